Source: an optimization exercise on an open RTL-to-GDS flow (aim: small area, a short achievable clock period and few clock cycles per item). Production flows keep margins and buffers that such runs may drop.
At most, simulation tests tie the RTL to the original design; equivalence was not proved.
The runs stand in the order in which they began. Some may have run side by side, so a run need not build on the results above it, and the first need not be the original design.
Not every run is shown, and edits may drop behaviour that the tests do not exercise.
Function not checked in runs 4, 16, 17, 19 to 23 and 26: the RTL went through the layout flow alone.

File: flow/design.v
package sramMapPkg;
	typedef logic [17:0] sramAddr_t;
	typedef struct packed {
		logic [7:0] hi;
		logic [7:0] lo;
	} sramBytes_t;
	typedef union packed {
		logic [15:0] raw;
		sramBytes_t bytes;
	} sramWord_u;
	typedef enum logic [1:0] {
		PlaneY,
		PlaneU,
		PlaneV
	} plane_e;
	typedef struct packed {
		plane_e plane;
		sramAddr_t address;
	} readReq_t;
	typedef struct packed {
		plane_e plane;
		sramWord_u word;
	} readRet_t;
endpackage
package colorPkg;
	typedef logic [7:0] sample_t;
	typedef logic signed [31:0] fixed_t;
	typedef struct packed {
		fixed_t uEven;
		fixed_t uOdd;
		fixed_t vEven;
		fixed_t vOdd;
	} chromaPair_t;
	typedef struct packed {
		sample_t y0;
		sample_t y1;
		chromaPair_t chroma;
	} yuvPair_t;
	typedef struct packed {
		sample_t r;
		sample_t g;
		sample_t b;
	} rgbPixel_t;
	typedef struct packed {
		rgbPixel_t p0;
		rgbPixel_t p1;
	} rgbPair_t;
	localparam fixed_t Tap5 = 32'sd21;
	localparam fixed_t Tap3 = -32'sd52;
	localparam fixed_t Tap1 = 32'sd159;
	localparam fixed_t CoefY = 32'sd76284;
	localparam fixed_t CoefRv = 32'sd104595;
	localparam fixed_t CoefGu = -32'sd25624;
	localparam fixed_t CoefGv = -32'sd53281;
	localparam fixed_t CoefBu = 32'sd132251;
	localparam fixed_t LumaOffset = 32'sd16;
	localparam fixed_t ChromaOffset = 32'sd128;
	localparam fixed_t FilterRound = 32'sd128;
	localparam int FilterShift = 8;
endpackage
`timescale 1ns/1ns
module rowSequencer #(
	parameter logic [17:0] YBase = 18'd0,
	parameter logic [17:0] UBase = 18'd38400,
	parameter logic [17:0] VBase = 18'd57600,
	parameter int PairsPerRow = 160
) (
	input logic Clock,
	input logic resetn,
	input logic start,
	output sramMapPkg::readReq_t readReq,
	output logic reqValid,
	input logic reqReady,
	input sramMapPkg::readRet_t readRet,
	input logic retValid,
	output sramMapPkg::sramWord_u chromaWordU,
	output sramMapPkg::sramWord_u chromaWordV,
	output logic chromaValid,
	input logic chromaReady,
	output sramMapPkg::sramWord_u lumaWord,
	output logic lumaValid,
	input logic lumaReady,
	input logic rowWritten,
	output logic done
);
	localparam logic [17:0] ULast = UBase + 18'(PairsPerRow / 2);
	localparam int LumaDepth = 4;
	logic busy;
	logic [1:0] sel;
	sramMapPkg::sramAddr_t uAddr, vAddr, yAddr;
	logic occU, occV;
	logic fullU, fullV;
	logic [2:0] occY, heldY;
	logic [15:0] lumaBuf [LumaDepth];
	logic [1:0] lumaHead, lumaTail;
	logic credit, issuing, issue, issueY, retY;
	logic chromaMove, lumaMove;
	always_comb begin
		case (sel)
			2'd0: begin
				readReq.plane = sramMapPkg::PlaneU;
				readReq.address = uAddr;
				credit = !occU;
			end
			2'd1: begin
				readReq.plane = sramMapPkg::PlaneV;
				readReq.address = vAddr;
				credit = !occV;
			end
			default: begin
				readReq.plane = sramMapPkg::PlaneY;
				readReq.address = yAddr;
				credit = (occY != 3'(LumaDepth));
			end
		endcase
	end
	assign issuing = busy && (sel != 2'd0 || uAddr != ULast);
	assign reqValid = issuing && credit;
	assign issue = reqValid && reqReady;
	assign issueY = issue && sel[1];
	assign retY = retValid && (readRet.plane == sramMapPkg::PlaneY);
	assign chromaValid = fullU && fullV;
	assign lumaValid = (heldY != 3'd0);
	assign lumaWord = lumaBuf[lumaHead];
	assign chromaMove = chromaValid && chromaReady;
	assign lumaMove = lumaValid && lumaReady;
	always_ff @(posedge Clock or negedge resetn) begin
		if (!resetn) begin
			busy <= 1'b0;
			done <= 1'b0;
			sel <= 2'd0;
			uAddr <= UBase;
			vAddr <= VBase;
			yAddr <= YBase;
			occU <= 1'b0;
			occV <= 1'b0;
			fullU <= 1'b0;
			fullV <= 1'b0;
			occY <= 3'd0;
			heldY <= 3'd0;
			lumaHead <= 2'd0;
			lumaTail <= 2'd0;
		end else begin
			if (start && !busy) begin
				busy <= 1'b1;
				done <= 1'b0;
				sel <= 2'd0;
				uAddr <= UBase;
				vAddr <= VBase;
				yAddr <= YBase;
			end else if (rowWritten) begin
				busy <= 1'b0;
				done <= 1'b1;
			end else if (issue) begin
				sel <= sel + 2'd1;
				case (sel)
					2'd0: uAddr <= uAddr + 18'd1;
					2'd1: vAddr <= vAddr + 18'd1;
					default: yAddr <= yAddr + 18'd1;
				endcase
			end
			if (issue) begin
				case (sel)
					2'd0: occU <= 1'b1;
					2'd1: occV <= 1'b1;
					default: ;
				endcase
			end
			if (retValid) begin
				case (readRet.plane)
					sramMapPkg::PlaneU: fullU <= 1'b1;
					sramMapPkg::PlaneV: fullV <= 1'b1;
					default: ;
				endcase
			end
			if (retY)
				lumaTail <= lumaTail + 2'd1;
			if (chromaMove) begin
				fullU <= 1'b0;
				fullV <= 1'b0;
				occU <= 1'b0;
				occV <= 1'b0;
			end
			if (lumaMove)
				lumaHead <= lumaHead + 2'd1;
			occY <= occY + {2'd0, issueY} - {2'd0, lumaMove};
			heldY <= heldY + {2'd0, retY} - {2'd0, lumaMove};
		end
	end
	always_ff @(posedge Clock) begin
		if (retValid) begin
			case (readRet.plane)
				sramMapPkg::PlaneU: chromaWordU <= readRet.word;
				sramMapPkg::PlaneV: chromaWordV <= readRet.word;
				sramMapPkg::PlaneY: lumaBuf[lumaTail] <= readRet.word;
				default: ;
			endcase
		end
	end
endmodule
`timescale 1ns/1ns
module sramPort (
	input logic Clock,
	input logic resetn,
	input sramMapPkg::readReq_t readReq,
	input logic reqValid,
	output logic reqReady,
	input sramMapPkg::sramAddr_t wrAddress,
	input sramMapPkg::sramWord_u wrWord,
	input logic wrValid,
	output logic wrReady,
	output sramMapPkg::readRet_t readRet,
	output logic retValid,
	output sramMapPkg::sramAddr_t sramAddress,
	output sramMapPkg::sramWord_u sramWriteData,
	output logic sramWeN,
	input sramMapPkg::sramWord_u readData
);
	logic [1:0] tagValid;
	sramMapPkg::plane_e tagPlane [2];
	logic readGo;
	assign wrReady = 1'b1;
	assign reqReady = !wrValid;
	assign readGo = reqValid && reqReady;
	assign retValid = tagValid[1];
	assign readRet.plane = tagPlane[1];
	assign readRet.word = readData;
	always_ff @(posedge Clock or negedge resetn) begin
		if (!resetn) begin
			sramAddress <= '0;
			sramWriteData <= '0;
			sramWeN <= 1'b1;
			tagValid <= 2'b00;
		end else begin
			sramWeN <= 1'b1;
			if (wrValid) begin
				sramAddress <= wrAddress;
				sramWriteData <= wrWord;
				sramWeN <= 1'b0;
			end else if (readGo) begin
				sramAddress <= readReq.address;
			end
			tagValid <= {tagValid[0], readGo};
		end
	end
	always_ff @(posedge Clock) begin
		tagPlane[0] <= readReq.plane;
		tagPlane[1] <= tagPlane[0];
	end
endmodule
`timescale 1ns/1ns
module chromaUpsampler #(
	parameter int PairsPerRow = 160
) (
	input logic Clock,
	input logic resetn,
	input sramMapPkg::sramWord_u chromaWordU,
	input sramMapPkg::sramWord_u chromaWordV,
	input logic chromaValid,
	output logic chromaReady,
	output colorPkg::chromaPair_t chromaPair,
	output logic pairValid,
	input logic pairReady
);
	localparam int CountW = $clog2(PairsPerRow + 8);
	typedef enum logic [1:0] {Fill, Calc, Emit} upState_e;
	upState_e state;
	logic [1:0] phase;
	logic [CountW-1:0] cnt, pairIdx;
	logic [1:0] pendCnt;
	sramMapPkg::sramWord_u pendU, pendV;
	colorPkg::sample_t winU [6];
	colorPkg::sample_t winV [6];
	colorPkg::sample_t nextU, nextV, inU, inV;
	colorPkg::sample_t opA [3];
	colorPkg::fixed_t coef [3];
	colorPkg::fixed_t acc, mac, odd;
	logic windowReady, pad, take;
	assign chromaReady = (pendCnt == 2'd0);
	assign nextU = (pendCnt == 2'd2) ? pendU.bytes.hi : pendU.bytes.lo;
	assign nextV = (pendCnt == 2'd2) ? pendV.bytes.hi : pendV.bytes.lo;
	assign windowReady = (cnt == pairIdx + CountW'(4));
	assign pad = !windowReady && (cnt >= CountW'(PairsPerRow));
	assign take = (state == Fill) && !windowReady && !pad && (pendCnt != 2'd0);
	assign inU = pad ? winU[5] : nextU;
	assign inV = pad ? winV[5] : nextV;
	assign pairValid = (state == Emit);
	always_comb begin
		for (int i = 0; i < 3; i++) begin
			if (phase[0])
				opA[i] = phase[1] ? winV[i + 3] : winU[i + 3];
			else
				opA[i] = phase[1] ? winV[i] : winU[i];
		end
		coef[0] = phase[0] ? colorPkg::Tap1 : colorPkg::Tap5;
		coef[1] = colorPkg::Tap3;
		coef[2] = phase[0] ? colorPkg::Tap5 : colorPkg::Tap1;
		mac = '0;
		for (int i = 0; i < 3; i++)
			mac = mac + colorPkg::fixed_t'({24'd0, opA[i]}) * coef[i];
		odd = ((acc + mac + colorPkg::FilterRound) >>> colorPkg::FilterShift) - colorPkg::ChromaOffset;
	end
	always_ff @(posedge Clock or negedge resetn) begin
		if (!resetn) begin
			state <= Fill;
			phase <= 2'd0;
			cnt <= '0;
			pairIdx <= '0;
			pendCnt <= 2'd0;
		end else begin
			if (chromaValid && chromaReady)
				pendCnt <= 2'd2;
			else if (take)
				pendCnt <= pendCnt - 2'd1;
			case (state)
				Fill: begin
					if (windowReady) begin
						state <= Calc;
						phase <= 2'd0;
					end else if (pad || take) begin
						cnt <= cnt + CountW'(1);
					end
				end
				Calc: begin
					phase <= phase + 2'd1;
					if (phase == 2'd3)
						state <= Emit;
				end
				default: begin
					if (pairReady) begin
						state <= Fill;
						if (pairIdx == CountW'(PairsPerRow - 1)) begin
							pairIdx <= '0;
							cnt <= '0;
						end else begin
							pairIdx <= pairIdx + CountW'(1);
						end
					end
				end
			endcase
		end
	end
	always_ff @(posedge Clock) begin
		if (chromaValid && chromaReady) begin
			pendU <= chromaWordU;
			pendV <= chromaWordV;
		end
		if (state == Fill && (pad || take)) begin
			for (int i = 0; i < 6; i++) begin
				if (cnt == '0) begin
					winU[i] <= inU;
					winV[i] <= inV;
				end else if (i < 5) begin
					winU[i] <= winU[i + 1];
					winV[i] <= winV[i + 1];
				end else begin
					winU[i] <= inU;
					winV[i] <= inV;
				end
			end
		end
		if (state == Calc) begin
			acc <= mac;
			case (phase)
				2'd1: begin
					chromaPair.uOdd <= odd;
					chromaPair.uEven <= colorPkg::fixed_t'({24'd0, winU[2]}) - colorPkg::ChromaOffset;
				end
				2'd3: begin
					chromaPair.vOdd <= odd;
					chromaPair.vEven <= colorPkg::fixed_t'({24'd0, winV[2]}) - colorPkg::ChromaOffset;
				end
				default: ;
			endcase
		end
	end
endmodule
`timescale 1ns/1ns
module colorConverter (
	input logic Clock,
	input logic resetn,
	input sramMapPkg::sramWord_u lumaWord,
	input logic lumaValid,
	output logic lumaReady,
	input colorPkg::chromaPair_t chromaPair,
	input logic pairValid,
	output logic pairReady,
	output colorPkg::rgbPair_t rgbPair,
	output logic rgbValid,
	input logic rgbReady
);
	colorPkg::yuvPair_t inPair;
	logic stall, accept;
	logic v1, v2, v3;
	colorPkg::fixed_t yS1 [2];
	colorPkg::fixed_t uS1 [2];
	colorPkg::fixed_t vS1 [2];
	colorPkg::fixed_t yT [2];
	colorPkg::fixed_t rv [2];
	colorPkg::fixed_t gu [2];
	colorPkg::fixed_t gv [2];
	colorPkg::fixed_t bu [2];
	colorPkg::fixed_t rSum [2];
	colorPkg::fixed_t gSum [2];
	colorPkg::fixed_t bSum [2];
	function automatic colorPkg::sample_t clip(input colorPkg::fixed_t x);
		if (x[31])
			clip = 8'd0;
		else if (x[30:24] != 7'd0)
			clip = 8'd255;
		else
			clip = x[23:16];
	endfunction
	assign inPair.y0 = lumaWord.bytes.hi;
	assign inPair.y1 = lumaWord.bytes.lo;
	assign inPair.chroma = chromaPair;
	assign stall = rgbValid && !rgbReady;
	assign lumaReady = pairValid && !stall;
	assign pairReady = lumaValid && !stall;
	assign accept = lumaValid && pairValid && !stall;
	always_ff @(posedge Clock or negedge resetn) begin
		if (!resetn) begin
			v1 <= 1'b0;
			v2 <= 1'b0;
			v3 <= 1'b0;
			rgbValid <= 1'b0;
		end else if (!stall) begin
			v1 <= accept;
			v2 <= v1;
			v3 <= v2;
			rgbValid <= v3;
		end
	end
	always_ff @(posedge Clock) begin
		if (!stall) begin
			yS1[0] <= colorPkg::fixed_t'({24'd0, inPair.y0}) - colorPkg::LumaOffset;
			yS1[1] <= colorPkg::fixed_t'({24'd0, inPair.y1}) - colorPkg::LumaOffset;
			uS1[0] <= inPair.chroma.uEven;
			uS1[1] <= inPair.chroma.uOdd;
			vS1[0] <= inPair.chroma.vEven;
			vS1[1] <= inPair.chroma.vOdd;
			for (int i = 0; i < 2; i++) begin
				yT[i] <= colorPkg::CoefY * yS1[i];
				rv[i] <= colorPkg::CoefRv * vS1[i];
				gu[i] <= colorPkg::CoefGu * uS1[i];
				gv[i] <= colorPkg::CoefGv * vS1[i];
				bu[i] <= colorPkg::CoefBu * uS1[i];
				rSum[i] <= yT[i] + rv[i];
				gSum[i] <= yT[i] + gu[i] + gv[i];
				bSum[i] <= yT[i] + bu[i];
			end
			rgbPair.p0.r <= clip(rSum[0]);
			rgbPair.p0.g <= clip(gSum[0]);
			rgbPair.p0.b <= clip(bSum[0]);
			rgbPair.p1.r <= clip(rSum[1]);
			rgbPair.p1.g <= clip(gSum[1]);
			rgbPair.p1.b <= clip(bSum[1]);
		end
	end
endmodule
`timescale 1ns/1ns
module rgbPacker #(
	parameter logic [17:0] RgbBase = 18'd146944,
	parameter int PairsPerRow = 160
) (
	input logic Clock,
	input logic resetn,
	input colorPkg::rgbPair_t rgbPair,
	input logic rgbValid,
	output logic rgbReady,
	output sramMapPkg::sramAddr_t wrAddress,
	output sramMapPkg::sramWord_u wrWord,
	output logic wrValid,
	input logic wrReady,
	output logic rowWritten
);
	localparam logic [17:0] LastWord = 18'(3 * PairsPerRow - 1);
	logic [1:0] phase;
	sramMapPkg::sramAddr_t wordCount;
	logic wrMove;
	assign wrValid = rgbValid;
	assign wrMove = wrValid && wrReady;
	assign rgbReady = wrReady && (phase == 2'd2);
	assign wrAddress = RgbBase + wordCount;
	always_comb begin
		case (phase)
			2'd0: wrWord.raw = {rgbPair.p0.r, rgbPair.p0.g};
			2'd1: wrWord.raw = {rgbPair.p0.b, rgbPair.p1.r};
			default: wrWord.raw = {rgbPair.p1.g, rgbPair.p1.b};
		endcase
	end
	always_ff @(posedge Clock or negedge resetn) begin
		if (!resetn) begin
			phase <= 2'd0;
			wordCount <= '0;
			rowWritten <= 1'b0;
		end else begin
			rowWritten <= 1'b0;
			if (wrMove) begin
				phase <= (phase == 2'd2) ? 2'd0 : phase + 2'd1;
				if (wordCount == LastWord) begin
					wordCount <= '0;
					rowWritten <= 1'b1;
				end else begin
					wordCount <= wordCount + 18'd1;
				end
			end
		end
	end
endmodule
`timescale 1ns/1ns
module yuvToRgb #(
	parameter logic [17:0] YBase = 18'd0,
	parameter logic [17:0] UBase = 18'd38400,
	parameter logic [17:0] VBase = 18'd57600,
	parameter logic [17:0] RgbBase = 18'd146944,
	parameter int PairsPerRow = 160
) (
	input logic Clock,
	input logic resetn,
	input logic start,
	input logic [15:0] readData,
	output logic done,
	output logic [17:0] sramAddress,
	output logic [15:0] sramWriteData,
	output logic sramWeN
);
	sramMapPkg::readReq_t readReq;
	sramMapPkg::readRet_t readRet;
	logic reqValid, reqReady, retValid;
	sramMapPkg::sramWord_u chromaWordU, chromaWordV, lumaWord, wrWord;
	logic chromaValid, chromaReady, lumaValid, lumaReady;
	colorPkg::chromaPair_t chromaPair;
	logic pairValid, pairReady;
	colorPkg::rgbPair_t rgbPair;
	logic rgbValid, rgbReady;
	sramMapPkg::sramAddr_t wrAddress;
	logic wrValid, wrReady, rowWritten;
	rowSequencer #(.YBase(YBase), .UBase(UBase), .VBase(VBase),
		.PairsPerRow(PairsPerRow)) sequencer (
		.Clock(Clock), .resetn(resetn), .start(start),
		.readReq(readReq), .reqValid(reqValid), .reqReady(reqReady),
		.readRet(readRet), .retValid(retValid),
		.chromaWordU(chromaWordU), .chromaWordV(chromaWordV),
		.chromaValid(chromaValid), .chromaReady(chromaReady),
		.lumaWord(lumaWord), .lumaValid(lumaValid), .lumaReady(lumaReady),
		.rowWritten(rowWritten), .done(done));
	sramPort port (
		.Clock(Clock), .resetn(resetn),
		.readReq(readReq), .reqValid(reqValid), .reqReady(reqReady),
		.wrAddress(wrAddress), .wrWord(wrWord), .wrValid(wrValid), .wrReady(wrReady),
		.readRet(readRet), .retValid(retValid),
		.sramAddress(sramAddress), .sramWriteData(sramWriteData), .sramWeN(sramWeN),
		.readData(readData));
	chromaUpsampler #(.PairsPerRow(PairsPerRow)) upsampler (
		.Clock(Clock), .resetn(resetn),
		.chromaWordU(chromaWordU), .chromaWordV(chromaWordV),
		.chromaValid(chromaValid), .chromaReady(chromaReady),
		.chromaPair(chromaPair), .pairValid(pairValid), .pairReady(pairReady));
	colorConverter converter (
		.Clock(Clock), .resetn(resetn),
		.lumaWord(lumaWord), .lumaValid(lumaValid), .lumaReady(lumaReady),
		.chromaPair(chromaPair), .pairValid(pairValid), .pairReady(pairReady),
		.rgbPair(rgbPair), .rgbValid(rgbValid), .rgbReady(rgbReady));
	rgbPacker #(.RgbBase(RgbBase), .PairsPerRow(PairsPerRow)) packer (
		.Clock(Clock), .resetn(resetn),
		.rgbPair(rgbPair), .rgbValid(rgbValid), .rgbReady(rgbReady),
		.wrAddress(wrAddress), .wrWord(wrWord), .wrValid(wrValid), .wrReady(wrReady),
		.rowWritten(rowWritten));
endmodule
File: flow/run.sh
#!/bin/bash
# synth_recipe.tcl (not shown) runs the flow's synth.tcl, then flattens the netlist and writes it again
# the make line also repeats each setting of config.mk as NAME=value (left out here)
make -C /OpenROAD-flow-scripts/flow DESIGN_CONFIG=/design/flow/config.mk WORK_HOME=/design/flow/orfs CLKGATE_MAP_FILE= SYNTH_SCRIPT=/design/flow/synth_recipe.tcl finish
File: flow/config.mk
export PLATFORM = sky130hd
export DESIGN_NAME = yuvToRgb
export DESIGN_NICKNAME = yuvToRgb
export VERILOG_FILES = /design/flow/design.v
export SDC_FILE = /design/flow/constraint.sdc
export NUM_CORES = 4
export LEC_CHECK = 0
export CAP_MARGIN = 20
export CORE_MARGIN = 2
export CORE_UTILIZATION = 40
export SLEW_MARGIN = 20
File: flow/constraint.sdc
create_clock -name core_clock -period 12.0 [get_ports {Clock}]
set_input_delay 2.4000 -clock core_clock [delete_from_list [all_inputs] [get_ports {Clock}]]
set_output_delay 2.4000 -clock core_clock [all_outputs]
set_load 0.01 [all_outputs]
==> results_dict.tcl, run 1 <==
set metrics [dict create \
    numPortBuffers 54 \
    synth-edff-count 848 \
    cts_buffers 112 \
    wl_um 223000 \
    grt_max_degree 179 \
    syn_area_um2 94000 \
    cp_common_cell "ha_1" \
    firstDrtPassIters 6 \
    fmax_mhz 88.9 \
    hold_viol_final 0 \
    synth.yosys.seq_area_share_pct 31.3 \
    slew_violations 0 \
    dp_cells 11600 \
    use_met1_pct 26.2 \
    post_dp_cell_area_um2 98700 \
    finalSetupViolCount 0 \
    slowest_stage "mux4_2" \
    hp-class "flop to flop" \
    cp-endpoint "upsampler.chromaPair[87]$_DFFE_PP_" \
    floorplan.initialDensity_pct 40.3 \
    cts.sinks 1008 \
    synth.avg_cell_area_um2 11.1 \
    slew_headroom_pct 8.77 \
    ys.flop_type "edfxtp_1" \
    path_class "flop to flop" \
    synth_top_area_share_pct 27.1 \
    grtUsageMet3_pct 1.89 \
    num_rows 177 \
    cts_tree "built" \
    crit_fanout 15 \
    drive_gt1_share_pct 4.58 \
    maxCapViolations 0 \
    grt_usage_pct 19.1 \
    boundaryPins 55 \
    run_status "complete, no violations" \
    area_delta_synth_final_pct 9.07 \
    grt_pass1_vias 62600 \
    grt_pass1_wl_um 355000 \
    synth.distinct_cells 88 \
    worstPathRequired_ns 12.45 \
    worstMarginPinSlew_ns 1.35 \
    ys_ff_latch 1008 \
    chipHeight_um 489 \
    start_kind "flop" \
    max_stage_delay_ns 0.57 \
    holdWs_ns 0.326 \
    overflow 0 \
    fin_crit_ns 11.25 \
    yosysTopAreaCell "edfxtp_1" \
    cts_hold_repair.buffers 0 \
    crit_path_start "upsampler.phase[1]$_DFFE_PN0P_" \
    hold_path_depth 0 \
    rsz0062_at_grt "no" \
    drt-initial-drc-count 3491 \
    synthTopCellsByArea "edfxtp_1 27%, fa_1 22%, ha_1 18%" \
    fillCellCount 21700 \
    detail-route-antenna-nets 0 \
    min_period_over_period_pct 93.8 \
    clk_latency_ns 0.80 \
    final-instance-count-excl-fill 11800 \
    ys_async_sr_fraction_pct 15.5 \
    die_width_um 489 \
    worst_r2r_startpoint "upsampler.phase[1]$_DFFE_PN0P_" \
    synthCells 8468 \
    layout_common_cells "1,765 x inv_1, 1,363 x ha_1, 1,008 x fa_1" \
    final_common_cell "inv_1" \
    reg2reg_slack_ns 0.75 \
    route.detailed.drc 0 \
    clk_path_buf_depth 3 \
    setup_tns_ns 0 \
    met2_usage_pct 32.7 \
    vias_per_cell 5.01 \
    post-dp-hpwl_um 180000 \
    yosys_warnings 21 \
    globalplace.congestion 0.898 \
    layout.nets 11000 \
    final_area_um2 103000 \
    regToRegEndpoint "upsampler.chromaPair[87]$_DFFE_PP_" \
    cp.arrival_ns 11.70 \
    via_count 59300 \
    grt_busiest_layer "met2" \
    clk_pin_slew_worst_paths_ns 0.06 \
    root_buffer "clkbuf_16" \
    die_area_um2 239000 \
    worst_setup_path_end_kind "flop" \
    coreArea_um2 233000 \
    antenna_found_initial 6 \
    h-tree-depth 3 \
    wl_per_cell_um 18.9 \
    syn_nets 10900 \
    skew_ns 0.128 \
    rr_worst_depth 43 \
]
[cell families (layout without fill, tap and decap cells)]
logic type	after synthesis	in the layout	synth area share, %
AND/OR/NAND/NOR	1367	1367	6.81
multiplexers	134	134	1.79
buffers and inverters	1875	2106	7.50
XOR/XNOR	570	570	5.31
flip-flops	1008	1008	31.3
other	1	3	0.00399
adder cells (fa/ha/maj)	2374	2374	39.7
AO/OA/AOI/OAI	1139	1139	7.59
[sequential cells by signal (all words and copies together) (netlist names), 56 cells and up]
name / flops
converter.rv: 60
converter.gv: 60
converter.gu: 56
converter.bu: 62
converter.yT: 60
upsampler.chromaPair: 66
sequencer.lumaBuf: 64
[worst min path at each step]
stage,startpoint,end,slack [ns]
after floorplan,port.tagPlane[0][0]$_DFF_P_,port.tagPlane[1][0]$_DFF_P_,0.31
after global placement,port.tagPlane[0][1]$_DFF_P_,port.tagPlane[1][1]$_DFF_P_,0.31
after detailed placement,port.tagPlane[0][1]$_DFF_P_,port.tagPlane[1][1]$_DFF_P_,0.31
after CTS,port.tagPlane[0][1]$_DFF_P_,port.tagPlane[1][1]$_DFF_P_,0.33
after global routing,port.tagPlane[0][0]$_DFF_P_,port.tagPlane[1][0]$_DFF_P_,0.33
final,port.tagPlane[0][1]$_DFF_P_,port.tagPlane[1][1]$_DFF_P_,0.33
[critical path: cells and delay by family, from the launching register on]
family	cells	cell delay, ns
multiplexers	2	0.84
buffers and inverters	5	0.38
AO/OA/AOI/OAI	16	3.14
AND/OR/NAND/NOR	7	1.61
adder cells (fa/ha/maj)	11	4.05
XOR/XNOR	2	0.32
flip-flops	1	0.56
[cell type report]
class / instances / area (µm²) / share of cell area (%)
Multi-Input combinational cell: 5585 / 57600 / 56.2
Sequential cell: 1008 / 29500 / 28.7
Inverter: 1766 / 6630 / 6.47
Tap cell: 3132 / 3920 / 3.82
Clock buffer: 142 / 3010 / 2.93
Timing Repair Buffer: 128 / 1150 / 1.12
Clock inverter: 70 / 769 / 0.750
Antenna cell: 2 / 5.00 / 0.00488
[per-stage QoR]
step	util [%]	setup slack [ns]
final	44.0	0.748
after global routing	44.0	0.0735
after CTS	43.9	0.421
after detailed placement	42.3	0.572
after global placement	42.3	0.668
after floorplan	-	-0.289
[metal layers]
metal	vias up	share of wire, %
li1	28400	-
met1	29700	45
met2	1028	49
met3	226	3.7
met4	0	2.3
met5	-	0
[synth_stat cells (all sizes together), types with 76 or more instances]
cell,n
edfxtp,848
fa,1010
nor3,90
clkbuf,84
mux2i,76
nand2,489
xnor2,405
dfrtp,147
a21oi,362
nand3,86
inv,1766
nor2,334
ha,1363
a21o,134
xor2,165
o21ai,265
[repair_timing]
action,CTS,global route
endpoints found under the hold margin,0,0
resized for setup,0,5
setup buffers,0,8
endpoints found under the setup margin,0,2
Testbench counts, summed over its fixed seeds: cycles 36,448, rows 32.
Power of run 1 is not shown: default switching activity piles up to over one toggle a cycle in this logic, so the estimate is an artifact.
==> run 2: changes to the inputs <==
==> flow/design.v (replaced) <==
package sramMapPkg;
	typedef logic [17:0] sramAddr_t;
	typedef struct packed {
		logic [7:0] hi;
		logic [7:0] lo;
	} sramBytes_t;
	typedef union packed {
		logic [15:0] raw;
		sramBytes_t bytes;
	} sramWord_u;
	typedef enum logic [1:0] {
		PlaneY,
		PlaneU,
		PlaneV
	} plane_e;
	typedef struct packed {
		plane_e plane;
		sramAddr_t address;
	} readReq_t;
	typedef struct packed {
		plane_e plane;
		sramWord_u word;
	} readRet_t;
endpackage
package colorPkg;
	typedef logic [7:0] sample_t;
	typedef logic signed [31:0] fixed_t;
	typedef struct packed {
		fixed_t uEven;
		fixed_t uOdd;
		fixed_t vEven;
		fixed_t vOdd;
	} chromaPair_t;
	typedef struct packed {
		sample_t y0;
		sample_t y1;
		chromaPair_t chroma;
	} yuvPair_t;
	typedef struct packed {
		sample_t r;
		sample_t g;
		sample_t b;
	} rgbPixel_t;
	typedef struct packed {
		rgbPixel_t p0;
		rgbPixel_t p1;
	} rgbPair_t;
	localparam fixed_t Tap5 = 32'sd21;
	localparam fixed_t Tap3 = -32'sd52;
	localparam fixed_t Tap1 = 32'sd159;
	localparam fixed_t CoefY = 32'sd76284;
	localparam fixed_t CoefRv = 32'sd104595;
	localparam fixed_t CoefGu = -32'sd25624;
	localparam fixed_t CoefGv = -32'sd53281;
	localparam fixed_t CoefBu = 32'sd132251;
	localparam fixed_t LumaOffset = 32'sd16;
	localparam fixed_t ChromaOffset = 32'sd128;
	localparam fixed_t FilterRound = 32'sd128;
	localparam int FilterShift = 8;
endpackage
`timescale 1ns/1ns
module yuvToRgb (
	input logic Clock,
	input logic resetn,
	input logic start,
	input logic [15:0] readData,
	output logic done,
	output logic [17:0] sramAddress,
	output logic [15:0] sramWriteData,
	output logic sramWeN
);
	logic busy;
	logic [7:0] pq;
	logic [2:0] ph;
	logic [8:0] wa;
	logic rkU, rkV, rkY;
	logic [7:0] win [12];
	logic [15:0] pendU, pendV, yw;
	logic [8:0] f, uc;
	logic [23:0] res;
	logic [7:0] b0;
	logic pro, rdU, rdV, rdY, wr, shift, shV, shHi, last;
	logic [6:0] ck;
	logic [7:0] yk;
	always_comb begin
		pro = (pq < 8'd2) || (pq == 8'd2 && ph != 3'd4);
		rdU = 1'b0; rdV = 1'b0; rdY = 1'b0; wr = 1'b0;
		shift = 1'b0; shV = 1'b0; shHi = 1'b0;
		ck = 7'(pq[7:1]) + 7'd1;
		if (pro) begin
			case ({pq[1:0], ph})
				{2'd0, 3'd0}: begin rdU = 1'b1; ck = 7'd0; end
				{2'd0, 3'd1}: begin rdV = 1'b1; ck = 7'd0; end
				{2'd0, 3'd2}: begin shift = 1'b1; shHi = 1'b1; end
				{2'd0, 3'd3}: begin shift = 1'b1; shHi = 1'b1; shV = 1'b1; end
				{2'd0, 3'd4}: begin shift = 1'b1; shHi = 1'b1; end
				{2'd1, 3'd0}: begin shift = 1'b1; shHi = 1'b1; shV = 1'b1; end
				{2'd1, 3'd1}: begin shift = 1'b1; shHi = 1'b1; end
				{2'd1, 3'd2}: begin shift = 1'b1; shHi = 1'b1; shV = 1'b1; end
				{2'd1, 3'd3}: begin shift = 1'b1; rdU = 1'b1; ck = 7'd1; end
				{2'd1, 3'd4}: begin shift = 1'b1; shV = 1'b1; rdV = 1'b1; ck = 7'd1; end
				{2'd2, 3'd0}: begin shift = 1'b1; shHi = 1'b1; end
				{2'd2, 3'd1}: begin shift = 1'b1; shHi = 1'b1; shV = 1'b1; end
				{2'd2, 3'd2}: begin shift = 1'b1; rdU = 1'b1; ck = 7'd2; end
				{2'd2, 3'd3}: begin shift = 1'b1; shV = 1'b1; rdY = 1'b1; end
				default: ;
			endcase
		end else begin
			case (ph)
				3'd0: begin
					rdU = !pq[0] && (pq <= 8'd157);
					rdV = pq[0] && (pq <= 8'd157);
				end
				3'd1, 3'd2: wr = 1'b1;
				3'd3: begin
					rdY = (pq <= 8'd161);
					shift = 1'b1; shV = 1'b1;
					shHi = pq[0] && (pq <= 8'd158);
				end
				default: begin
					wr = (pq >= 8'd3);
					shift = 1'b1;
					shHi = !pq[0] && (pq <= 8'd157);
				end
			endcase
		end
		last = (pq == 8'd162) && (ph == 3'd4);
	end
	assign yk = pq - 8'd2;
	always_comb begin
		if (wr)
			sramAddress = {9'd287, wa};
		else if (rdY)
			sramAddress = {10'd0, yk};
		else if (rdU)
			sramAddress = {11'd300, ck};
		else
			sramAddress = {11'd450, ck};
	end
	assign sramWeN = !(busy && wr);
	always_comb begin
		case (ph)
			3'd1: sramWriteData = res[23:8];
			3'd2: sramWriteData = {b0, res[23:16]};
			default: sramWriteData = res[15:0];
		endcase
	end
	always_ff @(posedge Clock or negedge resetn) begin
		if (!resetn) begin
			busy <= 1'b0;
			done <= 1'b0;
		end else if (start && !busy) begin
			busy <= 1'b1;
			done <= 1'b0;
		end else if (busy && last) begin
			busy <= 1'b0;
			done <= 1'b1;
		end
	end
	always_ff @(posedge Clock) begin
		if (start && !busy) begin
			pq <= 8'd0;
			ph <= 3'd0;
			wa <= 9'd0;
		end else begin
			if (ph == 3'd4) begin
				ph <= 3'd0;
				pq <= pq + 8'd1;
			end else begin
				ph <= ph + 3'd1;
			end
			if (wr)
				wa <= wa + 9'd1;
		end
		rkU <= busy && rdU;
		rkV <= busy && rdV;
		rkY <= busy && rdY;
	end
	logic [7:0] shIn;
	logic [8:0] fa, fb, fc;
	always_comb begin
		case ({shV, shHi})
			2'b00: shIn = pendU[7:0];
			2'b01: shIn = pendU[15:8];
			2'b10: shIn = pendV[7:0];
			default: shIn = pendV[15:8];
		endcase
	end
	always_ff @(posedge Clock) begin
		if (rkU)
			pendU <= readData;
		if (rkV)
			pendV <= readData;
		if (rkY)
			yw <= readData;
		if (busy && shift) begin
			for (int i = 0; i < 11; i++)
				win[i] <= win[i + 1];
			win[11] <= shIn;
		end
	end
	assign fa = {1'b0, win[0]} + {1'b0, win[10]};
	assign fb = {1'b0, win[2]} + {1'b0, win[8]};
	assign fc = {1'b0, win[4]} + {1'b0, win[6]};
	logic odd;
	logic [0:0] oddv, noddv;
	logic [7:0] py;
	logic [8:0] pu, pv;
	assign odd = (ph == 3'd1);
	assign oddv = odd;
	assign noddv = !odd;
	assign py = odd ? yw[7:0] : yw[15:8];
	assign pu = uc;
	assign pv = odd ? f : {1'b0, win[4]};
wire cr_1;
wire cr_2;
wire cr_3;
wire cr_4;
wire cr_5;
wire cr_6;
wire cr_7;
wire cr_8;
wire cr_9;
wire cr_10;
wire cr_11;
wire cr_12;
wire cr_13;
wire cr_14;
wire cr_15;
wire cr_16;
wire cr_17;
wire cr_18;
wire cr_19;
wire cr_20;
wire cr_21;
wire cr_22;
wire cr_23;
wire cr_24;
wire cr_25;
wire cr_26;
wire cr_27;
wire cr_28;
wire cr_29;
wire cr_30;
wire cr_31;
wire cr_32;
wire cr_33;
wire cr_34;
wire cr_35;
wire cr_36;
wire cr_37;
wire cr_38;
wire cr_39;
wire cr_40;
wire cr_41;
wire cr_42;
wire cr_43;
wire cr_44;
wire cr_45;
wire cr_46;
wire cr_47;
wire cr_48;
wire cr_49;
wire cr_50;
wire cr_51;
wire cr_52;
wire cr_53;
wire cr_54;
wire cr_55;
wire cr_56;
wire cr_57;
wire cr_58;
wire cr_59;
wire cr_60;
wire cr_61;
wire cr_62;
wire cr_63;
wire cr_64;
wire cr_65;
wire cr_66;
wire cr_67;
wire cr_68;
wire cr_69;
wire cr_70;
wire cr_71;
wire cr_72;
wire cr_73;
wire cr_74;
wire cr_75;
wire cr_76;
wire cr_77;
wire cr_78;
wire cr_79;
wire cr_80;
wire cr_81;
wire cr_82;
wire cr_83;
wire cr_84;
wire cr_85;
wire cr_86;
wire cr_87;
wire cr_88;
wire cr_89;
wire cr_90;
wire cr_91;
wire cr_92;
wire cr_93;
wire cr_94;
wire cr_95;
wire cr_96;
wire cr_97;
wire cr_98;
wire cr_99;
wire cr_100;
wire cr_101;
wire cr_102;
wire cr_103;
wire cr_104;
wire cr_105;
wire cr_106;
wire cr_107;
wire cr_108;
wire cr_109;
wire cr_110;
wire cr_111;
wire cr_112;
wire cr_113;
wire cr_114;
wire cr_115;
wire cr_116;
wire cr_117;
wire cr_118;
wire cr_119;
wire cr_120;
wire cr_121;
wire cr_122;
wire cr_123;
wire cr_124;
wire cr_125;
wire cr_126;
wire cr_127;
wire cr_128;
wire cr_129;
wire cr_130;
wire cr_131;
wire cr_132;
wire cr_133;
wire cr_134;
wire cr_135;
wire cr_136;
wire cr_137;
wire cr_138;
wire cr_139;
wire cr_140;
wire cr_141;
wire cr_142;
wire cr_143;
wire cr_144;
wire cr_145;
wire cr_146;
wire cr_147;
wire cr_148;
wire cr_149;
wire cr_150;
wire cr_151;
wire cr_152;
wire cr_153;
wire cr_154;
wire cr_155;
wire cr_156;
wire cr_157;
wire cr_158;
wire cr_159;
wire cr_160;
wire cr_161;
wire cr_162;
wire cr_163;
wire cr_164;
wire cr_165;
wire cr_166;
wire cr_167;
wire cr_168;
wire cr_169;
wire cr_170;
wire cr_171;
wire cr_172;
wire cr_173;
wire cr_174;
wire cr_175;
wire cr_176;
wire cr_177;
wire cr_178;
wire cr_179;
wire cr_180;
wire cr_181;
wire cr_182;
wire cr_183;
wire cr_184;
wire cr_185;
wire cr_186;
wire cr_187;
wire cr_188;
wire cr_189;
wire cr_190;
wire cr_191;
wire cr_192;
wire cr_193;
wire cr_194;
wire cr_195;
wire cr_196;
wire cr_197;
wire cr_198;
wire cr_199;
wire cr_200;
wire cr_201;
wire cr_202;
wire cr_203;
wire cr_204;
wire cr_205;
wire cr_206;
wire cr_207;
wire cr_208;
wire cr_209;
wire cr_210;
wire cr_211;
wire cr_212;
wire cr_213;
wire cr_214;
wire cr_215;
wire cr_216;
wire cr_217;
assign cr_1 = py[6] ^ py[4] ^ py[2];
assign cr_2 = (py[6] & py[4]) | (py[6] & py[2]) | (py[4] & py[2]);
assign cr_3 = py[7] ^ py[5] ^ py[3];
assign cr_4 = (py[7] & py[5]) | (py[7] & py[3]) | (py[5] & py[3]);
assign cr_5 = py[0] ^ ~pv[5];
assign cr_6 = py[0] & ~pv[5];
assign cr_7 = py[6] ^ py[4] ^ py[1];
assign cr_8 = (py[6] & py[4]) | (py[6] & py[1]) | (py[4] & py[1]);
assign cr_9 = ~pv[6] ^ pv[4] ^ ~pv[2];
assign cr_10 = (~pv[6] & pv[4]) | (~pv[6] & ~pv[2]) | (pv[4] & ~pv[2]);
assign cr_11 = py[7] ^ py[5] ^ py[2];
assign cr_12 = (py[7] & py[5]) | (py[7] & py[2]) | (py[5] & py[2]);
assign cr_13 = ~pv[7] ^ pv[5];
assign cr_14 = ~pv[7] & pv[5];
assign cr_15 = py[6] ^ py[3] ^ ~pv[8];
assign cr_16 = (py[6] & py[3]) | (py[6] & ~pv[8]) | (py[3] & ~pv[8]);
assign cr_17 = pv[6] ^ ~pv[4];
assign cr_18 = pv[6] & ~pv[4];
assign cr_19 = py[7] ^ py[4] ^ pv[7];
assign cr_20 = (py[7] & py[4]) | (py[7] & pv[7]) | (py[4] & pv[7]);
assign cr_21 = ~pv[5] ^ pv[3];
assign cr_22 = ~pv[5] & pv[3];
assign cr_23 = ~py[4] ^ ~pv[6];
assign cr_24 = ~py[4] & ~pv[6];
assign cr_25 = ~py[5] ^ ~pv[7] ^ pv[5];
assign cr_26 = (~py[5] & ~pv[7]) | (~py[5] & pv[5]) | (~pv[7] & pv[5]);
assign cr_27 = pv[3] ^ pv[0];
assign cr_28 = pv[3] & pv[0];
assign cr_29 = ~py[6] ^ ~pv[8] ^ pv[6];
assign cr_30 = (~py[6] & ~pv[8]) | (~py[6] & pv[6]) | (~pv[8] & pv[6]);
assign cr_31 = pv[4] ^ pv[1] ^ oddv[0];
assign cr_32 = (pv[4] & pv[1]) | (pv[4] & oddv[0]) | (pv[1] & oddv[0]);
assign cr_33 = ~py[7] ^ py[0] ^ pv[7];
assign cr_34 = (~py[7] & py[0]) | (~py[7] & pv[7]) | (py[0] & pv[7]);
assign cr_35 = pv[5] ^ pv[2];
assign cr_36 = pv[5] & pv[2];
assign cr_37 = py[1] ^ pv[8] ^ pv[6];
assign cr_38 = (py[1] & pv[8]) | (py[1] & pv[6]) | (pv[8] & pv[6]);
assign cr_39 = pv[3] ^ noddv[0] ^ 1'b1;
assign cr_40 = (pv[3] & noddv[0]) | (pv[3] & 1'b1) | (noddv[0] & 1'b1);
assign cr_41 = py[2] ^ py[0] ^ pv[7];
assign cr_42 = (py[2] & py[0]) | (py[2] & pv[7]) | (py[0] & pv[7]);
assign cr_43 = pv[4] ^ ~pv[0] ^ oddv[0];
assign cr_44 = (pv[4] & ~pv[0]) | (pv[4] & oddv[0]) | (~pv[0] & oddv[0]);
assign cr_45 = py[3] ^ py[1] ^ pv[8];
assign cr_46 = (py[3] & py[1]) | (py[3] & pv[8]) | (py[1] & pv[8]);
assign cr_47 = pv[5] ^ ~pv[1] ^ 1'b1;
assign cr_48 = (pv[5] & ~pv[1]) | (pv[5] & 1'b1) | (~pv[1] & 1'b1);
assign cr_49 = py[4] ^ py[2] ^ py[0];
assign cr_50 = (py[4] & py[2]) | (py[4] & py[0]) | (py[2] & py[0]);
assign cr_51 = pv[6] ^ ~pv[2] ^ pv[0];
assign cr_52 = (pv[6] & ~pv[2]) | (pv[6] & pv[0]) | (~pv[2] & pv[0]);
assign cr_53 = py[5] ^ py[3] ^ py[1];
assign cr_54 = (py[5] & py[3]) | (py[5] & py[1]) | (py[3] & py[1]);
assign cr_55 = pv[7] ^ ~pv[3] ^ pv[1];
assign cr_56 = (pv[7] & ~pv[3]) | (pv[7] & pv[1]) | (~pv[3] & pv[1]);
assign cr_57 = pv[8] ^ ~pv[4] ^ pv[2];
assign cr_58 = (pv[8] & ~pv[4]) | (pv[8] & pv[2]) | (~pv[4] & pv[2]);
assign cr_59 = ~pv[0] ^ 1'b1 ^ cr_1;
assign cr_60 = (~pv[0] & 1'b1) | (~pv[0] & cr_1) | (1'b1 & cr_1);
assign cr_61 = pv[3] ^ ~pv[1] ^ 1'b1;
assign cr_62 = (pv[3] & ~pv[1]) | (pv[3] & 1'b1) | (~pv[1] & 1'b1);
assign cr_63 = cr_2 ^ cr_3 ^ cr_5;
assign cr_64 = (cr_2 & cr_3) | (cr_2 & cr_5) | (cr_3 & cr_5);
assign cr_65 = pv[0] ^ oddv[0] ^ cr_4;
assign cr_66 = (pv[0] & oddv[0]) | (pv[0] & cr_4) | (oddv[0] & cr_4);
assign cr_67 = cr_6 ^ cr_7 ^ cr_9;
assign cr_68 = (cr_6 & cr_7) | (cr_6 & cr_9) | (cr_7 & cr_9);
assign cr_69 = ~pv[3] ^ pv[1] ^ cr_8;
assign cr_70 = (~pv[3] & pv[1]) | (~pv[3] & cr_8) | (pv[1] & cr_8);
assign cr_71 = cr_10 ^ cr_11 ^ cr_13;
assign cr_72 = (cr_10 & cr_11) | (cr_10 & cr_13) | (cr_11 & cr_13);
assign cr_73 = pv[2] ^ oddv[0] ^ cr_12;
assign cr_74 = (pv[2] & oddv[0]) | (pv[2] & cr_12) | (oddv[0] & cr_12);
assign cr_75 = cr_14 ^ cr_15 ^ cr_17;
assign cr_76 = (cr_14 & cr_15) | (cr_14 & cr_17) | (cr_15 & cr_17);
assign cr_77 = oddv[0] ^ 1'b1 ^ cr_16;
assign cr_78 = (oddv[0] & 1'b1) | (oddv[0] & cr_16) | (1'b1 & cr_16);
assign cr_79 = cr_18 ^ cr_19 ^ cr_21;
assign cr_80 = (cr_18 & cr_19) | (cr_18 & cr_21) | (cr_19 & cr_21);
assign cr_81 = py[5] ^ pv[8] ^ ~pv[6];
assign cr_82 = (py[5] & pv[8]) | (py[5] & ~pv[6]) | (pv[8] & ~pv[6]);
assign cr_83 = pv[4] ^ cr_20 ^ cr_22;
assign cr_84 = (pv[4] & cr_20) | (pv[4] & cr_22) | (cr_20 & cr_22);
assign cr_85 = py[6] ^ ~pv[7] ^ pv[5];
assign cr_86 = (py[6] & ~pv[7]) | (py[6] & pv[5]) | (~pv[7] & pv[5]);
assign cr_87 = ~py[0] ^ ~pv[2];
assign cr_88 = ~py[0] & ~pv[2];
assign cr_89 = ~py[1] ^ ~pv[3] ^ pv[1];
assign cr_90 = (~py[1] & ~pv[3]) | (~py[1] & pv[1]) | (~pv[3] & pv[1]);
assign cr_91 = ~py[2] ^ ~pv[4] ^ pv[2];
assign cr_92 = (~py[2] & ~pv[4]) | (~py[2] & pv[2]) | (~pv[4] & pv[2]);
assign cr_93 = ~py[3] ^ ~pv[5] ^ pv[3];
assign cr_94 = (~py[3] & ~pv[5]) | (~py[3] & pv[3]) | (~pv[5] & pv[3]);
assign cr_95 = pv[4] ^ pv[2] ^ noddv[0];
assign cr_96 = (pv[4] & pv[2]) | (pv[4] & noddv[0]) | (pv[2] & noddv[0]);
assign cr_97 = noddv[0] ^ cr_24 ^ cr_25;
assign cr_98 = (noddv[0] & cr_24) | (noddv[0] & cr_25) | (cr_24 & cr_25);
assign cr_99 = cr_26 ^ cr_28 ^ cr_29;
assign cr_100 = (cr_26 & cr_28) | (cr_26 & cr_29) | (cr_28 & cr_29);
assign cr_101 = cr_30 ^ cr_32 ^ cr_33;
assign cr_102 = (cr_30 & cr_32) | (cr_30 & cr_33) | (cr_32 & cr_33);
assign cr_103 = cr_34 ^ cr_36 ^ cr_37;
assign cr_104 = (cr_34 & cr_36) | (cr_34 & cr_37) | (cr_36 & cr_37);
assign cr_105 = cr_38 ^ cr_40 ^ cr_41;
assign cr_106 = (cr_38 & cr_40) | (cr_38 & cr_41) | (cr_40 & cr_41);
assign cr_107 = cr_42 ^ cr_44 ^ cr_45;
assign cr_108 = (cr_42 & cr_44) | (cr_42 & cr_45) | (cr_44 & cr_45);
assign cr_109 = cr_46 ^ cr_48 ^ cr_49;
assign cr_110 = (cr_46 & cr_48) | (cr_46 & cr_49) | (cr_48 & cr_49);
assign cr_111 = cr_50 ^ cr_52 ^ cr_53;
assign cr_112 = (cr_50 & cr_52) | (cr_50 & cr_53) | (cr_52 & cr_53);
assign cr_113 = cr_54 ^ cr_56 ^ cr_57;
assign cr_114 = (cr_54 & cr_56) | (cr_54 & cr_57) | (cr_56 & cr_57);
assign cr_115 = cr_58 ^ cr_60 ^ cr_61;
assign cr_116 = (cr_58 & cr_60) | (cr_58 & cr_61) | (cr_60 & cr_61);
assign cr_117 = cr_62 ^ cr_64 ^ cr_65;
assign cr_118 = (cr_62 & cr_64) | (cr_62 & cr_65) | (cr_64 & cr_65);
assign cr_119 = cr_66 ^ cr_68 ^ cr_69;
assign cr_120 = (cr_66 & cr_68) | (cr_66 & cr_69) | (cr_68 & cr_69);
assign cr_121 = cr_70 ^ cr_72 ^ cr_73;
assign cr_122 = (cr_70 & cr_72) | (cr_70 & cr_73) | (cr_72 & cr_73);
assign cr_123 = cr_74 ^ cr_76 ^ cr_77;
assign cr_124 = (cr_74 & cr_76) | (cr_74 & cr_77) | (cr_76 & cr_77);
assign cr_125 = cr_78 ^ cr_80 ^ cr_81;
assign cr_126 = (cr_78 & cr_80) | (cr_78 & cr_81) | (cr_80 & cr_81);
assign cr_127 = oddv[0] ^ cr_82 ^ cr_84;
assign cr_128 = (oddv[0] & cr_82) | (oddv[0] & cr_84) | (cr_82 & cr_84);
assign cr_129 = py[7] ^ ~pv[8] ^ pv[6];
assign cr_130 = (py[7] & ~pv[8]) | (py[7] & pv[6]) | (~pv[8] & pv[6]);
assign cr_131 = pv[7] ^ noddv[0];
assign cr_132 = pv[7] & noddv[0];
assign cr_133 = pv[0] ^ 1'b1;
assign cr_134 = pv[0] & 1'b1;
assign cr_135 = oddv[0] ^ cr_88 ^ cr_89;
assign cr_136 = (oddv[0] & cr_88) | (oddv[0] & cr_89) | (cr_88 & cr_89);
assign cr_137 = pv[0] ^ cr_90 ^ cr_91;
assign cr_138 = (pv[0] & cr_90) | (pv[0] & cr_91) | (cr_90 & cr_91);
assign cr_139 = pv[1] ^ cr_92 ^ cr_93;
assign cr_140 = (pv[1] & cr_92) | (pv[1] & cr_93) | (cr_92 & cr_93);
assign cr_141 = cr_23 ^ cr_94 ^ cr_95;
assign cr_142 = (cr_23 & cr_94) | (cr_23 & cr_95) | (cr_94 & cr_95);
assign cr_143 = cr_27 ^ cr_96 ^ cr_97;
assign cr_144 = (cr_27 & cr_96) | (cr_27 & cr_97) | (cr_96 & cr_97);
assign cr_145 = cr_31 ^ cr_98 ^ cr_99;
assign cr_146 = (cr_31 & cr_98) | (cr_31 & cr_99) | (cr_98 & cr_99);
assign cr_147 = cr_35 ^ cr_100 ^ cr_101;
assign cr_148 = (cr_35 & cr_100) | (cr_35 & cr_101) | (cr_100 & cr_101);
assign cr_149 = cr_39 ^ cr_102 ^ cr_103;
assign cr_150 = (cr_39 & cr_102) | (cr_39 & cr_103) | (cr_102 & cr_103);
assign cr_151 = cr_43 ^ cr_104 ^ cr_105;
assign cr_152 = (cr_43 & cr_104) | (cr_43 & cr_105) | (cr_104 & cr_105);
assign cr_153 = cr_47 ^ cr_106 ^ cr_107;
assign cr_154 = (cr_47 & cr_106) | (cr_47 & cr_107) | (cr_106 & cr_107);
assign cr_155 = cr_51 ^ cr_108 ^ cr_109;
assign cr_156 = (cr_51 & cr_108) | (cr_51 & cr_109) | (cr_108 & cr_109);
assign cr_157 = cr_55 ^ cr_110 ^ cr_111;
assign cr_158 = (cr_55 & cr_110) | (cr_55 & cr_111) | (cr_110 & cr_111);
assign cr_159 = cr_59 ^ cr_112 ^ cr_113;
assign cr_160 = (cr_59 & cr_112) | (cr_59 & cr_113) | (cr_112 & cr_113);
assign cr_161 = cr_63 ^ cr_114 ^ cr_115;
assign cr_162 = (cr_63 & cr_114) | (cr_63 & cr_115) | (cr_114 & cr_115);
assign cr_163 = cr_67 ^ cr_116 ^ cr_117;
assign cr_164 = (cr_67 & cr_116) | (cr_67 & cr_117) | (cr_116 & cr_117);
assign cr_165 = cr_71 ^ cr_118 ^ cr_119;
assign cr_166 = (cr_71 & cr_118) | (cr_71 & cr_119) | (cr_118 & cr_119);
assign cr_167 = cr_75 ^ cr_120 ^ cr_121;
assign cr_168 = (cr_75 & cr_120) | (cr_75 & cr_121) | (cr_120 & cr_121);
assign cr_169 = cr_79 ^ cr_122 ^ cr_123;
assign cr_170 = (cr_79 & cr_122) | (cr_79 & cr_123) | (cr_122 & cr_123);
assign cr_171 = cr_83 ^ cr_124 ^ cr_125;
assign cr_172 = (cr_83 & cr_124) | (cr_83 & cr_125) | (cr_124 & cr_125);
assign cr_173 = cr_85 ^ cr_126 ^ cr_127;
assign cr_174 = (cr_85 & cr_126) | (cr_85 & cr_127) | (cr_126 & cr_127);
assign cr_175 = cr_86 ^ cr_128 ^ cr_129;
assign cr_176 = (cr_86 & cr_128) | (cr_86 & cr_129) | (cr_128 & cr_129);
assign cr_177 = 1'b1 ^ cr_130 ^ cr_131;
assign cr_178 = (1'b1 & cr_130) | (1'b1 & cr_131) | (cr_130 & cr_131);
assign cr_179 = pv[8] ^ 1'b1 ^ cr_132;
assign cr_180 = (pv[8] & 1'b1) | (pv[8] & cr_132) | (1'b1 & cr_132);
assign cr_181 = ~pv[0] & 1'b1;
assign cr_182 = (~pv[1] & 1'b0) | (~pv[1] & cr_181) | (1'b0 & cr_181);
assign cr_183 = (cr_87 & cr_133) | (cr_87 & cr_182) | (cr_133 & cr_182);
assign cr_184 = (cr_134 & cr_135) | (cr_134 & cr_183) | (cr_135 & cr_183);
assign cr_185 = (cr_136 & cr_137) | (cr_136 & cr_184) | (cr_137 & cr_184);
assign cr_186 = (cr_138 & cr_139) | (cr_138 & cr_185) | (cr_139 & cr_185);
assign cr_187 = (cr_140 & cr_141) | (cr_140 & cr_186) | (cr_141 & cr_186);
assign cr_188 = (cr_142 & cr_143) | (cr_142 & cr_187) | (cr_143 & cr_187);
assign cr_189 = (cr_144 & cr_145) | (cr_144 & cr_188) | (cr_145 & cr_188);
assign cr_190 = (cr_146 & cr_147) | (cr_146 & cr_189) | (cr_147 & cr_189);
assign cr_191 = (cr_148 & cr_149) | (cr_148 & cr_190) | (cr_149 & cr_190);
assign cr_192 = (cr_150 & cr_151) | (cr_150 & cr_191) | (cr_151 & cr_191);
assign cr_193 = (cr_152 & cr_153) | (cr_152 & cr_192) | (cr_153 & cr_192);
assign cr_194 = (cr_154 & cr_155) | (cr_154 & cr_193) | (cr_155 & cr_193);
assign cr_195 = (cr_156 & cr_157) | (cr_156 & cr_194) | (cr_157 & cr_194);
assign cr_196 = (cr_158 & cr_159) | (cr_158 & cr_195) | (cr_159 & cr_195);
assign cr_197 = cr_160 ^ cr_161 ^ cr_196;
assign cr_198 = (cr_160 & cr_161) | (cr_160 & cr_196) | (cr_161 & cr_196);
assign cr_199 = cr_162 ^ cr_163 ^ cr_198;
assign cr_200 = (cr_162 & cr_163) | (cr_162 & cr_198) | (cr_163 & cr_198);
assign cr_201 = cr_164 ^ cr_165 ^ cr_200;
assign cr_202 = (cr_164 & cr_165) | (cr_164 & cr_200) | (cr_165 & cr_200);
assign cr_203 = cr_166 ^ cr_167 ^ cr_202;
assign cr_204 = (cr_166 & cr_167) | (cr_166 & cr_202) | (cr_167 & cr_202);
assign cr_205 = cr_168 ^ cr_169 ^ cr_204;
assign cr_206 = (cr_168 & cr_169) | (cr_168 & cr_204) | (cr_169 & cr_204);
assign cr_207 = cr_170 ^ cr_171 ^ cr_206;
assign cr_208 = (cr_170 & cr_171) | (cr_170 & cr_206) | (cr_171 & cr_206);
assign cr_209 = cr_172 ^ cr_173 ^ cr_208;
assign cr_210 = (cr_172 & cr_173) | (cr_172 & cr_208) | (cr_173 & cr_208);
assign cr_211 = cr_174 ^ cr_175 ^ cr_210;
assign cr_212 = (cr_174 & cr_175) | (cr_174 & cr_210) | (cr_175 & cr_210);
assign cr_213 = cr_176 ^ cr_177 ^ cr_212;
assign cr_214 = (cr_176 & cr_177) | (cr_176 & cr_212) | (cr_177 & cr_212);
assign cr_215 = cr_178 ^ cr_179 ^ cr_214;
assign cr_216 = (cr_178 & cr_179) | (cr_178 & cr_214) | (cr_179 & cr_214);
assign cr_217 = 1'b1 ^ cr_180 ^ cr_216;
wire [10:0] cr_x = {cr_217, cr_215, cr_213, cr_211, cr_209, cr_207, cr_205, cr_203, cr_201, cr_199, cr_197};
wire cg_1;
wire cg_2;
wire cg_3;
wire cg_4;
wire cg_5;
wire cg_6;
wire cg_7;
wire cg_8;
wire cg_9;
wire cg_10;
wire cg_11;
wire cg_12;
wire cg_13;
wire cg_14;
wire cg_15;
wire cg_16;
wire cg_17;
wire cg_18;
wire cg_19;
wire cg_20;
wire cg_21;
wire cg_22;
wire cg_23;
wire cg_24;
wire cg_25;
wire cg_26;
wire cg_27;
wire cg_28;
wire cg_29;
wire cg_30;
wire cg_31;
wire cg_32;
wire cg_33;
wire cg_34;
wire cg_35;
wire cg_36;
wire cg_37;
wire cg_38;
wire cg_39;
wire cg_40;
wire cg_41;
wire cg_42;
wire cg_43;
wire cg_44;
wire cg_45;
wire cg_46;
wire cg_47;
wire cg_48;
wire cg_49;
wire cg_50;
wire cg_51;
wire cg_52;
wire cg_53;
wire cg_54;
wire cg_55;
wire cg_56;
wire cg_57;
wire cg_58;
wire cg_59;
wire cg_60;
wire cg_61;
wire cg_62;
wire cg_63;
wire cg_64;
wire cg_65;
wire cg_66;
wire cg_67;
wire cg_68;
wire cg_69;
wire cg_70;
wire cg_71;
wire cg_72;
wire cg_73;
wire cg_74;
wire cg_75;
wire cg_76;
wire cg_77;
wire cg_78;
wire cg_79;
wire cg_80;
wire cg_81;
wire cg_82;
wire cg_83;
wire cg_84;
wire cg_85;
wire cg_86;
wire cg_87;
wire cg_88;
wire cg_89;
wire cg_90;
wire cg_91;
wire cg_92;
wire cg_93;
wire cg_94;
wire cg_95;
wire cg_96;
wire cg_97;
wire cg_98;
wire cg_99;
wire cg_100;
wire cg_101;
wire cg_102;
wire cg_103;
wire cg_104;
wire cg_105;
wire cg_106;
wire cg_107;
wire cg_108;
wire cg_109;
wire cg_110;
wire cg_111;
wire cg_112;
wire cg_113;
wire cg_114;
wire cg_115;
wire cg_116;
wire cg_117;
wire cg_118;
wire cg_119;
wire cg_120;
wire cg_121;
wire cg_122;
wire cg_123;
wire cg_124;
wire cg_125;
wire cg_126;
wire cg_127;
wire cg_128;
wire cg_129;
wire cg_130;
wire cg_131;
wire cg_132;
wire cg_133;
wire cg_134;
wire cg_135;
wire cg_136;
wire cg_137;
wire cg_138;
wire cg_139;
wire cg_140;
wire cg_141;
wire cg_142;
wire cg_143;
wire cg_144;
wire cg_145;
wire cg_146;
wire cg_147;
wire cg_148;
wire cg_149;
wire cg_150;
wire cg_151;
wire cg_152;
wire cg_153;
wire cg_154;
wire cg_155;
wire cg_156;
wire cg_157;
wire cg_158;
wire cg_159;
wire cg_160;
wire cg_161;
wire cg_162;
wire cg_163;
wire cg_164;
wire cg_165;
wire cg_166;
wire cg_167;
wire cg_168;
wire cg_169;
wire cg_170;
wire cg_171;
wire cg_172;
wire cg_173;
wire cg_174;
wire cg_175;
wire cg_176;
wire cg_177;
wire cg_178;
wire cg_179;
wire cg_180;
wire cg_181;
wire cg_182;
wire cg_183;
wire cg_184;
wire cg_185;
wire cg_186;
wire cg_187;
wire cg_188;
wire cg_189;
wire cg_190;
wire cg_191;
wire cg_192;
wire cg_193;
wire cg_194;
wire cg_195;
wire cg_196;
wire cg_197;
wire cg_198;
wire cg_199;
wire cg_200;
wire cg_201;
wire cg_202;
wire cg_203;
wire cg_204;
wire cg_205;
wire cg_206;
wire cg_207;
wire cg_208;
wire cg_209;
wire cg_210;
wire cg_211;
wire cg_212;
wire cg_213;
wire cg_214;
wire cg_215;
wire cg_216;
wire cg_217;
wire cg_218;
wire cg_219;
wire cg_220;
wire cg_221;
wire cg_222;
wire cg_223;
wire cg_224;
wire cg_225;
wire cg_226;
wire cg_227;
wire cg_228;
wire cg_229;
wire cg_230;
wire cg_231;
wire cg_232;
wire cg_233;
wire cg_234;
wire cg_235;
wire cg_236;
wire cg_237;
wire cg_238;
wire cg_239;
wire cg_240;
wire cg_241;
wire cg_242;
wire cg_243;
wire cg_244;
wire cg_245;
wire cg_246;
wire cg_247;
wire cg_248;
wire cg_249;
wire cg_250;
wire cg_251;
wire cg_252;
wire cg_253;
wire cg_254;
wire cg_255;
wire cg_256;
wire cg_257;
wire cg_258;
wire cg_259;
wire cg_260;
wire cg_261;
wire cg_262;
wire cg_263;
wire cg_264;
wire cg_265;
wire cg_266;
wire cg_267;
wire cg_268;
wire cg_269;
wire cg_270;
wire cg_271;
wire cg_272;
wire cg_273;
wire cg_274;
wire cg_275;
wire cg_276;
wire cg_277;
assign cg_1 = py[7] ^ py[5] ^ py[3];
assign cg_2 = (py[7] & py[5]) | (py[7] & py[3]) | (py[5] & py[3]);
assign cg_3 = py[0] ^ ~pu[6];
assign cg_4 = py[0] & ~pu[6];
assign cg_5 = py[6] ^ py[4] ^ py[1];
assign cg_6 = (py[6] & py[4]) | (py[6] & py[1]) | (py[4] & py[1]);
assign cg_7 = ~pu[7] ^ pu[4];
assign cg_8 = ~pu[7] & pu[4];
assign cg_9 = py[7] ^ py[5] ^ py[2];
assign cg_10 = (py[7] & py[5]) | (py[7] & py[2]) | (py[5] & py[2]);
assign cg_11 = ~pu[8] ^ pu[5];
assign cg_12 = ~pu[8] & pu[5];
assign cg_13 = py[6] ^ py[3];
assign cg_14 = py[6] & py[3];
assign cg_15 = ~py[6] ^ pu[5];
assign cg_16 = ~py[6] & pu[5];
assign cg_17 = ~py[7] ^ py[0] ^ pu[6];
assign cg_18 = (~py[7] & py[0]) | (~py[7] & pu[6]) | (py[0] & pu[6]);
assign cg_19 = py[1] ^ pu[7] ^ ~pu[5];
assign cg_20 = (py[1] & pu[7]) | (py[1] & ~pu[5]) | (pu[7] & ~pu[5]);
assign cg_21 = py[2] ^ py[0] ^ pu[8];
assign cg_22 = (py[2] & py[0]) | (py[2] & pu[8]) | (py[0] & pu[8]);
assign cg_23 = ~pu[6] ^ ~pu[1];
assign cg_24 = ~pu[6] & ~pu[1];
assign cg_25 = py[3] ^ py[1] ^ ~pu[7];
assign cg_26 = (py[3] & py[1]) | (py[3] & ~pu[7]) | (py[1] & ~pu[7]);
assign cg_27 = ~pu[2] ^ ~pv[7];
assign cg_28 = ~pu[2] & ~pv[7];
assign cg_29 = py[4] ^ py[2] ^ py[0];
assign cg_30 = (py[4] & py[2]) | (py[4] & py[0]) | (py[2] & py[0]);
assign cg_31 = ~pu[8] ^ ~pu[3] ^ pu[0];
assign cg_32 = (~pu[8] & ~pu[3]) | (~pu[8] & pu[0]) | (~pu[3] & pu[0]);
assign cg_33 = ~pv[8] ^ ~pv[1];
assign cg_34 = ~pv[8] & ~pv[1];
assign cg_35 = py[5] ^ py[3] ^ py[1];
assign cg_36 = (py[5] & py[3]) | (py[5] & py[1]) | (py[3] & py[1]);
assign cg_37 = ~pu[4] ^ pu[1] ^ ~pv[2];
assign cg_38 = (~pu[4] & pu[1]) | (~pu[4] & ~pv[2]) | (pu[1] & ~pv[2]);
assign cg_39 = pv[0] ^ noddv[0];
assign cg_40 = pv[0] & noddv[0];
assign cg_41 = py[6] ^ py[4] ^ py[2];
assign cg_42 = (py[6] & py[4]) | (py[6] & py[2]) | (py[4] & py[2]);
assign cg_43 = ~pu[5] ^ pu[2] ^ ~pu[0];
assign cg_44 = (~pu[5] & pu[2]) | (~pu[5] & ~pu[0]) | (pu[2] & ~pu[0]);
assign cg_45 = ~pv[3] ^ pv[1] ^ oddv[0];
assign cg_46 = (~pv[3] & pv[1]) | (~pv[3] & oddv[0]) | (pv[1] & oddv[0]);
assign cg_47 = pu[3] ^ ~pu[1] ^ ~pv[4];
assign cg_48 = (pu[3] & ~pu[1]) | (pu[3] & ~pv[4]) | (~pu[1] & ~pv[4]);
assign cg_49 = pv[2] ^ ~pv[0] ^ noddv[0];
assign cg_50 = (pv[2] & ~pv[0]) | (pv[2] & noddv[0]) | (~pv[0] & noddv[0]);
assign cg_51 = 1'b1 ^ cg_1 ^ cg_3;
assign cg_52 = (1'b1 & cg_1) | (1'b1 & cg_3) | (cg_1 & cg_3);
assign cg_53 = ~pu[2] ^ ~pv[5] ^ pv[3];
assign cg_54 = (~pu[2] & ~pv[5]) | (~pu[2] & pv[3]) | (~pv[5] & pv[3]);
assign cg_55 = ~pv[1] ^ noddv[0] ^ cg_2;
assign cg_56 = (~pv[1] & noddv[0]) | (~pv[1] & cg_2) | (noddv[0] & cg_2);
assign cg_57 = cg_4 ^ cg_5 ^ cg_7;
assign cg_58 = (cg_4 & cg_5) | (cg_4 & cg_7) | (cg_5 & cg_7);
assign cg_59 = ~pu[3] ^ ~pv[6] ^ pv[4];
assign cg_60 = (~pu[3] & ~pv[6]) | (~pu[3] & pv[4]) | (~pv[6] & pv[4]);
assign cg_61 = ~pv[2] ^ 1'b1 ^ cg_6;
assign cg_62 = (~pv[2] & 1'b1) | (~pv[2] & cg_6) | (1'b1 & cg_6);
assign cg_63 = cg_8 ^ cg_9 ^ cg_11;
assign cg_64 = (cg_8 & cg_9) | (cg_8 & cg_11) | (cg_9 & cg_11);
assign cg_65 = pu[6] ^ ~pu[4] ^ ~pv[7];
assign cg_66 = (pu[6] & ~pu[4]) | (pu[6] & ~pv[7]) | (~pu[4] & ~pv[7]);
assign cg_67 = pv[5] ^ ~pv[3] ^ 1'b1;
assign cg_68 = (pv[5] & ~pv[3]) | (pv[5] & 1'b1) | (~pv[3] & 1'b1);
assign cg_69 = cg_10 ^ cg_12 ^ cg_13;
assign cg_70 = (cg_10 & cg_12) | (cg_10 & cg_13) | (cg_12 & cg_13);
assign cg_71 = py[7] ^ py[4] ^ pu[7];
assign cg_72 = (py[7] & py[4]) | (py[7] & pu[7]) | (py[4] & pu[7]);
assign cg_73 = ~pu[5] ^ ~pv[8] ^ pv[6];
assign cg_74 = (~pu[5] & ~pv[8]) | (~pu[5] & pv[6]) | (~pv[8] & pv[6]);
assign cg_75 = ~pv[4] ^ 1'b1 ^ cg_14;
assign cg_76 = (~pv[4] & 1'b1) | (~pv[4] & cg_14) | (1'b1 & cg_14);
assign cg_77 = py[5] ^ pu[8] ^ ~pu[6];
assign cg_78 = (py[5] & pu[8]) | (py[5] & ~pu[6]) | (pu[8] & ~pu[6]);
assign cg_79 = ~py[3] ^ pu[2] ^ ~pu[0];
assign cg_80 = (~py[3] & pu[2]) | (~py[3] & ~pu[0]) | (pu[2] & ~pu[0]);
assign cg_81 = ~py[4] ^ pu[3] ^ ~pu[1];
assign cg_82 = (~py[4] & pu[3]) | (~py[4] & ~pu[1]) | (pu[3] & ~pu[1]);
assign cg_83 = ~py[5] ^ pu[4] ^ ~pu[2];
assign cg_84 = (~py[5] & pu[4]) | (~py[5] & ~pu[2]) | (pu[4] & ~pu[2]);
assign cg_85 = ~pu[3] ^ ~pv[8] ^ ~pv[3];
assign cg_86 = (~pu[3] & ~pv[8]) | (~pu[3] & ~pv[3]) | (~pv[8] & ~pv[3]);
assign cg_87 = oddv[0] ^ 1'b1;
assign cg_88 = oddv[0] & 1'b1;
assign cg_89 = ~pu[4] ^ ~pv[4] ^ oddv[0];
assign cg_90 = (~pu[4] & ~pv[4]) | (~pu[4] & oddv[0]) | (~pv[4] & oddv[0]);
assign cg_91 = 1'b1 ^ cg_16 ^ cg_17;
assign cg_92 = (1'b1 & cg_16) | (1'b1 & cg_17) | (cg_16 & cg_17);
assign cg_93 = ~pu[0] ^ ~pv[5] ^ noddv[0];
assign cg_94 = (~pu[0] & ~pv[5]) | (~pu[0] & noddv[0]) | (~pv[5] & noddv[0]);
assign cg_95 = 1'b1 ^ cg_18 ^ cg_19;
assign cg_96 = (1'b1 & cg_18) | (1'b1 & cg_19) | (cg_18 & cg_19);
assign cg_97 = ~pv[6] ^ noddv[0] ^ 1'b1;
assign cg_98 = (~pv[6] & noddv[0]) | (~pv[6] & 1'b1) | (noddv[0] & 1'b1);
assign cg_99 = cg_20 ^ cg_21 ^ cg_23;
assign cg_100 = (cg_20 & cg_21) | (cg_20 & cg_23) | (cg_21 & cg_23);
assign cg_101 = ~pv[0] ^ 1'b1 ^ cg_22;
assign cg_102 = (~pv[0] & 1'b1) | (~pv[0] & cg_22) | (1'b1 & cg_22);
assign cg_103 = cg_24 ^ cg_25 ^ cg_27;
assign cg_104 = (cg_24 & cg_25) | (cg_24 & cg_27) | (cg_25 & cg_27);
assign cg_105 = 1'b1 ^ cg_26 ^ cg_28;
assign cg_106 = (1'b1 & cg_26) | (1'b1 & cg_28) | (cg_26 & cg_28);
assign cg_107 = cg_29 ^ cg_31 ^ cg_33;
assign cg_108 = (cg_29 & cg_31) | (cg_29 & cg_33) | (cg_31 & cg_33);
assign cg_109 = cg_30 ^ cg_32 ^ cg_34;
assign cg_110 = (cg_30 & cg_32) | (cg_30 & cg_34) | (cg_32 & cg_34);
assign cg_111 = cg_35 ^ cg_37 ^ cg_39;
assign cg_112 = (cg_35 & cg_37) | (cg_35 & cg_39) | (cg_37 & cg_39);
assign cg_113 = cg_36 ^ cg_38 ^ cg_40;
assign cg_114 = (cg_36 & cg_38) | (cg_36 & cg_40) | (cg_38 & cg_40);
assign cg_115 = cg_41 ^ cg_43 ^ cg_45;
assign cg_116 = (cg_41 & cg_43) | (cg_41 & cg_45) | (cg_43 & cg_45);
assign cg_117 = cg_42 ^ cg_44 ^ cg_46;
assign cg_118 = (cg_42 & cg_44) | (cg_42 & cg_46) | (cg_44 & cg_46);
assign cg_119 = cg_47 ^ cg_49 ^ cg_51;
assign cg_120 = (cg_47 & cg_49) | (cg_47 & cg_51) | (cg_49 & cg_51);
assign cg_121 = cg_48 ^ cg_50 ^ cg_52;
assign cg_122 = (cg_48 & cg_50) | (cg_48 & cg_52) | (cg_50 & cg_52);
assign cg_123 = cg_53 ^ cg_55 ^ cg_57;
assign cg_124 = (cg_53 & cg_55) | (cg_53 & cg_57) | (cg_55 & cg_57);
assign cg_125 = cg_54 ^ cg_56 ^ cg_58;
assign cg_126 = (cg_54 & cg_56) | (cg_54 & cg_58) | (cg_56 & cg_58);
assign cg_127 = cg_59 ^ cg_61 ^ cg_63;
assign cg_128 = (cg_59 & cg_61) | (cg_59 & cg_63) | (cg_61 & cg_63);
assign cg_129 = cg_60 ^ cg_62 ^ cg_64;
assign cg_130 = (cg_60 & cg_62) | (cg_60 & cg_64) | (cg_62 & cg_64);
assign cg_131 = cg_65 ^ cg_67 ^ cg_69;
assign cg_132 = (cg_65 & cg_67) | (cg_65 & cg_69) | (cg_67 & cg_69);
assign cg_133 = cg_66 ^ cg_68 ^ cg_70;
assign cg_134 = (cg_66 & cg_68) | (cg_66 & cg_70) | (cg_68 & cg_70);
assign cg_135 = cg_71 ^ cg_73 ^ cg_75;
assign cg_136 = (cg_71 & cg_73) | (cg_71 & cg_75) | (cg_73 & cg_75);
assign cg_137 = pv[7] ^ ~pv[5] ^ cg_72;
assign cg_138 = (pv[7] & ~pv[5]) | (pv[7] & cg_72) | (~pv[5] & cg_72);
assign cg_139 = cg_74 ^ cg_76 ^ cg_77;
assign cg_140 = (cg_74 & cg_76) | (cg_74 & cg_77) | (cg_76 & cg_77);
assign cg_141 = py[6] ^ ~pu[7] ^ pv[8];
assign cg_142 = (py[6] & ~pu[7]) | (py[6] & pv[8]) | (~pu[7] & pv[8]);
assign cg_143 = ~pv[6] ^ 1'b1 ^ cg_78;
assign cg_144 = (~pv[6] & 1'b1) | (~pv[6] & cg_78) | (1'b1 & cg_78);
assign cg_145 = py[7] ^ ~pu[8] ^ ~pv[7];
assign cg_146 = (py[7] & ~pu[8]) | (py[7] & ~pv[7]) | (~pu[8] & ~pv[7]);
assign cg_147 = noddv[0] ^ 1'b1;
assign cg_148 = noddv[0] & 1'b1;
assign cg_149 = ~py[1] ^ pu[0];
assign cg_150 = ~py[1] & pu[0];
assign cg_151 = ~py[2] ^ pu[1];
assign cg_152 = ~py[2] & pu[1];
assign cg_153 = ~pv[5] ^ ~pv[0] ^ oddv[0];
assign cg_154 = (~pv[5] & ~pv[0]) | (~pv[5] & oddv[0]) | (~pv[0] & oddv[0]);
assign cg_155 = ~pv[6] ^ ~pv[1] ^ cg_80;
assign cg_156 = (~pv[6] & ~pv[1]) | (~pv[6] & cg_80) | (~pv[1] & cg_80);
assign cg_157 = ~pv[7] ^ ~pv[2] ^ cg_82;
assign cg_158 = (~pv[7] & ~pv[2]) | (~pv[7] & cg_82) | (~pv[2] & cg_82);
assign cg_159 = cg_15 ^ cg_84 ^ cg_85;
assign cg_160 = (cg_15 & cg_84) | (cg_15 & cg_85) | (cg_84 & cg_85);
assign cg_161 = cg_86 ^ cg_88 ^ cg_89;
assign cg_162 = (cg_86 & cg_88) | (cg_86 & cg_89) | (cg_88 & cg_89);
assign cg_163 = cg_90 ^ cg_92 ^ cg_93;
assign cg_164 = (cg_90 & cg_92) | (cg_90 & cg_93) | (cg_92 & cg_93);
assign cg_165 = cg_94 ^ cg_96 ^ cg_97;
assign cg_166 = (cg_94 & cg_96) | (cg_94 & cg_97) | (cg_96 & cg_97);
assign cg_167 = cg_98 ^ cg_100 ^ cg_101;
assign cg_168 = (cg_98 & cg_100) | (cg_98 & cg_101) | (cg_100 & cg_101);
assign cg_169 = cg_102 ^ cg_104 ^ cg_105;
assign cg_170 = (cg_102 & cg_104) | (cg_102 & cg_105) | (cg_104 & cg_105);
assign cg_171 = cg_106 ^ cg_108 ^ cg_109;
assign cg_172 = (cg_106 & cg_108) | (cg_106 & cg_109) | (cg_108 & cg_109);
assign cg_173 = cg_110 ^ cg_112 ^ cg_113;
assign cg_174 = (cg_110 & cg_112) | (cg_110 & cg_113) | (cg_112 & cg_113);
assign cg_175 = cg_114 ^ cg_116 ^ cg_117;
assign cg_176 = (cg_114 & cg_116) | (cg_114 & cg_117) | (cg_116 & cg_117);
assign cg_177 = cg_118 ^ cg_120 ^ cg_121;
assign cg_178 = (cg_118 & cg_120) | (cg_118 & cg_121) | (cg_120 & cg_121);
assign cg_179 = cg_122 ^ cg_124 ^ cg_125;
assign cg_180 = (cg_122 & cg_124) | (cg_122 & cg_125) | (cg_124 & cg_125);
assign cg_181 = cg_126 ^ cg_128 ^ cg_129;
assign cg_182 = (cg_126 & cg_128) | (cg_126 & cg_129) | (cg_128 & cg_129);
assign cg_183 = cg_130 ^ cg_132 ^ cg_133;
assign cg_184 = (cg_130 & cg_132) | (cg_130 & cg_133) | (cg_132 & cg_133);
assign cg_185 = cg_134 ^ cg_136 ^ cg_137;
assign cg_186 = (cg_134 & cg_136) | (cg_134 & cg_137) | (cg_136 & cg_137);
assign cg_187 = cg_138 ^ cg_140 ^ cg_141;
assign cg_188 = (cg_138 & cg_140) | (cg_138 & cg_141) | (cg_140 & cg_141);
assign cg_189 = cg_142 ^ cg_144 ^ cg_145;
assign cg_190 = (cg_142 & cg_144) | (cg_142 & cg_145) | (cg_144 & cg_145);
assign cg_191 = ~pv[8] ^ oddv[0] ^ cg_146;
assign cg_192 = (~pv[8] & oddv[0]) | (~pv[8] & cg_146) | (oddv[0] & cg_146);
assign cg_193 = ~py[0] ^ ~pv[2];
assign cg_194 = ~py[0] & ~pv[2];
assign cg_195 = ~pv[3] ^ oddv[0] ^ cg_149;
assign cg_196 = (~pv[3] & oddv[0]) | (~pv[3] & cg_149) | (oddv[0] & cg_149);
assign cg_197 = ~pv[4] ^ cg_150 ^ cg_151;
assign cg_198 = (~pv[4] & cg_150) | (~pv[4] & cg_151) | (cg_150 & cg_151);
assign cg_199 = cg_79 ^ cg_152 ^ cg_153;
assign cg_200 = (cg_79 & cg_152) | (cg_79 & cg_153) | (cg_152 & cg_153);
assign cg_201 = cg_81 ^ cg_154 ^ cg_155;
assign cg_202 = (cg_81 & cg_154) | (cg_81 & cg_155) | (cg_154 & cg_155);
assign cg_203 = cg_83 ^ cg_156 ^ cg_157;
assign cg_204 = (cg_83 & cg_156) | (cg_83 & cg_157) | (cg_156 & cg_157);
assign cg_205 = cg_87 ^ cg_158 ^ cg_159;
assign cg_206 = (cg_87 & cg_158) | (cg_87 & cg_159) | (cg_158 & cg_159);
assign cg_207 = cg_91 ^ cg_160 ^ cg_161;
assign cg_208 = (cg_91 & cg_160) | (cg_91 & cg_161) | (cg_160 & cg_161);
assign cg_209 = cg_95 ^ cg_162 ^ cg_163;
assign cg_210 = (cg_95 & cg_162) | (cg_95 & cg_163) | (cg_162 & cg_163);
assign cg_211 = cg_99 ^ cg_164 ^ cg_165;
assign cg_212 = (cg_99 & cg_164) | (cg_99 & cg_165) | (cg_164 & cg_165);
assign cg_213 = cg_103 ^ cg_166 ^ cg_167;
assign cg_214 = (cg_103 & cg_166) | (cg_103 & cg_167) | (cg_166 & cg_167);
assign cg_215 = cg_107 ^ cg_168 ^ cg_169;
assign cg_216 = (cg_107 & cg_168) | (cg_107 & cg_169) | (cg_168 & cg_169);
assign cg_217 = cg_111 ^ cg_170 ^ cg_171;
assign cg_218 = (cg_111 & cg_170) | (cg_111 & cg_171) | (cg_170 & cg_171);
assign cg_219 = cg_115 ^ cg_172 ^ cg_173;
assign cg_220 = (cg_115 & cg_172) | (cg_115 & cg_173) | (cg_172 & cg_173);
assign cg_221 = cg_119 ^ cg_174 ^ cg_175;
assign cg_222 = (cg_119 & cg_174) | (cg_119 & cg_175) | (cg_174 & cg_175);
assign cg_223 = cg_123 ^ cg_176 ^ cg_177;
assign cg_224 = (cg_123 & cg_176) | (cg_123 & cg_177) | (cg_176 & cg_177);
assign cg_225 = cg_127 ^ cg_178 ^ cg_179;
assign cg_226 = (cg_127 & cg_178) | (cg_127 & cg_179) | (cg_178 & cg_179);
assign cg_227 = cg_131 ^ cg_180 ^ cg_181;
assign cg_228 = (cg_131 & cg_180) | (cg_131 & cg_181) | (cg_180 & cg_181);
assign cg_229 = cg_135 ^ cg_182 ^ cg_183;
assign cg_230 = (cg_135 & cg_182) | (cg_135 & cg_183) | (cg_182 & cg_183);
assign cg_231 = cg_139 ^ cg_184 ^ cg_185;
assign cg_232 = (cg_139 & cg_184) | (cg_139 & cg_185) | (cg_184 & cg_185);
assign cg_233 = cg_143 ^ cg_186 ^ cg_187;
assign cg_234 = (cg_143 & cg_186) | (cg_143 & cg_187) | (cg_186 & cg_187);
assign cg_235 = cg_147 ^ cg_188 ^ cg_189;
assign cg_236 = (cg_147 & cg_188) | (cg_147 & cg_189) | (cg_188 & cg_189);
assign cg_237 = cg_148 ^ cg_190 ^ cg_191;
assign cg_238 = (cg_148 & cg_190) | (cg_148 & cg_191) | (cg_190 & cg_191);
assign cg_239 = 1'b1 ^ cg_192;
assign cg_240 = 1'b1 & cg_192;
assign cg_241 = ~pv[0] & 1'b1;
assign cg_242 = (~pv[1] & 1'b0) | (~pv[1] & cg_241) | (1'b0 & cg_241);
assign cg_243 = (1'b1 & cg_193) | (1'b1 & cg_242) | (cg_193 & cg_242);
assign cg_244 = (cg_194 & cg_195) | (cg_194 & cg_243) | (cg_195 & cg_243);
assign cg_245 = (cg_196 & cg_197) | (cg_196 & cg_244) | (cg_197 & cg_244);
assign cg_246 = (cg_198 & cg_199) | (cg_198 & cg_245) | (cg_199 & cg_245);
assign cg_247 = (cg_200 & cg_201) | (cg_200 & cg_246) | (cg_201 & cg_246);
assign cg_248 = (cg_202 & cg_203) | (cg_202 & cg_247) | (cg_203 & cg_247);
assign cg_249 = (cg_204 & cg_205) | (cg_204 & cg_248) | (cg_205 & cg_248);
assign cg_250 = (cg_206 & cg_207) | (cg_206 & cg_249) | (cg_207 & cg_249);
assign cg_251 = (cg_208 & cg_209) | (cg_208 & cg_250) | (cg_209 & cg_250);
assign cg_252 = (cg_210 & cg_211) | (cg_210 & cg_251) | (cg_211 & cg_251);
assign cg_253 = (cg_212 & cg_213) | (cg_212 & cg_252) | (cg_213 & cg_252);
assign cg_254 = (cg_214 & cg_215) | (cg_214 & cg_253) | (cg_215 & cg_253);
assign cg_255 = (cg_216 & cg_217) | (cg_216 & cg_254) | (cg_217 & cg_254);
assign cg_256 = (cg_218 & cg_219) | (cg_218 & cg_255) | (cg_219 & cg_255);
assign cg_257 = cg_220 ^ cg_221 ^ cg_256;
assign cg_258 = (cg_220 & cg_221) | (cg_220 & cg_256) | (cg_221 & cg_256);
assign cg_259 = cg_222 ^ cg_223 ^ cg_258;
assign cg_260 = (cg_222 & cg_223) | (cg_222 & cg_258) | (cg_223 & cg_258);
assign cg_261 = cg_224 ^ cg_225 ^ cg_260;
assign cg_262 = (cg_224 & cg_225) | (cg_224 & cg_260) | (cg_225 & cg_260);
assign cg_263 = cg_226 ^ cg_227 ^ cg_262;
assign cg_264 = (cg_226 & cg_227) | (cg_226 & cg_262) | (cg_227 & cg_262);
assign cg_265 = cg_228 ^ cg_229 ^ cg_264;
assign cg_266 = (cg_228 & cg_229) | (cg_228 & cg_264) | (cg_229 & cg_264);
assign cg_267 = cg_230 ^ cg_231 ^ cg_266;
assign cg_268 = (cg_230 & cg_231) | (cg_230 & cg_266) | (cg_231 & cg_266);
assign cg_269 = cg_232 ^ cg_233 ^ cg_268;
assign cg_270 = (cg_232 & cg_233) | (cg_232 & cg_268) | (cg_233 & cg_268);
assign cg_271 = cg_234 ^ cg_235 ^ cg_270;
assign cg_272 = (cg_234 & cg_235) | (cg_234 & cg_270) | (cg_235 & cg_270);
assign cg_273 = cg_236 ^ cg_237 ^ cg_272;
assign cg_274 = (cg_236 & cg_237) | (cg_236 & cg_272) | (cg_237 & cg_272);
assign cg_275 = cg_238 ^ cg_239 ^ cg_274;
assign cg_276 = (cg_238 & cg_239) | (cg_238 & cg_274) | (cg_239 & cg_274);
assign cg_277 = 1'b1 ^ cg_240 ^ cg_276;
wire [10:0] cg_x = {cg_277, cg_275, cg_273, cg_271, cg_269, cg_267, cg_265, cg_263, cg_261, cg_259, cg_257};
wire cb_1;
wire cb_2;
wire cb_3;
wire cb_4;
wire cb_5;
wire cb_6;
wire cb_7;
wire cb_8;
wire cb_9;
wire cb_10;
wire cb_11;
wire cb_12;
wire cb_13;
wire cb_14;
wire cb_15;
wire cb_16;
wire cb_17;
wire cb_18;
wire cb_19;
wire cb_20;
wire cb_21;
wire cb_22;
wire cb_23;
wire cb_24;
wire cb_25;
wire cb_26;
wire cb_27;
wire cb_28;
wire cb_29;
wire cb_30;
wire cb_31;
wire cb_32;
wire cb_33;
wire cb_34;
wire cb_35;
wire cb_36;
wire cb_37;
wire cb_38;
wire cb_39;
wire cb_40;
wire cb_41;
wire cb_42;
wire cb_43;
wire cb_44;
wire cb_45;
wire cb_46;
wire cb_47;
wire cb_48;
wire cb_49;
wire cb_50;
wire cb_51;
wire cb_52;
wire cb_53;
wire cb_54;
wire cb_55;
wire cb_56;
wire cb_57;
wire cb_58;
wire cb_59;
wire cb_60;
wire cb_61;
wire cb_62;
wire cb_63;
wire cb_64;
wire cb_65;
wire cb_66;
wire cb_67;
wire cb_68;
wire cb_69;
wire cb_70;
wire cb_71;
wire cb_72;
wire cb_73;
wire cb_74;
wire cb_75;
wire cb_76;
wire cb_77;
wire cb_78;
wire cb_79;
wire cb_80;
wire cb_81;
wire cb_82;
wire cb_83;
wire cb_84;
wire cb_85;
wire cb_86;
wire cb_87;
wire cb_88;
wire cb_89;
wire cb_90;
wire cb_91;
wire cb_92;
wire cb_93;
wire cb_94;
wire cb_95;
wire cb_96;
wire cb_97;
wire cb_98;
wire cb_99;
wire cb_100;
wire cb_101;
wire cb_102;
wire cb_103;
wire cb_104;
wire cb_105;
wire cb_106;
wire cb_107;
wire cb_108;
wire cb_109;
wire cb_110;
wire cb_111;
wire cb_112;
wire cb_113;
wire cb_114;
wire cb_115;
wire cb_116;
wire cb_117;
wire cb_118;
wire cb_119;
wire cb_120;
wire cb_121;
wire cb_122;
wire cb_123;
wire cb_124;
wire cb_125;
wire cb_126;
wire cb_127;
wire cb_128;
wire cb_129;
wire cb_130;
wire cb_131;
wire cb_132;
wire cb_133;
wire cb_134;
wire cb_135;
wire cb_136;
wire cb_137;
wire cb_138;
wire cb_139;
wire cb_140;
wire cb_141;
wire cb_142;
wire cb_143;
wire cb_144;
wire cb_145;
wire cb_146;
wire cb_147;
wire cb_148;
wire cb_149;
wire cb_150;
wire cb_151;
wire cb_152;
wire cb_153;
wire cb_154;
wire cb_155;
wire cb_156;
wire cb_157;
wire cb_158;
wire cb_159;
wire cb_160;
wire cb_161;
wire cb_162;
wire cb_163;
wire cb_164;
wire cb_165;
wire cb_166;
wire cb_167;
wire cb_168;
wire cb_169;
wire cb_170;
wire cb_171;
wire cb_172;
wire cb_173;
wire cb_174;
wire cb_175;
wire cb_176;
wire cb_177;
wire cb_178;
wire cb_179;
wire cb_180;
wire cb_181;
wire cb_182;
wire cb_183;
assign cb_1 = py[4] ^ py[2];
assign cb_2 = py[4] & py[2];
assign cb_3 = ~py[1] ^ ~pu[3];
assign cb_4 = ~py[1] & ~pu[3];
assign cb_5 = ~py[4] ^ ~pu[6];
assign cb_6 = ~py[4] & ~pu[6];
assign cb_7 = ~py[5] ^ ~pu[7] ^ ~pu[5];
assign cb_8 = (~py[5] & ~pu[7]) | (~py[5] & ~pu[5]) | (~pu[7] & ~pu[5]);
assign cb_9 = pu[2] ^ pu[0];
assign cb_10 = pu[2] & pu[0];
assign cb_11 = ~py[6] ^ ~pu[8] ^ ~pu[6];
assign cb_12 = (~py[6] & ~pu[8]) | (~py[6] & ~pu[6]) | (~pu[8] & ~pu[6]);
assign cb_13 = pu[3] ^ pu[1] ^ oddv[0];
assign cb_14 = (pu[3] & pu[1]) | (pu[3] & oddv[0]) | (pu[1] & oddv[0]);
assign cb_15 = ~py[7] ^ py[0] ^ ~pu[7];
assign cb_16 = (~py[7] & py[0]) | (~py[7] & ~pu[7]) | (py[0] & ~pu[7]);
assign cb_17 = pu[4] ^ pu[2];
assign cb_18 = pu[4] & pu[2];
assign cb_19 = py[1] ^ ~pu[8] ^ pu[5];
assign cb_20 = (py[1] & ~pu[8]) | (py[1] & pu[5]) | (~pu[8] & pu[5]);
assign cb_21 = pu[3] ^ pu[0] ^ 1'b1;
assign cb_22 = (pu[3] & pu[0]) | (pu[3] & 1'b1) | (pu[0] & 1'b1);
assign cb_23 = py[2] ^ py[0] ^ pu[6];
assign cb_24 = (py[2] & py[0]) | (py[2] & pu[6]) | (py[0] & pu[6]);
assign cb_25 = pu[4] ^ pu[1];
assign cb_26 = pu[4] & pu[1];
assign cb_27 = py[3] ^ py[1] ^ pu[7];
assign cb_28 = (py[3] & py[1]) | (py[3] & pu[7]) | (py[1] & pu[7]);
assign cb_29 = pu[5] ^ pu[2];
assign cb_30 = pu[5] & pu[2];
assign cb_31 = py[0] ^ pu[8] ^ pu[6];
assign cb_32 = (py[0] & pu[8]) | (py[0] & pu[6]) | (pu[8] & pu[6]);
assign cb_33 = pu[3] ^ oddv[0] ^ cb_1;
assign cb_34 = (pu[3] & oddv[0]) | (pu[3] & cb_1) | (oddv[0] & cb_1);
assign cb_35 = py[5] ^ py[3] ^ py[1];
assign cb_36 = (py[5] & py[3]) | (py[5] & py[1]) | (py[3] & py[1]);
assign cb_37 = pu[7] ^ pu[4] ^ cb_2;
assign cb_38 = (pu[7] & pu[4]) | (pu[7] & cb_2) | (pu[4] & cb_2);
assign cb_39 = py[6] ^ py[4] ^ py[2];
assign cb_40 = (py[6] & py[4]) | (py[6] & py[2]) | (py[4] & py[2]);
assign cb_41 = pu[8] ^ pu[5];
assign cb_42 = pu[8] & pu[5];
assign cb_43 = py[7] ^ py[5] ^ py[3];
assign cb_44 = (py[7] & py[5]) | (py[7] & py[3]) | (py[5] & py[3]);
assign cb_45 = py[0] ^ pu[6] ^ 1'b1;
assign cb_46 = (py[0] & pu[6]) | (py[0] & 1'b1) | (pu[6] & 1'b1);
assign cb_47 = py[6] ^ py[4] ^ py[1];
assign cb_48 = (py[6] & py[4]) | (py[6] & py[1]) | (py[4] & py[1]);
assign cb_49 = pu[7] ^ pu[0] ^ noddv[0];
assign cb_50 = (pu[7] & pu[0]) | (pu[7] & noddv[0]) | (pu[0] & noddv[0]);
assign cb_51 = py[7] ^ py[5] ^ py[2];
assign cb_52 = (py[7] & py[5]) | (py[7] & py[2]) | (py[5] & py[2]);
assign cb_53 = pu[8] ^ pu[1];
assign cb_54 = pu[8] & pu[1];
assign cb_55 = py[6] ^ py[3] ^ pu[2];
assign cb_56 = (py[6] & py[3]) | (py[6] & pu[2]) | (py[3] & pu[2]);
assign cb_57 = py[7] ^ py[4];
assign cb_58 = py[7] & py[4];
assign cb_59 = ~pu[1] ^ oddv[0];
assign cb_60 = ~pu[1] & oddv[0];
assign cb_61 = ~py[2] ^ ~pu[4] ^ ~pu[2];
assign cb_62 = (~py[2] & ~pu[4]) | (~py[2] & ~pu[2]) | (~pu[4] & ~pu[2]);
assign cb_63 = ~py[3] ^ ~pu[5] ^ ~pu[3];
assign cb_64 = (~py[3] & ~pu[5]) | (~py[3] & ~pu[3]) | (~pu[5] & ~pu[3]);
assign cb_65 = ~pu[4] ^ pu[1] ^ 1'b1;
assign cb_66 = (~pu[4] & pu[1]) | (~pu[4] & 1'b1) | (pu[1] & 1'b1);
assign cb_67 = 1'b1 ^ cb_6 ^ cb_7;
assign cb_68 = (1'b1 & cb_6) | (1'b1 & cb_7) | (cb_6 & cb_7);
assign cb_69 = cb_8 ^ cb_10 ^ cb_11;
assign cb_70 = (cb_8 & cb_10) | (cb_8 & cb_11) | (cb_10 & cb_11);
assign cb_71 = cb_12 ^ cb_14 ^ cb_15;
assign cb_72 = (cb_12 & cb_14) | (cb_12 & cb_15) | (cb_14 & cb_15);
assign cb_73 = cb_16 ^ cb_18 ^ cb_19;
assign cb_74 = (cb_16 & cb_18) | (cb_16 & cb_19) | (cb_18 & cb_19);
assign cb_75 = cb_20 ^ cb_22 ^ cb_23;
assign cb_76 = (cb_20 & cb_22) | (cb_20 & cb_23) | (cb_22 & cb_23);
assign cb_77 = cb_24 ^ cb_26 ^ cb_27;
assign cb_78 = (cb_24 & cb_26) | (cb_24 & cb_27) | (cb_26 & cb_27);
assign cb_79 = cb_28 ^ cb_30 ^ cb_31;
assign cb_80 = (cb_28 & cb_30) | (cb_28 & cb_31) | (cb_30 & cb_31);
assign cb_81 = cb_32 ^ cb_34 ^ cb_35;
assign cb_82 = (cb_32 & cb_34) | (cb_32 & cb_35) | (cb_34 & cb_35);
assign cb_83 = cb_36 ^ cb_38 ^ cb_39;
assign cb_84 = (cb_36 & cb_38) | (cb_36 & cb_39) | (cb_38 & cb_39);
assign cb_85 = cb_40 ^ cb_42 ^ cb_43;
assign cb_86 = (cb_40 & cb_42) | (cb_40 & cb_43) | (cb_42 & cb_43);
assign cb_87 = cb_44 ^ cb_46 ^ cb_47;
assign cb_88 = (cb_44 & cb_46) | (cb_44 & cb_47) | (cb_46 & cb_47);
assign cb_89 = cb_48 ^ cb_50 ^ cb_51;
assign cb_90 = (cb_48 & cb_50) | (cb_48 & cb_51) | (cb_50 & cb_51);
assign cb_91 = 1'b1 ^ cb_52 ^ cb_54;
assign cb_92 = (1'b1 & cb_52) | (1'b1 & cb_54) | (cb_52 & cb_54);
assign cb_93 = pu[3] ^ oddv[0] ^ cb_56;
assign cb_94 = (pu[3] & oddv[0]) | (pu[3] & cb_56) | (oddv[0] & cb_56);
assign cb_95 = py[5] ^ pu[4] ^ noddv[0];
assign cb_96 = (py[5] & pu[4]) | (py[5] & noddv[0]) | (pu[4] & noddv[0]);
assign cb_97 = py[6] ^ pu[5];
assign cb_98 = py[6] & pu[5];
assign cb_99 = py[7] ^ pu[6];
assign cb_100 = py[7] & pu[6];
assign cb_101 = ~py[0] ^ ~pu[2];
assign cb_102 = ~py[0] & ~pu[2];
assign cb_103 = 1'b1 ^ cb_3 ^ cb_59;
assign cb_104 = (1'b1 & cb_3) | (1'b1 & cb_59) | (cb_3 & cb_59);
assign cb_105 = cb_4 ^ cb_60 ^ cb_61;
assign cb_106 = (cb_4 & cb_60) | (cb_4 & cb_61) | (cb_60 & cb_61);
assign cb_107 = pu[0] ^ cb_62 ^ cb_63;
assign cb_108 = (pu[0] & cb_62) | (pu[0] & cb_63) | (cb_62 & cb_63);
assign cb_109 = cb_5 ^ cb_64 ^ cb_65;
assign cb_110 = (cb_5 & cb_64) | (cb_5 & cb_65) | (cb_64 & cb_65);
assign cb_111 = cb_9 ^ cb_66 ^ cb_67;
assign cb_112 = (cb_9 & cb_66) | (cb_9 & cb_67) | (cb_66 & cb_67);
assign cb_113 = cb_13 ^ cb_68 ^ cb_69;
assign cb_114 = (cb_13 & cb_68) | (cb_13 & cb_69) | (cb_68 & cb_69);
assign cb_115 = cb_17 ^ cb_70 ^ cb_71;
assign cb_116 = (cb_17 & cb_70) | (cb_17 & cb_71) | (cb_70 & cb_71);
assign cb_117 = cb_21 ^ cb_72 ^ cb_73;
assign cb_118 = (cb_21 & cb_72) | (cb_21 & cb_73) | (cb_72 & cb_73);
assign cb_119 = cb_25 ^ cb_74 ^ cb_75;
assign cb_120 = (cb_25 & cb_74) | (cb_25 & cb_75) | (cb_74 & cb_75);
assign cb_121 = cb_29 ^ cb_76 ^ cb_77;
assign cb_122 = (cb_29 & cb_76) | (cb_29 & cb_77) | (cb_76 & cb_77);
assign cb_123 = cb_33 ^ cb_78 ^ cb_79;
assign cb_124 = (cb_33 & cb_78) | (cb_33 & cb_79) | (cb_78 & cb_79);
assign cb_125 = cb_37 ^ cb_80 ^ cb_81;
assign cb_126 = (cb_37 & cb_80) | (cb_37 & cb_81) | (cb_80 & cb_81);
assign cb_127 = cb_41 ^ cb_82 ^ cb_83;
assign cb_128 = (cb_41 & cb_82) | (cb_41 & cb_83) | (cb_82 & cb_83);
assign cb_129 = cb_45 ^ cb_84 ^ cb_85;
assign cb_130 = (cb_45 & cb_84) | (cb_45 & cb_85) | (cb_84 & cb_85);
assign cb_131 = cb_49 ^ cb_86 ^ cb_87;
assign cb_132 = (cb_49 & cb_86) | (cb_49 & cb_87) | (cb_86 & cb_87);
assign cb_133 = cb_53 ^ cb_88 ^ cb_89;
assign cb_134 = (cb_53 & cb_88) | (cb_53 & cb_89) | (cb_88 & cb_89);
assign cb_135 = cb_55 ^ cb_90 ^ cb_91;
assign cb_136 = (cb_55 & cb_90) | (cb_55 & cb_91) | (cb_90 & cb_91);
assign cb_137 = cb_57 ^ cb_92 ^ cb_93;
assign cb_138 = (cb_57 & cb_92) | (cb_57 & cb_93) | (cb_92 & cb_93);
assign cb_139 = cb_58 ^ cb_94 ^ cb_95;
assign cb_140 = (cb_58 & cb_94) | (cb_58 & cb_95) | (cb_94 & cb_95);
assign cb_141 = noddv[0] ^ cb_96 ^ cb_97;
assign cb_142 = (noddv[0] & cb_96) | (noddv[0] & cb_97) | (cb_96 & cb_97);
assign cb_143 = noddv[0] ^ cb_98 ^ cb_99;
assign cb_144 = (noddv[0] & cb_98) | (noddv[0] & cb_99) | (cb_98 & cb_99);
assign cb_145 = pu[7] ^ cb_100;
assign cb_146 = pu[7] & cb_100;
assign cb_147 = ~pu[0] & 1'b1;
assign cb_148 = (~pu[1] & 1'b0) | (~pu[1] & cb_147) | (1'b0 & cb_147);
assign cb_149 = (~pu[0] & cb_101) | (~pu[0] & cb_148) | (cb_101 & cb_148);
assign cb_150 = (cb_102 & cb_103) | (cb_102 & cb_149) | (cb_103 & cb_149);
assign cb_151 = (cb_104 & cb_105) | (cb_104 & cb_150) | (cb_105 & cb_150);
assign cb_152 = (cb_106 & cb_107) | (cb_106 & cb_151) | (cb_107 & cb_151);
assign cb_153 = (cb_108 & cb_109) | (cb_108 & cb_152) | (cb_109 & cb_152);
assign cb_154 = (cb_110 & cb_111) | (cb_110 & cb_153) | (cb_111 & cb_153);
assign cb_155 = (cb_112 & cb_113) | (cb_112 & cb_154) | (cb_113 & cb_154);
assign cb_156 = (cb_114 & cb_115) | (cb_114 & cb_155) | (cb_115 & cb_155);
assign cb_157 = (cb_116 & cb_117) | (cb_116 & cb_156) | (cb_117 & cb_156);
assign cb_158 = (cb_118 & cb_119) | (cb_118 & cb_157) | (cb_119 & cb_157);
assign cb_159 = (cb_120 & cb_121) | (cb_120 & cb_158) | (cb_121 & cb_158);
assign cb_160 = (cb_122 & cb_123) | (cb_122 & cb_159) | (cb_123 & cb_159);
assign cb_161 = (cb_124 & cb_125) | (cb_124 & cb_160) | (cb_125 & cb_160);
assign cb_162 = (cb_126 & cb_127) | (cb_126 & cb_161) | (cb_127 & cb_161);
assign cb_163 = cb_128 ^ cb_129 ^ cb_162;
assign cb_164 = (cb_128 & cb_129) | (cb_128 & cb_162) | (cb_129 & cb_162);
assign cb_165 = cb_130 ^ cb_131 ^ cb_164;
assign cb_166 = (cb_130 & cb_131) | (cb_130 & cb_164) | (cb_131 & cb_164);
assign cb_167 = cb_132 ^ cb_133 ^ cb_166;
assign cb_168 = (cb_132 & cb_133) | (cb_132 & cb_166) | (cb_133 & cb_166);
assign cb_169 = cb_134 ^ cb_135 ^ cb_168;
assign cb_170 = (cb_134 & cb_135) | (cb_134 & cb_168) | (cb_135 & cb_168);
assign cb_171 = cb_136 ^ cb_137 ^ cb_170;
assign cb_172 = (cb_136 & cb_137) | (cb_136 & cb_170) | (cb_137 & cb_170);
assign cb_173 = cb_138 ^ cb_139 ^ cb_172;
assign cb_174 = (cb_138 & cb_139) | (cb_138 & cb_172) | (cb_139 & cb_172);
assign cb_175 = cb_140 ^ cb_141 ^ cb_174;
assign cb_176 = (cb_140 & cb_141) | (cb_140 & cb_174) | (cb_141 & cb_174);
assign cb_177 = cb_142 ^ cb_143 ^ cb_176;
assign cb_178 = (cb_142 & cb_143) | (cb_142 & cb_176) | (cb_143 & cb_176);
assign cb_179 = cb_144 ^ cb_145 ^ cb_178;
assign cb_180 = (cb_144 & cb_145) | (cb_144 & cb_178) | (cb_145 & cb_178);
assign cb_181 = pu[8] ^ cb_146 ^ cb_180;
assign cb_182 = (pu[8] & cb_146) | (pu[8] & cb_180) | (cb_146 & cb_180);
assign cb_183 = 1'b0 ^ 1'b0 ^ cb_182;
wire [10:0] cb_x = {cb_183, cb_181, cb_179, cb_177, cb_175, cb_173, cb_171, cb_169, cb_167, cb_165, cb_163};
wire fl_1;
wire fl_2;
wire fl_3;
wire fl_4;
wire fl_5;
wire fl_6;
wire fl_7;
wire fl_8;
wire fl_9;
wire fl_10;
wire fl_11;
wire fl_12;
wire fl_13;
wire fl_14;
wire fl_15;
wire fl_16;
wire fl_17;
wire fl_18;
wire fl_19;
wire fl_20;
wire fl_21;
wire fl_22;
wire fl_23;
wire fl_24;
wire fl_25;
wire fl_26;
wire fl_27;
wire fl_28;
wire fl_29;
wire fl_30;
wire fl_31;
wire fl_32;
wire fl_33;
wire fl_34;
wire fl_35;
wire fl_36;
wire fl_37;
wire fl_38;
wire fl_39;
wire fl_40;
wire fl_41;
wire fl_42;
wire fl_43;
wire fl_44;
wire fl_45;
wire fl_46;
wire fl_47;
wire fl_48;
wire fl_49;
wire fl_50;
wire fl_51;
wire fl_52;
wire fl_53;
wire fl_54;
wire fl_55;
wire fl_56;
wire fl_57;
wire fl_58;
wire fl_59;
wire fl_60;
wire fl_61;
wire fl_62;
wire fl_63;
wire fl_64;
wire fl_65;
wire fl_66;
wire fl_67;
wire fl_68;
wire fl_69;
wire fl_70;
wire fl_71;
wire fl_72;
wire fl_73;
wire fl_74;
wire fl_75;
wire fl_76;
wire fl_77;
wire fl_78;
wire fl_79;
wire fl_80;
wire fl_81;
wire fl_82;
wire fl_83;
wire fl_84;
wire fl_85;
wire fl_86;
wire fl_87;
wire fl_88;
wire fl_89;
wire fl_90;
wire fl_91;
wire fl_92;
wire fl_93;
wire fl_94;
wire fl_95;
wire fl_96;
wire fl_97;
wire fl_98;
wire fl_99;
wire fl_100;
wire fl_101;
wire fl_102;
wire fl_103;
wire fl_104;
wire fl_105;
wire fl_106;
wire fl_107;
wire fl_108;
wire fl_109;
wire fl_110;
wire fl_111;
wire fl_112;
wire fl_113;
wire fl_114;
wire fl_115;
wire fl_116;
wire fl_117;
wire fl_118;
wire fl_119;
wire fl_120;
wire fl_121;
wire fl_122;
wire fl_123;
wire fl_124;
wire fl_125;
wire fl_126;
wire fl_127;
wire fl_128;
wire fl_129;
wire fl_130;
wire fl_131;
wire fl_132;
wire fl_133;
wire fl_134;
wire fl_135;
wire fl_136;
wire fl_137;
wire fl_138;
wire fl_139;
wire fl_140;
wire fl_141;
wire fl_142;
wire fl_143;
wire fl_144;
wire fl_145;
wire fl_146;
wire fl_147;
wire fl_148;
wire fl_149;
wire fl_150;
wire fl_151;
wire fl_152;
wire fl_153;
wire fl_154;
wire fl_155;
wire fl_156;
wire fl_157;
wire fl_158;
wire fl_159;
wire fl_160;
wire fl_161;
wire fl_162;
wire fl_163;
wire fl_164;
wire fl_165;
assign fl_1 = fa[7] ^ fa[5];
assign fl_2 = fa[7] & fa[5];
assign fl_3 = fa[8] ^ fa[6];
assign fl_4 = fa[8] & fa[6];
assign fl_5 = fa[5] ^ fa[3];
assign fl_6 = fa[5] & fa[3];
assign fl_7 = fa[6] ^ fa[4] ^ fa[2];
assign fl_8 = (fa[6] & fa[4]) | (fa[6] & fa[2]) | (fa[4] & fa[2]);
assign fl_9 = ~fb[4] ^ fb[2] ^ ~fb[0];
assign fl_10 = (~fb[4] & fb[2]) | (~fb[4] & ~fb[0]) | (fb[2] & ~fb[0]);
assign fl_11 = fa[3] ^ ~fb[5] ^ fb[3];
assign fl_12 = (fa[3] & ~fb[5]) | (fa[3] & fb[3]) | (~fb[5] & fb[3]);
assign fl_13 = ~fb[1] ^ ~fc[7] ^ fc[2];
assign fl_14 = (~fb[1] & ~fc[7]) | (~fb[1] & fc[2]) | (~fc[7] & fc[2]);
assign fl_15 = fc[0] ^ 1'b1;
assign fl_16 = fc[0] & 1'b1;
assign fl_17 = fa[4] ^ ~fb[6] ^ fb[4];
assign fl_18 = (fa[4] & ~fb[6]) | (fa[4] & fb[4]) | (~fb[6] & fb[4]);
assign fl_19 = ~fb[2] ^ ~fc[8] ^ fc[3];
assign fl_20 = (~fb[2] & ~fc[8]) | (~fb[2] & fc[3]) | (~fc[8] & fc[3]);
assign fl_21 = fc[1] ^ fl_2 ^ fl_3;
assign fl_22 = (fc[1] & fl_2) | (fc[1] & fl_3) | (fl_2 & fl_3);
assign fl_23 = fa[7] ^ fa[5] ^ ~fb[7];
assign fl_24 = (fa[7] & fa[5]) | (fa[7] & ~fb[7]) | (fa[5] & ~fb[7]);
assign fl_25 = fb[5] ^ ~fb[3] ^ fc[4];
assign fl_26 = (fb[5] & ~fb[3]) | (fb[5] & fc[4]) | (~fb[3] & fc[4]);
assign fl_27 = fc[2] ^ 1'b1 ^ fl_4;
assign fl_28 = (fc[2] & 1'b1) | (fc[2] & fl_4) | (1'b1 & fl_4);
assign fl_29 = fa[8] ^ fa[6] ^ ~fb[8];
assign fl_30 = (fa[8] & fa[6]) | (fa[8] & ~fb[8]) | (fa[6] & ~fb[8]);
assign fl_31 = fb[6] ^ ~fb[4] ^ fc[5];
assign fl_32 = (fb[6] & ~fb[4]) | (fb[6] & fc[5]) | (~fb[4] & fc[5]);
assign fl_33 = fc[3] ^ 1'b1;
assign fl_34 = fc[3] & 1'b1;
assign fl_35 = fa[7] ^ fb[7] ^ ~fb[5];
assign fl_36 = (fa[7] & fb[7]) | (fa[7] & ~fb[5]) | (fb[7] & ~fb[5]);
assign fl_37 = fc[6] ^ fc[4];
assign fl_38 = fc[6] & fc[4];
assign fl_39 = fa[8] ^ fb[8] ^ ~fb[6];
assign fl_40 = (fa[8] & fb[8]) | (fa[8] & ~fb[6]) | (fb[8] & ~fb[6]);
assign fl_41 = fa[2] ^ fa[0];
assign fl_42 = fa[2] & fa[0];
assign fl_43 = fa[3] ^ fa[1];
assign fl_44 = fa[3] & fa[1];
assign fl_45 = fa[4] ^ fa[2] ^ fa[0];
assign fl_46 = (fa[4] & fa[2]) | (fa[4] & fa[0]) | (fa[2] & fa[0]);
assign fl_47 = ~fb[2] ^ fb[0];
assign fl_48 = ~fb[2] & fb[0];
assign fl_49 = fa[1] ^ ~fb[3] ^ fb[1];
assign fl_50 = (fa[1] & ~fb[3]) | (fa[1] & fb[1]) | (~fb[3] & fb[1]);
assign fl_51 = ~fc[5] ^ fc[0] ^ fl_5;
assign fl_52 = (~fc[5] & fc[0]) | (~fc[5] & fl_5) | (fc[0] & fl_5);
assign fl_53 = ~fc[6] ^ fc[1] ^ 1'b1;
assign fl_54 = (~fc[6] & fc[1]) | (~fc[6] & 1'b1) | (fc[1] & 1'b1);
assign fl_55 = fl_6 ^ fl_7 ^ fl_9;
assign fl_56 = (fl_6 & fl_7) | (fl_6 & fl_9) | (fl_7 & fl_9);
assign fl_57 = fl_1 ^ fl_8 ^ fl_10;
assign fl_58 = (fl_1 & fl_8) | (fl_1 & fl_10) | (fl_8 & fl_10);
assign fl_59 = fl_11 ^ fl_13 ^ fl_15;
assign fl_60 = (fl_11 & fl_13) | (fl_11 & fl_15) | (fl_13 & fl_15);
assign fl_61 = fl_12 ^ fl_14 ^ fl_16;
assign fl_62 = (fl_12 & fl_14) | (fl_12 & fl_16) | (fl_14 & fl_16);
assign fl_63 = fl_17 ^ fl_19 ^ fl_21;
assign fl_64 = (fl_17 & fl_19) | (fl_17 & fl_21) | (fl_19 & fl_21);
assign fl_65 = fl_18 ^ fl_20 ^ fl_22;
assign fl_66 = (fl_18 & fl_20) | (fl_18 & fl_22) | (fl_20 & fl_22);
assign fl_67 = fl_23 ^ fl_25 ^ fl_27;
assign fl_68 = (fl_23 & fl_25) | (fl_23 & fl_27) | (fl_25 & fl_27);
assign fl_69 = fl_24 ^ fl_26 ^ fl_28;
assign fl_70 = (fl_24 & fl_26) | (fl_24 & fl_28) | (fl_26 & fl_28);
assign fl_71 = fl_29 ^ fl_31 ^ fl_33;
assign fl_72 = (fl_29 & fl_31) | (fl_29 & fl_33) | (fl_31 & fl_33);
assign fl_73 = 1'b1 ^ fl_30 ^ fl_32;
assign fl_74 = (1'b1 & fl_30) | (1'b1 & fl_32) | (fl_30 & fl_32);
assign fl_75 = fl_34 ^ fl_35 ^ fl_37;
assign fl_76 = (fl_34 & fl_35) | (fl_34 & fl_37) | (fl_35 & fl_37);
assign fl_77 = fc[7] ^ fc[5] ^ 1'b1;
assign fl_78 = (fc[7] & fc[5]) | (fc[7] & 1'b1) | (fc[5] & 1'b1);
assign fl_79 = fl_36 ^ fl_38 ^ fl_39;
assign fl_80 = (fl_36 & fl_38) | (fl_36 & fl_39) | (fl_38 & fl_39);
assign fl_81 = ~fb[7] ^ fc[8] ^ fc[6];
assign fl_82 = (~fb[7] & fc[8]) | (~fb[7] & fc[6]) | (fc[8] & fc[6]);
assign fl_83 = ~fb[0] ^ ~fc[2];
assign fl_84 = ~fb[0] & ~fc[2];
assign fl_85 = ~fb[1] ^ ~fc[3] ^ fl_42;
assign fl_86 = (~fb[1] & ~fc[3]) | (~fb[1] & fl_42) | (~fc[3] & fl_42);
assign fl_87 = ~fc[4] ^ fl_44 ^ fl_45;
assign fl_88 = (~fc[4] & fl_44) | (~fc[4] & fl_45) | (fl_44 & fl_45);
assign fl_89 = fl_46 ^ fl_48 ^ fl_49;
assign fl_90 = (fl_46 & fl_48) | (fl_46 & fl_49) | (fl_48 & fl_49);
assign fl_91 = fl_50 ^ fl_52 ^ fl_53;
assign fl_92 = (fl_50 & fl_52) | (fl_50 & fl_53) | (fl_52 & fl_53);
assign fl_93 = fl_54 ^ fl_56 ^ fl_57;
assign fl_94 = (fl_54 & fl_56) | (fl_54 & fl_57) | (fl_56 & fl_57);
assign fl_95 = fl_58 ^ fl_60 ^ fl_61;
assign fl_96 = (fl_58 & fl_60) | (fl_58 & fl_61) | (fl_60 & fl_61);
assign fl_97 = fl_62 ^ fl_64 ^ fl_65;
assign fl_98 = (fl_62 & fl_64) | (fl_62 & fl_65) | (fl_64 & fl_65);
assign fl_99 = fl_66 ^ fl_68 ^ fl_69;
assign fl_100 = (fl_66 & fl_68) | (fl_66 & fl_69) | (fl_68 & fl_69);
assign fl_101 = fl_70 ^ fl_72 ^ fl_73;
assign fl_102 = (fl_70 & fl_72) | (fl_70 & fl_73) | (fl_72 & fl_73);
assign fl_103 = fl_74 ^ fl_76 ^ fl_77;
assign fl_104 = (fl_74 & fl_76) | (fl_74 & fl_77) | (fl_76 & fl_77);
assign fl_105 = fl_40 ^ fl_78 ^ fl_80;
assign fl_106 = (fl_40 & fl_78) | (fl_40 & fl_80) | (fl_78 & fl_80);
assign fl_107 = ~fb[8] ^ fc[7] ^ 1'b1;
assign fl_108 = (~fb[8] & fc[7]) | (~fb[8] & 1'b1) | (fc[7] & 1'b1);
assign fl_109 = fa[0] ^ ~fc[0];
assign fl_110 = fa[0] & ~fc[0];
assign fl_111 = fa[1] ^ ~fc[1];
assign fl_112 = fa[1] & ~fc[1];
assign fl_113 = 1'b1 ^ fl_41 ^ fl_83;
assign fl_114 = (1'b1 & fl_41) | (1'b1 & fl_83) | (fl_41 & fl_83);
assign fl_115 = fl_43 ^ fl_84 ^ fl_85;
assign fl_116 = (fl_43 & fl_84) | (fl_43 & fl_85) | (fl_84 & fl_85);
assign fl_117 = fl_47 ^ fl_86 ^ fl_87;
assign fl_118 = (fl_47 & fl_86) | (fl_47 & fl_87) | (fl_86 & fl_87);
assign fl_119 = fl_51 ^ fl_88 ^ fl_89;
assign fl_120 = (fl_51 & fl_88) | (fl_51 & fl_89) | (fl_88 & fl_89);
assign fl_121 = fl_55 ^ fl_90 ^ fl_91;
assign fl_122 = (fl_55 & fl_90) | (fl_55 & fl_91) | (fl_90 & fl_91);
assign fl_123 = fl_59 ^ fl_92 ^ fl_93;
assign fl_124 = (fl_59 & fl_92) | (fl_59 & fl_93) | (fl_92 & fl_93);
assign fl_125 = fl_63 ^ fl_94 ^ fl_95;
assign fl_126 = (fl_63 & fl_94) | (fl_63 & fl_95) | (fl_94 & fl_95);
assign fl_127 = fl_67 ^ fl_96 ^ fl_97;
assign fl_128 = (fl_67 & fl_96) | (fl_67 & fl_97) | (fl_96 & fl_97);
assign fl_129 = fl_71 ^ fl_98 ^ fl_99;
assign fl_130 = (fl_71 & fl_98) | (fl_71 & fl_99) | (fl_98 & fl_99);
assign fl_131 = fl_75 ^ fl_100 ^ fl_101;
assign fl_132 = (fl_75 & fl_100) | (fl_75 & fl_101) | (fl_100 & fl_101);
assign fl_133 = fl_79 ^ fl_102 ^ fl_103;
assign fl_134 = (fl_79 & fl_102) | (fl_79 & fl_103) | (fl_102 & fl_103);
assign fl_135 = fl_81 ^ fl_104 ^ fl_105;
assign fl_136 = (fl_81 & fl_104) | (fl_81 & fl_105) | (fl_104 & fl_105);
assign fl_137 = fl_82 ^ fl_106 ^ fl_107;
assign fl_138 = (fl_82 & fl_106) | (fl_82 & fl_107) | (fl_106 & fl_107);
assign fl_139 = fc[8] ^ 1'b1 ^ fl_108;
assign fl_140 = (fc[8] & 1'b1) | (fc[8] & fl_108) | (1'b1 & fl_108);
assign fl_141 = 1'b1 & fl_109;
assign fl_142 = (fl_110 & fl_111) | (fl_110 & fl_141) | (fl_111 & fl_141);
assign fl_143 = (fl_112 & fl_113) | (fl_112 & fl_142) | (fl_113 & fl_142);
assign fl_144 = (fl_114 & fl_115) | (fl_114 & fl_143) | (fl_115 & fl_143);
assign fl_145 = (fl_116 & fl_117) | (fl_116 & fl_144) | (fl_117 & fl_144);
assign fl_146 = (fl_118 & fl_119) | (fl_118 & fl_145) | (fl_119 & fl_145);
assign fl_147 = (fl_120 & fl_121) | (fl_120 & fl_146) | (fl_121 & fl_146);
assign fl_148 = (fl_122 & fl_123) | (fl_122 & fl_147) | (fl_123 & fl_147);
assign fl_149 = fl_124 ^ fl_125 ^ fl_148;
assign fl_150 = (fl_124 & fl_125) | (fl_124 & fl_148) | (fl_125 & fl_148);
assign fl_151 = fl_126 ^ fl_127 ^ fl_150;
assign fl_152 = (fl_126 & fl_127) | (fl_126 & fl_150) | (fl_127 & fl_150);
assign fl_153 = fl_128 ^ fl_129 ^ fl_152;
assign fl_154 = (fl_128 & fl_129) | (fl_128 & fl_152) | (fl_129 & fl_152);
assign fl_155 = fl_130 ^ fl_131 ^ fl_154;
assign fl_156 = (fl_130 & fl_131) | (fl_130 & fl_154) | (fl_131 & fl_154);
assign fl_157 = fl_132 ^ fl_133 ^ fl_156;
assign fl_158 = (fl_132 & fl_133) | (fl_132 & fl_156) | (fl_133 & fl_156);
assign fl_159 = fl_134 ^ fl_135 ^ fl_158;
assign fl_160 = (fl_134 & fl_135) | (fl_134 & fl_158) | (fl_135 & fl_158);
assign fl_161 = fl_136 ^ fl_137 ^ fl_160;
assign fl_162 = (fl_136 & fl_137) | (fl_136 & fl_160) | (fl_137 & fl_160);
assign fl_163 = fl_138 ^ fl_139 ^ fl_162;
assign fl_164 = (fl_138 & fl_139) | (fl_138 & fl_162) | (fl_139 & fl_162);
assign fl_165 = 1'b1 ^ fl_140 ^ fl_164;
wire [8:0] fl_q = {fl_165, fl_163, fl_161, fl_159, fl_157, fl_155, fl_153, fl_151, fl_149};
	function automatic logic [7:0] clip(input logic [10:0] x);
		if (x[10:9] == 2'b00)
			clip = 8'd0;
		else if (x[10] || (x[9] && x[8]))
			clip = 8'd255;
		else
			clip = x[7:0];
	endfunction
	always_ff @(posedge Clock) begin
		f <= fl_q;
		uc <= (ph == 3'd4) ? {1'b0, win[4]} : f;
		if (ph == 3'd0 || ph == 3'd1)
			res <= {clip(cr_x), clip(cg_x), clip(cb_x)};
		b0 <= res[7:0];
	end
endmodule
==> results_dict.tcl, run 2 <==
set metrics [dict create \
    run_status "complete, no violations" \
    finalSetupViolCount 0 \
    post_cts_buffers 0 \
    yosysTopAreaCell "fa_1" \
    slew_violations 0 \
    wl_per_cell_um 19.9 \
    synth-edff-count 168 \
    synthTopCellsByArea "fa_1 29%, edfxtp_1 27%, ha_1 8.7%" \
    grt_pass1_wl_um 70700 \
    cts_tree "built" \
    grt_pass1_vias 12300 \
    clk_path_buf_depth 3 \
    cp.arrival_ns 11.19 \
    coreArea_um2 45400 \
    synthMostInstantiatedCell "inv_1" \
    hold_path_depth 0 \
    largest_register "win" \
    synth.yosys.seq_area_share_pct 33.0 \
    fmax_mhz 91.7 \
    die_width_um 219 \
    maxCapViolations 0 \
    post-dp-hpwl_um 35400 \
    vias_per_cell 5.13 \
    synth.avg_cell_area_um2 11.6 \
    cts_buffers 25 \
    seqCellArea_um2 6080 \
    cts_hold_repair.buffers 0 \
    rr_worst_depth 33 \
    drive_gt1_share_pct 5.12 \
    worstPathRequired_ns 12.29 \
    fin_crit_ns 10.90 \
    synth_top_area_share_pct 29.2 \
    grt_max_degree 74 \
    chipHeight_um 219 \
    die_area_um2 47800 \
    diodes 0 \
    antenna_found_initial 0 \
    globalplace.congestion 0.943 \
    slew_headroom_pct 31.7 \
    firstDrtPassIters 5 \
    layout.nets 2058 \
    h-tree-depth 1 \
    critPathTopFamily "adder cells" \
    syn_area_um2 18400 \
    reg.largest.list "win x96, res x24" \
    synth_commonest_cells "287 x inv_1, 269 x fa_1, 168 x edfxtp_1" \
    boundaryPins 55 \
    overflow 0 \
    route.detailed.drc 0 \
    worst_setup_path_end_kind "flop" \
    worstMarginPinSlew_ns 1.02 \
    synthCells 1587 \
    cts.sinks 219 \
    grt_usage_pct 19.6 \
    syn_nets 2003 \
    cts_repair_resize_count 0 \
    synth.distinct_cells 71 \
    clk_latency_ns 0.54 \
    multiInputGateArea_um2 11100 \
    ys_async_sr_fraction_pct 0.913 \
    skew_ns 0.0128 \
    crit_fanout 21 \
    rsz0062_at_grt "no" \
    wl_um 44900 \
    slowest_stage "mux2i_1" \
    max_stage_delay_ns 0.83 \
    cp_common_cell "fa_1" \
    path_class "flop to flop" \
    num_rows 78 \
    layout_common_cells "287 x inv_1, 269 x fa_1, 168 x edfxtp_1" \
    min_period_over_period_pct 90.8 \
    root_buffer "clkbuf_16" \
    yosys_warnings 2 \
    area_delta_synth_final_pct 11.1 \
    largest_reg_flops 96 \
    crit_cells 33 \
    final_common_cell "inv_1" \
    clk_pin_slew_worst_paths_ns 0.06 \
    via_count 11600 \
    hold_viol_final 0 \
    numPortBuffers 53 \
    ys.flop_type "edfxtp_1" \
    hp-class "flop to flop" \
    setup_tns_ns 0 \
    start_kind "flop" \
    floorplan.initialDensity_pct 40.6 \
    detail-route-antenna-nets 0 \
    ys_ff_latch 219 \
    path_buf_inv 7 \
    fillCellCount 4165 \
    drt-initial-drc-count 892 \
]
[run 2: layer usage]
metal  GRT usage (%)  wire length [µm]  up-vias
met1            27.6             20500     5812
met2            30.8             20100      389
met5               0                 0        -
met3            3.86              3070       77
li1                -                 -     5317
met4            5.31              1290        0
[run 2: metrics by stage]
step	setup WS [ns]	hold slack [ns]	instance area [µm²]	util (%)	instances
after floorplan	2.40	0.348	18400	-	1587
after global placement	1.43	0.362	19700	43.3	2215
after detailed placement	1.16	0.364	19700	43.3	2215
after CTS	1.12	0.381	20400	45.1	2261
after global routing	0.505	0.393	20500	45.1	2261
final	1.10	0.377	20500	45.1	2261
[run 2: layout make-up]
cell class | count | area share, %
Timing Repair Buffer | 72 | 3.29
Tap cell | 600 | 3.67
Inverter | 290 | 5.36
Multi-Input combinational cell | 1034 | 54.1
Clock inverter | 7 | 0.288
Clock buffer | 39 | 3.61
Sequential cell | 219 | 29.7
[run 2: kinds of logic (layout without fill, tap and decap cells)]
group                    Yosys count  in the layout  share of synthesized area (%)
adder cells (fa/ha/maj)          410            410                           38.7
buffers and inverters            334            408                           7.11
AND/OR/NAND/NOR                  258            258                           6.51
AO/OA/AOI/OAI                    239            239                           8.32
flip-flops                       219            219                           33.0
XOR/XNOR                          81             81                           3.85
multiplexers                      45             45                           2.51
other                              1              1                         0.0204
[run 2: final timing paths]
path / from / end / slack, ns
max: ph[1]$_SDFF_PP0_ / res[17]$_SDFFCE_PN0P_ / 1.10
min in group asynchronous: resetn / busy$_DFFE_PN0P_ / 2.02
min reg2reg: res[2]$_SDFFCE_PN0P_ / b0[2]$_DFF_P_ / 0.38
max reg2reg: ph[1]$_SDFF_PP0_ / res[17]$_SDFFCE_PN0P_ / 1.10
min: res[2]$_SDFFCE_PN0P_ / b0[2]$_DFF_P_ / 0.38
max in group asynchronous: resetn / done$_DFFE_PN0P_ / 9.87
Testbench counts for the RTL of run 2, summed over its fixed seeds: cycles 26,112, rows 32.
Power of run 2 is left out for the same reason.
--- run 3: outline of the changes from run 2 ---
flow/design.v: 1918 -> 1440 lines; modules unchanged: 0
  yuvToRgb: edited, 1857 -> 1371 lines, shown in part
  FA: new, 4 lines
  HA: new, 4 lines
==> module yuvToRgb, changes in run 3, first 72 of 1445 lines <==
@@ -14,8 +14,9 @@
 	logic [8:0] wa;
 	logic rkU, rkV, rkY;
 	logic [7:0] win [12];
-	logic [15:0] pendU, pendV, yw;
-	logic [8:0] f, uc;
+	logic [15:0] pendU, pendV;
+	logic [7:0] ylo;
+	logic [9:0] f, uc;
 	logic [23:0] res;
 	logic [7:0] b0;
 	logic pro, rdU, rdV, rdY, wr, shift, shV, shHi, last;
@@ -131,7 +132,7 @@
 		if (rkV)
 			pendV <= readData;
 		if (rkY)
-			yw <= readData;
+			ylo <= readData[7:0];
 		if (busy && shift) begin
 			for (int i = 0; i < 11; i++)
 				win[i] <= win[i + 1];
@@ -141,16 +142,9 @@
 	assign fa = {1'b0, win[0]} + {1'b0, win[10]};
 	assign fb = {1'b0, win[2]} + {1'b0, win[8]};
 	assign fc = {1'b0, win[4]} + {1'b0, win[6]};
-	logic odd;
-	logic [0:0] oddv, noddv;
 	logic [7:0] py;
-	logic [8:0] pu, pv;
-	assign odd = (ph == 3'd1);
-	assign oddv = odd;
-	assign noddv = !odd;
-	assign py = odd ? yw[7:0] : yw[15:8];
+	logic [9:0] pu, pv;
 	assign pu = uc;
-	assign pv = odd ? f : {1'b0, win[4]};
 wire cr_1;
 wire cr_2;
 wire cr_3;
@@ -349,243 +343,127 @@
 wire cr_196;
 wire cr_197;
 wire cr_198;
-wire cr_199;
-wire cr_200;
-wire cr_201;
-wire cr_202;
-wire cr_203;
-wire cr_204;
-wire cr_205;
-wire cr_206;
-wire cr_207;
-wire cr_208;
-wire cr_209;
-wire cr_210;
-wire cr_211;
-wire cr_212;
-wire cr_213;
-wire cr_214;
-wire cr_215;
-wire cr_216;
-wire cr_217;
-assign cr_1 = py[6] ^ py[4] ^ py[2];
-assign cr_2 = (py[6] & py[4]) | (py[6] & py[2]) | (py[4] & py[2]);
-assign cr_3 = py[7] ^ py[5] ^ py[3];
-assign cr_4 = (py[7] & py[5]) | (py[7] & py[3]) | (py[5] & py[3]);
-assign cr_5 = py[0] ^ ~pv[5];
-assign cr_6 = py[0] & ~pv[5];
-assign cr_7 = py[6] ^ py[4] ^ py[1];
-assign cr_8 = (py[6] & py[4]) | (py[6] & py[1]) | (py[4] & py[1]);
-assign cr_9 = ~pv[6] ^ pv[4] ^ ~pv[2];
-assign cr_10 = (~pv[6] & pv[4]) | (~pv[6] & ~pv[2]) | (pv[4] & ~pv[2]);
==> module FA as of run 3 <==
module FA(input a, input b, input c, output s, output co);
	assign s = a ^ b ^ c;
	assign co = (a & b) | (a & c) | (b & c);
endmodule
==> module HA as of run 3 <==
module HA(input a, input b, output s, output co);
	assign s = a ^ b;
	assign co = a & b;
endmodule
--- a/flow/config.mk
+++ b/flow/config.mk
@@ -8,4 +8,7 @@
 export CAP_MARGIN = 20
 export CORE_MARGIN = 2
 export CORE_UTILIZATION = 40
+export SETUP_SLACK_MARGIN = 5
 export SLEW_MARGIN = 20
+export SYNTH_HIERARCHICAL = 1
+export SYNTH_MINIMUM_KEEP_SIZE = 0
==> results_dict.tcl, run 3 <==
set metrics [dict create \
    route.detailed.drc 0 \
    synthMuxAreaShare_pct 1.18 \
    synthMostInstantiatedCell "fa_1" \
    fmax_mhz 152 \
    antenna_found_initial 0 \
    vias_per_cell 5.17 \
    holdPathEnd "b0[5]$_DFF_P_" \
    h-tree-depth 1 \
    layout_common_cells "272 x fa_1, 202 x inv_1, 160 x edfxtp_1" \
    worstMarginPinSlew_ns 1.00 \
    numPortBuffers 53 \
    rsz0062_at_grt "no" \
    path_class "flop to flop" \
    synth_simple_gate_area_share_pct 8.06 \
    die_width_um 220 \
    synth-edff-count 160 \
    worst_setup_path_end_kind "flop" \
    maxCapViolations 0 \
    grt_usage_pct 18.3 \
    path_buf_inv 4 \
    reg2reg_slack_ns 5.44 \
    synth.avg_cell_area_um2 11.9 \
    holdWs_ns 0.382 \
    crit_fanout 8 \
    hold_path_depth 0 \
    final_common_cell "fa_1" \
    dp_cells 2203 \
    overflow 0 \
    syn_area_um2 18600 \
    run_status "complete, no violations" \
    synthCells 1565 \
    coreArea_um2 45700 \
    worst_r2r_startpoint "uc[7]$_DFF_P_" \
    area_delta_synth_final_pct 11.5 \
    start_kind "flop" \
    cts_tree "built" \
    largest_reg_flops 96 \
    grt_pass1_vias 12400 \
    rr_worst_depth 25 \
    boundaryPins 55 \
    clk_latency_ns 0.56 \
    post-dp-hpwl_um 33100 \
    hp-class "flop to flop" \
    crit_path_start "uc[7]$_DFF_P_" \
    via_count 11600 \
    synthAdderAreaFrac_pct 40.1 \
    drt-initial-drc-count 690 \
    synth_comb_area_leader "adder cells" \
    floorplan.initialDensity_pct 40.7 \
    largest_register "win" \
    slew_headroom_pct 32.9 \
    worstPathRequired_ns 12.27 \
    regToRegEndpoint "res[7]$_SDFFCE_PN0P_" \
    hold_viol_final 0 \
    fin_crit_ns 6.56 \
    layout.nets 2076 \
    ys_ff_latch 231 \
    clk_path_buf_depth 3 \
    cts_hold_repair.buffers 0 \
    synth.yosys.seq_area_share_pct 33.5 \
    wl_per_cell_um 18.5 \
    hp-start "res[5]$_SDFFCE_PN0P_" \
    slowest_stage "dfxtp_1" \
    drive_gt1_share_pct 5.26 \
    ys.flop_type "edfxtp_1" \
    syn_nets 2009 \
    final-instance-count-excl-fill 2253 \
    detail-route-antenna-nets 0 \
    firstDrtPassIters 8 \
    cts_buffers 27 \
    cp.arrival_ns 6.84 \
    synth.distinct_cells 77 \
    max_stage_delay_ns 0.62 \
    cts.sinks 231 \
    critPathTopFamily "adder cells" \
    min_period_over_period_pct 54.7 \
    yosysTopAreaCell "fa_1" \
    clk_pin_slew_worst_paths_ns 0.06 \
    final_area_um2 20700 \
    num_rows 78 \
    ys_async_sr_fraction_pct 0.866 \
    finalSetupViolCount 0 \
    synth_compound_area_share_pct 9.07 \
    setup_tns_ns 0 \
    synthTopCellsByArea "fa_1 29%, edfxtp_1 26%, ha_1 10%" \
    root_buffer "clkbuf_16" \
    grt_max_degree 58 \
    skew_ns 0.0101 \
    yosys_warnings 8 \
    chipHeight_um 220 \
    synthXorXnorAreaFrac_pct 3.06 \
    reg.largest.list "win x96, res x24" \
    slew_violations 0 \
    synth_commonest_cells "272 x fa_1, 202 x inv_1, 160 x edfxtp_1" \
    die_area_um2 48200 \
    wl_um 41800 \
    synth_top_area_share_pct 29.3 \
    grt_pass1_wl_um 67400 \
    post_dp_cell_area_um2 19900 \
    diodes 0 \
    globalplace.congestion 0.899 \
]
run 3: cell count changes after synthesis, sizes merged, moves of 20 or more:
cell,previous run,this run
dfxtp,49,69
ha,128,153
mux2i,39,4
xnor2,61,37
nand2,101,159
inv,288,203
run 3: modules after synthesis (local to each module, per instance):
module / flip-flops and latches / times used / cells / area (µm²)
yuvToRgb: 231 / 1 / 1255 / 12800
FA: 0 / 261 / 1 / 20.0
HA: 0 / 49 / 1 / 12.5
run 3: what timing repair did:
| action | in CTS | in global routing |
|---|---|---|
| hold endpoints to repair | 0 | 0 |
| setup buffers | 0 | 0 |
| resized for setup | 0 | 1 |
| setup endpoints to repair | 0 | 3 |
run 3: area by class of cell:
class	instances	area, µm²
fillers	4219	24900
multi-input cells	1099	11500
flip-flops and latches	231	6240
inverters	203	762
well taps	600	751
clock buffers	32	704
repair buffers	70	658
clock inverters	18	165
run 3: metrics by stage:
| step | util, % | setup slack, ns |
|---|---|---|
| detailed placement | 43.5 | 5.34 |
| CTS | 45.4 | 5.34 |
| global route | 45.4 | 5.10 |
| floorplan | - | 5.83 |
| global placement | 43.5 | 5.46 |
| finish | 45.4 | 5.44 |
run 3: cells by family after synthesis:
| logic type | Yosys count |
|---|---|
| adders and majority gates | 434 |
| and+or+nand+nor | 334 |
| AOI/OAI and AO/OA | 253 |
| buffers and inverters | 235 |
| DFF | 231 |
| xor gates and xnor gates | 65 |
| muxes | 12 |
| other | 1 |
run 3: worst max path at each step:
| stage | end | slack, ns | cells after the start |
|---|---|---|---|
| 4_1_cts | res[7]$_SDFFCE_PN0P_ | 5.34 | 25 |
| 3_5_place_dp | res[7]$_SDFFCE_PN0P_ | 5.34 | 25 |
| 2_1_floorplan | res[2]$_SDFFCE_PN0P_ | 5.83 | 21 |
| 3_3_place_gp | res[3]$_SDFFCE_PN0P_ | 5.46 | 26 |
| 5_1_grt | res[3]$_SDFFCE_PN0P_ | 5.10 | 25 |
| 6_report | res[7]$_SDFFCE_PN0P_ | 5.44 | 25 |
run 3: routing by layer:
layer / vias up / global-route usage, % / routed length [µm]
li1: 5428 / - / -
met1: 5813 / 25.0 / 18900
met2: 326 / 29.3 / 19200
met3: 73 / 3.60 / 2430
met4: 0 / 5.77 / 1250
met5: - / 0 / 0
run 3: worst register-to-register path, delay by kind of cell (launching register included):
family          cells  cell delay [ns]
fa+ha+maj           8             2.97
compound gates     11             2.06
flops               1             0.62
buf+inv             4             0.45
simple gates        2             0.19
Testbench counts for the RTL of run 3, summed over its fixed seeds: cycles 26,112, rows 32.
Power of run 3 is left out for the same reason.
## Run 4: large edit since run 3, in outline
flow/design.v: 1440 -> 1388 lines; modules unchanged: 2
  yuvToRgb: edited, 1371 -> 1319 lines, shown in part
==> module yuvToRgb, changes in run 4, first 48 of 1161 lines <==
@@ -12,112 +12,120 @@
 	logic [7:0] pq;
 	logic [2:0] ph;
 	logic [8:0] wa;
-	logic rkU, rkV, rkY;
+	logic shen, shV, shHi;
+	logic rdU, rdV, rdY, rkU, rkV, rkY;
 	logic [7:0] win [12];
-	logic [15:0] pendU, pendV;
-	logic [7:0] ylo;
+	logic [15:0] pendU, pendV, yw;
 	logic [9:0] f, uc;
-	logic [23:0] res;
+	logic [26:0] ps;
+	logic [15:0] gb;
 	logic [7:0] b0;
-	logic pro, rdU, rdV, rdY, wr, shift, shV, shHi, last;
-	logic [6:0] ck;
-	logic [7:0] yk;
+	logic [7:0] nq;
+	logic [2:0] nph;
+	logic nLast;
+	logic dWr, dRdU, dRdV, dRdY, dSh, dShV, dShHi;
+	logic [6:0] dK;
+	logic [7:0] dY;
+	assign nq = (ph == 3'd4) ? pq + 8'd1 : pq;
+	assign nph = (ph == 3'd4) ? 3'd0 : ph + 3'd1;
 	always_comb begin
-		pro = (pq < 8'd2) || (pq == 8'd2 && ph != 3'd4);
-		rdU = 1'b0; rdV = 1'b0; rdY = 1'b0; wr = 1'b0;
-		shift = 1'b0; shV = 1'b0; shHi = 1'b0;
-		ck = 7'(pq[7:1]) + 7'd1;
-		if (pro) begin
-			case ({pq[1:0], ph})
-				{2'd0, 3'd0}: begin rdU = 1'b1; ck = 7'd0; end
-				{2'd0, 3'd1}: begin rdV = 1'b1; ck = 7'd0; end
-				{2'd0, 3'd2}: begin shift = 1'b1; shHi = 1'b1; end
-				{2'd0, 3'd3}: begin shift = 1'b1; shHi = 1'b1; shV = 1'b1; end
-				{2'd0, 3'd4}: begin shift = 1'b1; shHi = 1'b1; end
-				{2'd1, 3'd0}: begin shift = 1'b1; shHi = 1'b1; shV = 1'b1; end
-				{2'd1, 3'd1}: begin shift = 1'b1; shHi = 1'b1; end
-				{2'd1, 3'd2}: begin shift = 1'b1; shHi = 1'b1; shV = 1'b1; end
-				{2'd1, 3'd3}: begin shift = 1'b1; rdU = 1'b1; ck = 7'd1; end
-				{2'd1, 3'd4}: begin shift = 1'b1; shV = 1'b1; rdV = 1'b1; ck = 7'd1; end
-				{2'd2, 3'd0}: begin shift = 1'b1; shHi = 1'b1; end
-				{2'd2, 3'd1}: begin shift = 1'b1; shHi = 1'b1; shV = 1'b1; end
-				{2'd2, 3'd2}: begin shift = 1'b1; rdU = 1'b1; ck = 7'd2; end
-				{2'd2, 3'd3}: begin shift = 1'b1; shV = 1'b1; rdY = 1'b1; end
==> results_dict.tcl, run 4 <==
set metrics [dict create \
    run_status "complete, no violations" \
    post-dp-hpwl_um 35400 \
    wl_per_cell_um 18.8 \
    route.detailed.drc 0 \
    setup_tns_ns 0 \
    fillCellCount 4789 \
    slew_headroom_pct 30.5 \
    crit_fanout 4 \
    grt_max_degree 83 \
    slew_violations 0 \
    yosys_warnings 8 \
    cts.sinks 355 \
    worst_setup_path_end_kind "flop" \
    maxCapViolations 0 \
    largest_reg_flops 96 \
    clk_latency_ns 0.58 \
    cts_repair_resize_count 0 \
    diodes 0 \
    wl_um 46400 \
    globalplace.congestion 0.878 \
    h-tree-depth 2 \
    ys.flop_type "dfxtp_1" \
    root_buffer "clkbuf_16" \
    ys_async_sr_fraction_pct 0.845 \
    die_width_um 237 \
    skew_ns 0.0153 \
    num_rows 85 \
    cts_buffers 41 \
    numPortBuffers 53 \
    path_class "flop to flop" \
    post_cts_buffers 0 \
    final_common_cell "fa_1" \
    coreArea_um2 53700 \
    min_period_over_period_pct 37.6 \
    cp.arrival_ns 4.98 \
    grt_pass1_wl_um 75400 \
    finalSetupViolCount 0 \
    clk_path_buf_depth 3 \
    start_kind "flop" \
    antenna_found_initial 1 \
    grt_usage_pct 17.3 \
    worstPathRequired_ns 12.46 \
    setup_ws_ns 7.48 \
    cts_hold_repair.buffers 0 \
    fin_crit_ns 4.52 \
    grt_pass1_vias 13800 \
    fmax_mhz 221 \
    synthMostInstantiatedCell "fa_1" \
    overflow 0 \
    layout_common_cells "300 x fa_1, 207 x dfxtp_1, 169 x ha_1" \
    chipHeight_um 237 \
    layout.nets 2223 \
    synth.yosys.seq_area_share_pct 39.4 \
    synth_commonest_cells "300 x fa_1, 208 x dfxtp_1, 169 x ha_1" \
    syn_nets 2153 \
    largest_register "win" \
    synth-edff-count 144 \
    syn_area_um2 21700 \
    yosysTopAreaCell "fa_1" \
    worstMarginPinSlew_ns 1.04 \
    cts_tree "built" \
    boundaryPins 55 \
    floorplan.initialDensity_pct 40.4 \
    synth.distinct_cells 82 \
    via_count 12700 \
    vias_per_cell 5.17 \
    firstDrtPassIters 5 \
    ys_ff_latch 355 \
    synth_top_area_share_pct 27.7 \
    synthTopCellsByArea "fa_1 28%, edfxtp_1 20%, dfxtp_1 19%" \
    die_area_um2 56200 \
    reg.largest.list "win x96, ps x27" \
    synthCells 1665 \
    clk_pin_slew_worst_paths_ns 0.06 \
    final_util_pct 45.5 \
    drive_gt1_share_pct 6.90 \
    drt-initial-drc-count 809 \
    area_delta_synth_final_pct 12.5 \
    rsz0062_at_grt "no" \
    hold_viol_final 0 \
    detail-route-antenna-nets 0 \
    synth.avg_cell_area_um2 13.0 \
    hp-class "flop to flop" \
    place_ws_ns 7.49 \
]
[run 4: worst paths after layout]
check | from | to | slack [ns] | depth (start not counted)
max in group asynchronous | resetn | sramWeN$_DFF_PN1_ | 9.77 | 1
worst max-delay path | ps[6]$_DFF_P_ | pv[7]$_DFF_P_ | 7.48 | 14
worst min register to register | rdU$_SDFF_PP1_ | rkU$_DFF_P_ | 0.33 | 0
worst min-delay path | rdU$_SDFF_PP1_ | rkU$_DFF_P_ | 0.33 | 0
worst max register to register | ps[6]$_DFF_P_ | pv[7]$_DFF_P_ | 7.48 | 14
min in group asynchronous | resetn | done$_DFFE_PN0P_ | 2.00 | 1
[run 4: metrics by stage]
step	cell area (µm²)	hold slack (ns)	std cells
final	24400	0.333	2464
after global routing	24400	0.340	2464
after CTS	24400	0.336	2464
after detailed placement	23000	0.319	2388
after global placement	23000	0.313	2388
after floorplan	21700	0.310	1665
[run 4: critical path: stages (launching register included)]
cell	delay, ns
dfxtp_1	0.47
fa_1	0.48
fa_1	0.46
fa_1	0.41
fa_1	0.52
fa_1	0.42
ha_1	0.33
nand2_1	0.09
a21oi_1	0.04
o21ai_0	0.13
a21oi_1	0.17
or3_1	0.37
a21oi_1	0.18
xnor2_1	0.09
mux2_2	0.26
[run 4: cell type report]
class | instances | area, µm² | area share [%]
inverter | 101 | 379 | 1.55
clock inverter | 20 | 245 | 1.00
tap | 696 | 871 | 3.57
sequential | 355 | 8570 | 35.1
multi-input combinational | 1170 | 12600 | 51.5
timing repair buffer | 66 | 628 | 2.57
clock buffer | 56 | 1150 | 4.72
[run 4: cell families after synthesis]
kind of cell / share of synthesized area [%]
AND/OR/NAND/NOR: 8.04
multiplexers: 1.22
XOR/XNOR: 3.19
adder cells (fa/ha/maj): 37.4
flip-flops: 39.4
AO/OA/AOI/OAI: 8.03
other: 0.0346
buffers and inverters: 2.64
[run 4: Yosys stat by module, one instance, submodules excluded]
module / area, µm² / copies in the design / flops+latches / cells inside
FA: 20.0 / 291 / 0 / 1
HA: 12.5 / 52 / 0 / 1
yuvToRgb: 15200 / 1 / 355 / 1322
[run 4: per-layer routing]
layer	track usage, %	share of wire (%)	up-vias
met5	0	0	-
met4	4.95	2.4	0
met3	3.00	4.7	69
met2	28.9	48	274
met1	23.3	44	6474
li1	-	-	5930
Power of run 4 is left out for the same reason.
==> run 5: changes to the inputs <==
--- a/flow/design.v
+++ b/flow/design.v
@@ -78,65 +78,72 @@
 	logic [7:0] win [12];
 	logic [15:0] pendU, pendV, yw;
 	logic [9:0] f, uc;
-	logic [26:0] ps;
+	logic [8:0] fc9;
+	logic [9:0] fd1, fd2, fd3;
 	logic [15:0] gb;
 	logic [7:0] b0;
-	logic [7:0] nq;
+	function automatic logic [8:0] flagsOf(input logic [7:0] q);
+		flagsOf = {q <= 8'd3, q >= 8'd4, (q >= 8'd4) && (q <= 8'd158),
+			(q >= 8'd4) && (q <= 8'd162), !q[0] && (q <= 8'd159),
+			q[0] && (q <= 8'd158), q == 8'd163, q[1:0]};
+	endfunction
+	logic [8:0] fl, nf, df;
+	logic dfPro, dfWrOk, dfRdC, dfRdYk, dfVHi, dfUHi, flLastP;
+	logic [1:0] dfQ;
+	assign {dfPro, dfWrOk, dfRdC, dfRdYk, dfVHi, dfUHi} = df[8:3];
+	assign dfQ = df[1:0];
+	assign flLastP = fl[2];
 	logic [2:0] nph;
-	logic nLast;
 	logic dWr, dRdU, dRdV, dRdY, dSh, dShV, dShHi;
-	logic [6:0] dK;
-	logic [7:0] dY;
-	assign nq = (ph == 3'd4) ? pq + 8'd1 : pq;
+	logic [6:0] kc;
+	logic [7:0] yc;
 	assign nph = (ph == 3'd4) ? 3'd0 : ph + 3'd1;
+	assign df = (ph == 3'd4) ? nf : fl;
 	always_comb begin
 		dWr = 1'b0; dRdU = 1'b0; dRdV = 1'b0; dRdY = 1'b0;
 		dSh = 1'b0; dShV = 1'b0; dShHi = 1'b0;
-		dK = 7'(({1'b0, nq} + 9'd1) >> 1);
-		dY = nq - 8'd3;
-		if (nq < 8'd3 || (nq == 8'd3 && nph <= 3'd2)) begin
-			case ({nq[1:0], nph})
-				{2'd0, 3'd4}: begin dRdU = 1'b1; dK = 7'd0; end
-				{2'd1, 3'd0}: begin dRdV = 1'b1; dK = 7'd0; end
+		if (dfPro && !(dfQ == 2'd3 && nph > 3'd2)) begin
+			case ({dfQ, nph})
+				{2'd0, 3'd4}: dRdU = 1'b1;
+				{2'd1, 3'd0}: dRdV = 1'b1;
 				{2'd1, 3'd1}: begin dSh = 1'b1; dShHi = 1'b1; end
 				{2'd1, 3'd2}: begin dSh = 1'b1; dShHi = 1'b1; dShV = 1'b1; end
 				{2'd1, 3'd3}: begin dSh = 1'b1; dShHi = 1'b1; end
 				{2'd1, 3'd4}: begin dSh = 1'b1; dShHi = 1'b1; dShV = 1'b1; end
 				{2'd2, 3'd0}: begin dSh = 1'b1; dShHi = 1'b1; end
 				{2'd2, 3'd1}: begin dSh = 1'b1; dShHi = 1'b1; dShV = 1'b1; end
-				{2'd2, 3'd2}: begin dSh = 1'b1; dRdU = 1'b1; dK = 7'd1; end
-				{2'd2, 3'd3}: begin dSh = 1'b1; dShV = 1'b1; dRdV = 1'b1; dK = 7'd1; end
+				{2'd2, 3'd2}: begin dSh = 1'b1; dRdU = 1'b1; end
+				{2'd2, 3'd3}: begin dSh = 1'b1; dShV = 1'b1; dRdV = 1'b1; end
 				{2'd2, 3'd4}: begin dSh = 1'b1; dShHi = 1'b1; end
 				{2'd3, 3'd0}: begin dSh = 1'b1; dShHi = 1'b1; dShV = 1'b1; end
-				{2'd3, 3'd1}: begin dSh = 1'b1; dRdU = 1'b1; dK = 7'd2; end
-				{2'd3, 3'd2}: begin dSh = 1'b1; dShV = 1'b1; dRdY = 1'b1; dY = 8'd0; end
+				{2'd3, 3'd1}: begin dSh = 1'b1; dRdU = 1'b1; end
+				{2'd3, 3'd2}: begin dSh = 1'b1; dShV = 1'b1; dRdY = 1'b1; end
 				default: ;
 			endcase
 		end else begin
 			case (nph)
 				3'd0: begin
-					dRdU = nq[0] && (nq >= 8'd4) && (nq <= 8'd158);
-					dRdV = !nq[0] && (nq >= 8'd4) && (nq <= 8'd158);
+					dRdU = dfQ[0] && dfRdC;
+					dRdV = !dfQ[0] && dfRdC;
 				end
-				3'd1: dRdY = (nq >= 8'd4) && (nq <= 8'd162);
+				3'd1: dRdY = dfRdYk;
 				3'd2: begin
-					dWr = (nq >= 8'd4);
+					dWr = dfWrOk;
 					dSh = 1'b1; dShV = 1'b1;
-					dShHi = !nq[0] && (nq <= 8'd159);
+					dShHi = dfVHi;
 				end
 				3'd3: begin
-					dWr = (nq >= 8'd4);
+					dWr = dfWrOk;
 					dSh = 1'b1;
-					dShHi = nq[0] && (nq <= 8'd158);
+					dShHi = dfUHi;
 				end
-				default: dWr = (nq >= 8'd4);
+				default: dWr = dfWrOk;
 			endcase
 		end
-		nLast = (nq == 8'd163) && (nph == 3'd4);
 	end
 	logic go, lastNow;
 	assign go = start && !busy;
-	assign lastNow = (pq == 8'd163) && (ph == 3'd4);
+	assign lastNow = flLastP && (ph == 3'd4);
 	always_ff @(posedge Clock or negedge resetn) begin
 		if (!resetn) begin
 			busy <= 1'b0;
@@ -157,23 +164,35 @@
 		if (go) begin
 			pq <= 8'd0;
 			ph <= 3'd4;
+			fl <= flagsOf(8'd0);
+			nf <= flagsOf(8'd1);
 			wa <= 9'd0;
+			kc <= 7'd0;
+			yc <= 8'd0;
 			sramAddress <= 18'd38400;
 			rdU <= 1'b1; rdV <= 1'b0; rdY <= 1'b0;
 			shen <= 1'b0; shV <= 1'b0; shHi <= 1'b0;
 		end else begin
-			pq <= nq;
 			ph <= nph;
+			if (ph == 3'd4) begin
+				pq <= pq + 8'd1;
+				fl <= nf;
+				nf <= flagsOf(pq + 8'd2);
+			end
 			if (dWr)
 				wa <= wa + 9'd1;
+			if (dRdV)
+				kc <= kc + 7'd1;
+			if (dRdY)
+				yc <= yc + 8'd1;
 			if (dWr)
 				sramAddress <= {9'd287, wa};
 			else if (dRdY)
-				sramAddress <= {10'd0, dY};
+				sramAddress <= {10'd0, yc};
 			else if (dRdU)
-				sramAddress <= {11'd300, dK};
+				sramAddress <= {11'd300, kc};
 			else
-				sramAddress <= {11'd450, dK};
+				sramAddress <= {11'd450, kc};
 			rdU <= busy && dRdU;
 			rdV <= busy && dRdV;
 			rdY <= busy && dRdY;
@@ -186,7 +205,10 @@
 		rkY <= rdY;
 	end
 	logic [7:0] shIn;
-	logic [8:0] psa, psb, psc;
+	logic [8:0] sA, sB, sC;
+	assign sA = {1'b0, win[0]} + {1'b0, win[10]};
+	assign sB = {1'b0, win[2]} + {1'b0, win[8]};
+	assign sC = {1'b0, win[4]} + {1'b0, win[6]};
 	always_comb begin
 		case ({shV, shHi})
 			2'b00: shIn = pendU[7:0];
@@ -207,12 +229,11 @@
 				win[i] <= win[i + 1];
 			win[11] <= shIn;
 		end
-		ps <= {{1'b0, win[4]} + {1'b0, win[6]}, {1'b0, win[2]} + {1'b0, win[8]},
-			{1'b0, win[0]} + {1'b0, win[10]}};
+		fc9 <= sC;
+		fd1 <= {1'b0, sA} - {1'b0, sC} + 10'd512;
+		fd2 <= {1'b0, sA} - {1'b0, sB} + 10'd512;
+		fd3 <= {1'b0, sC} - {1'b0, sB} + 10'd512;
 	end
-	assign psa = ps[8:0];
-	assign psb = ps[17:9];
-	assign psc = ps[26:18];
 	logic [7:0] py;
 	logic [9:0] pu, pv;
 	assign pu = uc;
@@ -1185,169 +1206,46 @@
 wire fl_70;
 wire fl_71;
 wire fl_72;
-wire fl_73;
-wire fl_74;
-wire fl_75;
-wire fl_76;
-wire fl_77;
-wire fl_78;
-wire fl_79;
-wire fl_80;
-wire fl_81;
-wire fl_82;
-wire fl_83;
-wire fl_84;
-wire fl_85;
-wire fl_86;
-wire fl_87;
-wire fl_88;
-wire fl_89;
-wire fl_90;
-wire fl_91;
-wire fl_92;
-wire fl_93;
-wire fl_94;
-wire fl_95;
-wire fl_96;
-wire fl_97;
-wire fl_98;
-wire fl_99;
-wire fl_100;
-wire fl_101;
-wire fl_102;
-wire fl_103;
-wire fl_104;
-wire fl_105;
-wire fl_106;
-wire fl_107;
-wire fl_108;
-wire fl_109;
-wire fl_110;
-wire fl_111;
-wire fl_112;
-wire fl_113;
-wire fl_114;
-wire fl_115;
-wire fl_116;
-wire fl_117;
-wire fl_118;
-wire fl_119;
-wire fl_120;
-wire fl_121;
-wire fl_122;
-wire fl_123;
-wire fl_124;
-wire fl_125;
-wire fl_126;
-wire fl_127;
-wire fl_128;
-wire fl_129;
-wire fl_130;
-wire fl_131;
-wire fl_132;
-wire fl_133;
-wire fl_134;
-wire fl_135;
-wire fl_136;
-wire fl_137;
-wire fl_138;
-wire fl_139;
-wire fl_140;
-wire fl_141;
-wire fl_142;
-wire fl_143;
-wire fl_144;
-wire fl_145;
-wire fl_146;
-wire fl_147;
-wire fl_148;
-wire fl_149;
-wire fl_150;
-wire fl_151;
-wire fl_152;
-wire fl_153;
-assign fl_1 = ~psa[0];
-assign fl_2 = ~psa[2];
-assign fl_3 = ~psa[6];
-assign fl_4 = ~psa[7];
-assign fl_5 = ~psa[7];
-assign fl_6 = ~psa[8];
-assign fl_7 = ~psa[8];
-assign fl_8 = ~psc[8];
-assign fl_9 = ~psc[7];
-HA fl_10_i (psa[5], psa[3], fl_10, fl_11);
-FA fl_12_i (psa[8], psa[6], psa[4], fl_12, fl_13);
-HA fl_14_i (psa[5], psa[3], fl_14, fl_15);
-FA fl_16_i (psa[4], psa[2], psb[2], fl_16, fl_17);
-HA fl_18_i (psc[1], ~psb[4], fl_18, fl_19);
-FA fl_20_i (psb[3], psc[2], psc[0], fl_20, fl_21);
-FA fl_22_i (psa[6], ~psb[5], ~psb[1], fl_22, fl_23);
-HA fl_24_i (~psc[7], fl_4, fl_24, fl_25);
-FA fl_26_i (psb[4], psc[3], psc[1], fl_26, fl_27);
-FA fl_28_i (psa[7], ~psb[6], ~psb[2], fl_28, fl_29);
-FA fl_30_i (~psc[8], fl_11, fl_12, fl_30, fl_31);
-FA fl_32_i (psa[5], psb[5], psc[4], fl_32, fl_33);
-FA fl_34_i (psc[2], ~psb[7], ~psb[3], fl_34, fl_35);
-HA fl_36_i (fl_5, fl_13, fl_36, fl_37);
-FA fl_38_i (psa[6], psb[6], psc[5], fl_38, fl_39);
-FA fl_40_i (psc[3], psa[7], ~psb[8], fl_40, fl_41);
-HA fl_42_i (~psb[4], fl_6, fl_42, fl_43);
-FA fl_44_i (psa[7], psb[7], psc[6], fl_44, fl_45);
-HA fl_46_i (psc[4], psa[8], fl_46, fl_47);
-HA fl_48_i (psb[8], psc[7], fl_48, fl_49);
-HA fl_50_i (psa[3], psa[1], fl_50, fl_51);
-FA fl_52_i (psa[4], psa[2], psa[0], fl_52, fl_53);
-HA fl_54_i (psb[0], ~psb[2], fl_54, fl_55);
-FA fl_56_i (psa[1], psb[1], psc[0], fl_56, fl_57);
-FA fl_58_i (~psb[3], ~psc[5], fl_14, fl_58, fl_59);
-FA fl_60_i (~psb[0], ~psc[6], fl_3, fl_60, fl_61);
-FA fl_62_i (fl_15, fl_18, fl_16, fl_62, fl_63);
-FA fl_64_i (fl_10, fl_19, fl_24, fl_64, fl_65);
-FA fl_66_i (fl_17, fl_20, fl_22, fl_66, fl_67);
-FA fl_68_i (fl_25, fl_21, fl_26, fl_68, fl_69);
-FA fl_70_i (fl_23, fl_28, fl_30, fl_70, fl_71);
-FA fl_72_i (fl_27, fl_32, fl_29, fl_72, fl_73);
-FA fl_74_i (fl_34, fl_36, fl_31, fl_74, fl_75);
-FA fl_76_i (fl_42, fl_33, fl_38, fl_76, fl_77);
-FA fl_78_i (fl_35, fl_40, fl_37, fl_78, fl_79);
-FA fl_80_i (~psb[5], fl_46, fl_43, fl_80, fl_81);
-FA fl_82_i (fl_39, fl_44, fl_41, fl_82, fl_83);
-FA fl_84_i (psc[5], ~psb[6], fl_7, fl_84, fl_85);
-FA fl_86_i (fl_47, fl_48, fl_45, fl_86, fl_87);
-FA fl_88_i (psc[6], psa[8], ~psb[7], fl_88, fl_89);
-HA fl_90_i (fl_8, fl_49, fl_90, fl_91);
-HA fl_92_i (psc[8], ~psb[8], fl_92, fl_93);
-HA fl_94_i (psa[0], ~psb[0], fl_94, fl_95);
-FA fl_96_i (psa[2], ~psb[1], ~psc[3], fl_96, fl_97);
-FA fl_98_i (~psc[4], fl_51, fl_54, fl_98, fl_99);
-FA fl_100_i (fl_55, fl_53, fl_56, fl_100, fl_101);
-FA fl_102_i (fl_57, fl_60, fl_59, fl_102, fl_103);
-FA fl_104_i (fl_61, fl_64, fl_63, fl_104, fl_105);
-FA fl_106_i (fl_65, fl_68, fl_67, fl_106, fl_107);
-FA fl_108_i (fl_69, fl_72, fl_71, fl_108, fl_109);
-FA fl_110_i (fl_76, fl_73, fl_78, fl_110, fl_111);
-FA fl_112_i (fl_80, fl_77, fl_82, fl_112, fl_113);
-FA fl_114_i (fl_84, fl_81, fl_86, fl_114, fl_115);
-FA fl_116_i (fl_90, fl_85, fl_88, fl_116, fl_117);
-FA fl_118_i (fl_9, fl_92, fl_91, fl_118, fl_119);
-HA fl_120_i (psc[8], psc[7], fl_120, fl_121);
-HA fl_122_i (psa[1], psa[0], fl_122, fl_123);
-FA fl_124_i (~psc[2], fl_2, fl_94, fl_124, fl_125);
-FA fl_126_i (fl_50, fl_95, fl_96, fl_126, fl_127);
-FA fl_128_i (fl_52, fl_97, fl_98, fl_128, fl_129);
-FA fl_130_i (fl_58, fl_99, fl_100, fl_130, fl_131);
-FA fl_132_i (fl_101, fl_62, fl_102, fl_132, fl_133);
-FA fl_134_i (fl_66, fl_103, fl_104, fl_134, fl_135);
-FA fl_136_i (fl_105, fl_70, fl_106, fl_136, fl_137);
-FA fl_138_i (fl_74, fl_107, fl_108, fl_138, fl_139);
-FA fl_140_i (fl_75, fl_110, fl_109, fl_140, fl_141);
-FA fl_142_i (fl_79, fl_112, fl_111, fl_142, fl_143);
-FA fl_144_i (fl_83, fl_114, fl_113, fl_144, fl_145);
-FA fl_146_i (fl_87, fl_116, fl_115, fl_146, fl_147);
-FA fl_148_i (fl_89, fl_118, fl_117, fl_148, fl_149);
-FA fl_150_i (fl_120, fl_93, fl_119, fl_150, fl_151);
-HA fl_152_i (1'b1, fl_121, fl_152, fl_153);
-wire [17:0] fl_s = {fl_153, fl_152, fl_150, fl_148, fl_146, fl_144, fl_142, fl_139, fl_137, fl_135, fl_133, fl_131, fl_129, fl_127, fl_125, fl_123, ~psc[1], ~psc[0]} + {1'b0, fl_151, fl_149, fl_147, fl_145, fl_143, fl_141, fl_140, fl_138, fl_136, fl_134, fl_132, fl_130, fl_128, fl_126, fl_124, fl_122, fl_1};
+assign fl_1 = ~fc9[0];
+assign fl_2 = ~fc9[2];
+assign fl_3 = ~fc9[3];
+assign fl_4 = ~fc9[5];
+assign fl_5 = ~fc9[8];
+assign fl_6 = ~fc9[8];
+HA fl_7_i (fd3[2], fd1[7], fl_7, fl_8);
+FA fl_9_i (fc9[1], fd3[3], fd1[8], fl_9, fl_10);
+HA fl_11_i (fd2[4], fd2[6], fl_11, fl_12);
+FA fl_13_i (fd3[4], fd1[9], fd2[5], fl_13, fl_14);
+HA fl_15_i (fd2[7], fl_2, fl_15, fl_16);
+FA fl_17_i (fd3[5], fd2[6], fd2[8], fl_17, fl_18);
+HA fl_19_i (fc9[2], fl_3, fl_19, fl_20);
+FA fl_21_i (fc9[4], fd3[6], fd2[7], fl_21, fl_22);
+HA fl_23_i (fd2[9], fc9[3], fl_23, fl_24);
+HA fl_25_i (fd3[7], fd2[8], fl_25, fl_26);
+HA fl_27_i (fc9[6], fd3[8], fl_27, fl_28);
+HA fl_29_i (fd3[0], fd1[5], fl_29, fl_30);
+FA fl_31_i (fd3[1], fd1[6], fd2[2], fl_31, fl_32);
+FA fl_33_i (fd2[3], fd2[5], fl_1, fl_33, fl_34);
+FA fl_35_i (fc9[0], fl_8, fl_11, fl_35, fl_36);
+FA fl_37_i (fl_12, fl_15, fl_10, fl_37, fl_38);
+FA fl_39_i (fl_16, fl_19, fl_14, fl_39, fl_40);
+FA fl_41_i (fl_23, fl_20, fl_18, fl_41, fl_42);
+FA fl_43_i (fl_4, fl_24, fl_25, fl_43, fl_44);
+FA fl_45_i (fd2[9], fc9[5], fl_26, fl_45, fl_46);
+HA fl_47_i (fc9[7], fd3[9], fl_47, fl_48);
+HA fl_49_i (fd1[4], fd2[0], fl_49, fl_50);
+FA fl_51_i (fd2[1], fd2[3], fl_29, fl_51, fl_52);
+FA fl_53_i (fd2[4], fl_30, fl_31, fl_53, fl_54);
+FA fl_55_i (fl_7, fl_32, fl_33, fl_55, fl_56);
+FA fl_57_i (fl_9, fl_34, fl_35, fl_57, fl_58);
+FA fl_59_i (fl_13, fl_36, fl_37, fl_59, fl_60);
+FA fl_61_i (fl_17, fl_38, fl_39, fl_61, fl_62);
+FA fl_63_i (fl_21, fl_40, fl_41, fl_63, fl_64);
+FA fl_65_i (fl_22, fl_43, fl_42, fl_65, fl_66);
+FA fl_67_i (fl_27, fl_44, fl_45, fl_67, fl_68);
+FA fl_69_i (fl_28, fl_47, fl_46, fl_69, fl_70);
+HA fl_71_i (fl_5, fl_48, fl_71, fl_72);
+wire [17:0] fl_s = {fc9[8], fl_6, fl_71, fl_68, fl_67, fl_64, fl_62, fl_60, fl_58, fl_56, fl_54, fl_52, fl_50, fd2[2], fd1[3], fd1[2], fd1[1], fd1[0]} + {1'b0, fl_72, fl_70, fl_69, fl_66, fl_65, fl_63, fl_61, fl_59, fl_57, fl_55, fl_53, fl_51, fl_49, fd2[1], fd2[0], 1'b0, 1'b0};
 wire [9:0] fl_q = fl_s[17:8];
 	function automatic logic [7:0] clip(input logic [10:0] x);
 		if (x[10:9] == 2'b00)
==> results_dict.tcl, run 5 <==
set metrics [dict create \
    cts_hold_repair.buffers 0 \
    largest_reg_flops 96 \
    slew_headroom_pct 31.5 \
    h-tree-depth 2 \
    syn_area_um2 23100 \
    root_buffer "clkbuf_16" \
    grt_usage_pct 17.4 \
    post_dp_cell_area_um2 24400 \
    synth_commonest_cells "268 x fa_1, 251 x dfxtp_1, 193 x ha_1" \
    fmax_mhz 248 \
    path_cells "clkdlybuf4s50_1" \
    drive_gt1_share_pct 5.99 \
    holdWs_ns 0.328 \
    detail-route-antenna-nets 0 \
    layout_common_cells "268 x fa_1, 250 x dfxtp_1, 193 x ha_1" \
    largest_register "win" \
    cts_repair_resize_count 0 \
    num_rows 88 \
    reg2reg_slack_ns 7.97 \
    worst_setup_path_end_kind "output pin" \
    start_kind "flop" \
    max_stage_delay_ns 0.56 \
    chipHeight_um 244 \
    floorplan.initialDensity_pct 40.2 \
    synthMostInstantiatedCell "fa_1" \
    synthTopCellsByArea "fa_1 23%, dfxtp_1 22%, edfxtp_1 19%" \
    hp-class "flop to flop" \
    synthCells 1860 \
    rsz0062_at_grt "no" \
    clk_latency_ns 0.57 \
    critPathTopFamily "buffers and inverters" \
    crit_fanout 1 \
    ys_async_sr_fraction_pct 0.754 \
    final_common_cell "fa_1" \
    die_area_um2 59600 \
    hold_viol_final 0 \
    cts_tree "built" \
    drt-initial-drc-count 895 \
    coreArea_um2 57400 \
    clk_path_buf_depth 3 \
    final_area_um2 25800 \
    ys.flop_type "dfxtp_1" \
    area_delta_synth_final_pct 12.0 \
    cts.sinks 398 \
    antenna_found_initial 0 \
    finalSetupViolCount 0 \
    skew_ns 0.0311 \
    vias_per_cell 5.17 \
    synth.avg_cell_area_um2 12.4 \
    worstPathRequired_ns 9.60 \
    diodes 0 \
    post_cts_buffers 0 \
    via_count 14000 \
    synth.yosys.seq_area_share_pct 40.9 \
    reg.largest.list "win x96, cg_r x23, cr_r x23" \
    clk_pin_slew_worst_paths_ns 0.06 \
    cp.arrival_ns 1.63 \
    path_buf_inv 1 \
    firstDrtPassIters 5 \
    synth-edff-count 144 \
    grt_pass1_vias 15100 \
    numPortBuffers 53 \
    globalplace.congestion 0.878 \
    min_period_over_period_pct 33.6 \
    grt_max_degree 79 \
    overflow 0 \
    wl_um 50400 \
    syn_nets 2340 \
    cts_buffers 42 \
    ys_ff_latch 398 \
    route.detailed.drc 0 \
    worstMarginPinSlew_ns 1.02 \
    yosys_warnings 8 \
    setup_tns_ns 0 \
    slowest_stage "clkdlybuf4s50_1" \
    synth.distinct_cells 86 \
    maxCapViolations 0 \
    fin_crit_ns 4.03 \
    synth_top_area_share_pct 23.3 \
    boundaryPins 55 \
    grt_pass1_wl_um 81300 \
    fillCellCount 5214 \
    run_status "complete, no violations" \
    slew_violations 0 \
    post-dp-hpwl_um 38600 \
    yosysTopAreaCell "fa_1" \
    layout.nets 2400 \
    wl_per_cell_um 18.5 \
    die_width_um 244 \
    path_class "flop to output pin" \
]
==> run 5: cell types whose count changed after synthesis, moves of 16 or more <==
| cell | change |
|---|---|
| dfxtp_1 | +43 |
| a21oi_1 | +28 |
| fa_1 | -32 |
| nand2_1 | +33 |
| o21ai_0 | +28 |
| nor2_1 | +17 |
| ha_1 | +24 |
| a21o_1 | +16 |
==> run 5: cell type report <==
| cell class | instances | area [µm²] | area share [%] |
|---|---|---|---|
| Clock buffer | 62 | 1250 | 4.84 |
| Clock inverter | 15 | 139 | 0.538 |
| Inverter | 94 | 353 | 1.37 |
| Multi-Input combinational cell | 1320 | 13100 | 50.7 |
| Sequential cell | 398 | 9430 | 36.5 |
| Tap cell | 765 | 957 | 3.71 |
| Timing Repair Buffer | 64 | 613 | 2.37 |
==> run 5: logic make-up after synthesis <==
logic type / Yosys count / share of synthesized area, %
adders and majority gates: 462 / 33.8
xor gates and xnor gates: 90 / 3.50
buffers and inverters: 142 / 2.47
AOI/OAI and AO/OA: 340 / 9.75
other: 1 / 0.0163
muxes: 18 / 1.29
DFF: 398 / 40.9
and+or+nand+nor: 409 / 8.36
==> run 5: per-layer routing <==
| layer | track usage [%] | part of all wire, % | vias to the layer above |
|---|---|---|---|
| li1 | - | - | 6604 |
| met1 | 22.8 | 44 | 7003 |
| met2 | 29.3 | 48 | 330 |
| met3 | 2.86 | 4.5 | 104 |
| met4 | 5.81 | 3.0 | 0 |
| met5 | 0 | 0 | - |
==> run 5: worst register-to-register path: stages, from the launching register on <==
cell and delay [ns]:
dfxtp_1 0.91, inv_1 0.60, fa_1 0.62, fa_1 0.54
fa_1 0.42, ha_1 0.30, a21o_1 0.16, a21oi_1 0.15
o21ai_0 0.09, a21o_1 0.16
==> run 5: final timing paths <==
check | depth (start not counted) | endpoint | from
worst max-delay path | 1 | sramWeN | sramWeN$_DFF_PN1_
worst min-delay path | 0 | rkY$_DFF_P_ | rdY$_SDFF_PP0_
worst max register to register | 9 | cg_r[22]$_DFF_P_ | py[7]$_DFF_P_
worst min register to register | 0 | rkY$_DFF_P_ | rdY$_SDFF_PP0_
max in group asynchronous | 1 | sramWeN$_DFF_PN1_ | resetn
min in group asynchronous | 1 | busy$_DFFE_PN0P_ | resetn
==> run 5: per-module statistics from Yosys (local to each module, per instance) <==
module / area (µm²) / flip-flops and latches / copies in the design
FA: 20.0 / 0 / 257
HA: 12.5 / 0 / 47
yuvToRgb: 17300 / 398 / 1
==> run 5: stage by stage <==
step | instances | utilization, % | setup slack (ns)
final | 2718 | 45.0 | 7.97
after global routing | 2718 | 45.0 | 7.71
after CTS | 2718 | 45.0 | 7.93
after detailed placement | 2641 | 42.6 | 7.95
after global placement | 2641 | 42.6 | 7.96
after floorplan | 1860 | - | 8.32
Testbench counts for the RTL of run 5, summed over its fixed seeds: cycles 26,144, rows 32.
Power of run 5 is left out for the same reason.
==> run 6: changes to the inputs <==
==> flow/flow/run.sh (new file) <==
#!/bin/bash
# The standard layout, with plain buffers (buf_2) on the ports instead of the
# delay buffers that buffer_ports picks by default.
set -e
export BUFFER_PORTS_ARGS="-buffer_cell sky130_fd_sc_hd__buf_2"
bash standard.sh > standard.log 2>&1
==> flow/standard.sh (new file) <==
#!/bin/bash
# synth_recipe.tcl (not shown) runs the flow's synth.tcl, then flattens the netlist and writes it again
# the make line also repeats each setting of config.mk as NAME=value (left out here)
make -C /OpenROAD-flow-scripts/flow DESIGN_CONFIG=/design/flow/config.mk WORK_HOME=/design/flow/orfs CLKGATE_MAP_FILE= SYNTH_SCRIPT=/design/flow/synth_recipe.tcl "${@:-finish}"
removed: flow/run.sh
==> results_dict.tcl, run 6 <==
set metrics [dict create \
    run_status "complete, no violations" \
    setup_tns_ns 0 \
    grt_max_degree 85 \
    hold_viol_final 0 \
    clk_path_buf_depth 3 \
    worstPathRequired_ns 12.46 \
    yosysTopAreaCell "fa_1" \
    synth.avg_cell_area_um2 12.4 \
    path_class "flop to flop" \
    ys.flop_type "dfxtp_1" \
    ys_async_sr_fraction_pct 0.754 \
    floorplan.initialDensity_pct 40.2 \
    multiInputGateArea_um2 13100 \
    cp.arrival_ns 4.64 \
    die_area_um2 59600 \
    antenna_found_initial 1 \
    maxCapViolations 0 \
    vias_per_cell 5.18 \
    post_cts_buffers 0 \
    worst_setup_path_end_kind "flop" \
    syn_nets 2340 \
    rsz0062_at_grt "no" \
    grt_pass1_wl_um 81300 \
    min_period_over_period_pct 34.8 \
    worstMarginPinSlew_ns 1.05 \
    fin_crit_ns 4.18 \
    num_rows 88 \
    via_count 14100 \
    reg.largest.list "win x96, cg_r x23, cr_r x23" \
    boundaryPins 55 \
    crit_fanout 13 \
    ys_ff_latch 398 \
    grt_usage_pct 17.4 \
    largest_register "win" \
    largest_reg_flops 96 \
    cts_hold_repair.buffers 0 \
    die_width_um 244 \
    final_common_cell "fa_1" \
    clk_pin_slew_worst_paths_ns 0.07 \
    slew_headroom_pct 30.1 \
    fmax_mhz 239 \
    start_kind "flop" \
    clk_latency_ns 0.59 \
    cts_repair_resize_count 0 \
    drive_gt1_share_pct 8.40 \
    synthCells 1860 \
    finalSetupViolCount 0 \
    synth.yosys.seq_area_share_pct 40.9 \
    overflow 0 \
    route.detailed.drc 0 \
    wl_um 50200 \
    synthTopCellsByArea "fa_1 23%, dfxtp_1 22%, edfxtp_1 19%" \
    numPortBuffers 53 \
    root_buffer "clkbuf_16" \
    firstDrtPassIters 5 \
    wl_per_cell_um 18.5 \
    syn_area_um2 23100 \
    cts.sinks 398 \
    globalplace.congestion 0.896 \
    grt_pass1_vias 15100 \
    synth-edff-count 144 \
    h-tree-depth 2 \
    chipHeight_um 244 \
    layout_common_cells "268 x fa_1, 249 x dfxtp_1, 193 x ha_1" \
    post-dp-hpwl_um 38500 \
    layout.nets 2397 \
    yosys_warnings 8 \
    area_delta_synth_final_pct 11.1 \
    seqCellArea_um2 9430 \
    synth_commonest_cells "268 x fa_1, 251 x dfxtp_1, 193 x ha_1" \
    drt-initial-drc-count 746 \
    cts_buffers 44 \
    coreArea_um2 57400 \
    fillCellCount 5208 \
    synthMostInstantiatedCell "fa_1" \
    diodes 0 \
    slew_violations 0 \
    detail-route-antenna-nets 0 \
    synth.distinct_cells 86 \
    skew_ns 0.0363 \
    hp-class "flop to flop" \
    synth_top_area_share_pct 23.3 \
    cts_tree "built" \
]
-- run 6: final timing paths --
path	start	endpoint	slack [ns]	cells after the start
worst max-delay path	py[5]$_DFF_P_	cg_r[22]$_DFF_P_	7.82	9
worst min-delay path	rdU$_SDFF_PP1_	rkU$_DFF_P_	0.33	0
worst max register to register	py[5]$_DFF_P_	cg_r[22]$_DFF_P_	7.82	9
worst min register to register	rdU$_SDFF_PP1_	rkU$_DFF_P_	0.33	0
max in group asynchronous	resetn	sramWeN$_DFF_PN1_	10.20	1
min in group asynchronous	resetn	busy$_DFFE_PN0P_	1.61	1
-- run 6: layer usage --
metal | up-vias | global-route usage [%] | share of wire (%)
met5 | - | 0 | 0
met4 | 0 | 5.85 | 2.9
met3 | 90 | 2.45 | 3.9
met2 | 294 | 29.8 | 49
met1 | 7064 | 22.7 | 44
li1 | 6614 | - | -
-- run 6: cells by family (layout without fill, tap and decap cells) --
| group | Yosys count | in the layout | synth area share, % |
|---|---|---|---|
| AO/OA/AOI/OAI | 340 | 340 | 9.75 |
| XOR/XNOR | 90 | 90 | 3.50 |
| adder cells (fa/ha/maj) | 462 | 462 | 33.8 |
| buffers and inverters | 142 | 234 | 2.47 |
| flip-flops | 398 | 398 | 40.9 |
| multiplexers | 18 | 18 | 1.29 |
| other | 1 | 1 | 0.0163 |
| AND/OR/NAND/NOR | 409 | 409 | 8.36 |
-- run 6: area by class of cell --
type,instances,share of cell area (%)
Multi-Input combinational cell,1320,51.0
Sequential cell,398,36.8
Clock buffer,63,4.77
Tap cell,765,3.73
Inverter,94,1.38
Timing Repair Buffer,59,1.21
Clock inverter,18,1.09
-- run 6: per-module statistics from Yosys (local to each module, per instance) --
module | area, µm² | cells
FA | 20.0 | 1
HA | 12.5 | 1
yuvToRgb | 17300 | 1556
-- run 6: critical path, stage by stage (launching register included) --
cell and delay (ns):
dfxtp_1 0.86, inv_1 0.59, fa_1 0.61, fa_1 0.40, fa_1 0.51, fa_1 0.43
ha_1 0.30, a21oi_1 0.12, o21ai_0 0.09, a21o_1 0.16
-- run 6: stage by stage --
stage | hold slack, ns | area (µm²) | setup WS (ns) | utilization (%) | cells
6_report | 0.330 | 25600 | 7.82 | 44.7 | 2717
5_1_grt | 0.334 | 25600 | 7.58 | 44.7 | 2717
4_1_cts | 0.332 | 25600 | 7.82 | 44.7 | 2717
3_5_place_dp | 0.315 | 24100 | 7.82 | 42.1 | 2636
3_3_place_gp | 0.318 | 24100 | 7.79 | 42.1 | 2636
2_1_floorplan | 0.310 | 23100 | 8.32 | - | 1860
Power of run 6 is left out for the same reason.
==> run 7: changes to the inputs <==
==> flow/flow/run.sh (replaced) <==
#!/bin/bash
set -euo pipefail
bash standard.sh SETUP_SLACK_MARGIN=8.4 "BUFFER_PORTS_ARGS=-buffer_cell sky130_fd_sc_hd__buf_2" finish > standard.log 2>&1
--- a/flow/config.mk
+++ b/flow/config.mk
@@ -7,7 +7,7 @@
 export LEC_CHECK = 0
 export CAP_MARGIN = 20
 export CORE_MARGIN = 2
-export CORE_UTILIZATION = 40
+export CORE_UTILIZATION = 60
 export SETUP_SLACK_MARGIN = 5
 export SLEW_MARGIN = 20
 export SYNTH_HIERARCHICAL = 1
==> results_dict.tcl, run 7 <==
set metrics [dict create \
    cp.arrival_ns 1.17 \
    path_buf_inv 1 \
    synth_commonest_cells "268 x fa_1, 251 x dfxtp_1, 193 x ha_1" \
    multiInputGateArea_um2 13100 \
    grt_pass1_wl_um 79800 \
    grt_usage_pct 26.6 \
    path_class "flop to output pin" \
    synth-edff-count 144 \
    drive_gt1_share_pct 12.7 \
    rsz0062_at_grt "yes" \
    h-tree-depth 2 \
    hp-class "flop to flop" \
    die_area_um2 40000 \
    fin_crit_ns 3.57 \
    firstDrtPassIters 7 \
    boundaryPins 55 \
    grt_pass1_vias 14800 \
    yosys_warnings 8 \
    reg.largest.list "win x96, cg_r x23, cr_r x23" \
    syn_nets 2340 \
    synth.distinct_cells 86 \
    post-dp-hpwl_um 38300 \
    path_cells "buf_6" \
    floorplan.initialDensity_pct 61.1 \
    final_common_cell "fa_1" \
    skew_ns 0.0252 \
    slew_violations 0 \
    via_count 14100 \
    synth_top_area_share_pct 23.3 \
    worstPathRequired_ns 9.60 \
    cts_hold_repair.buffers 0 \
    maxCapViolations 0 \
    synth.avg_cell_area_um2 12.4 \
    synthTopCellsByArea "fa_1 23%, dfxtp_1 22%, edfxtp_1 19%" \
    area_delta_synth_final_pct 11.3 \
    slew_headroom_pct 27.1 \
    globalplace.congestion 0.928 \
    ys_async_sr_fraction_pct 0.754 \
    coreArea_um2 37800 \
    worst_setup_path_end_kind "output pin" \
    synthCells 1860 \
    antenna_found_initial 3 \
    syn_area_um2 23100 \
    largest_reg_flops 96 \
    layout.nets 2440 \
    overflow 0 \
    largest_register "win" \
    fillCellCount 2781 \
    layout_common_cells "268 x fa_1, 225 x dfxtp_1, 193 x ha_1" \
    die_width_um 200 \
    num_rows 71 \
    worstMarginPinSlew_ns 1.09 \
    detail-route-antenna-nets 0 \
    hold_viol_final 0 \
    cts_tree "built" \
    vias_per_cell 5.64 \
    wl_per_cell_um 20.2 \
    ys.flop_type "dfxtp_1" \
    max_stage_delay_ns 0.52 \
    route.detailed.drc 0 \
    numPortBuffers 53 \
    chipHeight_um 200 \
    slowest_stage "dfstp_2" \
    root_buffer "clkbuf_16" \
    holdWs_ns 0.325 \
    grt_max_degree 67 \
    seqCellArea_um2 9480 \
    yosysTopAreaCell "fa_1" \
    clk_latency_ns 0.58 \
    cts.sinks 398 \
    drt-initial-drc-count 845 \
    cts_buffers 42 \
    synthMostInstantiatedCell "fa_1" \
    setup_tns_ns 0 \
    fmax_mhz 280 \
    critPathTopFamily "flip-flops" \
    crit_fanout 1 \
    run_status "complete, no violations" \
    clk_path_buf_depth 3 \
    synth.yosys.seq_area_share_pct 40.9 \
    finalSetupViolCount 0 \
    wl_um 50500 \
    clk_pin_slew_worst_paths_ns 0.06 \
    start_kind "flop" \
    min_period_over_period_pct 29.8 \
    ys_ff_latch 398 \
]
[run 7: cell count changes in the layout (fill, tap and decap cells not counted), sizes merged, moves of 3 or more]
cell	before	now
clkinvlp	1	18
clkinv	9	12
bufinv	6	1
buf	59	103
inv	96	83
clkbuf	63	58
[run 7: worst paths after layout]
path	cells after the start	slack (ns)	start	end
max	1	8.43	sramWeN$_DFF_PN1_	sramWeN
max reg2reg	11	8.43	uc[7]$_DFF_P_	cg_r[22]$_DFF_P_
min	0	0.32	rdY$_SDFF_PP0_	rkY$_DFF_P_
min in group asynchronous	1	1.62	resetn	busy$_DFFE_PN0P_
max in group asynchronous	1	10.19	resetn	sramWeN$_DFF_PN1_
min reg2reg	0	0.32	rdY$_SDFF_PP0_	rkY$_DFF_P_
[run 7: cells by family after synthesis]
| group | after synthesis | share of synthesized area, % |
|---|---|---|
| compound gates | 340 | 9.75 |
| fa+ha+maj | 462 | 33.8 |
| flops | 398 | 40.9 |
| buf+inv | 142 | 2.47 |
| mux | 18 | 1.29 |
| xor+xnor | 90 | 3.50 |
| simple gates | 409 | 8.36 |
| other cells | 1 | 0.0163 |
[run 7: area by class of cell]
type,count,area share (%)
diodes,1,0.00975
clock buffers,58,4.64
clock inverters,20,0.687
inverters,94,1.61
multi-input cells,1321,51.1
flip-flops and latches,398,36.9
well taps,511,2.49
repair buffers,103,2.52
[run 7: metrics by stage]
stage                     std cells  util, %  instance area, µm²  worst slack (ns)
after global placement         2380     63.0               23800              8.00
after detailed placement       2380     63.0               23800              7.96
final                          2506     68.0               25700              8.43
after global routing           2505     68.0               25700              8.30
after CTS                      2467     67.0               25300              8.26
after floorplan                1860        -               23100              8.41
[run 7: per-layer routing]
| metal | vias up | track usage, % | wire length, µm |
|---|---|---|---|
| met5 | - | 0 | 0 |
| met4 | 0 | 11.6 | 2120 |
| met3 | 122 | 4.07 | 2130 |
| met2 | 295 | 45.6 | 24800 |
| met1 | 7008 | 33.9 | 21400 |
| li1 | 6706 | - | - |
[run 7: what timing repair did]
action	CTS	global route
setup endpoints to repair	13	25
gates resized for setup	22	31
cloned	0	1
setup buffers	9	37
[run 7: modules after synthesis, one instance, submodules excluded]
module | times used | flip-flops and latches | cells | cell area [µm²]
FA | 257 | 0 | 1 | 20.0
HA | 47 | 0 | 1 | 12.5
yuvToRgb | 1 | 398 | 1556 | 17300
Power of run 7 is left out for the same reason.
==> run 8: changes to the inputs <==
--- a/flow/config.mk
+++ b/flow/config.mk
@@ -7,7 +7,7 @@
 export LEC_CHECK = 0
 export CAP_MARGIN = 20
 export CORE_MARGIN = 2
-export CORE_UTILIZATION = 60
+export CORE_UTILIZATION = 40
 export SETUP_SLACK_MARGIN = 5
 export SLEW_MARGIN = 20
 export SYNTH_HIERARCHICAL = 1
==> results_dict.tcl, run 8 <==
set metrics [dict create \
    wl_per_cell_um 18.8 \
    grt_pass1_wl_um 83100 \
    final_util_pct 45.5 \
    boundaryPins 55 \
    worst_r2r_startpoint "uc[3]$_DFF_P_" \
    rsz0062_at_grt "yes" \
    setup_tns_ns 0 \
    grt_pass1_vias 15100 \
    synth.yosys.seq_area_share_pct 40.9 \
    synth_top_area_share_pct 23.3 \
    min_period_over_period_pct 29.9 \
    hold_viol_final 0 \
    clk_path_buf_depth 3 \
    wl_um 51800 \
    chipHeight_um 244 \
    cts_tree "built" \
    detail-route-antenna-nets 0 \
    vias_per_cell 5.13 \
    run_status "complete, no violations" \
    syn_area_um2 23100 \
    post-dp-hpwl_um 38900 \
    slew_headroom_pct 23.6 \
    crit_fanout 1 \
    floorplan.initialDensity_pct 40.2 \
    critPathTopFamily "flip-flops" \
    cp-endpoint "sramWeN" \
    numPortBuffers 53 \
    final_area_um2 26100 \
    regToRegEndpoint "cg_r[22]$_DFF_P_" \
    syn_nets 2340 \
    layout_common_cells "268 x fa_1, 225 x dfxtp_1, 193 x ha_1" \
    globalplace.congestion 0.900 \
    max_stage_delay_ns 0.53 \
    drt-initial-drc-count 830 \
    multiInputGateArea_um2 13100 \
    cts.sinks 398 \
    worst_setup_path_end_kind "output pin" \
    drive_gt1_share_pct 13.2 \
    synthMostInstantiatedCell "fa_1" \
    largest_register "win" \
    num_rows 88 \
    fin_crit_ns 3.59 \
    diodes 0 \
    firstDrtPassIters 5 \
    layout.nets 2446 \
    grt_max_degree 62 \
    clk_pin_slew_worst_paths_ns 0.06 \
    worstPathRequired_ns 9.60 \
    area_delta_synth_final_pct 13.1 \
    route.detailed.drc 0 \
    path_class "flop to output pin" \
    finalSetupViolCount 0 \
    path_cells "buf_6" \
    largest_reg_flops 96 \
    yosys_warnings 8 \
    hp-class "flop to flop" \
    ys_async_sr_fraction_pct 0.754 \
    synthCells 1860 \
    worstMarginPinSlew_ns 1.14 \
    rr_worst_depth 10 \
    synth.avg_cell_area_um2 12.4 \
    clk_latency_ns 0.59 \
    final_common_cell "fa_1" \
    crit_path_start "sramWeN$_DFF_PN1_" \
    cp.arrival_ns 1.19 \
    die_width_um 244 \
    skew_ns 0.0196 \
    slew_violations 0 \
    synthTopCellsByArea "fa_1 23%, dfxtp_1 22%, edfxtp_1 19%" \
    start_kind "flop" \
    slowest_stage "dfstp_2" \
    die_area_um2 59600 \
    overflow 0 \
    via_count 14200 \
    yosysTopAreaCell "fa_1" \
    antenna_found_initial 0 \
    fillCellCount 5172 \
    reg.largest.list "win x96, cg_r x23, cr_r x23" \
    cts_buffers 44 \
    seqCellArea_um2 9490 \
    post_dp_cell_area_um2 24100 \
    fmax_mhz 279 \
    grt_usage_pct 17.8 \
    synth_commonest_cells "268 x fa_1, 251 x dfxtp_1, 193 x ha_1" \
    coreArea_um2 57400 \
    ys_ff_latch 398 \
    maxCapViolations 0 \
    path_buf_inv 1 \
    reg2reg_slack_ns 8.49 \
    synth-edff-count 144 \
    crit_cells 1 \
    h-tree-depth 2 \
    ys.flop_type "dfxtp_1" \
    cts_hold_repair.buffers 0 \
    root_buffer "clkbuf_16" \
    synth.distinct_cells 86 \
]
run 8: cell counts after synthesis:
No cell type changed its count.
run 8: area by class of cell:
| class | count | share of cell area [%] |
|---|---|---|
| well taps | 765 | 3.67 |
| inverters | 94 | 1.58 |
| clock buffers | 63 | 4.84 |
| flip-flops and latches | 398 | 36.4 |
| repair buffers | 107 | 2.64 |
| clock inverters | 16 | 0.585 |
| multi-input cells | 1321 | 50.3 |
run 8: how the worst min path moves through the flow:
stage / from / end / slack, ns / cells after the start
after floorplan: rdU$_SDFF_PP1_ / rkU$_DFF_P_ / 0.31 / 0
after global placement: rdY$_SDFF_PP0_ / rkY$_DFF_P_ / 0.32 / 0
after detailed placement: rdY$_SDFF_PP0_ / rkY$_DFF_P_ / 0.32 / 0
final: rdY$_SDFF_PP0_ / rkY$_DFF_P_ / 0.33 / 0
after global routing: rdY$_SDFF_PP0_ / rkY$_DFF_P_ / 0.35 / 0
after CTS: rdY$_SDFF_PP0_ / rkY$_DFF_P_ / 0.33 / 0
run 8: timing repair:
item,CTS,global route
gates cloned,0,1
setup buffers,17,33
resized for setup,32,25
endpoints found under the setup margin,13,28
run 8: kinds of logic after synthesis:
| kind of cell | Yosys count | synth area share [%] |
|---|---|---|
| other cells | 1 | 0.0163 |
| flops | 398 | 40.9 |
| buf+inv | 142 | 2.47 |
| mux | 18 | 1.29 |
| compound gates | 340 | 9.75 |
| fa+ha+maj | 462 | 33.8 |
| xor+xnor | 90 | 3.50 |
| simple gates | 409 | 8.36 |
run 8: modules after synthesis (local to each module, per instance):
| module | area (µm²) | flip-flops and latches |
|---|---|---|
| HA | 12.5 | 0 |
| yuvToRgb | 17300 | 398 |
| FA | 20.0 | 0 |
run 8: metrics by stage:
| stage | hold WS [ns] | setup WS, ns | cells |
|---|---|---|---|
| final | 0.332 | 8.41 | 2764 |
| after global routing | 0.352 | 8.35 | 2764 |
| after CTS | 0.332 | 8.30 | 2730 |
| after detailed placement | 0.316 | 7.94 | 2634 |
| after global placement | 0.315 | 7.98 | 2634 |
| after floorplan | 0.310 | 8.41 | 1860 |
run 8: per-layer routing:
metal  track usage, %  wire length [µm]  share of wire [%]  vias to the layer above
li1                 -                 -                  -                     6696
met1             23.6             23100                 45                     7129
met2             30.2             25200                 49                      275
met3             2.63              2120                4.1                       87
met4             5.72              1410                2.7                        0
met5                0                 0                  0                        -
Power of run 8 is left out for the same reason.
--- run 9: outline of the changes from run 8 ---
flow/design.v: 1286 -> 1280 lines; modules unchanged: 2
  yuvToRgb: edited, 1217 -> 1211 lines, shown in part
==> module yuvToRgb, changes in run 9, first 67 of 801 lines <==
@@ -16,22 +16,22 @@
 	logic rdU, rdV, rdY, rkU, rkV, rkY;
 	logic [7:0] win [12];
 	logic [15:0] pendU, pendV, yw;
-	logic [9:0] f, uc;
+	logic [8:0] f, uc;
 	logic [8:0] fc9;
 	logic [9:0] fd1, fd2, fd3;
 	logic [15:0] gb;
 	logic [7:0] b0;
-	function automatic logic [8:0] flagsOf(input logic [7:0] q);
+	function automatic logic [6:0] flagsOf(input logic [7:0] q);
 		flagsOf = {q <= 8'd3, q >= 8'd4, (q >= 8'd4) && (q <= 8'd158),
 			(q >= 8'd4) && (q <= 8'd162), !q[0] && (q <= 8'd159),
-			q[0] && (q <= 8'd158), q == 8'd163, q[1:0]};
+			q[0] && (q <= 8'd158), q == 8'd163};
 	endfunction
-	logic [8:0] fl, nf, df;
+	logic [6:0] fl, nf, df;
 	logic dfPro, dfWrOk, dfRdC, dfRdYk, dfVHi, dfUHi, flLastP;
 	logic [1:0] dfQ;
-	assign {dfPro, dfWrOk, dfRdC, dfRdYk, dfVHi, dfUHi} = df[8:3];
-	assign dfQ = df[1:0];
-	assign flLastP = fl[2];
+	assign {dfPro, dfWrOk, dfRdC, dfRdYk, dfVHi, dfUHi} = df[6:1];
+	assign dfQ = (ph == 3'd4) ? pq[1:0] + 2'd1 : pq[1:0];
+	assign flLastP = fl[0];
 	logic [2:0] nph;
 	logic dWr, dRdU, dRdV, dRdY, dSh, dShV, dShHi;
 	logic [6:0] kc;
@@ -174,7 +174,7 @@
 		fd3 <= {1'b0, sC} - {1'b0, sB} + 10'd512;
 	end
 	logic [7:0] py;
-	logic [9:0] pu, pv;
+	logic [8:0] pu, pv;
 	assign pu = uc;
 wire cr_1;
 wire cr_2;
@@ -358,118 +358,107 @@
 wire cr_180;
 wire cr_181;
 wire cr_182;
-wire cr_183;
-wire cr_184;
-wire cr_185;
-wire cr_186;
-wire cr_187;
-wire cr_188;
-wire cr_189;
-wire cr_190;
 assign cr_1 = ~~pv[0];
 assign cr_2 = ~pv[0];
 assign cr_3 = ~pv[4];
-assign cr_4 = ~pv[5];
-assign cr_5 = ~py[3];
-assign cr_6 = ~py[4];
-assign cr_7 = ~py[5];
-assign cr_8 = ~py[7];
-assign cr_9 = ~py[6];
+assign cr_4 = ~pv[6];
+assign cr_5 = ~py[0];
+assign cr_6 = ~py[1];
+assign cr_7 = ~py[2];
+assign cr_8 = ~py[5];
+assign cr_9 = ~py[7];
 assign cr_10 = ~py[7];
==> results_dict.tcl, run 9 <==
set metrics [dict create \
    run_status "complete, no violations" \
    worstPathRequired_ns 12.46 \
    slew_headroom_pct 28.8 \
    worst_r2r_startpoint "uc[0]$_DFF_P_" \
    ys.flop_type "dfxtp_1" \
    antenna_found_initial 0 \
    cp-endpoint "cg_r[22]$_DFF_P_" \
    ys_ff_latch 392 \
    grt_usage_pct 18.2 \
    largest_register "win" \
    wl_per_cell_um 18.9 \
    cts_tree "built" \
    drt-initial-drc-count 1066 \
    yosys_warnings 8 \
    cts_buffers 43 \
    path_class "flop to flop" \
    layout_common_cells "254 x fa_1, 224 x dfxtp_1, 197 x ha_1" \
    synthCells 1813 \
    rr_worst_depth 9 \
    largest_reg_flops 96 \
    rsz0062_at_grt "yes" \
    yosysTopAreaCell "fa_1" \
    synthMostInstantiatedCell "fa_1" \
    ys_async_sr_fraction_pct 0.765 \
    area_delta_synth_final_pct 13.5 \
    firstDrtPassIters 6 \
    cts.sinks 392 \
    globalplace.congestion 0.877 \
    synth-edff-count 144 \
    reg2reg_slack_ns 8.39 \
    synth.distinct_cells 72 \
    syn_area_um2 22500 \
    syn_nets 2284 \
    slew_violations 0 \
    clk_path_buf_depth 3 \
    detail-route-antenna-nets 0 \
    h-tree-depth 2 \
    hold_path_depth 0 \
    final_common_cell "fa_1" \
    diodes 0 \
    grt_pass1_wl_um 81500 \
    synth_commonest_cells "254 x fa_1, 245 x dfxtp_1, 198 x ha_1" \
    chipHeight_um 241 \
    die_width_um 241 \
    drive_gt1_share_pct 12.4 \
    final_util_pct 46.1 \
    hold_viol_final 0 \
    grt_max_degree 76 \
    grt_pass1_vias 14800 \
    worst_setup_path_end_kind "flop" \
    post-dp-hpwl_um 38000 \
    setup_ws_ns 8.39 \
    maxCapViolations 0 \
    fin_crit_ns 3.61 \
    hp-class "flop to flop" \
    layout.nets 2383 \
    clk_pin_slew_worst_paths_ns 0.06 \
    setup_tns_ns 0 \
    place_ws_ns 7.99 \
    root_buffer "clkbuf_16" \
    crit_fanout 8 \
    skew_ns 0.0263 \
    synth.yosys.seq_area_share_pct 41.3 \
    die_area_um2 58200 \
    start_kind "flop" \
    fmax_mhz 277 \
    coreArea_um2 55400 \
    wl_um 50800 \
    regToRegEndpoint "cg_r[22]$_DFF_P_" \
    cts_hold_repair.buffers 0 \
    num_rows 86 \
    crit_path_start "uc[0]$_DFF_P_" \
    clk_latency_ns 0.59 \
    floorplan.initialDensity_pct 40.6 \
    overflow 0 \
    worstMarginPinSlew_ns 1.06 \
    numPortBuffers 53 \
    finalSetupViolCount 0 \
    synth.avg_cell_area_um2 12.4 \
    vias_per_cell 5.19 \
    synth_top_area_share_pct 22.6 \
    boundaryPins 55 \
    via_count 14000 \
    route.detailed.drc 0 \
    synthTopCellsByArea "fa_1 23%, dfxtp_1 22%, edfxtp_1 19%" \
    min_period_over_period_pct 30.1 \
    cp.arrival_ns 4.07 \
]
[run 9: changes by cell type in the layout (fill, tap and decap cells not counted), sizes merged, moves of 7 or more]
cell,before,now
o2111ai,1,10
buf,107,99
clkinv,13,6
fa,268,254
o211ai,17,7
nor2b,14,25
a22oi,17,9
nand2,155,133
nand3,18,26
[run 9: final cells by class]
class	count	area (µm²)
inverter	91	387
clock buffer	67	1250
clock inverter	13	234
fill	4942	29900
timing repair buffer	99	644
sequential	392	9350
multi-input combinational	1285	12800
tap	748	936
[run 9: worst max-delay path, cell delays in order, from the launching register on]
cell	delay, ns
dfxtp_1	0.73
inv_1	0.36
fa_1	0.52
fa_1	0.46
fa_1	0.43
ha_1	0.32
a21o_1	0.16
a21o_1	0.17
a211oi_1	0.22
o31ai_1	0.11
[run 9: cell families after synthesis]
family | synth area share (%)
multiplexers | 1.58
XOR/XNOR | 3.66
flip-flops | 41.3
buffers and inverters | 2.41
other | 0.0167
AND/OR/NAND/NOR | 7.93
AO/OA/AOI/OAI | 9.46
adder cells (fa/ha/maj) | 33.6
[run 9: Yosys stat by module, one instance, submodules excluded]
module / flip-flops and latches / cells / times used
HA: 0 / 1 / 53
FA: 0 / 1 / 243
yuvToRgb: 392 / 1517 / 1
[run 9: worst min-delay path by stage]
stage	start	end	slack, ns
5_1_grt	rdU$_SDFF_PP1_	rkU$_DFF_P_	0.33
4_1_cts	rdU$_SDFF_PP1_	rkU$_DFF_P_	0.33
6_report	rdU$_SDFF_PP1_	rkU$_DFF_P_	0.33
2_1_floorplan	rdU$_SDFF_PP1_	rkU$_DFF_P_	0.31
3_5_place_dp	rdU$_SDFF_PP1_	rkU$_DFF_P_	0.32
3_3_place_gp	rdY$_SDFF_PP0_	rkY$_DFF_P_	0.31
[run 9: metrics by stage]
step | area [µm²] | std cells | hold slack, ns
3_3_place_gp | 23600 | 2577 | 0.313
2_1_floorplan | 22500 | 1813 | 0.310
3_5_place_dp | 23600 | 2577 | 0.316
5_1_grt | 25500 | 2695 | 0.327
6_report | 25500 | 2695 | 0.326
4_1_cts | 25200 | 2664 | 0.328
[run 9: timing repair]
item | 4_1_cts | 5_1_grt
endpoints found under the setup margin | 15 | 21
setup buffers | 7 | 30
gates resized for setup | 12 | 41
pin swaps | 1 | 0
[run 9: metal layers]
layer  vias to the layer above  GRT usage, %  part of all wire (%)
li1                       6528             -                     -
met1                      7046          25.0                    46
met2                       327          29.8                    47
met3                        77          3.09                   4.6
met4                         0          5.13                   2.5
met5                         -             0                     0
Testbench counts for the RTL of run 9, summed over its fixed seeds: cycles 26,144, rows 32.
Power of run 9 is left out for the same reason.
==> run 10: changes to the inputs <==
--- a/flow/config.mk
+++ b/flow/config.mk
@@ -5,6 +5,7 @@
 export SDC_FILE = /design/flow/constraint.sdc
 export NUM_CORES = 4
 export LEC_CHECK = 0
+export ABC_AREA = 1
 export CAP_MARGIN = 20
 export CORE_MARGIN = 2
 export CORE_UTILIZATION = 40
==> results_dict.tcl, run 10 <==
set metrics [dict create \
    grt_pass1_wl_um 84600 \
    reg2reg_slack_ns 8.54 \
    hold_viol_final 0 \
    path_cells "buf_6" \
    die_area_um2 59900 \
    worst_r2r_startpoint "pv[4]$_DFF_P_" \
    rr_worst_depth 9 \
    rsz0062_at_grt "yes" \
    path_class "flop to output pin" \
    largest_reg_flops 96 \
    final_util_pct 45.2 \
    run_status "complete, no violations" \
    fillCellCount 5382 \
    ys.flop_type "dfxtp_1" \
    overflow 0 \
    layout_common_cells "430 x nand2_1, 254 x fa_1, 236 x dfxtp_1" \
    clk_pin_slew_worst_paths_ns 0.06 \
    syn_area_um2 23200 \
    final_common_cell "nand2_1" \
    finalSetupViolCount 0 \
    drt-initial-drc-count 878 \
    critPathTopFamily "flip-flops" \
    clk_latency_ns 0.59 \
    yosysTopAreaCell "fa_1" \
    slew_violations 0 \
    via_count 15400 \
    grt_max_degree 54 \
    ys_async_sr_fraction_pct 0.765 \
    firstDrtPassIters 5 \
    wl_per_cell_um 16.9 \
    die_width_um 245 \
    grt_usage_pct 17.9 \
    hp-start "rdY$_SDFF_PP0_" \
    cts_tree "built" \
    syn_nets 2654 \
    root_buffer "clkbuf_16" \
    synthCells 2183 \
    max_stage_delay_ns 0.52 \
    regToRegEndpoint "cg_r[22]$_DFF_P_" \
    num_rows 88 \
    diodes 0 \
    coreArea_um2 57500 \
    cts_hold_repair.buffers 0 \
    route.detailed.drc 0 \
    yosys_warnings 8 \
    synth.avg_cell_area_um2 10.6 \
    area_delta_synth_final_pct 12.0 \
    maxCapViolations 0 \
    detail-route-antenna-nets 0 \
    worst_setup_path_end_kind "output pin" \
    synth-edff-count 144 \
    h-tree-depth 2 \
    hp-class "flop to flop" \
    setup_tns_ns 0 \
    largest_register "win" \
    floorplan.initialDensity_pct 40.3 \
    cp.arrival_ns 1.19 \
    antenna_found_initial 0 \
    holdPathEnd "rkY$_DFF_P_" \
    crit_path_start "sramWeN$_DFF_PN1_" \
    cts.sinks 392 \
    synth.distinct_cells 52 \
    cts_buffers 43 \
    skew_ns 0.0164 \
    drive_gt1_share_pct 8.16 \
    vias_per_cell 4.98 \
    holdWs_ns 0.325 \
    post-dp-hpwl_um 40200 \
    synth_commonest_cells "430 x nand2_1, 254 x fa_1, 245 x dfxtp_1" \
    worstPathRequired_ns 9.60 \
    worstMarginPinSlew_ns 1.04 \
    start_kind "flop" \
    crit_fanout 1 \
    wl_um 52000 \
    clk_path_buf_depth 3 \
    numPortBuffers 53 \
    synthTopCellsByArea "fa_1 22%, dfxtp_1 21%, edfxtp_1 19%" \
    synthMostInstantiatedCell "nand2_1" \
    grt_pass1_vias 16300 \
    globalplace.congestion 0.917 \
    slew_headroom_pct 30.7 \
    chipHeight_um 245 \
    min_period_over_period_pct 29.9 \
    synth_top_area_share_pct 21.9 \
    path_buf_inv 1 \
    ys_ff_latch 392 \
    hold_path_depth 0 \
    slowest_stage "dfstp_2" \
    fmax_mhz 279 \
    boundaryPins 55 \
    fin_crit_ns 3.59 \
    layout.nets 2752 \
    synth.yosys.seq_area_share_pct 40.1 \
]
run 10: cell types whose count changed after synthesis, sizes merged, moves of 14 or more:
cell / delta
xor2: +14
a211oi: -14
xnor2: -32
a21oi: +43
nor2b: -25
o21a: -15
inv: +153
nand2: +306
a21o: -29
nand4: +17
nand2b: -21
nand3: +120
o21ai: -21
run 10: modules after synthesis (local to each module, per instance):
module / cells inside / flip-flops and latches / times used
FA: 1 / 0 / 243
HA: 1 / 0 / 53
yuvToRgb: 1887 / 392 / 1
run 10: area by class of cell:
class                           instances  area [µm²]  share of cell area (%)
Inverter                              244         937                    3.61
Multi-Input combinational cell       1520       12800                    49.3
Tap cell                              765         957                    3.69
Timing Repair Buffer                   80         478                    1.84
Clock buffer                           61        1210                    4.68
Sequential cell                       392        9320                    35.9
Clock inverter                         19         248                   0.955
run 10: per-stage QoR:
stage	worst slack [ns]	cell area, µm²	instances
finish	8.41	26000	3081
global route	8.38	26000	3081
CTS	8.38	25800	3069
detailed placement	8.20	24400	2989
global placement	8.20	24400	2989
floorplan	8.52	23200	2183
run 10: cell families after synthesis:
group                    Yosys count  share of synthesized area (%)
flip-flops                       392                           40.1
buffers and inverters            271                           4.64
XOR/XNOR                          76                           2.87
AO/OA/AOI/OAI                    234                           5.64
AND/OR/NAND/NOR                  754                           13.9
other                              1                         0.0162
adder cells (fa/ha/maj)          452                           32.6
multiplexers                       3                          0.130
run 10: worst max path at each step:
stage | to | slack, ns | cells past startpoint
finish | sramWeN | 8.41 | 1
global route | sramWeN | 8.38 | 1
CTS | sramWeN | 8.38 | 1
detailed placement | sramAddress[8]$_SDFF_PP0_ | 8.20 | 8
global placement | sramAddress[8]$_SDFF_PP0_ | 8.20 | 8
floorplan | done$_DFFE_PN0P_ | 8.52 | 5
run 10: timing repair:
| action | 4_1_cts | 5_1_grt |
|---|---|---|
| setup buffers | 0 | 12 |
| gates cloned | 0 | 0 |
| endpoints found under the setup margin | 1 | 3 |
| gates resized for setup | 1 | 15 |
| pin swaps | 0 | 0 |
run 10: routing by layer:
layer | vias to the layer above | routed length, µm | global-route usage [%]
li1 | 7411 | - | -
met1 | 7499 | 22900 | 23.0
met2 | 344 | 24700 | 30.1
met5 | - | 0 | 0
met3 | 102 | 2950 | 4.10
met4 | 0 | 1420 | 5.76
Power of run 10 is left out for the same reason.
==> run 11: changes to the inputs <==
--- a/flow/config.mk
+++ b/flow/config.mk
@@ -5,10 +5,11 @@
 export SDC_FILE = /design/flow/constraint.sdc
 export NUM_CORES = 4
 export LEC_CHECK = 0
-export ABC_AREA = 1
 export CAP_MARGIN = 20
 export CORE_MARGIN = 2
 export CORE_UTILIZATION = 40
+export CTS_CLUSTER_DIAMETER = 120
+export CTS_CLUSTER_SIZE = 30
 export SETUP_SLACK_MARGIN = 5
 export SLEW_MARGIN = 20
 export SYNTH_HIERARCHICAL = 1
==> results_dict.tcl, run 11 <==
set metrics [dict create \
    final_common_cell "fa_1" \
    synthCells 1813 \
    ys_ff_latch 392 \
    clk_path_buf_depth 3 \
    rr_worst_depth 10 \
    drive_gt1_share_pct 10.1 \
    grt_pass1_vias 14400 \
    min_period_over_period_pct 29.9 \
    clk_pin_slew_worst_paths_ns 0.12 \
    setup_tns_ns 0 \
    post-dp-hpwl_um 38000 \
    detail-route-antenna-nets 0 \
    synth.yosys.seq_area_share_pct 41.3 \
    wl_per_cell_um 18.8 \
    hp-start "rdV$_SDFF_PP0_" \
    fillCellCount 5040 \
    hold_viol_final 0 \
    root_buffer "clkbuf_16" \
    worstPathRequired_ns 9.60 \
    chipHeight_um 241 \
    skew_ns 0.0336 \
    synthMostInstantiatedCell "fa_1" \
    globalplace.congestion 0.877 \
    yosys_warnings 8 \
    path_class "flop to output pin" \
    die_width_um 241 \
    slew_violations 0 \
    path_cells "buf_6" \
    h-tree-depth 1 \
    synth-edff-count 144 \
    coreArea_um2 55400 \
    grt_usage_pct 17.7 \
    largest_register "win" \
    area_delta_synth_final_pct 8.93 \
    numPortBuffers 53 \
    slew_headroom_pct 30.1 \
    die_area_um2 58200 \
    final-instance-count-excl-fill 2638 \
    path_buf_inv 1 \
    layout_common_cells "254 x fa_1, 221 x dfxtp_1, 197 x ha_1" \
    cts.sinks 392 \
    antenna_found_initial 0 \
    start_kind "flop" \
    run_status "complete, no violations" \
    worst_setup_path_end_kind "output pin" \
    worst_r2r_startpoint "uc[8]$_DFF_P_" \
    boundaryPins 55 \
    cts_tree "built" \
    grt_pass1_wl_um 79600 \
    holdPathEnd "rkV$_DFF_P_" \
    reg2reg_slack_ns 8.49 \
    maxCapViolations 0 \
    route.detailed.drc 0 \
    via_count 13700 \
    seqCellArea_um2 9350 \
    regToRegEndpoint "cg_r[22]$_DFF_P_" \
    multiInputGateArea_um2 12800 \
    floorplan.initialDensity_pct 40.6 \
    max_stage_delay_ns 0.55 \
    layout.nets 2352 \
    overflow 0 \
    wl_um 49700 \
    critPathTopFamily "flip-flops" \
    rsz0062_at_grt "yes" \
    cts_buffers 17 \
    synth_commonest_cells "254 x fa_1, 245 x dfxtp_1, 198 x ha_1" \
    hold_path_depth 0 \
    yosysTopAreaCell "fa_1" \
    hp-class "flop to flop" \
    ys_async_sr_fraction_pct 0.765 \
    synth_top_area_share_pct 22.6 \
    synthTopCellsByArea "fa_1 23%, dfxtp_1 22%, edfxtp_1 19%" \
    dp_cells 2577 \
    clk_latency_ns 0.56 \
    drt-initial-drc-count 1043 \
    cp.arrival_ns 1.19 \
    worstMarginPinSlew_ns 1.04 \
    place_ws_ns 7.99 \
    firstDrtPassIters 5 \
    fmax_mhz 279 \
    synth.avg_cell_area_um2 12.4 \
    crit_fanout 1 \
    largest_reg_flops 96 \
    fin_crit_ns 3.59 \
    ys.flop_type "dfxtp_1" \
    finalSetupViolCount 0 \
    slowest_stage "dfstp_2" \
    vias_per_cell 5.18 \
    grt_max_degree 76 \
    diodes 0 \
    syn_area_um2 22500 \
    num_rows 86 \
    synth.distinct_cells 72 \
    setup_ws_ns 8.41 \
    syn_nets 2284 \
]
[run 11: changes by cell type in the layout (fill, tap and decap cells not counted), moves of 18 or more]
cell	change
inv_1	-152
xnor2_1	+31
o21ai_0	+32
a21o_1	+29
nand3_1	-118
clkbuf_16	-27
nand4_1	-18
a21oi_1	-43
nor2b_1	+24
nand2b_1	+21
nand2_1	-298
[run 11: through the flow]
step	hold WS (ns)	util (%)	area [µm²]
after CTS	0.343	43.6	24100
final	0.340	44.2	24500
after detailed placement	0.316	42.6	23600
after floorplan	0.310	-	22500
after global routing	0.346	44.2	24500
after global placement	0.313	42.6	23600
[run 11: cell families after synthesis]
| family | after synthesis | synth area share [%] |
|---|---|---|
| mux | 25 | 1.58 |
| buf+inv | 136 | 2.41 |
| compound gates | 327 | 9.46 |
| other cells | 1 | 0.0167 |
| flops | 392 | 41.3 |
| xor+xnor | 94 | 3.66 |
| fa+ha+maj | 452 | 33.6 |
| simple gates | 386 | 7.93 |
[run 11: per-module statistics from Yosys (local to each module, per instance)]
module,cells,cell area (µm²),times used,flops+latches
HA,1,12.5,53,0
FA,1,20.0,243,0
yuvToRgb,1517,17000,1,392
[run 11: worst max path at each step]
stage                     slack [ns]               end  cells past startpoint         startpoint
after global placement          7.98  cg_r[22]$_DFF_P_                     11      py[6]$_DFF_P_
after CTS                       8.21  cg_r[22]$_DFF_P_                     11      uc[3]$_DFF_P_
after floorplan                 8.45  cg_r[22]$_DFF_P_                     11      py[5]$_DFF_P_
after detailed placement        7.99  cg_r[22]$_DFF_P_                     10      py[0]$_DFF_P_
final                           8.41           sramWeN                      1  sramWeN$_DFF_PN1_
after global routing            8.32  cg_r[22]$_DFF_P_                     10      uc[5]$_DFF_P_
[run 11: metal layers]
layer	vias to the layer above	GRT usage (%)	wire length [µm]
met5	-	0	0
met4	0	4.26	1170
met3	61	3.01	2630
met2	330	28.9	23200
met1	6824	24.5	22700
li1	6438	-	-
[run 11: what timing repair did]
item / in CTS / in global routing
pin swaps: 1 / 0
hold endpoints to repair: 0 / 0
hold buffers: 0 / 0
setup buffers: 4 / 28
setup endpoints to repair: 13 / 24
gates resized for setup: 12 / 41
[run 11: area by class of cell]
cell class              count  share of cell area, %
well taps                 748                   3.82
clock buffers              24                   1.84
clock inverters             4                  0.174
repair buffers             94                   2.48
multi-input cells        1285                   52.0
inverters                  91                   1.53
flip-flops and latches    392                   38.1
Power of run 11 is left out for the same reason.
==> run 12: changes to the inputs <==
--- a/flow/config.mk
+++ b/flow/config.mk
@@ -8,7 +8,7 @@
 export CAP_MARGIN = 20
 export CORE_MARGIN = 2
 export CORE_UTILIZATION = 40
-export CTS_CLUSTER_DIAMETER = 120
+export CTS_CLUSTER_DIAMETER = 80
 export CTS_CLUSTER_SIZE = 30
 export SETUP_SLACK_MARGIN = 5
 export SLEW_MARGIN = 20
==> results_dict.tcl, run 12 <==
set metrics [dict create \
    largest_reg_flops 96 \
    worstPathRequired_ns 9.60 \
    clk_pin_slew_worst_paths_ns 0.10 \
    clk_latency_ns 0.57 \
    cp.arrival_ns 1.20 \
    firstDrtPassIters 5 \
    area_delta_synth_final_pct 10.4 \
    post-dp-hpwl_um 38000 \
    ys_async_sr_fraction_pct 0.765 \
    num_rows 86 \
    maxCapViolations 0 \
    min_period_over_period_pct 30.0 \
    hold_viol_final 0 \
    diodes 0 \
    overflow 0 \
    floorplan.initialDensity_pct 40.6 \
    die_width_um 241 \
    grt_pass1_wl_um 79800 \
    ys_ff_latch 392 \
    die_area_um2 58200 \
    synthMostInstantiatedCell "fa_1" \
    synth-edff-count 144 \
    worstMarginPinSlew_ns 1.07 \
    wl_um 49800 \
    hp-class "flop to flop" \
    via_count 13600 \
    synth_commonest_cells "254 x fa_1, 245 x dfxtp_1, 198 x ha_1" \
    slowest_stage "dfstp_2" \
    synth.distinct_cells 72 \
    chipHeight_um 241 \
    cts_buffers 22 \
    slew_headroom_pct 28.7 \
    worst_setup_path_end_kind "output pin" \
    drive_gt1_share_pct 11.1 \
    grt_pass1_vias 14500 \
    synthCells 1813 \
    antenna_found_initial 0 \
    run_status "complete, no violations" \
    critPathTopFamily "flip-flops" \
    coreArea_um2 55400 \
    syn_nets 2284 \
    h-tree-depth 1 \
    ys.flop_type "dfxtp_1" \
    cts_tree "built" \
    finalSetupViolCount 0 \
    synth_top_area_share_pct 22.6 \
    synth.yosys.seq_area_share_pct 41.3 \
    synth.avg_cell_area_um2 12.4 \
    grt_max_degree 76 \
    crit_fanout 1 \
    rsz0062_at_grt "yes" \
    route.detailed.drc 0 \
    boundaryPins 55 \
    wl_per_cell_um 18.8 \
    synthTopCellsByArea "fa_1 23%, dfxtp_1 22%, edfxtp_1 19%" \
    fmax_mhz 277 \
    cts.sinks 392 \
    reg2reg_slack_ns 8.50 \
    path_class "flop to output pin" \
    largest_register "win" \
    layout.nets 2359 \
    start_kind "flop" \
    globalplace.congestion 0.877 \
    vias_per_cell 5.15 \
    drt-initial-drc-count 998 \
    cts_hold_repair.buffers 0 \
    yosys_warnings 8 \
    syn_area_um2 22500 \
    setup_tns_ns 0 \
    path_cells "buf_6" \
    clk_path_buf_depth 3 \
    final_common_cell "fa_1" \
    numPortBuffers 53 \
    root_buffer "clkbuf_16" \
    detail-route-antenna-nets 0 \
    path_buf_inv 1 \
    max_stage_delay_ns 0.54 \
    yosysTopAreaCell "fa_1" \
    layout_common_cells "254 x fa_1, 221 x dfxtp_1, 197 x ha_1" \
    grt_usage_pct 17.7 \
    fin_crit_ns 3.60 \
    slew_violations 0 \
    skew_ns 0.0305 \
    fillCellCount 4999 \
]
## run 12: cell counts after synthesis
Identical to the previous run, type by type.
## run 12: worst reg2reg max path: stages, from the launching register on
cell and delay (ns):
dfxtp_1 0.69, clkinvlp_4 0.35, fa_1 0.50, fa_1 0.47, fa_1 0.40, ha_1 0.32
a21o_1 0.16, a21o_1 0.17, a211oi_1 0.22, o31ai_1 0.11
## run 12: area by class of cell
cell class              count  area (µm²)  share of cell area (%)
multi-input cells        1285       12800                    51.3
inverters                  91         383                    1.54
repair buffers             96         631                    2.54
clock buffers              25         583                    2.35
clock inverters            14         204                   0.821
flip-flops and latches    392        9350                    37.6
well taps                 748         936                    3.77
## run 12: logic make-up (layout without fill, tap and decap cells)
logic type      Yosys count  count (layout)  share of synthesized area (%)
xor+xnor                 94              94                           3.66
flops                   392             392                           41.3
compound gates          327             327                           9.46
simple gates            386             386                           7.93
fa+ha+maj               452             452                           33.6
other cells               1               1                         0.0167
buf+inv                 136             226                           2.41
mux                      25              25                           1.58
## run 12: Yosys stat by module, one instance, submodules excluded
module,cells inside,times used
yuvToRgb,1517,1
FA,1,243
HA,1,53
## run 12: path summary, 6_finish.rpt
check,cells past startpoint,to,startpoint
setup / recovery,1,sramWeN,sramWeN$_DFF_PN1_
hold / removal,0,rkU$_DFF_P_,rdU$_SDFF_PP1_
setup reg to reg,9,cg_r[22]$_DFF_P_,pv[6]$_DFF_P_
hold reg to reg,0,rkU$_DFF_P_,rdU$_SDFF_PP1_
max in group asynchronous,1,sramWeN$_DFF_PN1_,resetn
min in group asynchronous,1,busy$_DFFE_PN0P_,resetn
## run 12: per-stage QoR
stage	hold slack (ns)	worst slack [ns]	utilization, %	std cells	cell area, µm²
finish	0.336	8.40	44.8	2651	24800
detailed placement	0.316	7.99	42.6	2577	23600
global route	0.343	8.32	44.8	2651	24800
CTS	0.340	8.22	44.1	2621	24500
floorplan	0.310	8.45	-	1813	22500
global placement	0.313	7.98	42.6	2577	23600
## run 12: per-layer routing
layer  track usage [%]  wire [µm]  share of wire [%]
met5                 0          0                  0
met2              29.0      23300                 47
met1              24.5      22800                 46
met3              3.09       2650                5.3
met4              4.30       1040                2.1
## run 12: what timing repair did
| item | CTS | global route |
|---|---|---|
| pin swaps | 1 | 0 |
| resized for setup | 13 | 44 |
| setup buffers | 5 | 29 |
| setup endpoints to repair | 13 | 24 |
| cloned | 0 | 0 |
Power of run 12 is left out for the same reason.
==> run 13: changes to the inputs <==
--- a/flow/config.mk
+++ b/flow/config.mk
@@ -8,8 +8,8 @@
 export CAP_MARGIN = 20
 export CORE_MARGIN = 2
 export CORE_UTILIZATION = 40
-export CTS_CLUSTER_DIAMETER = 80
-export CTS_CLUSTER_SIZE = 30
+export CTS_CLUSTER_DIAMETER = 100
+export CTS_CLUSTER_SIZE = 25
 export SETUP_SLACK_MARGIN = 5
 export SLEW_MARGIN = 20
 export SYNTH_HIERARCHICAL = 1
==> results_dict.tcl, run 13 <==
set metrics [dict create \
    run_status "complete, no violations" \
    layout.nets 2348 \
    max_stage_delay_ns 0.55 \
    synth-edff-count 144 \
    synth.yosys.seq_area_share_pct 41.3 \
    overflow 0 \
    synth_commonest_cells "254 x fa_1, 245 x dfxtp_1, 198 x ha_1" \
    cts.sinks 392 \
    critPathTopFamily "flip-flops" \
    chipHeight_um 241 \
    reg2reg_slack_ns 8.44 \
    layout_common_cells "254 x fa_1, 222 x dfxtp_1, 197 x ha_1" \
    ys_ff_latch 392 \
    slowest_stage "dfstp_2" \
    worst_setup_path_end_kind "output pin" \
    die_area_um2 58200 \
    cts_buffers 20 \
    finalSetupViolCount 0 \
    worstMarginPinSlew_ns 1.03 \
    crit_fanout 1 \
    holdPathEnd "rkU$_DFF_P_" \
    synth.avg_cell_area_um2 12.4 \
    numPortBuffers 53 \
    post-dp-hpwl_um 38000 \
    final_common_cell "fa_1" \
    boundaryPins 55 \
    slew_violations 0 \
    hold_viol_final 0 \
    ys_async_sr_fraction_pct 0.765 \
    hp-class "flop to flop" \
    min_period_over_period_pct 30.2 \
    path_cells "buf_6" \
    hp-start "rdU$_SDFF_PP1_" \
    fin_crit_ns 3.62 \
    path_buf_inv 1 \
    clk_latency_ns 0.58 \
    regToRegEndpoint "cg_r[22]$_DFF_P_" \
    firstDrtPassIters 5 \
    h-tree-depth 1 \
    vias_per_cell 5.17 \
    path_class "flop to output pin" \
    globalplace.congestion 0.877 \
    drive_gt1_share_pct 9.95 \
    maxCapViolations 0 \
    cp.arrival_ns 1.22 \
    synthCells 1813 \
    hold_path_depth 0 \
    ys.flop_type "dfxtp_1" \
    setup_tns_ns 0 \
    route.detailed.drc 0 \
    cts_tree "built" \
    synth_top_area_share_pct 22.6 \
    yosys_warnings 8 \
    synth.distinct_cells 72 \
    detail-route-antenna-nets 0 \
    largest_register "win" \
    largest_reg_flops 96 \
    die_width_um 241 \
    area_delta_synth_final_pct 9.37 \
    clk_pin_slew_worst_paths_ns 0.11 \
    coreArea_um2 55400 \
    num_rows 86 \
    skew_ns 0.0251 \
    synthMostInstantiatedCell "fa_1" \
    wl_um 49900 \
    rsz0062_at_grt "yes" \
    clk_path_buf_depth 3 \
    root_buffer "clkbuf_16" \
    slew_headroom_pct 31.4 \
    grt_max_degree 76 \
    grt_pass1_wl_um 79900 \
    grt_pass1_vias 14500 \
    fmax_mhz 276 \
    diodes 0 \
    synthTopCellsByArea "fa_1 23%, dfxtp_1 22%, edfxtp_1 19%" \
    rr_worst_depth 9 \
    antenna_found_initial 0 \
    yosysTopAreaCell "fa_1" \
    worst_r2r_startpoint "pv[8]$_DFF_P_" \
    start_kind "flop" \
    worstPathRequired_ns 9.60 \
    wl_per_cell_um 18.9 \
    floorplan.initialDensity_pct 40.6 \
    via_count 13600 \
    grt_usage_pct 17.8 \
    syn_nets 2284 \
    drt-initial-drc-count 1007 \
    syn_area_um2 22500 \
]
[run 13: cell count changes in the layout (fill, tap and decap cells not counted), sizes merged]
cell      delta
buf          -9
bufinv       +1
clkbuf       +5
clkinv       -5
clkinvlp     -4
inv          -1
[run 13: final cells by class]
cell class / instances / area, µm²
clock buffers: 30 / 548
clock inverters: 5 / 96.3
fillers: 5019 / 30800
inverters: 91 / 375
multi-input cells: 1285 / 12800
flip-flops and latches: 392 / 9350
well taps: 748 / 936
repair buffers: 87 / 558
[run 13: cell families (layout without fill, tap and decap cells)]
family          Yosys count  after routing  synth area share, %
fa+ha+maj               452            452                 33.6
simple gates            386            386                 7.93
other cells               1              1               0.0167
compound gates          327            327                 9.46
mux                      25             25                 1.58
flops                   392            392                 41.3
xor+xnor                 94             94                 3.66
buf+inv                 136            213                 2.41
[run 13: modules after synthesis (local to each module, per instance)]
module	cell area [µm²]	cells	copies in the design
HA	12.5	1	53
FA	20.0	1	243
yuvToRgb	17000	1517	1
[run 13: worst max path at each step]
| stage | startpoint | endpoint | cells after the start |
|---|---|---|---|
| after detailed placement | py[0]$_DFF_P_ | cg_r[22]$_DFF_P_ | 10 |
| after floorplan | py[5]$_DFF_P_ | cg_r[22]$_DFF_P_ | 11 |
| after CTS | uc[3]$_DFF_P_ | cg_r[22]$_DFF_P_ | 11 |
| final | sramWeN$_DFF_PN1_ | sramWeN | 1 |
| after global placement | py[6]$_DFF_P_ | cg_r[22]$_DFF_P_ | 11 |
| after global routing | pv[8]$_DFF_P_ | cg_r[22]$_DFF_P_ | 11 |
[run 13: what timing repair did]
action | in CTS | in global routing
cloned | 0 | 0
resized for setup | 13 | 40
endpoints found under the setup margin | 10 | 22
pin swaps | 1 | 0
hold buffers | 0 | 0
setup buffers | 5 | 20
[run 13: metal layers]
layer / GRT usage [%] / routed length (µm) / vias up
met5: 0 / 0 / -
met4: 4.64 / 1360 / 0
met3: 3.08 / 2440 / 67
met2: 29.2 / 23200 / 299
met1: 24.4 / 22900 / 6834
li1: - / - / 6436
[run 13: per-stage QoR]
step	instances	setup WS [ns]	utilization, %	area (µm²)	hold WS (ns)
floorplan	1813	8.45	-	22500	0.310
global placement	2577	7.98	42.6	23600	0.313
detailed placement	2577	7.99	42.6	23600	0.316
CTS	2617	8.22	43.9	24300	0.339
global route	2638	8.25	44.4	24600	0.342
finish	2638	8.38	44.4	24600	0.337
Power of run 13 is left out for the same reason.
==> run 14: changes to the inputs <==
==> flow/flow/run.sh (replaced) <==
#!/bin/bash
set -euo pipefail
bash standard.sh SETUP_SLACK_MARGIN=8.0 "BUFFER_PORTS_ARGS=-buffer_cell sky130_fd_sc_hd__buf_2" finish > standard.log 2>&1
==> results_dict.tcl, run 14 <==
set metrics [dict create \
    via_count 13600 \
    antenna_found_initial 0 \
    floorplan.initialDensity_pct 40.6 \
    rsz0062_at_grt "no" \
    synth.avg_cell_area_um2 12.4 \
    root_buffer "clkbuf_16" \
    cp.arrival_ns 4.30 \
    synthTopCellsByArea "fa_1 23%, dfxtp_1 22%, edfxtp_1 19%" \
    clk_pin_slew_worst_paths_ns 0.09 \
    min_period_over_period_pct 32.1 \
    grt_usage_pct 17.4 \
    worst_setup_path_end_kind "flop" \
    boundaryPins 55 \
    start_kind "flop" \
    path_class "flop to flop" \
    synth.yosys.seq_area_share_pct 41.3 \
    crit_fanout 7 \
    ys_async_sr_fraction_pct 0.765 \
    largest_register "win" \
    drt-initial-drc-count 913 \
    clk_path_buf_depth 3 \
    slew_violations 0 \
    synth.distinct_cells 72 \
    coreArea_um2 55400 \
    slew_headroom_pct 28.9 \
    synth-edff-count 144 \
    layout.nets 2329 \
    synth_commonest_cells "254 x fa_1, 245 x dfxtp_1, 198 x ha_1" \
    chipHeight_um 241 \
    synth_top_area_share_pct 22.6 \
    syn_area_um2 22500 \
    largest_reg_flops 96 \
    run_status "complete, no violations" \
    detail-route-antenna-nets 0 \
    route.detailed.drc 0 \
    cts.sinks 392 \
    synthMostInstantiatedCell "fa_1" \
    num_rows 86 \
    cts_tree "built" \
    grt_pass1_wl_um 78400 \
    cts_hold_repair.buffers 0 \
    grt_pass1_vias 14200 \
    finalSetupViolCount 0 \
    hp-class "flop to flop" \
    ys.flop_type "dfxtp_1" \
    ys_ff_latch 392 \
    final_common_cell "fa_1" \
    fillCellCount 5078 \
    wl_um 48900 \
    worstMarginPinSlew_ns 1.06 \
    h-tree-depth 1 \
    yosys_warnings 8 \
    overflow 0 \
    syn_nets 2284 \
    die_area_um2 58200 \
    cts_buffers 20 \
    wl_per_cell_um 18.7 \
    globalplace.congestion 0.897 \
    hold_viol_final 0 \
    post-dp-hpwl_um 37600 \
    clk_latency_ns 0.57 \
    fin_crit_ns 3.85 \
    numPortBuffers 53 \
    fmax_mhz 260 \
    yosysTopAreaCell "fa_1" \
    firstDrtPassIters 5 \
    area_delta_synth_final_pct 7.90 \
    setup_tns_ns 0 \
    skew_ns 0.0169 \
    worstPathRequired_ns 12.45 \
    die_width_um 241 \
    grt_max_degree 63 \
    maxCapViolations 0 \
    vias_per_cell 5.21 \
    synthCells 1813 \
    drive_gt1_share_pct 7.11 \
    layout_common_cells "254 x fa_1, 242 x dfxtp_1, 198 x ha_1" \
]
[run 14: cell counts after synthesis]
No cell type changed its count.
[run 14: final timing paths]
path / start / slack, ns / cells past startpoint / to
max: uc[5]$_DFF_P_ / 8.15 / 10 / cg_r[22]$_DFF_P_
min: rdV$_SDFF_PP0_ / 0.33 / 0 / rkV$_DFF_P_
max reg2reg: uc[5]$_DFF_P_ / 8.15 / 10 / cg_r[22]$_DFF_P_
min reg2reg: rdV$_SDFF_PP0_ / 0.33 / 0 / rkV$_DFF_P_
max in group asynchronous: resetn / 10.21 / 1 / sramWeN$_DFF_PN1_
min in group asynchronous: resetn / 1.60 / 1 / done$_DFFE_PN0P_
[run 14: cell type report]
cell class              instances  area [µm²]  area share [%]
repair buffers                 68         398            1.64
flip-flops and latches        392        9310            38.4
multi-input cells            1285       12700            52.2
clock buffers                  28         531            2.18
well taps                     748         936            3.85
clock inverters                 6        75.1           0.309
inverters                      91         345            1.42
diodes                          1        2.50          0.0103
[run 14: kinds of logic after synthesis]
| logic type | Yosys count | share of synthesized area (%) |
|---|---|---|
| AOI/OAI and AO/OA | 327 | 9.46 |
| xor gates and xnor gates | 94 | 3.66 |
| adders and majority gates | 452 | 33.6 |
| buffers and inverters | 136 | 2.41 |
| DFF | 392 | 41.3 |
| muxes | 25 | 1.58 |
| other | 1 | 0.0167 |
| and+or+nand+nor | 386 | 7.93 |
[run 14: layer usage]
| layer | wire length (µm) | global-route usage [%] | up-vias |
|---|---|---|---|
| li1 | - | - | 6390 |
| met1 | 22600 | 24.0 | 6894 |
| met2 | 22800 | 28.7 | 306 |
| met3 | 2200 | 2.69 | 58 |
| met4 | 1340 | 4.77 | 0 |
| met5 | 0 | 0 | - |
[run 14: stage by stage]
step	utilization (%)	std cells	hold slack (ns)	cell area (µm²)	setup WS, ns
detailed placement	42.6	2582	0.315	23600	7.76
finish	43.8	2619	0.330	24300	8.15
global placement	42.6	2582	0.314	23600	7.80
global route	43.8	2618	0.347	24300	8.00
CTS	43.7	2616	0.337	24200	8.09
floorplan	-	1813	0.310	22500	8.13
[run 14: critical path: stages (launching register included)]
cell and delay, ns:
dfxtp_1 0.73, inv_1 0.42, fa_1 0.62, fa_1 0.43, fa_1 0.44, ha_1 0.30, a21o_1 0.16, a21oi_1 0.21
nor2_1 0.07, a211oi_1 0.24, o31ai_1 0.11
[run 14: Yosys stat by module, one instance, submodules excluded]
module    flip-flops and latches  times used  cell area, µm²  cells inside
FA                             0         243            20.0             1
yuvToRgb                     392           1           17000          1517
HA                             0          53            12.5             1
[run 14: timing repair]
item                       in CTS  in global routing
resized for setup               2                  3
setup buffers                   0                  1
setup endpoints to repair       2                  3
Power of run 14 is left out for the same reason.
==> run 15: changes to the inputs <==
==> flow/flow/run.sh (replaced) <==
#!/bin/bash
set -euo pipefail
bash standard.sh SETUP_SLACK_MARGIN=8.7 "BUFFER_PORTS_ARGS=-buffer_cell sky130_fd_sc_hd__buf_2" finish > standard.log 2>&1
==> results_dict.tcl, run 15 <==
set metrics [dict create \
    yosysTopAreaCell "fa_1" \
    place_ws_ns 8.06 \
    synth_commonest_cells "254 x fa_1, 245 x dfxtp_1, 198 x ha_1" \
    area_delta_synth_final_pct 13.6 \
    min_period_over_period_pct 30.1 \
    drive_gt1_share_pct 16.1 \
    layout.nets 2401 \
    setup_tns_ns 0 \
    path_class "flop to output pin" \
    floorplan.initialDensity_pct 40.6 \
    run_status "complete, no violations" \
    clk_path_buf_depth 3 \
    layout_common_cells "247 x fa_1, 191 x dfxtp_1, 189 x ha_1" \
    path_cells "buf_6" \
    setup_ws_ns 8.39 \
    num_rows 86 \
    fin_crit_ns 3.61 \
    syn_area_um2 22500 \
    syn_nets 2284 \
    die_area_um2 58200 \
    chipHeight_um 241 \
    largest_reg_flops 96 \
    cts_buffers 22 \
    maxCapViolations 0 \
    ys.flop_type "dfxtp_1" \
    synth.distinct_cells 72 \
    h-tree-depth 1 \
    synth.avg_cell_area_um2 12.4 \
    clk_latency_ns 0.57 \
    worst_setup_path_end_kind "output pin" \
    synthMostInstantiatedCell "fa_1" \
    fmax_mhz 277 \
    path_buf_inv 1 \
    via_count 13900 \
    globalplace.congestion 0.873 \
    diodes 0 \
    grt_usage_pct 18.1 \
    start_kind "flop" \
    cts_tree "built" \
    worstPathRequired_ns 9.60 \
    finalSetupViolCount 0 \
    wl_um 51000 \
    skew_ns 0.0278 \
    vias_per_cell 5.18 \
    critPathTopFamily "flip-flops" \
    largest_register "win" \
    synthTopCellsByArea "fa_1 23%, dfxtp_1 22%, edfxtp_1 19%" \
    rsz0062_at_grt "yes" \
    hp-class "flop to flop" \
    yosys_warnings 8 \
    root_buffer "clkbuf_16" \
    post-dp-hpwl_um 37900 \
    ys_async_sr_fraction_pct 0.765 \
    clk_pin_slew_worst_paths_ns 0.10 \
    max_stage_delay_ns 0.55 \
    grt_max_degree 94 \
    wl_per_cell_um 18.9 \
    drt-initial-drc-count 975 \
    slowest_stage "dfstp_2" \
    synth_top_area_share_pct 22.6 \
    detail-route-antenna-nets 0 \
    route.detailed.drc 0 \
    overflow 0 \
    firstDrtPassIters 5 \
    numPortBuffers 53 \
    cp.arrival_ns 1.21 \
    crit_fanout 1 \
    slew_headroom_pct 31.4 \
    synth.yosys.seq_area_share_pct 41.3 \
    die_width_um 241 \
    antenna_found_initial 0 \
    boundaryPins 55 \
    grt_pass1_vias 14700 \
    grt_pass1_wl_um 81500 \
    ys_ff_latch 392 \
    cts.sinks 392 \
    coreArea_um2 55400 \
    synthCells 1813 \
    slew_violations 0 \
    synth-edff-count 144 \
    hold_viol_final 0 \
    worstMarginPinSlew_ns 1.03 \
    final_common_cell "fa_1" \
]
run 15: kinds of logic (layout without fill, tap and decap cells):
kind of cell,Yosys count,count (layout),synth area share (%)
multiplexers,25,25,1.58
AO/OA/AOI/OAI,327,327,9.46
adder cells (fa/ha/maj),452,452,33.6
buffers and inverters,136,265,2.41
XOR/XNOR,94,94,3.66
flip-flops,392,392,41.3
AND/OR/NAND/NOR,386,387,7.93
other,1,1,0.0167
run 15: area by class of cell:
cell class	count	area, µm²
clock buffer	30	602
clock inverter	7	125
fill	4956	29900
inverter	91	390
multi-input combinational	1286	13000
sequential	392	9430
tap	748	936
timing repair buffer	137	1040
run 15: Yosys stat by module (local to each module, per instance):
module | flops+latches | cells | area [µm²] | times used
yuvToRgb | 392 | 1517 | 17000 | 1
FA | 0 | 1 | 20.0 | 243
HA | 0 | 1 | 12.5 | 53
run 15: timing repair:
item	CTS	global route
pin swaps	19	21
endpoints found under the setup margin	85	63
cloned	1	0
resized for setup	103	60
hold buffers	0	0
setup buffers	51	27
run 15: final timing paths:
| path | slack (ns) | endpoint | startpoint | depth (start not counted) |
|---|---|---|---|---|
| worst max-delay path | 8.39 | sramWeN | sramWeN$_DFF_PN1_ | 1 |
| worst min-delay path | 0.34 | rkU$_DFF_P_ | rdU$_SDFF_PP1_ | 0 |
| worst max register to register | 8.56 | cg_r[22]$_DFF_P_ | pv[4]$_DFF_P_ | 11 |
| worst min register to register | 0.34 | rkU$_DFF_P_ | rdU$_SDFF_PP1_ | 0 |
| max in group asynchronous | 10.21 | sramWeN$_DFF_PN1_ | resetn | 1 |
| min in group asynchronous | 1.60 | done$_DFFE_PN0P_ | resetn | 1 |
run 15: through the flow:
step                      utilization, %  instance area (µm²)  hold slack (ns)  std cells
after floorplan                        -                22500            0.310       1813
after global placement              42.6                23600            0.314       2574
after detailed placement            42.6                23600            0.315       2574
after CTS                           45.3                25100            0.338       2663
after global routing                46.1                25600            0.354       2691
final                               46.1                25600            0.337       2691
run 15: routing by layer:
| layer | wire length, µm | up-vias | part of all wire, % | track usage (%) |
|---|---|---|---|---|
| li1 | - | 6536 | - | - |
| met2 | 24100 | 299 | 47 | 29.9 |
| met4 | 1220 | 0 | 2.4 | 4.43 |
| met1 | 23400 | 7027 | 46 | 25.3 |
| met3 | 2310 | 75 | 4.5 | 2.32 |
| met5 | 0 | - | 0 | 0 |
Power of run 15 is left out for the same reason.
==> run 16: changes to the inputs <==
--- a/flow/design.v
+++ b/flow/design.v
@@ -70,6 +70,7 @@
 	output logic sramWeN
 );
 	logic busy;
+	logic wrQ;
 	logic [7:0] pq;
 	logic [2:0] ph;
 	logic [8:0] wa;
@@ -148,7 +149,7 @@
 		if (!resetn) begin
 			busy <= 1'b0;
 			done <= 1'b0;
-			sramWeN <= 1'b1;
+			wrQ <= 1'b0;
 		end else begin
 			if (go) begin
 				busy <= 1'b1;
@@ -157,7 +158,7 @@
 				busy <= 1'b0;
 				done <= 1'b1;
 			end
-			sramWeN <= !(busy && !lastNow && !go && dWr);
+			wrQ <= busy && !lastNow && !go && dWr;
 		end
 	end
 	always_ff @(posedge Clock) begin
@@ -204,6 +205,7 @@
 		rkV <= rdV;
 		rkY <= rdY;
 	end
+	assign sramWeN = !wrQ;
 	logic [7:0] shIn;
 	logic [8:0] sA, sB, sC;
 	assign sA = {1'b0, win[0]} + {1'b0, win[10]};
==> flow/flow/run.sh (replaced) <==
#!/bin/bash
set -euo pipefail
bash standard.sh SETUP_SLACK_MARGIN=8.4 "BUFFER_PORTS_ARGS=-buffer_cell sky130_fd_sc_hd__buf_2" finish > standard.log 2>&1
==> results_dict.tcl, run 16 <==
set metrics [dict create \
    drive_gt1_share_pct 9.62 \
    synth.distinct_cells 77 \
    synthMostInstantiatedCell "fa_1" \
    cts.sinks 392 \
    yosysTopAreaCell "fa_1" \
    run_status "complete, no violations" \
    synthXorXnorAreaFrac_pct 3.78 \
    ys.flop_type "dfxtp_1" \
    firstDrtPassIters 5 \
    synth_commonest_cells "254 x fa_1, 245 x dfxtp_1, 198 x ha_1" \
    fin_crit_ns 3.55 \
    area_delta_synth_final_pct 9.49 \
    numPortBuffers 53 \
    syn_nets 2275 \
    grt_pass1_wl_um 79500 \
    globalplace.congestion 0.885 \
    largest_reg_flops 96 \
    clk_latency_ns 0.58 \
    cts_tree "built" \
    coreArea_um2 55300 \
    synth_simple_gate_area_share_pct 8.01 \
    grt_pass1_vias 14300 \
    synth-edff-count 144 \
    synthCells 1804 \
    synth.avg_cell_area_um2 12.5 \
    floorplan.initialDensity_pct 40.7 \
    vias_per_cell 5.20 \
    final_common_cell "fa_1" \
    reg2reg_slack_ns 8.45 \
    min_period_over_period_pct 29.6 \
    layout_common_cells "254 x fa_1, 224 x dfxtp_1, 198 x ha_1" \
    synth_compound_area_share_pct 9.11 \
    via_count 13700 \
    num_rows 86 \
    ys_ff_latch 392 \
    layout.nets 2338 \
    boundaryPins 55 \
    skew_ns 0.0254 \
    worstPathRequired_ns 12.45 \
    fmax_mhz 282 \
    drt-initial-drc-count 907 \
    clk_pin_slew_worst_paths_ns 0.10 \
    setup_tns_ns 0 \
    ys_async_sr_fraction_pct 0.765 \
    die_area_um2 58200 \
    hp-class "flop to flop" \
    diodes 0 \
    grt_max_degree 87 \
    synth_comb_area_leader "adder cells" \
    hold_viol_final 0 \
    finalSetupViolCount 0 \
    synth.yosys.seq_area_share_pct 41.3 \
    chipHeight_um 241 \
    grt_usage_pct 17.6 \
    slew_violations 0 \
    worstMarginPinSlew_ns 1.07 \
    crit_fanout 7 \
    synthTopCellsByArea "fa_1 23%, dfxtp_1 22%, edfxtp_1 19%" \
    root_buffer "clkbuf_16" \
    syn_area_um2 22500 \
    detail-route-antenna-nets 0 \
    path_class "flop to flop" \
    wl_um 49500 \
    cp.arrival_ns 4.00 \
    route.detailed.drc 0 \
    start_kind "flop" \
    overflow 0 \
    largest_register "win" \
    yosys_warnings 8 \
    rsz0062_at_grt "yes" \
    synthMuxAreaShare_pct 1.65 \
    cts_buffers 23 \
    synth_top_area_share_pct 22.6 \
    worst_setup_path_end_kind "flop" \
    die_width_um 241 \
    post-dp-hpwl_um 37500 \
    clk_path_buf_depth 3 \
    slew_headroom_pct 28.5 \
    maxCapViolations 0 \
    antenna_found_initial 0 \
    h-tree-depth 1 \
    synthAdderAreaFrac_pct 33.6 \
    wl_per_cell_um 18.8 \
]
run 16: kinds of logic (layout without fill, tap and decap cells):
logic type | Yosys count | after routing
other cells | 1 | 1
compound gates | 311 | 311
fa+ha+maj | 452 | 452
mux | 26 | 26
flops | 392 | 392
xor+xnor | 97 | 97
buf+inv | 140 | 217
simple gates | 385 | 385
run 16: metrics by stage:
step / std cells / area (µm²) / hold WS (ns) / setup WS [ns] / util (%)
after floorplan: 1804 / 22500 / 0.310 / 8.45 / -
after global placement: 2569 / 23600 / 0.314 / 8.00 / 42.7
after detailed placement: 2569 / 23600 / 0.314 / 7.94 / 42.7
after CTS: 2611 / 24400 / 0.337 / 8.31 / 44.1
after global routing: 2629 / 24600 / 0.349 / 8.29 / 44.5
final: 2629 / 24600 / 0.333 / 8.45 / 44.5
run 16: cell type report:
type | count | area [µm²]
Inverter | 94 | 379
Sequential cell | 392 | 9350
Multi-Input combinational cell | 1272 | 12700
Tap cell | 748 | 936
Fill cell | 5060 | 30700
Clock inverter | 9 | 151
Clock buffer | 30 | 602
Timing Repair Buffer | 84 | 529
run 16: worst paths after layout:
path	start	end	cells after the start
max	pv[8]$_DFF_P_	cg_r[22]$_DFF_P_	10
min	rdU$_SDFF_PP1_	rkU$_DFF_P_	0
max reg2reg	pv[8]$_DFF_P_	cg_r[22]$_DFF_P_	10
min reg2reg	rdU$_SDFF_PP1_	rkU$_DFF_P_	0
max in group asynchronous	resetn	busy$_DFFE_PN0P_	1
min in group asynchronous	resetn	wrQ$_DFF_PN0_	1
run 16: critical path: stages (launching register included):
cell and delay (ns):
dfxtp_1 0.64, clkinvlp_4 0.16, buf_4 0.19, fa_1 0.50, fa_1 0.54, fa_1 0.42, ha_1 0.30, a21o_1 0.17
a21o_1 0.17, a211oi_1 0.23, o31ai_1 0.10
run 16: per-module statistics from Yosys (local to each module, per instance):
module | cell area (µm²) | cells inside | flip-flops and latches | times used
HA | 12.5 | 1 | 0 | 53
yuvToRgb | 17000 | 1508 | 392 | 1
FA | 20.0 | 1 | 0 | 243
run 16: what timing repair did:
action,CTS,global route
endpoints found under the setup margin,13,21
resized for setup,11,29
setup buffers,3,17
hold buffers,0,0
run 16: per-layer routing:
| layer | global-route usage (%) | vias to the layer above | share of wire [%] |
|---|---|---|---|
| met5 | 0 | - | 0 |
| met4 | 3.68 | 0 | 1.8 |
| met3 | 1.89 | 52 | 3.4 |
| met2 | 29.4 | 217 | 48 |
| met1 | 24.8 | 6997 | 47 |
| li1 | - | 6392 | - |
Power of run 16 is left out for the same reason.
==> run 17: changes to the inputs <==
--- a/flow/design.v
+++ b/flow/design.v
@@ -80,7 +80,7 @@
 	logic [15:0] pendU, pendV, yw;
 	logic [8:0] f, uc;
 	logic [8:0] fc9;
-	logic [9:0] fd1, fd2, fd3;
+	logic [9:0] fd2, fd3;
 	logic [15:0] gb;
 	logic [7:0] b0;
 	function automatic logic [6:0] flagsOf(input logic [7:0] q);
@@ -232,7 +232,6 @@
 			win[11] <= shIn;
 		end
 		fc9 <= sC;
-		fd1 <= {1'b0, sA} - {1'b0, sC} + 10'd512;
 		fd2 <= {1'b0, sA} - {1'b0, sB} + 10'd512;
 		fd3 <= {1'b0, sC} - {1'b0, sB} + 10'd512;
 	end
@@ -1204,44 +1203,71 @@
 wire fl_68;
 wire fl_69;
 wire fl_70;
-assign fl_1 = ~fc9[0];
-assign fl_2 = ~fc9[2];
+wire fl_71;
+wire fl_72;
+wire fl_73;
+wire fl_74;
+wire fl_75;
+wire fl_76;
+wire fl_77;
+wire fl_78;
+wire fl_79;
+wire fl_80;
+wire fl_81;
+wire fl_82;
+wire fl_83;
+wire fl_84;
+wire fl_85;
+wire fl_86;
+wire fl_87;
+wire fl_88;
+assign fl_1 = ~fd2[0];
+assign fl_2 = ~fc9[0];
 assign fl_3 = ~fc9[3];
 assign fl_4 = ~fc9[5];
-HA fl_5_i (fd3[2], fd1[7], fl_5, fl_6);
-FA fl_7_i (fc9[1], fd3[3], fd1[8], fl_7, fl_8);
-HA fl_9_i (fd2[4], fd2[6], fl_9, fl_10);
-FA fl_11_i (fd3[4], fd1[9], fd2[5], fl_11, fl_12);
-HA fl_13_i (fd2[7], fl_2, fl_13, fl_14);
-FA fl_15_i (fd3[5], fd2[6], fd2[8], fl_15, fl_16);
-HA fl_17_i (fc9[2], fl_3, fl_17, fl_18);
-FA fl_19_i (fc9[4], fd3[6], fd2[7], fl_19, fl_20);
-HA fl_21_i (fd2[9], fc9[3], fl_21, fl_22);
-HA fl_23_i (fd3[7], fd2[8], fl_23, fl_24);
-HA fl_25_i (fc9[6], fd3[8], fl_25, fl_26);
-HA fl_27_i (fd3[0], fd1[5], fl_27, fl_28);
-FA fl_29_i (fd3[1], fd1[6], fd2[2], fl_29, fl_30);
-FA fl_31_i (fd2[3], fd2[5], fl_1, fl_31, fl_32);
-FA fl_33_i (fc9[0], fl_6, fl_9, fl_33, fl_34);
-FA fl_35_i (fl_10, fl_13, fl_8, fl_35, fl_36);
-FA fl_37_i (fl_14, fl_17, fl_12, fl_37, fl_38);
-FA fl_39_i (fl_21, fl_18, fl_16, fl_39, fl_40);
-FA fl_41_i (fl_4, fl_22, fl_23, fl_41, fl_42);
-FA fl_43_i (fd2[9], fc9[5], fl_24, fl_43, fl_44);
-HA fl_45_i (fc9[7], fd3[9], fl_45, fl_46);
-HA fl_47_i (fd1[4], fd2[0], fl_47, fl_48);
-FA fl_49_i (fd2[1], fd2[3], fl_27, fl_49, fl_50);
-FA fl_51_i (fd2[4], fl_28, fl_29, fl_51, fl_52);
-FA fl_53_i (fl_5, fl_30, fl_31, fl_53, fl_54);
-FA fl_55_i (fl_7, fl_32, fl_33, fl_55, fl_56);
-FA fl_57_i (fl_11, fl_34, fl_35, fl_57, fl_58);
-FA fl_59_i (fl_15, fl_36, fl_37, fl_59, fl_60);
-FA fl_61_i (fl_19, fl_38, fl_39, fl_61, fl_62);
-FA fl_63_i (fl_20, fl_41, fl_40, fl_63, fl_64);
-FA fl_65_i (fl_25, fl_42, fl_43, fl_65, fl_66);
-FA fl_67_i (fl_26, fl_45, fl_44, fl_67, fl_68);
-HA fl_69_i (fc9[8], fl_46, fl_69, fl_70);
-wire [16:0] fl_s = {fl_70, fl_69, fl_66, fl_65, fl_62, fl_60, fl_58, fl_56, fl_54, fl_52, fl_50, fl_48, fd2[2], fd1[3], fd1[2], fd1[1], fd1[0]} + {1'b0, fl_68, fl_67, fl_64, fl_63, fl_61, fl_59, fl_57, fl_55, fl_53, fl_51, fl_49, fl_47, fd2[1], fd2[0], 1'b0, 1'b0};
+HA fl_5_i (fc9[1], fd3[3], fl_5, fl_6);
+HA fl_7_i (fc9[2], fd3[4], fl_7, fl_8);
+HA fl_9_i (fd3[0], fd2[1], fl_9, fl_10);
+FA fl_11_i (fd3[1], fd2[2], fd2[4], fl_11, fl_12);
+FA fl_13_i (fd3[2], fd2[3], fd2[5], fl_13, fl_14);
+HA fl_15_i (fd2[7], ~fd3[7], fl_15, fl_16);
+FA fl_17_i (fd2[4], fd2[6], fd2[8], fl_17, fl_18);
+FA fl_19_i (fc9[0], ~fd3[8], fl_5, fl_19, fl_20);
+FA fl_21_i (fd2[5], fd2[7], fd2[9], fl_21, fl_22);
+FA fl_23_i (~fd3[9], fl_6, fl_7, fl_23, fl_24);
+FA fl_25_i (fd3[5], fd2[6], fd2[8], fl_25, fl_26);
+HA fl_27_i (fl_3, fl_8, fl_27, fl_28);
+FA fl_29_i (fc9[4], fd3[6], fd2[7], fl_29, fl_30);
+HA fl_31_i (fd2[9], fc9[3], fl_31, fl_32);
+HA fl_33_i (fd3[7], fd2[8], fl_33, fl_34);
+HA fl_35_i (fc9[6], fd3[8], fl_35, fl_36);
+HA fl_37_i (fd2[0], fd2[2], fl_37, fl_38);
+FA fl_39_i (fd2[3], fd2[5], ~fd3[5], fl_39, fl_40);
+FA fl_41_i (fd2[6], ~fd3[6], fl_10, fl_41, fl_42);
+FA fl_43_i (fl_2, fl_15, fl_12, fl_43, fl_44);
+FA fl_45_i (fl_16, fl_14, fl_17, fl_45, fl_46);
+FA fl_47_i (fl_18, fl_21, fl_20, fl_47, fl_48);
+FA fl_49_i (fl_22, fl_25, fl_27, fl_49, fl_50);
+FA fl_51_i (fl_31, fl_26, fl_28, fl_51, fl_52);
+FA fl_53_i (fl_4, fl_32, fl_33, fl_53, fl_54);
+FA fl_55_i (fd2[9], fc9[5], fl_34, fl_55, fl_56);
+HA fl_57_i (fc9[7], fd3[9], fl_57, fl_58);
+HA fl_59_i (fd2[1], fd2[0], fl_59, fl_60);
+FA fl_61_i (fd2[0], fd2[2], ~fd3[2], fl_61, fl_62);
+FA fl_63_i (fd2[1], fd2[3], ~fd3[3], fl_63, fl_64);
+FA fl_65_i (fd2[4], ~fd3[4], fl_37, fl_65, fl_66);
+FA fl_67_i (fl_38, fl_9, fl_39, fl_67, fl_68);
+FA fl_69_i (fl_11, fl_40, fl_41, fl_69, fl_70);
+FA fl_71_i (fl_13, fl_42, fl_43, fl_71, fl_72);
+FA fl_73_i (fl_19, fl_44, fl_45, fl_73, fl_74);
+FA fl_75_i (fl_23, fl_46, fl_47, fl_75, fl_76);
+FA fl_77_i (fl_24, fl_49, fl_48, fl_77, fl_78);
+FA fl_79_i (fl_29, fl_50, fl_51, fl_79, fl_80);
+FA fl_81_i (fl_30, fl_53, fl_52, fl_81, fl_82);
+FA fl_83_i (fl_35, fl_54, fl_55, fl_83, fl_84);
+FA fl_85_i (fl_36, fl_57, fl_56, fl_85, fl_86);
+HA fl_87_i (fc9[8], fl_58, fl_87, fl_88);
+wire [16:0] fl_s = {fl_88, fl_87, fl_84, fl_83, fl_80, fl_79, fl_76, fl_74, fl_72, fl_70, fl_68, fl_66, fl_64, fl_62, fl_60, ~fd3[1], ~fd3[0]} + {1'b0, fl_86, fl_85, fl_82, fl_81, fl_78, fl_77, fl_75, fl_73, fl_71, fl_69, fl_67, fl_65, fl_63, fl_61, fl_59, fl_1};
 wire [8:0] fl_q = fl_s[16:8];
 	function automatic logic [7:0] clip(input logic [10:0] x);
 		if (x[10:9] == 2'b00)
==> results_dict.tcl, run 17 <==
set metrics [dict create \
    run_status "complete, no violations" \
    ys.flop_type "dfxtp_1" \
    rr_worst_depth 10 \
    via_count 13700 \
    slowest_stage "dfxtp_1" \
    crit_fanout 8 \
    holdWs_ns 0.334 \
    boundaryPins 55 \
    start_kind "flop" \
    yosysTopAreaCell "fa_1" \
    drive_gt1_share_pct 10.2 \
    antenna_found_initial 1 \
    cp.arrival_ns 4.18 \
    floorplan.initialDensity_pct 40.6 \
    wl_per_cell_um 18.7 \
    path_class "flop to flop" \
    seqCellArea_um2 9190 \
    chipHeight_um 241 \
    die_width_um 241 \
    slew_violations 0 \
    layout_common_cells "265 x fa_1, 215 x dfxtp_1, 184 x ha_1" \
    grt_usage_pct 17.4 \
    firstDrtPassIters 5 \
    min_period_over_period_pct 31.2 \
    hold_viol_final 0 \
    synth_commonest_cells "267 x fa_1, 237 x dfxtp_1, 186 x ha_1" \
    globalplace.congestion 0.908 \
    setup_tns_ns 0 \
    clk_pin_slew_worst_paths_ns 0.09 \
    fin_crit_ns 3.74 \
    numPortBuffers 53 \
    route.detailed.drc 0 \
    clk_latency_ns 0.56 \
    root_buffer "clkbuf_16" \
    layout.nets 2317 \
    cts_tree "built" \
    synth.distinct_cells 88 \
    fmax_mhz 267 \
    detail-route-antenna-nets 0 \
    synthMostInstantiatedCell "fa_1" \
    die_area_um2 58000 \
    clk_path_buf_depth 3 \
    path_cells "inv_1, fa_1, fa_1, fa_1, ha_1, nor2b_1, o21ai_0, nand4bb_1, a21oi_1, a211oi_1" \
    grt_max_degree 86 \
    synthCells 1794 \
    ys_ff_latch 384 \
    synth-edff-count 144 \
    vias_per_cell 5.27 \
    reg2reg_slack_ns 8.26 \
    maxCapViolations 0 \
    multiInputGateArea_um2 12900 \
    cp_common_cell "fa_1" \
    h-tree-depth 1 \
    slew_headroom_pct 42.1 \
    worstMarginPinSlew_ns 0.863 \
    syn_nets 2266 \
    yosys_warnings 8 \
    cts.sinks 384 \
    wl_um 48600 \
    synthTopCellsByArea "fa_1 24%, dfxtp_1 21%, edfxtp_1 19%" \
    skew_ns 0.0287 \
    fillCellCount 5047 \
    hp-class "flop to flop" \
    cts_hold_repair.buffers 0 \
    overflow 0 \
    grt_pass1_vias 14700 \
    max_stage_delay_ns 0.72 \
    synth.avg_cell_area_um2 12.5 \
    syn_area_um2 22400 \
    rsz0062_at_grt "yes" \
    synth_top_area_share_pct 23.8 \
    final_util_pct 44.2 \
    post-dp-hpwl_um 37100 \
    largest_register "win" \
    worstPathRequired_ns 12.43 \
    synth.yosys.seq_area_share_pct 40.7 \
    drt-initial-drc-count 845 \
    num_rows 86 \
    cts_buffers 20 \
    hold_path_depth 0 \
    worst_setup_path_end_kind "flop" \
    area_delta_synth_final_pct 8.97 \
    grt_pass1_wl_um 79500 \
    final_common_cell "fa_1" \
    largest_reg_flops 96 \
    ys_async_sr_fraction_pct 0.781 \
    finalSetupViolCount 0 \
    coreArea_um2 55300 \
]
[run 17: cell count changes after synthesis, sizes merged, moves of 8 or more]
cell    before  now
nand2b      21    5
fa         254  267
a311oi       2   10
dfxtp      245  237
ha         198  186
nor3        17   25
o211ai       7   19
a31oi       11   27
xnor2       61   44
a21o        35   27
o21ai       71   51
nand2      128  149
[run 17: metal layers]
layer  GRT usage, %  vias to the layer above  part of all wire (%)
met5              0                        -                     0
met4           4.34                        0                   2.3
met3           2.13                       73                   4.2
met2           29.3                      353                    48
met1           23.8                     6954                    46
li1               -                     6343                     -
[run 17: cell families (layout without fill, tap and decap cells)]
family,Yosys count,after routing,synth area share (%)
fa+ha+maj,454,454,34.2
simple gates,391,391,8.14
flops,384,384,40.7
compound gates,313,313,9.50
buf+inv,145,206,2.64
xor+xnor,86,86,3.36
mux,20,20,1.38
other cells,1,2,0.0167
[run 17: path summary, 6_finish.rpt]
check                                    start                to
worst max-delay path             pv[4]$_DFF_P_  cg_r[22]$_DFF_P_
min in group asynchronous               resetn  busy$_DFFE_PN0P_
max in group asynchronous               resetn     wrQ$_DFF_PN0_
worst min-delay path            rdY$_SDFF_PP0_       rkY$_DFF_P_
worst min register to register  rdY$_SDFF_PP0_       rkY$_DFF_P_
worst max register to register   pv[4]$_DFF_P_  cg_r[22]$_DFF_P_
[run 17: repair_timing]
action                     in CTS  in global routing
setup buffers                   6                 14
setup endpoints to repair      11                 34
pin swaps                       2                 10
resized for setup              16                 50
[run 17: per-module statistics from Yosys, one instance, submodules excluded]
module	cells	cell area, µm²
FA	1	20.0
yuvToRgb	1489	16700
HA	1	12.5
[run 17: area by class of cell]
type | count | share of cell area, %
Multi-Input combinational cell | 1265 | 52.6
Sequential cell | 384 | 37.6
Tap cell | 748 | 3.83
Clock buffer | 27 | 2.15
Timing Repair Buffer | 79 | 2.00
Inverter | 95 | 1.53
Clock inverter | 5 | 0.292
Antenna cell | 1 | 0.0102
[run 17: worst max-delay path: cells and delay by family, from the launching register on]
kind	cells	cell delay, ns
adder cells (fa/ha/maj)	4	1.80
flip-flops	1	0.72
buffers and inverters	1	0.50
AO/OA/AOI/OAI	3	0.34
AND/OR/NAND/NOR	2	0.24
[run 17: stage by stage]
step	std cells	cell area [µm²]	worst slack, ns
floorplan	1794	22400	8.54
global placement	2550	23500	8.04
detailed placement	2550	23500	8.05
CTS	2588	24200	8.28
global route	2603	24500	8.14
finish	2604	24500	8.26
Power of run 17 is left out for the same reason.
## Run 18: large edit since run 17, in outline
flow/design.v: 1308 -> 1208 lines; modules unchanged: 2
  yuvToRgb: edited, 1239 -> 1139 lines, shown in part
==> module yuvToRgb, changes in run 18, first 91 of 858 lines <==
@@ -55,9 +55,9 @@
 				{2'd2, 3'd2}: begin dSh = 1'b1; dRdU = 1'b1; end
 				{2'd2, 3'd3}: begin dSh = 1'b1; dShV = 1'b1; dRdV = 1'b1; end
 				{2'd2, 3'd4}: begin dSh = 1'b1; dShHi = 1'b1; end
-				{2'd3, 3'd0}: begin dSh = 1'b1; dShHi = 1'b1; dShV = 1'b1; end
-				{2'd3, 3'd1}: begin dSh = 1'b1; dRdU = 1'b1; end
-				{2'd3, 3'd2}: begin dSh = 1'b1; dShV = 1'b1; dRdY = 1'b1; end
+				{2'd3, 3'd0}: begin dSh = 1'b1; dShHi = 1'b1; dShV = 1'b1; dRdU = 1'b1; end
+				{2'd3, 3'd1}: begin dSh = 1'b1; dRdY = 1'b1; end
+				{2'd3, 3'd2}: begin dSh = 1'b1; dShV = 1'b1; end
 				default: ;
 			endcase
 		end else begin
@@ -174,9 +174,115 @@
 		fd2 <= {1'b0, sA} - {1'b0, sB} + 10'd512;
 		fd3 <= {1'b0, sC} - {1'b0, sB} + 10'd512;
 	end
-	logic [7:0] py;
+	logic [22:0] lum;
+	logic [7:0] ysel;
 	logic [8:0] pu, pv;
 	assign pu = uc;
+wire lm_1;
+wire lm_2;
+wire lm_3;
+wire lm_4;
+wire lm_5;
+wire lm_6;
+wire lm_7;
+wire lm_8;
+wire lm_9;
+wire lm_10;
+wire lm_11;
+wire lm_12;
+wire lm_13;
+wire lm_14;
+wire lm_15;
+wire lm_16;
+wire lm_17;
+wire lm_18;
+wire lm_19;
+wire lm_20;
+wire lm_21;
+wire lm_22;
+wire lm_23;
+wire lm_24;
+wire lm_25;
+wire lm_26;
+wire lm_27;
+wire lm_28;
+wire lm_29;
+wire lm_30;
+wire lm_31;
+wire lm_32;
+wire lm_33;
+wire lm_34;
+wire lm_35;
+wire lm_36;
+wire lm_37;
+wire lm_38;
+wire lm_39;
+wire lm_40;
+wire lm_41;
+wire lm_42;
+wire lm_43;
+wire lm_44;
+wire lm_45;
+wire lm_46;
+wire lm_47;
+wire lm_48;
+wire lm_49;
+wire lm_50;
+wire lm_51;
+wire lm_52;
+wire lm_53;
+wire lm_54;
+wire lm_55;
+wire lm_56;
+wire lm_57;
+wire lm_58;
+wire lm_59;
+wire lm_60;
+wire lm_61;
+wire lm_62;
+wire lm_63;
+wire lm_64;
+assign lm_1 = ~~ysel[0];
+assign lm_2 = ~ysel[1];
+assign lm_3 = ~ysel[2];
+assign lm_4 = ~ysel[3];
+assign lm_5 = ~ysel[4];
==> results_dict.tcl, run 18 <==
set metrics [dict create \
    synth_top_area_share_pct 23.2 \
    detail-route-antenna-nets 0 \
    chipHeight_um 241 \
    dp_cells 2576 \
    num_rows 86 \
    layout_common_cells "232 x dfxtp_1, 227 x fa_1, 194 x ha_1" \
    worstMarginPinSlew_ns 0.800 \
    syn_nets 2255 \
    synth.avg_cell_area_um2 12.4 \
    worst_setup_path_end_kind "flop" \
    synthXorXnorAreaFrac_pct 4.15 \
    hp-class "flop to flop" \
    die_width_um 241 \
    grt_pass1_vias 14000 \
    start_kind "flop" \
    cp_common_cell "fa_1" \
    coreArea_um2 55200 \
    met1Wirelength_um 21900 \
    largest_register "win" \
    hold_viol_final 0 \
    synthAdderAreaFrac_pct 31.5 \
    grt_pass1_wl_um 76400 \
    yosys_warnings 8 \
    post-dp-hpwl_um 37300 \
    run_status "complete, no violations" \
    slowest_stage "dfxtp_1" \
    worstPathRequired_ns 12.43 \
    final-instance-count-excl-fill 2631 \
    floorplan.initialDensity_pct 40.6 \
    synthMostInstantiatedCell "dfxtp_1" \
    die_area_um2 57900 \
    worst_r2r_startpoint "pv[1]$_DFF_P_" \
    wl_per_cell_um 18.0 \
    slew_headroom_pct 46.7 \
    wl_um 47500 \
    path_buf_inv 1 \
    path_cells "inv_1, fa_1, fa_1, fa_1, ha_1, o21ai_0, nand2b_1, a221o_1" \
    root_buffer "clkbuf_16" \
    rsz0062_at_grt "yes" \
    reg2reg_slack_ns 8.46 \
    rr_worst_depth 8 \
    highest_layer "met4" \
    cts.sinks 407 \
    overflow 0 \
    ys_ff_latch 407 \
    globalplace.congestion 0.932 \
    setup_tns_ns 0 \
    via_count 13500 \
    synth-edff-count 144 \
    fin_crit_ns 3.54 \
    syn_area_um2 22400 \
    skew_ns 0.0319 \
    cp.arrival_ns 3.97 \
    max_stage_delay_ns 0.76 \
    clk_latency_ns 0.57 \
    min_period_over_period_pct 29.5 \
    largest_reg_flops 96 \
    path_class "flop to flop" \
    cp-endpoint "cg_r[22]$_DFF_P_" \
    synth.yosys.seq_area_share_pct 42.9 \
    diodes 0 \
    drive_gt1_share_pct 10.1 \
    finalSetupViolCount 0 \
    slew_violations 0 \
    synth.distinct_cells 76 \
    synth_simple_gate_area_share_pct 8.21 \
    crit_path_start "pv[1]$_DFF_P_" \
    regToRegEndpoint "cg_r[22]$_DFF_P_" \
    synth_comb_area_leader "adder cells" \
    crit_fanout 9 \
    synth_commonest_cells "260 x dfxtp_1, 229 x fa_1, 198 x ha_1" \
    synthTopCellsByArea "dfxtp_1 23%, fa_1 20%, edfxtp_1 19%" \
    cts_hold_repair.buffers 0 \
    cts_buffers 22 \
    ys.flop_type "dfxtp_1" \
    clk_pin_slew_worst_paths_ns 0.09 \
    antenna_found_initial 1 \
    synthMuxAreaShare_pct 2.10 \
    boundaryPins 55 \
    numPortBuffers 53 \
    layout.nets 2315 \
    critPathTopFamily "adder cells" \
    ys_async_sr_fraction_pct 0.737 \
    crit_cells 8 \
    h-tree-depth 1 \
    grt_usage_pct 16.9 \
    area_delta_synth_final_pct 9.17 \
    firstDrtPassIters 4 \
    route.detailed.drc 0 \
    route.met2.wl_um 22200 \
    vias_per_cell 5.12 \
    fmax_mhz 282 \
    drt-initial-drc-count 725 \
    maxCapViolations 0 \
    clk_path_buf_depth 3 \
    grt_max_degree 90 \
    yosysTopAreaCell "dfxtp_1" \
    synthCells 1809 \
    final_common_cell "dfxtp_1" \
    cts_tree "built" \
    synth_compound_area_share_pct 8.40 \
    hold_path_depth 0 \
    wl_met3_um 2370 \
]
## run 18: Yosys stat by module, one instance, submodules excluded
| module | times used | cells |
|---|---|---|
| HA | 49 | 1 |
| FA | 213 | 1 |
| yuvToRgb | 1 | 1547 |
## run 18: worst min-delay path by stage
| stage | startpoint | to | slack [ns] |
|---|---|---|---|
| 3_3_place_gp | rdY$_SDFF_PP0_ | rkY$_DFF_P_ | 0.32 |
| 5_1_grt | rdV$_SDFF_PP0_ | rkV$_DFF_P_ | 0.35 |
| 4_1_cts | rdU$_SDFF_PP1_ | rkU$_DFF_P_ | 0.34 |
| 3_5_place_dp | rdV$_SDFF_PP0_ | rkV$_DFF_P_ | 0.32 |
| 6_report | rdU$_SDFF_PP1_ | rkU$_DFF_P_ | 0.34 |
| 2_1_floorplan | rdU$_SDFF_PP1_ | rkU$_DFF_P_ | 0.31 |
## run 18: what timing repair did
action / CTS / global route
resized for setup: 14 / 42
setup endpoints to repair: 6 / 18
pin swaps: 0 / 6
hold endpoints to repair: 0 / 0
setup buffers: 1 / 16
## run 18: layout make-up
type	count	area, µm²
Timing Repair Buffer	75	434
Sequential cell	407	9650
Clock inverter	8	109
Inverter	115	450
Clock buffer	30	581
Fill cell	5051	30800
Tap cell	748	936
Multi-Input combinational cell	1248	12300
## run 18: routing by layer
layer / GRT usage, % / up-vias
met5: 0 / -
met4: 3.44 / 0
met3: 2.87 / 53
met2: 27.5 / 302
met1: 23.8 / 6731
li1: - / 6384
## run 18: cells by family (layout without fill, tap and decap cells)
logic type | after synthesis | count (layout)
AOI/OAI and AO/OA | 288 | 288
xor gates and xnor gates | 106 | 106
adders and majority gates | 427 | 427
buffers and inverters | 154 | 228
DFF | 407 | 407
muxes | 34 | 34
other | 1 | 1
and+or+nand+nor | 392 | 392
## run 18: through the flow
step | util [%] | worst slack, ns | instance area [µm²] | hold slack, ns
2_1_floorplan | - | 8.55 | 22400 | 0.310
3_3_place_gp | 42.5 | 8.41 | 23500 | 0.315
3_5_place_dp | 42.5 | 8.26 | 23500 | 0.323
4_1_cts | 43.8 | 8.40 | 24200 | 0.345
5_1_grt | 44.3 | 8.31 | 24400 | 0.349
6_report | 44.3 | 8.46 | 24400 | 0.337
Testbench counts for the RTL of run 18, summed over its fixed seeds: cycles 26,144, rows 32.
Power of run 18 is left out for the same reason.
--- run 19: outline of the changes from run 18 ---
flow/design.v: 1208 -> 2287 lines; modules unchanged: 2
  yuvToRgb: edited, 1139 -> 2218 lines, shown in part
==> module yuvToRgb, changes in run 19, first 57 of 1215 lines <==
@@ -20,6 +20,8 @@
 	logic [8:0] f, uc;
 	logic [8:0] fc9;
 	logic [9:0] fd2, fd3;
+	logic [8:0] sA, sB, sC;
+	logic [9:0] dAB, dCB;
 	logic [15:0] gb;
 	logic [7:0] b0;
 	function automatic logic [6:0] flagsOf(input logic [7:0] q);
@@ -146,10 +148,6 @@
 	end
 	assign sramWeN = !wrQ;
 	logic [7:0] shIn;
-	logic [8:0] sA, sB, sC;
-	assign sA = {1'b0, win[0]} + {1'b0, win[10]};
-	assign sB = {1'b0, win[2]} + {1'b0, win[8]};
-	assign sC = {1'b0, win[4]} + {1'b0, win[6]};
 	always_comb begin
 		case ({shV, shHi})
 			2'b00: shIn = pendU[7:0];
@@ -171,13 +169,281 @@
 			win[11] <= shIn;
 		end
 		fc9 <= sC;
-		fd2 <= {1'b0, sA} - {1'b0, sB} + 10'd512;
-		fd3 <= {1'b0, sC} - {1'b0, sB} + 10'd512;
+		fd2 <= dAB;
+		fd3 <= dCB;
 	end
 	logic [22:0] lum;
 	logic [7:0] ysel;
 	logic [8:0] pu, pv;
 	assign pu = uc;
+wire f1sA_p0 = win[0][0] ^ win[10][0];
+wire f1sA_g0 = win[0][0] & win[10][0];
+wire f1sA_p1 = win[0][1] ^ win[10][1];
+wire f1sA_g1 = win[0][1] & win[10][1];
+wire f1sA_p2 = win[0][2] ^ win[10][2];
+wire f1sA_g2 = win[0][2] & win[10][2];
+wire f1sA_p3 = win[0][3] ^ win[10][3];
+wire f1sA_g3 = win[0][3] & win[10][3];
+wire f1sA_p4 = win[0][4] ^ win[10][4];
+wire f1sA_g4 = win[0][4] & win[10][4];
+wire f1sA_p5 = win[0][5] ^ win[10][5];
+wire f1sA_g5 = win[0][5] & win[10][5];
+wire f1sA_p6 = win[0][6] ^ win[10][6];
+wire f1sA_g6 = win[0][6] & win[10][6];
+wire f1sA_p7 = win[0][7] ^ win[10][7];
+wire f1sA_g7 = win[0][7] & win[10][7];
+wire f1sA_G1 = f1sA_g1 | (f1sA_p1 & f1sA_g0);
+wire f1sA_P1 = f1sA_p1 & f1sA_p0;
+wire f1sA_G2 = f1sA_g3 | (f1sA_p3 & f1sA_g2);
+wire f1sA_P2 = f1sA_p3 & f1sA_p2;
+wire f1sA_G3 = f1sA_g5 | (f1sA_p5 & f1sA_g4);
+wire f1sA_P3 = f1sA_p5 & f1sA_p4;
+wire f1sA_G4 = f1sA_g7 | (f1sA_p7 & f1sA_g6);
+wire f1sA_P4 = f1sA_p7 & f1sA_p6;
==> results_dict.tcl, run 19 <==
set metrics [dict create \
    run_status "complete, no violations" \
    finalSetupViolCount 0 \
    grt_pass1_wl_um 75800 \
    post-dp-hpwl_um 37100 \
    via_count 13300 \
    ys.flop_type "dfxtp_1" \
    synthMuxAreaShare_pct 1.99 \
    coreArea_um2 55300 \
    overflow 0 \
    synthTopCellsByArea "dfxtp_1 23%, fa_1 22%, edfxtp_1 19%" \
    setup_tns_ns 0 \
    synth-edff-count 144 \
    path_buf_inv 3 \
    synth.yosys.seq_area_share_pct 42.8 \
    chipHeight_um 241 \
    antenna_found_initial 0 \
    final_util_pct 44.4 \
    firstDrtPassIters 5 \
    globalplace.congestion 0.924 \
    hp-class "flop to flop" \
    largest_reg_flops 96 \
    numPortBuffers 53 \
    synthCells 1800 \
    worstPathRequired_ns 12.51 \
    hold_viol_final 0 \
    cts_hold_repair.buffers 0 \
    num_rows 86 \
    synth_commonest_cells "260 x dfxtp_1, 247 x fa_1, 197 x ha_1" \
    cp_common_cell "o21a_1" \
    h-tree-depth 1 \
    cts_buffers 21 \
    syn_nets 2263 \
    rsz0062_at_grt "yes" \
    cts.sinks 407 \
    clk_latency_ns 0.57 \
    skew_ns 0.0248 \
    synthMostInstantiatedCell "dfxtp_1" \
    synthAdderAreaFrac_pct 33.1 \
    vias_per_cell 5.08 \
    synth.avg_cell_area_um2 12.5 \
    critPathTopFamily "adder cells" \
    crit_fanout 3 \
    final-instance-count-excl-fill 2628 \
    die_width_um 241 \
    largest_register "win" \
    ys_async_sr_fraction_pct 0.737 \
    maxCapViolations 0 \
    fmax_mhz 276 \
    path_cells "ha_2, inv_2, fa_2, nor2b_1, o21ai_1, and2_1, fa_1, inv_2, ha_4, a21boi_1, o21a_1, o21a_1, o21a_1, nor2_2, fa_1, inv_1" \
    yosys_warnings 8 \
    synth_simple_gate_area_share_pct 7.92 \
    layout_common_cells "239 x fa_1, 239 x dfxtp_1, 192 x ha_1" \
    drive_gt1_share_pct 11.3 \
    diodes 0 \
    synthXorXnorAreaFrac_pct 3.04 \
    slew_headroom_pct 46.3 \
    floorplan.initialDensity_pct 40.6 \
    max_stage_delay_ns 0.54 \
    cp.arrival_ns 4.14 \
    clk_path_buf_depth 3 \
    grt_pass1_vias 13900 \
    start_kind "flop" \
    worstMarginPinSlew_ns 0.786 \
    wl_um 47400 \
    synth_comb_area_leader "adder cells" \
    path_class "flop to flop" \
    ys_ff_latch 407 \
    grt_max_degree 91 \
    worst_setup_path_end_kind "flop" \
    fin_crit_ns 3.63 \
    dp_cells 2569 \
    boundaryPins 55 \
    min_period_over_period_pct 30.2 \
    cts_tree "built" \
    slew_violations 0 \
    drt-initial-drc-count 659 \
    die_area_um2 58000 \
    yosysTopAreaCell "dfxtp_1" \
    root_buffer "clkbuf_16" \
    route.detailed.drc 0 \
    wl_per_cell_um 18.0 \
    post_dp_cell_area_um2 23500 \
    detail-route-antenna-nets 0 \
    final_area_um2 24600 \
    synth_compound_area_share_pct 7.88 \
    synth_top_area_share_pct 23.2 \
    layout.nets 2331 \
    slowest_stage "fa_1" \
    grt_usage_pct 16.8 \
    synth.distinct_cells 71 \
    clk_pin_slew_worst_paths_ns 0.10 \
    syn_area_um2 22400 \
    area_delta_synth_final_pct 9.44 \
]
run 19: cell count changes in the layout (fill, tap and decap cells not counted), sizes merged, moves of 9 or more:
cell    delta
nand2     -22
buf       +10
xnor2     -17
and3       -9
nand2b    -11
xor2      -11
inv       +36
a21oi     -10
fa        +18
run 19: final timing paths:
| check | depth (start not counted) | endpoint | slack (ns) | startpoint |
|---|---|---|---|---|
| worst max-delay path | 16 | fd3[8]$_DFF_P_ | 8.37 | win[6][0]$_DFFE_PP_ |
| worst min-delay path | 0 | rkV$_DFF_P_ | 0.33 | rdV$_SDFF_PP0_ |
| worst max register to register | 16 | fd3[8]$_DFF_P_ | 8.37 | win[6][0]$_DFFE_PP_ |
| worst min register to register | 0 | rkV$_DFF_P_ | 0.33 | rdV$_SDFF_PP0_ |
| max in group asynchronous | 1 | done$_DFFE_PN0P_ | 10.28 | resetn |
| min in group asynchronous | 1 | wrQ$_DFF_PN0_ | 1.62 | resetn |
run 19: worst reg2reg max path, stage by stage (launching register included):
cell	delay [ns]
edfxtp_1	0.40
ha_2	0.20
inv_2	0.04
fa_2	0.38
nor2b_1	0.13
o21ai_1	0.08
and2_1	0.15
fa_1	0.54
inv_2	0.07
ha_4	0.20
a21boi_1	0.12
o21a_1	0.21
o21a_1	0.22
o21a_1	0.21
nor2_2	0.14
fa_1	0.43
inv_1	0.06
run 19: metrics by stage:
step	hold slack, ns	setup slack [ns]
6_report	0.330	8.37
5_1_grt	0.350	8.24
4_1_cts	0.336	8.39
3_5_place_dp	0.315	8.18
3_3_place_gp	0.315	8.28
2_1_floorplan	0.310	8.57
run 19: logic make-up after synthesis:
family                   count (synthesis)
adder cells (fa/ha/maj)                445
flip-flops                             407
AND/OR/NAND/NOR                        373
AO/OA/AOI/OAI                          272
buffers and inverters                  191
XOR/XNOR                                78
multiplexers                            33
other                                    1
run 19: repair_timing:
item / in CTS / in global routing
gates resized for setup: 19 / 49
setup endpoints to repair: 16 / 29
setup buffers: 7 / 17
pin swaps: 7 / 29
run 19: per-module statistics from Yosys, one instance, submodules excluded:
module / cell area [µm²] / times used
yuvToRgb: 17600 / 1
FA: 20.0 / 213
HA: 12.5 / 49
run 19: area by class of cell:
| type | count | area (µm²) |
|---|---|---|
| multi-input cells | 1202 | 12300 |
| well taps | 748 | 936 |
| fillers | 5052 | 30700 |
| clock buffers | 30 | 559 |
| inverters | 151 | 574 |
| repair buffers | 85 | 509 |
| clock inverters | 5 | 66.3 |
| flip-flops and latches | 407 | 9640 |
run 19: metal layers:
metal / vias to the layer above / global-route usage, % / routed length (µm)
li1: 6301 / - / -
met1: 6684 / 23.5 / 21600
met2: 293 / 27.4 / 22100
met3: 63 / 2.89 / 2620
met4: 0 / 4.15 / 1080
met5: - / 0 / 0
Power of run 19 is left out for the same reason.
==> run 20: changes to the inputs <==
==> flow/design.v (replaced) <==
package sramMapPkg;
	typedef logic [17:0] sramAddr_t;
	typedef struct packed {
		logic [7:0] hi;
		logic [7:0] lo;
	} sramBytes_t;
	typedef union packed {
		logic [15:0] raw;
		sramBytes_t bytes;
	} sramWord_u;
	typedef enum logic [1:0] {
		PlaneY,
		PlaneU,
		PlaneV
	} plane_e;
	typedef struct packed {
		plane_e plane;
		sramAddr_t address;
	} readReq_t;
	typedef struct packed {
		plane_e plane;
		sramWord_u word;
	} readRet_t;
endpackage
package colorPkg;
	typedef logic [7:0] sample_t;
	typedef logic signed [31:0] fixed_t;
	typedef struct packed {
		fixed_t uEven;
		fixed_t uOdd;
		fixed_t vEven;
		fixed_t vOdd;
	} chromaPair_t;
	typedef struct packed {
		sample_t y0;
		sample_t y1;
		chromaPair_t chroma;
	} yuvPair_t;
	typedef struct packed {
		sample_t r;
		sample_t g;
		sample_t b;
	} rgbPixel_t;
	typedef struct packed {
		rgbPixel_t p0;
		rgbPixel_t p1;
	} rgbPair_t;
	localparam fixed_t Tap5 = 32'sd21;
	localparam fixed_t Tap3 = -32'sd52;
	localparam fixed_t Tap1 = 32'sd159;
	localparam fixed_t CoefY = 32'sd76284;
	localparam fixed_t CoefRv = 32'sd104595;
	localparam fixed_t CoefGu = -32'sd25624;
	localparam fixed_t CoefGv = -32'sd53281;
	localparam fixed_t CoefBu = 32'sd132251;
	localparam fixed_t LumaOffset = 32'sd16;
	localparam fixed_t ChromaOffset = 32'sd128;
	localparam fixed_t FilterRound = 32'sd128;
	localparam int FilterShift = 8;
endpackage
`timescale 1ns/1ns
module yuvToRgb (
	input logic Clock,
	input logic resetn,
	input logic start,
	input logic [15:0] readData,
	output logic done,
	output logic [17:0] sramAddress,
	output logic [15:0] sramWriteData,
	output logic sramWeN
);
	logic busy;
	logic wrQ;
	logic [7:0] pq;
	logic [2:0] ph;
	logic [8:0] wa;
	logic shen, shV, shHi;
	logic rdU, rdV, rdY, rkU, rkV, rkY;
	logic [7:0] win [12];
	logic [15:0] pendU, pendV, yw;
	logic [8:0] f, uc;
	logic [8:0] fc9;
	logic [9:0] fd2, fd3;
	logic [15:0] gb;
	logic [7:0] b0;
	function automatic logic [2:0] flagsOf(input logic [7:0] q);
		flagsOf = {q <= 8'd3, q >= 8'd159, q == 8'd163};
	endfunction
	logic [2:0] fl, nf, df;
	logic dfPro, dfEndC, dfOdd, flLastP;
	logic [1:0] dfQ;
	assign {dfPro, dfEndC} = df[2:1];
	assign dfQ = (ph == 3'd4) ? pq[1:0] + 2'd1 : pq[1:0];
	assign dfOdd = dfQ[0];
	assign flLastP = fl[0];
	logic [2:0] nph;
	logic dWr, dRdU, dRdV, dRdY, dSh, dShV, dShHi;
	logic [6:0] kc;
	logic [7:0] yc;
	assign nph = (ph == 3'd4) ? 3'd0 : ph + 3'd1;
	assign df = (ph == 3'd4) ? nf : fl;
	always_comb begin
		dWr = 1'b0; dRdU = 1'b0; dRdV = 1'b0; dRdY = 1'b0;
		dSh = 1'b0; dShV = 1'b0; dShHi = 1'b0;
		if (dfPro && !(dfQ == 2'd3 && nph > 3'd2)) begin
			case ({dfQ, nph})
				{2'd0, 3'd4}: dRdU = 1'b1;
				{2'd1, 3'd0}: dRdV = 1'b1;
				{2'd1, 3'd1}: begin dSh = 1'b1; dShHi = 1'b1; end
				{2'd1, 3'd2}: begin dSh = 1'b1; dShHi = 1'b1; dShV = 1'b1; end
				{2'd1, 3'd3}: begin dSh = 1'b1; dShHi = 1'b1; end
				{2'd1, 3'd4}: begin dSh = 1'b1; dShHi = 1'b1; dShV = 1'b1; end
				{2'd2, 3'd0}: begin dSh = 1'b1; dShHi = 1'b1; end
				{2'd2, 3'd1}: begin dSh = 1'b1; dShHi = 1'b1; dShV = 1'b1; end
				{2'd2, 3'd2}: begin dSh = 1'b1; dRdU = 1'b1; end
				{2'd2, 3'd3}: begin dSh = 1'b1; dShV = 1'b1; dRdV = 1'b1; end
				{2'd2, 3'd4}: begin dSh = 1'b1; dShHi = 1'b1; end
				{2'd3, 3'd0}: begin dSh = 1'b1; dShHi = 1'b1; dShV = 1'b1; dRdU = 1'b1; end
				{2'd3, 3'd1}: begin dSh = 1'b1; dRdY = 1'b1; end
				{2'd3, 3'd2}: begin dSh = 1'b1; dShV = 1'b1; end
				default: ;
			endcase
		end else begin
			case (nph)
				3'd0: begin
					dRdU = dfOdd && !dfEndC;
					dRdV = !dfOdd && !dfEndC;
				end
				3'd1: dRdY = !df[0];
				3'd2: begin
					dWr = !dfPro;
					dSh = 1'b1; dShV = 1'b1;
					dShHi = !dfOdd && !dfEndC;
				end
				3'd3: begin
					dWr = !dfPro;
					dSh = 1'b1;
					dShHi = dfOdd && !dfEndC;
				end
				default: dWr = !dfPro;
			endcase
		end
	end
	logic go, lastNow;
	assign go = start && !busy;
	assign lastNow = flLastP && (ph == 3'd4);
	always_ff @(posedge Clock or negedge resetn) begin
		if (!resetn) begin
			busy <= 1'b0;
			done <= 1'b0;
			wrQ <= 1'b0;
		end else begin
			if (go) begin
				busy <= 1'b1;
				done <= 1'b0;
			end else if (busy && lastNow) begin
				busy <= 1'b0;
				done <= 1'b1;
			end
			wrQ <= busy && !lastNow && !go && dWr;
		end
	end
	always_ff @(posedge Clock) begin
		if (go) begin
			pq <= 8'd0;
			ph <= 3'd4;
			fl <= flagsOf(8'd0);
			nf <= flagsOf(8'd1);
			wa <= 9'd0;
			kc <= 7'd0;
			yc <= 8'd0;
			sramAddress <= 18'd38400;
			rdU <= 1'b1; rdV <= 1'b0; rdY <= 1'b0;
			shen <= 1'b0; shV <= 1'b0; shHi <= 1'b0;
		end else begin
			ph <= nph;
			if (ph == 3'd4) begin
				pq <= pq + 8'd1;
				fl <= nf;
				nf <= flagsOf(pq + 8'd2);
			end
			if (dWr)
				wa <= wa + 9'd1;
			if (dRdV)
				kc <= kc + 7'd1;
			if (dRdY)
				yc <= yc + 8'd1;
			if (dWr)
				sramAddress <= {9'd287, wa};
			else if (dRdY)
				sramAddress <= {10'd0, yc};
			else if (dRdU)
				sramAddress <= {11'd300, kc};
			else
				sramAddress <= {11'd450, kc};
			rdU <= busy && dRdU;
			rdV <= busy && dRdV;
			rdY <= busy && dRdY;
			shen <= busy && dSh;
			shV <= dShV;
			shHi <= dShHi;
		end
		rkU <= rdU;
		rkV <= rdV;
		rkY <= rdY;
	end
	assign sramWeN = !wrQ;
	logic [7:0] shIn;
	logic [8:0] sA, sB, sC;
	assign sA = {1'b0, win[0]} + {1'b0, win[10]};
	assign sB = {1'b0, win[2]} + {1'b0, win[8]};
	assign sC = {1'b0, win[4]} + {1'b0, win[6]};
	always_comb begin
		case ({shV, shHi})
			2'b00: shIn = pendU[7:0];
			2'b01: shIn = pendU[15:8];
			2'b10: shIn = pendV[7:0];
			default: shIn = pendV[15:8];
		endcase
	end
	always_ff @(posedge Clock) begin
		if (rkU)
			pendU <= readData;
		if (rkV)
			pendV <= readData;
		if (rkY)
			yw <= readData;
		if (shen) begin
			for (int i = 0; i < 11; i++)
				win[i] <= win[i + 1];
			win[11] <= shIn;
		end
		fc9 <= sC;
		fd2 <= {1'b0, sA} - {1'b0, sB} + 10'd512;
		fd3 <= {1'b0, sC} - {1'b0, sB} + 10'd512;
	end
	logic [22:0] lum;
	logic [7:0] ysel;
	logic [8:0] pu, pv;
	assign pu = uc;
wire lm_1;
wire lm_2;
wire lm_3;
wire lm_4;
wire lm_5;
wire lm_6;
wire lm_7;
wire lm_8;
wire lm_9;
wire lm_10;
wire lm_11;
wire lm_12;
wire lm_13;
wire lm_14;
wire lm_15;
wire lm_16;
wire lm_17;
wire lm_18;
wire lm_19;
wire lm_20;
wire lm_21;
wire lm_22;
wire lm_23;
wire lm_24;
wire lm_25;
wire lm_26;
wire lm_27;
wire lm_28;
wire lm_29;
wire lm_30;
wire lm_31;
wire lm_32;
wire lm_33;
wire lm_34;
wire lm_35;
wire lm_36;
wire lm_37;
wire lm_38;
wire lm_39;
wire lm_40;
wire lm_41;
wire lm_42;
wire lm_43;
wire lm_44;
wire lm_45;
wire lm_46;
wire lm_47;
wire lm_48;
wire lm_49;
wire lm_50;
wire lm_51;
wire lm_52;
wire lm_53;
wire lm_54;
wire lm_55;
wire lm_56;
wire lm_57;
wire lm_58;
wire lm_59;
wire lm_60;
wire lm_61;
wire lm_62;
wire lm_63;
wire lm_64;
assign lm_1 = ysel[0];
assign lm_2 = ~ysel[1];
assign lm_3 = ~ysel[2];
assign lm_4 = ~ysel[3];
assign lm_5 = ~ysel[4];
assign lm_6 = ~ysel[5];
assign lm_7 = ~ysel[6];
assign lm_8 = ~ysel[7];
assign lm_9 = ~ysel[6];
assign lm_10 = ~ysel[7];
assign lm_11 = ~ysel[6];
assign lm_12 = ~ysel[7];
assign lm_13 = ~ysel[5];
assign lm_14 = ~ysel[6];
assign lm_15 = ~ysel[7];
assign lm_16 = ~ysel[7];
HA lm_17_i (ysel[5], ysel[3], lm_17, lm_18);
HA lm_19_i (ysel[4], ysel[1], lm_19, lm_20);
HA lm_21_i (ysel[5], ysel[2], lm_21, lm_22);
HA lm_23_i (ysel[2], ysel[0], lm_23, lm_24);
FA lm_25_i (ysel[3], ysel[1], ysel[4], lm_25, lm_26);
FA lm_27_i (ysel[4], ysel[2], ysel[5], lm_27, lm_28);
FA lm_29_i (ysel[0], ysel[6], lm_8, lm_29, lm_30);
FA lm_31_i (ysel[7], lm_9, lm_18, lm_31, lm_32);
FA lm_33_i (ysel[6], lm_10, lm_20, lm_33, lm_34);
FA lm_35_i (ysel[3], ysel[7], lm_11, lm_35, lm_36);
HA lm_37_i (ysel[4], ysel[6], lm_37, lm_38);
HA lm_39_i (ysel[0], ysel[1], lm_39, lm_40);
FA lm_41_i (ysel[1], ysel[2], lm_4, lm_41, lm_42);
FA lm_43_i (ysel[3], lm_5, lm_23, lm_43, lm_44);
FA lm_45_i (lm_6, lm_24, lm_25, lm_45, lm_46);
FA lm_47_i (lm_7, lm_26, lm_27, lm_47, lm_48);
FA lm_49_i (lm_17, lm_28, lm_29, lm_49, lm_50);
FA lm_51_i (lm_19, lm_30, lm_31, lm_51, lm_52);
FA lm_53_i (lm_21, lm_32, lm_33, lm_53, lm_54);
FA lm_55_i (lm_22, lm_35, lm_34, lm_55, lm_56);
FA lm_57_i (lm_12, lm_37, lm_36, lm_57, lm_58);
FA lm_59_i (ysel[7], lm_13, lm_38, lm_59, lm_60);
HA lm_61_i (ysel[5], lm_14, lm_61, lm_62);
HA lm_63_i (ysel[6], lm_15, lm_63, lm_64);
wire [22:0] lum_d = {lm_16, lm_62, lm_61, lm_59, lm_57, lm_54, lm_52, lm_50, lm_48, lm_46, lm_44, lm_42, lm_40, lm_3, lm_2, ysel[0], ~ysel[6], ~ysel[5], ~ysel[4], ~ysel[3], ~ysel[2], ~ysel[1], lm_1} + {lm_64, lm_63, lm_60, lm_58, lm_56, lm_55, lm_53, lm_51, lm_49, lm_47, lm_45, lm_43, lm_41, lm_39, 1'b0, ~ysel[7], 1'b0, 1'b0, 1'b0, 1'b0, 1'b0, ~ysel[0], 1'b0};
wire cr_1;
wire cr_2;
wire cr_3;
wire cr_4;
wire cr_5;
wire cr_6;
wire cr_7;
wire cr_8;
wire cr_9;
wire cr_10;
wire cr_11;
wire cr_12;
wire cr_13;
wire cr_14;
wire cr_15;
wire cr_16;
wire cr_17;
wire cr_18;
wire cr_19;
wire cr_20;
wire cr_21;
wire cr_22;
wire cr_23;
wire cr_24;
wire cr_25;
wire cr_26;
wire cr_27;
wire cr_28;
wire cr_29;
wire cr_30;
wire cr_31;
wire cr_32;
wire cr_33;
wire cr_34;
wire cr_35;
wire cr_36;
wire cr_37;
wire cr_38;
wire cr_39;
wire cr_40;
wire cr_41;
wire cr_42;
wire cr_43;
wire cr_44;
wire cr_45;
wire cr_46;
wire cr_47;
wire cr_48;
wire cr_49;
wire cr_50;
wire cr_51;
wire cr_52;
wire cr_53;
wire cr_54;
wire cr_55;
wire cr_56;
wire cr_57;
wire cr_58;
wire cr_59;
wire cr_60;
wire cr_61;
wire cr_62;
wire cr_63;
wire cr_64;
wire cr_65;
wire cr_66;
wire cr_67;
wire cr_68;
wire cr_69;
wire cr_70;
wire cr_71;
wire cr_72;
wire cr_73;
wire cr_74;
wire cr_75;
wire cr_76;
wire cr_77;
wire cr_78;
wire cr_79;
wire cr_80;
wire cr_81;
wire cr_82;
wire cr_83;
wire cr_84;
wire cr_85;
wire cr_86;
wire cr_87;
wire cr_88;
wire cr_89;
wire cr_90;
wire cr_91;
wire cr_92;
wire cr_93;
wire cr_94;
wire cr_95;
wire cr_96;
wire cr_97;
wire cr_98;
wire cr_99;
wire cr_100;
wire cr_101;
wire cr_102;
wire cr_103;
wire cr_104;
wire cr_105;
wire cr_106;
wire cr_107;
wire cr_108;
wire cr_109;
wire cr_110;
wire cr_111;
wire cr_112;
wire cr_113;
wire cr_114;
wire cr_115;
wire cr_116;
wire cr_117;
wire cr_118;
wire cr_119;
wire cr_120;
wire cr_121;
wire cr_122;
wire cr_123;
wire cr_124;
wire cr_125;
wire cr_126;
wire cr_127;
wire cr_128;
wire cr_129;
wire cr_130;
wire cr_131;
wire cr_132;
wire cr_133;
wire cr_134;
wire cr_135;
wire cr_136;
wire cr_137;
wire cr_138;
assign cr_1 = pv[0];
assign cr_2 = ~lum[4];
assign cr_3 = ~lum[6];
assign cr_4 = ~lum[7];
assign cr_5 = ~lum[10];
assign cr_6 = ~lum[12];
assign cr_7 = ~lum[14];
assign cr_8 = ~lum[16];
assign cr_9 = ~lum[20];
assign cr_10 = ~lum[22];
assign cr_11 = ~pv[8];
assign cr_12 = ~pv[8];
FA cr_13_i (lum[5], pv[5], pv[3], cr_13, cr_14);
FA cr_15_i (pv[6], pv[4], pv[1], cr_15, cr_16);
FA cr_17_i (pv[7], pv[5], pv[2], cr_17, cr_18);
FA cr_19_i (lum[8], pv[8], pv[6], cr_19, cr_20);
HA cr_21_i (lum[9], pv[7], cr_21, cr_22);
HA cr_23_i (pv[8], pv[5], cr_23, cr_24);
FA cr_25_i (lum[11], pv[6], pv[0], cr_25, cr_26);
HA cr_27_i (pv[7], pv[1], cr_27, cr_28);
FA cr_29_i (lum[13], pv[8], pv[2], cr_29, cr_30);
HA cr_31_i (lum[12], ~pv[4], cr_31, cr_32);
FA cr_33_i (pv[3], ~pv[5], ~pv[1], cr_33, cr_34);
FA cr_35_i (lum[15], pv[4], pv[0], cr_35, cr_36);
HA cr_37_i (lum[14], ~pv[6], cr_37, cr_38);
FA cr_39_i (pv[5], pv[1], ~pv[7], cr_39, cr_40);
HA cr_41_i (~pv[3], cr_8, cr_41, cr_42);
FA cr_43_i (lum[17], pv[6], pv[2], cr_43, cr_44);
FA cr_45_i (lum[16], ~pv[8], ~pv[4], cr_45, cr_46);
FA cr_47_i (lum[18], pv[7], pv[3], cr_47, cr_48);
HA cr_49_i (lum[19], pv[8], cr_49, cr_50);
HA cr_51_i (lum[2], pv[2], cr_51, cr_52);
FA cr_53_i (lum[3], pv[3], pv[1], cr_53, cr_54);
FA cr_55_i (pv[4], pv[2], ~pv[6], cr_55, cr_56);
FA cr_57_i (pv[0], lum[4], ~pv[7], cr_57, cr_58);
FA cr_59_i (~pv[8], cr_3, cr_14, cr_59, cr_60);
FA cr_61_i (lum[6], cr_4, cr_16, cr_61, cr_62);
FA cr_63_i (pv[3], lum[7], cr_18, cr_63, cr_64);
FA cr_65_i (pv[4], ~pv[0], cr_21, cr_65, cr_66);
FA cr_67_i (~pv[1], cr_5, cr_22, cr_67, cr_68);
FA cr_69_i (lum[10], ~pv[2], cr_24, cr_69, cr_70);
FA cr_71_i (~pv[3], cr_6, cr_27, cr_71, cr_72);
FA cr_73_i (~pv[0], cr_28, cr_31, cr_73, cr_74);
FA cr_75_i (cr_7, cr_32, cr_30, cr_75, cr_76);
FA cr_77_i (~pv[2], cr_37, cr_35, cr_77, cr_78);
FA cr_79_i (cr_38, cr_41, cr_36, cr_79, cr_80);
FA cr_81_i (cr_42, cr_43, cr_40, cr_81, cr_82);
FA cr_83_i (~pv[5], cr_44, cr_47, cr_83, cr_84);
FA cr_85_i (pv[4], ~pv[6], cr_49, cr_85, cr_86);
FA cr_87_i (pv[5], ~pv[7], cr_9, cr_87, cr_88);
FA cr_89_i (lum[21], pv[6], lum[20], cr_89, cr_90);
HA cr_91_i (lum[0], pv[0], cr_91, cr_92);
FA cr_93_i (lum[1], pv[1], ~pv[3], cr_93, cr_94);
FA cr_95_i (pv[0], ~pv[4], cr_51, cr_95, cr_96);
FA cr_97_i (~pv[5], cr_52, cr_53, cr_97, cr_98);
FA cr_99_i (cr_2, cr_54, cr_55, cr_99, cr_100);
FA cr_101_i (cr_13, cr_56, cr_57, cr_101, cr_102);
FA cr_103_i (cr_15, cr_58, cr_59, cr_103, cr_104);
FA cr_105_i (cr_17, cr_60, cr_61, cr_105, cr_106);
FA cr_107_i (cr_19, cr_62, cr_63, cr_107, cr_108);
FA cr_109_i (cr_20, cr_65, cr_64, cr_109, cr_110);
FA cr_111_i (cr_23, cr_66, cr_67, cr_111, cr_112);
FA cr_113_i (cr_25, cr_68, cr_69, cr_113, cr_114);
FA cr_115_i (cr_26, cr_70, cr_71, cr_115, cr_116);
FA cr_117_i (cr_29, cr_72, cr_73, cr_117, cr_118);
FA cr_119_i (cr_33, cr_74, cr_75, cr_119, cr_120);
FA cr_121_i (cr_34, cr_76, cr_77, cr_121, cr_122);
FA cr_123_i (cr_39, cr_78, cr_79, cr_123, cr_124);
FA cr_125_i (cr_45, cr_80, cr_81, cr_125, cr_126);
FA cr_127_i (cr_46, cr_83, cr_82, cr_127, cr_128);
FA cr_129_i (cr_48, cr_85, cr_84, cr_129, cr_130);
FA cr_131_i (cr_50, cr_87, cr_86, cr_131, cr_132);
FA cr_133_i (~pv[8], cr_89, cr_88, cr_133, cr_134);
FA cr_135_i (pv[7], cr_10, cr_90, cr_135, cr_136);
HA cr_137_i (lum[22], cr_11, cr_137, cr_138);
wire [16:0] cr_lo = {1'b0, {cr_116, cr_114, cr_112, cr_111, cr_108, cr_106, cr_104, cr_102, cr_100, cr_98, cr_96, cr_94, cr_92, ~pv[2], ~pv[1], cr_1}} + {1'b0, {cr_117, cr_115, cr_113, cr_110, cr_109, cr_107, cr_105, cr_103, cr_101, cr_99, cr_97, cr_95, cr_93, cr_91, ~pv[0], 1'b0}};
logic [22:0] cr_r;
wire [22:0] cr_d = {cr_lo[16], cr_138, cr_136, cr_134, cr_132, cr_130, cr_128, cr_127, cr_125, cr_123, cr_121, cr_119, cr_12, cr_137, cr_135, cr_133, cr_131, cr_129, cr_126, cr_124, cr_122, cr_120, cr_118};
wire [10:0] cr_x = {cr_r[10], cr_r[9], cr_r[8], cr_r[7], cr_r[6], cr_r[5], cr_r[4], cr_r[3], cr_r[2], cr_r[1], cr_r[0]} + {cr_r[21], cr_r[20], cr_r[19], cr_r[18], cr_r[17], cr_r[16], cr_r[15], cr_r[14], cr_r[13], cr_r[12], cr_r[11]} + {10'd0, cr_r[22]};
wire cg_1;
wire cg_2;
wire cg_3;
wire cg_4;
wire cg_5;
wire cg_6;
wire cg_7;
wire cg_8;
wire cg_9;
wire cg_10;
wire cg_11;
wire cg_12;
wire cg_13;
wire cg_14;
wire cg_15;
wire cg_16;
wire cg_17;
wire cg_18;
wire cg_19;
wire cg_20;
wire cg_21;
wire cg_22;
wire cg_23;
wire cg_24;
wire cg_25;
wire cg_26;
wire cg_27;
wire cg_28;
wire cg_29;
wire cg_30;
wire cg_31;
wire cg_32;
wire cg_33;
wire cg_34;
wire cg_35;
wire cg_36;
wire cg_37;
wire cg_38;
wire cg_39;
wire cg_40;
wire cg_41;
wire cg_42;
wire cg_43;
wire cg_44;
wire cg_45;
wire cg_46;
wire cg_47;
wire cg_48;
wire cg_49;
wire cg_50;
wire cg_51;
wire cg_52;
wire cg_53;
wire cg_54;
wire cg_55;
wire cg_56;
wire cg_57;
wire cg_58;
wire cg_59;
wire cg_60;
wire cg_61;
wire cg_62;
wire cg_63;
wire cg_64;
wire cg_65;
wire cg_66;
wire cg_67;
wire cg_68;
wire cg_69;
wire cg_70;
wire cg_71;
wire cg_72;
wire cg_73;
wire cg_74;
wire cg_75;
wire cg_76;
wire cg_77;
wire cg_78;
wire cg_79;
wire cg_80;
wire cg_81;
wire cg_82;
wire cg_83;
wire cg_84;
wire cg_85;
wire cg_86;
wire cg_87;
wire cg_88;
wire cg_89;
wire cg_90;
wire cg_91;
wire cg_92;
wire cg_93;
wire cg_94;
wire cg_95;
wire cg_96;
wire cg_97;
wire cg_98;
wire cg_99;
wire cg_100;
wire cg_101;
wire cg_102;
wire cg_103;
wire cg_104;
wire cg_105;
wire cg_106;
wire cg_107;
wire cg_108;
wire cg_109;
wire cg_110;
wire cg_111;
wire cg_112;
wire cg_113;
wire cg_114;
wire cg_115;
wire cg_116;
wire cg_117;
wire cg_118;
wire cg_119;
wire cg_120;
wire cg_121;
wire cg_122;
wire cg_123;
wire cg_124;
wire cg_125;
wire cg_126;
wire cg_127;
wire cg_128;
wire cg_129;
wire cg_130;
wire cg_131;
wire cg_132;
wire cg_133;
wire cg_134;
wire cg_135;
wire cg_136;
wire cg_137;
wire cg_138;
wire cg_139;
wire cg_140;
wire cg_141;
wire cg_142;
wire cg_143;
wire cg_144;
wire cg_145;
wire cg_146;
wire cg_147;
wire cg_148;
wire cg_149;
wire cg_150;
wire cg_151;
wire cg_152;
wire cg_153;
wire cg_154;
wire cg_155;
wire cg_156;
wire cg_157;
wire cg_158;
wire cg_159;
wire cg_160;
wire cg_161;
wire cg_162;
wire cg_163;
wire cg_164;
wire cg_165;
wire cg_166;
wire cg_167;
wire cg_168;
wire cg_169;
wire cg_170;
wire cg_171;
wire cg_172;
wire cg_173;
wire cg_174;
wire cg_175;
wire cg_176;
wire cg_177;
wire cg_178;
wire cg_179;
wire cg_180;
wire cg_181;
wire cg_182;
wire cg_183;
wire cg_184;
assign cg_1 = pv[0];
assign cg_2 = ~lum[5];
assign cg_3 = ~lum[6];
assign cg_4 = ~lum[7];
assign cg_5 = ~lum[9];
assign cg_6 = ~lum[11];
assign cg_7 = ~lum[13];
assign cg_8 = ~lum[15];
assign cg_9 = ~lum[17];
assign cg_10 = ~lum[18];
assign cg_11 = ~lum[19];
assign cg_12 = ~lum[20];
assign cg_13 = ~lum[21];
assign cg_14 = ~lum[22];
assign cg_15 = ~lum[22];
assign cg_16 = ~lum[22];
FA cg_17_i (lum[14], pu[3], pv[2], cg_17, cg_18);
FA cg_19_i (pu[4], pv[3], ~pu[7], cg_19, cg_20);
FA cg_21_i (lum[16], pu[5], pv[4], cg_21, cg_22);
HA cg_23_i (lum[15], ~pu[8], cg_23, cg_24);
FA cg_25_i (pu[6], pv[5], ~pu[4], cg_25, cg_26);
FA cg_27_i (pu[7], pv[6], lum[17], cg_27, cg_28);
HA cg_29_i (pu[8], pv[7], cg_29, cg_30);
HA cg_31_i (lum[3], pu[2], cg_31, cg_32);
FA cg_33_i (lum[4], pu[3], ~pu[1], cg_33, cg_34);
FA cg_35_i (pu[4], ~pu[2], ~pv[7], cg_35, cg_36);
FA cg_37_i (pu[5], lum[5], ~pu[3], cg_37, cg_38);
HA cg_39_i (~pv[8], ~pv[3], cg_39, cg_40);
FA cg_41_i (pu[6], lum[6], ~pu[4], cg_41, cg_42);
HA cg_43_i (~pv[4], cg_4, cg_43, cg_44);
FA cg_45_i (lum[8], pu[7], lum[7], cg_45, cg_46);
FA cg_47_i (~pu[5], ~pu[0], ~pv[5], cg_47, cg_48);
FA cg_49_i (pu[8], ~pu[6], ~pu[1], cg_49, cg_50);
HA cg_51_i (~pv[6], cg_5, cg_51, cg_52);
FA cg_53_i (lum[10], lum[9], ~pu[7], cg_53, cg_54);
FA cg_55_i (~pu[2], ~pv[7], ~pv[0], cg_55, cg_56);
FA cg_57_i (pu[0], ~pu[8], ~pu[3], cg_57, cg_58);
FA cg_59_i (~pv[8], ~pv[1], cg_6, cg_59, cg_60);
FA cg_61_i (lum[12], pu[1], pv[0], cg_61, cg_62);
FA cg_63_i (lum[11], ~pu[4], ~pv[2], cg_63, cg_64);
FA cg_65_i (pu[2], pv[1], ~pu[5], cg_65, cg_66);
FA cg_67_i (~pu[0], ~pv[3], cg_7, cg_67, cg_68);
FA cg_69_i (lum[13], ~pu[6], ~pu[1], cg_69, cg_70);
FA cg_71_i (~pv[4], ~pv[0], cg_17, cg_71, cg_72);
FA cg_73_i (~pu[2], ~pv[5], ~pv[1], cg_73, cg_74);
FA cg_75_i (cg_8, cg_18, cg_19, cg_75, cg_76);
FA cg_77_i (~pu[3], ~pv[6], ~pv[2], cg_77, cg_78);
FA cg_79_i (cg_23, cg_21, cg_20, cg_79, cg_80);
FA cg_81_i (~pv[7], ~pv[3], cg_9, cg_81, cg_82);
FA cg_83_i (cg_24, cg_22, cg_25, cg_83, cg_84);
FA cg_85_i (~pu[5], ~pv[8], ~pv[4], cg_85, cg_86);
FA cg_87_i (cg_10, cg_27, cg_26, cg_87, cg_88);
FA cg_89_i (lum[18], ~pu[6], ~pv[5], cg_89, cg_90);
FA cg_91_i (cg_11, cg_29, cg_28, cg_91, cg_92);
FA cg_93_i (pv[8], lum[19], ~pu[7], cg_93, cg_94);
FA cg_95_i (~pv[6], cg_12, cg_30, cg_95, cg_96);
FA cg_97_i (lum[20], ~pu[8], ~pv[7], cg_97, cg_98);
HA cg_99_i (~pu[0], ~pv[5], cg_99, cg_100);
FA cg_101_i (~pv[6], ~pv[1], cg_32, cg_101, cg_102);
FA cg_103_i (~pv[2], cg_2, cg_34, cg_103, cg_104);
FA cg_105_i (cg_3, cg_39, cg_36, cg_105, cg_106);
FA cg_107_i (cg_40, cg_43, cg_38, cg_107, cg_108);
FA cg_109_i (cg_44, cg_45, cg_42, cg_109, cg_110);
FA cg_111_i (cg_51, cg_46, cg_48, cg_111, cg_112);
FA cg_113_i (cg_52, cg_50, cg_53, cg_113, cg_114);
FA cg_115_i (cg_54, cg_56, cg_57, cg_115, cg_116);
FA cg_117_i (cg_61, cg_58, cg_60, cg_117, cg_118);
FA cg_119_i (cg_62, cg_64, cg_65, cg_119, cg_120);
FA cg_121_i (cg_66, cg_68, cg_69, cg_121, cg_122);
FA cg_123_i (cg_70, cg_73, cg_72, cg_123, cg_124);
FA cg_125_i (cg_74, cg_77, cg_76, cg_125, cg_126);
FA cg_127_i (cg_78, cg_81, cg_80, cg_127, cg_128);
FA cg_129_i (cg_82, cg_85, cg_84, cg_129, cg_130);
FA cg_131_i (cg_86, cg_89, cg_91, cg_131, cg_132);
FA cg_133_i (cg_90, cg_93, cg_95, cg_133, cg_134);
FA cg_135_i (cg_13, cg_94, cg_97, cg_135, cg_136);
FA cg_137_i (lum[21], ~pv[8], cg_14, cg_137, cg_138);
HA cg_139_i (lum[1], pu[0], cg_139, cg_140);
FA cg_141_i (lum[2], pu[1], ~pv[4], cg_141, cg_142);
FA cg_143_i (~pv[0], cg_31, cg_99, cg_143, cg_144);
FA cg_145_i (cg_100, cg_33, cg_101, cg_145, cg_146);
FA cg_147_i (cg_35, cg_102, cg_103, cg_147, cg_148);
FA cg_149_i (cg_37, cg_104, cg_105, cg_149, cg_150);
FA cg_151_i (cg_41, cg_106, cg_107, cg_151, cg_152);
FA cg_153_i (cg_47, cg_108, cg_109, cg_153, cg_154);
FA cg_155_i (cg_49, cg_110, cg_111, cg_155, cg_156);
FA cg_157_i (cg_55, cg_112, cg_113, cg_157, cg_158);
FA cg_159_i (cg_59, cg_114, cg_115, cg_159, cg_160);
FA cg_161_i (cg_63, cg_116, cg_117, cg_161, cg_162);
FA cg_163_i (cg_67, cg_118, cg_119, cg_163, cg_164);
FA cg_165_i (cg_71, cg_120, cg_121, cg_165, cg_166);
FA cg_167_i (cg_122, cg_75, cg_123, cg_167, cg_168);
FA cg_169_i (cg_79, cg_124, cg_125, cg_169, cg_170);
FA cg_171_i (cg_83, cg_126, cg_127, cg_171, cg_172);
FA cg_173_i (cg_87, cg_128, cg_129, cg_173, cg_174);
FA cg_175_i (cg_88, cg_131, cg_130, cg_175, cg_176);
FA cg_177_i (cg_92, cg_133, cg_132, cg_177, cg_178);
FA cg_179_i (cg_96, cg_135, cg_134, cg_179, cg_180);
FA cg_181_i (cg_98, cg_137, cg_136, cg_181, cg_182);
HA cg_183_i (cg_15, cg_138, cg_183, cg_184);
wire [16:0] cg_lo = {1'b0, {cg_162, cg_160, cg_158, cg_156, cg_154, cg_152, cg_150, cg_148, cg_146, cg_144, cg_142, cg_140, ~pv[3], lum[0], ~pv[1], cg_1}} + {1'b0, {cg_163, cg_161, cg_159, cg_157, cg_155, cg_153, cg_151, cg_149, cg_147, cg_145, cg_143, cg_141, cg_139, ~pv[2], ~pv[0], 1'b0}};
logic [22:0] cg_r;
wire [22:0] cg_d = {cg_lo[16], cg_184, cg_182, cg_180, cg_178, cg_176, cg_175, cg_173, cg_171, cg_169, cg_167, cg_165, cg_16, cg_183, cg_181, cg_179, cg_177, cg_174, cg_172, cg_170, cg_168, cg_166, cg_164};
wire [10:0] cg_x = {cg_r[10], cg_r[9], cg_r[8], cg_r[7], cg_r[6], cg_r[5], cg_r[4], cg_r[3], cg_r[2], cg_r[1], cg_r[0]} + {cg_r[21], cg_r[20], cg_r[19], cg_r[18], cg_r[17], cg_r[16], cg_r[15], cg_r[14], cg_r[13], cg_r[12], cg_r[11]} + {10'd0, cg_r[22]};
wire cb_1;
wire cb_2;
wire cb_3;
wire cb_4;
wire cb_5;
wire cb_6;
wire cb_7;
wire cb_8;
wire cb_9;
wire cb_10;
wire cb_11;
wire cb_12;
wire cb_13;
wire cb_14;
wire cb_15;
wire cb_16;
wire cb_17;
wire cb_18;
wire cb_19;
wire cb_20;
wire cb_21;
wire cb_22;
wire cb_23;
wire cb_24;
wire cb_25;
wire cb_26;
wire cb_27;
wire cb_28;
wire cb_29;
wire cb_30;
wire cb_31;
wire cb_32;
wire cb_33;
wire cb_34;
wire cb_35;
wire cb_36;
wire cb_37;
wire cb_38;
wire cb_39;
wire cb_40;
wire cb_41;
wire cb_42;
wire cb_43;
wire cb_44;
wire cb_45;
wire cb_46;
wire cb_47;
wire cb_48;
wire cb_49;
wire cb_50;
wire cb_51;
wire cb_52;
wire cb_53;
wire cb_54;
wire cb_55;
wire cb_56;
wire cb_57;
wire cb_58;
wire cb_59;
wire cb_60;
wire cb_61;
wire cb_62;
wire cb_63;
wire cb_64;
wire cb_65;
wire cb_66;
wire cb_67;
wire cb_68;
wire cb_69;
wire cb_70;
wire cb_71;
wire cb_72;
wire cb_73;
wire cb_74;
wire cb_75;
wire cb_76;
wire cb_77;
wire cb_78;
wire cb_79;
wire cb_80;
wire cb_81;
wire cb_82;
wire cb_83;
wire cb_84;
wire cb_85;
wire cb_86;
wire cb_87;
wire cb_88;
wire cb_89;
wire cb_90;
wire cb_91;
wire cb_92;
wire cb_93;
wire cb_94;
wire cb_95;
wire cb_96;
wire cb_97;
wire cb_98;
wire cb_99;
wire cb_100;
wire cb_101;
wire cb_102;
wire cb_103;
wire cb_104;
wire cb_105;
wire cb_106;
wire cb_107;
wire cb_108;
wire cb_109;
wire cb_110;
wire cb_111;
wire cb_112;
wire cb_113;
wire cb_114;
assign cb_1 = pu[0];
assign cb_2 = ~lum[0];
assign cb_3 = ~lum[4];
assign cb_4 = ~lum[6];
assign cb_5 = ~lum[7];
assign cb_6 = ~lum[9];
assign cb_7 = ~lum[10];
assign cb_8 = ~lum[11];
assign cb_9 = ~lum[13];
assign cb_10 = ~lum[17];
assign cb_11 = ~lum[19];
assign cb_12 = ~lum[20];
assign cb_13 = ~lum[21];
assign cb_14 = ~lum[22];
assign cb_15 = ~pu[8];
assign cb_16 = ~pu[8];
FA cb_17_i (lum[5], pu[2], pu[0], cb_17, cb_18);
FA cb_19_i (pu[3], pu[1], ~pu[8], cb_19, cb_20);
FA cb_21_i (pu[4], pu[2], lum[6], cb_21, cb_22);
FA cb_23_i (lum[8], pu[5], pu[3], cb_23, cb_24);
HA cb_25_i (pu[0], lum[7], cb_25, cb_26);
FA cb_27_i (pu[6], pu[4], pu[1], cb_27, cb_28);
FA cb_29_i (pu[7], pu[5], pu[2], cb_29, cb_30);
FA cb_31_i (pu[8], pu[6], pu[3], cb_31, cb_32);
HA cb_33_i (lum[12], pu[7], cb_33, cb_34);
HA cb_35_i (lum[1], lum[0], cb_35, cb_36);
HA cb_37_i (lum[2], ~pu[4], cb_37, cb_38);
FA cb_39_i (lum[3], pu[0], ~pu[5], cb_39, cb_40);
FA cb_41_i (pu[1], ~pu[6], ~pu[4], cb_41, cb_42);
FA cb_43_i (lum[4], ~pu[7], ~pu[5], cb_43, cb_44);
FA cb_45_i (~pu[6], cb_4, cb_18, cb_45, cb_46);
FA cb_47_i (~pu[7], cb_5, cb_21, cb_47, cb_48);
FA cb_49_i (~pu[8], cb_25, cb_22, cb_49, cb_50);
FA cb_51_i (cb_6, cb_26, cb_24, cb_51, cb_52);
FA cb_53_i (lum[9], cb_7, cb_28, cb_53, cb_54);
FA cb_55_i (lum[10], cb_8, cb_30, cb_55, cb_56);
FA cb_57_i (pu[4], lum[11], cb_33, cb_57, cb_58);
FA cb_59_i (pu[8], pu[5], cb_9, cb_59, cb_60);
HA cb_61_i (lum[14], pu[6], cb_61, cb_62);
HA cb_63_i (lum[15], pu[7], cb_63, cb_64);
HA cb_65_i (lum[16], pu[8], cb_65, cb_66);
HA cb_67_i (~pu[2], ~pu[0], cb_67, cb_68);
FA cb_69_i (~pu[3], ~pu[1], cb_35, cb_69, cb_70);
FA cb_71_i (~pu[2], cb_36, cb_37, cb_71, cb_72);
FA cb_73_i (~pu[3], cb_38, cb_39, cb_73, cb_74);
FA cb_75_i (cb_3, cb_40, cb_41, cb_75, cb_76);
FA cb_77_i (cb_17, cb_42, cb_43, cb_77, cb_78);
FA cb_79_i (cb_44, cb_19, cb_45, cb_79, cb_80);
FA cb_81_i (cb_20, cb_46, cb_47, cb_81, cb_82);
FA cb_83_i (cb_23, cb_48, cb_49, cb_83, cb_84);
FA cb_85_i (cb_27, cb_50, cb_51, cb_85, cb_86);
FA cb_87_i (cb_29, cb_52, cb_53, cb_87, cb_88);
FA cb_89_i (cb_31, cb_54, cb_55, cb_89, cb_90);
FA cb_91_i (cb_32, cb_57, cb_56, cb_91, cb_92);
FA cb_93_i (cb_34, cb_59, cb_58, cb_93, cb_94);
FA cb_95_i (lum[13], cb_61, cb_60, cb_95, cb_96);
FA cb_97_i (pu[0], cb_62, cb_63, cb_97, cb_98);
FA cb_99_i (pu[1], cb_64, cb_65, cb_99, cb_100);
FA cb_101_i (pu[2], cb_10, cb_66, cb_101, cb_102);
FA cb_103_i (lum[18], pu[3], lum[17], cb_103, cb_104);
HA cb_105_i (pu[4], cb_11, cb_105, cb_106);
FA cb_107_i (pu[5], lum[19], cb_12, cb_107, cb_108);
FA cb_109_i (pu[6], lum[20], cb_13, cb_109, cb_110);
FA cb_111_i (pu[7], lum[21], cb_14, cb_111, cb_112);
HA cb_113_i (lum[22], cb_15, cb_113, cb_114);
wire [16:0] cb_lo = {1'b0, {cb_93, cb_90, cb_88, cb_86, cb_84, cb_82, cb_80, cb_78, cb_76, cb_74, cb_72, cb_70, cb_68, cb_2, ~pu[1], cb_1}} + {1'b0, {cb_92, cb_91, cb_89, cb_87, cb_85, cb_83, cb_81, cb_79, cb_77, cb_75, cb_73, cb_71, cb_69, cb_67, ~pu[0], 1'b0}};
logic [22:0] cb_r;
wire [22:0] cb_d = {cb_lo[16], cb_114, cb_112, cb_111, cb_109, cb_107, cb_104, cb_102, cb_101, cb_99, cb_96, cb_94, cb_16, cb_113, cb_110, cb_108, cb_106, cb_105, cb_103, cb_100, cb_98, cb_97, cb_95};
wire [10:0] cb_x = {cb_r[10], cb_r[9], cb_r[8], cb_r[7], cb_r[6], cb_r[5], cb_r[4], cb_r[3], cb_r[2], cb_r[1], cb_r[0]} + {cb_r[21], cb_r[20], cb_r[19], cb_r[18], cb_r[17], cb_r[16], cb_r[15], cb_r[14], cb_r[13], cb_r[12], cb_r[11]} + {10'd0, cb_r[22]};
wire fl_1;
wire fl_2;
wire fl_3;
wire fl_4;
wire fl_5;
wire fl_6;
wire fl_7;
wire fl_8;
wire fl_9;
wire fl_10;
wire fl_11;
wire fl_12;
wire fl_13;
wire fl_14;
wire fl_15;
wire fl_16;
wire fl_17;
wire fl_18;
wire fl_19;
wire fl_20;
wire fl_21;
wire fl_22;
wire fl_23;
wire fl_24;
wire fl_25;
wire fl_26;
wire fl_27;
wire fl_28;
wire fl_29;
wire fl_30;
wire fl_31;
wire fl_32;
wire fl_33;
wire fl_34;
wire fl_35;
wire fl_36;
wire fl_37;
wire fl_38;
wire fl_39;
wire fl_40;
wire fl_41;
wire fl_42;
wire fl_43;
wire fl_44;
wire fl_45;
wire fl_46;
wire fl_47;
wire fl_48;
wire fl_49;
wire fl_50;
wire fl_51;
wire fl_52;
wire fl_53;
wire fl_54;
wire fl_55;
wire fl_56;
wire fl_57;
wire fl_58;
wire fl_59;
wire fl_60;
wire fl_61;
wire fl_62;
wire fl_63;
wire fl_64;
wire fl_65;
wire fl_66;
wire fl_67;
wire fl_68;
wire fl_69;
wire fl_70;
wire fl_71;
wire fl_72;
wire fl_73;
wire fl_74;
wire fl_75;
wire fl_76;
wire fl_77;
wire fl_78;
wire fl_79;
wire fl_80;
wire fl_81;
wire fl_82;
wire fl_83;
wire fl_84;
wire fl_85;
wire fl_86;
wire fl_87;
wire fl_88;
assign fl_1 = ~fd2[0];
assign fl_2 = ~fc9[0];
assign fl_3 = ~fc9[3];
assign fl_4 = ~fc9[5];
HA fl_5_i (fc9[1], fd3[3], fl_5, fl_6);
HA fl_7_i (fc9[2], fd3[4], fl_7, fl_8);
HA fl_9_i (fd3[0], fd2[1], fl_9, fl_10);
FA fl_11_i (fd3[1], fd2[2], fd2[4], fl_11, fl_12);
FA fl_13_i (fd3[2], fd2[3], fd2[5], fl_13, fl_14);
HA fl_15_i (fd2[7], ~fd3[7], fl_15, fl_16);
FA fl_17_i (fd2[4], fd2[6], fd2[8], fl_17, fl_18);
FA fl_19_i (fc9[0], ~fd3[8], fl_5, fl_19, fl_20);
FA fl_21_i (fd2[5], fd2[7], fd2[9], fl_21, fl_22);
FA fl_23_i (~fd3[9], fl_6, fl_7, fl_23, fl_24);
FA fl_25_i (fd3[5], fd2[6], fd2[8], fl_25, fl_26);
HA fl_27_i (fl_3, fl_8, fl_27, fl_28);
FA fl_29_i (fc9[4], fd3[6], fd2[7], fl_29, fl_30);
HA fl_31_i (fd2[9], fc9[3], fl_31, fl_32);
HA fl_33_i (fd3[7], fd2[8], fl_33, fl_34);
HA fl_35_i (fc9[6], fd3[8], fl_35, fl_36);
HA fl_37_i (fd2[0], fd2[2], fl_37, fl_38);
FA fl_39_i (fd2[3], fd2[5], ~fd3[5], fl_39, fl_40);
FA fl_41_i (fd2[6], ~fd3[6], fl_10, fl_41, fl_42);
FA fl_43_i (fl_2, fl_15, fl_12, fl_43, fl_44);
FA fl_45_i (fl_16, fl_14, fl_17, fl_45, fl_46);
FA fl_47_i (fl_18, fl_21, fl_20, fl_47, fl_48);
FA fl_49_i (fl_22, fl_25, fl_27, fl_49, fl_50);
FA fl_51_i (fl_31, fl_26, fl_28, fl_51, fl_52);
FA fl_53_i (fl_4, fl_32, fl_33, fl_53, fl_54);
FA fl_55_i (fd2[9], fc9[5], fl_34, fl_55, fl_56);
HA fl_57_i (fc9[7], fd3[9], fl_57, fl_58);
HA fl_59_i (fd2[1], fd2[0], fl_59, fl_60);
FA fl_61_i (fd2[0], fd2[2], ~fd3[2], fl_61, fl_62);
FA fl_63_i (fd2[1], fd2[3], ~fd3[3], fl_63, fl_64);
FA fl_65_i (fd2[4], ~fd3[4], fl_37, fl_65, fl_66);
FA fl_67_i (fl_38, fl_9, fl_39, fl_67, fl_68);
FA fl_69_i (fl_11, fl_40, fl_41, fl_69, fl_70);
FA fl_71_i (fl_13, fl_42, fl_43, fl_71, fl_72);
FA fl_73_i (fl_19, fl_44, fl_45, fl_73, fl_74);
FA fl_75_i (fl_23, fl_46, fl_47, fl_75, fl_76);
FA fl_77_i (fl_24, fl_49, fl_48, fl_77, fl_78);
FA fl_79_i (fl_29, fl_50, fl_51, fl_79, fl_80);
FA fl_81_i (fl_30, fl_53, fl_52, fl_81, fl_82);
FA fl_83_i (fl_35, fl_54, fl_55, fl_83, fl_84);
FA fl_85_i (fl_36, fl_57, fl_56, fl_85, fl_86);
HA fl_87_i (fc9[8], fl_58, fl_87, fl_88);
wire [16:0] fl_s = {fl_88, fl_87, fl_84, fl_83, fl_80, fl_79, fl_76, fl_74, fl_72, fl_70, fl_68, fl_66, fl_64, fl_62, fl_60, ~fd3[1], ~fd3[0]} + {1'b0, fl_86, fl_85, fl_82, fl_81, fl_78, fl_77, fl_75, fl_73, fl_71, fl_69, fl_67, fl_65, fl_63, fl_61, fl_59, fl_1};
wire [8:0] fl_q = fl_s[16:8];
	function automatic logic [7:0] clip(input logic [10:0] x);
		if (x[10:9] == 2'b00)
			clip = 8'd0;
		else if (x[10] || (x[9] && x[8]))
			clip = 8'd255;
		else
			clip = x[7:0];
	endfunction
	logic [7:0] cR, cG, cB;
	assign cR = clip(cr_x);
	assign cG = clip(cg_x);
	assign cB = clip(cb_x);
	always_ff @(posedge Clock) begin
		f <= fl_q;
		uc <= (ph == 3'd4) ? {win[3][7], !win[3][7], win[3][6:0]} : f;
		pv <= (ph == 3'd4) ? {win[4][7], !win[4][7], win[4][6:0]} : fl_q;
		ysel <= (ph == 3'd3) ? yw[15:8] : yw[7:0];
		lum <= lum_d;
		cr_r <= cr_d;
		cg_r <= cg_d;
		cb_r <= cb_d;
		b0 <= cB;
		gb <= {cG, cB};
		case (ph)
			3'd1: sramWriteData <= {cR, cG};
			3'd2: sramWriteData <= {b0, cR};
			default: sramWriteData <= gb;
		endcase
	end
endmodule
module FA(input a, input b, input c, output s, output co);
	assign s = a ^ b ^ c;
	assign co = (a & b) | (a & c) | (b & c);
endmodule
module HA(input a, input b, output s, output co);
	assign s = a ^ b;
	assign co = a & b;
endmodule
==> results_dict.tcl, run 20 <==
set metrics [dict create \
    run_status "complete, no violations" \
    numPortBuffers 53 \
    fin_crit_ns 3.63 \
    cts.sinks 399 \
    wl_per_cell_um 17.9 \
    firstDrtPassIters 5 \
    synth.distinct_cells 81 \
    synth.yosys.seq_area_share_pct 42.7 \
    multiInputGateArea_um2 12200 \
    slew_headroom_pct 41.1 \
    crit_fanout 4 \
    yosysTopAreaCell "dfxtp_1" \
    grt_max_degree 71 \
    fillCellCount 5033 \
    min_period_over_period_pct 30.3 \
    layout.nets 2266 \
    synth.avg_cell_area_um2 12.5 \
    finalSetupViolCount 0 \
    wl_um 45300 \
    floorplan.initialDensity_pct 40.3 \
    clk_path_buf_depth 3 \
    maxCapViolations 0 \
    clk_latency_ns 0.56 \
    synthMostInstantiatedCell "dfxtp_1" \
    coreArea_um2 54900 \
    start_kind "flop" \
    grt_pass1_wl_um 73300 \
    path_cells "fa_2, fa_1, fa_1, ha_2, or4_4, o221a_4, a41oi_4, o21bai_4, or4b_4, nand3_2" \
    via_count 13000 \
    boundaryPins 55 \
    hold_viol_final 0 \
    ys.flop_type "dfxtp_1" \
    vias_per_cell 5.12 \
    path_class "flop to flop" \
    ys_ff_latch 399 \
    grt_usage_pct 16.4 \
    worstPathRequired_ns 12.49 \
    grt_pass1_vias 13500 \
    fmax_mhz 275 \
    rsz0062_at_grt "yes" \
    post-dp-hpwl_um 35600 \
    route.detailed.drc 0 \
    worstMarginPinSlew_ns 0.881 \
    num_rows 86 \
    yosys_warnings 8 \
    root_buffer "clkbuf_16" \
    detail-route-antenna-nets 0 \
    synth_commonest_cells "252 x dfxtp_1, 229 x fa_1, 195 x ha_1" \
    largest_reg_flops 96 \
    die_width_um 239 \
    syn_nets 2206 \
    max_stage_delay_ns 0.52 \
    largest_register "win" \
    cp_common_cell "fa_1" \
    skew_ns 0.0307 \
    synth-edff-count 144 \
    chipHeight_um 239 \
    drt-initial-drc-count 725 \
    cts_buffers 21 \
    worst_setup_path_end_kind "flop" \
    synth_top_area_share_pct 22.8 \
    globalplace.congestion 0.873 \
    setup_tns_ns 0 \
    cp.arrival_ns 4.13 \
    synthTopCellsByArea "dfxtp_1 23%, fa_1 21%, edfxtp_1 20%" \
    drive_gt1_share_pct 10.1 \
    slew_violations 0 \
    syn_area_um2 22100 \
    overflow 0 \
    antenna_found_initial 0 \
    seqCellArea_um2 9490 \
    cts_tree "built" \
    synthCells 1763 \
    area_delta_synth_final_pct 8.96 \
    hp-class "flop to flop" \
    final_common_cell "dfxtp_1" \
    die_area_um2 57100 \
    slowest_stage "or4b_4" \
    diodes 0 \
    ys_async_sr_fraction_pct 0.752 \
    h-tree-depth 1 \
    clk_pin_slew_worst_paths_ns 0.10 \
    layout_common_cells "227 x dfxtp_1, 226 x fa_1, 190 x ha_1" \
]
-- run 20: cell count changes after synthesis, moves of 12 or more --
cell     previous run  this run
o21ai_0            53        67
a21o_1             23        38
or2_2              14         2
inv_1             150       114
xnor2_1            43        59
fa_1              247       229
-- run 20: timing repair --
| item | 4_1_cts | 5_1_grt |
|---|---|---|
| hold buffers | 0 | 0 |
| setup endpoints to repair | 28 | 21 |
| pin swaps | 11 | 17 |
| setup buffers | 12 | 1 |
| gates resized for setup | 28 | 30 |
-- run 20: per-layer routing --
metal / up-vias / GRT usage [%] / wire length, µm
met5: - / 0 / 0
met4: 0 / 2.99 / 672
met3: 38 / 2.21 / 1910
met2: 225 / 27.6 / 21700
met1: 6529 / 22.7 / 21000
li1: 6211 / - / -
-- run 20: cell families after synthesis --
| group | Yosys count | share of synthesized area (%) |
|---|---|---|
| AOI/OAI and AO/OA | 293 | 8.92 |
| DFF | 399 | 42.7 |
| adders and majority gates | 426 | 31.9 |
| buffers and inverters | 147 | 2.59 |
| other | 1 | 0.0170 |
| muxes | 31 | 1.94 |
| xor gates and xnor gates | 104 | 4.12 |
| and+or+nand+nor | 362 | 7.80 |
-- run 20: final timing paths --
check,slack [ns],end,from,cells past startpoint
setup / recovery,8.37,pv[6]$_DFF_P_,fd2[2]$_DFF_P_,10
min in group asynchronous,1.61,done$_DFFE_PN0P_,resetn,1
setup reg to reg,8.37,pv[6]$_DFF_P_,fd2[2]$_DFF_P_,10
hold / removal,0.33,rkY$_DFF_P_,rdY$_SDFF_PP0_,0
max in group asynchronous,10.29,wrQ$_DFF_PN0_,resetn,1
hold reg to reg,0.33,rkY$_DFF_P_,rdY$_SDFF_PP0_,0
-- run 20: Yosys stat by module (local to each module, per instance) --
module	area [µm²]	cells	flops+latches
FA	20.0	1	0
HA	12.5	1	0
yuvToRgb	17200	1501	399
-- run 20: critical path, delay by kind of cell, from the launching register on --
kind            cells  cell delay (ns)
simple gates        3             1.11
compound gates      3             0.62
fa+ha+maj           4             1.47
flops               1             0.37
-- run 20: stage by stage --
stage	util [%]	area [µm²]	worst slack (ns)	hold slack [ns]	cells
6_report	43.9	24100	8.37	0.332	2539
2_1_floorplan	-	22100	8.46	0.310	1763
3_5_place_dp	42.2	23100	8.18	0.315	2491
5_1_grt	43.9	24100	8.24	0.342	2539
4_1_cts	43.7	24000	8.30	0.334	2538
3_3_place_gp	42.2	23100	8.23	0.319	2491
-- run 20: cell type report --
cell class | count | share of cell area (%)
Clock inverter | 5 | 0.260
Timing Repair Buffer | 70 | 1.68
Clock buffer | 30 | 2.36
Tap cell | 704 | 3.66
Sequential cell | 399 | 39.4
Inverter | 114 | 1.84
Multi-Input combinational cell | 1217 | 50.8
Power of run 20 is left out for the same reason.
==> run 21: changes to the inputs <==
==> flow/flow/run.sh (replaced) <==
#!/bin/bash
set -euo pipefail
bash standard.sh SETUP_SLACK_MARGIN=8.6 "BUFFER_PORTS_ARGS=-buffer_cell sky130_fd_sc_hd__buf_2" finish > standard.log 2>&1
==> results_dict.tcl, run 21 <==
set metrics [dict create \
    run_status "complete, no violations" \
    h-tree-depth 1 \
    min_period_over_period_pct 30.5 \
    drive_gt1_share_pct 13.0 \
    max_stage_delay_ns 0.52 \
    synth_compound_area_share_pct 8.92 \
    path_class "flop to flop" \
    grt_pass1_wl_um 74600 \
    cts_tree "built" \
    slowest_stage "or4b_4" \
    holdWs_ns 0.334 \
    globalplace.congestion 0.898 \
    overflow 0 \
    finalSetupViolCount 0 \
    cts.sinks 399 \
    die_area_um2 57100 \
    multiInputGateArea_um2 12300 \
    clk_pin_slew_worst_paths_ns 0.11 \
    synth_commonest_cells "252 x dfxtp_1, 229 x fa_1, 195 x ha_1" \
    setup_tns_ns 0 \
    die_width_um 239 \
    area_delta_synth_final_pct 10.5 \
    fmax_mhz 273 \
    cts_buffers 21 \
    floorplan.initialDensity_pct 40.3 \
    skew_ns 0.0272 \
    synth_comb_area_leader "adder cells" \
    drt-initial-drc-count 777 \
    start_kind "flop" \
    synth-edff-count 144 \
    clk_latency_ns 0.55 \
    synthAdderAreaFrac_pct 31.9 \
    chipHeight_um 239 \
    synthXorXnorAreaFrac_pct 4.12 \
    yosys_warnings 8 \
    layout_common_cells "225 x fa_1, 209 x dfxtp_1, 189 x ha_1" \
    root_buffer "clkbuf_16" \
    vias_per_cell 5.19 \
    rsz0062_at_grt "yes" \
    synth.distinct_cells 81 \
    grt_pass1_vias 13900 \
    ys.flop_type "dfxtp_1" \
    wl_um 46200 \
    fin_crit_ns 3.66 \
    worstMarginPinSlew_ns 0.840 \
    largest_reg_flops 96 \
    synthCells 1763 \
    coreArea_um2 54900 \
    cp.arrival_ns 4.15 \
    seqCellArea_um2 9510 \
    route.detailed.drc 0 \
    ys_async_sr_fraction_pct 0.752 \
    num_rows 86 \
    path_cells "fa_2, fa_1, fa_1, ha_2, or4_4, o221a_4, a41oi_4, o21bai_4, or4b_4, nand3_1" \
    syn_area_um2 22100 \
    synthMostInstantiatedCell "dfxtp_1" \
    rr_worst_depth 10 \
    synthTopCellsByArea "dfxtp_1 23%, fa_1 21%, edfxtp_1 20%" \
    worstPathRequired_ns 12.49 \
    synth_simple_gate_area_share_pct 7.80 \
    grt_usage_pct 16.6 \
    largest_register "win" \
    slew_headroom_pct 43.9 \
    synthMuxAreaShare_pct 1.94 \
    cp_common_cell "fa_1" \
    boundaryPins 55 \
    hold_path_depth 0 \
    firstDrtPassIters 5 \
    synth.avg_cell_area_um2 12.5 \
    layout.nets 2285 \
    numPortBuffers 53 \
    hold_viol_final 0 \
    maxCapViolations 0 \
    wl_per_cell_um 18.1 \
    yosysTopAreaCell "dfxtp_1" \
    via_count 13300 \
    ys_ff_latch 399 \
    fillCellCount 5029 \
    slew_violations 0 \
    grt_max_degree 88 \
    hp-class "flop to flop" \
    diodes 0 \
    worst_setup_path_end_kind "flop" \
    antenna_found_initial 1 \
    crit_fanout 4 \
    post-dp-hpwl_um 36100 \
    syn_nets 2206 \
    dp_cells 2491 \
    clk_path_buf_depth 3 \
    final-instance-count-excl-fill 2557 \
    final_common_cell "fa_1" \
    detail-route-antenna-nets 0 \
    synth.yosys.seq_area_share_pct 42.7 \
    synth_top_area_share_pct 22.8 \
]
run 21: cell counts after synthesis:
No cell type changed its count.
run 21: worst max-delay path, delay by kind of cell, from the launching register on:
kind / cells / cell delay (ns)
AOI/OAI and AO/OA: 3 / 0.63
DFF: 1 / 0.35
and+or+nand+nor: 3 / 1.13
adders and majority gates: 4 / 1.51
run 21: cell families after synthesis:
| logic type | Yosys count |
|---|---|
| AO/OA/AOI/OAI | 293 |
| XOR/XNOR | 104 |
| adder cells (fa/ha/maj) | 426 |
| buffers and inverters | 147 |
| flip-flops | 399 |
| multiplexers | 31 |
| other | 1 |
| AND/OR/NAND/NOR | 362 |
run 21: routing by layer:
metal / part of all wire [%] / vias up / global-route usage, %
li1: - / 6241 / -
met5: 0 / - / 0
met4: 1.6 / 0 / 3.31
met2: 48 / 234 / 27.9
met3: 4.2 / 49 / 2.24
met1: 46 / 6751 / 23.0
run 21: per-module statistics from Yosys, one instance, submodules excluded:
module	copies in the design	cell area, µm²
HA	49	12.5
FA	213	20.0
yuvToRgb	1	17200
run 21: repair_timing:
item                                    CTS  global route
pin swaps                                 5            15
setup buffers                            21            11
gates resized for setup                  52            53
hold buffers                              0             0
endpoints found under the setup margin   45            72
run 21: path summary, 6_finish.rpt:
| check | from | end | slack [ns] |
|---|---|---|---|
| setup / recovery | fd3[1]$_DFF_P_ | pv[6]$_DFF_P_ | 8.34 |
| hold / removal | rdV$_SDFF_PP0_ | rkV$_DFF_P_ | 0.33 |
| setup reg to reg | fd3[1]$_DFF_P_ | pv[6]$_DFF_P_ | 8.34 |
| hold reg to reg | rdV$_SDFF_PP0_ | rkV$_DFF_P_ | 0.33 |
| max in group asynchronous | resetn | done$_DFFE_PN0P_ | 10.27 |
| min in group asynchronous | resetn | wrQ$_DFF_PN0_ | 1.63 |
run 21: cell type report:
| type | instances | share of cell area, % |
|---|---|---|
| Sequential cell | 399 | 38.9 |
| Tap cell | 704 | 3.61 |
| Clock inverter | 5 | 0.241 |
| Inverter | 114 | 1.88 |
| Multi-Input combinational cell | 1217 | 50.3 |
| Timing Repair Buffer | 89 | 2.62 |
| Clock buffer | 29 | 2.36 |
run 21: metrics by stage:
| stage | setup slack, ns | instance area, µm² | utilization, % |
|---|---|---|---|
| final | 8.34 | 24400 | 44.5 |
| after global routing | 8.25 | 24400 | 44.5 |
| after CTS | 8.39 | 24100 | 44.0 |
| after detailed placement | 8.30 | 23200 | 42.2 |
| after global placement | 8.37 | 23200 | 42.2 |
| after floorplan | 8.53 | 22100 | - |
Power of run 21 is left out for the same reason.
==> run 22: changes to the inputs <==
==> flow/flow/run.sh (replaced) <==
#!/bin/bash
set -euo pipefail
bash standard.sh SETUP_SLACK_MARGIN=8.5 "BUFFER_PORTS_ARGS=-buffer_cell sky130_fd_sc_hd__buf_2" finish > standard.log 2>&1
==> results_dict.tcl, run 22 <==
set metrics [dict create \
    h-tree-depth 1 \
    coreArea_um2 54900 \
    firstDrtPassIters 5 \
    yosys_warnings 8 \
    largest_register "win" \
    fin_crit_ns 3.63 \
    grt_pass1_wl_um 74400 \
    synth.avg_cell_area_um2 12.5 \
    crit_fanout 4 \
    cp.arrival_ns 4.12 \
    synth.distinct_cells 81 \
    clk_latency_ns 0.56 \
    wl_um 46400 \
    ys_async_sr_fraction_pct 0.752 \
    syn_nets 2206 \
    boundaryPins 55 \
    synth-edff-count 144 \
    hp-class "flop to flop" \
    route.detailed.drc 0 \
    globalplace.congestion 0.908 \
    largest_reg_flops 96 \
    syn_area_um2 22100 \
    num_rows 86 \
    cts_tree "built" \
    holdWs_ns 0.335 \
    chipHeight_um 239 \
    antenna_found_initial 1 \
    grt_max_degree 69 \
    synth_top_area_share_pct 22.8 \
    post-dp-hpwl_um 36500 \
    fmax_mhz 276 \
    layout.nets 2276 \
    floorplan.initialDensity_pct 40.3 \
    numPortBuffers 53 \
    overflow 0 \
    maxCapViolations 0 \
    skew_ns 0.0324 \
    die_width_um 239 \
    worstPathRequired_ns 12.49 \
    vias_per_cell 5.16 \
    clk_path_buf_depth 3 \
    wl_per_cell_um 18.2 \
    slew_violations 0 \
    worstMarginPinSlew_ns 0.859 \
    synthMostInstantiatedCell "dfxtp_1" \
    drive_gt1_share_pct 11.3 \
    grt_pass1_vias 13900 \
    synth.yosys.seq_area_share_pct 42.7 \
    start_kind "flop" \
    detail-route-antenna-nets 0 \
    root_buffer "clkbuf_16" \
    die_area_um2 57100 \
    cts_buffers 20 \
    area_delta_synth_final_pct 9.46 \
    synth_commonest_cells "252 x dfxtp_1, 229 x fa_1, 195 x ha_1" \
    rsz0062_at_grt "yes" \
    slew_headroom_pct 42.7 \
    ys_ff_latch 399 \
    run_status "complete, no violations" \
    via_count 13200 \
    hold_viol_final 0 \
    yosysTopAreaCell "dfxtp_1" \
    ys.flop_type "dfxtp_1" \
    setup_ws_ns 8.37 \
    clk_pin_slew_worst_paths_ns 0.10 \
    finalSetupViolCount 0 \
    place_ws_ns 8.20 \
    setup_tns_ns 0 \
    drt-initial-drc-count 764 \
    min_period_over_period_pct 30.2 \
    cts_hold_repair.buffers 0 \
    synthTopCellsByArea "dfxtp_1 23%, fa_1 21%, edfxtp_1 20%" \
    path_class "flop to flop" \
    layout_common_cells "226 x fa_1, 219 x dfxtp_1, 190 x ha_1" \
    final_common_cell "fa_1" \
    synthCells 1763 \
    cts.sinks 399 \
    grt_usage_pct 16.7 \
    worst_setup_path_end_kind "flop" \
]
run 22: cell types whose count changed in the layout (fill, tap and decap cells not counted), sizes merged:
cell and change:
clkinvlp -2, buf -8, diode +1, inv +1, clkbuf +2, clkinv -1, bufinv +1
run 22: logic make-up after synthesis:
group	Yosys count	share of synthesized area [%]
multiplexers	31	1.94
adder cells (fa/ha/maj)	426	31.9
buffers and inverters	147	2.59
AO/OA/AOI/OAI	293	8.92
AND/OR/NAND/NOR	362	7.80
XOR/XNOR	104	4.12
flip-flops	399	42.7
other	1	0.0170
run 22: per-module statistics from Yosys (local to each module, per instance):
module / cells inside / cell area, µm²
yuvToRgb: 1501 / 17200
FA: 1 / 20.0
HA: 1 / 12.5
run 22: cell type report:
type | count | area [µm²]
Fill cell | 5022 | 30700
Multi-Input combinational cell | 1217 | 12200
Sequential cell | 399 | 9490
Tap cell | 704 | 881
Clock buffer | 31 | 563
Timing Repair Buffer | 81 | 508
Inverter | 114 | 450
Clock inverter | 4 | 47.5
Antenna cell | 1 | 2.50
run 22: path summary, 6_finish.rpt:
| check | from | to | slack, ns | cells after the start |
|---|---|---|---|---|
| worst max-delay path | fd3[3]$_DFF_P_ | pv[6]$_DFF_P_ | 8.37 | 13 |
| worst min-delay path | rdV$_SDFF_PP0_ | rkV$_DFF_P_ | 0.33 | 0 |
| worst max register to register | fd3[3]$_DFF_P_ | pv[6]$_DFF_P_ | 8.37 | 13 |
| worst min register to register | rdV$_SDFF_PP0_ | rkV$_DFF_P_ | 0.33 | 0 |
| max in group asynchronous | resetn | wrQ$_DFF_PN0_ | 10.26 | 1 |
| min in group asynchronous | resetn | busy$_DFFE_PN0P_ | 1.62 | 1 |
run 22: metal layers:
layer / global-route usage, % / share of wire, % / routed length [µm]
met1: 22.6 / 45 / 21000
met2: 27.9 / 48 / 22400
met3: 2.77 / 4.4 / 2030
met4: 3.86 / 2.0 / 910
met5: 0 / 0 / 0
run 22: what timing repair did:
| action | CTS | global route |
|---|---|---|
| endpoints found under the setup margin | 13 | 48 |
| gates resized for setup | 25 | 46 |
| setup buffers | 11 | 13 |
| pin swaps | 8 | 13 |
run 22: worst max-delay path: stages, from the launching register on:
cell	delay (ns)
dfxtp_2	0.35
ha_4	0.24
fa_2	0.35
fa_1	0.47
fa_1	0.53
ha_4	0.21
a21oi_2	0.14
nor2b_1	0.06
o21ai_1	0.13
nand2b_1	0.10
a41oi_4	0.31
o21bai_4	0.11
or4b_1	0.50
nand3_1	0.08
run 22: stage by stage:
| stage | util, % | instance area, µm² | std cells |
|---|---|---|---|
| final | 44.1 | 24200 | 2551 |
| after global routing | 44.1 | 24200 | 2550 |
| after CTS | 43.6 | 23900 | 2537 |
| after detailed placement | 42.2 | 23200 | 2491 |
| after global placement | 42.2 | 23200 | 2491 |
| after floorplan | - | 22100 | 1763 |
Power of run 22 is left out for the same reason.
==> run 23: changes to the inputs <==
--- a/flow/design.v
+++ b/flow/design.v
@@ -79,8 +79,8 @@
 	logic [7:0] win [12];
 	logic [15:0] pendU, pendV, yw;
 	logic [8:0] f, uc;
-	logic [8:0] fc9;
-	logic [9:0] fd2, fd3;
+	logic [9:0] fc9;
+	logic [9:0] fd1, fd2, fd3;
 	logic [15:0] gb;
 	logic [7:0] b0;
 	function automatic logic [2:0] flagsOf(input logic [7:0] q);
@@ -230,7 +230,8 @@
 				win[i] <= win[i + 1];
 			win[11] <= shIn;
 		end
-		fc9 <= sC;
+		fc9 <= {1'b0, sC} + 10'd45;
+		fd1 <= {1'b0, sA} - {1'b0, sC} + 10'd512;
 		fd2 <= {1'b0, sA} - {1'b0, sB} + 10'd512;
 		fd3 <= {1'b0, sC} - {1'b0, sB} + 10'd512;
 	end
@@ -1081,91 +1082,32 @@
 wire fl_48;
 wire fl_49;
 wire fl_50;
-wire fl_51;
-wire fl_52;
-wire fl_53;
-wire fl_54;
-wire fl_55;
-wire fl_56;
-wire fl_57;
-wire fl_58;
-wire fl_59;
-wire fl_60;
-wire fl_61;
-wire fl_62;
-wire fl_63;
-wire fl_64;
-wire fl_65;
-wire fl_66;
-wire fl_67;
-wire fl_68;
-wire fl_69;
-wire fl_70;
-wire fl_71;
-wire fl_72;
-wire fl_73;
-wire fl_74;
-wire fl_75;
-wire fl_76;
-wire fl_77;
-wire fl_78;
-wire fl_79;
-wire fl_80;
-wire fl_81;
-wire fl_82;
-wire fl_83;
-wire fl_84;
-wire fl_85;
-wire fl_86;
-wire fl_87;
-wire fl_88;
-assign fl_1 = ~fd2[0];
-assign fl_2 = ~fc9[0];
-assign fl_3 = ~fc9[3];
-assign fl_4 = ~fc9[5];
-HA fl_5_i (fc9[1], fd3[3], fl_5, fl_6);
-HA fl_7_i (fc9[2], fd3[4], fl_7, fl_8);
-HA fl_9_i (fd3[0], fd2[1], fl_9, fl_10);
-FA fl_11_i (fd3[1], fd2[2], fd2[4], fl_11, fl_12);
-FA fl_13_i (fd3[2], fd2[3], fd2[5], fl_13, fl_14);
-HA fl_15_i (fd2[7], ~fd3[7], fl_15, fl_16);
-FA fl_17_i (fd2[4], fd2[6], fd2[8], fl_17, fl_18);
-FA fl_19_i (fc9[0], ~fd3[8], fl_5, fl_19, fl_20);
-FA fl_21_i (fd2[5], fd2[7], fd2[9], fl_21, fl_22);
-FA fl_23_i (~fd3[9], fl_6, fl_7, fl_23, fl_24);
-FA fl_25_i (fd3[5], fd2[6], fd2[8], fl_25, fl_26);
-HA fl_27_i (fl_3, fl_8, fl_27, fl_28);
-FA fl_29_i (fc9[4], fd3[6], fd2[7], fl_29, fl_30);
-HA fl_31_i (fd2[9], fc9[3], fl_31, fl_32);
-HA fl_33_i (fd3[7], fd2[8], fl_33, fl_34);
-HA fl_35_i (fc9[6], fd3[8], fl_35, fl_36);
-HA fl_37_i (fd2[0], fd2[2], fl_37, fl_38);
-FA fl_39_i (fd2[3], fd2[5], ~fd3[5], fl_39, fl_40);
-FA fl_41_i (fd2[6], ~fd3[6], fl_10, fl_41, fl_42);
-FA fl_43_i (fl_2, fl_15, fl_12, fl_43, fl_44);
-FA fl_45_i (fl_16, fl_14, fl_17, fl_45, fl_46);
-FA fl_47_i (fl_18, fl_21, fl_20, fl_47, fl_48);
-FA fl_49_i (fl_22, fl_25, fl_27, fl_49, fl_50);
-FA fl_51_i (fl_31, fl_26, fl_28, fl_51, fl_52);
-FA fl_53_i (fl_4, fl_32, fl_33, fl_53, fl_54);
-FA fl_55_i (fd2[9], fc9[5], fl_34, fl_55, fl_56);
-HA fl_57_i (fc9[7], fd3[9], fl_57, fl_58);
-HA fl_59_i (fd2[1], fd2[0], fl_59, fl_60);
-FA fl_61_i (fd2[0], fd2[2], ~fd3[2], fl_61, fl_62);
-FA fl_63_i (fd2[1], fd2[3], ~fd3[3], fl_63, fl_64);
-FA fl_65_i (fd2[4], ~fd3[4], fl_37, fl_65, fl_66);
-FA fl_67_i (fl_38, fl_9, fl_39, fl_67, fl_68);
-FA fl_69_i (fl_11, fl_40, fl_41, fl_69, fl_70);
-FA fl_71_i (fl_13, fl_42, fl_43, fl_71, fl_72);
-FA fl_73_i (fl_19, fl_44, fl_45, fl_73, fl_74);
-FA fl_75_i (fl_23, fl_46, fl_47, fl_75, fl_76);
-FA fl_77_i (fl_24, fl_49, fl_48, fl_77, fl_78);
-FA fl_79_i (fl_29, fl_50, fl_51, fl_79, fl_80);
-FA fl_81_i (fl_30, fl_53, fl_52, fl_81, fl_82);
-FA fl_83_i (fl_35, fl_54, fl_55, fl_83, fl_84);
-FA fl_85_i (fl_36, fl_57, fl_56, fl_85, fl_86);
-HA fl_87_i (fc9[8], fl_58, fl_87, fl_88);
-wire [16:0] fl_s = {fl_88, fl_87, fl_84, fl_83, fl_80, fl_79, fl_76, fl_74, fl_72, fl_70, fl_68, fl_66, fl_64, fl_62, fl_60, ~fd3[1], ~fd3[0]} + {1'b0, fl_86, fl_85, fl_82, fl_81, fl_78, fl_77, fl_75, fl_73, fl_71, fl_69, fl_67, fl_65, fl_63, fl_61, fl_59, fl_1};
+HA fl_1_i (fc9[0], fd3[2], fl_1, fl_2);
+FA fl_3_i (fc9[1], fd3[3], fd1[8], fl_3, fl_4);
+FA fl_5_i (fc9[2], fd3[4], fd1[9], fl_5, fl_6);
+HA fl_7_i (fc9[3], fd3[5], fl_7, fl_8);
+HA fl_9_i (fc9[4], fd3[6], fl_9, fl_10);
+HA fl_11_i (fd3[0], fd1[5], fl_11, fl_12);
+FA fl_13_i (fd3[1], fd1[6], fd2[2], fl_13, fl_14);
+FA fl_15_i (fd1[7], fd2[3], fd2[5], fl_15, fl_16);
+FA fl_17_i (fd2[4], fd2[6], fl_2, fl_17, fl_18);
+FA fl_19_i (fd2[5], fd2[7], fl_4, fl_19, fl_20);
+FA fl_21_i (fd2[6], fd2[8], fl_7, fl_21, fl_22);
+FA fl_23_i (fd2[7], fd2[9], fl_8, fl_23, fl_24);
+FA fl_25_i (fc9[5], fd3[7], fd2[8], fl_25, fl_26);
+HA fl_27_i (fc9[6], fd3[8], fl_27, fl_28);
+HA fl_29_i (fd1[4], fd2[0], fl_29, fl_30);
+FA fl_31_i (fd2[1], fd2[3], fl_11, fl_31, fl_32);
+FA fl_33_i (fd2[4], fl_12, fl_13, fl_33, fl_34);
+FA fl_35_i (fl_1, fl_14, fl_15, fl_35, fl_36);
+FA fl_37_i (fl_16, fl_3, fl_17, fl_37, fl_38);
+FA fl_39_i (fl_5, fl_18, fl_19, fl_39, fl_40);
+FA fl_41_i (fl_6, fl_21, fl_20, fl_41, fl_42);
+FA fl_43_i (fl_9, fl_22, fl_23, fl_43, fl_44);
+FA fl_45_i (fl_10, fl_25, fl_24, fl_45, fl_46);
+FA fl_47_i (fd2[9], fl_27, fl_26, fl_47, fl_48);
+FA fl_49_i (fc9[7], fd3[9], fl_28, fl_49, fl_50);
+wire [16:0] fl_s = {fc9[9], fc9[8], fl_49, fl_47, fl_44, fl_43, fl_40, fl_38, fl_36, fl_34, fl_32, fl_30, fd2[2], fd1[3], fd1[2], fd1[1], fd1[0]} + {1'b0, fl_50, fl_48, fl_46, fl_45, fl_42, fl_41, fl_39, fl_37, fl_35, fl_33, fl_31, fl_29, fd2[1], fd2[0], 1'b0, 1'b0};
 wire [8:0] fl_q = fl_s[16:8];
 	function automatic logic [7:0] clip(input logic [10:0] x);
 		if (x[10:9] == 2'b00)
==> results_dict.tcl, run 23 <==
set metrics [dict create \
    regToRegEndpoint "pv[7]$_DFF_P_" \
    start_kind "flop" \
    worst_r2r_startpoint "fc9[1]$_DFF_P_" \
    ys.flop_type "dfxtp_1" \
    clk_pin_slew_worst_paths_ns 0.09 \
    hold_viol_final 0 \
    cts_hold_repair.buffers 0 \
    synth_commonest_cells "261 x dfxtp_1, 213 x fa_1, 203 x ha_1" \
    root_buffer "clkbuf_16" \
    coreArea_um2 55200 \
    syn_nets 2266 \
    h-tree-depth 1 \
    wl_per_cell_um 18.2 \
    final-instance-count-excl-fill 2646 \
    ys_async_sr_fraction_pct 0.735 \
    die_area_um2 57800 \
    min_period_over_period_pct 31.2 \
    fin_crit_ns 3.74 \
    globalplace.congestion 0.895 \
    route.detailed.drc 0 \
    vias_per_cell 5.07 \
    layout.nets 2319 \
    area_delta_synth_final_pct 9.00 \
    grt_max_degree 89 \
    crit_fanout 4 \
    largest_reg_flops 96 \
    synth.yosys.seq_area_share_pct 43.0 \
    crit_cells 12 \
    layout_common_cells "242 x dfxtp_1, 212 x fa_1, 200 x ha_1" \
    path_cells "fa_2, fa_1, fa_1, ha_4, or2_4, a21oi_4, a311oi_4, o21a_1, o21a_1, o21a_1, or3_4, a31o_4" \
    num_rows 86 \
    grt_pass1_vias 14000 \
    slew_violations 0 \
    cp_common_cell "o21a_1" \
    holdWs_ns 0.330 \
    fmax_mhz 268 \
    diodes 0 \
    drt-initial-drc-count 877 \
    finalSetupViolCount 0 \
    ys_ff_latch 408 \
    hp-start "rdV$_SDFF_PP0_" \
    worstMarginPinSlew_ns 0.964 \
    wl_um 48200 \
    rsz0062_at_grt "yes" \
    synth-edff-count 144 \
    max_stage_delay_ns 0.54 \
    antenna_found_initial 0 \
    drive_gt1_share_pct 9.06 \
    post_dp_cell_area_um2 23500 \
    final_common_cell "dfxtp_1" \
    cts_buffers 22 \
    path_buf_inv 0 \
    synth.avg_cell_area_um2 12.2 \
    chipHeight_um 240 \
    yosysTopAreaCell "dfxtp_1" \
    largest_register "win" \
    die_width_um 240 \
    rr_worst_depth 12 \
    synth_top_area_share_pct 23.4 \
    reg2reg_slack_ns 8.26 \
    grt_usage_pct 17.1 \
    slew_headroom_pct 35.5 \
    boundaryPins 55 \
    floorplan.initialDensity_pct 40.5 \
    synthTopCellsByArea "dfxtp_1 23%, edfxtp_1 19%, fa_1 19%" \
    overflow 0 \
    synthMostInstantiatedCell "dfxtp_1" \
    syn_area_um2 22400 \
    post-dp-hpwl_um 38000 \
    clk_path_buf_depth 3 \
    cp.arrival_ns 4.18 \
    synth.distinct_cells 76 \
    skew_ns 0.0351 \
    via_count 13400 \
    numPortBuffers 53 \
    critPathTopFamily "adder cells" \
    run_status "complete, no violations" \
    cts_tree "built" \
    worstPathRequired_ns 12.44 \
    hp-class "flop to flop" \
    cts.sinks 408 \
    synthCells 1831 \
    slowest_stage "fa_1" \
    path_class "flop to flop" \
    grt_pass1_wl_um 76600 \
    dp_cells 2601 \
    detail-route-antenna-nets 0 \
    hold_path_depth 0 \
    worst_setup_path_end_kind "flop" \
    setup_tns_ns 0 \
    final_area_um2 24400 \
    holdPathEnd "rkV$_DFF_P_" \
    yosys_warnings 8 \
    firstDrtPassIters 5 \
    maxCapViolations 0 \
    clk_latency_ns 0.57 \
]
run 23: area by class of cell:
| type | instances | area, µm² |
|---|---|---|
| Timing Repair Buffer | 65 | 359 |
| Tap cell | 748 | 936 |
| Clock inverter | 7 | 118 |
| Inverter | 111 | 420 |
| Multi-Input combinational cell | 1276 | 12300 |
| Clock buffer | 31 | 584 |
| Sequential cell | 408 | 9650 |
| Fill cell | 5081 | 30800 |
run 23: metal layers:
layer  GRT usage [%]  vias up  part of all wire (%)
met5               0        -                     0
met2            28.0      322                    46
met4            4.74        0                   2.8
met3            2.78       70                   4.6
met1            23.5     6547                    47
li1                -     6482                     -
run 23: repair_timing:
| action | 4_1_cts | 5_1_grt |
|---|---|---|
| hold endpoints to repair | 0 | 0 |
| setup buffers | 3 | 4 |
| gates resized for setup | 8 | 34 |
| pin swaps | 1 | 0 |
| setup endpoints to repair | 10 | 39 |
run 23: logic make-up after synthesis:
| family | share of synthesized area [%] |
|---|---|
| AOI/OAI and AO/OA | 9.52 |
| xor gates and xnor gates | 4.39 |
| adders and majority gates | 30.4 |
| buffers and inverters | 2.61 |
| DFF | 43.0 |
| muxes | 1.76 |
| other | 0.0168 |
| and+or+nand+nor | 8.25 |
run 23: Yosys stat by module (local to each module, per instance):
module	cell area [µm²]	flops+latches	cells inside
FA	20.0	0	1
HA	12.5	0	1
yuvToRgb	17800	408	1586
run 23: worst max path at each step:
stage	startpoint	to
CTS	fc9[1]$_DFF_P_	pv[7]$_DFF_P_
finish	fc9[1]$_DFF_P_	pv[7]$_DFF_P_
global route	fc9[1]$_DFF_P_	pv[7]$_DFF_P_
floorplan	fc9[1]$_DFF_P_	pv[7]$_DFF_P_
detailed placement	start	wa[0]$_SDFFE_PP0P_
global placement	start	wa[0]$_SDFFE_PP0P_
run 23: stage by stage:
stage | utilization [%] | worst slack [ns]
5_1_grt | 44.2 | 8.16
2_1_floorplan | - | 8.45
3_3_place_gp | 42.5 | 7.98
3_5_place_dp | 42.5 | 8.01
6_report | 44.2 | 8.26
4_1_cts | 43.9 | 8.27
run 23: worst reg2reg max path, delay by kind of cell (launching register included):
| family | cells | cell delay (ns) |
|---|---|---|
| adders and majority gates | 4 | 1.59 |
| and+or+nand+nor | 2 | 0.58 |
| DFF | 1 | 0.34 |
| AOI/OAI and AO/OA | 6 | 1.15 |
Power of run 23 is left out for the same reason.
==> run 24: changes to the inputs <==
==> flow/design.v: back to that of run 18 <==
==> results_dict.tcl, run 24 <==
set metrics [dict create \
    synth-edff-count 144 \
    synth_commonest_cells "260 x dfxtp_1, 229 x fa_1, 198 x ha_1" \
    final_common_cell "dfxtp_1" \
    worstPathRequired_ns 9.60 \
    maxCapViolations 0 \
    diodes 0 \
    wl_per_cell_um 18.0 \
    wl_um 47500 \
    area_delta_synth_final_pct 9.61 \
    drive_gt1_share_pct 11.2 \
    synth.yosys.seq_area_share_pct 42.9 \
    ys_async_sr_fraction_pct 0.737 \
    post-dp-hpwl_um 37300 \
    grt_max_degree 90 \
    hp-class "flop to flop" \
    floorplan.initialDensity_pct 40.6 \
    cp.arrival_ns 1.12 \
    cts_tree "built" \
    yosys_warnings 8 \
    fin_crit_ns 3.52 \
    path_buf_inv 1 \
    synth_top_area_share_pct 23.2 \
    hold_viol_final 0 \
    clk_pin_slew_worst_paths_ns 0.09 \
    layout_common_cells "228 x dfxtp_1, 223 x fa_1, 192 x ha_1" \
    die_width_um 241 \
    path_class "flop to output pin" \
    crit_fanout 2 \
    setup_tns_ns 0 \
    syn_area_um2 22400 \
    synth.distinct_cells 76 \
    cts_buffers 22 \
    syn_nets 2255 \
    fmax_mhz 284 \
    globalplace.congestion 0.932 \
    min_period_over_period_pct 29.4 \
    grt_pass1_wl_um 76500 \
    slowest_stage "dfrtp_1" \
    slew_headroom_pct 46.7 \
    grt_usage_pct 16.9 \
    route.detailed.drc 0 \
    numPortBuffers 53 \
    ys_ff_latch 407 \
    largest_register "win" \
    num_rows 86 \
    worstMarginPinSlew_ns 0.800 \
    largest_reg_flops 96 \
    worst_setup_path_end_kind "output pin" \
    vias_per_cell 5.10 \
    chipHeight_um 241 \
    path_cells "buf_6" \
    synthTopCellsByArea "dfxtp_1 23%, fa_1 20%, edfxtp_1 19%" \
    clk_latency_ns 0.57 \
    synthCells 1809 \
    layout.nets 2321 \
    run_status "complete, no violations" \
    synthMostInstantiatedCell "dfxtp_1" \
    overflow 0 \
    start_kind "flop" \
    clk_path_buf_depth 3 \
    rsz0062_at_grt "yes" \
    h-tree-depth 1 \
    ys.flop_type "dfxtp_1" \
    critPathTopFamily "flip-flops" \
    slew_violations 0 \
    via_count 13500 \
    firstDrtPassIters 7 \
    die_area_um2 57900 \
    yosysTopAreaCell "dfxtp_1" \
    cts_hold_repair.buffers 0 \
    grt_pass1_vias 14000 \
    fillCellCount 5047 \
    root_buffer "clkbuf_16" \
    finalSetupViolCount 0 \
    detail-route-antenna-nets 0 \
    boundaryPins 55 \
    antenna_found_initial 1 \
    synth.avg_cell_area_um2 12.4 \
    cts.sinks 407 \
    max_stage_delay_ns 0.42 \
    drt-initial-drc-count 786 \
    coreArea_um2 55200 \
    skew_ns 0.0262 \
    reg2reg_slack_ns 8.55 \
]
-- run 24: cell types whose count changed in the layout (fill, tap and decap cells not counted), sizes merged, moves of 9 or more --
| cell | previous run | this run |
|---|---|---|
| o31ai | 10 | 1 |
| a21oi | 74 | 86 |
| o21ai | 97 | 58 |
| nand2 | 116 | 130 |
| fa | 213 | 229 |
| nor2b | 25 | 10 |
| buf | 65 | 81 |
-- run 24: stage by stage --
stage	instance area [µm²]	hold slack (ns)	worst slack, ns	cells	utilization (%)
2_1_floorplan	22400	0.310	8.55	1809	-
3_3_place_gp	23500	0.315	8.41	2576	42.5
3_5_place_dp	23500	0.323	8.26	2576	42.5
4_1_cts	24300	0.345	8.42	2618	44.0
5_1_grt	24500	0.349	8.36	2637	44.5
6_report	24500	0.339	8.48	2637	44.5
-- run 24: cells by family (layout without fill, tap and decap cells) --
kind of cell	Yosys count	in the layout	share of synthesized area [%]
AO/OA/AOI/OAI	288	288	8.40
XOR/XNOR	106	106	4.15
adder cells (fa/ha/maj)	427	427	31.5
buffers and inverters	154	234	2.71
flip-flops	407	407	42.9
multiplexers	34	34	2.10
other	1	1	0.0167
AND/OR/NAND/NOR	392	392	8.21
-- run 24: layout make-up --
| cell class | count | area, µm² | share of cell area, % |
|---|---|---|---|
| multi-input cells | 1248 | 12300 | 50.2 |
| flip-flops and latches | 407 | 9670 | 39.4 |
| well taps | 748 | 936 | 3.81 |
| clock buffers | 30 | 581 | 2.37 |
| repair buffers | 81 | 485 | 1.98 |
| inverters | 115 | 454 | 1.85 |
| clock inverters | 8 | 109 | 0.443 |
-- run 24: Yosys stat by module (local to each module, per instance) --
| module | flip-flops and latches | times used | cells inside |
|---|---|---|---|
| HA | 0 | 49 | 1 |
| yuvToRgb | 407 | 1 | 1547 |
| FA | 0 | 213 | 1 |
-- run 24: final timing paths --
kind	startpoint	to	cells past startpoint
setup / recovery	done$_DFFE_PN0P_	done	1
hold / removal	rdU$_SDFF_PP1_	rkU$_DFF_P_	0
setup reg to reg	fd2[6]$_DFF_P_	pv[5]$_DFF_P_	10
hold reg to reg	rdU$_SDFF_PP1_	rkU$_DFF_P_	0
max in group asynchronous	resetn	busy$_DFFE_PN0P_	1
min in group asynchronous	resetn	done$_DFFE_PN0P_	1
-- run 24: repair_timing --
| action | 4_1_cts | 5_1_grt |
|---|---|---|
| pin swaps | 1 | 18 |
| endpoints found under the hold margin | 0 | 0 |
| setup buffers | 4 | 19 |
| endpoints found under the setup margin | 12 | 32 |
| gates resized for setup | 31 | 41 |
-- run 24: routing by layer --
metal  vias up  wire length, µm  global-route usage, %
met2       284            22200                   27.5
met4         0              899                   3.56
met3        54             2280                   2.99
met5         -                0                      0
met1      6728            22200                   23.8
li1       6393                -                      -
Testbench counts for the RTL of run 24, summed over its fixed seeds: cycles 26,144, rows 32.
Power of run 24 is left out for the same reason.
==> run 25: changes to the inputs <==
--- a/flow/config.mk
+++ b/flow/config.mk
@@ -5,6 +5,7 @@
 export SDC_FILE = /design/flow/constraint.sdc
 export NUM_CORES = 4
 export LEC_CHECK = 0
+export ABC_CLOCK_PERIOD_IN_PS = 3500
 export CAP_MARGIN = 20
 export CORE_MARGIN = 2
 export CORE_UTILIZATION = 40
==> results_dict.tcl, run 25 <==
set metrics [dict create \
    largest_reg_flops 96 \
    start_kind "flop" \
    seqCellArea_um2 9670 \
    synth_compound_area_share_pct 8.40 \
    die_area_um2 57900 \
    drt-initial-drc-count 786 \
    path_class "flop to output pin" \
    ys_async_sr_fraction_pct 0.737 \
    boundaryPins 55 \
    synthXorXnorAreaFrac_pct 4.15 \
    crit_fanout 2 \
    slowest_stage "dfrtp_1" \
    path_buf_inv 1 \
    path_cells "buf_6" \
    synthCells 1809 \
    detail-route-antenna-nets 0 \
    synthMuxAreaShare_pct 2.10 \
    reg2reg_slack_ns 8.55 \
    worst_setup_path_end_kind "output pin" \
    grt_pass1_wl_um 76500 \
    ys.flop_type "dfxtp_1" \
    root_buffer "clkbuf_16" \
    multiInputGateArea_um2 12300 \
    fillCellCount 5047 \
    diodes 0 \
    slew_violations 0 \
    skew_ns 0.0262 \
    wl_per_cell_um 18.0 \
    largest_register "win" \
    chipHeight_um 241 \
    ys_ff_latch 407 \
    rsz0062_at_grt "yes" \
    regToRegEndpoint "pv[5]$_DFF_P_" \
    num_rows 86 \
    setup_tns_ns 0 \
    cts_tree "built" \
    fmax_mhz 284 \
    area_delta_synth_final_pct 9.61 \
    numPortBuffers 53 \
    cts_buffers 22 \
    synth_comb_area_leader "adder cells" \
    vias_per_cell 5.10 \
    finalSetupViolCount 0 \
    fin_crit_ns 3.52 \
    crit_cells 1 \
    hold_viol_final 0 \
    drive_gt1_share_pct 11.2 \
    synth_simple_gate_area_share_pct 8.21 \
    layout_common_cells "228 x dfxtp_1, 223 x fa_1, 192 x ha_1" \
    cp-endpoint "done" \
    crit_path_start "done$_DFFE_PN0P_" \
    syn_nets 2255 \
    synth.distinct_cells 76 \
    worst_r2r_startpoint "fd2[6]$_DFF_P_" \
    hp-class "flop to flop" \
    max_stage_delay_ns 0.42 \
    final_common_cell "dfxtp_1" \
    maxCapViolations 0 \
    min_period_over_period_pct 29.4 \
    cp.arrival_ns 1.12 \
    slew_headroom_pct 46.7 \
    rr_worst_depth 10 \
    overflow 0 \
    floorplan.initialDensity_pct 40.6 \
    worstMarginPinSlew_ns 0.800 \
    wl_um 47500 \
    synthAdderAreaFrac_pct 31.5 \
    yosys_warnings 8 \
    synth.yosys.seq_area_share_pct 42.9 \
    yosysTopAreaCell "dfxtp_1" \
    coreArea_um2 55200 \
    route.detailed.drc 0 \
    clk_pin_slew_worst_paths_ns 0.09 \
    via_count 13500 \
    synth_commonest_cells "260 x dfxtp_1, 229 x fa_1, 198 x ha_1" \
    synth-edff-count 144 \
    cts_hold_repair.buffers 0 \
    synth.avg_cell_area_um2 12.4 \
    globalplace.congestion 0.932 \
    critPathTopFamily "flip-flops" \
    grt_pass1_vias 14000 \
    clk_latency_ns 0.57 \
    die_width_um 241 \
    h-tree-depth 1 \
    grt_usage_pct 16.9 \
    post-dp-hpwl_um 37300 \
    grt_max_degree 90 \
    synth_top_area_share_pct 23.2 \
    firstDrtPassIters 7 \
    run_status "complete, no violations" \
    cts.sinks 407 \
    worstPathRequired_ns 9.60 \
    clk_path_buf_depth 3 \
    synthMostInstantiatedCell "dfxtp_1" \
    layout.nets 2321 \
    syn_area_um2 22400 \
    synthTopCellsByArea "dfxtp_1 23%, fa_1 20%, edfxtp_1 19%" \
    antenna_found_initial 1 \
]
## run 25: how the worst min path moves through the flow
stage	slack, ns	end	startpoint	cells after the start
6_report	0.34	rkU$_DFF_P_	rdU$_SDFF_PP1_	0
5_1_grt	0.35	rkV$_DFF_P_	rdV$_SDFF_PP0_	0
4_1_cts	0.34	rkU$_DFF_P_	rdU$_SDFF_PP1_	0
3_5_place_dp	0.32	rkV$_DFF_P_	rdV$_SDFF_PP0_	0
3_3_place_gp	0.32	rkY$_DFF_P_	rdY$_SDFF_PP0_	0
2_1_floorplan	0.31	rkU$_DFF_P_	rdU$_SDFF_PP1_	0
## run 25: routing by layer
layer	GRT usage [%]	wire, µm	vias to the layer above
met4	3.56	899	0
met5	0	0	-
li1	-	-	6393
met1	23.8	22200	6728
met3	2.99	2280	54
met2	27.5	22200	284
## run 25: per-module statistics from Yosys, one instance, submodules excluded
module,area [µm²],flip-flops and latches,cells inside
yuvToRgb,17500,407,1547
FA,20.0,0,1
HA,12.5,0,1
## run 25: timing repair
action                     in CTS  in global routing
pin swaps                       1                 18
setup buffers                   4                 19
setup endpoints to repair      12                 32
gates resized for setup        31                 41
## run 25: kinds of logic (layout without fill, tap and decap cells)
group,after synthesis,count (layout)
compound gates,288,288
mux,34,34
flops,407,407
other cells,1,1
xor+xnor,106,106
buf+inv,154,234
fa+ha+maj,427,427
simple gates,392,392
## run 25: layout make-up
class / count / share of cell area, %
Inverter: 115 / 1.85
Clock inverter: 8 / 0.443
Sequential cell: 407 / 39.4
Clock buffer: 30 / 2.37
Tap cell: 748 / 3.81
Multi-Input combinational cell: 1248 / 50.2
Timing Repair Buffer: 81 / 1.98
## run 25: worst register-to-register path, delay by kind of cell (launching register included)
family / cells / cell delay, ns
AOI/OAI and AO/OA: 4 / 0.80
DFF: 1 / 0.38
xor gates and xnor gates: 1 / 0.16
muxes: 1 / 0.27
adders and majority gates: 4 / 1.72
## run 25: stage by stage
| stage | setup WS, ns | area, µm² | util, % | hold slack, ns | instances |
|---|---|---|---|---|---|
| 4_1_cts | 8.42 | 24300 | 44.0 | 0.345 | 2618 |
| 3_3_place_gp | 8.41 | 23500 | 42.5 | 0.315 | 2576 |
| 2_1_floorplan | 8.55 | 22400 | - | 0.310 | 1809 |
| 6_report | 8.48 | 24500 | 44.5 | 0.339 | 2637 |
| 5_1_grt | 8.36 | 24500 | 44.5 | 0.349 | 2637 |
| 3_5_place_dp | 8.26 | 23500 | 42.5 | 0.323 | 2576 |
Power of run 25 is left out for the same reason.
==> run 26: changes to the inputs <==
==> flow/design.v: back to that of run 23 <==
==> results_dict.tcl, run 26 <==
set metrics [dict create \
    cts_buffers 22 \
    layout.nets 2319 \
    synthCells 1831 \
    finalSetupViolCount 0 \
    detail-route-antenna-nets 0 \
    h-tree-depth 1 \
    ys_async_sr_fraction_pct 0.735 \
    grt_max_degree 89 \
    grt_pass1_vias 14000 \
    cp.arrival_ns 4.18 \
    min_period_over_period_pct 31.2 \
    yosys_warnings 8 \
    grt_usage_pct 17.1 \
    worst_r2r_startpoint "fc9[1]$_DFF_P_" \
    boundaryPins 55 \
    clk_pin_slew_worst_paths_ns 0.09 \
    vias_per_cell 5.07 \
    antenna_found_initial 0 \
    start_kind "flop" \
    final_common_cell "dfxtp_1" \
    largest_register "win" \
    holdWs_ns 0.330 \
    via_count 13400 \
    globalplace.congestion 0.895 \
    path_class "flop to flop" \
    layout_common_cells "242 x dfxtp_1, 212 x fa_1, 200 x ha_1" \
    ys.flop_type "dfxtp_1" \
    crit_path_start "fc9[1]$_DFF_P_" \
    fillCellCount 5081 \
    post-dp-hpwl_um 38000 \
    cts_hold_repair.buffers 0 \
    cts_tree "built" \
    synth.distinct_cells 76 \
    worst_setup_path_end_kind "flop" \
    syn_area_um2 22400 \
    numPortBuffers 53 \
    clk_path_buf_depth 3 \
    cts.sinks 408 \
    place_ws_ns 8.01 \
    chipHeight_um 240 \
    synthMostInstantiatedCell "dfxtp_1" \
    overflow 0 \
    slew_violations 0 \
    wl_per_cell_um 18.2 \
    drive_gt1_share_pct 9.06 \
    wl_um 48200 \
    synth_commonest_cells "261 x dfxtp_1, 213 x fa_1, 203 x ha_1" \
    skew_ns 0.0351 \
    route.detailed.drc 0 \
    hold_viol_final 0 \
    grt_pass1_wl_um 76600 \
    num_rows 86 \
    clk_latency_ns 0.57 \
    synthTopCellsByArea "dfxtp_1 23%, edfxtp_1 19%, fa_1 19%" \
    synth.yosys.seq_area_share_pct 43.0 \
    synth.avg_cell_area_um2 12.2 \
    yosysTopAreaCell "dfxtp_1" \
    die_area_um2 57800 \
    die_width_um 240 \
    hp-start "rdV$_SDFF_PP0_" \
    coreArea_um2 55200 \
    synth_top_area_share_pct 23.4 \
    fin_crit_ns 3.74 \
    hp-class "flop to flop" \
    firstDrtPassIters 5 \
    ys_ff_latch 408 \
    rsz0062_at_grt "yes" \
    root_buffer "clkbuf_16" \
    floorplan.initialDensity_pct 40.5 \
    area_delta_synth_final_pct 9.00 \
    final_area_um2 24400 \
    crit_fanout 4 \
    syn_nets 2266 \
    worstPathRequired_ns 12.44 \
    worstMarginPinSlew_ns 0.964 \
    slew_headroom_pct 35.5 \
    setup_ws_ns 8.26 \
    drt-initial-drc-count 877 \
    synth-edff-count 144 \
    diodes 0 \
    fmax_mhz 268 \
    maxCapViolations 0 \
    setup_tns_ns 0 \
    run_status "complete, no violations" \
    post_dp_cell_area_um2 23500 \
    largest_reg_flops 96 \
]
run 26: cell types whose count changed after synthesis, sizes merged, moves of 7 or more:
cell    delta
nor3       +8
fa        -16
nand2b     -8
o21ai     +39
a21oi     -12
nand2     -14
a211oi     -8
o31ai      +9
a21o       +7
nor2b     +15
nor2       +7
xnor2      +8
run 26: final cells by class:
class	instances	area, µm²	area share [%]
Clock buffer	31	584	2.40
Clock inverter	7	118	0.482
Inverter	111	420	1.72
Multi-Input combinational cell	1276	12300	50.5
Sequential cell	408	9650	39.6
Tap cell	748	936	3.84
Timing Repair Buffer	65	359	1.47
run 26: per-module statistics from Yosys, one instance, submodules excluded:
module	times used	flip-flops and latches	cells inside	area, µm²
HA	43	0	1	12.5
FA	202	0	1	20.0
yuvToRgb	1	408	1586	17800
run 26: critical path: stages, from the launching register on:
cell,delay (ns)
dfxtp_2,0.34
fa_2,0.38
fa_1,0.45
fa_1,0.54
ha_4,0.22
or2_4,0.23
a21oi_4,0.18
a311oi_4,0.07
o21a_1,0.23
o21a_1,0.22
o21a_1,0.21
or3_4,0.34
a31o_4,0.24
run 26: routing by layer:
metal	wire [µm]	track usage, %
met5	0	0
met4	1360	4.74
met3	2190	2.78
met2	22000	28.0
met1	22600	23.5
run 26: worst paths after layout:
check / slack (ns) / cells after the start / to
hold reg to reg: 0.33 / 0 / rkV$_DFF_P_
hold / removal: 0.33 / 0 / rkV$_DFF_P_
setup reg to reg: 8.26 / 12 / pv[7]$_DFF_P_
setup / recovery: 8.26 / 12 / pv[7]$_DFF_P_
min in group asynchronous: 1.60 / 1 / done$_DFFE_PN0P_
max in group asynchronous: 10.28 / 1 / busy$_DFFE_PN0P_
run 26: what timing repair did:
action | CTS | global route
pin swaps | 1 | 0
endpoints found under the setup margin | 10 | 39
setup buffers | 3 | 4
resized for setup | 8 | 34
run 26: cell families (layout without fill, tap and decap cells):
logic type,Yosys count,after routing,share of synthesized area (%)
AO/OA/AOI/OAI,330,330,9.52
buffers and inverters,147,214,2.61
flip-flops,408,408,43.0
AND/OR/NAND/NOR,389,389,8.25
XOR/XNOR,112,112,4.39
multiplexers,28,28,1.76
adder cells (fa/ha/maj),416,416,30.4
other,1,1,0.0168
run 26: metrics by stage:
stage                     std cells  util [%]
after floorplan                1831         -
after global placement         2601      42.5
after detailed placement       2601      42.5
after CTS                      2642      43.9
after global routing           2646      44.2
final                          2646      44.2
Power of run 26 is left out for the same reason.
==> run 27: changes to the inputs <==
==> flow/design.v: back to that of run 18 <==
==> flow/flow/run.sh (replaced) <==
#!/bin/bash
set -euo pipefail
bash standard.sh SETUP_SLACK_MARGIN=8.6 "BUFFER_PORTS_ARGS=-buffer_cell sky130_fd_sc_hd__buf_2" finish > standard.log 2>&1
--- a/flow/config.mk
+++ b/flow/config.mk
@@ -5,7 +5,6 @@
 export SDC_FILE = /design/flow/constraint.sdc
 export NUM_CORES = 4
 export LEC_CHECK = 0
-export ABC_CLOCK_PERIOD_IN_PS = 3500
 export CAP_MARGIN = 20
 export CORE_MARGIN = 2
 export CORE_UTILIZATION = 40
==> results_dict.tcl, run 27 <==
set metrics [dict create \
    synthCells 1809 \
    globalplace.congestion 0.941 \
    largest_register "win" \
    cp.arrival_ns 1.10 \
    grt_pass1_wl_um 75800 \
    max_stage_delay_ns 0.41 \
    rsz0062_at_grt "yes" \
    antenna_found_initial 0 \
    firstDrtPassIters 5 \
    synth-edff-count 144 \
    maxCapViolations 0 \
    worst_r2r_startpoint "fc9[1]$_DFF_P_" \
    hold_path_depth 0 \
    grt_pass1_vias 13900 \
    route.met2.wl_um 22100 \
    worstPathRequired_ns 9.60 \
    cts_hold_repair.buffers 0 \
    run_status "complete, no violations" \
    post-dp-hpwl_um 37200 \
    wl_per_cell_um 17.9 \
    yosys_warnings 8 \
    worst_setup_path_end_kind "output pin" \
    setup_tns_ns 0 \
    path_buf_inv 1 \
    ys_async_sr_fraction_pct 0.737 \
    worstMarginPinSlew_ns 0.903 \
    grt_max_degree 74 \
    synthTopCellsByArea "dfxtp_1 23%, fa_1 20%, edfxtp_1 19%" \
    die_area_um2 57900 \
    synth_top_area_share_pct 23.2 \
    coreArea_um2 55200 \
    clk_path_buf_depth 3 \
    fmax_mhz 286 \
    overflow 0 \
    fillCellCount 4994 \
    critPathTopFamily "flip-flops" \
    h-tree-depth 1 \
    synth_commonest_cells "260 x dfxtp_1, 229 x fa_1, 198 x ha_1" \
    synthMostInstantiatedCell "dfxtp_1" \
    numPortBuffers 53 \
    area_delta_synth_final_pct 11.4 \
    crit_cells 1 \
    met1Wirelength_um 22200 \
    syn_nets 2255 \
    path_class "flop to output pin" \
    num_rows 86 \
    via_count 13600 \
    fin_crit_ns 3.50 \
    cts_tree "built" \
    grt_usage_pct 16.7 \
    cts_buffers 20 \
    die_width_um 241 \
    skew_ns 0.0225 \
    rr_worst_depth 10 \
    min_period_over_period_pct 29.2 \
    wl_met3_um 2590 \
    floorplan.initialDensity_pct 40.6 \
    start_kind "flop" \
    hp-start "rdV$_SDFF_PP0_" \
    syn_area_um2 22400 \
    slew_violations 0 \
    path_cells "buf_2" \
    layout_common_cells "223 x fa_1, 213 x dfxtp_1, 192 x ha_1" \
    hp-class "flop to flop" \
    root_buffer "clkbuf_16" \
    final_common_cell "fa_1" \
    route.detailed.drc 0 \
    clk_pin_slew_worst_paths_ns 0.10 \
    yosysTopAreaCell "dfxtp_1" \
    layout.nets 2360 \
    vias_per_cell 5.09 \
    multiInputGateArea_um2 12400 \
    synth.distinct_cells 76 \
    largest_reg_flops 96 \
    crit_path_start "done$_DFFE_PN0P_" \
    wl_um 47900 \
    drive_gt1_share_pct 14.5 \
    crit_fanout 2 \
    synth.avg_cell_area_um2 12.4 \
    drt-initial-drc-count 745 \
    cts.sinks 407 \
    synth.yosys.seq_area_share_pct 42.9 \
    ys_ff_latch 407 \
    clk_latency_ns 0.55 \
    chipHeight_um 241 \
    seqCellArea_um2 9710 \
    ys.flop_type "dfxtp_1" \
    diodes 0 \
    slew_headroom_pct 39.8 \
    finalSetupViolCount 0 \
    hold_viol_final 0 \
    slowest_stage "dfrtp_1" \
    highest_layer "met4" \
    boundaryPins 55 \
    detail-route-antenna-nets 0 \
]
run 27: cell types whose count changed in the layout (fill, tap and decap cells not counted), sizes merged, moves of 8 or more:
cell,change
o21ai,-39
nor2b,-15
nand2,+14
nor3,-8
o31ai,-9
buf,+57
a211oi,+8
nand2b,+8
xnor2,-8
inv,-10
fa,+16
clkinvlp,+13
a21oi,+12
run 27: per-module statistics from Yosys (local to each module, per instance):
module	copies in the design	cell area [µm²]	cells inside	flops+latches
yuvToRgb	1	17500	1547	407
FA	213	20.0	1	0
HA	49	12.5	1	0
run 27: what timing repair did:
item / in CTS / in global routing
pin swaps: 8 / 19
setup endpoints to repair: 47 / 54
setup buffers: 12 / 52
resized for setup: 64 / 65
run 27: worst paths after layout:
| kind | to | slack [ns] |
|---|---|---|
| max | done | 8.50 |
| min | rkV$_DFF_P_ | 0.34 |
| max reg2reg | pv[5]$_DFF_P_ | 8.55 |
| min reg2reg | rkV$_DFF_P_ | 0.34 |
| max in group asynchronous | busy$_DFFE_PN0P_ | 10.24 |
| min in group asynchronous | wrQ$_DFF_PN0_ | 1.64 |
run 27: cell families after synthesis:
family | Yosys count | share of synthesized area (%)
fa+ha+maj | 427 | 31.5
flops | 407 | 42.9
simple gates | 392 | 8.21
compound gates | 288 | 8.40
buf+inv | 154 | 2.71
xor+xnor | 106 | 4.15
mux | 34 | 2.10
other cells | 1 | 0.0167
run 27: final cells by class:
| class | count | area share (%) |
|---|---|---|
| clock inverter | 3 | 0.0853 |
| multi-input combinational | 1248 | 49.6 |
| inverter | 115 | 1.96 |
| sequential | 407 | 38.9 |
| tap | 748 | 3.75 |
| clock buffer | 28 | 2.21 |
| timing repair buffer | 122 | 3.47 |
run 27: per-stage QoR:
| step | cell area (µm²) | cells | util [%] | hold WS, ns | setup WS [ns] |
|---|---|---|---|---|---|
| 2_1_floorplan | 22400 | 1809 | - | 0.310 | 8.62 |
| 3_3_place_gp | 23500 | 2576 | 42.5 | 0.315 | 8.39 |
| 3_5_place_dp | 23500 | 2576 | 42.5 | 0.319 | 8.27 |
| 4_1_cts | 24300 | 2619 | 44.1 | 0.342 | 8.45 |
| 5_1_grt | 24900 | 2671 | 45.2 | 0.340 | 8.43 |
| 6_report | 24900 | 2671 | 45.2 | 0.337 | 8.50 |
run 27: per-layer routing:
metal / vias up / track usage [%]
met1: 6773 / 23.6
li1: 6452 / -
met4: 0 / 3.67
met5: - / 0
met2: 315 / 27.3
met3: 62 / 2.61
Testbench counts for the RTL of run 27, summed over its fixed seeds: cycles 26,144, rows 32.
Power of run 27 is left out for the same reason.
==> run 28: changes to the inputs <==
--- a/flow/design.v
+++ b/flow/design.v
@@ -79,20 +79,19 @@
 	logic [7:0] win [12];
 	logic [15:0] pendU, pendV, yw;
 	logic [8:0] f, uc;
-	logic [8:0] fc9;
-	logic [9:0] fd2, fd3;
+	logic [9:0] fc9;
+	logic [9:0] fd1, fd2, fd3;
 	logic [15:0] gb;
 	logic [7:0] b0;
-	function automatic logic [6:0] flagsOf(input logic [7:0] q);
-		flagsOf = {q <= 8'd3, q >= 8'd4, (q >= 8'd4) && (q <= 8'd158),
-			(q >= 8'd4) && (q <= 8'd162), !q[0] && (q <= 8'd159),
-			q[0] && (q <= 8'd158), q == 8'd163};
+	function automatic logic [2:0] flagsOf(input logic [7:0] q);
+		flagsOf = {q <= 8'd3, q >= 8'd159, q == 8'd163};
 	endfunction
-	logic [6:0] fl, nf, df;
-	logic dfPro, dfWrOk, dfRdC, dfRdYk, dfVHi, dfUHi, flLastP;
+	logic [2:0] fl, nf, df;
+	logic dfPro, dfEndC, dfOdd, flLastP;
 	logic [1:0] dfQ;
-	assign {dfPro, dfWrOk, dfRdC, dfRdYk, dfVHi, dfUHi} = df[6:1];
+	assign {dfPro, dfEndC} = df[2:1];
 	assign dfQ = (ph == 3'd4) ? pq[1:0] + 2'd1 : pq[1:0];
+	assign dfOdd = dfQ[0];
 	assign flLastP = fl[0];
 	logic [2:0] nph;
 	logic dWr, dRdU, dRdV, dRdY, dSh, dShV, dShHi;
@@ -124,21 +123,21 @@
 		end else begin
 			case (nph)
 				3'd0: begin
-					dRdU = dfQ[0] && dfRdC;
-					dRdV = !dfQ[0] && dfRdC;
+					dRdU = dfOdd && !dfEndC;
+					dRdV = !dfOdd && !dfEndC;
 				end
-				3'd1: dRdY = dfRdYk;
+				3'd1: dRdY = !df[0];
 				3'd2: begin
-					dWr = dfWrOk;
+					dWr = !dfPro;
 					dSh = 1'b1; dShV = 1'b1;
-					dShHi = dfVHi;
+					dShHi = !dfOdd && !dfEndC;
 				end
 				3'd3: begin
-					dWr = dfWrOk;
+					dWr = !dfPro;
 					dSh = 1'b1;
-					dShHi = dfUHi;
+					dShHi = dfOdd && !dfEndC;
 				end
-				default: dWr = dfWrOk;
+				default: dWr = !dfPro;
 			endcase
 		end
 	end
@@ -231,7 +230,8 @@
 				win[i] <= win[i + 1];
 			win[11] <= shIn;
 		end
-		fc9 <= sC;
+		fc9 <= {1'b0, sC} + 10'd45;
+		fd1 <= {1'b0, sA} - {1'b0, sC} + 10'd512;
 		fd2 <= {1'b0, sA} - {1'b0, sB} + 10'd512;
 		fd3 <= {1'b0, sC} - {1'b0, sB} + 10'd512;
 	end
@@ -303,7 +303,7 @@
 wire lm_62;
 wire lm_63;
 wire lm_64;
-assign lm_1 = ~~ysel[0];
+assign lm_1 = ysel[0];
 assign lm_2 = ~ysel[1];
 assign lm_3 = ~ysel[2];
 assign lm_4 = ~ysel[3];
@@ -482,7 +482,7 @@
 wire cr_136;
 wire cr_137;
 wire cr_138;
-assign cr_1 = ~~pv[0];
+assign cr_1 = pv[0];
 assign cr_2 = ~lum[4];
 assign cr_3 = ~lum[6];
 assign cr_4 = ~lum[7];
@@ -745,7 +745,7 @@
 wire cg_182;
 wire cg_183;
 wire cg_184;
-assign cg_1 = ~~pv[0];
+assign cg_1 = pv[0];
 assign cg_2 = ~lum[5];
 assign cg_3 = ~lum[6];
 assign cg_4 = ~lum[7];
@@ -963,7 +963,7 @@
 wire cb_112;
 wire cb_113;
 wire cb_114;
-assign cb_1 = ~~pu[0];
+assign cb_1 = pu[0];
 assign cb_2 = ~lum[0];
 assign cb_3 = ~lum[4];
 assign cb_4 = ~lum[6];
@@ -1082,92 +1082,148 @@
 wire fl_48;
 wire fl_49;
 wire fl_50;
-wire fl_51;
-wire fl_52;
-wire fl_53;
-wire fl_54;
-wire fl_55;
-wire fl_56;
-wire fl_57;
-wire fl_58;
-wire fl_59;
-wire fl_60;
-wire fl_61;
-wire fl_62;
-wire fl_63;
-wire fl_64;
-wire fl_65;
-wire fl_66;
-wire fl_67;
-wire fl_68;
-wire fl_69;
-wire fl_70;
-wire fl_71;
-wire fl_72;
-wire fl_73;
-wire fl_74;
-wire fl_75;
-wire fl_76;
-wire fl_77;
-wire fl_78;
-wire fl_79;
-wire fl_80;
-wire fl_81;
-wire fl_82;
-wire fl_83;
-wire fl_84;
-wire fl_85;
-wire fl_86;
-wire fl_87;
-wire fl_88;
-assign fl_1 = ~fd2[0];
-assign fl_2 = ~fc9[0];
-assign fl_3 = ~fc9[3];
-assign fl_4 = ~fc9[5];
-HA fl_5_i (fc9[1], fd3[3], fl_5, fl_6);
-HA fl_7_i (fc9[2], fd3[4], fl_7, fl_8);
-HA fl_9_i (fd3[0], fd2[1], fl_9, fl_10);
-FA fl_11_i (fd3[1], fd2[2], fd2[4], fl_11, fl_12);
-FA fl_13_i (fd3[2], fd2[3], fd2[5], fl_13, fl_14);
-HA fl_15_i (fd2[7], ~fd3[7], fl_15, fl_16);
-FA fl_17_i (fd2[4], fd2[6], fd2[8], fl_17, fl_18);
-FA fl_19_i (fc9[0], ~fd3[8], fl_5, fl_19, fl_20);
-FA fl_21_i (fd2[5], fd2[7], fd2[9], fl_21, fl_22);
-FA fl_23_i (~fd3[9], fl_6, fl_7, fl_23, fl_24);
-FA fl_25_i (fd3[5], fd2[6], fd2[8], fl_25, fl_26);
-HA fl_27_i (fl_3, fl_8, fl_27, fl_28);
-FA fl_29_i (fc9[4], fd3[6], fd2[7], fl_29, fl_30);
-HA fl_31_i (fd2[9], fc9[3], fl_31, fl_32);
-HA fl_33_i (fd3[7], fd2[8], fl_33, fl_34);
-HA fl_35_i (fc9[6], fd3[8], fl_35, fl_36);
-HA fl_37_i (fd2[0], fd2[2], fl_37, fl_38);
-FA fl_39_i (fd2[3], fd2[5], ~fd3[5], fl_39, fl_40);
-FA fl_41_i (fd2[6], ~fd3[6], fl_10, fl_41, fl_42);
-FA fl_43_i (fl_2, fl_15, fl_12, fl_43, fl_44);
-FA fl_45_i (fl_16, fl_14, fl_17, fl_45, fl_46);
-FA fl_47_i (fl_18, fl_21, fl_20, fl_47, fl_48);
-FA fl_49_i (fl_22, fl_25, fl_27, fl_49, fl_50);
-FA fl_51_i (fl_31, fl_26, fl_28, fl_51, fl_52);
-FA fl_53_i (fl_4, fl_32, fl_33, fl_53, fl_54);
-FA fl_55_i (fd2[9], fc9[5], fl_34, fl_55, fl_56);
-HA fl_57_i (fc9[7], fd3[9], fl_57, fl_58);
-HA fl_59_i (fd2[1], fd2[0], fl_59, fl_60);
-FA fl_61_i (fd2[0], fd2[2], ~fd3[2], fl_61, fl_62);
-FA fl_63_i (fd2[1], fd2[3], ~fd3[3], fl_63, fl_64);
-FA fl_65_i (fd2[4], ~fd3[4], fl_37, fl_65, fl_66);
-FA fl_67_i (fl_38, fl_9, fl_39, fl_67, fl_68);
-FA fl_69_i (fl_11, fl_40, fl_41, fl_69, fl_70);
-FA fl_71_i (fl_13, fl_42, fl_43, fl_71, fl_72);
-FA fl_73_i (fl_19, fl_44, fl_45, fl_73, fl_74);
-FA fl_75_i (fl_23, fl_46, fl_47, fl_75, fl_76);
-FA fl_77_i (fl_24, fl_49, fl_48, fl_77, fl_78);
-FA fl_79_i (fl_29, fl_50, fl_51, fl_79, fl_80);
-FA fl_81_i (fl_30, fl_53, fl_52, fl_81, fl_82);
-FA fl_83_i (fl_35, fl_54, fl_55, fl_83, fl_84);
-FA fl_85_i (fl_36, fl_57, fl_56, fl_85, fl_86);
-HA fl_87_i (fc9[8], fl_58, fl_87, fl_88);
-wire [16:0] fl_s = {fl_88, fl_87, fl_84, fl_83, fl_80, fl_79, fl_76, fl_74, fl_72, fl_70, fl_68, fl_66, fl_64, fl_62, fl_60, ~fd3[1], ~fd3[0]} + {1'b0, fl_86, fl_85, fl_82, fl_81, fl_78, fl_77, fl_75, fl_73, fl_71, fl_69, fl_67, fl_65, fl_63, fl_61, fl_59, fl_1};
-wire [8:0] fl_q = fl_s[16:8];
+HA fl_1_i (fc9[0], fd3[2], fl_1, fl_2);
+FA fl_3_i (fc9[1], fd3[3], fd1[8], fl_3, fl_4);
+FA fl_5_i (fc9[2], fd3[4], fd1[9], fl_5, fl_6);
+HA fl_7_i (fc9[3], fd3[5], fl_7, fl_8);
+HA fl_9_i (fc9[4], fd3[6], fl_9, fl_10);
+HA fl_11_i (fd3[0], fd1[5], fl_11, fl_12);
+FA fl_13_i (fd3[1], fd1[6], fd2[2], fl_13, fl_14);
+FA fl_15_i (fd1[7], fd2[3], fd2[5], fl_15, fl_16);
+FA fl_17_i (fd2[4], fd2[6], fl_2, fl_17, fl_18);
+FA fl_19_i (fd2[5], fd2[7], fl_4, fl_19, fl_20);
+FA fl_21_i (fd2[6], fd2[8], fl_7, fl_21, fl_22);
+FA fl_23_i (fd2[7], fd2[9], fl_8, fl_23, fl_24);
+FA fl_25_i (fc9[5], fd3[7], fd2[8], fl_25, fl_26);
+HA fl_27_i (fc9[6], fd3[8], fl_27, fl_28);
+HA fl_29_i (fd1[4], fd2[0], fl_29, fl_30);
+FA fl_31_i (fd2[1], fd2[3], fl_11, fl_31, fl_32);
+FA fl_33_i (fd2[4], fl_12, fl_13, fl_33, fl_34);
+FA fl_35_i (fl_1, fl_14, fl_15, fl_35, fl_36);
+FA fl_37_i (fl_16, fl_3, fl_17, fl_37, fl_38);
+FA fl_39_i (fl_5, fl_18, fl_19, fl_39, fl_40);
+FA fl_41_i (fl_6, fl_21, fl_20, fl_41, fl_42);
+FA fl_43_i (fl_9, fl_22, fl_23, fl_43, fl_44);
+FA fl_45_i (fl_10, fl_25, fl_24, fl_45, fl_46);
+FA fl_47_i (fd2[9], fl_27, fl_26, fl_47, fl_48);
+FA fl_49_i (fc9[7], fd3[9], fl_28, fl_49, fl_50);
+wire fl_c_p0 = fd1[0] ^ 1'b0;
+wire fl_c_g0 = fd1[0] & 1'b0;
+wire fl_c_p1 = fd1[1] ^ 1'b0;
+wire fl_c_g1 = fd1[1] & 1'b0;
+wire fl_c_p2 = fd1[2] ^ fd2[0];
+wire fl_c_g2 = fd1[2] & fd2[0];
+wire fl_c_p3 = fd1[3] ^ fd2[1];
+wire fl_c_g3 = fd1[3] & fd2[1];
+wire fl_c_p4 = fd2[2] ^ fl_29;
+wire fl_c_g4 = fd2[2] & fl_29;
+wire fl_c_p5 = fl_30 ^ fl_31;
+wire fl_c_g5 = fl_30 & fl_31;
+wire fl_c_p6 = fl_32 ^ fl_33;
+wire fl_c_g6 = fl_32 & fl_33;
+wire fl_c_p7 = fl_34 ^ fl_35;
+wire fl_c_g7 = fl_34 & fl_35;
+wire fl_c_p8 = fl_36 ^ fl_37;
+wire fl_c_g8 = fl_36 & fl_37;
+wire fl_c_p9 = fl_38 ^ fl_39;
+wire fl_c_g9 = fl_38 & fl_39;
+wire fl_c_p10 = fl_40 ^ fl_41;
+wire fl_c_g10 = fl_40 & fl_41;
+wire fl_c_p11 = fl_43 ^ fl_42;
+wire fl_c_g11 = fl_43 & fl_42;
+wire fl_c_p12 = fl_44 ^ fl_45;
+wire fl_c_g12 = fl_44 & fl_45;
+wire fl_c_p13 = fl_47 ^ fl_46;
+wire fl_c_g13 = fl_47 & fl_46;
+wire fl_c_p14 = fl_49 ^ fl_48;
+wire fl_c_g14 = fl_49 & fl_48;
+wire fl_c_p15 = fc9[8] ^ fl_50;
+wire fl_c_g15 = fc9[8] & fl_50;
+wire fl_c_p16 = fc9[9] ^ 1'b0;
+wire fl_c_g16 = fc9[9] & 1'b0;
+wire fl_c_G1 = fl_c_g1 | (fl_c_p1 & fl_c_g0);
+wire fl_c_P1 = fl_c_p1 & fl_c_p0;
+wire fl_c_G2 = fl_c_g3 | (fl_c_p3 & fl_c_g2);
+wire fl_c_P2 = fl_c_p3 & fl_c_p2;
+wire fl_c_G3 = fl_c_g5 | (fl_c_p5 & fl_c_g4);
+wire fl_c_P3 = fl_c_p5 & fl_c_p4;
+wire fl_c_G4 = fl_c_g7 | (fl_c_p7 & fl_c_g6);
+wire fl_c_P4 = fl_c_p7 & fl_c_p6;
+wire fl_c_G5 = fl_c_g9 | (fl_c_p9 & fl_c_g8);
+wire fl_c_P5 = fl_c_p9 & fl_c_p8;
+wire fl_c_G6 = fl_c_g11 | (fl_c_p11 & fl_c_g10);
+wire fl_c_P6 = fl_c_p11 & fl_c_p10;
+wire fl_c_G7 = fl_c_g13 | (fl_c_p13 & fl_c_g12);
+wire fl_c_P7 = fl_c_p13 & fl_c_p12;
+wire fl_c_G8 = fl_c_g15 | (fl_c_p15 & fl_c_g14);
+wire fl_c_P8 = fl_c_p15 & fl_c_p14;
+wire fl_c_G9 = fl_c_g2 | (fl_c_p2 & fl_c_G1);
+wire fl_c_P9 = fl_c_p2 & fl_c_P1;
+wire fl_c_G10 = fl_c_G2 | (fl_c_P2 & fl_c_G1);
+wire fl_c_P10 = fl_c_P2 & fl_c_P1;
+wire fl_c_G11 = fl_c_g6 | (fl_c_p6 & fl_c_G3);
+wire fl_c_P11 = fl_c_p6 & fl_c_P3;
+wire fl_c_G12 = fl_c_G4 | (fl_c_P4 & fl_c_G3);
+wire fl_c_P12 = fl_c_P4 & fl_c_P3;
+wire fl_c_G13 = fl_c_g10 | (fl_c_p10 & fl_c_G5);
+wire fl_c_P13 = fl_c_p10 & fl_c_P5;
+wire fl_c_G14 = fl_c_G6 | (fl_c_P6 & fl_c_G5);
+wire fl_c_P14 = fl_c_P6 & fl_c_P5;
+wire fl_c_G15 = fl_c_g14 | (fl_c_p14 & fl_c_G7);
+wire fl_c_P15 = fl_c_p14 & fl_c_P7;
+wire fl_c_G16 = fl_c_G8 | (fl_c_P8 & fl_c_G7);
+wire fl_c_P16 = fl_c_P8 & fl_c_P7;
+wire fl_c_G17 = fl_c_g4 | (fl_c_p4 & fl_c_G10);
+wire fl_c_P17 = fl_c_p4 & fl_c_P10;
+wire fl_c_G18 = fl_c_G3 | (fl_c_P3 & fl_c_G10);
+wire fl_c_P18 = fl_c_P3 & fl_c_P10;
+wire fl_c_G19 = fl_c_G11 | (fl_c_P11 & fl_c_G10);
+wire fl_c_P19 = fl_c_P11 & fl_c_P10;
+wire fl_c_G20 = fl_c_G12 | (fl_c_P12 & fl_c_G10);
+wire fl_c_P20 = fl_c_P12 & fl_c_P10;
+wire fl_c_G21 = fl_c_g12 | (fl_c_p12 & fl_c_G14);
+wire fl_c_P21 = fl_c_p12 & fl_c_P14;
+wire fl_c_G22 = fl_c_G7 | (fl_c_P7 & fl_c_G14);
+wire fl_c_P22 = fl_c_P7 & fl_c_P14;
+wire fl_c_G23 = fl_c_G15 | (fl_c_P15 & fl_c_G14);
+wire fl_c_P23 = fl_c_P15 & fl_c_P14;
+wire fl_c_G24 = fl_c_G16 | (fl_c_P16 & fl_c_G14);
+wire fl_c_P24 = fl_c_P16 & fl_c_P14;
+wire fl_c_G25 = fl_c_g8 | (fl_c_p8 & fl_c_G20);
+wire fl_c_P25 = fl_c_p8 & fl_c_P20;
+wire fl_c_G26 = fl_c_G5 | (fl_c_P5 & fl_c_G20);
+wire fl_c_P26 = fl_c_P5 & fl_c_P20;
+wire fl_c_G27 = fl_c_G13 | (fl_c_P13 & fl_c_G20);
+wire fl_c_P27 = fl_c_P13 & fl_c_P20;
+wire fl_c_G28 = fl_c_G14 | (fl_c_P14 & fl_c_G20);
+wire fl_c_P28 = fl_c_P14 & fl_c_P20;
+wire fl_c_G29 = fl_c_G21 | (fl_c_P21 & fl_c_G20);
+wire fl_c_P29 = fl_c_P21 & fl_c_P20;
+wire fl_c_G30 = fl_c_G22 | (fl_c_P22 & fl_c_G20);
+wire fl_c_P30 = fl_c_P22 & fl_c_P20;
+wire fl_c_G31 = fl_c_G23 | (fl_c_P23 & fl_c_G20);
+wire fl_c_P31 = fl_c_P23 & fl_c_P20;
+wire fl_c_G32 = fl_c_G24 | (fl_c_P24 & fl_c_G20);
+wire fl_c_P32 = fl_c_P24 & fl_c_P20;
+wire fl_c_G33 = fl_c_g16 | (fl_c_p16 & fl_c_G32);
+wire fl_c_P33 = fl_c_p16 & fl_c_P32;
+wire fl_c_s1 = fl_c_p1 ^ fl_c_g0;
+wire fl_c_s2 = fl_c_p2 ^ fl_c_G1;
+wire fl_c_s3 = fl_c_p3 ^ fl_c_G9;
+wire fl_c_s4 = fl_c_p4 ^ fl_c_G10;
+wire fl_c_s5 = fl_c_p5 ^ fl_c_G17;
+wire fl_c_s6 = fl_c_p6 ^ fl_c_G18;
+wire fl_c_s7 = fl_c_p7 ^ fl_c_G19;
+wire fl_c_s8 = fl_c_p8 ^ fl_c_G20;
+wire fl_c_s9 = fl_c_p9 ^ fl_c_G25;
+wire fl_c_s10 = fl_c_p10 ^ fl_c_G26;
+wire fl_c_s11 = fl_c_p11 ^ fl_c_G27;
+wire fl_c_s12 = fl_c_p12 ^ fl_c_G28;
+wire fl_c_s13 = fl_c_p13 ^ fl_c_G29;
+wire fl_c_s14 = fl_c_p14 ^ fl_c_G30;
+wire fl_c_s15 = fl_c_p15 ^ fl_c_G31;
+wire fl_c_s16 = fl_c_p16 ^ fl_c_G32;
+wire [8:0] fl_q = {fl_c_s16, fl_c_s15, fl_c_s14, fl_c_s13, fl_c_s12, fl_c_s11, fl_c_s10, fl_c_s9, fl_c_s8};
 	function automatic logic [7:0] clip(input logic [10:0] x);
 		if (x[10:9] == 2'b00)
 			clip = 8'd0;
==> flow/flow/run.sh (replaced) <==
#!/bin/bash
set -euo pipefail
bash standard.sh SETUP_SLACK_MARGIN=8.5 "BUFFER_PORTS_ARGS=-buffer_cell sky130_fd_sc_hd__buf_2" finish > standard.log 2>&1
--- a/flow/config.mk
+++ b/flow/config.mk
@@ -9,7 +9,7 @@
 export CORE_MARGIN = 2
 export CORE_UTILIZATION = 40
 export CTS_CLUSTER_DIAMETER = 100
-export CTS_CLUSTER_SIZE = 25
+export CTS_CLUSTER_SIZE = 30
 export SETUP_SLACK_MARGIN = 5
 export SLEW_MARGIN = 20
 export SYNTH_HIERARCHICAL = 1
==> results_dict.tcl, run 28 <==
set metrics [dict create \
    grt_max_degree 56 \
    cts_hold_repair.buffers 0 \
    synthCells 1850 \
    yosysTopAreaCell "dfxtp_1" \
    skew_ns 0.0309 \
    synth_commonest_cells "261 x dfxtp_1, 214 x fa_1, 203 x ha_1" \
    via_count 13800 \
    detail-route-antenna-nets 0 \
    maxCapViolations 0 \
    fmax_mhz 284 \
    layout_common_cells "240 x dfxtp_1, 213 x fa_1, 201 x ha_1" \
    run_status "complete, no violations" \
    crit_cells 1 \
    slew_headroom_pct 44.4 \
    largest_reg_flops 96 \
    finalSetupViolCount 0 \
    synth.avg_cell_area_um2 12.3 \
    hp-class "flop to flop" \
    max_stage_delay_ns 0.42 \
    grt_pass1_vias 14600 \
    die_width_um 242 \
    synth-edff-count 144 \
    root_buffer "clkbuf_16" \
    wl_um 48000 \
    crit_fanout 2 \
    synth.yosys.seq_area_share_pct 42.4 \
    final_util_pct 43.7 \
    numPortBuffers 53 \
    slew_violations 0 \
    firstDrtPassIters 5 \
    hp-start "rdU$_SDFF_PP1_" \
    floorplan.initialDensity_pct 40.3 \
    yosys_warnings 8 \
    diodes 0 \
    synthTopCellsByArea "dfxtp_1 23%, edfxtp_1 19%, fa_1 19%" \
    synth_top_area_share_pct 23.0 \
    ys_async_sr_fraction_pct 0.735 \
    h-tree-depth 1 \
    globalplace.congestion 0.883 \
    ys_ff_latch 408 \
    syn_area_um2 22700 \
    vias_per_cell 5.16 \
    path_cells "buf_2" \
    setup_tns_ns 0 \
    antenna_found_initial 1 \
    worst_r2r_startpoint "fc9[1]$_DFF_P_" \
    cp-endpoint "done" \
    drt-initial-drc-count 770 \
    chipHeight_um 242 \
    ys.flop_type "dfxtp_1" \
    final_common_cell "dfxtp_1" \
    area_delta_synth_final_pct 8.38 \
    rr_worst_depth 10 \
    die_area_um2 58700 \
    path_buf_inv 1 \
    cts_buffers 19 \
    overflow 0 \
    worstMarginPinSlew_ns 0.833 \
    clk_path_buf_depth 3 \
    layout.nets 2340 \
    start_kind "flop" \
    coreArea_um2 56300 \
    grt_pass1_wl_um 78100 \
    grt_usage_pct 16.7 \
    min_period_over_period_pct 29.4 \
    slowest_stage "dfrtp_1" \
    boundaryPins 55 \
    critPathTopFamily "flip-flops" \
    route.detailed.drc 0 \
    synthMostInstantiatedCell "dfxtp_1" \
    regToRegEndpoint "pv[8]$_DFF_P_" \
    reg2reg_slack_ns 8.61 \
    synth.distinct_cells 83 \
    worst_setup_path_end_kind "output pin" \
    wl_per_cell_um 18.0 \
    hold_viol_final 0 \
    cts_tree "built" \
    clk_pin_slew_worst_paths_ns 0.10 \
    syn_nets 2286 \
    largest_register "win" \
    path_class "flop to output pin" \
    cp.arrival_ns 1.12 \
    num_rows 87 \
    clk_latency_ns 0.55 \
    post-dp-hpwl_um 37800 \
    rsz0062_at_grt "yes" \
    crit_path_start "done$_DFFE_PN0P_" \
    worstPathRequired_ns 9.60 \
    fin_crit_ns 3.52 \
    cts.sinks 408 \
    drive_gt1_share_pct 9.46 \
]
## run 28: cell types whose count changed after synthesis, moves of 9 or more
cell,previous run,this run
nor3_1,18,36
inv_1,114,101
nor2_1,109,93
nor2b_1,10,19
o311ai_0,0,12
a21o_1,29,45
a21oi_1,84,97
xnor2_1,60,77
fa_1,229,214
o21ai_1,22,5
o21ai_0,35,75
nand2_1,130,114
## run 28: metal layers
metal	wire length [µm]	vias to the layer above	share of wire, %	GRT usage [%]
met2	21800	318	46	27.1
met3	2440	79	5.1	2.66
met1	22300	6762	46	22.9
li1	-	6604	-	-
met4	1430	0	3.0	5.17
met5	0	-	0	0
## run 28: cell families after synthesis
kind of cell,Yosys count,synth area share [%]
compound gates,348,10.2
xor+xnor,120,4.63
fa+ha+maj,417,30.1
simple gates,388,8.39
mux,30,1.85
other cells,1,0.0165
flops,408,42.4
buf+inv,138,2.45
## run 28: final cells by class
type | instances | area, µm²
clock buffers | 25 | 519
clock inverters | 5 | 77.6
fillers | 5152 | 31700
inverters | 101 | 394
multi-input cells | 1304 | 12600
flip-flops and latches | 408 | 9650
well taps | 756 | 946
repair buffers | 70 | 399
## run 28: modules after synthesis (local to each module, per instance)
module    cell area (µm²)  cells inside  flops+latches  copies in the design
yuvToRgb            18100          1605            408                     1
FA                   20.0             1              0                   202
HA                   12.5             1              0                    43
## run 28: stage by stage
step           setup slack, ns  instance area [µm²]  cells  hold slack (ns)
6_report                  8.48                24600   2669            0.342
5_1_grt                   8.42                24600   2669            0.359
4_1_cts                   8.45                24500   2661            0.349
3_5_place_dp              8.19                23800   2628            0.319
3_3_place_gp              8.18                23800   2628            0.315
2_1_floorplan             8.62                22700   1850            0.310
## run 28: repair_timing
action,in CTS,in global routing
setup endpoints to repair,5,19
setup buffers,3,8
pin swaps,0,1
resized for setup,21,19
## run 28: worst min path at each step
stage                             end  slack, ns  cells past startpoint
after floorplan           rkU$_DFF_P_       0.31                      0
after global placement    rkY$_DFF_P_       0.32                      0
after global routing      rkU$_DFF_P_       0.36                      0
after CTS                 rkU$_DFF_P_       0.35                      0
final                     rkU$_DFF_P_       0.34                      0
after detailed placement  rkU$_DFF_P_       0.32                      0
Testbench counts for the RTL of run 28, summed over its fixed seeds: cycles 26,144, rows 32.
Power of run 28 is left out for the same reason.
==> run 29: changes to the inputs <==
--- a/flow/config.mk
+++ b/flow/config.mk
@@ -8,8 +8,8 @@
 export CAP_MARGIN = 20
 export CORE_MARGIN = 2
 export CORE_UTILIZATION = 40
-export CTS_CLUSTER_DIAMETER = 100
-export CTS_CLUSTER_SIZE = 30
+export CTS_CLUSTER_DIAMETER = 90
+export CTS_CLUSTER_SIZE = 35
 export SETUP_SLACK_MARGIN = 5
 export SLEW_MARGIN = 20
 export SYNTH_HIERARCHICAL = 1
==> results_dict.tcl, run 29 <==
set metrics [dict create \
    crit_cells 1 \
    post-dp-hpwl_um 37800 \
    critPathTopFamily "flip-flops" \
    synthCells 1850 \
    reg2reg_slack_ns 8.53 \
    drive_gt1_share_pct 10.2 \
    root_buffer "clkbuf_16" \
    vias_per_cell 5.19 \
    drt-initial-drc-count 834 \
    grt_usage_pct 16.8 \
    cts_tree "built" \
    h-tree-depth 1 \
    die_area_um2 58700 \
    slowest_stage "dfrtp_1" \
    final_area_um2 24700 \
    largest_reg_flops 96 \
    synth-edff-count 144 \
    setup_tns_ns 0 \
    globalplace.congestion 0.883 \
    syn_nets 2286 \
    maxCapViolations 0 \
    ys.flop_type "dfxtp_1" \
    regToRegEndpoint "pv[8]$_DFF_P_" \
    grt_pass1_vias 14700 \
    fmax_mhz 282 \
    clk_path_buf_depth 3 \
    run_status "complete, no violations" \
    layout.nets 2341 \
    synthMostInstantiatedCell "dfxtp_1" \
    worstPathRequired_ns 9.60 \
    path_buf_inv 1 \
    crit_fanout 2 \
    synth.yosys.seq_area_share_pct 42.4 \
    synth_commonest_cells "261 x dfxtp_1, 214 x fa_1, 203 x ha_1" \
    via_count 13900 \
    cp.arrival_ns 1.15 \
    num_rows 87 \
    numPortBuffers 53 \
    clk_pin_slew_worst_paths_ns 0.12 \
    dp_cells 2628 \
    crit_path_start "done$_DFFE_PN0P_" \
    layout_common_cells "233 x dfxtp_1, 213 x fa_1, 202 x ha_1" \
    min_period_over_period_pct 29.6 \
    area_delta_synth_final_pct 9.03 \
    post_dp_cell_area_um2 23800 \
    fin_crit_ns 3.55 \
    cts.sinks 408 \
    antenna_found_initial 1 \
    route.detailed.drc 0 \
    synthTopCellsByArea "dfxtp_1 23%, edfxtp_1 19%, fa_1 19%" \
    synth.distinct_cells 83 \
    ys_async_sr_fraction_pct 0.735 \
    slew_headroom_pct 44.8 \
    cp-endpoint "done" \
    wl_um 48300 \
    final-instance-count-excl-fill 2675 \
    boundaryPins 55 \
    worst_setup_path_end_kind "output pin" \
    max_stage_delay_ns 0.42 \
    synth.avg_cell_area_um2 12.3 \
    firstDrtPassIters 5 \
    start_kind "flop" \
    hp-class "flop to flop" \
    die_width_um 242 \
    chipHeight_um 242 \
    fillCellCount 5147 \
    worstMarginPinSlew_ns 0.827 \
    overflow 0 \
    syn_area_um2 22700 \
    worst_r2r_startpoint "fd1[8]$_DFF_P_" \
    coreArea_um2 56300 \
    grt_pass1_wl_um 78600 \
    detail-route-antenna-nets 0 \
    final_common_cell "dfxtp_1" \
    largest_register "win" \
    diodes 0 \
    yosys_warnings 8 \
    floorplan.initialDensity_pct 40.3 \
    finalSetupViolCount 0 \
    cts_hold_repair.buffers 0 \
    rsz0062_at_grt "yes" \
    seqCellArea_um2 9660 \
    path_class "flop to output pin" \
    slew_violations 0 \
    skew_ns 0.0411 \
    multiInputGateArea_um2 12600 \
    rr_worst_depth 10 \
    path_cells "buf_2" \
    grt_max_degree 56 \
    wl_per_cell_um 18.1 \
    ys_ff_latch 408 \
    hp-start "rdU$_SDFF_PP1_" \
    yosysTopAreaCell "dfxtp_1" \
    clk_latency_ns 0.57 \
    cts_buffers 20 \
    hold_viol_final 0 \
    synth_top_area_share_pct 23.0 \
]
## run 29: changes by cell type in the layout (fill, tap and decap cells not counted), moves of 3 or more
cell,delta
dfxtp_1,-7
dfxtp_2,+7
clkbuf_1,-3
clkinv_16,+3
inv_8,+3
## run 29: kinds of logic after synthesis
| kind of cell | Yosys count | synth area share (%) |
|---|---|---|
| DFF | 408 | 42.4 |
| other | 1 | 0.0165 |
| adders and majority gates | 417 | 30.1 |
| and+or+nand+nor | 388 | 8.39 |
| xor gates and xnor gates | 120 | 4.63 |
| muxes | 30 | 1.85 |
| AOI/OAI and AO/OA | 348 | 10.2 |
| buffers and inverters | 138 | 2.45 |
## run 29: metrics by stage
step / hold slack, ns / worst slack (ns) / utilization, %
6_report: 0.346 / 8.45 / 44.0
5_1_grt: 0.353 / 8.39 / 44.0
4_1_cts: 0.351 / 8.41 / 43.7
3_5_place_dp: 0.319 / 8.19 / 42.2
3_3_place_gp: 0.315 / 8.18 / 42.2
2_1_floorplan: 0.310 / 8.62 / -
## run 29: repair_timing
item,in CTS,in global routing
setup endpoints to repair,7,19
setup buffers,1,10
pin swaps,0,10
gates resized for setup,15,31
## run 29: modules after synthesis (local to each module, per instance)
module	times used	flip-flops and latches
FA	202	0
HA	43	0
yuvToRgb	1	408
## run 29: layer usage
metal  vias up  track usage [%]  wire [µm]
met3        83             2.68       2430
met5         -                0          0
met1      6889             23.1      22400
li1       6615                -          -
met2       304             27.0      22000
met4         0             5.54       1520
## run 29: worst min path at each step
| stage | end | slack [ns] | cells past startpoint |
|---|---|---|---|
| final | rkU$_DFF_P_ | 0.35 | 0 |
| after global routing | rkY$_DFF_P_ | 0.35 | 0 |
| after CTS | rkU$_DFF_P_ | 0.35 | 0 |
| after detailed placement | rkU$_DFF_P_ | 0.32 | 0 |
| after global placement | rkY$_DFF_P_ | 0.32 | 0 |
| after floorplan | rkU$_DFF_P_ | 0.31 | 0 |
## run 29: final cells by class
cell class,instances,area share [%]
clock inverters,13,0.900
multi-input cells,1304,50.9
clock buffers,23,2.15
flip-flops and latches,408,39.1
inverters,101,1.59
repair buffers,70,1.61
well taps,756,3.82
Power of run 29 is left out for the same reason.
==> run 30: changes to the inputs <==
--- a/flow/config.mk
+++ b/flow/config.mk
@@ -8,8 +8,8 @@
 export CAP_MARGIN = 20
 export CORE_MARGIN = 2
 export CORE_UTILIZATION = 40
-export CTS_CLUSTER_DIAMETER = 90
-export CTS_CLUSTER_SIZE = 35
+export CTS_CLUSTER_DIAMETER = 100
+export CTS_CLUSTER_SIZE = 25
 export SETUP_SLACK_MARGIN = 5
 export SLEW_MARGIN = 20
 export SYNTH_HIERARCHICAL = 1
==> results_dict.tcl, run 30 <==
set metrics [dict create \
    yosys_warnings 8 \
    max_stage_delay_ns 0.41 \
    layout_common_cells "241 x dfxtp_1, 213 x fa_1, 201 x ha_1" \
    antenna_found_initial 1 \
    route.detailed.drc 0 \
    multiInputGateArea_um2 12600 \
    root_buffer "clkbuf_16" \
    syn_area_um2 22700 \
    synthMostInstantiatedCell "dfxtp_1" \
    cts_hold_repair.buffers 0 \
    wl_per_cell_um 18.0 \
    worstPathRequired_ns 9.60 \
    skew_ns 0.0261 \
    area_delta_synth_final_pct 8.44 \
    detail-route-antenna-nets 0 \
    largest_reg_flops 96 \
    ys_async_sr_fraction_pct 0.735 \
    hold_viol_final 0 \
    synth_top_area_share_pct 23.0 \
    globalplace.congestion 0.883 \
    h-tree-depth 1 \
    via_count 13800 \
    ys.flop_type "dfxtp_1" \
    run_status "complete, no violations" \
    post-dp-hpwl_um 37800 \
    cp.arrival_ns 1.11 \
    syn_nets 2286 \
    critPathTopFamily "flip-flops" \
    slew_violations 0 \
    crit_fanout 2 \
    yosysTopAreaCell "dfxtp_1" \
    ys_ff_latch 408 \
    largest_register "win" \
    drt-initial-drc-count 777 \
    firstDrtPassIters 4 \
    synthCells 1850 \
    grt_max_degree 56 \
    chipHeight_um 242 \
    fmax_mhz 285 \
    worst_setup_path_end_kind "output pin" \
    diodes 0 \
    grt_usage_pct 16.7 \
    synth_commonest_cells "261 x dfxtp_1, 214 x fa_1, 203 x ha_1" \
    path_class "flop to output pin" \
    synth.yosys.seq_area_share_pct 42.4 \
    setup_tns_ns 0 \
    cts_buffers 21 \
    die_area_um2 58700 \
    slowest_stage "dfrtp_1" \
    finalSetupViolCount 0 \
    synth-edff-count 144 \
    num_rows 87 \
    seqCellArea_um2 9650 \
    fillCellCount 5151 \
    hp-class "flop to flop" \
    worstMarginPinSlew_ns 0.810 \
    rsz0062_at_grt "yes" \
    grt_pass1_wl_um 78300 \
    cts.sinks 408 \
    synthTopCellsByArea "dfxtp_1 23%, edfxtp_1 19%, fa_1 19%" \
    clk_pin_slew_worst_paths_ns 0.10 \
    slew_headroom_pct 45.3 \
    drive_gt1_share_pct 9.24 \
    die_width_um 242 \
    coreArea_um2 56300 \
    synth.distinct_cells 83 \
    grt_pass1_vias 14600 \
    min_period_over_period_pct 29.2 \
    start_kind "flop" \
    wl_um 48000 \
    clk_latency_ns 0.55 \
    floorplan.initialDensity_pct 40.3 \
    synth.avg_cell_area_um2 12.3 \
    path_cells "buf_2" \
    cts_tree "built" \
    overflow 0 \
    final_common_cell "dfxtp_1" \
    path_buf_inv 1 \
    reg2reg_slack_ns 8.60 \
    fin_crit_ns 3.51 \
    maxCapViolations 0 \
    layout.nets 2339 \
    numPortBuffers 53 \
    vias_per_cell 5.17 \
    clk_path_buf_depth 3 \
    boundaryPins 55 \
]
[run 30: Yosys stat by module (local to each module, per instance)]
module | cells inside | copies in the design
FA | 1 | 202
HA | 1 | 43
yuvToRgb | 1605 | 1
[run 30: metal layers]
layer / GRT usage, % / vias to the layer above / part of all wire [%]
met1: 23.1 / 6836 / 47
met2: 27.6 / 309 / 46
met4: 4.12 / 0 / 2.1
met5: 0 / - / 0
li1: - / 6604 / -
met3: 2.36 / 64 / 4.9
[run 30: area by class of cell]
| type | instances | share of cell area (%) |
|---|---|---|
| Multi-Input combinational cell | 1304 | 51.2 |
| Sequential cell | 408 | 39.2 |
| Tap cell | 756 | 3.84 |
| Clock buffer | 30 | 2.27 |
| Inverter | 101 | 1.59 |
| Timing Repair Buffer | 67 | 1.53 |
| Clock inverter | 5 | 0.315 |
[run 30: cell families after synthesis]
| group | Yosys count | synth area share, % |
|---|---|---|
| AO/OA/AOI/OAI | 348 | 10.2 |
| XOR/XNOR | 120 | 4.63 |
| adder cells (fa/ha/maj) | 417 | 30.1 |
| buffers and inverters | 138 | 2.45 |
| flip-flops | 408 | 42.4 |
| multiplexers | 30 | 1.85 |
| other | 1 | 0.0165 |
| AND/OR/NAND/NOR | 388 | 8.39 |
[run 30: stage by stage]
stage / std cells / hold slack [ns] / setup slack (ns) / util [%] / area [µm²]
after detailed placement: 2628 / 0.319 / 8.19 / 42.2 / 23800
after floorplan: 1850 / 0.310 / 8.62 / - / 22700
final: 2671 / 0.339 / 8.49 / 43.7 / 24600
after CTS: 2666 / 0.346 / 8.45 / 43.5 / 24500
after global routing: 2671 / 0.358 / 8.43 / 43.7 / 24600
after global placement: 2628 / 0.315 / 8.18 / 42.2 / 23800
[run 30: final timing paths]
kind	from	end	cells past startpoint
setup / recovery	done$_DFFE_PN0P_	done	1
hold / removal	rdU$_SDFF_PP1_	rkU$_DFF_P_	0
setup reg to reg	fc9[1]$_DFF_P_	pv[8]$_DFF_P_	10
hold reg to reg	rdU$_SDFF_PP1_	rkU$_DFF_P_	0
max in group asynchronous	resetn	done$_DFFE_PN0P_	1
min in group asynchronous	resetn	busy$_DFFE_PN0P_	1
[run 30: timing repair]
item,4_1_cts,5_1_grt
setup buffers,3,5
pin swaps,0,1
gates cloned,0,0
endpoints found under the hold margin,0,0
resized for setup,21,17
endpoints found under the setup margin,5,14
Power of run 30 is left out for the same reason.
==> run 31: changes to the inputs <==
--- a/flow/config.mk
+++ b/flow/config.mk
@@ -7,7 +7,7 @@
 export LEC_CHECK = 0
 export CAP_MARGIN = 20
 export CORE_MARGIN = 2
-export CORE_UTILIZATION = 40
+export CORE_UTILIZATION = 55
 export CTS_CLUSTER_DIAMETER = 100
 export CTS_CLUSTER_SIZE = 25
 export SETUP_SLACK_MARGIN = 5
==> results_dict.tcl, run 31 <==
set metrics [dict create \
    run_status "complete, no violations" \
    synthTopCellsByArea "dfxtp_1 23%, edfxtp_1 19%, fa_1 19%" \
    reg2reg_slack_ns 8.54 \
    grt_busiest_layer "met2" \
    synth.avg_cell_area_um2 12.3 \
    maxCapViolations 0 \
    path_cells "buf_2" \
    root_buffer "clkbuf_16" \
    clk_latency_ns 0.56 \
    die_width_um 207 \
    layout_common_cells "244 x dfxtp_1, 214 x fa_1, 202 x ha_1" \
    boundaryPins 55 \
    fin_crit_ns 3.50 \
    route.detailed.drc 0 \
    worst_r2r_startpoint "fc9[1]$_DFF_P_" \
    layout.nets 2348 \
    detail-route-antenna-nets 0 \
    synth-edff-count 144 \
    path_buf_inv 1 \
    hold_viol_final 0 \
    largest_register "win" \
    syn_area_um2 22700 \
    min_period_over_period_pct 29.1 \
    ys.flop_type "dfxtp_1" \
    area_delta_synth_final_pct 7.34 \
    grtUsageMet3_pct 2.44 \
    met2_usage_pct 39.1 \
    floorplan.initialDensity_pct 55.7 \
    synthMostInstantiatedCell "dfxtp_1" \
    synthCells 1850 \
    clk_path_buf_depth 3 \
    firstDrtPassIters 5 \
    synth.distinct_cells 83 \
    numPortBuffers 53 \
    cts_tree "built" \
    slew_headroom_pct 41.6 \
    setup_tns_ns 0 \
    globalplace.congestion 0.895 \
    fillCellCount 3374 \
    coreArea_um2 40700 \
    rsz0062_at_grt "yes" \
    chipHeight_um 207 \
    synth_top_area_share_pct 23.0 \
    clk_pin_slew_worst_paths_ns 0.09 \
    grt_pass1_vias 14500 \
    use_met1_pct 33.0 \
    die_area_um2 42900 \
    overflow 0 \
    slowest_stage "dfrtp_1" \
    drt-initial-drc-count 856 \
    crit_path_start "done$_DFFE_PN0P_" \
    h-tree-depth 1 \
    slew_violations 0 \
    path_class "flop to output pin" \
    cp-endpoint "done" \
    drive_gt1_share_pct 9.57 \
    syn_nets 2286 \
    cp.arrival_ns 1.10 \
    grt_pass1_wl_um 79300 \
    vias_per_cell 5.60 \
    crit_fanout 2 \
    yosys_warnings 8 \
    synth.yosys.seq_area_share_pct 42.4 \
    cts_buffers 21 \
    synth_commonest_cells "261 x dfxtp_1, 214 x fa_1, 203 x ha_1" \
    wl_um 48900 \
    finalSetupViolCount 0 \
    post-dp-hpwl_um 38100 \
    worstMarginPinSlew_ns 0.872 \
    via_count 13800 \
    max_stage_delay_ns 0.40 \
    antenna_found_initial 0 \
    wl_per_cell_um 19.9 \
    skew_ns 0.0222 \
    yosysTopAreaCell "dfxtp_1" \
    worstPathRequired_ns 9.60 \
    fmax_mhz 286 \
    grt_max_degree 70 \
    hp-class "flop to flop" \
    rr_worst_depth 10 \
    crit_cells 1 \
    num_rows 74 \
    regToRegEndpoint "pv[8]$_DFF_P_" \
    critPathTopFamily "flip-flops" \
    cts.sinks 408 \
    ys_async_sr_fraction_pct 0.735 \
    final_common_cell "dfxtp_1" \
    grt_usage_pct 23.4 \
    largest_reg_flops 96 \
    start_kind "flop" \
    worst_setup_path_end_kind "output pin" \
    ys_ff_latch 408 \
]
==> run 31: logic make-up (layout without fill, tap and decap cells) <==
| kind of cell | Yosys count | after routing | synth area share [%] |
|---|---|---|---|
| xor+xnor | 120 | 120 | 4.63 |
| other cells | 1 | 2 | 0.0165 |
| buf+inv | 138 | 211 | 2.45 |
| mux | 30 | 30 | 1.85 |
| compound gates | 348 | 348 | 10.2 |
| flops | 408 | 408 | 42.4 |
| simple gates | 388 | 388 | 8.39 |
| fa+ha+maj | 417 | 417 | 30.1 |
==> run 31: worst reg2reg max path, stage by stage (launching register included) <==
cell and delay [ns]:
dfxtp_1 0.33, fa_1 0.44, fa_1 0.51, fa_1 0.45, ha_4 0.32, nand4_1 0.09, or4_4 0.45, a31oi_4 0.23
a31oi_1 0.12, xnor2_1 0.14, mux2_2 0.27
==> run 31: layout make-up <==
class                           instances  area, µm²  area share [%]
Antenna cell                            1       2.50          0.0103
Clock inverter                          5       57.6           0.236
Tap cell                              532        666            2.73
Multi-Input combinational cell       1304      12600            51.7
Clock buffer                           29        556            2.28
Sequential cell                       408       9650            39.6
Inverter                              101        405            1.66
Timing Repair Buffer                   76        438            1.80
==> run 31: timing repair <==
action / in CTS / in global routing
setup buffers: 7 / 10
pin swaps: 0 / 2
hold buffers: 0 / 0
gates resized for setup: 19 / 16
endpoints found under the setup margin: 5 / 26
==> run 31: worst min path at each step <==
stage | end | slack [ns] | from | depth (start not counted)
finish | rkV$_DFF_P_ | 0.33 | rdV$_SDFF_PP0_ | 0
floorplan | rkU$_DFF_P_ | 0.31 | rdU$_SDFF_PP1_ | 0
detailed placement | rkV$_DFF_P_ | 0.31 | rdV$_SDFF_PP0_ | 0
CTS | rkV$_DFF_P_ | 0.33 | rdV$_SDFF_PP0_ | 0
global route | rkV$_DFF_P_ | 0.34 | rdV$_SDFF_PP0_ | 0
global placement | rkV$_DFF_P_ | 0.31 | rdV$_SDFF_PP0_ | 0
==> run 31: Yosys stat by module (local to each module, per instance) <==
module    area (µm²)  times used  cells
yuvToRgb       18100           1   1605
FA              20.0         202      1
HA              12.5          43      1
==> run 31: metrics by stage <==
stage | std cells | cell area (µm²) | worst slack [ns] | hold WS [ns] | util [%]
6_report | 2456 | 24400 | 8.50 | 0.334 | 59.8
5_1_grt | 2455 | 24400 | 8.41 | 0.343 | 59.8
4_1_cts | 2445 | 24200 | 8.47 | 0.330 | 59.5
3_5_place_dp | 2404 | 23500 | 8.04 | 0.312 | 57.7
3_3_place_gp | 2404 | 23500 | 8.15 | 0.313 | 57.7
2_1_floorplan | 1850 | 22700 | 8.62 | 0.310 | -
==> run 31: routing by layer <==
layer / wire length (µm) / share of wire [%] / up-vias
met5: 0 / 0 / -
met1: 22600 / 46 / 6807
met4: 1190 / 2.4 / 0
met3: 1620 / 3.3 / 55
met2: 23500 / 48 / 257
li1: - / - / 6638
Power of run 31 is left out for the same reason.

static timing again, ports no longer ideal:
How much do the figures lean on ideal ports? The routed layouts below were timed once more, with nothing changed but the port constraints.
Step 1, drivers: a clkbuf_16 drives Clock and a buf_2 each remaining input, both assumed.
Step 2 also shifts input and output timing later by t, the mid clock arrival at the registers, as if the neighbouring blocks saw the same clock.
Slacks: ideal / step 1 / step 2; pairs: ideal / step 1.
run | t, ns | setup slack, ns | hold WS [ns] | worst setup path at the end
run 1 | 0.829 | 0.748 / 0.748 / 0.748 | 0.326 / 0.326 / 0.326 | register to register
run 2 | 0.582 | 1.099 / 1.099 / 1.099 | 0.377 / 0.377 / 0.377 | register to register
run 3 | 0.615 | 5.437 / 5.437 / 5.437 | 0.382 / 0.382 / 0.382 | register to register
run 4 | 0.627 | 7.482 / 7.482 / 7.482 | 0.333 / 0.333 / 0.333 | register to register
run 5 | 0.609 | 7.972 / 7.918 / 7.972 | 0.328 / 0.328 / 0.328 | register to register
run 6 | 0.620 | 7.821 / 7.821 / 7.821 | 0.330 / 0.330 / 0.330 | register to register
run 7 | 0.621 | 8.427 / 8.369 / 8.435 | 0.325 / 0.325 / 0.325 | register to register
run 8 | 0.626 | 8.410 / 8.357 / 8.490 | 0.332 / 0.332 / 0.332 | register to register
run 9 | 0.633 | 8.392 / 8.354 / 8.349 | 0.326 / 0.326 / 0.326 | input to register
run 10 | 0.637 | 8.415 / 8.356 / 8.215 | 0.325 / 0.325 / 0.325 | input to register
run 11 | 0.596 | 8.410 / 8.356 / 8.362 | 0.340 / 0.340 / 0.340 | input to register
run 12 | 0.615 | 8.396 / 8.339 / 8.367 | 0.336 / 0.336 / 0.336 | input to register
run 13 | 0.620 | 8.376 / 8.322 / 8.376 | 0.337 / 0.337 / 0.337 | input to register
run 14 | 0.625 | 8.152 / 8.151 / 8.151 | 0.330 / 0.330 / 0.330 | register to register
run 15 | 0.613 | 8.389 / 8.330 / 8.407 | 0.337 / 0.337 / 0.337 | input to register
run 16 | 0.625 | 8.452 / 8.411 / 8.366 | 0.333 / 0.333 / 0.333 | input to register
run 17 | 0.608 | 8.256 / 8.256 / 8.256 | 0.334 / 0.334 / 0.334 | register to register
run 18 | 0.610 | 8.455 / 8.412 / 8.455 | 0.337 / 0.337 / 0.337 | register to register
run 19 | 0.615 | 8.370 / 8.370 / 8.370 | 0.330 / 0.330 / 0.330 | register to register
run 20 | 0.601 | 8.365 / 8.365 / 8.365 | 0.332 / 0.332 / 0.332 | register to register
run 21 | 0.596 | 8.339 / 8.339 / 8.339 | 0.334 / 0.334 / 0.334 | register to register
run 22 | 0.602 | 8.371 / 8.371 / 8.371 | 0.335 / 0.335 / 0.335 | register to register
run 23 | 0.612 | 8.262 / 8.262 / 8.262 | 0.330 / 0.330 / 0.330 | register to register
run 24 | 0.612 | 8.476 / 8.420 / 8.504 | 0.339 / 0.339 / 0.339 | input to register
run 25 | 0.612 | 8.476 / 8.420 / 8.504 | 0.339 / 0.339 / 0.339 | input to register
run 26 | 0.612 | 8.262 / 8.262 / 8.262 | 0.330 / 0.330 / 0.330 | register to register
run 27 | 0.599 | 8.498 / 8.440 / 8.473 | 0.337 / 0.337 / 0.337 | input to register
run 28 | 0.593 | 8.478 / 8.423 / 8.170 | 0.342 / 0.342 / 0.342 | input to register
run 29 | 0.607 | 8.452 / 8.398 / 8.089 | 0.346 / 0.346 / 0.346 | input to register
run 30 | 0.597 | 8.492 / 8.437 / 8.176 | 0.339 / 0.339 / 0.339 | input to register
run 31 | 0.605 | 8.504 / 8.445 / 8.279 | 0.334 / 0.334 / 0.334 | input to register
After both steps setup and hold are still met in every run listed. The setup slack of run 29, which loses most, moves by -0.054 ns with the drivers and by -0.363 ns with both steps.
